Source: an optimization exercise on an open RTL-to-GDS flow (aim: a short achievable clock period). Production flows keep margins and buffers that such runs may drop.
Only simulation tests tie the RTL to the original design; equivalence was not proved.
Order is by start time. A run may have started before the one above it ended, and the first run may already hold edits.
Some runs may be left out. An edit can pass the tests and still lose a function that they never use.
No driver is modelled on the clock port, so clocking that relies on it looks cheaper here than on a real chip.
Power is estimated from default activity; no workload was simulated.

==> config.mk <==
export PLATFORM = sky130hd
export DESIGN_NAME = core_complex_fabric
export DESIGN_NICKNAME = core_complex_fabric
export VERILOG_FILES = /design/flow/design.v
export SDC_FILE = /design/flow/constraint.sdc
export NUM_CORES = 4
export LEC_CHECK = 0
export CAP_MARGIN = 20
export CORE_MARGIN = 2
export CORE_UTILIZATION = 40
export SLEW_MARGIN = 20
==> constraint.sdc <==
create_clock -name core_clock -period 5.0 [get_ports {clk_i}]
set_input_delay 1.0000 -clock core_clock [delete_from_list [all_inputs] [get_ports {clk_i}]]
set_output_delay 1.0000 -clock core_clock [all_outputs]
set_load 0.01 [all_outputs]
==> design.v <==
`default_nettype none
package offload_pkg;
  typedef logic [31:0] data_t;
  typedef logic [31:0] addr_t;
  typedef logic [4:0]  acc_id_t;
  typedef logic [1:0]  acc_target_t;
  typedef logic [3:0]  strb_t;
  typedef logic [11:0] ssr_word_t;
  localparam acc_target_t TARGET_FPU  = 2'd0;
  localparam acc_target_t TARGET_HIVE = 2'd1;
  localparam acc_target_t TARGET_SSR  = 2'd2;
  localparam int unsigned NUM_TARGETS = 3;
  localparam int unsigned TGT_IDX_W   = $clog2(NUM_TARGETS);
  localparam int unsigned NUM_SSRS      = 3;
  localparam int unsigned NUM_SSR_REGS  = 8;
  localparam int unsigned SSR_DM_SEL_W  = $clog2(NUM_SSRS);
  localparam int unsigned SSR_REG_SEL_W = $clog2(NUM_SSR_REGS);
  localparam logic [31:0] SCFG_MASK    = 32'h0000_707f;
  localparam logic [31:0] SCFGRI_MATCH = 32'h0000_102b;
  localparam logic [31:0] SCFGWI_MATCH = 32'h0000_202b;
  localparam logic [31:0] SCFGR_MATCH  = 32'h0000_502b;
  localparam logic [31:0] SCFGW_MATCH  = 32'h0000_602b;
  localparam int unsigned TCDM_ADDR_WIDTH = 17;
  localparam addr_t       TCDM_MASK       = {32{1'b1}} << TCDM_ADDR_WIDTH;
  localparam int unsigned MEM_RSP_DEPTH   = 4;
  localparam int unsigned MEM_PTR_W       = $clog2(MEM_RSP_DEPTH);
  typedef struct packed {
    acc_target_t target;
    acc_id_t     id;
    data_t       data_op;
    data_t       data_arga;
    data_t       data_argb;
    data_t       data_argc;
  } acc_req_t;
  typedef struct packed {
    acc_id_t id;
    data_t   data;
    logic    error;
  } acc_rsp_t;
  localparam int unsigned ACC_RSP_W = 5 + 32 + 1;
  typedef struct packed {
    addr_t addr;
    data_t wdata;
    logic  write;
    strb_t strb;
  } mem_req_t;
  typedef struct packed {
    data_t rdata;
    logic  error;
  } mem_rsp_t;
  typedef enum logic {
    MEM_SOC  = 1'b0,
    MEM_TCDM = 1'b1
  } mem_port_t;
endpackage
`default_nettype wire
`timescale 1ns/1ps
`default_nettype none
module offload_req_stage
(
  input  logic                   clk_i,
  input  logic                   rst_ni,
  input  offload_pkg::acc_req_t               acc_req_i,
  input  logic                   acc_valid_i,
  output logic                   acc_ready_o,
  output offload_pkg::acc_req_t               tgt_req_o,
  output logic [offload_pkg::NUM_TARGETS-1:0] tgt_valid_o,
  input  logic [offload_pkg::NUM_TARGETS-1:0] tgt_ready_i
);
  offload_pkg::acc_req_t             a_data_q, b_data_q;
  logic                 a_full_q, b_full_q;
  logic                 a_fill, a_drain, b_fill, b_drain;
  logic                 out_valid, out_ready;
  logic [offload_pkg::TGT_IDX_W-1:0] tgt_idx;
  assign acc_ready_o = ~a_full_q | ~b_full_q;
  assign a_fill      = acc_valid_i & acc_ready_o;
  assign a_drain     = a_full_q & ~b_full_q;
  assign b_fill      = a_drain & ~out_ready;
  assign b_drain     = b_full_q & out_ready;
  always_ff @(posedge clk_i) begin
    if (rst_ni) begin
      a_full_q <= 1'b0;
      b_full_q <= 1'b0;
    end else begin
      if (a_fill || a_drain) begin
        a_full_q <= a_fill;
      end
      if (b_fill || b_drain) begin
        b_full_q <= b_fill;
      end
    end
  end
  always_ff @(posedge clk_i) begin
    if (a_fill) begin
      a_data_q <= acc_req_i;
    end
    if (b_fill) begin
      b_data_q <= a_data_q;
    end
  end
  assign out_valid = a_full_q | b_full_q;
  assign tgt_req_o = b_full_q ? b_data_q : a_data_q;
  always_comb begin
    case (tgt_req_o.target)
      offload_pkg::TARGET_HIVE: tgt_idx = offload_pkg::TGT_IDX_W'(1);
      offload_pkg::TARGET_SSR:  tgt_idx = offload_pkg::TGT_IDX_W'(2);
      default:     tgt_idx = offload_pkg::TGT_IDX_W'(0);
    endcase
  end
  always_comb begin
    for (int unsigned i = 0; i < offload_pkg::NUM_TARGETS; i++) begin
      tgt_valid_o[i] = out_valid && (tgt_idx == i);
    end
  end
  assign out_ready = tgt_ready_i[tgt_idx];
endmodule
`default_nettype wire
`timescale 1ns/1ps
`default_nettype none
module ssr_cfg_unit
(
  input  logic     clk_i,
  input  logic     rst_ni,
  input  offload_pkg::acc_req_t req_i,
  input  logic     valid_i,
  output logic     ready_o,
  output offload_pkg::acc_rsp_t rsp_o,
  output logic     rsp_valid_o,
  input  logic     rsp_ready_i
);
  logic [offload_pkg::NUM_SSRS*offload_pkg::NUM_SSR_REGS-1:0][31:0] cfg_q;
  logic [4:0]  cfg_idx;
  offload_pkg::acc_rsp_t    rsp_q;
  logic        rsp_valid_q;
  logic        is_rd_imm, is_wr_imm, is_rd_reg, is_wr_reg;
  logic        is_write;
  logic [11:0] cfg_addr;
  offload_pkg::ssr_word_t   cfg_word;
  logic [4:0]  word_dm;
  logic [6:0]  word_reg;
  logic        in_range;
  offload_pkg::data_t       rdata;
  logic        req_hs;
  assign is_rd_imm = (req_i.data_op & offload_pkg::SCFG_MASK) == offload_pkg::SCFGRI_MATCH;
  assign is_wr_imm = (req_i.data_op & offload_pkg::SCFG_MASK) == offload_pkg::SCFGWI_MATCH;
  assign is_rd_reg = (req_i.data_op & offload_pkg::SCFG_MASK) == offload_pkg::SCFGR_MATCH;
  assign is_wr_reg = (req_i.data_op & offload_pkg::SCFG_MASK) == offload_pkg::SCFGW_MATCH;
  assign is_write  = is_wr_imm | is_wr_reg;
  always_comb begin
    if (is_rd_imm || is_wr_imm) begin
      cfg_addr = req_i.data_op[31:20];
    end else if (is_rd_reg || is_wr_reg) begin
      cfg_addr = req_i.data_argb[11:0];
    end else begin
      cfg_addr = '0;
    end
  end
  assign cfg_word = {cfg_addr[4:0], cfg_addr[11:5]};
  assign word_dm  = cfg_word[11:7];
  assign word_reg = cfg_word[6:0];
  assign cfg_idx  = {word_dm[offload_pkg::SSR_DM_SEL_W-1:0], word_reg[offload_pkg::SSR_REG_SEL_W-1:0]};
  assign in_range = (word_dm < offload_pkg::NUM_SSRS) && (word_reg < offload_pkg::NUM_SSR_REGS);
  assign rdata = in_range ?
      cfg_q[cfg_idx] : '0;
  assign ready_o = ~rsp_valid_q | rsp_ready_i;
  assign req_hs  = valid_i & ready_o;
  always_ff @(posedge clk_i) begin
    if (rst_ni) begin
      cfg_q <= '0;
    end else begin
      for (int unsigned w = 0; w < offload_pkg::NUM_SSRS*offload_pkg::NUM_SSR_REGS; w++) begin
        if (req_hs && is_write && in_range && (cfg_idx == w)) begin
          cfg_q[w] <= req_i.data_arga[31:0];
        end
      end
    end
  end
  always_ff @(posedge clk_i) begin
    if (rst_ni) begin
      rsp_valid_q <= 1'b0;
    end else if (req_hs) begin
      rsp_valid_q <= 1'b1;
    end else if (rsp_ready_i) begin
      rsp_valid_q <= 1'b0;
    end
  end
  always_ff @(posedge clk_i) begin
    if (req_hs) begin
      rsp_q.id    <= is_write ? offload_pkg::acc_id_t'(0) : req_i.id;
      rsp_q.data  <= rdata;
      rsp_q.error <= 1'b0;
    end
  end
  assign rsp_o       = rsp_q;
  assign rsp_valid_o = rsp_valid_q;
endmodule
`default_nettype wire
`timescale 1ns/1ps
`default_nettype none
module offload_rsp_arbiter
(
  input  logic                              clk_i,
  input  logic                              rst_ni,
  input  logic [offload_pkg::NUM_TARGETS*offload_pkg::ACC_RSP_W-1:0] src_rsp_i,
  input  logic     [offload_pkg::NUM_TARGETS-1:0]        src_valid_i,
  output logic     [offload_pkg::NUM_TARGETS-1:0]        src_ready_o,
  output offload_pkg::acc_rsp_t                          rsp_o,
  output logic                              rsp_valid_o,
  input  logic                              rsp_ready_i
);
  offload_pkg::acc_rsp_t               rsp_q;
  logic                   rsp_valid_q;
  logic [offload_pkg::TGT_IDX_W-1:0]   last_q, gnt_idx;
  logic [offload_pkg::NUM_TARGETS-1:0] gnt;
  logic                   any_gnt;
  logic                   load_en;
  assign load_en = ~rsp_valid_q | rsp_ready_i;
  always_comb begin
    int unsigned idx;
    gnt     = '0;
    gnt_idx = last_q;
    any_gnt = 1'b0;
    for (int unsigned k = 1; k <= offload_pkg::NUM_TARGETS; k++) begin
      idx = (last_q + k) % offload_pkg::NUM_TARGETS;
      if (!any_gnt && src_valid_i[idx]) begin
        any_gnt  = 1'b1;
        gnt_idx  = idx[offload_pkg::TGT_IDX_W-1:0];
        gnt[idx] = 1'b1;
      end
    end
  end
  assign src_ready_o = gnt & {offload_pkg::NUM_TARGETS{load_en}};
  always_ff @(posedge clk_i) begin
    if (rst_ni) begin
      rsp_valid_q <= 1'b0;
      last_q      <= offload_pkg::TGT_IDX_W'(offload_pkg::NUM_TARGETS - 1);
    end else if (load_en) begin
      rsp_valid_q <= any_gnt;
      if (any_gnt) begin
        last_q <= gnt_idx;
      end
    end
  end
  always_ff @(posedge clk_i) begin
    if (load_en && any_gnt) begin
      rsp_q <= src_rsp_i[gnt_idx*offload_pkg::ACC_RSP_W +: offload_pkg::ACC_RSP_W];
    end
  end
  assign rsp_o       = rsp_q;
  assign rsp_valid_o = rsp_valid_q;
endmodule
`default_nettype wire
`timescale 1ns/1ps
`default_nettype none
module mem_route
(
  input  logic     clk_i,
  input  logic     rst_ni,
  input  offload_pkg::addr_t    tcdm_base_i,
  input  offload_pkg::mem_req_t core_req_i,
  input  logic     core_valid_i,
  output logic     core_ready_o,
  output offload_pkg::mem_rsp_t core_rsp_o,
  output logic     core_rsp_valid_o,
  output offload_pkg::mem_req_t tcdm_req_o,
  output logic     tcdm_valid_o,
  input  logic     tcdm_ready_i,
  input  offload_pkg::mem_rsp_t tcdm_rsp_i,
  input  logic     tcdm_rsp_valid_i,
  output logic     tcdm_rsp_ready_o,
  output offload_pkg::mem_req_t soc_req_o,
  output logic     soc_valid_o,
  input  logic     soc_ready_i,
  input  offload_pkg::mem_rsp_t soc_rsp_i,
  input  logic     soc_rsp_valid_i,
  output logic     soc_rsp_ready_o
);
  logic                              fifo_q [offload_pkg::MEM_RSP_DEPTH];
  logic [offload_pkg::MEM_PTR_W-1:0] wr_ptr_q, rd_ptr_q;
  logic [offload_pkg::MEM_PTR_W:0]   count_q;
  logic                 fifo_full, fifo_empty;
  logic                 is_tcdm;
  logic                 push, pop;
  logic                              head_port;
  assign is_tcdm = (core_req_i.addr & offload_pkg::TCDM_MASK) == (tcdm_base_i & offload_pkg::TCDM_MASK);
  assign tcdm_req_o   = core_req_i;
  assign soc_req_o    = core_req_i;
  assign tcdm_valid_o = core_valid_i & ~fifo_full & is_tcdm;
  assign soc_valid_o  = core_valid_i & ~fifo_full & ~is_tcdm;
  assign core_ready_o = ~fifo_full & (is_tcdm ? tcdm_ready_i : soc_ready_i);
  assign push         = core_valid_i & core_ready_o;
  assign fifo_full  = count_q == (offload_pkg::MEM_PTR_W + 1)'(offload_pkg::MEM_RSP_DEPTH);
  assign fifo_empty = count_q == '0;
  assign head_port  = fifo_q[rd_ptr_q];
  assign tcdm_rsp_ready_o = ~fifo_empty & (head_port == offload_pkg::MEM_TCDM);
  assign soc_rsp_ready_o  = ~fifo_empty & (head_port == offload_pkg::MEM_SOC);
  assign core_rsp_valid_o = (tcdm_rsp_valid_i & tcdm_rsp_ready_o) |
                            (soc_rsp_valid_i & soc_rsp_ready_o);
  assign core_rsp_o       = (head_port == offload_pkg::MEM_TCDM) ? tcdm_rsp_i : soc_rsp_i;
  assign pop              = core_rsp_valid_o;
  always_ff @(posedge clk_i) begin
    if (rst_ni) begin
      wr_ptr_q <= '0;
      rd_ptr_q <= '0;
      count_q  <= '0;
    end else begin
      if (push) begin
        wr_ptr_q <= wr_ptr_q + 1'b1;
      end
      if (pop) begin
        rd_ptr_q <= rd_ptr_q + 1'b1;
      end
      case ({push, pop})
        2'b10:   count_q <= count_q + 1'b1;
        2'b01:   count_q <= count_q - 1'b1;
        default: count_q <= count_q;
      endcase
    end
  end
  always_ff @(posedge clk_i) begin
    if (push) begin
      fifo_q[wr_ptr_q] <= is_tcdm ? offload_pkg::MEM_TCDM : offload_pkg::MEM_SOC;
    end
  end
endmodule
`default_nettype wire
`timescale 1ns/1ps
`default_nettype none
module core_complex_fabric
(
  input  logic     clk_i,
  input  logic     rst_ni,
  input  offload_pkg::acc_req_t acc_req_i,
  input  logic     acc_valid_i,
  output logic     acc_ready_o,
  output offload_pkg::acc_rsp_t acc_rsp_o,
  output logic     acc_rsp_valid_o,
  input  logic     acc_rsp_ready_i,
  output offload_pkg::acc_req_t fpu_req_o,
  output logic     fpu_valid_o,
  input  logic     fpu_ready_i,
  input  offload_pkg::acc_rsp_t fpu_rsp_i,
  input  logic     fpu_rsp_valid_i,
  output logic     fpu_rsp_ready_o,
  output offload_pkg::acc_req_t hive_req_o,
  output logic     hive_valid_o,
  input  logic     hive_ready_i,
  input  offload_pkg::acc_rsp_t hive_rsp_i,
  input  logic     hive_rsp_valid_i,
  output logic     hive_rsp_ready_o,
  input  offload_pkg::addr_t    tcdm_base_i,
  input  offload_pkg::mem_req_t core_req_i,
  input  logic     core_valid_i,
  output logic     core_ready_o,
  output offload_pkg::mem_rsp_t core_rsp_o,
  output logic     core_rsp_valid_o,
  output offload_pkg::mem_req_t tcdm_req_o,
  output logic     tcdm_valid_o,
  input  logic     tcdm_ready_i,
  input  offload_pkg::mem_rsp_t tcdm_rsp_i,
  input  logic     tcdm_rsp_valid_i,
  output logic     tcdm_rsp_ready_o,
  output offload_pkg::mem_req_t soc_req_o,
  output logic     soc_valid_o,
  input  logic     soc_ready_i,
  input  offload_pkg::mem_rsp_t soc_rsp_i,
  input  logic     soc_rsp_valid_i,
  output logic     soc_rsp_ready_o
);
  offload_pkg::acc_req_t                   tgt_req;
  logic     [offload_pkg::NUM_TARGETS-1:0] tgt_valid, tgt_ready;
  offload_pkg::acc_rsp_t                   ssr_rsp;
  logic                       ssr_rsp_valid;
  logic [offload_pkg::NUM_TARGETS*offload_pkg::ACC_RSP_W-1:0] src_rsp;
  logic     [offload_pkg::NUM_TARGETS-1:0] src_valid, src_ready;
  offload_req_stage i_offload_req_stage (
    .clk_i       (clk_i),
    .rst_ni      (rst_ni),
    .acc_req_i   (acc_req_i),
    .acc_valid_i (acc_valid_i),
    .acc_ready_o (acc_ready_o),
    .tgt_req_o   (tgt_req),
    .tgt_valid_o (tgt_valid),
    .tgt_ready_i (tgt_ready)
  );
  assign fpu_req_o    = tgt_req;
  assign hive_req_o   = tgt_req;
  assign fpu_valid_o  = tgt_valid[offload_pkg::TARGET_FPU];
  assign hive_valid_o = tgt_valid[offload_pkg::TARGET_HIVE];
  assign tgt_ready[offload_pkg::TARGET_FPU]  = fpu_ready_i;
  assign tgt_ready[offload_pkg::TARGET_HIVE] = hive_ready_i;
  ssr_cfg_unit i_ssr_cfg_unit (
    .clk_i       (clk_i),
    .rst_ni      (rst_ni),
    .req_i       (tgt_req),
    .valid_i     (tgt_valid[offload_pkg::TARGET_SSR]),
    .ready_o     (tgt_ready[offload_pkg::TARGET_SSR]),
    .rsp_o       (ssr_rsp),
    .rsp_valid_o (ssr_rsp_valid),
    .rsp_ready_i (src_ready[offload_pkg::TARGET_SSR])
  );
  assign src_rsp   = {ssr_rsp, hive_rsp_i, fpu_rsp_i};
  assign src_valid = {ssr_rsp_valid, hive_rsp_valid_i, fpu_rsp_valid_i};
  assign fpu_rsp_ready_o  = src_ready[offload_pkg::TARGET_FPU];
  assign hive_rsp_ready_o = src_ready[offload_pkg::TARGET_HIVE];
  offload_rsp_arbiter i_offload_rsp_arbiter (
    .clk_i       (clk_i),
    .rst_ni      (rst_ni),
    .src_rsp_i   (src_rsp),
    .src_valid_i (src_valid),
    .src_ready_o (src_ready),
    .rsp_o       (acc_rsp_o),
    .rsp_valid_o (acc_rsp_valid_o),
    .rsp_ready_i (acc_rsp_ready_i)
  );
  mem_route i_mem_route (
    .clk_i            (clk_i),
    .rst_ni           (rst_ni),
    .tcdm_base_i      (tcdm_base_i),
    .core_req_i       (core_req_i),
    .core_valid_i     (core_valid_i),
    .core_ready_o     (core_ready_o),
    .core_rsp_o       (core_rsp_o),
    .core_rsp_valid_o (core_rsp_valid_o),
    .tcdm_req_o       (tcdm_req_o),
    .tcdm_valid_o     (tcdm_valid_o),
    .tcdm_ready_i     (tcdm_ready_i),
    .tcdm_rsp_i       (tcdm_rsp_i),
    .tcdm_rsp_valid_i (tcdm_rsp_valid_i),
    .tcdm_rsp_ready_o (tcdm_rsp_ready_o),
    .soc_req_o        (soc_req_o),
    .soc_valid_o      (soc_valid_o),
    .soc_ready_i      (soc_ready_i),
    .soc_rsp_i        (soc_rsp_i),
    .soc_rsp_valid_i  (soc_rsp_valid_i),
    .soc_rsp_ready_o  (soc_rsp_ready_o)
  );
endmodule
`default_nettype wire
==> run.sh <==
#!/bin/bash
# synth_recipe.tcl (not shown) runs the flow's synth.tcl, then flattens the netlist and writes it again
# the make line also repeats each setting of config.mk as NAME=value (left out here)
make -C /OpenROAD-flow-scripts/flow DESIGN_CONFIG=/design/flow/config.mk WORK_HOME=/design/flow/orfs CLKGATE_MAP_FILE= SYNTH_SCRIPT=/design/flow/synth_recipe.tcl finish
==> run_results.csv, run 1 <==
group,metric,value,unit
setup_path,critical_path.slowest_cell,"mux2i_1",
logic_synthesis,synth_area_leaders,"dfxtp_1, edfxtp_1, a211oi_1",
final_layout,layout.cells.non_filler,7433,
grt,antenna_found_initial,36,
routing,drc,0,
grt,grt_pass1_wl,275000,um
status,status,"finished clean",
setup_path,critical_path.startpoint,"i_offload_req_stage.b_full_q",
logic_synthesis,yosysWarnings,4,
timing,skew,0.0292,ns
setup_path,crit_family,"buffers and inverters",
routing,drt_iter0_markers,3683,
logic_synthesis,synth_ff_type,"dfxtp_1",
setup_path,crit_type,"flip-flop to primary output",
power,vdd_drop_max,0.000394,V
grt,grt_pass1_vias,38300,
die,start_util,40.4,%
clock_tree,post_cts_buffers,0,
logic_synthesis,syn_nets,5671,
setup_path,crit_chain,"buf_12 > mux2i_1 > inv_1 > clkdlybuf4s50_1",
setup_path,crit_path_end,"hive_req_o[67]",
clock_tree,cts_tree,"built",
timing,drv_slew,0,
logic_synthesis,synth_area_per_cell,9.54,sq um
placed_design,dpl.hpwl,137000,um
logic_synthesis,synth_edf_count,349,
clock_tree,cts_root_buffer,"clkbuf_16",
setup_path,r2r_start,"i_offload_req_stage.b_full_q",
timing,tightest_slew,1.46,ns
setup_path,worst-path-max-fanout,54,
clock_tree,ctsResizeCount,0,
final_layout,fillers,11600,
setup_path,worstSetupStartpointType,"flip-flop",
placed_design,place_inst,7112,
logic_synthesis,syn-cell-area,0.0502,sq mm
clock_tree,numCtsBuffers,118,
clock_tree,clk_pin_slew_worst_paths,0.06,ns
timing,finalHoldViolations,0,
setup_path,worstSetupPathDepth,4,
placed_design,place_ws,0.514,ns
logic_synthesis,ys_ff_latch,1132,
routing,drt-total-wl,197000,um
die,placementRows,129,
grt,grt_usage,29.5,%
setup_path,worst_setup_path_end_kind,"primary output",
final_layout,final_nets,6004,
logic_synthesis,synth_cells,5263,
timing,min_period,4.88,ns
timing,setup_violations,0,
timing,fmax,0.205,GHz
logic_synthesis,synth_top_area_share,31.2,%
placed_design,port_buffers,702,
clock_tree,cts_buffer_depth,3,
logic_synthesis,ys_async_sr_fraction,0,%
timing,setup_tns,0,ns
routing,drt-vias-per-instance,5.50,
logic_synthesis,synth_top_area_cell,"dfxtp_1",
power,p_leak,0.0213,uW
setup_path,worst-path-buf-inv,3,
hold_path,hold_class,"flip-flop to flip-flop",
setup_path,worstPathArrival,3.88,ns
clock_tree,insertion_delay,0.75,ns
timing,holdWs,0.444,ns
setup_path,rrSetupSlack,0.47,ns
setup_path,rr_worst_depth,8,
die,fp.dieH,358,um
logic_synthesis,synth.distinct_cells,77,
routing,ant_nets,0,
timing,setup_ws,0.121,ns
grt,grt_max_degree,130,
clock_tree,cts.sinks,1132,
routing,vias,40900,
logic_synthesis,ys_seq_area_share,52.1,%
grt,grt_overflow,0,
setup_path,rr_endpoint,"i_ssr_cfg_unit.rsp_q[8]",
clock_tree,h-tree-depth,3,
clock_tree,hold_buffers,0,
die,die_w,358,um
setup_path,critPathMaxStageDelay,0.99,ns
power,powerDensity,391,mW/mm^2
die,ios,882,
die,die-area,0.128,sq mm
routing,wl_per_cell,26.5,um
die,core-area,0.124,sq mm
job,max_cap_viol_count,0,
setup_path,critPathRequiredTime,4.00,ns
timing,maxSlewHeadroom,2.14,%
final_layout,drive_gt1_share,11.1,%
final_layout,fin_util,50.0,%
timing,rsz0062_at_grt,"no",
timing,post-route-period-util,97.6,%
final_layout,areaGrowthSynthToFinish,23.7,%
routing,dr.pass1.iters,8,
placed_design,gp_congestion,0.910,
==> cells by family after synthesis <==
kind of cell,after synthesis,synth area share (%)
AO/OA/AOI/OAI,1028,13.8
XOR/XNOR,21,0.381
adder cells (fa/ha/maj),17,0.439
buffers and inverters,779,8.40
flip-flops,1132,52.1
multiplexers,483,10.1
AND/OR/NAND/NOR,1803,14.8
==> cells in the mapped netlist (all sizes together), types with 33 or more instances <==
cell type    n
a211oi     460
o2bb2ai     37
inv         51
nand3       92
mux2i      342
mux2       140
nand2      808
nor4        33
nor2       769
clkbuf     280
o21ai       47
dfxtp      783
a31oi       64
edfxtp     349
buf        448
nor3        33
a21oi      297
==> cell usage in the layout (no fill, tap or decap), types with 6 or more instances in the layout <==
cell type,synthesis,routed
nand2_1,806,805
dfxtp_1,783,780
nor2_1,768,764
clkdlybuf4s50_1,0,701
a211oi_1,460,460
edfxtp_1,349,349
mux2i_1,339,333
a21oi_1,295,294
buf_4,294,201
mux2_2,136,135
clkbuf_16,0,123
diode_2,0,95
nand3_1,92,92
a31oi_1,64,64
inv_1,50,50
o21ai_0,47,47
buf_12,0,38
o2bb2ai_1,37,37
nor4_1,31,31
a221oi_1,28,28
clkbuf_1,280,28
o22ai_1,29,27
nand4_1,24,24
nor3_1,23,23
clkinv_2,0,18
clkbuf_8,0,18
xnor2_1,17,17
ha_1,16,16
bufinv_16,0,14
a32oi_1,12,12
o41ai_1,9,9
o221ai_1,8,8
nor3_4,8,8
clkinv_1,0,7
clkinvlp_2,0,7
and3_1,6,6
mux2i_2,1,6
==> registers in the layout, indices dropped and copies added (netlist names), 3 cells and up, named ones only <==
signal / flops
i_offload_req_stage.b_data_q: 135
i_mem_route.fifo_q: 4
i_offload_req_stage.a_data_q: 135
i_offload_rsp_arbiter.rsp_q: 38
i_ssr_cfg_unit.rsp_q: 37
i_ssr_cfg_unit.cfg_q: 768
i_mem_route.count_q: 3
==> layer usage <==
layer  part of all wire [%]  GRT usage (%)
met5                  0.011              0
met2                     45           45.7
met3                    7.8           5.80
met1                     38           35.5
met4                    8.9           24.9
==> power by group <==
part	switching, uW	total, uW	internal, uW
combinational	2680	4710	2030
sequential	137	10200	10100
clock	3870	9380	5510
==> how the worst min path moves through the flow <==
stage,endpoint,start,cells after the start
final,i_offload_req_stage.b_data_q[113],i_offload_req_stage.a_data_q[113],0
after global routing,i_offload_req_stage.b_data_q[27],i_offload_req_stage.a_data_q[27],0
after CTS,i_offload_req_stage.b_data_q[113],i_offload_req_stage.a_data_q[113],0
after detailed placement,i_offload_req_stage.b_data_q[9],i_offload_req_stage.a_data_q[9],0
after global placement,i_offload_req_stage.b_data_q[57],i_offload_req_stage.a_data_q[57],0
after floorplan,i_offload_req_stage.b_data_q[0],i_offload_req_stage.a_data_q[0],0
==> through the flow <==
| stage | total power, uW | instance area, sq um |
|---|---|---|
| 6_report | 24300 | 62100 |
| 5_1_grt | 25000 | 62100 |
| 4_1_cts | 24400 | 61900 |
| 3_5_place_dp | 15100 | 57700 |
| 3_3_place_gp | 15000 | 57700 |
| 2_1_floorplan | 13000 | 50200 |
==> area by class of cell <==
class,count,area [sq um],share of cell area (%)
diodes,95,238,0.383
flip-flops and latches,1132,26200,42.1
clock buffers,171,3440,5.54
clock inverters,54,729,1.17
multi-input cells,3352,20000,32.2
inverters,51,191,0.308
repair buffers,941,9300,15.0
well taps,1637,2050,3.30
==> run 2, diff against run 1 <==
--- a/design.v
+++ b/design.v
@@ -60,59 +60,89 @@
 (
   input  logic                   clk_i,
   input  logic                   rst_ni,
-  input  offload_pkg::acc_req_t               acc_req_i,
+  input  offload_pkg::acc_req_t  acc_req_i,
   input  logic                   acc_valid_i,
   output logic                   acc_ready_o,
-  output offload_pkg::acc_req_t               tgt_req_o,
+  output offload_pkg::acc_req_t  tgt_req_o,
   output logic [offload_pkg::NUM_TARGETS-1:0] tgt_valid_o,
-  input  logic [offload_pkg::NUM_TARGETS-1:0] tgt_ready_i
+  input  logic [offload_pkg::NUM_TARGETS-1:0] tgt_ready_i,
+  output logic                   ssr_we_o,
+  output logic [offload_pkg::NUM_SSRS*offload_pkg::NUM_SSR_REGS-1:0] ssr_sel_o,
+  output offload_pkg::acc_id_t   ssr_rid_o
 );
-  offload_pkg::acc_req_t             a_data_q, b_data_q;
-  logic                 a_full_q, b_full_q;
-  logic                 a_fill, a_drain, b_fill, b_drain;
-  logic                 out_valid, out_ready;
-  logic [offload_pkg::TGT_IDX_W-1:0] tgt_idx;
-  assign acc_ready_o = ~a_full_q | ~b_full_q;
-  assign a_fill      = acc_valid_i & acc_ready_o;
-  assign a_drain     = a_full_q & ~b_full_q;
-  assign b_fill      = a_drain & ~out_ready;
-  assign b_drain     = b_full_q & out_ready;
+  localparam int unsigned NW = offload_pkg::NUM_SSRS*offload_pkg::NUM_SSR_REGS;
+  logic          in_rd_imm, in_wr_imm, in_rd_reg, in_wr_reg, in_write;
+  logic [11:0]   in_addr;
+  logic          in_range;
+  logic [NW-1:0] in_sel;
+  logic [offload_pkg::NUM_TARGETS-1:0] in_tgt;
+  assign in_rd_imm = (acc_req_i.data_op & offload_pkg::SCFG_MASK) == offload_pkg::SCFGRI_MATCH;
+  assign in_wr_imm = (acc_req_i.data_op & offload_pkg::SCFG_MASK) == offload_pkg::SCFGWI_MATCH;
+  assign in_rd_reg = (acc_req_i.data_op & offload_pkg::SCFG_MASK) == offload_pkg::SCFGR_MATCH;
+  assign in_wr_reg = (acc_req_i.data_op & offload_pkg::SCFG_MASK) == offload_pkg::SCFGW_MATCH;
+  assign in_write  = in_wr_imm | in_wr_reg;
+  always_comb begin
+    if (in_rd_imm || in_wr_imm) begin
+      in_addr = acc_req_i.data_op[31:20];
+    end else if (in_rd_reg || in_wr_reg) begin
+      in_addr = acc_req_i.data_argb[11:0];
+    end else begin
+      in_addr = '0;
+    end
+  end
+  assign in_range = (in_addr[4:0] < 5'(offload_pkg::NUM_SSRS)) &&
+                    (in_addr[11:5] < 7'(offload_pkg::NUM_SSR_REGS));
+  always_comb begin
+    for (int unsigned w = 0; w < NW; w++) begin
+      in_sel[w] = in_range &&
+                  (in_addr[1:0] == 2'(w / offload_pkg::NUM_SSR_REGS)) &&
+                  (in_addr[7:5] == 3'(w % offload_pkg::NUM_SSR_REGS));
+    end
+  end
+  assign in_tgt[offload_pkg::TARGET_FPU]  = (acc_req_i.target != offload_pkg::TARGET_HIVE) &&
+                                            (acc_req_i.target != offload_pkg::TARGET_SSR);
+  assign in_tgt[offload_pkg::TARGET_HIVE] = acc_req_i.target == offload_pkg::TARGET_HIVE;
+  assign in_tgt[offload_pkg::TARGET_SSR]  = acc_req_i.target == offload_pkg::TARGET_SSR;
+  offload_pkg::acc_req_t h_req_q, t_req_q;
+  logic                  h_we_q, t_we_q;
+  logic [NW-1:0]         h_sel_q, t_sel_q;
+  offload_pkg::acc_id_t  h_rid_q, t_rid_q;
+  logic [offload_pkg::NUM_TARGETS-1:0] h_vld_q, t_tgt_q;
+  logic                  full2_q;
+  logic                  stall;
+  assign stall       = |(h_vld_q & ~tgt_ready_i);
+  assign acc_ready_o = ~full2_q;
   always_ff @(posedge clk_i) begin
     if (rst_ni) begin
-      a_full_q <= 1'b0;
-      b_full_q <= 1'b0;
+      h_vld_q <= '0;
+      full2_q <= 1'b0;
     end else begin
-      if (a_fill || a_drain) begin
-        a_full_q <= a_fill;
-      end
-      if (b_fill || b_drain) begin
-        b_full_q <= b_fill;
+      if (!stall) begin
+        h_vld_q <= full2_q ? t_tgt_q : (in_tgt & {offload_pkg::NUM_TARGETS{acc_valid_i}});
       end
+      full2_q <= stall & (full2_q | acc_valid_i);
     end
   end
   always_ff @(posedge clk_i) begin
-    if (a_fill) begin
-      a_data_q <= acc_req_i;
-    end
-    if (b_fill) begin
-      b_data_q <= a_data_q;
-    end
-  end
-  assign out_valid = a_full_q | b_full_q;
-  assign tgt_req_o = b_full_q ? b_data_q : a_data_q;
-  always_comb begin
-    case (tgt_req_o.target)
-      offload_pkg::TARGET_HIVE: tgt_idx = offload_pkg::TGT_IDX_W'(1);
-      offload_pkg::TARGET_SSR:  tgt_idx = offload_pkg::TGT_IDX_W'(2);
-      default:     tgt_idx = offload_pkg::TGT_IDX_W'(0);
-    endcase
-  end
-  always_comb begin
-    for (int unsigned i = 0; i < offload_pkg::NUM_TARGETS; i++) begin
-      tgt_valid_o[i] = out_valid && (tgt_idx == i);
-    end
-  end
-  assign out_ready = tgt_ready_i[tgt_idx];
+    if (!stall) begin
+      h_req_q <= full2_q ? t_req_q : acc_req_i;
+      h_we_q  <= full2_q ? t_we_q  : (in_write & in_range);
+      h_sel_q <= full2_q ? t_sel_q : in_sel;
+      h_rid_q <= full2_q ? t_rid_q : (in_write ? offload_pkg::acc_id_t'(0) : acc_req_i.id);
+    end
+    if (!full2_q) begin
+      t_req_q <= acc_req_i;
+      t_we_q  <= in_write & in_range;
+      t_sel_q <= in_sel;
+      t_rid_q <= in_write ? offload_pkg::acc_id_t'(0) : acc_req_i.id;
+      t_tgt_q <= in_tgt;
+    end
+  end
+  assign tgt_req_o   = h_req_q;
+  assign tgt_valid_o = h_vld_q;
+  assign ssr_we_o    = h_we_q;
+  assign ssr_sel_o   = h_sel_q;
+  assign ssr_rid_o   = h_rid_q;
 endmodule
 `default_nettype wire
 `timescale 1ns/1ps
@@ -124,53 +154,51 @@
   input  offload_pkg::acc_req_t req_i,
   input  logic     valid_i,
   output logic     ready_o,
+  input  logic     we_i,
+  input  logic [offload_pkg::NUM_SSRS*offload_pkg::NUM_SSR_REGS-1:0] sel_i,
+  input  offload_pkg::acc_id_t  rid_i,
   output offload_pkg::acc_rsp_t rsp_o,
   output logic     rsp_valid_o,
   input  logic     rsp_ready_i
 );
-  logic [offload_pkg::NUM_SSRS*offload_pkg::NUM_SSR_REGS-1:0][31:0] cfg_q;
-  logic [4:0]  cfg_idx;
-  offload_pkg::acc_rsp_t    rsp_q;
-  logic        rsp_valid_q;
-  logic        is_rd_imm, is_wr_imm, is_rd_reg, is_wr_reg;
-  logic        is_write;
-  logic [11:0] cfg_addr;
-  offload_pkg::ssr_word_t   cfg_word;
-  logic [4:0]  word_dm;
-  logic [6:0]  word_reg;
-  logic        in_range;
-  offload_pkg::data_t       rdata;
-  logic        req_hs;
-  assign is_rd_imm = (req_i.data_op & offload_pkg::SCFG_MASK) == offload_pkg::SCFGRI_MATCH;
-  assign is_wr_imm = (req_i.data_op & offload_pkg::SCFG_MASK) == offload_pkg::SCFGWI_MATCH;
-  assign is_rd_reg = (req_i.data_op & offload_pkg::SCFG_MASK) == offload_pkg::SCFGR_MATCH;
-  assign is_wr_reg = (req_i.data_op & offload_pkg::SCFG_MASK) == offload_pkg::SCFGW_MATCH;
-  assign is_write  = is_wr_imm | is_wr_reg;
+  localparam int unsigned NW = offload_pkg::NUM_SSRS*offload_pkg::NUM_SSR_REGS;
+  logic [NW-1:0][31:0]    cfg_q;
+  logic                   pend_we_q;
+  logic [NW-1:0]          pend_sel_q;
+  offload_pkg::data_t     pend_data_q;
+  offload_pkg::acc_rsp_t  rsp_q;
+  logic                   rsp_valid_q;
+  offload_pkg::data_t     rdata, fdata;
+  logic                   fwd;
+  logic                   req_hs;
   always_comb begin
-    if (is_rd_imm || is_wr_imm) begin
-      cfg_addr = req_i.data_op[31:20];
-    end else if (is_rd_reg || is_wr_reg) begin
-      cfg_addr = req_i.data_argb[11:0];
-    end else begin
-      cfg_addr = '0;
+    fdata = '0;
+    for (int unsigned w = 0; w < NW; w++) begin
+      fdata = fdata | (cfg_q[w] & {32{sel_i[w]}});
     end
   end
-  assign cfg_word = {cfg_addr[4:0], cfg_addr[11:5]};
-  assign word_dm  = cfg_word[11:7];
-  assign word_reg = cfg_word[6:0];
-  assign cfg_idx  = {word_dm[offload_pkg::SSR_DM_SEL_W-1:0], word_reg[offload_pkg::SSR_REG_SEL_W-1:0]};
-  assign in_range = (word_dm < offload_pkg::NUM_SSRS) && (word_reg < offload_pkg::NUM_SSR_REGS);
-  assign rdata = in_range ?
-      cfg_q[cfg_idx] : '0;
+  assign fwd   = pend_we_q & |(pend_sel_q & sel_i);
+  assign rdata = fwd ? pend_data_q : fdata;
   assign ready_o = ~rsp_valid_q | rsp_ready_i;
   assign req_hs  = valid_i & ready_o;
   always_ff @(posedge clk_i) begin
     if (rst_ni) begin
+      pend_we_q <= 1'b0;
+    end else begin
+      pend_we_q <= req_hs & we_i;
+    end
+  end
+  always_ff @(posedge clk_i) begin
+    pend_sel_q  <= sel_i;
+    pend_data_q <= req_i.data_arga;
+  end
+  always_ff @(posedge clk_i) begin
+    if (rst_ni) begin
       cfg_q <= '0;
     end else begin
-      for (int unsigned w = 0; w < offload_pkg::NUM_SSRS*offload_pkg::NUM_SSR_REGS; w++) begin
-        if (req_hs && is_write && in_range && (cfg_idx == w)) begin
-          cfg_q[w] <= req_i.data_arga[31:0];
+      for (int unsigned w = 0; w < NW; w++) begin
+        if (pend_we_q && pend_sel_q[w]) begin
+          cfg_q[w] <= pend_data_q;
         end
       end
     end
@@ -186,7 +214,7 @@
   end
   always_ff @(posedge clk_i) begin
     if (req_hs) begin
-      rsp_q.id    <= is_write ? offload_pkg::acc_id_t'(0) : req_i.id;
+      rsp_q.id    <= rid_i;
       rsp_q.data  <= rdata;
       rsp_q.error <= 1'b0;
     end
@@ -208,42 +236,39 @@
   output logic                              rsp_valid_o,
   input  logic                              rsp_ready_i
 );
-  offload_pkg::acc_rsp_t               rsp_q;
+  offload_pkg::acc_rsp_t  rsp_q, rsp_d;
   logic                   rsp_valid_q;
-  logic [offload_pkg::TGT_IDX_W-1:0]   last_q, gnt_idx;
-  logic [offload_pkg::NUM_TARGETS-1:0] gnt;
+  logic [2:0]             last_q, gnt, v;
   logic                   any_gnt;
   logic                   load_en;
+  assign v = src_valid_i;
   assign load_en = ~rsp_valid_q | rsp_ready_i;
+  assign gnt[0] = v[0] & (last_q[2] | (last_q[1] & ~v[2]) | (last_q[0] & ~v[2] & ~v[1]));
+  assign gnt[1] = v[1] & (last_q[0] | (last_q[2] & ~v[0]) | (last_q[1] & ~v[0] & ~v[2]));
+  assign gnt[2] = v[2] & (last_q[1] | (last_q[0] & ~v[1]) | (last_q[2] & ~v[1] & ~v[0]));
+  assign any_gnt = |v;
+  assign src_ready_o = gnt & {3{load_en}};
   always_comb begin
-    int unsigned idx;
-    gnt     = '0;
-    gnt_idx = last_q;
-    any_gnt = 1'b0;
-    for (int unsigned k = 1; k <= offload_pkg::NUM_TARGETS; k++) begin
-      idx = (last_q + k) % offload_pkg::NUM_TARGETS;
-      if (!any_gnt && src_valid_i[idx]) begin
-        any_gnt  = 1'b1;
-        gnt_idx  = idx[offload_pkg::TGT_IDX_W-1:0];
-        gnt[idx] = 1'b1;
-      end
+    rsp_d = '0;
+    for (int unsigned s = 0; s < 3; s++) begin
+      rsp_d = rsp_d | (src_rsp_i[s*offload_pkg::ACC_RSP_W +: offload_pkg::ACC_RSP_W] &
+                       {offload_pkg::ACC_RSP_W{gnt[s]}});
     end
   end
-  assign src_ready_o = gnt & {offload_pkg::NUM_TARGETS{load_en}};
   always_ff @(posedge clk_i) begin
     if (rst_ni) begin
       rsp_valid_q <= 1'b0;
-      last_q      <= offload_pkg::TGT_IDX_W'(offload_pkg::NUM_TARGETS - 1);
+      last_q      <= 3'b100;
     end else if (load_en) begin
       rsp_valid_q <= any_gnt;
       if (any_gnt) begin
-        last_q <= gnt_idx;
+        last_q <= gnt;
       end
     end
   end
   always_ff @(posedge clk_i) begin
     if (load_en && any_gnt) begin
-      rsp_q <= src_rsp_i[gnt_idx*offload_pkg::ACC_RSP_W +: offload_pkg::ACC_RSP_W];
+      rsp_q <= rsp_d;
     end
   end
   assign rsp_o       = rsp_q;
@@ -275,53 +300,57 @@
   input  logic     soc_rsp_valid_i,
   output logic     soc_rsp_ready_o
 );
-  logic                              fifo_q [offload_pkg::MEM_RSP_DEPTH];
-  logic [offload_pkg::MEM_PTR_W-1:0] wr_ptr_q, rd_ptr_q;
-  logic [offload_pkg::MEM_PTR_W:0]   count_q;
-  logic                 fifo_full, fifo_empty;
-  logic                 is_tcdm;
-  logic                 push, pop;
-  logic                              head_port;
+  localparam int unsigned D = offload_pkg::MEM_RSP_DEPTH;
+  logic [D-1:0] port_q;    
+  logic [D-1:0] cnt_q;     
+  logic         hr_tcdm_q, hr_soc_q;
+  logic [D-1:0] port_a, port_d, cnt_a, cnt_d;
+  logic [D:0]   cnt_ext;
+  logic         is_tcdm;
+  logic         push, pop;
   assign is_tcdm = (core_req_i.addr & offload_pkg::TCDM_MASK) == (tcdm_base_i & offload_pkg::TCDM_MASK);
   assign tcdm_req_o   = core_req_i;
   assign soc_req_o    = core_req_i;
-  assign tcdm_valid_o = core_valid_i & ~fifo_full & is_tcdm;
-  assign soc_valid_o  = core_valid_i & ~fifo_full & ~is_tcdm;
-  assign core_ready_o = ~fifo_full & (is_tcdm ? tcdm_ready_i : soc_ready_i);
+  assign tcdm_valid_o = core_valid_i & ~cnt_q[D-1] & is_tcdm;
+  assign soc_valid_o  = core_valid_i & ~cnt_q[D-1] & ~is_tcdm;
+  assign core_ready_o = ~cnt_q[D-1] & (is_tcdm ? tcdm_ready_i : soc_ready_i);
   assign push         = core_valid_i & core_ready_o;
-  assign fifo_full  = count_q == (offload_pkg::MEM_PTR_W + 1)'(offload_pkg::MEM_RSP_DEPTH);
-  assign fifo_empty = count_q == '0;
-  assign head_port  = fifo_q[rd_ptr_q];
-  assign tcdm_rsp_ready_o = ~fifo_empty & (head_port == offload_pkg::MEM_TCDM);
-  assign soc_rsp_ready_o  = ~fifo_empty & (head_port == offload_pkg::MEM_SOC);
-  assign core_rsp_valid_o = (tcdm_rsp_valid_i & tcdm_rsp_ready_o) |
-                            (soc_rsp_valid_i & soc_rsp_ready_o);
-  assign core_rsp_o       = (head_port == offload_pkg::MEM_TCDM) ? tcdm_rsp_i : soc_rsp_i;
+  assign tcdm_rsp_ready_o = hr_tcdm_q;
+  assign soc_rsp_ready_o  = hr_soc_q;
+  assign core_rsp_valid_o = (tcdm_rsp_valid_i & hr_tcdm_q) | (soc_rsp_valid_i & hr_soc_q);
+  assign core_rsp_o       = hr_tcdm_q ? tcdm_rsp_i : soc_rsp_i;
   assign pop              = core_rsp_valid_o;
-  always_ff @(posedge clk_i) begin
-    if (rst_ni) begin
-      wr_ptr_q <= '0;
-      rd_ptr_q <= '0;
-      count_q  <= '0;
+  always_comb begin
+    if (pop) begin
+      port_a = {1'b0, port_q[D-1:1]};
+      cnt_a  = {1'b0, cnt_q[D-1:1]};
     end else begin
-      if (push) begin
-        wr_ptr_q <= wr_ptr_q + 1'b1;
-      end
-      if (pop) begin
-        rd_ptr_q <= rd_ptr_q + 1'b1;
+      port_a = port_q;
+      cnt_a  = cnt_q;
+    end
+    port_d  = port_a;
+    cnt_ext = {cnt_a, 1'b1};
+    for (int unsigned k = 0; k < D; k++) begin
+      if (push && !cnt_a[k] && cnt_ext[k]) begin
+        port_d[k] = is_tcdm;
       end
-      case ({push, pop})
-        2'b10:   count_q <= count_q + 1'b1;
-        2'b01:   count_q <= count_q - 1'b1;
-        default: count_q <= count_q;
-      endcase
     end
+    cnt_d = push ? {cnt_a[D-2:0], 1'b1} : cnt_a;
   end
   always_ff @(posedge clk_i) begin
-    if (push) begin
-      fifo_q[wr_ptr_q] <= is_tcdm ? offload_pkg::MEM_TCDM : offload_pkg::MEM_SOC;
+    if (rst_ni) begin
+      cnt_q     <= '0;
+      hr_tcdm_q <= 1'b0;
+      hr_soc_q  <= 1'b0;
+    end else begin
+      cnt_q     <= cnt_d;
+      hr_tcdm_q <= cnt_d[0] & port_d[0];
+      hr_soc_q  <= cnt_d[0] & ~port_d[0];
     end
   end
+  always_ff @(posedge clk_i) begin
+    port_q <= port_d;
+  end
 endmodule
 `default_nettype wire
 `timescale 1ns/1ps
@@ -372,6 +401,9 @@
   offload_pkg::acc_rsp_t                   ssr_rsp;
   logic                       ssr_rsp_valid;
   logic [offload_pkg::NUM_TARGETS*offload_pkg::ACC_RSP_W-1:0] src_rsp;
+  logic                       ssr_we;
+  logic [offload_pkg::NUM_SSRS*offload_pkg::NUM_SSR_REGS-1:0] ssr_sel;
+  offload_pkg::acc_id_t       ssr_rid;
   logic     [offload_pkg::NUM_TARGETS-1:0] src_valid, src_ready;
   offload_req_stage i_offload_req_stage (
     .clk_i       (clk_i),
@@ -381,7 +413,10 @@
     .acc_ready_o (acc_ready_o),
     .tgt_req_o   (tgt_req),
     .tgt_valid_o (tgt_valid),
-    .tgt_ready_i (tgt_ready)
+    .tgt_ready_i (tgt_ready),
+    .ssr_we_o    (ssr_we),
+    .ssr_sel_o   (ssr_sel),
+    .ssr_rid_o   (ssr_rid)
   );
   assign fpu_req_o    = tgt_req;
   assign hive_req_o   = tgt_req;
@@ -395,6 +430,9 @@
     .req_i       (tgt_req),
     .valid_i     (tgt_valid[offload_pkg::TARGET_SSR]),
     .ready_o     (tgt_ready[offload_pkg::TARGET_SSR]),
+    .we_i        (ssr_we),
+    .sel_i       (ssr_sel),
+    .rid_i       (ssr_rid),
     .rsp_o       (ssr_rsp),
     .rsp_valid_o (ssr_rsp_valid),
     .rsp_ready_i (src_ready[offload_pkg::TARGET_SSR])
==> run_results.csv, run 2 <==
group,metric,value,unit
power,p_leak,0.0203,uW
clock_tree,clk_pin_slew_worst_paths,0.05,ns
final_layout,layout.cells.non_filler,7371,
logic_synthesis,yosysWarnings,4,
die,start_util,40.4,%
final_layout,final_nets,6045,
final_layout,fin_util,49.1,%
setup_path,rr_worst_depth,4,
setup_path,r2r_start,"i_ssr_cfg_unit.pend_we_q",
clock_tree,cts.sinks,1252,
timing,post-route-period-util,94.6,%
logic_synthesis,synth_top_area_cell,"dfxtp_1",
timing,finalHoldViolations,0,
status,status,"finished clean",
logic_synthesis,synth_area_leaders,"dfxtp_1, edfxtp_1, nand2_1",
routing,drc,0,
setup_path,rr_endpoint,"i_ssr_cfg_unit.cfg_q[185]",
power,switching_share,25.7,%
grt,grt_pass1_vias,40300,
final_layout,final-seq-area,0.0275,sq mm
power,pwr-share-clk,41.8,%
logic_synthesis,syn-cell-area,0.0493,sq mm
final_layout,largest_register,"i_ssr_cfg_unit.cfg_q",
logic_synthesis,synth_top_area_share,40.8,%
setup_path,worstSetupStartpointType,"input port",
clock_tree,hold_buffers,0,
hold_path,hold_class,"flip-flop to flip-flop",
logic_synthesis,ys_ff_latch,1252,
final_layout,multi_input_comb_area,0.0178,sq mm
clock_tree,post_cts_buffers,0,
final_layout,layout_commonest_cell,"nand2_1",
final_layout,largest_register_ffs,768,
grt,grt_overflow,0,
clock_tree,cts_buffer_depth,3,
timing,maxSlewHeadroom,17.2,%
clock_tree,cts_tree,"built",
clock_tree,numCtsBuffers,133,
power,powerDensity,394,mW/mm^2
placed_design,dpl.hpwl,139000,um
job,max_cap_viol_count,0,
setup_path,crit_type,"input port to primary output",
hold_path,hold_start,"i_offload_req_stage.h_rid_q[3]",
final_layout,areaGrowthSynthToFinish,21.3,%
setup_path,worstPathArrival,3.73,ns
logic_synthesis,synth_edf_count,246,
timing,rsz0062_at_grt,"no",
clock_tree,cts_root_buffer,"clkbuf_16",
power,p_comb_share,10.9,%
timing,fmax,0.211,GHz
final_layout,largestRegisters,"i_ssr_cfg_unit.cfg_q (768), i_offload_req_stage.h_req_q (135), i_offload_req_stage.t_req_q (135)",
placed_design,place_inst,7142,
setup_path,worst-path-max-fanout,4,
final_layout,fillers,11400,
timing,tightest_slew,1.24,ns
routing,drt_iter0_markers,6033,
logic_synthesis,syn_nets,5850,
setup_path,worst_setup_path_end_kind,"primary output",
logic_synthesis,ys_seq_area_share,55.8,%
logic_synthesis,synth.most_common_cell,"nand2_1",
timing,min_period,4.73,ns
grt,antenna_found_initial,9,
clock_tree,insertion_delay,0.74,ns
setup_path,rrSetupSlack,1.98,ns
routing,vias,42900,
timing,skew,0.0264,ns
power,vdd_drop_max,0.000293,V
setup_path,critPathRequiredTime,4.00,ns
logic_synthesis,synth_ff_type,"dfxtp_1",
die,fp.dieH,355,um
die,die-area,0.126,sq mm
logic_synthesis,synth_area_per_cell,9.04,sq um
timing,setup_violations,0,
placed_design,gp_congestion,0.942,
final_layout,drive_gt1_share,9.32,%
routing,dr.pass1.iters,9,
logic_synthesis,synthTopCellsByCount,"nand2_1, dfxtp_1, a21oi_1, clkbuf_1, a22oi_1",
power,power.internal,17500,uW
die,die_w,355,um
final_layout,layout_common_cells,"nand2_1, dfxtp_1, a21oi_1",
hold_path,hold_depth,0,
logic_synthesis,ys_async_sr_fraction,0,%
grt,grt_max_degree,152,
grt,grt_usage,33.8,%
hold_path,min_to,"i_ssr_cfg_unit.rsp_q[36]",
logic_synthesis,synth.distinct_cells,59,
setup_path,critical_path.startpoint,"core_req_i[56]",
die,core-area,0.122,sq mm
placed_design,port_buffers,702,
routing,drt-vias-per-instance,5.81,
routing,drt-total-wl,221000,um
clock_tree,h-tree-depth,4,
die,placementRows,128,
power,p_sw,6050,uW
grt,grt_pass1_wl,304000,um
timing,drv_slew,0,
routing,wl_per_cell,30.0,um
power,seqPwrFrac,47.4,%
clock_tree,ctsResizeCount,0,
die,ios,882,
logic_synthesis,synth_cells,5457,
routing,ant_nets,0,
## run 2: changes by cell type in the layout (fill, tap and decap cells not counted), moves of 58 or more
cell / previous run / this run
a211oi_1: 460 / 5
a21oi_1: 294 / 812
a22oi_1: 5 / 337
a31oi_1: 64 / 6
buf_4: 201 / 115
dfxtp_1: 780 / 1003
diode_2: 95 / 5
edfxtp_1: 349 / 246
mux2i_1: 333 / 0
nand2_1: 805 / 1587
nor2_1: 764 / 62
## run 2: power groups by stage
stage,logic [uW],registers [uW],clock network (uW)
finish,2560,11200,9860
global route,2590,11200,10300
CTS,2500,11200,9890
detailed placement,2490,11400,0
global placement,2490,11400,0
floorplan,1180,11200,0
## run 2: how the worst max path moves through the flow
stage	cells past startpoint	slack, ns	endpoint
6_report	7	0.27	core_ready_o
5_1_grt	7	0.30	core_ready_o
4_1_cts	7	0.36	core_ready_o
3_5_place_dp	7	0.38	core_ready_o
3_3_place_gp	7	0.34	core_ready_o
2_1_floorplan	5	-1.49	i_offload_req_stage.h_vld_q[1]
## run 2: cell families (layout without fill, tap and decap cells)
| group | Yosys count | count (layout) | synth area share, % |
|---|---|---|---|
| AND/OR/NAND/NOR | 1885 | 1885 | 15.4 |
| AO/OA/AOI/OAI | 1329 | 1329 | 16.5 |
| other | 0 | 5 | 0 |
| adder cells (fa/ha/maj) | 2 | 2 | 0.0507 |
| XOR/XNOR | 16 | 16 | 0.284 |
| multiplexers | 157 | 157 | 3.58 |
| buffers and inverters | 816 | 1100 | 8.43 |
| flip-flops | 1252 | 1252 | 55.8 |
## run 2: layout make-up
type	instances	area share, %
Multi-Input combinational cell	3389	29.7
Tap cell	1625	3.40
Timing Repair Buffer	826	13.5
Inverter	50	0.313
Clock inverter	37	0.644
Sequential cell	1252	46.0
Clock buffer	187	6.45
Antenna cell	5	0.0209
## run 2: layer usage
layer	share of wire (%)	GRT usage (%)	vias up
met4	6.4	19.5	6
met2	45	52.5	2869
li1	-	-	18800
met5	0.074	0.717	-
met1	36	40.8	20700
met3	13	11.4	569
## run 2: through the flow
step	power (uW)	instance area [sq um]	TNS [ns]	hold slack (ns)	worst slack, ns
final	23600	59900	0	0.417	0.271
after detailed placement	13900	55600	0	0.405	0.382
after global routing	24100	59900	0	0.438	0.297
after CTS	23600	59900	0	0.419	0.365
after floorplan	12400	49400	-228.98	0.346	-1.49
after global placement	13900	55600	0	0.402	0.343
## run 2: worst max-delay path: stages
cell and delay [ns]:
clkdlybuf4s50_1 0.56, xor2_1 0.21, nor4_1 0.38, and4_1 0.30
nand3_1 0.11, a21oi_1 0.50, clkdlybuf4s50_1 0.67
==> run 3, diff against run 2 <==
--- a/config.mk
+++ b/config.mk
@@ -5,7 +5,9 @@
 export SDC_FILE = /design/flow/constraint.sdc
 export NUM_CORES = 4
 export LEC_CHECK = 0
+export ABC_CLOCK_PERIOD_IN_PS = 2500
 export CAP_MARGIN = 20
 export CORE_MARGIN = 2
 export CORE_UTILIZATION = 40
+export SETUP_SLACK_MARGIN = 2.5
 export SLEW_MARGIN = 20
==> run_results.csv, run 3 <==
group,metric,value,unit
final_layout,largest_register_ffs,768,
placed_design,place_area,0.0555,sq mm
setup_path,worst_setup_path_end_kind,"primary output",
setup_path,critPathMaxStageDelay,0.36,ns
clock_tree,hold_buffers,0,
status,status,"finished clean",
clock_tree,cts_buffer_depth,3,
clock_tree,cts_root_buffer,"clkbuf_16",
final_layout,areaGrowthSynthToFinish,24.7,%
timing,setup_violations,0,
timing,min_period,3.31,ns
timing,drv_slew,0,
setup_path,critPathRequiredTime,4.00,ns
setup_path,worst-path-buf-inv,2,
die,ios,882,
logic_synthesis,yosysWarnings,4,
power,powerDensity,392,mW/mm^2
timing,rsz0062_at_grt,"yes",
grt,antenna_found_initial,24,
final_layout,stdcell_area,0.0615,sq mm
logic_synthesis,syn-cell-area,0.0493,sq mm
clock_tree,cts.sinks,1252,
grt,grt_overflow,0,
logic_synthesis,synth_top_area_share,40.8,%
logic_synthesis,synthTopCellsByCount,"nand2_1, dfxtp_1, a21oi_1, clkbuf_1, a22oi_1",
logic_synthesis,synth.most_common_cell,"nand2_1",
final_layout,layout_commonest_cell,"nand2_1",
final_layout,largestRegisters,"i_ssr_cfg_unit.cfg_q (768), i_offload_req_stage.h_req_q (135), i_offload_req_stage.t_req_q (135)",
routing,dr.pass1.iters,9,
timing,tightest_slew,1.10,ns
hold_path,hold_class,"flip-flop to flip-flop",
timing,skew,0.0286,ns
routing,drc,0,
grt,grt_pass1_vias,40500,
setup_path,worstSetupStartpointType,"input port",
logic_synthesis,syn_nets,5850,
logic_synthesis,synth_edf_count,246,
routing,drt-vias-per-instance,5.77,
logic_synthesis,ys_async_sr_fraction,0,%
timing,finalHoldViolations,0,
setup_path,crit_type,"input port to primary output",
logic_synthesis,synth.distinct_cells,59,
die,core-area,0.122,sq mm
final_layout,fin_util,50.4,%
logic_synthesis,ys_ff_latch,1252,
die,placementRows,128,
routing,ant_nets,0,
grt,grt_max_degree,179,
timing,setup_tns,0,ns
final_layout,largest_register,"i_ssr_cfg_unit.cfg_q",
setup_path,crit_family,"simple AND/OR/NAND/NOR gates",
logic_synthesis,synth_area_leaders,"dfxtp_1, edfxtp_1, nand2_1",
die,die_w,355,um
setup_path,worstPathArrival,2.31,ns
job,max_cap_viol_count,0,
timing,fmax,0.302,GHz
power,total_power,24100,uW
final_layout,drive_gt1_share,15.9,%
routing,vias,43300,
grt,grt_usage,34.5,%
clock_tree,h-tree-depth,4,
routing,drt_iter0_markers,5931,
die,fp.dieH,355,um
logic_synthesis,ys_seq_area_share,55.8,%
die,die-area,0.126,sq mm
timing,holdWs,0.420,ns
routing,drt-total-wl,227000,um
die,start_util,40.4,%
setup_path,crit_chain,"buf_4 > xor2_1 > nor4_2 > and2_4 > nand3_2 > a21oi_2 > buf_2",
clock_tree,cts_tree,"built",
logic_synthesis,synth_area_per_cell,9.04,sq um
final_layout,layout_common_cells,"nand2_1, dfxtp_1, a21oi_1",
clock_tree,numCtsBuffers,136,
logic_synthesis,synth_cells,5457,
timing,maxSlewHeadroom,26.8,%
placed_design,port_buffers,702,
power,vdd_drop_max,0.000321,V
setup_path,worst-path-max-fanout,4,
grt,grt_pass1_wl,309000,um
clock_tree,insertion_delay,0.76,ns
routing,wl_per_cell,30.2,um
setup_path,critical_path.slowest_cell,"nor4_2",
placed_design,dpl.hpwl,138000,um
power,p_leak,0.0220,uW
placed_design,gp_congestion,1.00,
timing,post-route-period-util,66.1,%
logic_synthesis,synth_ff_type,"dfxtp_1",
logic_synthesis,synth_top_area_cell,"dfxtp_1",
final_layout,final_nets,6166,
clock_tree,clk_pin_slew_worst_paths,0.06,ns
[run 3: cell types whose count changed in the layout (fill, tap and decap cells not counted), moves of 10 or more]
| cell | previous run | this run |
|---|---|---|
| clkdlybuf4s50_1 | 701 | 234 |
| dlygate4sd2_1 | 0 | 146 |
| buf_6 | 0 | 136 |
| clkdlybuf4s15_1 | 0 | 118 |
| buf_2 | 0 | 75 |
| buf_4 | 115 | 158 |
| mux2_2 | 157 | 126 |
| mux2_4 | 0 | 31 |
| clkdlybuf4s15_2 | 0 | 23 |
| a21oi_1 | 812 | 790 |
| a21oi_2 | 1 | 22 |
| buf_8 | 1 | 13 |
| clkbuf_2 | 0 | 11 |
| buf_12 | 9 | 19 |
[run 3: kinds of logic (layout without fill, tap and decap cells)]
logic type | after synthesis | count (layout) | synth area share, %
buffers and inverters | 816 | 1238 | 8.43
XOR/XNOR | 16 | 16 | 0.284
multiplexers | 157 | 157 | 3.58
AO/OA/AOI/OAI | 1329 | 1329 | 16.5
flip-flops | 1252 | 1252 | 55.8
adder cells (fa/ha/maj) | 2 | 2 | 0.0507
other | 0 | 8 | 0
AND/OR/NAND/NOR | 1885 | 1885 | 15.4
[run 3: layout make-up]
cell class / instances / area [sq um]
Clock inverter: 51 / 573
Tap cell: 1625 / 2030
Antenna cell: 8 / 20.0
Multi-Input combinational cell: 3389 / 18200
Fill cell: 11200 / 60500
Inverter: 50 / 198
Clock buffer: 193 / 3950
Sequential cell: 1252 / 27500
Timing Repair Buffer: 944 / 8980
[run 3: repair_timing]
item                                     CTS  global route
endpoints found under the setup margin   774           160
pin swaps                                 32            26
gates resized for setup                 1369           133
gates cloned                               3             2
setup buffers                            111            16
[run 3: metrics by stage]
step	worst slack, ns	instances
floorplan	-1.49	5457
global placement	0.714	7128
detailed placement	0.793	7128
CTS	1.72	7486
global route	1.67	7506
finish	1.69	7512
[run 3: power breakdown]
part           switching, uW  total [uW]  internal, uW
Combinational           1680        2720          1040
Clock                   4270       10300          6030
Sequential               353       11100         10700
Total                   6310       24100         17800
[run 3: metal layers]
layer	global-route usage (%)	up-vias	share of wire [%]
li1	-	19000	-
met1	41.7	20900	36
met2	54.5	2832	45
met3	11.4	634	13
met4	18.7	20	6.2
met5	0	-	0.061
[run 3: final timing paths]
check / startpoint / end / slack [ns] / cells past startpoint
worst max register to register: i_offload_req_stage.h_sel_q[3] / i_ssr_cfg_unit.rsp_q[24] / 2.46 / 6
worst max-delay path: tcdm_base_i[30] / core_ready_o / 1.69 / 7
worst min-delay path: i_offload_req_stage.h_rid_q[2] / i_ssr_cfg_unit.rsp_q[35] / 0.42 / 0
worst min register to register: i_offload_req_stage.h_rid_q[2] / i_ssr_cfg_unit.rsp_q[35] / 0.42 / 0
[run 3: worst reg2reg max path: stages (launching register included)]
cell and delay (ns):
edfxtp_1 0.40, buf_4 0.38, a22o_1 0.39, a221oi_1 0.25
nand3_1 0.16, nor3_1 0.54, a21oi_1 0.15
==> run 4, diff against run 3 <==
--- a/design.v
+++ b/design.v
@@ -247,7 +247,15 @@
   assign gnt[1] = v[1] & (last_q[0] | (last_q[2] & ~v[0]) | (last_q[1] & ~v[0] & ~v[2]));
   assign gnt[2] = v[2] & (last_q[1] | (last_q[0] & ~v[1]) | (last_q[2] & ~v[1] & ~v[0]));
   assign any_gnt = |v;
-  assign src_ready_o = gnt & {3{load_en}};
+  assign src_ready_o[2] = gnt[2] & load_en;
+  logic fa, fb_n, le_out, sel0, sel1;
+  assign fa   = last_q[2] | (last_q[1] & ~v[2]);
+  assign fb_n = ~(last_q[0] & ~v[2]);
+  cc_nand2b u_le   (.a_n(rsp_ready_i), .b(rsp_valid_q), .y(le_out));
+  cc_nor2   u_sel0 (.a(v[1]), .b(fb_n), .y(sel0));
+  cc_nor2   u_sel1 (.a(v[0]), .b(~fa), .y(sel1));
+  cc_o211a  u_rdy0 (.a1(fa), .a2(sel0), .b1(v[0]), .c1(le_out), .x(src_ready_o[0]));
+  cc_o211a  u_rdy1 (.a1(last_q[0]), .a2(sel1), .b1(v[1]), .c1(le_out), .x(src_ready_o[1]));
   always_comb begin
     rsp_d = '0;
     for (int unsigned s = 0; s < 3; s++) begin
@@ -308,17 +316,44 @@
   logic [D:0]   cnt_ext;
   logic         is_tcdm;
   logic         push, pop;
-  assign is_tcdm = (core_req_i.addr & offload_pkg::TCDM_MASK) == (tcdm_base_i & offload_pkg::TCDM_MASK);
+  localparam int unsigned NSEL = 4;
+  logic [NSEL-1:0] rsp_sel_q;
+  localparam int unsigned NB = 32 - offload_pkg::TCDM_ADDR_WIDTH;   
+  logic [NB-1:0]   bit_eq;
+  logic [NB/3-1:0] grp_ne;
+  logic            half_eq_a, half_eq_b, win_ne, win_ne_int;
+  logic            vld_nf_n, tr_nf_n, sr_nf_n, not_full;
+  for (genvar i = 0; i < NB; i++) begin : g_bit
+    cc_xnor2 u_eq (.a(core_req_i.addr[offload_pkg::TCDM_ADDR_WIDTH+i]),
+                   .b(tcdm_base_i[offload_pkg::TCDM_ADDR_WIDTH+i]), .y(bit_eq[i]));
+  end
+  for (genvar j = 0; j < NB/3; j++) begin : g_grp
+    cc_nand3 u_ne (.a(bit_eq[3*j]), .b(bit_eq[3*j+1]), .c(bit_eq[3*j+2]), .y(grp_ne[j]));
+  end
+  cc_nor3  u_half_a (.a(grp_ne[0]), .b(grp_ne[1]), .c(grp_ne[2]), .y(half_eq_a));
+  cc_nor2  u_half_b (.a(grp_ne[3]), .b(grp_ne[4]), .y(half_eq_b));
+  cc_nand2 u_win_ne (.a(half_eq_a), .b(half_eq_b), .y(win_ne));
+  assign not_full = ~cnt_q[D-1];
+  cc_nand2 u_vld_nf (.a(core_valid_i), .b(not_full), .y(vld_nf_n));
+  cc_nand2 u_tr_nf  (.a(tcdm_ready_i), .b(not_full), .y(tr_nf_n));
+  cc_nand2 u_sr_nf  (.a(soc_ready_i),  .b(not_full), .y(sr_nf_n));
+  cc_nand2 u_win_ne_int (.a(half_eq_a), .b(half_eq_b), .y(win_ne_int));
+  assign is_tcdm = ~win_ne_int;
   assign tcdm_req_o   = core_req_i;
   assign soc_req_o    = core_req_i;
-  assign tcdm_valid_o = core_valid_i & ~cnt_q[D-1] & is_tcdm;
-  assign soc_valid_o  = core_valid_i & ~cnt_q[D-1] & ~is_tcdm;
-  assign core_ready_o = ~cnt_q[D-1] & (is_tcdm ? tcdm_ready_i : soc_ready_i);
-  assign push         = core_valid_i & core_ready_o;
+  cc_nor2  u_tcdm_vld (.a(win_ne), .b(vld_nf_n), .y(tcdm_valid_o));
+  cc_a21oi u_soc_vld (.a1(half_eq_a), .a2(half_eq_b), .b1(vld_nf_n), .y(soc_valid_o));
+  cc_mux2i u_ready (.s(win_ne), .a0(tr_nf_n), .a1(sr_nf_n), .y(core_ready_o));
+  assign push         = core_valid_i & ~cnt_q[D-1] & (is_tcdm ? tcdm_ready_i : soc_ready_i);
   assign tcdm_rsp_ready_o = hr_tcdm_q;
   assign soc_rsp_ready_o  = hr_soc_q;
   assign core_rsp_valid_o = (tcdm_rsp_valid_i & hr_tcdm_q) | (soc_rsp_valid_i & hr_soc_q);
-  assign core_rsp_o       = hr_tcdm_q ? tcdm_rsp_i : soc_rsp_i;
+  for (genvar c = 0; c < NSEL; c++) begin : g_sel
+    cc_dff u_sel (.clk_i(clk_i), .d_i(port_d[0]), .q_o(rsp_sel_q[c]));
+  end
+  for (genvar k = 0; k < 33; k++) begin : g_rsp
+    assign core_rsp_o[k] = rsp_sel_q[k % NSEL] ? tcdm_rsp_i[k] : soc_rsp_i[k];
+  end
   assign pop              = core_rsp_valid_o;
   always_comb begin
     if (pop) begin
@@ -475,3 +510,37 @@
   );
 endmodule
 `default_nettype wire
+`default_nettype none
+module cc_xnor2 (input logic a, input logic b, output logic y);
+  assign y = ~(a ^ b);
+endmodule
+module cc_nand3 (input logic a, input logic b, input logic c, output logic y);
+  assign y = ~(a & b & c);
+endmodule
+module cc_nor3 (input logic a, input logic b, input logic c, output logic y);
+  assign y = ~(a | b | c);
+endmodule
+module cc_nor2 (input logic a, input logic b, output logic y);
+  assign y = ~(a | b);
+endmodule
+module cc_nand2 (input logic a, input logic b, output logic y);
+  assign y = ~(a & b);
+endmodule
+module cc_a21oi (input logic a1, input logic a2, input logic b1, output logic y);
+  assign y = ~((a1 & a2) | b1);
+endmodule
+module cc_mux2i (input logic s, input logic a0, input logic a1, output logic y);
+  assign y = ~(s ? a1 : a0);
+endmodule
+module cc_nand2b (input logic a_n, input logic b, output logic y);
+  assign y = ~(~a_n & b);
+endmodule
+module cc_o211a (input logic a1, input logic a2, input logic b1, input logic c1, output logic x);
+  assign x = (a1 | a2) & b1 & c1;
+endmodule
+module cc_dff (input logic clk_i, input logic d_i, output logic q_o);
+  always_ff @(posedge clk_i) begin
+    q_o <= d_i;
+  end
+endmodule
+`default_nettype wire
--- a/config.mk
+++ b/config.mk
@@ -11,3 +11,4 @@
 export CORE_UTILIZATION = 40
 export SETUP_SLACK_MARGIN = 2.5
 export SLEW_MARGIN = 20
+export SYNTH_HIERARCHICAL = 1
==> run_results.csv, run 4 <==
group,metric,value,unit
status,status,"finished clean",
power,seqPwrFrac,45.4,%
logic_synthesis,synth_xor_area_share,0.277,%
timing,tightest_slew,1.15,ns
routing,dr.pass1.iters,6,
timing,rsz0062_at_grt,"yes",
timing,min_period,3.17,ns
setup_path,worst_setup_path_end_kind,"primary output",
routing,drc,0,
routing,ant_nets,0,
setup_path,crit_family,"simple AND/OR/NAND/NOR gates",
final_layout,stdcell_area,0.0630,sq mm
grt,grt_pass1_vias,41400,
timing,maxSlewHeadroom,23.3,%
grt,grt_pass1_wl,305000,um
power,p_leak,0.0224,uW
logic_synthesis,synthTopCellsByCount,"nand2_1, dfxtp_1, a21oi_1, clkbuf_1, buf_4",
job,max_cap_viol_count,0,
final_layout,largestRegisters,"i_ssr_cfg_unit.cfg_q (768), i_offload_req_stage.h_req_q (135), i_offload_req_stage.t_req_q (135)",
logic_synthesis,synthAdderAreaFrac,0.0494,%
setup_path,worstPathArrival,2.17,ns
routing,drt-vias-per-instance,5.77,
die,core-area,0.126,sq mm
die,ios,882,
timing,setup_violations,0,
clock_tree,cts_buffer_depth,3,
setup_path,critPathMaxStageDelay,0.25,ns
clock_tree,insertion_delay,0.78,ns
setup_path,critical_path.slowest_cell,"nor3_4",
logic_synthesis,ys_async_sr_fraction,0,%
die,start_util,40.3,%
placed_design,place_area,0.0568,sq mm
die,fp.dieH,360,um
clock_tree,cts_root_buffer,"clkbuf_16",
power,pwr-share-clk,42.9,%
setup_path,worst-path-max-fanout,2,
placed_design,port_buffers,702,
placed_design,place_ws,0.498,ns
timing,finalHoldViolations,0,
logic_synthesis,synth.most_common_cell,"nand2_1",
power,power.internal,17900,uW
hold_path,hold_class,"flip-flop to flip-flop",
power,vdd_drop_max,0.000316,V
logic_synthesis,synth_mux_area_share,3.56,%
routing,wl_per_cell,28.5,um
final_layout,final_nets,6242,
final_layout,drive_gt1_share,17.3,%
final_layout,largest_register_ffs,768,
logic_synthesis,synth_ff_type,"dfxtp_1",
final_layout,fillers,11500,
logic_synthesis,syn-cell-area,0.0507,sq mm
logic_synthesis,syn_nets,5925,
hold_path,hold_depth,0,
logic_synthesis,synth_edf_count,246,
grt,grt_overflow,0,
clock_tree,cts.sinks,1256,
die,die-area,0.129,sq mm
logic_synthesis,synth_area_leaders,"dfxtp_1, edfxtp_1, nand2_1",
power,p_comb_share,11.7,%
die,placementRows,130,
timing,setup_tns,0,ns
power,powerDensity,386,mW/mm^2
placed_design,gp_congestion,0.968,
setup_path,worstSetupStartpointType,"input port",
logic_synthesis,synth.distinct_cells,73,
routing,drt_iter0_markers,5386,
logic_synthesis,synth_top_area_share,39.9,%
clock_tree,clk_pin_slew_worst_paths,0.06,ns
logic_synthesis,yosys.area_share.simple,14.4,%
clock_tree,h-tree-depth,4,
clock_tree,cts_tree,"built",
timing,setup_ws,1.83,ns
setup_path,worstSetupPathDepth,7,
final_layout,layout_common_cells,"nand2_1, dfxtp_1, a21oi_1",
logic_synthesis,yosysWarnings,11,
timing,holdWs,0.390,ns
setup_path,worst-path-buf-inv,2,
setup_path,crit_type,"input port to primary output",
final_layout,areaGrowthSynthToFinish,24.3,%
grt,antenna_found_initial,11,
setup_path,rr_worst_depth,6,
final_layout,final-seq-area,0.0276,sq mm
timing,post-route-period-util,63.4,%
grt,grt_max_degree,118,
routing,drt-total-wl,217000,um
logic_synthesis,ys_ff_latch,1256,
grt,grt_usage,32.3,%
power,p_sw,6420,uW
power,switching_share,26.4,%
placed_design,dpl.hpwl,138000,um
clock_tree,hold_buffers,0,
clock_tree,numCtsBuffers,136,
logic_synthesis,ys_seq_area_share,54.5,%
routing,vias,43900,
logic_synthesis,synth_cells,5532,
logic_synthesis,synth_compound_area_share,18.2,%
logic_synthesis,synth_comb_area_leader,"compound AO/OA/AOI/OAI gates",
setup_path,critPathRequiredTime,4.00,ns
final_layout,largest_register,"i_ssr_cfg_unit.cfg_q",
logic_synthesis,synth_top_area_cell,"dfxtp_1",
final_layout,multi_input_comb_area,0.0194,sq mm
final_layout,layout_commonest_cell,"nand2_1",
timing,fmax,0.315,GHz
timing,drv_slew,0,
die,die_w,360,um
setup_path,crit_chain,"buf_12 > xnor2_4 > nand3_4 > nor3_4 > nand2_4 > mux2i_4 > buf_2",
logic_synthesis,synth_area_per_cell,9.16,sq um
timing,skew,0.0382,ns
[run 4: cell families (layout without fill, tap and decap cells)]
kind of cell / after synthesis / in the layout
mux: 160 / 160
flops: 1256 / 1256
fa+ha+maj: 2 / 2
simple gates: 1853 / 1853
compound gates: 1392 / 1394
buf+inv: 852 / 1276
xor+xnor: 16 / 16
other cells: 1 / 6
[run 4: area by class of cell]
cell class,count,share of cell area (%)
Antenna cell,5,0.0199
Clock buffer,190,6.19
Clock inverter,57,1.17
Inverter,56,0.342
Multi-Input combinational cell,3426,30.8
Sequential cell,1256,43.9
Tap cell,1650,3.28
Timing Repair Buffer,973,14.3
[run 4: timing repair]
item | 4_1_cts | 5_1_grt
cloned | 2 | 0
gates resized for setup | 1399 | 147
pin swaps | 30 | 20
setup endpoints to repair | 1054 | 304
setup buffers | 95 | 33
[run 4: metrics by stage]
stage	total power [uW]	util, %	std cells
after floorplan	12500	-	5532
after global placement	13900	45.3	7231
after detailed placement	13900	45.3	7231
after CTS	24300	49.7	7575
after global routing	25000	50.1	7609
final	24300	50.1	7613
[run 4: power by group through the flow]
| stage | clock, uW | sequential [uW] | combinational (uW) |
|---|---|---|---|
| after floorplan | 0 | 11200 | 1280 |
| after global placement | 0 | 11300 | 2640 |
| after detailed placement | 0 | 11300 | 2640 |
| after CTS | 10500 | 11000 | 2730 |
| after global routing | 11000 | 11100 | 2920 |
| final | 10400 | 11000 | 2850 |
[run 4: Yosys stat by module, one instance, submodules excluded]
module	flip-flops and latches	cells inside	times used	cell area, sq um
ssr_cfg_unit	863	4283	1	34100
offload_req_stage	337	643	1	10800
offload_rsp_arbiter	42	209	1	2460
mem_route	10	223	1	1910
core_complex_fabric	0	135	1	1010
cc_dff	1	1	4	20.0
cc_mux2i	0	1	1	10.0
cc_nor3	0	1	1	10.0
cc_o211a	0	1	2	10.0
cc_a21oi	0	1	1	8.76
cc_xnor2	0	1	15	8.76
cc_nand2b	0	1	1	6.26
cc_nand3	0	1	5	5.00
cc_nand2	0	1	5	3.75
cc_nor2	0	1	4	3.75
[run 4: path summary, 6_finish.rpt]
path                                                       end  slack (ns)                             from
worst min-delay path            i_ssr_cfg_unit.pend_data_q[22]        0.39  i_offload_req_stage.h_req_q[86]
worst min register to register  i_ssr_cfg_unit.pend_data_q[22]        0.39  i_offload_req_stage.h_req_q[86]
worst max-delay path                              core_ready_o        1.83                   core_req_i[55]
worst max register to register        i_ssr_cfg_unit.rsp_q[27]        2.45   i_offload_req_stage.h_sel_q[5]
[run 4: worst register-to-register path, cell delays in order, from the launching register on]
cell and delay (ns):
edfxtp_1 0.51, buf_4 0.35, buf_4 0.32, a22oi_1 0.23, nand4_1 0.14, nor3_1 0.50
a41oi_2 0.22
[run 4: routing by layer]
| metal | up-vias | track usage (%) | share of wire [%] |
|---|---|---|---|
| met1 | 21100 | 39.5 | 37 |
| met5 | - | 0 | 0.012 |
| met3 | 626 | 8.86 | 12 |
| met2 | 2800 | 50.7 | 45 |
| met4 | 4 | 19.8 | 7.0 |
| li1 | 19400 | - | - |
==> run 5, diff against run 4 <==
--- a/design.v
+++ b/design.v
@@ -159,6 +159,7 @@
   input  offload_pkg::acc_id_t  rid_i,
   output offload_pkg::acc_rsp_t rsp_o,
   output logic     rsp_valid_o,
+  output logic     rsp_valid_d_o,
   input  logic     rsp_ready_i
 );
   localparam int unsigned NW = offload_pkg::NUM_SSRS*offload_pkg::NUM_SSR_REGS;
@@ -203,16 +204,21 @@
       end
     end
   end
-  always_ff @(posedge clk_i) begin
+  always_comb begin
     if (rst_ni) begin
-      rsp_valid_q <= 1'b0;
+      rsp_valid_d_o = 1'b0;
     end else if (req_hs) begin
-      rsp_valid_q <= 1'b1;
+      rsp_valid_d_o = 1'b1;
     end else if (rsp_ready_i) begin
-      rsp_valid_q <= 1'b0;
+      rsp_valid_d_o = 1'b0;
+    end else begin
+      rsp_valid_d_o = rsp_valid_q;
     end
   end
   always_ff @(posedge clk_i) begin
+    rsp_valid_q <= rsp_valid_d_o;
+  end
+  always_ff @(posedge clk_i) begin
     if (req_hs) begin
       rsp_q.id    <= rid_i;
       rsp_q.data  <= rdata;
@@ -231,6 +237,7 @@
   input  logic                              rst_ni,
   input  logic [offload_pkg::NUM_TARGETS*offload_pkg::ACC_RSP_W-1:0] src_rsp_i,
   input  logic     [offload_pkg::NUM_TARGETS-1:0]        src_valid_i,
+  input  logic                              ssr_valid_d_i,
   output logic     [offload_pkg::NUM_TARGETS-1:0]        src_ready_o,
   output offload_pkg::acc_rsp_t                          rsp_o,
   output logic                              rsp_valid_o,
@@ -248,13 +255,26 @@
   assign gnt[2] = v[2] & (last_q[1] | (last_q[0] & ~v[1]) | (last_q[2] & ~v[1] & ~v[0]));
   assign any_gnt = |v;
   assign src_ready_o[2] = gnt[2] & load_en;
-  logic fa, fb_n, le_out, sel0, sel1;
-  assign fa   = last_q[2] | (last_q[1] & ~v[2]);
-  assign fb_n = ~(last_q[0] & ~v[2]);
+  logic fa_q, fa_n_q, fb_n_q, le_out, sel0, sel1;
+  logic [2:0] last_d;
+  always_comb begin
+    if (rst_ni) begin
+      last_d = 3'b100;
+    end else if (load_en && any_gnt) begin
+      last_d = gnt;
+    end else begin
+      last_d = last_q;
+    end
+  end
+  always_ff @(posedge clk_i) begin
+    fa_q   <= last_d[2] | (last_d[1] & ~ssr_valid_d_i);
+    fa_n_q <= ~(last_d[2] | (last_d[1] & ~ssr_valid_d_i));
+    fb_n_q <= ~(last_d[0] & ~ssr_valid_d_i);
+  end
   cc_nand2b u_le   (.a_n(rsp_ready_i), .b(rsp_valid_q), .y(le_out));
-  cc_nor2   u_sel0 (.a(v[1]), .b(fb_n), .y(sel0));
-  cc_nor2   u_sel1 (.a(v[0]), .b(~fa), .y(sel1));
-  cc_o211a  u_rdy0 (.a1(fa), .a2(sel0), .b1(v[0]), .c1(le_out), .x(src_ready_o[0]));
+  cc_nor2   u_sel0 (.a(v[1]), .b(fb_n_q), .y(sel0));
+  cc_nor2   u_sel1 (.a(v[0]), .b(fa_n_q), .y(sel1));
+  cc_o211a  u_rdy0 (.a1(fa_q), .a2(sel0), .b1(v[0]), .c1(le_out), .x(src_ready_o[0]));
   cc_o211a  u_rdy1 (.a1(last_q[0]), .a2(sel1), .b1(v[1]), .c1(le_out), .x(src_ready_o[1]));
   always_comb begin
     rsp_d = '0;
@@ -266,15 +286,14 @@
   always_ff @(posedge clk_i) begin
     if (rst_ni) begin
       rsp_valid_q <= 1'b0;
-      last_q      <= 3'b100;
     end else if (load_en) begin
       rsp_valid_q <= any_gnt;
-      if (any_gnt) begin
-        last_q <= gnt;
-      end
     end
   end
   always_ff @(posedge clk_i) begin
+    last_q <= last_d;
+  end
+  always_ff @(posedge clk_i) begin
     if (load_en && any_gnt) begin
       rsp_q <= rsp_d;
     end
@@ -316,43 +335,53 @@
   logic [D:0]   cnt_ext;
   logic         is_tcdm;
   logic         push, pop;
-  localparam int unsigned NSEL = 4;
-  logic [NSEL-1:0] rsp_sel_q;
+  localparam int unsigned NSEL = 6;
+  logic [NSEL-1:0] rsp_sel_t_q, rsp_sel_s_q;
   localparam int unsigned NB = 32 - offload_pkg::TCDM_ADDR_WIDTH;   
+  logic [NB-1:0]   base_q;
   logic [NB-1:0]   bit_eq;
-  logic [NB/3-1:0] grp_ne;
-  logic            half_eq_a, half_eq_b, win_ne, win_ne_int;
+  logic [3:0]      grp_ne;
+  logic            pair_eq_a, pair_eq_b, win_ne_v, win_ne_r, win_ne_int;
   logic            vld_nf_n, tr_nf_n, sr_nf_n, not_full;
+  always_ff @(posedge clk_i) begin
+    if (rst_ni) begin
+      base_q <= tcdm_base_i[31:offload_pkg::TCDM_ADDR_WIDTH];
+    end
+  end
   for (genvar i = 0; i < NB; i++) begin : g_bit
     cc_xnor2 u_eq (.a(core_req_i.addr[offload_pkg::TCDM_ADDR_WIDTH+i]),
-                   .b(tcdm_base_i[offload_pkg::TCDM_ADDR_WIDTH+i]), .y(bit_eq[i]));
+                   .b(base_q[i]), .y(bit_eq[i]));
   end
-  for (genvar j = 0; j < NB/3; j++) begin : g_grp
-    cc_nand3 u_ne (.a(bit_eq[3*j]), .b(bit_eq[3*j+1]), .c(bit_eq[3*j+2]), .y(grp_ne[j]));
-  end
-  cc_nor3  u_half_a (.a(grp_ne[0]), .b(grp_ne[1]), .c(grp_ne[2]), .y(half_eq_a));
-  cc_nor2  u_half_b (.a(grp_ne[3]), .b(grp_ne[4]), .y(half_eq_b));
-  cc_nand2 u_win_ne (.a(half_eq_a), .b(half_eq_b), .y(win_ne));
+  cc_nand4 u_ne0 (.a(bit_eq[0]),  .b(bit_eq[1]),  .c(bit_eq[2]),  .d(bit_eq[3]),  .y(grp_ne[0]));
+  cc_nand4 u_ne1 (.a(bit_eq[4]),  .b(bit_eq[5]),  .c(bit_eq[6]),  .d(bit_eq[7]),  .y(grp_ne[1]));
+  cc_nand4 u_ne2 (.a(bit_eq[8]),  .b(bit_eq[9]),  .c(bit_eq[10]), .d(bit_eq[11]), .y(grp_ne[2]));
+  cc_nand3 u_ne3 (.a(bit_eq[12]), .b(bit_eq[13]), .c(bit_eq[14]), .y(grp_ne[3]));
+  cc_nor2  u_pair_a (.a(grp_ne[0]), .b(grp_ne[1]), .y(pair_eq_a));
+  cc_nor2  u_pair_b (.a(grp_ne[2]), .b(grp_ne[3]), .y(pair_eq_b));
+  cc_nand2 u_win_ne_v (.a(pair_eq_a), .b(pair_eq_b), .y(win_ne_v));
+  cc_nand2 u_win_ne_r (.a(pair_eq_a), .b(pair_eq_b), .y(win_ne_r));
+  cc_nand2 u_win_ne_int (.a(pair_eq_a), .b(pair_eq_b), .y(win_ne_int));
   assign not_full = ~cnt_q[D-1];
   cc_nand2 u_vld_nf (.a(core_valid_i), .b(not_full), .y(vld_nf_n));
   cc_nand2 u_tr_nf  (.a(tcdm_ready_i), .b(not_full), .y(tr_nf_n));
   cc_nand2 u_sr_nf  (.a(soc_ready_i),  .b(not_full), .y(sr_nf_n));
-  cc_nand2 u_win_ne_int (.a(half_eq_a), .b(half_eq_b), .y(win_ne_int));
   assign is_tcdm = ~win_ne_int;
   assign tcdm_req_o   = core_req_i;
   assign soc_req_o    = core_req_i;
-  cc_nor2  u_tcdm_vld (.a(win_ne), .b(vld_nf_n), .y(tcdm_valid_o));
-  cc_a21oi u_soc_vld (.a1(half_eq_a), .a2(half_eq_b), .b1(vld_nf_n), .y(soc_valid_o));
-  cc_mux2i u_ready (.s(win_ne), .a0(tr_nf_n), .a1(sr_nf_n), .y(core_ready_o));
+  cc_nor2  u_tcdm_vld (.a(win_ne_v), .b(vld_nf_n), .y(tcdm_valid_o));
+  cc_a21oi u_soc_vld (.a1(pair_eq_a), .a2(pair_eq_b), .b1(vld_nf_n), .y(soc_valid_o));
+  cc_mux2i u_ready (.s(win_ne_r), .a0(tr_nf_n), .a1(sr_nf_n), .y(core_ready_o));
   assign push         = core_valid_i & ~cnt_q[D-1] & (is_tcdm ? tcdm_ready_i : soc_ready_i);
   assign tcdm_rsp_ready_o = hr_tcdm_q;
   assign soc_rsp_ready_o  = hr_soc_q;
   assign core_rsp_valid_o = (tcdm_rsp_valid_i & hr_tcdm_q) | (soc_rsp_valid_i & hr_soc_q);
   for (genvar c = 0; c < NSEL; c++) begin : g_sel
-    cc_dff u_sel (.clk_i(clk_i), .d_i(port_d[0]), .q_o(rsp_sel_q[c]));
+    cc_dff u_sel_t (.clk_i(clk_i), .d_i(port_d[0]),  .q_o(rsp_sel_t_q[c]));
+    cc_dff u_sel_s (.clk_i(clk_i), .d_i(~port_d[0]), .q_o(rsp_sel_s_q[c]));
   end
   for (genvar k = 0; k < 33; k++) begin : g_rsp
-    assign core_rsp_o[k] = rsp_sel_q[k % NSEL] ? tcdm_rsp_i[k] : soc_rsp_i[k];
+    cc_a22o u_rsp (.a1(tcdm_rsp_i[k]), .a2(rsp_sel_t_q[k % NSEL]),
+                   .b1(soc_rsp_i[k]),  .b2(rsp_sel_s_q[k % NSEL]), .x(core_rsp_o[k]));
   end
   assign pop              = core_rsp_valid_o;
   always_comb begin
@@ -434,7 +463,7 @@
   offload_pkg::acc_req_t                   tgt_req;
   logic     [offload_pkg::NUM_TARGETS-1:0] tgt_valid, tgt_ready;
   offload_pkg::acc_rsp_t                   ssr_rsp;
-  logic                       ssr_rsp_valid;
+  logic                       ssr_rsp_valid, ssr_rsp_valid_d;
   logic [offload_pkg::NUM_TARGETS*offload_pkg::ACC_RSP_W-1:0] src_rsp;
   logic                       ssr_we;
   logic [offload_pkg::NUM_SSRS*offload_pkg::NUM_SSR_REGS-1:0] ssr_sel;
@@ -470,6 +499,7 @@
     .rid_i       (ssr_rid),
     .rsp_o       (ssr_rsp),
     .rsp_valid_o (ssr_rsp_valid),
+    .rsp_valid_d_o (ssr_rsp_valid_d),
     .rsp_ready_i (src_ready[offload_pkg::TARGET_SSR])
   );
   assign src_rsp   = {ssr_rsp, hive_rsp_i, fpu_rsp_i};
@@ -481,6 +511,7 @@
     .rst_ni      (rst_ni),
     .src_rsp_i   (src_rsp),
     .src_valid_i (src_valid),
+    .ssr_valid_d_i (ssr_rsp_valid_d),
     .src_ready_o (src_ready),
     .rsp_o       (acc_rsp_o),
     .rsp_valid_o (acc_rsp_valid_o),
@@ -517,6 +548,12 @@
 module cc_nand3 (input logic a, input logic b, input logic c, output logic y);
   assign y = ~(a & b & c);
 endmodule
+module cc_nand4 (input logic a, input logic b, input logic c, input logic d, output logic y);
+  assign y = ~(a & b & c & d);
+endmodule
+module cc_a22o (input logic a1, input logic a2, input logic b1, input logic b2, output logic x);
+  assign x = (a1 & a2) | (b1 & b2);
+endmodule
 module cc_nor3 (input logic a, input logic b, input logic c, output logic y);
   assign y = ~(a | b | c);
 endmodule
==> run_results.csv, run 5 <==
group,metric,value,unit
setup_path,worstPathArrival,2.18,ns
logic_synthesis,synth_ff_type,"dfxtp_1",
logic_synthesis,syn_nets,5893,
logic_synthesis,synth.distinct_cells,66,
final_layout,layout_common_cells,"nand2_1, dfxtp_1, a21oi_1",
grt,grt_pass1_wl,305000,um
clock_tree,insertion_delay,0.78,ns
clock_tree,cts_root_buffer,"clkbuf_16",
routing,dr.pass1.iters,8,
logic_synthesis,syn-cell-area,0.0507,sq mm
timing,min_period,3.18,ns
routing,drt_iter0_markers,5546,
die,die_w,360,um
die,placementRows,130,
logic_synthesis,synth.most_common_cell,"nand2_1",
power,switching_share,26.6,%
clock_tree,cts_buffer_depth,3,
routing,drt-vias-per-instance,5.83,
final_layout,largest_register,"i_ssr_cfg_unit.cfg_q",
final_layout,areaGrowthSynthToFinish,23.2,%
die,fp.dieH,360,um
final_layout,stdcell_area,0.0625,sq mm
timing,rsz0062_at_grt,"yes",
grt,antenna_found_initial,13,
power,p_sw,6460,uW
power,p_leak,0.0223,uW
setup_path,worstSetupStartpointType,"input port",
timing,setup_violations,0,
power,p_comb_share,11.0,%
logic_synthesis,yosysWarnings,11,
grt,grt_usage,32.4,%
timing,maxSlewHeadroom,19.3,%
logic_synthesis,synth_edf_count,261,
logic_synthesis,ys_async_sr_fraction,0,%
logic_synthesis,synth_area_leaders,"dfxtp_1, edfxtp_1, nand2_1",
grt,grt_pass1_vias,41800,
clock_tree,cts.sinks,1282,
clock_tree,hold_buffers,0,
final_layout,layout_commonest_cell,"nand2_1",
setup_path,critPathRequiredTime,4.00,ns
die,core-area,0.126,sq mm
die,start_util,40.3,%
logic_synthesis,synth_top_area_cell,"dfxtp_1",
placed_design,dpl.hpwl,133000,um
clock_tree,cts_tree,"built",
timing,setup_tns,0,ns
clock_tree,clk_pin_slew_worst_paths,0.06,ns
logic_synthesis,synth_area_per_cell,9.22,sq um
routing,drt-total-wl,220000,um
final_layout,largestRegisters,"i_ssr_cfg_unit.cfg_q (768), i_offload_req_stage.h_req_q (135), i_offload_req_stage.t_req_q (135)",
power,powerDensity,389,mW/mm^2
grt,grt_overflow,0,
placed_design,place_area,0.0570,sq mm
routing,wl_per_cell,28.9,um
power,seqPwrFrac,46.6,%
routing,vias,44300,
clock_tree,h-tree-depth,4,
timing,fmax,0.315,GHz
power,power.internal,17800,uW
routing,ant_nets,0,
logic_synthesis,synth_cells,5500,
die,ios,882,
clock_tree,numCtsBuffers,138,
placed_design,gp_congestion,0.934,
logic_synthesis,ys_seq_area_share,55.8,%
die,die-area,0.130,sq mm
timing,drv_slew,0,
power,vdd_drop_max,0.000371,V
grt,grt_max_degree,127,
logic_synthesis,synth_top_area_share,40.3,%
timing,finalHoldViolations,0,
status,status,"finished clean",
final_layout,fillers,11600,
final_layout,largest_register_ffs,768,
timing,post-route-period-util,63.6,%
job,max_cap_viol_count,0,
logic_synthesis,synthTopCellsByCount,"nand2_1, dfxtp_1, a21oi_1, clkbuf_1, buf_4",
placed_design,port_buffers,702,
setup_path,worst-path-max-fanout,4,
final_layout,drive_gt1_share,17.6,%
final_layout,final_nets,6223,
power,pwr-share-clk,42.4,%
timing,skew,0.0404,ns
setup_path,worst_setup_path_end_kind,"primary output",
setup_path,crit_type,"input port to primary output",
logic_synthesis,ys_ff_latch,1282,
hold_path,hold_class,"flip-flop to flip-flop",
timing,tightest_slew,1.21,ns
routing,drc,0,
==> run 5: Yosys stat by module (local to each module, per instance), a selection <==
module | flip-flops and latches | cell area, sq um | cells
cc_nor2 | 0 | 3.75 | 1
cc_dff | 1 | 20.0 | 1
cc_nand2b | 0 | 6.26 | 1
cc_o211a | 0 | 10.0 | 1
cc_mux2i | 0 | 10.0 | 1
cc_nand3 | 0 | 5.00 | 1
cc_a21oi | 0 | 8.76 | 1
offload_rsp_arbiter | 45 | 2040 | 157
ssr_cfg_unit | 863 | 34100 | 4283
cc_a22o | 0 | 8.76 | 1
cc_nand2 | 0 | 3.75 | 1
==> run 5: kinds of logic (layout without fill, tap and decap cells) <==
family,count (synthesis),in the layout,synth area share [%]
fa+ha+maj,2,2,0.0494
simple gates,1851,1851,14.4
buf+inv,834,1275,8.69
other cells,1,11,0.00740
flops,1282,1282,55.8
compound gates,1387,1389,18.0
mux,127,127,2.82
xor+xnor,16,16,0.276
==> run 5: layer usage <==
metal  wire length [um]  global-route usage [%]  up-vias
li1                   -                       -    19300
met5                268                    1.22        -
met4              14900                    18.8       12
met3              28200                    11.3      690
met2              96800                    50.3     2953
met1              79400                    38.8    21400
==> run 5: through the flow <==
stage	worst slack [ns]	power, uW	hold slack, ns	instances	utilization [%]
after global routing	1.79	24900	0.424	7594	49.7
final	1.82	24300	0.406	7603	49.7
after CTS	1.79	24300	0.416	7567	49.4
after floorplan	1.37	12700	0.343	5500	-
after global placement	0.988	14200	0.398	7211	45.3
after detailed placement	0.973	14200	0.398	7211	45.3
==> run 5: layout make-up <==
class | count | area [sq um] | share of cell area, %
antenna | 10 | 25.0 | 0.0401
clock buffer | 201 | 4010 | 6.41
clock inverter | 52 | 574 | 0.919
inverter | 54 | 208 | 0.333
multi-input combinational | 3386 | 18700 | 29.9
sequential | 1282 | 28300 | 45.3
tap | 1650 | 2060 | 3.31
timing repair buffer | 968 | 8600 | 13.8
==> run 5: power groups by stage <==
stage,logic (uW),clock network (uW),registers [uW]
finish,2670,10300,11300
global route,2720,10800,11400
CTS,2560,10400,11300
detailed placement,2600,0,11600
global placement,2600,0,11600
floorplan,1240,0,11500
==> run 5: repair_timing <==
item | in CTS | in global routing
pin swaps | 58 | 51
setup endpoints to repair | 974 | 290
resized for setup | 1385 | 180
gates cloned | 1 | 2
setup buffers | 102 | 24
==> run 5: final timing paths <==
check | from | end | slack, ns | cells past startpoint
worst max-delay path | core_req_i[65] | core_ready_o | 1.82 | 7
worst min-delay path | i_offload_req_stage.h_req_q[82] | i_ssr_cfg_unit.pend_data_q[18] | 0.41 | 0
worst max register to register | i_mem_route.base_q[11] | i_mem_route.cnt_q[1] | 2.11 | 20
worst min register to register | i_offload_req_stage.h_req_q[82] | i_ssr_cfg_unit.pend_data_q[18] | 0.41 | 0
==> run 5: critical path, stage by stage <==
cell	delay (ns)
clkdlybuf4s15_2	0.22
xnor2_1	0.18
nand4_1	0.16
nor2_4	0.16
nand2_2	0.08
mux2i_2	0.20
buf_2	0.18
==> run 6, diff against run 5 <==
--- a/config.mk
+++ b/config.mk
@@ -8,7 +8,7 @@
 export ABC_CLOCK_PERIOD_IN_PS = 2500
 export CAP_MARGIN = 20
 export CORE_MARGIN = 2
-export CORE_UTILIZATION = 40
+export CORE_UTILIZATION = 65
 export SETUP_SLACK_MARGIN = 2.5
 export SLEW_MARGIN = 20
 export SYNTH_HIERARCHICAL = 1
==> run_results.csv, run 6 <==
group,metric,value,unit
clock_tree,h-tree-depth,4,
status,status,"finished clean",
grt,grt_pass1_vias,43800,
logic_synthesis,ys_seq_area_share,55.8,%
clock_tree,cts_tree,"built",
timing,finalHoldViolations,0,
final_layout,fin_util,79.3,%
setup_path,worstSetupStartpointType,"flip-flop",
grt,grt_overflow,0,
clock_tree,clk_pin_slew_worst_paths,0.06,ns
die,fp.dieH,283,um
timing,setup_tns,0,ns
logic_synthesis,synth_compound_area_share,18.0,%
setup_path,rrSetupSlack,2.36,ns
clock_tree,cts.sinks,1282,
clock_tree,insertion_delay,0.75,ns
logic_synthesis,synth_ff_type,"dfxtp_1",
final_layout,layout_common_cells,"nand2_1, dfxtp_1, a21oi_1",
die,core-area,0.0773,sq mm
final_layout,drive_gt1_share,15.3,%
grt,grt_max_degree,138,
logic_synthesis,synthTopCellsByCount,"nand2_1, dfxtp_1, a21oi_1, clkbuf_1, buf_4",
grt,grt_pass1_wl,303000,um
setup_path,critPathRequiredTime,4.00,ns
timing,tightest_slew,1.26,ns
timing,setup_violations,0,
die,die-area,0.0802,sq mm
job,max_cap_viol_count,0,
timing,holdWs,0.418,ns
logic_synthesis,synth_top_area_share,40.3,%
setup_path,critical_path.startpoint,"i_mem_route.base_q[2]",
die,die_w,283,um
logic_synthesis,synth_comb_area_leader,"compound AO/OA/AOI/OAI gates",
die,ios,882,
logic_synthesis,syn-cell-area,0.0507,sq mm
hold_path,hold_start,"i_offload_req_stage.h_req_q[79]",
setup_path,rr_worst_depth,5,
setup_path,worst-path-max-fanout,2,
final_layout,final_nets,6203,
setup_path,worstPathArrival,2.27,ns
routing,vias,46500,
routing,ant_nets,0,
clock_tree,cts_buffer_depth,3,
setup_path,r2r_start,"i_offload_req_stage.h_sel_q[21]",
die,start_util,65.5,%
routing,met3_length,41400,um
power,p_leak,0.0222,uW
timing,min_period,3.27,ns
timing,drv_slew,0,
logic_synthesis,synth.distinct_cells,66,
routing,drt-vias-per-instance,6.67,
clock_tree,cts_root_buffer,"clkbuf_16",
final_layout,layout.cells.non_filler,6969,
logic_synthesis,synth_area_leaders,"dfxtp_1, edfxtp_1, nand2_1",
logic_synthesis,syn_nets,5893,
logic_synthesis,synth.most_common_cell,"nand2_1",
logic_synthesis,synth_mux_area_share,2.82,%
logic_synthesis,synth_area_per_cell,9.22,sq um
grt,grt_usage,52.0,%
routing,dr.pass1.iters,12,
final_layout,largestRegisters,"i_ssr_cfg_unit.cfg_q (768), i_offload_req_stage.h_req_q (135), i_offload_req_stage.t_req_q (135)",
final_layout,areaGrowthSynthToFinish,20.9,%
placed_design,dpl.hpwl,131000,um
final_layout,largest_register,"i_ssr_cfg_unit.cfg_q",
setup_path,rr_endpoint,"i_ssr_cfg_unit.rsp_q[12]",
timing,skew,0.0279,ns
power,vdd_drop_max,0.000328,V
placed_design,port_buffers,702,
clock_tree,hold_buffers,0,
power,powerDensity,393,mW/mm^2
final_layout,layout_commonest_cell,"nand2_1",
routing,route.met2.wl,87100,um
setup_path,crit_type,"flip-flop to primary output",
die,placementRows,102,
logic_synthesis,synth_edf_count,261,
setup_path,worst_setup_path_end_kind,"primary output",
routing,drt-total-wl,216000,um
logic_synthesis,ys_ff_latch,1282,
logic_synthesis,yosysWarnings,11,
logic_synthesis,ys_async_sr_fraction,0,%
final_layout,fillers,5225,
routing,top_layer_used,"met5",
timing,maxSlewHeadroom,16.3,%
logic_synthesis,synthAdderAreaFrac,0.0494,%
routing,met1_length,67900,um
logic_synthesis,yosys.area_share.simple,14.4,%
timing,fmax,0.306,GHz
hold_path,hold_class,"flip-flop to flip-flop",
grt,antenna_found_initial,13,
routing,wl_per_cell,31.0,um
final_layout,largest_register_ffs,768,
placed_design,gp_congestion,1.18,
clock_tree,numCtsBuffers,132,
setup_path,crit_path_end,"tcdm_valid_o",
timing,rsz0062_at_grt,"yes",
routing,drt_iter0_markers,7964,
placed_design,place_inst,6613,
logic_synthesis,synth_top_area_cell,"dfxtp_1",
timing,post-route-period-util,65.4,%
logic_synthesis,synth_cells,5500,
routing,drc,0,
logic_synthesis,synth_xor_area_share,0.276,%
==> run 6: worst min path at each step <==
| stage | slack (ns) | endpoint | cells past startpoint |
|---|---|---|---|
| after floorplan | 0.34 | i_ssr_cfg_unit.pend_sel_q[0] | 0 |
| after global routing | 0.42 | i_ssr_cfg_unit.rsp_q[37] | 0 |
| after detailed placement | 0.40 | i_ssr_cfg_unit.rsp_q[37] | 0 |
| final | 0.42 | i_ssr_cfg_unit.pend_data_q[15] | 0 |
| after CTS | 0.41 | i_ssr_cfg_unit.rsp_q[33] | 0 |
| after global placement | 0.40 | i_ssr_cfg_unit.rsp_q[35] | 0 |
==> run 6: layout make-up <==
cell class                      instances  area [sq um]  area share [%]
Antenna cell                           14          35.0          0.0571
Inverter                               54           211           0.345
Clock inverter                         49           532           0.867
Multi-Input combinational cell       3386         18500            30.1
Tap cell                             1040          1300            2.12
Clock buffer                          190          3820            6.23
Sequential cell                      1282         28300            46.2
Timing Repair Buffer                  954          8610            14.0
==> run 6: per-module statistics from Yosys, one instance, submodules excluded, a selection <==
module               cells inside  flip-flops and latches
offload_req_stage             643                     337
cc_nand3                        1                       0
cc_mux2i                        1                       0
ssr_cfg_unit                 4283                     863
mem_route                     202                      25
core_complex_fabric           135                       0
cc_nand2                        1                       0
cc_a22o                         1                       0
cc_xnor2                        1                       0
cc_a21oi                        1                       0
cc_o211a                        1                       0
offload_rsp_arbiter           157                      45
cc_nand2b                       1                       0
cc_nor2                         1                       0
==> run 6: power breakdown <==
group	switching, uW	total (uW)	internal [uW]
combinational	1700	2720	1020
sequential	385	11400	11000
clock	4210	9960	5750
==> run 6: what timing repair did <==
action	in CTS	in global routing
endpoints found under the setup margin	861	255
resized for setup	1138	205
setup buffers	85	16
pin swaps	49	36
gates cloned	1	1
==> run 6: critical path, stage by stage, from the launching register on <==
cell and delay [ns]:
edfxtp_1 0.43, xnor2_2 0.15, nand4_1 0.15, nor2_4 0.19
nand2_2 0.09, nor2_4 0.34, buf_6 0.17
==> run 6: routing by layer <==
metal  up-vias  global-route usage, %
met5         -                   1.31
li1      19300                      -
met2      4387                   72.5
met4        10                   37.2
met1     21600                   59.5
met3      1236                   29.7
==> run 6: cell families after synthesis <==
group           Yosys count
compound gates         1387
xor+xnor                 16
fa+ha+maj                 2
buf+inv                 834
flops                  1282
mux                     127
other cells               1
simple gates           1851
==> run 6: stage by stage <==
step	area [sq um]	setup slack (ns)	power, uW
floorplan	50900	1.37	12700
global placement	56300	0.839	14100
detailed placement	56300	0.864	14200
CTS	60900	1.79	23800
global route	61300	1.71	24500
finish	61300	1.73	24100
==> run 7, diff against run 6 <==
==> flow/run.sh (new file) <==
#!/bin/bash
# Own layout flow: the standard synthesis unchanged, then the
# standard ORFS layout with sizing not tied to cell footprints, so that
# the timing repair may swap port buffers and gates between cell
# families. Each step's full output goes to a log in this folder.
set -euo pipefail
cd "$(dirname "$0")/.."
W=$PWD

# 1. Standard synthesis, unchanged
bash standard.sh synth > "$W/log_synth.txt" 2>&1

# 2. Layout: the standard make command with extra settings
EXTRA="MATCH_CELL_FOOTPRINT=0"
if [[ -f "$W/flow/io.tcl" ]]; then
  EXTRA="$EXTRA PRE_IO_PLACEMENT_TCL=$W/flow/io.tcl"
fi
sed "s|\"\${@:-finish}\"|$EXTRA \"\${@:-finish}\"|" standard.sh > "$W/layout.sh"
bash "$W/layout.sh" finish > "$W/log_layout.txt" 2>&1
==> standard.sh (new file) <==
#!/bin/bash
# synth_recipe.tcl (not shown) runs the flow's synth.tcl, then flattens the netlist and writes it again
# the make line also repeats each setting of config.mk as NAME=value (left out here)
make -C /OpenROAD-flow-scripts/flow DESIGN_CONFIG=/design/flow/config.mk WORK_HOME=/design/flow/orfs CLKGATE_MAP_FILE= SYNTH_SCRIPT=/design/flow/synth_recipe.tcl "${@:-finish}"
--- a/config.mk
+++ b/config.mk
@@ -8,7 +8,7 @@
 export ABC_CLOCK_PERIOD_IN_PS = 2500
 export CAP_MARGIN = 20
 export CORE_MARGIN = 2
-export CORE_UTILIZATION = 65
+export CORE_UTILIZATION = 40
 export SETUP_SLACK_MARGIN = 2.5
 export SLEW_MARGIN = 20
 export SYNTH_HIERARCHICAL = 1
removed: run.sh
==> run_results.csv, run 7 <==
group,metric,value,unit
logic_synthesis,synth_cells,5500,
routing,drt-total-wl,220000,um
logic_synthesis,synthAdderAreaFrac,0.0494,%
logic_synthesis,synth.most_common_cell,"nand2_1",
logic_synthesis,synth_edf_count,261,
clock_tree,cts.sinks,1282,
grt,grt_pass1_vias,41400,
placed_design,dpl.hpwl,133000,um
power,power.internal,17900,uW
routing,ant_nets,0,
final_layout,fin_util,50.6,%
clock_tree,numCtsBuffers,138,
final_layout,fillers,11400,
timing,setup_tns,0,ns
timing,tightest_slew,1.22,ns
power,p_sw,6420,uW
power,switching_share,26.4,%
clock_tree,cts_buffer_depth,3,
setup_path,worst_setup_path_end_kind,"primary output",
power,vdd_drop_max,0.000369,V
routing,met1_length,79000,um
final_layout,drive_gt1_share,14.1,%
routing,vias,44100,
die,start_util,40.3,%
logic_synthesis,synth_top_area_cell,"dfxtp_1",
power,total_power,24300,uW
timing,setup_ws,1.79,ns
die,die-area,0.130,sq mm
routing,drt_iter0_markers,5714,
power,p_comb_share,11.1,%
timing,skew,0.0392,ns
power,pwr-share-clk,42.3,%
clock_tree,h-tree-depth,4,
final_layout,largest_register_ffs,768,
logic_synthesis,synthTopCellsByCount,"nand2_1, dfxtp_1, a21oi_1, clkbuf_1, buf_4",
grt,grt_usage,32.4,%
die,placementRows,130,
logic_synthesis,synth_xor_area_share,0.276,%
timing,drv_slew,0,
setup_path,crit_chain,"xnor2_1 > nand4_1 > nor2_4 > nand2_1 > nor2_4 > buf_6",
timing,min_period,3.21,ns
setup_path,critPathRequiredTime,4.00,ns
die,ios,882,
routing,met3_length,28400,um
setup_path,crit_type,"flip-flop to primary output",
power,p_leak,0.0254,uW
job,max_cap_viol_count,0,
logic_synthesis,yosysWarnings,11,
setup_path,worstSetupStartpointType,"flip-flop",
timing,setup_violations,0,
final_layout,final_nets,6192,
routing,drc,0,
logic_synthesis,synth_mux_area_share,2.82,%
timing,fmax,0.311,GHz
clock_tree,clk_pin_slew_worst_paths,0.06,ns
logic_synthesis,syn_nets,5893,
placed_design,gp_congestion,0.934,
power,seqPwrFrac,46.5,%
grt,grt_overflow,0,
grt,grt_pass1_wl,304000,um
logic_synthesis,synth_area_leaders,"dfxtp_1, edfxtp_1, nand2_1",
logic_synthesis,ys_seq_area_share,55.8,%
placed_design,place_area,0.0570,sq mm
die,fp.dieH,360,um
clock_tree,insertion_delay,0.77,ns
setup_path,worst-path-max-fanout,4,
logic_synthesis,synth_ff_type,"dfxtp_1",
logic_synthesis,ys_async_sr_fraction,0,%
setup_path,cp_common_cell,"nor2_4",
logic_synthesis,synth_area_per_cell,9.22,sq um
power,powerDensity,382,mW/mm^2
routing,route.met2.wl,96400,um
status,status,"finished clean",
timing,rsz0062_at_grt,"yes",
final_layout,layout_common_cells,"nand2_1, dfxtp_1, a21oi_1",
final_layout,largestRegisters,"i_ssr_cfg_unit.cfg_q (768), i_offload_req_stage.h_req_q (135), i_offload_req_stage.t_req_q (135)",
final_layout,areaGrowthSynthToFinish,25.5,%
timing,finalHoldViolations,0,
logic_synthesis,synth.distinct_cells,66,
setup_path,critPathMaxStageDelay,0.43,ns
die,die_w,360,um
logic_synthesis,yosys.area_share.simple,14.4,%
logic_synthesis,ys_ff_latch,1282,
routing,drt-vias-per-instance,5.82,
clock_tree,cts_root_buffer,"clkbuf_16",
routing,wl_per_cell,29.0,um
final_layout,stdcell_area,0.0636,sq mm
setup_path,critical_path.slowest_cell,"edfxtp_1",
die,core-area,0.126,sq mm
setup_path,worstPathArrival,2.21,ns
final_layout,layout_commonest_cell,"nand2_1",
timing,post-route-period-util,64.3,%
placed_design,place_ws,0.973,ns
grt,antenna_found_initial,12,
logic_synthesis,synth_compound_area_share,18.0,%
hold_path,hold_class,"flip-flop to flip-flop",
placed_design,port_buffers,702,
logic_synthesis,syn-cell-area,0.0507,sq mm
routing,dr.pass1.iters,9,
logic_synthesis,synth_top_area_share,40.3,%
grt,grt_max_degree,127,
routing,top_layer_used,"met5",
final_layout,largest_register,"i_ssr_cfg_unit.cfg_q",
timing,maxSlewHeadroom,18.4,%
logic_synthesis,synth_comb_area_leader,"compound AO/OA/AOI/OAI gates",
clock_tree,cts_tree,"built",
## run 7: cell counts after synthesis
No cell type changed its count.
## run 7: cell families after synthesis
logic type / after synthesis
XOR/XNOR: 16
buffers and inverters: 834
AO/OA/AOI/OAI: 1387
flip-flops: 1282
adder cells (fa/ha/maj): 2
multiplexers: 127
AND/OR/NAND/NOR: 1851
other: 1
## run 7: worst paths after layout
path	depth (start not counted)	from	to	slack [ns]
worst max-delay path	6	i_mem_route.base_q[9]	tcdm_valid_o	1.79
worst min-delay path	0	i_offload_req_stage.h_req_q[82]	i_ssr_cfg_unit.pend_data_q[18]	0.40
worst max register to register	18	i_mem_route.base_q[9]	i_mem_route.port_q[2]	2.05
worst min register to register	0	i_offload_req_stage.h_req_q[82]	i_ssr_cfg_unit.pend_data_q[18]	0.40
## run 7: worst max-delay path, delay by kind of cell, from the launching register on
kind	cells	cell delay, ns
XOR/XNOR	1	0.22
AND/OR/NAND/NOR	4	0.68
flip-flops	1	0.43
buffers and inverters	1	0.12
## run 7: timing repair
action	CTS	global route
setup buffers	66	29
pin swaps	46	43
resized for setup	683	128
gates cloned	1	2
hold endpoints to repair	0	0
endpoints found under the setup margin	974	236
hold buffers	0	0
## run 7: routing by layer
layer,vias up,global-route usage [%]
met3,709,11.1
li1,19200,-
met2,2893,50.0
met5,-,1.22
met4,12,19.6
met1,21200,38.7
## run 7: metrics by stage
stage               hold WS, ns  instances
detailed placement        0.398       7211
floorplan                 0.343       5500
global route              0.424       7564
CTS                       0.406       7531
finish                    0.398       7571
global placement          0.398       7211
## run 7: modules after synthesis (local to each module, per instance)
| module | area, sq um | flip-flops and latches |
|---|---|---|
| offload_rsp_arbiter | 2040 | 45 |
| cc_mux2i | 10.0 | 0 |
| cc_nand2b | 6.26 | 0 |
| cc_a22o | 8.76 | 0 |
| mem_route | 1980 | 25 |
| cc_xnor2 | 8.76 | 0 |
| cc_nor2 | 3.75 | 0 |
| cc_a21oi | 8.76 | 0 |
| cc_nand4 | 6.26 | 0 |
| cc_nand3 | 5.00 | 0 |
| ssr_cfg_unit | 34100 | 863 |
| cc_o211a | 10.0 | 0 |
| cc_dff | 20.0 | 1 |
| core_complex_fabric | 1010 | 0 |
| cc_nand2 | 3.75 | 0 |
| offload_req_stage | 10800 | 337 |
## run 7: area by class of cell
| class | instances | area [sq um] | area share (%) |
|---|---|---|---|
| Antenna cell | 9 | 22.5 | 0.0354 |
| Clock buffer | 201 | 4010 | 6.30 |
| Clock inverter | 52 | 574 | 0.902 |
| Inverter | 54 | 206 | 0.324 |
| Multi-Input combinational cell | 3386 | 18600 | 29.2 |
| Sequential cell | 1282 | 28300 | 44.5 |
| Tap cell | 1650 | 2060 | 3.24 |
| Timing Repair Buffer | 937 | 9830 | 15.5 |
## run 7: power groups by stage
stage,combinational (uW),sequential (uW),clock (uW)
global placement,2600,11600,0
global route,2760,11300,10800
floorplan,1240,11500,0
CTS,2590,11300,10400
finish,2710,11300,10300
detailed placement,2600,11600,0
==> run 8, diff against run 7 <==
--- a/design.v
+++ b/design.v
@@ -338,19 +338,13 @@
   localparam int unsigned NSEL = 6;
   logic [NSEL-1:0] rsp_sel_t_q, rsp_sel_s_q;
   localparam int unsigned NB = 32 - offload_pkg::TCDM_ADDR_WIDTH;   
-  logic [NB-1:0]   base_q;
   logic [NB-1:0]   bit_eq;
   logic [3:0]      grp_ne;
   logic            pair_eq_a, pair_eq_b, win_ne_v, win_ne_r, win_ne_int;
   logic            vld_nf_n, tr_nf_n, sr_nf_n, not_full;
-  always_ff @(posedge clk_i) begin
-    if (rst_ni) begin
-      base_q <= tcdm_base_i[31:offload_pkg::TCDM_ADDR_WIDTH];
-    end
-  end
   for (genvar i = 0; i < NB; i++) begin : g_bit
     cc_xnor2 u_eq (.a(core_req_i.addr[offload_pkg::TCDM_ADDR_WIDTH+i]),
-                   .b(base_q[i]), .y(bit_eq[i]));
+                   .b(tcdm_base_i[offload_pkg::TCDM_ADDR_WIDTH+i]), .y(bit_eq[i]));
   end
   cc_nand4 u_ne0 (.a(bit_eq[0]),  .b(bit_eq[1]),  .c(bit_eq[2]),  .d(bit_eq[3]),  .y(grp_ne[0]));
   cc_nand4 u_ne1 (.a(bit_eq[4]),  .b(bit_eq[5]),  .c(bit_eq[6]),  .d(bit_eq[7]),  .y(grp_ne[1]));
==> flow/run.sh (replaced) <==
#!/bin/bash
# Own layout flow: the standard synthesis unchanged, then the
# standard ORFS layout with
#  - sizing not tied to cell footprints (MATCH_CELL_FOOTPRINT=0),
#  - delay cells kept out of the layout (added to DONT_USE_CELLS),
#  - the ports of the memory window compare kept together (io.tcl),
#  - a greedy gate-sizing pass after CTS and after global routing
#    (post_cts.tcl, post_grt.tcl, sizer.tcl).
# Each step's full output goes to a log in this folder (and ORFS's own
# per-step logs under orfs/logs).
set -euo pipefail
cd "$(dirname "$0")/.."
W=$PWD

# 1. Standard synthesis, unchanged
bash standard.sh synth > "$W/log_synth.txt" 2>&1

# 2. Layout: the standard make command with extra settings
export DONT_USE_CELLS="sky130_fd_sc_hd__clkdlybuf4s15_1 sky130_fd_sc_hd__clkdlybuf4s15_2 sky130_fd_sc_hd__clkdlybuf4s18_1 sky130_fd_sc_hd__clkdlybuf4s18_2 sky130_fd_sc_hd__clkdlybuf4s25_1 sky130_fd_sc_hd__clkdlybuf4s25_2 sky130_fd_sc_hd__clkdlybuf4s50_1 sky130_fd_sc_hd__clkdlybuf4s50_2 sky130_fd_sc_hd__dlymetal6s2s_1 sky130_fd_sc_hd__dlymetal6s4s_1 sky130_fd_sc_hd__dlymetal6s6s_1 sky130_fd_sc_hd__dlygate4sd1_1 sky130_fd_sc_hd__dlygate4sd2_1 sky130_fd_sc_hd__dlygate4sd3_1"
export PRE_IO_PLACEMENT_TCL="$W/flow/io.tcl"
export POST_CTS_TCL="$W/flow/post_cts.tcl"
export POST_GLOBAL_ROUTE_TCL="$W/flow/post_grt.tcl"
sed "s|\"\${@:-finish}\"|MATCH_CELL_FOOTPRINT=0 \"\${@:-finish}\"|" standard.sh > "$W/layout.sh"
bash "$W/layout.sh" finish > "$W/log_layout.txt" 2>&1
==> flow/io.tcl (new file) <==
# Keep the ports of the memory route's window compare together on the
# die edge, so the compare logic sits next to all of them.
set crit {}
for {set i 17} {$i <= 31} {incr i} {
  lappend crit "core_req_i\[[expr {$i + 37}]\]" "tcdm_base_i\[$i\]"
}
lappend crit core_valid_i tcdm_ready_i soc_ready_i core_ready_o tcdm_valid_o soc_valid_o
set_io_pin_constraint -group -order -pin_names $crit
==> flow/post_cts.tcl (new file) <==
# After CTS and its timing repair: greedy sizing on the worst paths,
# then legalize.
source [file join [file dirname [info script]] sizer.tcl]
estimate_parasitics -placement
puts "bench post_cts start ws [worst_slack -max]"
my_greedy_size 12 1 {estimate_parasitics -placement}
detailed_placement
check_placement -verbose
estimate_parasitics -placement
puts "bench post_cts end ws [worst_slack -max]"
==> flow/post_grt.tcl (new file) <==
# After global routing and its timing repair: greedy sizing with the
# global-route parasitics, then legalize, route the changed nets and
# write the guides again.
source [file join [file dirname [info script]] sizer.tcl]
puts "bench post_grt start ws [worst_slack -max]"
global_route -start_incremental
my_greedy_size 12 1 {estimate_parasitics -global_routing}
detailed_placement
global_route -end_incremental -congestion_report_file $::env(REPORTS_DIR)/congestion_post_bench_size.rpt
estimate_parasitics -global_routing
check_placement -verbose
puts "bench post_grt end ws [worst_slack -max]"
write_guides $::env(RESULTS_DIR)/route.guide
==> flow/sizer.tcl (new file) <==
# Greedy gate sizing on the worst paths: for each instance on a path,
# try the other drive strengths of its cell (any buffer for a buffer)
# and keep the one that gives the best worst slack. Flip-flops and clock
# cells are left alone.
proc my_path_insts {n} {
  set insts {}
  foreach pe [find_timing_paths -path_delay max -group_path_count $n -endpoint_path_count 1] {
    foreach p [get_property $pe points] {
      set inst [get_cells -quiet -of_objects [get_property $p pin]]
      if {$inst eq ""} continue
      set name [get_full_name $inst]
      if {[lsearch -exact $insts $name] < 0} { lappend insts $name }
    }
  }
  return $insts
}

proc my_candidates {cur} {
  regsub {_[0-9]+$} $cur "" base
  if {[regexp {__(buf|clkdlybuf4s[0-9]+|dlymetal6s[0-9]+s|dlygate4sd[0-9]+)$} $base]} {
    return [get_lib_cells */sky130_fd_sc_hd__buf_*]
  }
  return [get_lib_cells */${base}_*]
}

# est: the command that refreshes parasitics after a change
proc my_ws {est} {
  eval $est
  return [worst_slack -max]
}

# Drive strengths next to the current one (two below, two above)
proc my_near {cur cands} {
  set names {}
  foreach lc $cands { lappend names [get_name $lc] }
  set names [lsort -dictionary $names]
  if {[regexp {__buf_} $cur]} { return $names }
  set i [lsearch -exact $names $cur]
  if {$i < 0} { return $names }
  return [lrange $names [expr {max(0, $i - 2)}] [expr {$i + 2}]]
}

proc my_greedy_size {rounds npaths est} {
  for {set r 0} {$r < $rounds} {incr r} {
    set improved 0
    foreach iname [my_path_insts $npaths] {
      set inst [get_cells $iname]
      set cur [get_property $inst ref_name]
      if {[regexp {df|dl[a-z]*x|clkbuf|clkinv|tap|fill|decap|diode|conb} $cur]} continue
      set best_ws [my_ws $est]
      set best $cur
      foreach cand [my_near $cur [my_candidates $cur]] {
        if {$cand eq $cur} continue
        replace_cell $inst $cand
        set ws [my_ws $est]
        if {$ws > $best_ws + 1e-4} {
          set best_ws $ws
          set best $cand
        }
      }
      replace_cell $inst $best
      eval $est
      if {$best ne $cur} {
        set improved 1
        puts "my_size $iname $cur -> $best ws [format %.4f $best_ws]"
      }
    }
    if {!$improved} break
  }
}
==> run_results.csv, run 8 <==
group,metric,value,unit
status,status,"finished clean",
routing,top_layer_used,"met5",
die,start_util,40.2,%
setup_path,rrSetupSlack,2.37,ns
setup_path,worstPathArrival,2.01,ns
die,placementRows,130,
hold_path,hold_class,"flip-flop to flip-flop",
logic_synthesis,synth_top_area_cell,"dfxtp_1",
grt,grt_overflow,0,
logic_synthesis,syn_nets,5878,
die,core-area,0.125,sq mm
timing,post-route-period-util,60.1,%
setup_path,rr_endpoint,"i_ssr_cfg_unit.rsp_q[28]",
timing,setup_tns,0,ns
timing,setup_violations,0,
timing,skew,0.0255,ns
logic_synthesis,synth_edf_count,246,
grt,grt_pass1_wl,305000,um
routing,route.met2.wl,98600,um
final_layout,layout_common_cells,"nand2_1, dfxtp_1, a21oi_1",
clock_tree,insertion_delay,0.76,ns
power,powerDensity,385,mW/mm^2
setup_path,crit_family,"buffers and inverters",
hold_path,hold_start,"i_offload_req_stage.h_req_q[84]",
timing,fmax,0.333,GHz
setup_path,critical_path.slowest_cell,"xnor2_2",
logic_synthesis,ys_seq_area_share,55.4,%
final_layout,largest_register_ffs,768,
final_layout,areaGrowthSynthToFinish,25.4,%
routing,drc,0,
die,die_w,358,um
final_layout,largest_register,"i_ssr_cfg_unit.cfg_q",
setup_path,worst-path-buf-inv,3,
final_layout,layout.cells.non_filler,7547,
routing,ant_nets,0,
logic_synthesis,synth.distinct_cells,66,
placed_design,port_buffers,702,
clock_tree,cts_tree,"built",
timing,holdWs,0.405,ns
setup_path,crit_type,"input port to primary output",
setup_path,critPathRequiredTime,4.00,ns
hold_path,hold_depth,0,
setup_path,r2r_start,"i_offload_req_stage.h_sel_q[11]",
hold_path,min_to,"i_ssr_cfg_unit.pend_data_q[20]",
final_layout,drive_gt1_share,14.8,%
logic_synthesis,yosysWarnings,11,
placed_design,place_inst,7198,
grt,grt_max_degree,122,
routing,met3_length,29200,um
logic_synthesis,synth_ff_type,"dfxtp_1",
clock_tree,cts.sinks,1267,
placed_design,gp_congestion,0.923,
clock_tree,clk_pin_slew_worst_paths,0.06,ns
routing,met1_length,78400,um
logic_synthesis,synth.most_common_cell,"nand2_1",
routing,drt_iter0_markers,6249,
grt,antenna_found_initial,11,
setup_path,critPathMaxStageDelay,0.16,ns
logic_synthesis,synth_area_leaders,"dfxtp_1, edfxtp_1, nand2_1",
timing,tightest_slew,1.13,ns
setup_path,worst-path-max-fanout,2,
setup_path,worst_setup_path_end_kind,"primary output",
routing,vias,44200,
power,p_leak,0.0251,uW
die,ios,882,
setup_path,rr_worst_depth,6,
grt,grt_pass1_vias,40500,
timing,finalHoldViolations,0,
logic_synthesis,synth_area_per_cell,9.16,sq um
placed_design,dpl.hpwl,136000,um
timing,maxSlewHeadroom,24.5,%
logic_synthesis,synth_cells,5485,
final_layout,fin_util,50.4,%
setup_path,worstSetupStartpointType,"input port",
routing,drt-vias-per-instance,5.86,
job,max_cap_viol_count,0,
die,die-area,0.128,sq mm
final_layout,layout_commonest_cell,"nand2_1",
routing,drt-total-wl,222000,um
logic_synthesis,ys_ff_latch,1267,
power,vdd_drop_max,0.000248,V
logic_synthesis,ys_async_sr_fraction,0,%
routing,dr.pass1.iters,9,
grt,grt_usage,33.3,%
logic_synthesis,synthTopCellsByCount,"nand2_1, dfxtp_1, a21oi_1, clkbuf_1, buf_4",
timing,drv_slew,0,
logic_synthesis,syn-cell-area,0.0502,sq mm
die,fp.dieH,358,um
timing,min_period,3.01,ns
final_layout,largestRegisters,"i_ssr_cfg_unit.cfg_q (768), i_offload_req_stage.h_req_q (135), i_offload_req_stage.t_req_q (135)",
setup_path,crit_chain,"buf_8 > xnor2_2 > nand4_2 > nor2_4 > buf_6 > nand2_4 > mux2i_1 > buf_4",
final_layout,final_nets,6174,
routing,wl_per_cell,29.4,um
logic_synthesis,synth_top_area_share,40.7,%
## run 8: cell count changes in the layout (fill, tap and decap cells not counted), moves of 8 or more
cell,previous run,this run
buf_2,33,13
buf_6,56,85
buf_8,1,12
bufinv_16,3,11
clkbuf_2,33,58
clkdlybuf4s50_1,230,215
dlymetal6s2s_1,379,350
edfxtp_1,261,246
xnor2_1,12,1
xnor2_2,4,13
## run 8: cells by family (layout without fill, tap and decap cells)
family / Yosys count / in the layout / share of synthesized area (%)
DFF: 1267 / 1267 / 55.4
buffers and inverters: 834 / 1236 / 8.77
other: 1 / 8 / 0.00746
muxes: 127 / 127 / 2.85
AOI/OAI and AO/OA: 1387 / 1389 / 18.2
xor gates and xnor gates: 16 / 16 / 0.279
adders and majority gates: 2 / 2 / 0.0498
and+or+nand+nor: 1851 / 1852 / 14.5
## run 8: worst max path at each step
| stage | startpoint | endpoint | slack [ns] | depth (start not counted) |
|---|---|---|---|---|
| global placement | core_req_i[56] | core_ready_o | 0.87 | 7 |
| detailed placement | core_req_i[56] | core_ready_o | 0.91 | 7 |
| floorplan | fpu_rsp_valid_i | i_offload_req_stage.h_req_q[0] | 1.37 | 7 |
| finish | core_req_i[54] | core_ready_o | 1.99 | 8 |
## run 8: layout make-up
class | count | area, sq um
antenna | 7 | 17.5
timing repair buffer | 935 | 9770
multi-input combinational | 3387 | 18600
sequential | 1267 | 27900
clock buffer | 192 | 3900
clock inverter | 55 | 617
inverter | 54 | 206
fill | 11300 | 62100
tap | 1650 | 2060
## run 8: layer usage
| metal | vias to the layer above | track usage [%] |
|---|---|---|
| met5 | - | 1.19 |
| met4 | 12 | 19.9 |
| met3 | 709 | 10.7 |
| met2 | 3204 | 51.8 |
| met1 | 21100 | 40.0 |
| li1 | 19200 | - |
## run 8: Yosys stat by module (local to each module, per instance), excerpt
module               times used  cells inside  flops+latches
offload_rsp_arbiter           1           157             45
core_complex_fabric           1           135              0
cc_a22o                      33             1              0
cc_mux2i                      1             1              0
cc_a21oi                      1             1              0
cc_dff                       12             1              1
cc_nand2b                     1             1              0
mem_route                     1           187             10
## run 8: power breakdown
group / leakage (uW) / internal [uW] / switching (uW)
Clock: 0.00223 / 6020 / 4270
Sequential: 0.0109 / 10900 / 313
Combinational: 0.0120 / 1130 / 1680
Total: 0.0251 / 18000 / 6260
## run 8: stage by stage
stage	power, uW	area (sq um)	setup slack (ns)
2_1_floorplan	12500	50400	1.37
3_3_place_gp	14100	56500	0.870
3_5_place_dp	14100	56600	0.911
6_report	24300	63000	1.99
==> run 9, diff against run 8 <==
==> run.sh (new file) <==
#!/bin/bash
# synth_recipe.tcl (not shown) runs the flow's synth.tcl, then flattens the netlist and writes it again
# the make line also repeats each setting of config.mk as NAME=value (left out here)
make -C /OpenROAD-flow-scripts/flow DESIGN_CONFIG=/design/flow/config.mk WORK_HOME=/design/flow/orfs CLKGATE_MAP_FILE= SYNTH_SCRIPT=/design/flow/synth_recipe.tcl finish
removed: flow/run.sh
removed: flow/io.tcl
removed: flow/post_cts.tcl
removed: flow/post_grt.tcl
removed: flow/sizer.tcl
removed: standard.sh
==> run_results.csv, run 9 <==
group,metric,value,unit
logic_synthesis,synthTopCellsByCount,"nand2_1, dfxtp_1, a21oi_1, clkbuf_1, buf_4",
timing,setup_tns,0,ns
setup_path,worst_setup_path_end_kind,"primary output",
clock_tree,hold_buffers,0,
setup_path,worst-path-max-fanout,3,
final_layout,largestRegisters,"i_ssr_cfg_unit.cfg_q (768), i_offload_req_stage.h_req_q (135), i_offload_req_stage.t_req_q (135)",
placed_design,place_area,0.0566,sq mm
hold_path,hold_class,"flip-flop to flip-flop",
routing,ant_nets,0,
logic_synthesis,synth_top_area_share,40.7,%
setup_path,crit_type,"input port to primary output",
setup_path,critPathRequiredTime,4.00,ns
routing,drt-total-wl,218000,um
routing,wl_per_cell,28.8,um
clock_tree,cts_root_buffer,"clkbuf_16",
die,ios,882,
setup_path,worstSetupStartpointType,"input port",
routing,drc,0,
final_layout,stdcell_area,0.0618,sq mm
hold_path,min_to,"i_ssr_cfg_unit.rsp_q[36]",
final_layout,largest_register,"i_ssr_cfg_unit.cfg_q",
logic_synthesis,syn-cell-area,0.0502,sq mm
timing,fmax,0.325,GHz
final_layout,drive_gt1_share,17.2,%
logic_synthesis,syn_nets,5878,
job,max_cap_viol_count,0,
placed_design,port_buffers,702,
power,vdd_drop_max,0.000307,V
die,start_util,40.2,%
logic_synthesis,synth_ff_type,"dfxtp_1",
grt,grt_usage,32.7,%
routing,vias,43900,
setup_path,rr_endpoint,"i_ssr_cfg_unit.rsp_q[2]",
setup_path,r2r_start,"i_offload_req_stage.h_sel_q[0]",
timing,post-route-period-util,61.5,%
routing,drt_iter0_markers,5656,
hold_path,hold_start,"i_offload_req_stage.h_rid_q[3]",
timing,setup_violations,0,
timing,min_period,3.07,ns
grt,grt_max_degree,150,
routing,drt-vias-per-instance,5.79,
final_layout,fillers,11600,
final_layout,areaGrowthSynthToFinish,23.0,%
logic_synthesis,ys_async_sr_fraction,0,%
timing,drv_slew,0,
logic_synthesis,synth_edf_count,246,
power,p_leak,0.0222,uW
die,fp.dieH,358,um
clock_tree,numCtsBuffers,137,
clock_tree,insertion_delay,0.77,ns
logic_synthesis,synth_top_area_cell,"dfxtp_1",
clock_tree,h-tree-depth,4,
logic_synthesis,synth_cells,5485,
clock_tree,cts_tree,"built",
timing,maxSlewHeadroom,25.9,%
setup_path,worstPathArrival,2.07,ns
placed_design,gp_congestion,0.930,
clock_tree,cts_buffer_depth,3,
hold_path,hold_depth,0,
logic_synthesis,synth.distinct_cells,66,
final_layout,layout_common_cells,"nand2_1, dfxtp_1, a21oi_1",
final_layout,layout_commonest_cell,"nand2_1",
logic_synthesis,ys_seq_area_share,55.4,%
grt,antenna_found_initial,10,
timing,tightest_slew,1.11,ns
timing,rsz0062_at_grt,"yes",
clock_tree,clk_pin_slew_worst_paths,0.06,ns
routing,dr.pass1.iters,9,
final_layout,final_nets,6206,
timing,finalHoldViolations,0,
setup_path,rr_worst_depth,6,
power,total_power,24200,uW
status,status,"finished clean",
final_layout,largest_register_ffs,768,
clock_tree,cts.sinks,1267,
grt,grt_overflow,0,
die,die_w,358,um
grt,grt_pass1_wl,301000,um
die,placementRows,130,
logic_synthesis,synth_area_per_cell,9.16,sq um
placed_design,dpl.hpwl,134000,um
grt,grt_pass1_vias,40800,
setup_path,rrSetupSlack,2.44,ns
die,die-area,0.128,sq mm
logic_synthesis,ys_ff_latch,1267,
timing,skew,0.0353,ns
power,powerDensity,391,mW/mm^2
logic_synthesis,yosysWarnings,11,
timing,holdWs,0.415,ns
logic_synthesis,synth_area_leaders,"dfxtp_1, edfxtp_1, nand2_1",
die,core-area,0.125,sq mm
logic_synthesis,synth.most_common_cell,"nand2_1",
-- run 9: cell counts after synthesis --
Identical to the previous run, type by type.
-- run 9: cell families (layout without fill, tap and decap cells) --
kind of cell	after synthesis	in the layout	share of synthesized area (%)
other cells	1	4	0.00746
simple gates	1851	1852	14.5
flops	1267	1267	55.4
mux	127	127	2.85
fa+ha+maj	2	2	0.0498
compound gates	1387	1389	18.2
xor+xnor	16	16	0.279
buf+inv	834	1271	8.77
-- run 9: worst max-delay path by stage --
stage	from	endpoint	slack [ns]
final	core_req_i[56]	tcdm_valid_o	1.93
after global routing	tcdm_base_i[17]	tcdm_valid_o	1.90
after floorplan	fpu_rsp_valid_i	i_offload_req_stage.h_req_q[0]	1.37
after CTS	core_req_i[59]	core_ready_o	1.92
after global placement	core_req_i[65]	core_ready_o	0.91
after detailed placement	core_req_i[65]	core_ready_o	0.96
-- run 9: metal layers --
layer / vias up / routed length (um) / GRT usage (%)
li1: 19200 / - / -
met1: 21100 / 79400 / 40.1
met2: 2924 / 95700 / 50.6
met3: 631 / 27800 / 10.2
met4: 6 / 15300 / 19.3
met5: - / 150 / 0.704
-- run 9: repair_timing --
action                      CTS  global route
pin swaps                    60            45
setup endpoints to repair   728           246
setup buffers                94            23
resized for setup          1356           166
cloned                        1             5
-- run 9: stage by stage --
stage | std cells | utilization, % | setup slack [ns]
6_report | 7578 | 49.4 | 1.93
5_1_grt | 7576 | 49.4 | 1.90
4_1_cts | 7547 | 49.2 | 1.92
3_5_place_dp | 7201 | 45.2 | 0.959
3_3_place_gp | 7201 | 45.2 | 0.908
2_1_floorplan | 5485 | - | 1.37
-- run 9: final cells by class --
| type | count | area [sq um] | share of cell area (%) |
|---|---|---|---|
| Inverter | 54 | 215 | 0.348 |
| Clock inverter | 49 | 510 | 0.826 |
| Timing Repair Buffer | 966 | 8540 | 13.8 |
| Multi-Input combinational cell | 3387 | 18500 | 30.0 |
| Clock buffer | 202 | 4040 | 6.54 |
| Sequential cell | 1267 | 27900 | 45.1 |
| Antenna cell | 3 | 7.51 | 0.0122 |
| Tap cell | 1650 | 2060 | 3.34 |
-- run 9: report_power, final --
group          switching, uW  internal (uW)
clock                   4350           5920
sequential               294          10900
combinational           1700           1040
-- run 9: per-module statistics from Yosys, one instance, submodules excluded, a selection --
| module | cells | copies in the design |
|---|---|---|
| cc_o211a | 1 | 2 |
| cc_nand2 | 1 | 6 |
| cc_nor2 | 1 | 5 |
| cc_nand3 | 1 | 1 |
| cc_nand2b | 1 | 1 |
| mem_route | 187 | 1 |
| ssr_cfg_unit | 4283 | 1 |
| offload_req_stage | 643 | 1 |
-- run 9: critical path, cell delays in order --
cell	delay, ns
buf_6	0.11
xnor2_2	0.14
nand4_1	0.12
nor2_2	0.18
buf_4	0.15
buf_6	0.10
nand2_4	0.04
nor2_2	0.10
buf_2	0.14
==> run 10, diff against run 9 <==
--- a/design.v
+++ b/design.v
@@ -338,23 +338,27 @@
   localparam int unsigned NSEL = 6;
   logic [NSEL-1:0] rsp_sel_t_q, rsp_sel_s_q;
   localparam int unsigned NB = 32 - offload_pkg::TCDM_ADDR_WIDTH;   
-  logic [NB-1:0]   bit_eq;
-  logic [3:0]      grp_ne;
-  logic            pair_eq_a, pair_eq_b, win_ne_v, win_ne_r, win_ne_int;
+  localparam int unsigned NT = 4;   
+  logic [NT-1:0]   pair_eq_a, pair_eq_b;
+  logic            win_ne_v, win_ne_r, win_ne_int;
   logic            vld_nf_n, tr_nf_n, sr_nf_n, not_full;
-  for (genvar i = 0; i < NB; i++) begin : g_bit
-    cc_xnor2 u_eq (.a(core_req_i.addr[offload_pkg::TCDM_ADDR_WIDTH+i]),
-                   .b(tcdm_base_i[offload_pkg::TCDM_ADDR_WIDTH+i]), .y(bit_eq[i]));
+  for (genvar t = 0; t < NT; t++) begin : g_tree
+    logic [NB-1:0] bit_eq;
+    logic [3:0]    grp_ne;
+    for (genvar i = 0; i < NB; i++) begin : g_bit
+      cc_xnor2 u_eq (.a(core_req_i.addr[offload_pkg::TCDM_ADDR_WIDTH+i]),
+                     .b(tcdm_base_i[offload_pkg::TCDM_ADDR_WIDTH+i]), .y(bit_eq[i]));
+    end
+    cc_nand4 u_ne0 (.a(bit_eq[0]),  .b(bit_eq[1]),  .c(bit_eq[2]),  .d(bit_eq[3]),  .y(grp_ne[0]));
+    cc_nand4 u_ne1 (.a(bit_eq[4]),  .b(bit_eq[5]),  .c(bit_eq[6]),  .d(bit_eq[7]),  .y(grp_ne[1]));
+    cc_nand4 u_ne2 (.a(bit_eq[8]),  .b(bit_eq[9]),  .c(bit_eq[10]), .d(bit_eq[11]), .y(grp_ne[2]));
+    cc_nand3 u_ne3 (.a(bit_eq[12]), .b(bit_eq[13]), .c(bit_eq[14]), .y(grp_ne[3]));
+    cc_nor2  u_pair_a (.a(grp_ne[0]), .b(grp_ne[1]), .y(pair_eq_a[t]));
+    cc_nor2  u_pair_b (.a(grp_ne[2]), .b(grp_ne[3]), .y(pair_eq_b[t]));
   end
-  cc_nand4 u_ne0 (.a(bit_eq[0]),  .b(bit_eq[1]),  .c(bit_eq[2]),  .d(bit_eq[3]),  .y(grp_ne[0]));
-  cc_nand4 u_ne1 (.a(bit_eq[4]),  .b(bit_eq[5]),  .c(bit_eq[6]),  .d(bit_eq[7]),  .y(grp_ne[1]));
-  cc_nand4 u_ne2 (.a(bit_eq[8]),  .b(bit_eq[9]),  .c(bit_eq[10]), .d(bit_eq[11]), .y(grp_ne[2]));
-  cc_nand3 u_ne3 (.a(bit_eq[12]), .b(bit_eq[13]), .c(bit_eq[14]), .y(grp_ne[3]));
-  cc_nor2  u_pair_a (.a(grp_ne[0]), .b(grp_ne[1]), .y(pair_eq_a));
-  cc_nor2  u_pair_b (.a(grp_ne[2]), .b(grp_ne[3]), .y(pair_eq_b));
-  cc_nand2 u_win_ne_v (.a(pair_eq_a), .b(pair_eq_b), .y(win_ne_v));
-  cc_nand2 u_win_ne_r (.a(pair_eq_a), .b(pair_eq_b), .y(win_ne_r));
-  cc_nand2 u_win_ne_int (.a(pair_eq_a), .b(pair_eq_b), .y(win_ne_int));
+  cc_nand2 u_win_ne_v   (.a(pair_eq_a[0]), .b(pair_eq_b[0]), .y(win_ne_v));
+  cc_nand2 u_win_ne_r   (.a(pair_eq_a[2]), .b(pair_eq_b[2]), .y(win_ne_r));
+  cc_nand2 u_win_ne_int (.a(pair_eq_a[3]), .b(pair_eq_b[3]), .y(win_ne_int));
   assign not_full = ~cnt_q[D-1];
   cc_nand2 u_vld_nf (.a(core_valid_i), .b(not_full), .y(vld_nf_n));
   cc_nand2 u_tr_nf  (.a(tcdm_ready_i), .b(not_full), .y(tr_nf_n));
@@ -363,7 +367,7 @@
   assign tcdm_req_o   = core_req_i;
   assign soc_req_o    = core_req_i;
   cc_nor2  u_tcdm_vld (.a(win_ne_v), .b(vld_nf_n), .y(tcdm_valid_o));
-  cc_a21oi u_soc_vld (.a1(pair_eq_a), .a2(pair_eq_b), .b1(vld_nf_n), .y(soc_valid_o));
+  cc_a21oi u_soc_vld (.a1(pair_eq_a[1]), .a2(pair_eq_b[1]), .b1(vld_nf_n), .y(soc_valid_o));
   cc_mux2i u_ready (.s(win_ne_r), .a0(tr_nf_n), .a1(sr_nf_n), .y(core_ready_o));
   assign push         = core_valid_i & ~cnt_q[D-1] & (is_tcdm ? tcdm_ready_i : soc_ready_i);
   assign tcdm_rsp_ready_o = hr_tcdm_q;
==> run_results.csv, run 10 <==
group,metric,value,unit
routing,vias,44400,
setup_path,rrSetupSlack,2.44,ns
setup_path,rr_endpoint,"i_ssr_cfg_unit.rsp_q[4]",
power,vdd_drop_max,0.000356,V
setup_path,rr_worst_depth,5,
routing,wl_per_cell,29.3,um
timing,rsz0062_at_grt,"yes",
clock_tree,clk_pin_slew_worst_paths,0.06,ns
final_layout,drive_gt1_share,16.4,%
setup_path,cp_common_cell,"buf_2",
logic_synthesis,ys_async_sr_fraction,0,%
logic_synthesis,syn_nets,5941,
final_layout,largest_register_ffs,768,
logic_synthesis,synth_ff_type,"dfxtp_1",
logic_synthesis,synthTopCellsByCount,"nand2_1, dfxtp_1, a21oi_1, clkbuf_1, buf_4",
timing,finalHoldViolations,0,
setup_path,worstSetupStartpointType,"input port",
timing,holdWs,0.384,ns
die,placementRows,130,
routing,drc,0,
timing,setup_ws,1.95,ns
setup_path,critPathMaxStageDelay,0.24,ns
final_layout,largestRegisters,"i_ssr_cfg_unit.cfg_q (768), i_offload_req_stage.h_req_q (135), i_offload_req_stage.t_req_q (135)",
timing,setup_tns,0,ns
logic_synthesis,synth_top_area_share,40.3,%
grt,grt_usage,33.2,%
logic_synthesis,synth.most_common_cell,"nand2_1",
timing,setup_violations,0,
die,die-area,0.130,sq mm
hold_path,hold_start,"i_offload_req_stage.h_req_q[84]",
timing,fmax,0.328,GHz
logic_synthesis,synthAdderAreaFrac,0.0493,%
logic_synthesis,ys_seq_area_share,54.9,%
logic_synthesis,synth_mux_area_share,2.82,%
clock_tree,cts_buffer_depth,3,
routing,drt_iter0_markers,5898,
hold_path,hold_depth,0,
setup_path,crit_chain,"buf_2 > xnor2_2 > nand4_1 > nor2_1 > nand2_1 > mux2i_2 > buf_2",
logic_synthesis,syn-cell-area,0.0507,sq mm
die,die_w,360,um
placed_design,dpl.hpwl,141000,um
setup_path,worstPathArrival,2.05,ns
power,p_leak,0.0223,uW
clock_tree,cts_root_buffer,"clkbuf_16",
setup_path,critical_path.slowest_cell,"mux2i_2",
power,powerDensity,391,mW/mm^2
logic_synthesis,yosys.area_share.simple,14.5,%
logic_synthesis,synth_area_leaders,"dfxtp_1, edfxtp_1, nand2_1",
setup_path,worst-path-max-fanout,4,
grt,grt_pass1_vias,41500,
grt,grt_overflow,0,
hold_path,min_to,"i_ssr_cfg_unit.pend_data_q[20]",
clock_tree,hold_buffers,0,
logic_synthesis,yosysWarnings,11,
final_layout,fin_util,49.6,%
clock_tree,numCtsBuffers,137,
clock_tree,cts.sinks,1267,
placed_design,port_buffers,702,
logic_synthesis,synth_edf_count,246,
die,start_util,40.3,%
timing,post-route-period-util,61.1,%
timing,skew,0.0289,ns
logic_synthesis,synth_xor_area_share,1.05,%
logic_synthesis,ys_ff_latch,1267,
final_layout,largest_register,"i_ssr_cfg_unit.cfg_q",
timing,maxSlewHeadroom,16.2,%
logic_synthesis,synth_comb_area_leader,"compound AO/OA/AOI/OAI gates",
setup_path,crit_family,"buffers and inverters",
die,core-area,0.126,sq mm
setup_path,worst_setup_path_end_kind,"primary output",
logic_synthesis,synth.distinct_cells,66,
grt,grt_pass1_wl,311000,um
setup_path,r2r_start,"i_offload_req_stage.h_sel_q[22]",
job,max_cap_viol_count,0,
routing,drt-vias-per-instance,5.82,
final_layout,areaGrowthSynthToFinish,23.0,%
final_layout,fillers,11700,
grt,grt_max_degree,173,
logic_synthesis,synth_top_area_cell,"dfxtp_1",
grt,antenna_found_initial,10,
timing,min_period,3.05,ns
status,status,"finished clean",
routing,ant_nets,0,
clock_tree,insertion_delay,0.77,ns
logic_synthesis,synth_area_per_cell,9.14,sq um
placed_design,gp_congestion,0.962,
clock_tree,cts_tree,"built",
final_layout,layout_commonest_cell,"nand2_1",
routing,dr.pass1.iters,10,
logic_synthesis,synth_cells,5548,
setup_path,critPathRequiredTime,4.00,ns
setup_path,worst-path-buf-inv,2,
timing,tightest_slew,1.25,ns
die,ios,882,
setup_path,crit_type,"input port to primary output",
final_layout,final_nets,6258,
hold_path,hold_class,"flip-flop to flip-flop",
logic_synthesis,synth_compound_area_share,18.0,%
die,fp.dieH,360,um
placed_design,place_ws,0.903,ns
routing,drt-total-wl,224000,um
clock_tree,h-tree-depth,4,
timing,drv_slew,0,
final_layout,layout_common_cells,"nand2_1, dfxtp_1, a21oi_1",
-- run 10: cell count changes after synthesis, sizes merged --
cell   delta
nand4     +9
nand3     +3
nor2      +6
xnor2    +45
-- run 10: cell families (layout without fill, tap and decap cells) --
family	Yosys count	count (layout)
xor gates and xnor gates	61	61
and+or+nand+nor	1869	1869
muxes	127	127
other	1	6
AOI/OAI and AO/OA	1387	1389
DFF	1267	1267
buffers and inverters	834	1259
adders and majority gates	2	2
-- run 10: stage by stage --
step | instances | total power [uW] | instance area, sq um
3_5_place_dp | 7267 | 14100 | 57000
6_report | 7630 | 24400 | 62400
4_1_cts | 7614 | 24400 | 62100
5_1_grt | 7625 | 25000 | 62400
2_1_floorplan | 5548 | 12600 | 50900
3_3_place_gp | 7267 | 14100 | 57000
-- run 10: where the power goes --
group | total (uW) | switching, uW | leakage, uW | internal (uW)
combinational | 2780 | 1690 | 0.00917 | 1090
clock | 10500 | 4360 | 0.00226 | 6100
sequential | 11200 | 321 | 0.0108 | 10900
total | 24400 | 6370 | 0.0223 | 18100
-- run 10: area by class of cell --
class	instances	area, sq um	area share [%]
clock inverters	53	672	1.08
multi-input cells	3449	19000	30.5
repair buffers	956	8630	13.8
inverters	54	208	0.333
clock buffers	196	3940	6.31
diodes	5	12.5	0.0201
flip-flops and latches	1267	27900	44.7
well taps	1650	2060	3.31
-- run 10: how the worst max path moves through the flow --
| stage | startpoint | to | slack [ns] | cells past startpoint |
|---|---|---|---|---|
| finish | tcdm_base_i[24] | core_ready_o | 1.95 | 7 |
| detailed placement | core_req_i[57] | core_ready_o | 0.90 | 7 |
| CTS | core_req_i[64] | core_ready_o | 1.94 | 8 |
| global placement | core_req_i[57] | core_ready_o | 0.90 | 7 |
| global route | tcdm_base_i[24] | core_ready_o | 1.92 | 7 |
| floorplan | fpu_rsp_valid_i | i_offload_req_stage.h_req_q[0] | 1.37 | 7 |
-- run 10: what timing repair did --
action,CTS,global route
setup buffers,96,8
pin swaps,53,49
cloned,2,2
endpoints found under the setup margin,629,308
gates resized for setup,1425,138
-- run 10: modules after synthesis, one instance, submodules excluded, excerpt --
module	area, sq um	cells	flip-flops and latches	times used
cc_nand3	5.00	1	0	4
cc_dff	20.0	1	1	12
offload_req_stage	10800	643	337	1
cc_o211a	10.0	1	0	2
core_complex_fabric	1010	135	0	1
cc_a21oi	8.76	1	0	1
cc_nor2	3.75	1	0	11
offload_rsp_arbiter	2040	157	45	1
cc_mux2i	10.0	1	0	1
cc_xnor2	8.76	1	0	60
cc_nand2b	6.26	1	0	1
cc_nand2	3.75	1	0	6
cc_a22o	8.76	1	0	33
mem_route	1530	187	10	1
-- run 10: per-layer routing --
layer | GRT usage [%] | routed length (um) | vias to the layer above
met1 | 40.4 | 81400 | 21300
met5 | 0.999 | 237 | -
li1 | - | - | 19400
met3 | 10.6 | 27900 | 706
met2 | 50.8 | 98100 | 3046
met4 | 20.3 | 16000 | 12
==> run 11, diff against run 10 <==
==> flow/run.sh (new file) <==
#!/bin/bash
# Own layout flow: the standard synthesis unchanged, then the
# standard ORFS layout with
#  - sizing not tied to cell footprints (MATCH_CELL_FOOTPRINT=0),
#  - delay cells kept out of the layout (added to DONT_USE_CELLS),
#  - the ports of the memory window compare kept together (io.tcl),
#  - a greedy gate-sizing pass after CTS and after global routing
#    (post_cts.tcl, post_grt.tcl, sizer.tcl).
# Each step's full output goes to a log in this folder (and ORFS's own
# per-step logs under orfs/logs).
set -euo pipefail
cd "$(dirname "$0")/.."
W=$PWD

# 1. Standard synthesis, unchanged
bash standard.sh synth > "$W/log_synth.txt" 2>&1

# 2. Layout: the standard make command with extra settings
export DONT_USE_CELLS="sky130_fd_sc_hd__clkdlybuf4s15_1 sky130_fd_sc_hd__clkdlybuf4s15_2 sky130_fd_sc_hd__clkdlybuf4s18_1 sky130_fd_sc_hd__clkdlybuf4s18_2 sky130_fd_sc_hd__clkdlybuf4s25_1 sky130_fd_sc_hd__clkdlybuf4s25_2 sky130_fd_sc_hd__clkdlybuf4s50_1 sky130_fd_sc_hd__clkdlybuf4s50_2 sky130_fd_sc_hd__dlymetal6s2s_1 sky130_fd_sc_hd__dlymetal6s4s_1 sky130_fd_sc_hd__dlymetal6s6s_1 sky130_fd_sc_hd__dlygate4sd1_1 sky130_fd_sc_hd__dlygate4sd2_1 sky130_fd_sc_hd__dlygate4sd3_1"
export PRE_IO_PLACEMENT_TCL="$W/flow/io.tcl"
export POST_CTS_TCL="$W/flow/post_cts.tcl"
export POST_GLOBAL_ROUTE_TCL="$W/flow/post_grt.tcl"
sed "s|\"\${@:-finish}\"|MATCH_CELL_FOOTPRINT=0 \"\${@:-finish}\"|" standard.sh > "$W/layout.sh"
bash "$W/layout.sh" finish > "$W/log_layout.txt" 2>&1
==> flow/io.tcl (new file) <==
# Keep the ports of the memory route's window compare together on the
# die edge, so the compare logic sits next to all of them.
set crit {}
for {set i 17} {$i <= 31} {incr i} {
  lappend crit "core_req_i\[[expr {$i + 37}]\]" "tcdm_base_i\[$i\]"
}
lappend crit core_valid_i tcdm_ready_i soc_ready_i core_ready_o tcdm_valid_o soc_valid_o
set_io_pin_constraint -group -order -pin_names $crit
==> flow/post_cts.tcl (new file) <==
# After CTS and its timing repair: greedy sizing on the worst paths,
# then legalize.
source [file join [file dirname [info script]] sizer.tcl]
estimate_parasitics -placement
puts "bench post_cts start ws [worst_slack -max]"
my_greedy_size 12 1 {estimate_parasitics -placement}
detailed_placement
check_placement -verbose
estimate_parasitics -placement
puts "bench post_cts end ws [worst_slack -max]"
==> flow/post_grt.tcl (new file) <==
# After global routing and its timing repair: greedy sizing with the
# global-route parasitics, then legalize, route the changed nets and
# write the guides again.
source [file join [file dirname [info script]] sizer.tcl]
puts "bench post_grt start ws [worst_slack -max]"
global_route -start_incremental
my_greedy_size 12 1 {estimate_parasitics -global_routing}
detailed_placement
global_route -end_incremental -congestion_report_file $::env(REPORTS_DIR)/congestion_post_bench_size.rpt
estimate_parasitics -global_routing
check_placement -verbose
puts "bench post_grt end ws [worst_slack -max]"
write_guides $::env(RESULTS_DIR)/route.guide
==> flow/sizer.tcl (new file) <==
# Greedy gate sizing on the worst paths: for each instance on a path,
# try the other drive strengths of its cell (any buffer for a buffer)
# and keep the one that gives the best worst slack. Flip-flops and clock
# cells are left alone.
proc my_path_insts {n} {
  set insts {}
  foreach pe [find_timing_paths -path_delay max -group_path_count $n -endpoint_path_count 1] {
    foreach p [get_property $pe points] {
      set inst [get_cells -quiet -of_objects [get_property $p pin]]
      if {$inst eq ""} continue
      set name [get_full_name $inst]
      if {[lsearch -exact $insts $name] < 0} { lappend insts $name }
    }
  }
  return $insts
}

proc my_candidates {cur} {
  regsub {_[0-9]+$} $cur "" base
  if {[regexp {__(buf|clkdlybuf4s[0-9]+|dlymetal6s[0-9]+s|dlygate4sd[0-9]+)$} $base]} {
    return [get_lib_cells */sky130_fd_sc_hd__buf_*]
  }
  return [get_lib_cells */${base}_*]
}

# est: the command that refreshes parasitics after a change
proc my_ws {est} {
  eval $est
  return [worst_slack -max]
}

# Drive strengths next to the current one (two below, two above)
proc my_near {cur cands} {
  set names {}
  foreach lc $cands { lappend names [get_name $lc] }
  set names [lsort -dictionary $names]
  if {[regexp {__buf_} $cur]} { return $names }
  set i [lsearch -exact $names $cur]
  if {$i < 0} { return $names }
  return [lrange $names [expr {max(0, $i - 2)}] [expr {$i + 2}]]
}

proc my_greedy_size {rounds npaths est} {
  for {set r 0} {$r < $rounds} {incr r} {
    set improved 0
    foreach iname [my_path_insts $npaths] {
      set inst [get_cells $iname]
      set cur [get_property $inst ref_name]
      if {[regexp {df|dl[a-z]*x|clkbuf|clkinv|tap|fill|decap|diode|conb} $cur]} continue
      set best_ws [my_ws $est]
      set best $cur
      foreach cand [my_near $cur [my_candidates $cur]] {
        if {$cand eq $cur} continue
        replace_cell $inst $cand
        set ws [my_ws $est]
        if {$ws > $best_ws + 1e-4} {
          set best_ws $ws
          set best $cand
        }
      }
      replace_cell $inst $best
      eval $est
      if {$best ne $cur} {
        set improved 1
        puts "my_size $iname $cur -> $best ws [format %.4f $best_ws]"
      }
    }
    if {!$improved} break
  }
}
==> standard.sh (new file) <==
#!/bin/bash
# synth_recipe.tcl (not shown) runs the flow's synth.tcl, then flattens the netlist and writes it again
# the make line also repeats each setting of config.mk as NAME=value (left out here)
make -C /OpenROAD-flow-scripts/flow DESIGN_CONFIG=/design/flow/config.mk WORK_HOME=/design/flow/orfs CLKGATE_MAP_FILE= SYNTH_SCRIPT=/design/flow/synth_recipe.tcl "${@:-finish}"
removed: run.sh
==> run_results.csv, run 11 <==
group,metric,value,unit
final_layout,drive_gt1_share,14.2,%
clock_tree,clk_pin_slew_worst_paths,0.06,ns
placed_design,dpl.hpwl,138000,um
timing,tightest_slew,1.09,ns
final_layout,layout_common_cells,"nand2_1, dfxtp_1, a21oi_1",
logic_synthesis,ys_ff_latch,1267,
routing,drt-total-wl,220000,um
logic_synthesis,synth_cells,5548,
clock_tree,cts.sinks,1267,
logic_synthesis,syn-cell-area,0.0507,sq mm
power,p_leak,0.0253,uW
die,start_util,40.3,%
final_layout,fillers,11400,
power,seqPwrFrac,46.0,%
routing,ant_nets,0,
logic_synthesis,syn_nets,5941,
power,powerDensity,381,mW/mm^2
logic_synthesis,synth.most_common_cell,"nand2_1",
grt,antenna_found_initial,13,
logic_synthesis,synth_ff_type,"dfxtp_1",
grt,grt_pass1_vias,41100,
grt,grt_usage,32.5,%
timing,finalHoldViolations,0,
setup_path,worstSetupStartpointType,"input port",
logic_synthesis,synth_area_leaders,"dfxtp_1, edfxtp_1, nand2_1",
power,p_comb_share,11.8,%
power,p_sw,6340,uW
setup_path,worst_setup_path_end_kind,"primary output",
routing,vias,44100,
placed_design,port_buffers,702,
logic_synthesis,synth_top_area_cell,"dfxtp_1",
final_layout,layout_commonest_cell,"nand2_1",
logic_synthesis,synth_area_per_cell,9.14,sq um
die,die-area,0.130,sq mm
grt,grt_pass1_wl,305000,um
setup_path,critPathRequiredTime,4.00,ns
die,placementRows,130,
setup_path,worst-path-max-fanout,3,
setup_path,crit_family,"simple AND/OR/NAND/NOR gates",
hold_path,hold_class,"flip-flop to flip-flop",
timing,min_period,2.92,ns
timing,setup_tns,0,ns
setup_path,critPathMaxStageDelay,0.14,ns
power,pwr-share-clk,42.2,%
final_layout,areaGrowthSynthToFinish,25.5,%
power,vdd_drop_max,0.000364,V
job,max_cap_viol_count,0,
final_layout,largest_register_ffs,768,
routing,drc,0,
power,power.internal,17900,uW
timing,maxSlewHeadroom,26.9,%
setup_path,critical_path.slowest_cell,"xnor2_1",
setup_path,worst-path-buf-inv,3,
logic_synthesis,synth_edf_count,246,
timing,drv_slew,0,
die,die_w,360,um
routing,drt_iter0_markers,6215,
routing,wl_per_cell,29.0,um
clock_tree,cts_tree,"built",
logic_synthesis,ys_async_sr_fraction,0,%
setup_path,crit_type,"input port to primary output",
grt,grt_max_degree,149,
setup_path,rrSetupSlack,2.39,ns
die,ios,882,
final_layout,fin_util,50.6,%
clock_tree,insertion_delay,0.79,ns
logic_synthesis,synth.distinct_cells,66,
placed_design,gp_congestion,0.939,
timing,post-route-period-util,58.5,%
grt,grt_overflow,0,
logic_synthesis,ys_seq_area_share,54.9,%
timing,fmax,0.342,GHz
die,fp.dieH,360,um
power,switching_share,26.1,%
die,core-area,0.126,sq mm
final_layout,largest_register,"i_ssr_cfg_unit.cfg_q",
logic_synthesis,synth_top_area_share,40.3,%
routing,dr.pass1.iters,9,
final_layout,largestRegisters,"i_ssr_cfg_unit.cfg_q (768), i_offload_req_stage.h_req_q (135), i_offload_req_stage.t_req_q (135)",
logic_synthesis,synthTopCellsByCount,"nand2_1, dfxtp_1, a21oi_1, clkbuf_1, buf_4",
setup_path,crit_chain,"buf_12 > buf_6 > xnor2_1 > nand4_1 > nor2_1 > nand2_1 > nor2_2 > buf_2",
status,status,"finished clean",
setup_path,worstPathArrival,1.92,ns
timing,skew,0.0503,ns
timing,setup_violations,0,
final_layout,final_nets,6227,
routing,drt-vias-per-instance,5.80,
logic_synthesis,yosysWarnings,11,
run 11: cell counts after synthesis:
No cell type changed its count.
run 11: path summary, 6_finish.rpt:
path | from | to | cells past startpoint
hold reg to reg | i_offload_req_stage.h_req_q[84] | i_ssr_cfg_unit.pend_data_q[20] | 0
setup reg to reg | i_offload_req_stage.h_sel_q[11] | i_ssr_cfg_unit.rsp_q[3] | 6
hold / removal | i_offload_req_stage.h_req_q[84] | i_ssr_cfg_unit.pend_data_q[20] | 0
setup / recovery | tcdm_base_i[26] | tcdm_valid_o | 8
run 11: power groups by stage:
stage / combinational (uW) / sequential [uW] / clock [uW]
6_report: 2860 / 11200 / 10200
3_5_place_dp: 2660 / 11400 / 0
3_3_place_gp: 2670 / 11400 / 0
2_1_floorplan: 1270 / 11300 / 0
run 11: metal layers:
layer / part of all wire [%] / routed length (um) / GRT usage [%]
met4: 6.3 / 13800 / 17.9
met5: 0.12 / 266 / 1.04
met1: 36 / 79400 / 39.5
met2: 44 / 97400 / 50.3
met3: 13 / 29100 / 11.1
run 11: modules after synthesis (local to each module, per instance), a selection:
module	flip-flops and latches	cell area, sq um	copies in the design	cells
ssr_cfg_unit	863	34100	1	4283
offload_req_stage	337	10800	1	643
offload_rsp_arbiter	45	2040	1	157
cc_dff	1	20.0	12	1
cc_a22o	0	8.76	33	1
cc_nand4	0	6.26	12	1
cc_nor2	0	3.75	11	1
cc_nand2	0	3.75	6	1
run 11: logic make-up after synthesis:
kind of cell             synth area share [%]
AND/OR/NAND/NOR                          14.6
AO/OA/AOI/OAI                            18.0
flip-flops                               54.9
buffers and inverters                    8.69
multiplexers                             2.82
XOR/XNOR                                 1.05
adder cells (fa/ha/maj)                0.0493
other                                 0.00739
run 11: cell type report:
class | count | area [sq um] | share of cell area (%)
flip-flops and latches | 1267 | 27900 | 43.8
repair buffers | 925 | 9880 | 15.5
clock inverters | 56 | 578 | 0.908
inverters | 54 | 206 | 0.324
diodes | 6 | 15.0 | 0.0236
well taps | 1650 | 2060 | 3.24
clock buffers | 194 | 3910 | 6.14
multi-input cells | 3448 | 19100 | 30.0
run 11: per-stage QoR:
stage	total power, uW	cells	worst slack, ns	hold slack (ns)	cell area (sq um)
finish	24200	7600	2.08	0.398	63600
detailed placement	14100	7261	1.00	0.407	57000
global placement	14100	7261	1.00	0.389	57000
floorplan	12600	5548	1.37	0.343	50900
==> run 12, diff against run 11 <==
--- a/design.v
+++ b/design.v
@@ -15,6 +15,7 @@
   localparam int unsigned NUM_SSR_REGS  = 8;
   localparam int unsigned SSR_DM_SEL_W  = $clog2(NUM_SSRS);
   localparam int unsigned SSR_REG_SEL_W = $clog2(NUM_SSR_REGS);
+  localparam int unsigned NSC           = 4;
   localparam logic [31:0] SCFG_MASK    = 32'h0000_707f;
   localparam logic [31:0] SCFGRI_MATCH = 32'h0000_102b;
   localparam logic [31:0] SCFGWI_MATCH = 32'h0000_202b;
@@ -67,7 +68,7 @@
   output logic [offload_pkg::NUM_TARGETS-1:0] tgt_valid_o,
   input  logic [offload_pkg::NUM_TARGETS-1:0] tgt_ready_i,
   output logic                   ssr_we_o,
-  output logic [offload_pkg::NUM_SSRS*offload_pkg::NUM_SSR_REGS-1:0] ssr_sel_o,
+  output logic [offload_pkg::NSC:0][offload_pkg::NUM_SSRS*offload_pkg::NUM_SSR_REGS-1:0] ssr_sel_o,
   output offload_pkg::acc_id_t   ssr_rid_o
 );
   localparam int unsigned NW = offload_pkg::NUM_SSRS*offload_pkg::NUM_SSR_REGS;
@@ -105,7 +106,7 @@
   assign in_tgt[offload_pkg::TARGET_SSR]  = acc_req_i.target == offload_pkg::TARGET_SSR;
   offload_pkg::acc_req_t h_req_q, t_req_q;
   logic                  h_we_q, t_we_q;
-  logic [NW-1:0]         h_sel_q, t_sel_q;
+  logic [NW-1:0]         t_sel_q;
   offload_pkg::acc_id_t  h_rid_q, t_rid_q;
   logic [offload_pkg::NUM_TARGETS-1:0] h_vld_q, t_tgt_q;
   logic                  full2_q;
@@ -127,7 +128,6 @@
     if (!stall) begin
       h_req_q <= full2_q ? t_req_q : acc_req_i;
       h_we_q  <= full2_q ? t_we_q  : (in_write & in_range);
-      h_sel_q <= full2_q ? t_sel_q : in_sel;
       h_rid_q <= full2_q ? t_rid_q : (in_write ? offload_pkg::acc_id_t'(0) : acc_req_i.id);
     end
     if (!full2_q) begin
@@ -141,7 +141,10 @@
   assign tgt_req_o   = h_req_q;
   assign tgt_valid_o = h_vld_q;
   assign ssr_we_o    = h_we_q;
-  assign ssr_sel_o   = h_sel_q;
+  for (genvar c = 0; c <= offload_pkg::NSC; c++) begin : g_hsel
+    cc_edffv #(.W(NW)) u_h_sel (.clk_i(clk_i), .en_i(!stall),
+                                .d_i(full2_q ? t_sel_q : in_sel), .q_o(ssr_sel_o[c]));
+  end
   assign ssr_rid_o   = h_rid_q;
 endmodule
 `default_nettype wire
@@ -155,7 +158,7 @@
   input  logic     valid_i,
   output logic     ready_o,
   input  logic     we_i,
-  input  logic [offload_pkg::NUM_SSRS*offload_pkg::NUM_SSR_REGS-1:0] sel_i,
+  input  logic [offload_pkg::NSC:0][offload_pkg::NUM_SSRS*offload_pkg::NUM_SSR_REGS-1:0] sel_i,
   input  offload_pkg::acc_id_t  rid_i,
   output offload_pkg::acc_rsp_t rsp_o,
   output logic     rsp_valid_o,
@@ -174,11 +177,13 @@
   logic                   req_hs;
   always_comb begin
     fdata = '0;
-    for (int unsigned w = 0; w < NW; w++) begin
-      fdata = fdata | (cfg_q[w] & {32{sel_i[w]}});
+    for (int unsigned b = 0; b < 32; b++) begin
+      for (int unsigned w = 0; w < NW; w++) begin
+        fdata[b] = fdata[b] | (cfg_q[w][b] & sel_i[b / 8][w]);
+      end
     end
   end
-  assign fwd   = pend_we_q & |(pend_sel_q & sel_i);
+  assign fwd   = pend_we_q & |(pend_sel_q & sel_i[offload_pkg::NSC]);
   assign rdata = fwd ? pend_data_q : fdata;
   assign ready_o = ~rsp_valid_q | rsp_ready_i;
   assign req_hs  = valid_i & ready_o;
@@ -190,7 +195,7 @@
     end
   end
   always_ff @(posedge clk_i) begin
-    pend_sel_q  <= sel_i;
+    pend_sel_q  <= sel_i[offload_pkg::NSC];
     pend_data_q <= req_i.data_arga;
   end
   always_ff @(posedge clk_i) begin
@@ -464,7 +469,7 @@
   logic                       ssr_rsp_valid, ssr_rsp_valid_d;
   logic [offload_pkg::NUM_TARGETS*offload_pkg::ACC_RSP_W-1:0] src_rsp;
   logic                       ssr_we;
-  logic [offload_pkg::NUM_SSRS*offload_pkg::NUM_SSR_REGS-1:0] ssr_sel;
+  logic [offload_pkg::NSC:0][offload_pkg::NUM_SSRS*offload_pkg::NUM_SSR_REGS-1:0] ssr_sel;
   offload_pkg::acc_id_t       ssr_rid;
   logic     [offload_pkg::NUM_TARGETS-1:0] src_valid, src_ready;
   offload_req_stage i_offload_req_stage (
@@ -573,6 +578,18 @@
 module cc_o211a (input logic a1, input logic a2, input logic b1, input logic c1, output logic x);
   assign x = (a1 | a2) & b1 & c1;
 endmodule
+module cc_edffv #(parameter int unsigned W = 1) (
+  input  logic         clk_i,
+  input  logic         en_i,
+  input  logic [W-1:0] d_i,
+  output logic [W-1:0] q_o
+);
+  always_ff @(posedge clk_i) begin
+    if (en_i) begin
+      q_o <= d_i;
+    end
+  end
+endmodule
 module cc_dff (input logic clk_i, input logic d_i, output logic q_o);
   always_ff @(posedge clk_i) begin
     q_o <= d_i;
--- a/flow/run.sh
+++ b/flow/run.sh
@@ -2,7 +2,8 @@
 # Own layout flow: the standard synthesis unchanged, then the
 # standard ORFS layout with
 #  - sizing not tied to cell footprints (MATCH_CELL_FOOTPRINT=0),
-#  - delay cells kept out of the layout (added to DONT_USE_CELLS),
+#  - delay cells kept out of the layout (added to DONT_USE_CELLS), and
+#    the port buffers made of plain buffers (BUFFER_PORTS_ARGS),
 #  - the ports of the memory window compare kept together (io.tcl),
 #  - a greedy gate-sizing pass after CTS and after global routing
 #    (post_cts.tcl, post_grt.tcl, sizer.tcl).
@@ -17,6 +18,7 @@
 
 # 2. Layout: the standard make command with extra settings
 export DONT_USE_CELLS="sky130_fd_sc_hd__clkdlybuf4s15_1 sky130_fd_sc_hd__clkdlybuf4s15_2 sky130_fd_sc_hd__clkdlybuf4s18_1 sky130_fd_sc_hd__clkdlybuf4s18_2 sky130_fd_sc_hd__clkdlybuf4s25_1 sky130_fd_sc_hd__clkdlybuf4s25_2 sky130_fd_sc_hd__clkdlybuf4s50_1 sky130_fd_sc_hd__clkdlybuf4s50_2 sky130_fd_sc_hd__dlymetal6s2s_1 sky130_fd_sc_hd__dlymetal6s4s_1 sky130_fd_sc_hd__dlymetal6s6s_1 sky130_fd_sc_hd__dlygate4sd1_1 sky130_fd_sc_hd__dlygate4sd2_1 sky130_fd_sc_hd__dlygate4sd3_1"
+export BUFFER_PORTS_ARGS="-buffer_cell sky130_fd_sc_hd__buf_4"
 export PRE_IO_PLACEMENT_TCL="$W/flow/io.tcl"
 export POST_CTS_TCL="$W/flow/post_cts.tcl"
 export POST_GLOBAL_ROUTE_TCL="$W/flow/post_grt.tcl"
==> run_results.csv, run 12 <==
group,metric,value,unit
status,status,"finished clean",
placed_design,place_ws,1.53,ns
placed_design,dpl.hpwl,127000,um
logic_synthesis,synthTopCellsByCount,"nand2_1, dfxtp_1, a21oi_1, edfxtp_1, clkbuf_1",
timing,post-route-period-util,58.9,%
logic_synthesis,synth_edf_count,342,
timing,drv_slew,0,
die,ios,882,
clock_tree,clk_pin_slew_worst_paths,0.06,ns
placed_design,place_area,0.0582,sq mm
setup_path,crit_path_end,"core_ready_o",
logic_synthesis,synth_area_per_cell,9.53,sq um
timing,holdWs,0.368,ns
final_layout,areaGrowthSynthToFinish,19.1,%
routing,drt_iter0_markers,5675,
setup_path,critical_path.slowest_cell,"xnor2_2",
routing,wl_per_cell,26.4,um
grt,grt_max_degree,138,
timing,skew,0.0283,ns
timing,min_period,2.94,ns
routing,dr.pass1.iters,8,
setup_path,worst_setup_path_end_kind,"primary output",
grt,grt_pass1_wl,289000,um
timing,finalHoldViolations,0,
setup_path,rrSetupSlack,2.50,ns
grt,grt_overflow,0,
setup_path,worstPathArrival,1.94,ns
final_layout,fin_util,48.1,%
clock_tree,cts.sinks,1363,
logic_synthesis,synth.distinct_cells,73,
setup_path,worstSetupPathDepth,7,
grt,antenna_found_initial,4,
final_layout,stdcell_area,0.0642,sq mm
die,start_util,40.3,%
timing,setup_tns,0,ns
final_layout,final_nets,6276,
setup_path,crit_family,"simple AND/OR/NAND/NOR gates",
final_layout,fillers,12200,
setup_path,rr_worst_depth,5,
placed_design,port_buffers,702,
final_layout,largest_register,"i_ssr_cfg_unit.cfg_q",
timing,setup_violations,0,
setup_path,crit_type,"input port to primary output",
power,vdd_drop_max,0.000346,V
logic_synthesis,synth.most_common_cell,"nand2_1",
setup_path,crit_chain,"buf_8 > xnor2_2 > nand4_2 > nor2_2 > nand2_1 > mux2i_1 > buf_4",
setup_path,rr_endpoint,"i_ssr_cfg_unit.cfg_q[566]",
die,core-area,0.134,sq mm
die,die_w,371,um
logic_synthesis,ys_seq_area_share,57.0,%
routing,vias,44300,
die,placementRows,134,
routing,ant_nets,0,
clock_tree,insertion_delay,0.79,ns
final_layout,largestRegisters,"i_ssr_cfg_unit.cfg_q (768), i_offload_req_stage.h_req_q (135), i_offload_req_stage.t_req_q (135)",
logic_synthesis,synth_top_area_share,37.9,%
final_layout,drive_gt1_share,22.6,%
setup_path,r2r_start,"i_ssr_cfg_unit.pend_we_q",
setup_path,critPathRequiredTime,4.00,ns
logic_synthesis,ys_ff_latch,1363,
logic_synthesis,syn_nets,6048,
logic_synthesis,yosysWarnings,12,
setup_path,critical_path.startpoint,"core_req_i[56]",
clock_tree,cts_tree,"built",
final_layout,layout_common_cells,"nand2_1, dfxtp_1, a21oi_1",
job,max_cap_viol_count,0,
setup_path,worst-path-buf-inv,2,
grt,grt_pass1_vias,41200,
routing,drt-vias-per-instance,5.69,
setup_path,worstSetupStartpointType,"input port",
die,fp.dieH,371,um
timing,maxSlewHeadroom,23.8,%
hold_path,hold_class,"flip-flop to flip-flop",
die,die-area,0.138,sq mm
routing,drt-total-wl,205000,um
logic_synthesis,synth_cells,5655,
power,powerDensity,403,mW/mm^2
timing,tightest_slew,1.14,ns
logic_synthesis,synth_area_leaders,"dfxtp_1, edfxtp_1, nand2_1",
setup_path,critPathMaxStageDelay,0.17,ns
placed_design,gp_congestion,0.876,
timing,setup_ws,2.06,ns
logic_synthesis,synth_ff_type,"dfxtp_1",
setup_path,worst-path-max-fanout,6,
logic_synthesis,ys_async_sr_fraction,0,%
power,p_leak,0.0233,uW
logic_synthesis,syn-cell-area,0.0539,sq mm
timing,fmax,0.340,GHz
final_layout,largest_register_ffs,768,
routing,drc,0,
grt,grt_usage,28.7,%
logic_synthesis,synth_top_area_cell,"dfxtp_1",
final_layout,layout_commonest_cell,"nand2_1",
[run 12: per-layer routing]
metal	vias to the layer above	GRT usage, %	wire (um)
li1	19700	-	-
met1	21400	38.3	81000
met2	2657	44.5	91800
met3	524	6.76	22800
met4	0	12.6	9880
met5	-	0	0
[run 12: final cells by class]
type                    count  area [sq um]  share of cell area, %
clock inverters            61           651                   1.01
diodes                      3          7.51                 0.0117
well taps                1768          2210                   3.44
inverters                  48           184                  0.286
clock buffers             210          4220                   6.57
repair buffers            857          6990                   10.9
flip-flops and latches   1363         30700                   47.9
multi-input cells        3465         19200                   29.9
[run 12: kinds of logic after synthesis]
kind of cell | synth area share (%)
other cells | 0.00696
buf+inv | 8.29
xor+xnor | 1.00
simple gates | 13.9
fa+ha+maj | 0.0464
flops | 57.0
compound gates | 17.0
mux | 2.79
[run 12: how the worst min path moves through the flow]
stage                               endpoint  depth (start not counted)                                          start  slack, ns
2_1_floorplan   i_ssr_cfg_unit.pend_sel_q[0]                          0   i_offload_req_stage.g_hsel[4].u_h_sel.q_o[0]       0.35
3_3_place_gp    i_ssr_cfg_unit.pend_sel_q[5]                          0   i_offload_req_stage.g_hsel[4].u_h_sel.q_o[5]       0.35
3_5_place_dp   i_ssr_cfg_unit.pend_sel_q[11]                          0  i_offload_req_stage.g_hsel[4].u_h_sel.q_o[11]       0.36
6_report       i_ssr_cfg_unit.pend_sel_q[20]                          0  i_offload_req_stage.g_hsel[4].u_h_sel.q_o[20]       0.37
[run 12: power breakdown]
part / internal [uW] / switching (uW)
sequential: 11900 / 774
clock: 6420 / 4630
combinational: 1010 / 1210
total: 19300 / 6620
[run 12: Yosys stat by module, one instance, submodules excluded, a selection]
module | cells | area, sq um | copies in the design
ssr_cfg_unit | 4284 | 34100 | 1
cc_mux2i | 1 | 10.0 | 1
cc_xnor2 | 1 | 8.76 | 60
mem_route | 187 | 1530 | 1
cc_nand3 | 1 | 5.00 | 4
cc_a21oi | 1 | 8.76 | 1
cc_dff | 1 | 20.0 | 12
offload_rsp_arbiter | 157 | 2040 | 1
cc_nand2b | 1 | 6.26 | 1
[run 12: stage by stage]
step,instances,power [uW]
final,7775,25900
after detailed placement,7444,14900
after global placement,7444,14800
after floorplan,5655,13700
==> run 13, diff against run 12 <==
--- a/config.mk
+++ b/config.mk
@@ -12,3 +12,4 @@
 export SETUP_SLACK_MARGIN = 2.5
 export SLEW_MARGIN = 20
 export SYNTH_HIERARCHICAL = 1
+export TNS_END_PERCENT = 0
==> run_results.csv, run 13 <==
group,metric,value,unit
final_layout,final_nets,6244,
clock_tree,clk_pin_slew_worst_paths,0.06,ns
routing,drt_iter0_markers,5714,
die,placementRows,134,
status,status,"finished clean",
clock_tree,cts_tree,"built",
placed_design,place_ws,1.30,ns
logic_synthesis,synth_cells,5655,
final_layout,final-seq-area,0.0307,sq mm
logic_synthesis,synthTopCellsByCount,"nand2_1, dfxtp_1, a21oi_1, edfxtp_1, clkbuf_1",
logic_synthesis,synth.most_common_cell,"nand2_1",
routing,drc,0,
placed_design,place_area,0.0581,sq mm
logic_synthesis,ys_seq_area_share,57.0,%
setup_path,worstPathArrival,1.91,ns
grt,grt_pass1_wl,288000,um
timing,min_period,2.91,ns
power,vdd_drop_max,0.000355,V
logic_synthesis,synth.distinct_cells,73,
timing,drv_slew,0,
timing,maxSlewHeadroom,20.5,%
final_layout,largestRegisters,"i_ssr_cfg_unit.cfg_q (768), i_offload_req_stage.h_req_q (135), i_offload_req_stage.t_req_q (135)",
power,total_power,25600,uW
die,fp.dieH,371,um
grt,grt_usage,28.7,%
logic_synthesis,syn_nets,6048,
routing,drt-vias-per-instance,5.72,
final_layout,drive_gt1_share,21.5,%
final_layout,fillers,12400,
timing,tightest_slew,1.19,ns
grt,antenna_found_initial,11,
routing,wl_per_cell,26.4,um
hold_path,hold_class,"flip-flop to flip-flop",
final_layout,stdcell_area,0.0634,sq mm
timing,finalHoldViolations,0,
die,die-area,0.138,sq mm
timing,setup_ws,2.09,ns
logic_synthesis,ys_async_sr_fraction,0,%
timing,fmax,0.343,GHz
placed_design,port_buffers,702,
timing,post-route-period-util,58.3,%
die,die_w,371,um
routing,ant_nets,0,
logic_synthesis,yosysWarnings,12,
power,powerDensity,404,mW/mm^2
setup_path,worst_setup_path_end_kind,"primary output",
logic_synthesis,synth_top_area_cell,"dfxtp_1",
job,max_cap_viol_count,0,
die,start_util,40.3,%
final_layout,largest_register_ffs,768,
setup_path,worstSetupStartpointType,"input port",
grt,grt_overflow,0,
power,p_leak,0.0230,uW
final_layout,layout_common_cells,"nand2_1, dfxtp_1, buf_4",
final_layout,areaGrowthSynthToFinish,17.7,%
die,ios,882,
logic_synthesis,syn-cell-area,0.0539,sq mm
placed_design,dpl.hpwl,127000,um
logic_synthesis,synth_ff_type,"dfxtp_1",
placed_design,gp_congestion,0.891,
setup_path,crit_type,"input port to primary output",
clock_tree,cts.sinks,1363,
setup_path,critPathRequiredTime,4.00,ns
final_layout,layout_commonest_cell,"nand2_1",
final_layout,fin_util,47.5,%
logic_synthesis,synth_area_leaders,"dfxtp_1, edfxtp_1, nand2_1",
logic_synthesis,synth_area_per_cell,9.53,sq um
logic_synthesis,synth_edf_count,342,
routing,dr.pass1.iters,7,
final_layout,multi_input_comb_area,0.0190,sq mm
grt,grt_pass1_vias,41500,
logic_synthesis,ys_ff_latch,1363,
grt,grt_max_degree,117,
routing,vias,44300,
timing,setup_violations,0,
die,core-area,0.134,sq mm
clock_tree,insertion_delay,0.82,ns
setup_path,worst-path-max-fanout,6,
final_layout,largest_register,"i_ssr_cfg_unit.cfg_q",
routing,drt-total-wl,204000,um
timing,skew,0.0663,ns
logic_synthesis,synth_top_area_share,37.9,%
-- run 13: through the flow --
stage               std cells  hold slack [ns]  setup TNS (ns)
finish                   7740            0.358               0
detailed placement       7456            0.358               0
global placement         7456            0.349               0
floorplan                5655            0.348        -1063.50
-- run 13: per-layer routing --
metal  GRT usage (%)  share of wire, %
met5           0.245             0.030
met3            7.11                12
met4            12.8               4.7
met2            45.3                45
met1            37.2                38
-- run 13: critical path, stage by stage --
cell,delay (ns)
buf_12,0.12
xnor2_4,0.16
nand4_2,0.12
nor2_2,0.13
nand2_1,0.08
mux2i_1,0.15
buf_4,0.15
-- run 13: layout make-up --
type / count / share of cell area [%]
timing repair buffer: 827 / 10.3
multi-input combinational: 3465 / 29.9
antenna: 2 / 0.00789
inverter: 48 / 0.290
clock buffer: 206 / 6.43
sequential: 1363 / 48.4
clock inverter: 61 / 1.23
tap: 1768 / 3.49
-- run 13: power by group --
group	switching, uW	internal [uW]	total, uW
Combinational	1180	929	2110
Sequential	786	11800	12600
Clock	4780	6110	10900
Total	6750	18900	25600
-- run 13: logic make-up (layout without fill, tap and decap cells) --
kind of cell               after synthesis  in the layout  synth area share [%]
buffers and inverters                  828           1142                  8.29
muxes                                  134            134                  2.79
DFF                                   1363           1363                  57.0
adders and majority gates                2              2                0.0464
xor gates and xnor gates                61             61                  1.00
AOI/OAI and AO/OA                     1384           1385                  17.0
other                                    1              3               0.00696
and+or+nand+nor                       1882           1882                  13.9
-- run 13: worst paths after layout --
check	startpoint	end	slack, ns	cells past startpoint
min reg2reg	i_offload_req_stage.g_hsel[4].u_h_sel.q_o[15]	i_ssr_cfg_unit.pend_sel_q[15]	0.36	0
min	i_offload_req_stage.g_hsel[4].u_h_sel.q_o[15]	i_ssr_cfg_unit.pend_sel_q[15]	0.36	0
max reg2reg	i_offload_req_stage.g_hsel[4].u_h_sel.q_o[11]	i_ssr_cfg_unit.rsp_q[17]	2.13	5
max	core_req_i[60]	core_ready_o	2.09	7
-- run 13: Yosys stat by module (local to each module, per instance), a selection --
| module | copies in the design | area, sq um |
|---|---|---|
| cc_a21oi | 1 | 8.76 |
| cc_mux2i | 1 | 10.0 |
| cc_nand2 | 6 | 3.75 |
| cc_nand3 | 4 | 5.00 |
| cc_nor2 | 11 | 3.75 |
| cc_o211a | 2 | 10.0 |
| core_complex_fabric | 1 | 1010 |
| offload_req_stage | 1 | 10300 |
| offload_rsp_arbiter | 1 | 2040 |
==> run 14, diff against run 13 <==
--- a/design.v
+++ b/design.v
@@ -346,7 +346,7 @@
   localparam int unsigned NT = 4;   
   logic [NT-1:0]   pair_eq_a, pair_eq_b;
   logic            win_ne_v, win_ne_r, win_ne_int;
-  logic            vld_nf_n, tr_nf_n, sr_nf_n, not_full;
+  logic            vld_nf_n, tr_nf_n, sr_nf_n, not_full, not_full_q;
   for (genvar t = 0; t < NT; t++) begin : g_tree
     logic [NB-1:0] bit_eq;
     logic [3:0]    grp_ne;
@@ -364,7 +364,10 @@
   cc_nand2 u_win_ne_v   (.a(pair_eq_a[0]), .b(pair_eq_b[0]), .y(win_ne_v));
   cc_nand2 u_win_ne_r   (.a(pair_eq_a[2]), .b(pair_eq_b[2]), .y(win_ne_r));
   cc_nand2 u_win_ne_int (.a(pair_eq_a[3]), .b(pair_eq_b[3]), .y(win_ne_int));
-  assign not_full = ~cnt_q[D-1];
+  always_ff @(posedge clk_i) begin
+    not_full_q <= rst_ni | ~cnt_d[D-1];
+  end
+  assign not_full = not_full_q;
   cc_nand2 u_vld_nf (.a(core_valid_i), .b(not_full), .y(vld_nf_n));
   cc_nand2 u_tr_nf  (.a(tcdm_ready_i), .b(not_full), .y(tr_nf_n));
   cc_nand2 u_sr_nf  (.a(soc_ready_i),  .b(not_full), .y(sr_nf_n));
==> run_results.csv, run 14 <==
group,metric,value,unit
final_layout,drive_gt1_share,21.3,%
clock_tree,insertion_delay,0.79,ns
clock_tree,cts_tree,"built",
die,ios,882,
job,max_cap_viol_count,0,
power,powerDensity,407,mW/mm^2
hold_path,hold_class,"flip-flop to flip-flop",
routing,drc,0,
hold_path,min_to,"i_ssr_cfg_unit.pend_sel_q[15]",
logic_synthesis,synth_cells,5657,
logic_synthesis,synth_area_leaders,"dfxtp_1, edfxtp_1, nand2_1",
final_layout,largest_register,"i_ssr_cfg_unit.cfg_q",
setup_path,crit_type,"input port to primary output",
hold_path,hold_depth,0,
logic_synthesis,synth_top_area_share,37.9,%
grt,gr-usage-met3,7.06,%
final_layout,areaGrowthSynthToFinish,17.7,%
timing,fmax,0.339,GHz
timing,skew,0.0550,ns
grt,use_met2,45.9,%
setup_path,rr_worst_depth,5,
final_layout,final_nets,6248,
setup_path,worstSetupStartpointType,"input port",
logic_synthesis,synth.most_common_cell,"nand2_1",
logic_synthesis,synth_top_area_cell,"dfxtp_1",
timing,finalHoldViolations,0,
logic_synthesis,synth_comb_area_leader,"compound AO/OA/AOI/OAI gates",
logic_synthesis,synthAdderAreaFrac,0.0464,%
routing,drt-total-wl,204000,um
die,die_w,371,um
timing,tightest_slew,1.26,ns
die,start_util,40.4,%
logic_synthesis,synth_compound_area_share,17.0,%
die,placementRows,134,
die,core-area,0.134,sq mm
logic_synthesis,yosysWarnings,12,
logic_synthesis,ys_async_sr_fraction,0,%
setup_path,critPathMaxStageDelay,0.18,ns
setup_path,r2r_start,"i_ssr_cfg_unit.pend_we_q",
final_layout,fin_util,47.5,%
timing,holdWs,0.365,ns
power,vdd_drop_max,0.000330,V
final_layout,largest_register_ffs,768,
grt,grt_pass1_vias,41100,
final_layout,stdcell_area,0.0635,sq mm
logic_synthesis,synthTopCellsByCount,"nand2_1, dfxtp_1, a21oi_1, edfxtp_1, clkbuf_1",
logic_synthesis,synth_edf_count,342,
grt,top_usage_layer,"met2",
routing,ant_nets,0,
setup_path,critPathRequiredTime,4.00,ns
setup_path,critical_path.slowest_cell,"mux2i_1",
routing,drt_iter0_markers,5882,
final_layout,layout_commonest_cell,"nand2_1",
grt,grtUsageMet1,36.8,%
logic_synthesis,syn-cell-area,0.0539,sq mm
routing,vias,44200,
grt,antenna_found_initial,7,
final_layout,layout_common_cells,"nand2_1, dfxtp_1, buf_4",
hold_path,hold_start,"i_offload_req_stage.g_hsel[4].u_h_sel.q_o[15]",
placed_design,gp_congestion,0.878,
grt,grt_max_degree,135,
timing,post-route-period-util,59.0,%
grt,grt_pass1_wl,288000,um
placed_design,port_buffers,702,
die,fp.dieH,371,um
timing,min_period,2.95,ns
logic_synthesis,synth_xor_area_share,1.00,%
logic_synthesis,syn_nets,6050,
timing,drv_slew,0,
clock_tree,clk_pin_slew_worst_paths,0.06,ns
logic_synthesis,synth_mux_area_share,2.79,%
placed_design,place_area,0.0581,sq mm
final_layout,largestRegisters,"i_ssr_cfg_unit.cfg_q (768), i_offload_req_stage.h_req_q (135), i_offload_req_stage.t_req_q (135)",
logic_synthesis,ys_seq_area_share,57.0,%
routing,drt-vias-per-instance,5.71,
routing,wl_per_cell,26.4,um
setup_path,worstPathArrival,1.95,ns
setup_path,worst_setup_path_end_kind,"primary output",
grt,grt_usage,28.6,%
setup_path,worst-path-max-fanout,4,
logic_synthesis,yosys.area_share.simple,13.8,%
die,die-area,0.138,sq mm
logic_synthesis,synth_area_per_cell,9.53,sq um
power,total_power,25800,uW
logic_synthesis,ys_ff_latch,1364,
power,p_leak,0.0230,uW
logic_synthesis,synth_ff_type,"dfxtp_1",
setup_path,rr_endpoint,"i_ssr_cfg_unit.cfg_q[289]",
routing,dr.pass1.iters,8,
logic_synthesis,synth.distinct_cells,72,
grt,grt_overflow,0,
setup_path,rrSetupSlack,2.22,ns
setup_path,cp_common_cell,"buf_4",
placed_design,dpl.hpwl,128000,um
timing,maxSlewHeadroom,15.9,%
clock_tree,cts.sinks,1364,
status,status,"finished clean",
timing,setup_violations,0,
setup_path,crit_chain,"buf_4 > xnor2_2 > nand4_1 > nor2_1 > nand2_1 > mux2i_1 > buf_4",
-- run 14: cell types whose count changed in the layout (fill, tap and decap cells not counted), moves of 4 or more --
cell	change
buf_4	+13
buf_6	-5
bufinv_16	+7
clkbuf_1	+6
clkinv_1	-5
clkinv_16	-8
clkinv_2	-8
clkinv_4	+4
inv_6	+4
nand2_1	+7
nand2_2	-7
-- run 14: how the worst max path moves through the flow --
stage / from / end / slack (ns) / cells past startpoint
after floorplan: fpu_rsp_valid_i / i_offload_req_stage.h_vld_q[1] / -4.14 / 9
after global placement: acc_req_i[98] / i_offload_req_stage.g_hsel[3].u_h_sel.q_o[18] / 1.28 / 4
after detailed placement: acc_req_i[98] / i_offload_req_stage.g_hsel[3].u_h_sel.q_o[18] / 1.21 / 4
final: tcdm_base_i[24] / core_ready_o / 2.05 / 7
-- run 14: layout make-up --
class                           instances  area, sq um
Clock buffer                          211         4110
Multi-Input combinational cell       3465        19000
Timing Repair Buffer                  831         6460
Tap cell                             1768         2210
Clock inverter                         56          801
Fill cell                           12500        70200
Sequential cell                      1364        30700
Inverter                               48          184
Antenna cell                            2         5.00
-- run 14: stage by stage --
| stage | setup TNS, ns | instances | setup slack [ns] |
|---|---|---|---|
| floorplan | -1063.50 | 5657 | -4.14 |
| global placement | 0 | 7459 | 1.28 |
| detailed placement | 0 | 7459 | 1.21 |
| finish | 0 | 7745 | 2.05 |
-- run 14: where the power goes --
group	switching [uW]	total (uW)	internal, uW
Sequential	759	12600	11900
Combinational	1200	2120	928
Clock	4660	11100	6450
Total	6610	25800	19200
-- run 14: cells by family after synthesis --
| family | Yosys count |
|---|---|
| AND/OR/NAND/NOR | 1882 |
| AO/OA/AOI/OAI | 1385 |
| other | 1 |
| flip-flops | 1364 |
| XOR/XNOR | 61 |
| multiplexers | 134 |
| adder cells (fa/ha/maj) | 2 |
| buffers and inverters | 828 |
-- run 14: metal layers --
| layer | wire, um | vias up |
|---|---|---|
| li1 | - | 19600 |
| met1 | 78800 | 21400 |
| met2 | 94100 | 2664 |
| met3 | 23000 | 531 |
| met4 | 8410 | 2 |
| met5 | 13 | - |
-- run 14: modules after synthesis (local to each module, per instance), excerpt --
module,times used,cells
cc_nor2,11,1
offload_rsp_arbiter,1,157
cc_xnor2,60,1
cc_a21oi,1,1
cc_dff,12,1
mem_route,1,189
cc_nand4,12,1
offload_req_stage,1,629
cc_mux2i,1,1
cc_o211a,2,1
cc_nand2,6,1
core_complex_fabric,1,135
cc_nand3,4,1
cc_nand2b,1,1
cc_a22o,33,1
-- run 14: worst max-delay path, delay by kind of cell --
family	cells	cell delay, ns
XOR/XNOR	1	0.15
buffers and inverters	2	0.30
multiplexers	1	0.18
AND/OR/NAND/NOR	3	0.30
==> run 15, diff against run 14 <==
--- a/config.mk
+++ b/config.mk
@@ -9,6 +9,7 @@
 export CAP_MARGIN = 20
 export CORE_MARGIN = 2
 export CORE_UTILIZATION = 40
+export PLACE_DENSITY = 0.8
 export SETUP_SLACK_MARGIN = 2.5
 export SLEW_MARGIN = 20
 export SYNTH_HIERARCHICAL = 1
==> run_results.csv, run 15 <==
group,metric,value,unit
logic_synthesis,synth.most_common_cell,"nand2_1",
routing,drt_iter0_markers,6959,
timing,setup_tns,0,ns
routing,drt-vias-per-instance,5.92,
setup_path,worst-path-max-fanout,32,
logic_synthesis,synthTopCellsByCount,"nand2_1, dfxtp_1, a21oi_1, edfxtp_1, clkbuf_1",
die,die_w,371,um
placed_design,gp_congestion,0.924,
final_layout,layout.cells.non_filler,7717,
timing,finalHoldViolations,0,
power,p_sw,6590,uW
logic_synthesis,synth_edf_count,342,
die,fp.dieH,371,um
routing,dr.pass1.iters,8,
power,p_leak,0.0227,uW
timing,min_period,3.03,ns
placed_design,place_inst,7446,
setup_path,worstPathArrival,3.43,ns
logic_synthesis,ys_async_sr_fraction,0,%
logic_synthesis,synth_area_per_cell,9.53,sq um
hold_path,hold_class,"flip-flop to flip-flop",
timing,fmax,0.330,GHz
die,placementRows,134,
power,total_power,25400,uW
logic_synthesis,syn-cell-area,0.0539,sq mm
placed_design,dpl.hpwl,124000,um
logic_synthesis,synth_cells,5657,
logic_synthesis,synth_top_area_share,37.9,%
die,start_util,40.4,%
final_layout,largest_register,"i_ssr_cfg_unit.cfg_q",
setup_path,critPathRequiredTime,5.40,ns
routing,wl_per_cell,25.4,um
power,pwr-share-clk,42.0,%
power,vdd_drop_max,0.000347,V
routing,vias,45700,
logic_synthesis,ys_ff_latch,1364,
final_layout,layout_commonest_cell,"nand2_1",
final_layout,areaGrowthSynthToFinish,17.0,%
routing,top_layer_used,"met5",
grt,grt_max_degree,125,
grt,grt_overflow,0,
final_layout,drive_gt1_share,20.8,%
power,p_comb_share,8.2,%
power,seqPwrFrac,49.9,%
placed_design,port_buffers,702,
timing,holdWs,0.371,ns
logic_synthesis,syn_nets,6050,
status,status,"finished clean",
clock_tree,cts_tree,"built",
clock_tree,insertion_delay,0.80,ns
die,ios,882,
timing,post-route-period-util,60.6,%
routing,met1_length,66900,um
routing,drt-total-wl,196000,um
logic_synthesis,synth_top_area_cell,"dfxtp_1",
routing,drc,0,
setup_path,crit_type,"flip-flop to flip-flop",
final_layout,largestRegisters,"i_ssr_cfg_unit.cfg_q (768), i_offload_req_stage.h_req_q (135), i_offload_req_stage.t_req_q (135)",
routing,met3_length,28400,um
job,max_cap_viol_count,0,
timing,setup_violations,0,
clock_tree,cts.sinks,1364,
final_layout,layout_common_cells,"nand2_1, dfxtp_1, buf_4",
logic_synthesis,ys_seq_area_share,57.0,%
logic_synthesis,synth.distinct_cells,72,
grt,grt_pass1_vias,43600,
timing,skew,0.0711,ns
timing,tightest_slew,1.25,ns
clock_tree,clk_pin_slew_worst_paths,0.06,ns
grt,antenna_found_initial,5,
setup_path,worst_setup_path_end_kind,"flip-flop",
final_layout,largest_register_ffs,768,
routing,ant_nets,0,
timing,drv_slew,0,
die,die-area,0.138,sq mm
final_layout,final_nets,6222,
die,core-area,0.134,sq mm
setup_path,worstSetupStartpointType,"flip-flop",
logic_synthesis,synth_area_leaders,"dfxtp_1, edfxtp_1, nand2_1",
routing,route.met2.wl,84100,um
power,powerDensity,402,mW/mm^2
grt,grt_pass1_wl,278000,um
timing,maxSlewHeadroom,16.5,%
power,power.internal,18800,uW
logic_synthesis,synth_ff_type,"dfxtp_1",
power,switching_share,26.0,%
logic_synthesis,yosysWarnings,12,
grt,grt_usage,27.2,%
run 15: critical path, cell delays in order (launching register included):
cell	delay, ns
edfxtp_1	0.40
a22oi_1	0.23
and4_1	0.71
a31o_4	0.89
a41oi_2	0.42
run 15: kinds of logic (layout without fill, tap and decap cells):
family	after synthesis	after routing	synth area share, %
other	1	5	0.00695
flip-flops	1364	1364	57.0
XOR/XNOR	61	61	1.00
adder cells (fa/ha/maj)	2	2	0.0464
AO/OA/AOI/OAI	1385	1385	17.0
AND/OR/NAND/NOR	1882	1882	13.8
multiplexers	134	134	2.79
buffers and inverters	828	1116	8.29
run 15: power by group through the flow:
stage	Sequential (uW)	Combinational (uW)	Clock, uW
after detailed placement	12800	2010	0
after global placement	12800	1980	0
final	12600	2070	10600
after floorplan	12400	1320	0
run 15: layout make-up:
class                      instances  area, sq um
inverter                          48          185
antenna                            4         10.0
tap                             1768         2210
timing repair buffer             811         6330
clock buffer                     205         4030
clock inverter                    52          701
fill                           11800        70500
multi-input combinational       3465        18900
sequential                      1364        30700
run 15: stage by stage:
stage          util, %  cell area, sq um  setup WS, ns
2_1_floorplan        -             53900         -4.14
3_3_place_gp      43.4             58000          1.46
3_5_place_dp      43.4             58000          1.35
6_report          47.2             63100          1.97
run 15: per-module statistics from Yosys (local to each module, per instance), a selection:
module,cells,area (sq um),copies in the design
cc_a21oi,1,8.76,1
offload_req_stage,629,10300,1
core_complex_fabric,135,1010,1
ssr_cfg_unit,4284,34100,1
cc_nor2,1,3.75,11
offload_rsp_arbiter,157,2040,1
run 15: worst paths after layout:
check	from	endpoint	slack [ns]	cells after the start
worst max register to register	i_offload_req_stage.g_hsel[4].u_h_sel.q_o[7]	i_ssr_cfg_unit.rsp_q[25]	1.97	4
worst min-delay path	i_offload_req_stage.g_hsel[4].u_h_sel.q_o[6]	i_ssr_cfg_unit.pend_sel_q[6]	0.37	0
worst max-delay path	i_offload_req_stage.g_hsel[4].u_h_sel.q_o[7]	i_ssr_cfg_unit.rsp_q[25]	1.97	4
worst min register to register	i_offload_req_stage.g_hsel[4].u_h_sel.q_o[6]	i_ssr_cfg_unit.pend_sel_q[6]	0.37	0
run 15: per-layer routing:
| metal | track usage (%) | vias to the layer above |
|---|---|---|
| li1 | - | 19500 |
| met1 | 32.6 | 21300 |
| met2 | 41.2 | 3777 |
| met3 | 8.65 | 1094 |
| met4 | 19.5 | 6 |
| met5 | 0.455 | - |
==> run 16, diff against run 15 <==
--- a/design.v
+++ b/design.v
@@ -69,7 +69,8 @@
   input  logic [offload_pkg::NUM_TARGETS-1:0] tgt_ready_i,
   output logic                   ssr_we_o,
   output logic [offload_pkg::NSC:0][offload_pkg::NUM_SSRS*offload_pkg::NUM_SSR_REGS-1:0] ssr_sel_o,
-  output offload_pkg::acc_id_t   ssr_rid_o
+  output offload_pkg::acc_id_t   ssr_rid_o,
+  output logic [offload_pkg::NUM_SSRS*offload_pkg::NUM_SSR_REGS-1:0] ssr_sel_next_o
 );
   localparam int unsigned NW = offload_pkg::NUM_SSRS*offload_pkg::NUM_SSR_REGS;
   logic          in_rd_imm, in_wr_imm, in_rd_reg, in_wr_reg, in_write;
@@ -141,9 +142,10 @@
   assign tgt_req_o   = h_req_q;
   assign tgt_valid_o = h_vld_q;
   assign ssr_we_o    = h_we_q;
+  assign ssr_sel_next_o = full2_q ? t_sel_q : in_sel;
   for (genvar c = 0; c <= offload_pkg::NSC; c++) begin : g_hsel
     cc_edffv #(.W(NW)) u_h_sel (.clk_i(clk_i), .en_i(!stall),
-                                .d_i(full2_q ? t_sel_q : in_sel), .q_o(ssr_sel_o[c]));
+                                .d_i(ssr_sel_next_o), .q_o(ssr_sel_o[c]));
   end
   assign ssr_rid_o   = h_rid_q;
 endmodule
@@ -160,6 +162,7 @@
   input  logic     we_i,
   input  logic [offload_pkg::NSC:0][offload_pkg::NUM_SSRS*offload_pkg::NUM_SSR_REGS-1:0] sel_i,
   input  offload_pkg::acc_id_t  rid_i,
+  input  logic [offload_pkg::NUM_SSRS*offload_pkg::NUM_SSR_REGS-1:0] sel_next_i,
   output offload_pkg::acc_rsp_t rsp_o,
   output logic     rsp_valid_o,
   output logic     rsp_valid_d_o,
@@ -183,7 +186,11 @@
       end
     end
   end
-  assign fwd   = pend_we_q & |(pend_sel_q & sel_i[offload_pkg::NSC]);
+  logic fwd_q;
+  always_ff @(posedge clk_i) begin
+    fwd_q <= ~rst_ni & req_hs & we_i & |(sel_i[offload_pkg::NSC] & sel_next_i);
+  end
+  assign fwd   = fwd_q;
   assign rdata = fwd ? pend_data_q : fdata;
   assign ready_o = ~rsp_valid_q | rsp_ready_i;
   assign req_hs  = valid_i & ready_o;
@@ -474,6 +481,7 @@
   logic                       ssr_we;
   logic [offload_pkg::NSC:0][offload_pkg::NUM_SSRS*offload_pkg::NUM_SSR_REGS-1:0] ssr_sel;
   offload_pkg::acc_id_t       ssr_rid;
+  logic [offload_pkg::NUM_SSRS*offload_pkg::NUM_SSR_REGS-1:0] ssr_sel_next;
   logic     [offload_pkg::NUM_TARGETS-1:0] src_valid, src_ready;
   offload_req_stage i_offload_req_stage (
     .clk_i       (clk_i),
@@ -486,7 +494,8 @@
     .tgt_ready_i (tgt_ready),
     .ssr_we_o    (ssr_we),
     .ssr_sel_o   (ssr_sel),
-    .ssr_rid_o   (ssr_rid)
+    .ssr_rid_o   (ssr_rid),
+    .ssr_sel_next_o (ssr_sel_next)
   );
   assign fpu_req_o    = tgt_req;
   assign hive_req_o   = tgt_req;
@@ -503,6 +512,7 @@
     .we_i        (ssr_we),
     .sel_i       (ssr_sel),
     .rid_i       (ssr_rid),
+    .sel_next_i  (ssr_sel_next),
     .rsp_o       (ssr_rsp),
     .rsp_valid_o (ssr_rsp_valid),
     .rsp_valid_d_o (ssr_rsp_valid_d),
--- a/config.mk
+++ b/config.mk
@@ -9,7 +9,6 @@
 export CAP_MARGIN = 20
 export CORE_MARGIN = 2
 export CORE_UTILIZATION = 40
-export PLACE_DENSITY = 0.8
 export SETUP_SLACK_MARGIN = 2.5
 export SLEW_MARGIN = 20
 export SYNTH_HIERARCHICAL = 1
==> run_results.csv, run 16 <==
group,metric,value,unit
status,status,"finished clean",
power,p_leak,0.0228,uW
power,switching_share,24.8,%
timing,drv_slew,0,
grt,grt_pass1_wl,266000,um
logic_synthesis,synth_area_leaders,"dfxtp_1, edfxtp_1, nand2_1",
setup_path,worstSetupStartpointType,"input port",
die,die_w,371,um
timing,fmax,0.340,GHz
logic_synthesis,syn-cell-area,0.0538,sq mm
logic_synthesis,synth_top_area_cell,"dfxtp_1",
timing,maxSlewHeadroom,14.5,%
setup_path,worst-path-max-fanout,5,
routing,vias,43100,
routing,wl_per_cell,24.3,um
final_layout,final-seq-area,0.0308,sq mm
grt,grt_pass1_vias,39800,
routing,met1_length,75000,um
die,placementRows,134,
die,fp.dieH,371,um
logic_synthesis,yosysWarnings,12,
routing,route.met2.wl,83700,um
routing,ant_nets,0,
clock_tree,cts.sinks,1365,
routing,dr.pass1.iters,7,
setup_path,rrSetupSlack,2.06,ns
power,seqPwrFrac,49.3,%
power,pwr-share-clk,42.6,%
grt,grt_overflow,0,
timing,setup_ws,2.06,ns
power,p_sw,6290,uW
die,core-area,0.133,sq mm
logic_synthesis,ys_async_sr_fraction,0,%
final_layout,layout_commonest_cell,"nand2_1",
grt,grt_max_degree,158,
logic_synthesis,ys_ff_latch,1365,
final_layout,largest_register,"i_ssr_cfg_unit.cfg_q",
setup_path,crit_type,"input port to primary output",
hold_path,hold_class,"flip-flop to flip-flop",
placed_design,port_buffers,702,
placed_design,gp_congestion,0.886,
logic_synthesis,synth_top_area_share,38.1,%
grt,antenna_found_initial,14,
routing,drt_iter0_markers,5366,
routing,top_layer_used,"met5",
clock_tree,clk_pin_slew_worst_paths,0.06,ns
final_layout,final_nets,6205,
grt,grt_usage,26.1,%
setup_path,rr_worst_depth,5,
logic_synthesis,synth_edf_count,342,
timing,skew,0.0286,ns
timing,finalHoldViolations,0,
placed_design,place_inst,7425,
logic_synthesis,syn_nets,5976,
clock_tree,cts_tree,"built",
logic_synthesis,synth_ff_type,"dfxtp_1",
final_layout,fin_util,47.2,%
clock_tree,insertion_delay,0.78,ns
timing,setup_violations,0,
power,vdd_drop_max,0.000323,V
routing,drt-vias-per-instance,5.59,
final_layout,drive_gt1_share,21.5,%
final_layout,multi_input_comb_area,0.0185,sq mm
timing,min_period,2.94,ns
die,ios,882,
final_layout,layout_common_cells,"nand2_1, dfxtp_1, buf_4",
hold_path,min_to,"i_ssr_cfg_unit.pend_sel_q[10]",
hold_path,hold_depth,0,
die,start_util,40.3,%
final_layout,areaGrowthSynthToFinish,17.2,%
die,die-area,0.137,sq mm
job,max_cap_viol_count,0,
power,p_comb_share,8.0,%
routing,drt-total-wl,187000,um
logic_synthesis,synth.most_common_cell,"nand2_1",
logic_synthesis,synth_area_per_cell,9.64,sq um
final_layout,fillers,12400,
setup_path,r2r_start,"i_ssr_cfg_unit.pend_we_q",
placed_design,dpl.hpwl,119000,um
setup_path,rr_endpoint,"i_ssr_cfg_unit.cfg_q[240]",
final_layout,largest_register_ffs,768,
setup_path,worst_setup_path_end_kind,"primary output",
routing,met3_length,20000,um
logic_synthesis,synth.distinct_cells,70,
power,power.internal,19100,uW
final_layout,layout.cells.non_filler,7700,
setup_path,worstPathArrival,1.94,ns
logic_synthesis,synth_cells,5583,
logic_synthesis,ys_seq_area_share,57.1,%
placed_design,place_ws,1.34,ns
logic_synthesis,synthTopCellsByCount,"nand2_1, dfxtp_1, a21oi_1, edfxtp_1, buf_4",
routing,drc,0,
timing,tightest_slew,1.28,ns
hold_path,hold_start,"i_offload_req_stage.g_hsel[4].u_h_sel.q_o[10]",
setup_path,critPathRequiredTime,4.00,ns
timing,post-route-period-util,58.8,%
final_layout,largestRegisters,"i_ssr_cfg_unit.cfg_q (768), i_offload_req_stage.h_req_q (135), i_offload_req_stage.t_req_q (135)",
power,powerDensity,403,mW/mm^2
setup_path,critical_path.startpoint,"core_req_i[59]",
run 16: per-module statistics from Yosys (local to each module, per instance), excerpt:
module / flip-flops and latches / cells inside / area [sq um] / times used
cc_o211a: 0 / 1 / 10.0 / 2
cc_mux2i: 0 / 1 / 10.0 / 1
core_complex_fabric: 0 / 135 / 1010 / 1
cc_nand4: 0 / 1 / 6.26 / 12
cc_nand2: 0 / 1 / 3.75 / 6
cc_dff: 1 / 1 / 20.0 / 12
cc_nand3: 0 / 1 / 5.00 / 4
offload_rsp_arbiter: 45 / 157 / 2040 / 1
cc_a21oi: 0 / 1 / 8.76 / 1
cc_nand2b: 0 / 1 / 6.26 / 1
cc_a22o: 0 / 1 / 8.76 / 33
cc_nor2: 0 / 1 / 3.75 / 11
run 16: critical path: stages:
cell     delay (ns)
buf_12         0.12
xnor2_4        0.16
nand4_1        0.13
nor2_2         0.14
nand2_1        0.08
mux2i_1        0.16
buf_4          0.15
run 16: metal layers:
metal  track usage [%]  vias up
li1                  -    19400
met1              35.8    20700
met2              39.8     2465
met3              4.99      424
met4              12.2       12
met5                 0        -
run 16: kinds of logic after synthesis:
kind of cell | count (synthesis) | synth area share, %
fa+ha+maj | 2 | 0.0465
other cells | 1 | 0.00697
buf+inv | 817 | 8.78
simple gates | 1850 | 13.8
compound gates | 1353 | 16.4
flops | 1365 | 57.1
xor+xnor | 61 | 1.01
mux | 134 | 2.80
run 16: worst max-delay path by stage:
stage	end	slack (ns)	depth (start not counted)
final	core_ready_o	2.06	7
after detailed placement	i_ssr_cfg_unit.fwd_q	1.34	9
after global placement	i_ssr_cfg_unit.fwd_q	1.33	9
after floorplan	i_offload_req_stage.h_vld_q[1]	-4.14	9
run 16: layout make-up:
cell class | count | area share (%)
clock buffer | 212 | 6.52
clock inverter | 55 | 1.02
inverter | 48 | 0.292
multi-input combinational | 3401 | 29.4
tap | 1768 | 3.51
sequential | 1365 | 48.8
antenna | 2 | 0.00794
timing repair buffer | 849 | 10.5
run 16: per-stage QoR:
stage	hold WS, ns	power (uW)	setup TNS [ns]	area [sq um]
2_1_floorplan	0.349	13700	-1063.50	53800
3_3_place_gp	0.353	14700	0	58000
3_5_place_dp	0.355	14700	0	58000
6_report	0.357	25400	0	63100
run 16: power by group through the flow:
stage / clock network [uW] / registers (uW) / logic (uW)
floorplan: 0 / 12400 / 1340
global placement: 0 / 12700 / 1990
detailed placement: 0 / 12700 / 2010
finish: 10800 / 12500 / 2040
==> run 17, diff against run 16 <==
--- a/config.mk
+++ b/config.mk
@@ -9,7 +9,7 @@
 export CAP_MARGIN = 20
 export CORE_MARGIN = 2
 export CORE_UTILIZATION = 40
-export SETUP_SLACK_MARGIN = 2.5
+export SETUP_SLACK_MARGIN = 2.2
 export SLEW_MARGIN = 20
 export SYNTH_HIERARCHICAL = 1
-export TNS_END_PERCENT = 0
+export TNS_END_PERCENT = 100
==> run_results.csv, run 17 <==
group,metric,value,unit
power,seqPwrFrac,50.0,%
setup_path,worstPathArrival,1.92,ns
timing,post-route-period-util,58.4,%
timing,finalHoldViolations,0,
grt,grt_max_degree,129,
final_layout,areaGrowthSynthToFinish,17.7,%
routing,vias,43100,
placed_design,gp_congestion,0.892,
final_layout,largest_register_ffs,768,
timing,drv_slew,0,
logic_synthesis,synthAdderAreaFrac,0.0465,%
logic_synthesis,syn_nets,5976,
job,max_cap_viol_count,0,
die,start_util,40.3,%
logic_synthesis,synthTopCellsByCount,"nand2_1, dfxtp_1, a21oi_1, edfxtp_1, buf_4",
power,vdd_drop_max,0.000371,V
die,fp.dieH,371,um
routing,dr.pass1.iters,8,
final_layout,layout_common_cells,"nand2_1, dfxtp_1, buf_4",
logic_synthesis,synth.distinct_cells,70,
power,p_leak,0.0230,uW
grt,grt_pass1_wl,269000,um
power,p_sw,6380,uW
timing,maxSlewHeadroom,21.8,%
clock_tree,cts.sinks,1365,
logic_synthesis,synth.most_common_cell,"nand2_1",
routing,drc,0,
die,ios,882,
grt,grt_overflow,0,
power,switching_share,25.3,%
logic_synthesis,syn-cell-area,0.0538,sq mm
timing,tightest_slew,1.17,ns
logic_synthesis,ys_seq_area_share,57.1,%
final_layout,largest_register,"i_ssr_cfg_unit.cfg_q",
setup_path,worst_setup_path_end_kind,"primary output",
placed_design,port_buffers,702,
status,status,"finished clean",
logic_synthesis,synth_cells,5583,
logic_synthesis,ys_ff_latch,1365,
logic_synthesis,synth_top_area_share,38.1,%
timing,skew,0.0376,ns
power,power.internal,18800,uW
logic_synthesis,yosys.area_share.simple,13.8,%
hold_path,hold_class,"flip-flop to flip-flop",
clock_tree,clk_pin_slew_worst_paths,0.06,ns
timing,setup_violations,0,
final_layout,drive_gt1_share,22.1,%
die,core-area,0.133,sq mm
setup_path,critical_path.startpoint,"core_req_i[59]",
grt,antenna_found_initial,8,
logic_synthesis,synth_area_per_cell,9.64,sq um
routing,drt-total-wl,190000,um
logic_synthesis,ys_async_sr_fraction,0,%
grt,grt_usage,26.5,%
clock_tree,cts_tree,"built",
power,total_power,25200,uW
final_layout,fin_util,47.4,%
timing,min_period,2.92,ns
setup_path,r2r_start,"i_ssr_cfg_unit.pend_we_q",
logic_synthesis,synth_edf_count,342,
final_layout,largestRegisters,"i_ssr_cfg_unit.cfg_q (768), i_offload_req_stage.h_req_q (135), i_offload_req_stage.t_req_q (135)",
routing,ant_nets,0,
final_layout,stdcell_area,0.0633,sq mm
placed_design,place_area,0.0579,sq mm
logic_synthesis,synth_xor_area_share,1.01,%
logic_synthesis,synth_area_leaders,"dfxtp_1, edfxtp_1, nand2_1",
logic_synthesis,synth_compound_area_share,16.4,%
logic_synthesis,synth_top_area_cell,"dfxtp_1",
setup_path,crit_type,"input port to primary output",
routing,drt_iter0_markers,5026,
logic_synthesis,synth_comb_area_leader,"compound AO/OA/AOI/OAI gates",
power,powerDensity,398,mW/mm^2
die,placementRows,134,
logic_synthesis,synth_mux_area_share,2.80,%
hold_path,hold_start,"i_offload_req_stage.g_hsel[4].u_h_sel.q_o[11]",
power,pwr-share-clk,41.9,%
final_layout,final_nets,6223,
logic_synthesis,synth_ff_type,"dfxtp_1",
setup_path,worst-path-max-fanout,6,
power,p_comb_share,8.1,%
grt,grt_pass1_vias,40100,
die,die_w,371,um
setup_path,worstSetupStartpointType,"input port",
die,die-area,0.137,sq mm
routing,drt-vias-per-instance,5.59,
placed_design,dpl.hpwl,121000,um
routing,wl_per_cell,24.7,um
setup_path,critPathRequiredTime,4.00,ns
logic_synthesis,yosysWarnings,12,
final_layout,layout_commonest_cell,"nand2_1",
clock_tree,insertion_delay,0.79,ns
timing,fmax,0.342,GHz
run 17: cell counts after synthesis:
No cell type changed its count.
run 17: power groups by stage:
stage          registers, uW  clock network, uW  logic (uW)
3_5_place_dp           12800                  0        1950
2_1_floorplan          12400                  0        1340
3_3_place_gp           12800                  0        1940
6_report               12600              10500        2040
run 17: kinds of logic (layout without fill, tap and decap cells):
kind of cell | count (synthesis) | in the layout
other cells | 1 | 3
xor+xnor | 61 | 61
simple gates | 1850 | 1850
compound gates | 1353 | 1355
buf+inv | 817 | 1174
fa+ha+maj | 2 | 2
flops | 1365 | 1365
mux | 134 | 134
run 17: final timing paths:
path | to | slack (ns) | depth (start not counted)
min | i_ssr_cfg_unit.pend_sel_q[11] | 0.37 | 0
min reg2reg | i_ssr_cfg_unit.pend_sel_q[11] | 0.37 | 0
max | core_ready_o | 2.08 | 7
max reg2reg | i_ssr_cfg_unit.cfg_q[252] | 2.35 | 4
run 17: metrics by stage:
stage | cells | setup slack, ns | setup TNS (ns) | hold WS [ns]
3_5_place_dp | 7419 | 1.12 | 0 | 0.356
6_report | 7712 | 2.08 | 0 | 0.370
3_3_place_gp | 7419 | 1.12 | 0 | 0.357
2_1_floorplan | 5583 | -4.07 | -1040.26 | 0.349
run 17: worst max-delay path, cell delays in order:
cell and delay (ns):
buf_12 0.12, xnor2_4 0.16, nand4_1 0.12, nor2_2 0.16, nand2_2 0.07, mux2i_1 0.14, buf_4 0.15
run 17: area by class of cell:
type	count	area [sq um]
sequential	1365	30800
clock inverter	47	490
fill	12500	70200
timing repair buffer	865	6840
antenna	2	5.00
clock buffer	214	4110
tap	1768	2210
multi-input combinational	3403	18700
inverter	48	180
run 17: metal layers:
metal	up-vias	track usage (%)	share of wire [%]
li1	19500	-	-
met1	20800	34.3	39
met2	2422	42.9	46
met3	409	6.15	10
met4	10	10.3	4.0
met5	-	0	0.036
run 17: modules after synthesis, one instance, submodules excluded, a selection:
module / flops+latches / copies in the design
offload_rsp_arbiter: 45 / 1
core_complex_fabric: 0 / 1
cc_dff: 1 / 12
cc_xnor2: 0 / 60
cc_a21oi: 0 / 1
cc_nand4: 0 / 12
cc_nand2b: 0 / 1
cc_nor2: 0 / 11
==> run 18, diff against run 17 <==
--- a/design.v
+++ b/design.v
@@ -170,8 +170,6 @@
 );
   localparam int unsigned NW = offload_pkg::NUM_SSRS*offload_pkg::NUM_SSR_REGS;
   logic [NW-1:0][31:0]    cfg_q;
-  logic                   pend_we_q;
-  logic [NW-1:0]          pend_sel_q;
   offload_pkg::data_t     pend_data_q;
   offload_pkg::acc_rsp_t  rsp_q;
   logic                   rsp_valid_q;
@@ -195,22 +193,18 @@
   assign ready_o = ~rsp_valid_q | rsp_ready_i;
   assign req_hs  = valid_i & ready_o;
   always_ff @(posedge clk_i) begin
-    if (rst_ni) begin
-      pend_we_q <= 1'b0;
-    end else begin
-      pend_we_q <= req_hs & we_i;
-    end
+    pend_data_q <= req_i.data_arga;
   end
+  logic [NW-1:0] pend_wen_q;
   always_ff @(posedge clk_i) begin
-    pend_sel_q  <= sel_i[offload_pkg::NSC];
-    pend_data_q <= req_i.data_arga;
+    pend_wen_q <= {NW{~rst_ni & req_hs & we_i}} & sel_i[offload_pkg::NSC];
   end
   always_ff @(posedge clk_i) begin
     if (rst_ni) begin
       cfg_q <= '0;
     end else begin
       for (int unsigned w = 0; w < NW; w++) begin
-        if (pend_we_q && pend_sel_q[w]) begin
+        if (pend_wen_q[w]) begin
           cfg_q[w] <= pend_data_q;
         end
       end
==> run_results.csv, run 18 <==
group,metric,value,unit
logic_synthesis,synth_top_area_share,37.8,%
grt,grt_max_degree,190,
die,placementRows,134,
setup_path,crit_type,"input port to primary output",
final_layout,areaGrowthSynthToFinish,17.4,%
timing,setup_violations,0,
grt,grt_overflow,0,
setup_path,critical_path.slowest_cell,"mux2i_1",
logic_synthesis,synth_ff_type,"dfxtp_1",
timing,holdWs,0.406,ns
timing,maxSlewHeadroom,19.9,%
setup_path,cp_common_cell,"buf_4",
setup_path,crit_chain,"buf_4 > xnor2_2 > nand4_1 > nor2_1 > nand2_1 > mux2i_1 > buf_4",
logic_synthesis,synth.distinct_cells,68,
timing,skew,0.0308,ns
logic_synthesis,yosysWarnings,12,
timing,finalHoldViolations,0,
routing,dr.pass1.iters,7,
grt,grt_usage,22.8,%
routing,drt-vias-per-instance,5.39,
routing,drt-total-wl,163000,um
clock_tree,cts_tree,"built",
timing,tightest_slew,1.20,ns
logic_synthesis,syn_nets,5108,
die,core-area,0.134,sq mm
status,status,"finished clean",
timing,min_period,2.92,ns
setup_path,critPathMaxStageDelay,0.18,ns
power,powerDensity,399,mW/mm^2
routing,drc,0,
routing,drt_iter0_markers,3243,
final_layout,largest_register_ffs,768,
logic_synthesis,synth_area_leaders,"dfxtp_1, edfxtp_1, mux2i_1",
grt,grt_pass1_vias,35600,
setup_path,worstSetupStartpointType,"input port",
logic_synthesis,synth_edf_count,342,
logic_synthesis,ys_ff_latch,1364,
final_layout,largest_register,"i_ssr_cfg_unit.cfg_q",
hold_path,hold_class,"flip-flop to flip-flop",
logic_synthesis,synthTopCellsByCount,"dfxtp_1, nor2_1, mux2i_1, edfxtp_1, buf_4",
setup_path,worstPathArrival,1.92,ns
timing,drv_slew,0,
logic_synthesis,syn-cell-area,0.0541,sq mm
timing,post-route-period-util,58.5,%
logic_synthesis,synth.most_common_cell,"dfxtp_1",
power,total_power,25400,uW
grt,antenna_found_initial,3,
logic_synthesis,synth_top_area_cell,"dfxtp_1",
job,max_cap_viol_count,0,
power,vdd_drop_max,0.000380,V
setup_path,worst_setup_path_end_kind,"primary output",
placed_design,port_buffers,702,
die,die_w,372,um
final_layout,largestRegisters,"i_ssr_cfg_unit.cfg_q (768), i_offload_req_stage.h_req_q (135), i_offload_req_stage.t_req_q (135)",
logic_synthesis,ys_seq_area_share,56.8,%
setup_path,worst-path-max-fanout,4,
placed_design,dpl.hpwl,103000,um
routing,wl_per_cell,23.8,um
die,start_util,40.4,%
die,ios,882,
clock_tree,clk_pin_slew_worst_paths,0.06,ns
setup_path,critPathRequiredTime,4.00,ns
die,fp.dieH,372,um
routing,ant_nets,0,
final_layout,layout_commonest_cell,"dfxtp_1",
final_layout,layout_common_cells,"dfxtp_1, nor2_1, mux2i_1",
placed_design,gp_congestion,0.802,
logic_synthesis,ys_async_sr_fraction,0,%
die,die-area,0.138,sq mm
clock_tree,insertion_delay,0.78,ns
clock_tree,cts.sinks,1364,
grt,grt_pass1_wl,235000,um
power,p_leak,0.0234,uW
routing,vias,36900,
logic_synthesis,synth_area_per_cell,11.5,sq um
timing,fmax,0.342,GHz
logic_synthesis,synth_cells,4715,
final_layout,final_nets,5343,
final_layout,drive_gt1_share,24.7,%
-- run 18: worst paths after layout --
kind | endpoint | from | slack, ns | depth (start not counted)
max | core_ready_o | tcdm_base_i[23] | 2.08 | 7
min | i_ssr_cfg_unit.pend_data_q[13] | i_offload_req_stage.h_req_q[77] | 0.41 | 0
max reg2reg | i_offload_req_stage.g_hsel[4].u_h_sel.q_o[14] | i_offload_rsp_arbiter.last_q[2] | 2.43 | 8
min reg2reg | i_ssr_cfg_unit.pend_data_q[13] | i_offload_req_stage.h_req_q[77] | 0.41 | 0
-- run 18: metrics by stage --
| step | cells | cell area, sq um | util (%) | worst slack [ns] | setup TNS [ns] |
|---|---|---|---|---|---|
| after global placement | 6560 | 58300 | 43.6 | 1.56 | 0 |
| final | 6839 | 63600 | 47.5 | 2.08 | 0 |
| after detailed placement | 6560 | 58300 | 43.6 | 1.57 | 0 |
| after floorplan | 4715 | 54200 | - | -4.07 | -1040.26 |
-- run 18: worst max-delay path, delay by kind of cell --
| kind | cells | cell delay (ns) |
|---|---|---|
| AND/OR/NAND/NOR | 3 | 0.29 |
| buffers and inverters | 2 | 0.30 |
| multiplexers | 1 | 0.18 |
| XOR/XNOR | 1 | 0.14 |
-- run 18: where the power goes --
group          switching [uW]  leakage, uW  total (uW)  internal (uW)
Clock                    4530      0.00237       10900           6350
Sequential                793       0.0120       12600          11800
Combinational             953      0.00903        1880            930
-- run 18: per-layer routing --
layer  global-route usage [%]  up-vias  routed length (um)
li1                         -    17000                   -
met1                     30.4    18100               70800
met2                     37.3     1507               75700
met3                     4.39      279               12200
met4                     6.92        0                4120
met5                        0        -                   0
-- run 18: final cells by class --
type / instances / area (sq um)
Antenna cell: 1 / 2.50
Clock buffer: 197 / 4170
Clock inverter: 72 / 667
Fill cell: 12200 / 70400
Inverter: 48 / 184
Multi-Input combinational cell: 2609 / 19500
Sequential cell: 1364 / 30800
Tap cell: 1768 / 2210
Timing Repair Buffer: 780 / 6100
-- run 18: logic make-up after synthesis --
logic type | Yosys count | share of synthesized area (%)
other cells | 1 | 0.00693
buf+inv | 742 | 7.77
simple gates | 1058 | 8.22
fa+ha+maj | 2 | 0.0462
compound gates | 585 | 9.22
xor+xnor | 61 | 1.00
mux | 902 | 17.0
flops | 1364 | 56.8
-- run 18: Yosys stat by module (local to each module, per instance), a selection --
module               cell area, sq um  copies in the design
cc_a21oi                         8.76                     1
cc_nor2                          3.75                    11
core_complex_fabric              1010                     1
cc_dff                           20.0                    12
cc_a22o                          8.76                    33
mem_route                        1550                     1
offload_req_stage               10300                     1
cc_nand2                         3.75                     6
ssr_cfg_unit                    34300                     1
cc_xnor2                         8.76                    60
cc_mux2i                         10.0                     1
offload_rsp_arbiter              2040                     1
cc_nand3                         5.00                     4
cc_nand4                         6.26                    12
cc_nand2b                        6.26                     1
cc_o211a                         10.0                     2
==> run 19, diff against run 18 <==
==> flow/io.tcl (replaced) <==
# Keep the ports of the memory route's window compare together on the
# die edge, so the compare logic sits next to all of them: the address
# and base bit pairs on both sides, the valid, readies and the three
# outputs in the middle.
set crit {}
for {set i 17} {$i <= 23} {incr i} {
  lappend crit "core_req_i\[[expr {$i + 37}]\]" "tcdm_base_i\[$i\]"
}
lappend crit core_valid_i tcdm_ready_i core_ready_o tcdm_valid_o soc_valid_o soc_ready_i
for {set i 24} {$i <= 31} {incr i} {
  lappend crit "core_req_i\[[expr {$i + 37}]\]" "tcdm_base_i\[$i\]"
}
set_io_pin_constraint -group -order -pin_names $crit
==> run_results.csv, run 19 <==
group,metric,value,unit
routing,drt_iter0_markers,3189,
placed_design,gp_congestion,0.798,
setup_path,worstPathArrival,1.89,ns
setup_path,critPathMaxStageDelay,0.17,ns
final_layout,layout_commonest_cell,"dfxtp_1",
setup_path,worst-path-max-fanout,4,
grt,grt_pass1_vias,35400,
logic_synthesis,synthTopCellsByCount,"dfxtp_1, nor2_1, mux2i_1, edfxtp_1, buf_4",
routing,wl_per_cell,24.0,um
final_layout,final-seq-area,0.0308,sq mm
grt,grt_max_degree,177,
final_layout,largestRegisters,"i_ssr_cfg_unit.cfg_q (768), i_offload_req_stage.h_req_q (135), i_offload_req_stage.t_req_q (135)",
timing,skew,0.0306,ns
placed_design,port_buffers,702,
timing,min_period,2.89,ns
logic_synthesis,yosysWarnings,12,
logic_synthesis,synth_top_area_cell,"dfxtp_1",
die,ios,882,
final_layout,drive_gt1_share,25.1,%
logic_synthesis,synth_top_area_share,37.8,%
setup_path,worst_setup_path_end_kind,"primary output",
logic_synthesis,synth_xor_area_share,1.00,%
setup_path,critPathRequiredTime,4.00,ns
timing,fmax,0.346,GHz
logic_synthesis,synth.distinct_cells,68,
final_layout,largest_register_ffs,768,
die,core-area,0.134,sq mm
die,fp.dieH,372,um
die,placementRows,134,
final_layout,layout_common_cells,"dfxtp_1, nor2_1, mux2i_1",
hold_path,hold_class,"flip-flop to flip-flop",
logic_synthesis,synth_cells,4715,
logic_synthesis,synth_area_per_cell,11.5,sq um
logic_synthesis,synth_compound_area_share,9.22,%
timing,setup_tns,0,ns
grt,antenna_found_initial,6,
final_layout,multi_input_comb_area,0.0195,sq mm
logic_synthesis,synth_edf_count,342,
routing,vias,36900,
timing,maxSlewHeadroom,25.2,%
clock_tree,cts_tree,"built",
hold_path,hold_depth,0,
power,powerDensity,399,mW/mm^2
placed_design,dpl.hpwl,103000,um
final_layout,areaGrowthSynthToFinish,18.0,%
timing,tightest_slew,1.12,ns
setup_path,rrSetupSlack,2.44,ns
routing,drt-vias-per-instance,5.39,
final_layout,layout.cells.non_filler,6845,
timing,finalHoldViolations,0,
logic_synthesis,ys_ff_latch,1364,
die,die_w,372,um
routing,drt-total-wl,164000,um
logic_synthesis,synth_mux_area_share,17.0,%
setup_path,crit_type,"input port to primary output",
timing,setup_ws,2.11,ns
status,status,"finished clean",
setup_path,cp_common_cell,"nor2_2",
job,max_cap_viol_count,0,
clock_tree,clk_pin_slew_worst_paths,0.05,ns
setup_path,crit_family,"simple AND/OR/NAND/NOR gates",
placed_design,place_inst,6566,
clock_tree,insertion_delay,0.78,ns
setup_path,r2r_start,"i_offload_rsp_arbiter.last_q[2]",
placed_design,place_ws,1.24,ns
logic_synthesis,synthAdderAreaFrac,0.0462,%
power,vdd_drop_max,0.000363,V
final_layout,largest_register,"i_ssr_cfg_unit.cfg_q",
final_layout,fillers,12100,
routing,ant_nets,0,
logic_synthesis,ys_async_sr_fraction,0,%
setup_path,worst-path-buf-inv,2,
grt,grt_overflow,0,
logic_synthesis,ys_seq_area_share,56.8,%
timing,post-route-period-util,57.8,%
setup_path,crit_chain,"buf_6 > xnor2_1 > nand4_1 > nor2_2 > nand2_1 > nor2_2 > buf_4",
die,start_util,40.4,%
hold_path,hold_start,"i_offload_req_stage.h_req_q[78]",
routing,drc,0,
logic_synthesis,synth_area_leaders,"dfxtp_1, edfxtp_1, mux2i_1",
setup_path,rr_endpoint,"i_ssr_cfg_unit.fwd_q",
clock_tree,cts.sinks,1364,
setup_path,worstSetupStartpointType,"input port",
final_layout,diodes,0,
logic_synthesis,syn_nets,5108,
power,p_leak,0.0235,uW
die,die-area,0.138,sq mm
logic_synthesis,synth_comb_area_leader,"multiplexers",
logic_synthesis,synth_ff_type,"dfxtp_1",
logic_synthesis,synth.most_common_cell,"dfxtp_1",
setup_path,rr_worst_depth,7,
hold_path,min_to,"i_ssr_cfg_unit.pend_data_q[14]",
timing,setup_violations,0,
routing,dr.pass1.iters,7,
logic_synthesis,syn-cell-area,0.0541,sq mm
timing,drv_slew,0,
grt,grt_pass1_wl,235000,um
final_layout,fin_util,47.7,%
grt,grt_usage,22.9,%
setup_path,critical_path.slowest_cell,"xnor2_1",
logic_synthesis,yosys.area_share.simple,8.22,%
final_layout,final_nets,5353,
==> run 19: routing by layer <==
metal / GRT usage (%) / part of all wire, % / vias up / wire [um]
met3: 4.80 / 7.4 / 266 / 12200
met1: 30.2 / 43 / 18200 / 70600
li1: - / - / 17000 / -
met5: 0 / 0 / - / 0
met4: 7.19 / 2.7 / 0 / 4490
met2: 37.5 / 47 / 1498 / 76900
==> run 19: cells by family (layout without fill, tap and decap cells) <==
logic type               count (synthesis)  count (layout)
adder cells (fa/ha/maj)                  2               2
flip-flops                            1364            1364
buffers and inverters                  742            1104
AO/OA/AOI/OAI                          585             585
other                                    1               1
multiplexers                           902             902
XOR/XNOR                                61              61
AND/OR/NAND/NOR                       1058            1058
==> run 19: through the flow <==
step	hold WS (ns)	power [uW]	instance area (sq um)
finish	0.411	25500	63900
detailed placement	0.404	14700	58400
floorplan	0.400	13700	54200
global placement	0.397	14700	58400
==> run 19: Yosys stat by module (local to each module, per instance), a selection <==
module / copies in the design / flip-flops and latches / area, sq um / cells inside
cc_dff: 12 / 1 / 20.0 / 1
cc_nand4: 12 / 0 / 6.26 / 1
cc_o211a: 2 / 0 / 10.0 / 1
cc_mux2i: 1 / 0 / 10.0 / 1
ssr_cfg_unit: 1 / 863 / 34300 / 3342
core_complex_fabric: 1 / 0 / 1010 / 135
cc_nor2: 11 / 0 / 3.75 / 1
cc_nand3: 4 / 0 / 5.00 / 1
cc_nand2: 6 / 0 / 3.75 / 1
offload_req_stage: 1 / 313 / 10300 / 629
mem_route: 1 / 11 / 1550 / 189
offload_rsp_arbiter: 1 / 45 / 2040 / 157
cc_xnor2: 60 / 0 / 8.76 / 1
cc_a22o: 33 / 0 / 8.76 / 1
cc_nand2b: 1 / 0 / 6.26 / 1
cc_a21oi: 1 / 0 / 8.76 / 1
==> run 19: cell type report <==
cell class,instances,area share [%]
Sequential cell,1364,48.2
Multi-Input combinational cell,2609,30.6
Timing Repair Buffer,791,9.93
Clock buffer,195,6.47
Tap cell,1768,3.46
Clock inverter,70,1.11
Inverter,48,0.288
==> run 19: how the worst max path moves through the flow <==
stage,startpoint,slack [ns],cells past startpoint,to
finish,tcdm_base_i[18],2.11,7,tcdm_valid_o
floorplan,fpu_rsp_valid_i,-4.07,9,i_offload_req_stage.h_vld_q[2]
detailed placement,acc_req_i[110],1.24,9,i_ssr_cfg_unit.fwd_q
global placement,acc_req_i[43],1.13,9,i_ssr_cfg_unit.fwd_q
==> run 19: where the power goes <==
part / leakage [uW] / switching (uW) / internal (uW)
logic: 0.00919 / 980 / 961
registers: 0.0120 / 778 / 11800
clock network: 0.00240 / 4550 / 6400
total: 0.0235 / 6310 / 19200
==> run 19: worst reg2reg max path, delay by kind of cell (launching register included) <==
family	cells	cell delay, ns
AOI/OAI and AO/OA	2	0.43
DFF	1	0.39
and+or+nand+nor	5	1.71
==> run 20, diff against run 19 <==
--- a/design.v
+++ b/design.v
@@ -344,7 +344,7 @@
   localparam int unsigned NSEL = 6;
   logic [NSEL-1:0] rsp_sel_t_q, rsp_sel_s_q;
   localparam int unsigned NB = 32 - offload_pkg::TCDM_ADDR_WIDTH;   
-  localparam int unsigned NT = 4;   
+  localparam int unsigned NT = 3;   
   logic [NT-1:0]   pair_eq_a, pair_eq_b;
   logic            win_ne_v, win_ne_r, win_ne_int;
   logic            vld_nf_n, tr_nf_n, sr_nf_n, not_full, not_full_q;
@@ -363,8 +363,8 @@
     cc_nor2  u_pair_b (.a(grp_ne[2]), .b(grp_ne[3]), .y(pair_eq_b[t]));
   end
   cc_nand2 u_win_ne_v   (.a(pair_eq_a[0]), .b(pair_eq_b[0]), .y(win_ne_v));
-  cc_nand2 u_win_ne_r   (.a(pair_eq_a[2]), .b(pair_eq_b[2]), .y(win_ne_r));
-  cc_nand2 u_win_ne_int (.a(pair_eq_a[3]), .b(pair_eq_b[3]), .y(win_ne_int));
+  cc_nand2 u_win_ne_r   (.a(pair_eq_a[1]), .b(pair_eq_b[1]), .y(win_ne_r));
+  cc_nand2 u_win_ne_int (.a(pair_eq_a[2]), .b(pair_eq_b[2]), .y(win_ne_int));
   always_ff @(posedge clk_i) begin
     not_full_q <= rst_ni | ~cnt_d[D-1];
   end
@@ -376,7 +376,7 @@
   assign tcdm_req_o   = core_req_i;
   assign soc_req_o    = core_req_i;
   cc_nor2  u_tcdm_vld (.a(win_ne_v), .b(vld_nf_n), .y(tcdm_valid_o));
-  cc_a21oi u_soc_vld (.a1(pair_eq_a[1]), .a2(pair_eq_b[1]), .b1(vld_nf_n), .y(soc_valid_o));
+  cc_a21oi u_soc_vld (.a1(pair_eq_a[0]), .a2(pair_eq_b[0]), .b1(vld_nf_n), .y(soc_valid_o));
   cc_mux2i u_ready (.s(win_ne_r), .a0(tr_nf_n), .a1(sr_nf_n), .y(core_ready_o));
   assign push         = core_valid_i & ~cnt_q[D-1] & (is_tcdm ? tcdm_ready_i : soc_ready_i);
   assign tcdm_rsp_ready_o = hr_tcdm_q;
==> run_results.csv, run 20 <==
group,metric,value,unit
final_layout,layout_common_cells,"dfxtp_1, nor2_1, mux2i_1",
setup_path,critical_path.slowest_cell,"nor2_2",
die,fp.dieH,371,um
logic_synthesis,ys_seq_area_share,56.9,%
setup_path,rrSetupSlack,2.58,ns
clock_tree,cts.sinks,1364,
job,max_cap_viol_count,0,
logic_synthesis,synthTopCellsByCount,"dfxtp_1, nor2_1, mux2i_1, edfxtp_1, buf_4",
timing,post-route-period-util,58.9,%
setup_path,critPathMaxStageDelay,0.19,ns
logic_synthesis,ys_async_sr_fraction,0,%
logic_synthesis,ys_ff_latch,1364,
grt,grt_usage,22.9,%
timing,skew,0.0299,ns
timing,setup_tns,0,ns
timing,drv_slew,0,
logic_synthesis,synth_ff_type,"dfxtp_1",
die,placementRows,134,
timing,maxSlewHeadroom,23.4,%
logic_synthesis,syn-cell-area,0.0540,sq mm
die,die-area,0.138,sq mm
final_layout,fillers,12100,
setup_path,critPathRequiredTime,4.00,ns
clock_tree,cts_tree,"built",
logic_synthesis,synth_area_leaders,"dfxtp_1, edfxtp_1, mux2i_1",
power,total_power,25700,uW
setup_path,worstPathArrival,1.94,ns
setup_path,crit_chain,"buf_4 > xnor2_2 > nand4_1 > nor2_2 > nand2_2 > nor2_2 > buf_4",
hold_path,hold_class,"flip-flop to flip-flop",
final_layout,final_nets,5314,
setup_path,worstSetupStartpointType,"input port",
final_layout,largest_register,"i_ssr_cfg_unit.cfg_q",
logic_synthesis,synth_edf_count,342,
placed_design,gp_congestion,0.797,
hold_path,min_to,"i_ssr_cfg_unit.pend_data_q[15]",
clock_tree,insertion_delay,0.79,ns
logic_synthesis,syn_nets,5087,
routing,drt-total-wl,164000,um
grt,antenna_found_initial,3,
setup_path,rr_worst_depth,8,
setup_path,rr_endpoint,"i_offload_req_stage.h_req_q[72]",
setup_path,worst_setup_path_end_kind,"primary output",
hold_path,hold_start,"i_offload_req_stage.h_req_q[79]",
status,status,"finished clean",
placed_design,dpl.hpwl,102000,um
timing,finalHoldViolations,0,
routing,dr.pass1.iters,6,
final_layout,areaGrowthSynthToFinish,17.6,%
final_layout,drive_gt1_share,24.9,%
setup_path,worst-path-buf-inv,2,
routing,drt-vias-per-instance,5.42,
logic_synthesis,synth_area_per_cell,11.5,sq um
logic_synthesis,yosysWarnings,12,
routing,drt_iter0_markers,3182,
hold_path,hold_depth,0,
clock_tree,clk_pin_slew_worst_paths,0.06,ns
grt,grt_max_degree,164,
timing,setup_violations,0,
power,vdd_drop_max,0.000341,V
grt,grt_overflow,0,
logic_synthesis,synth_cells,4694,
die,die_w,371,um
setup_path,crit_type,"input port to primary output",
timing,min_period,2.94,ns
setup_path,crit_family,"simple AND/OR/NAND/NOR gates",
routing,drc,0,
placed_design,port_buffers,702,
setup_path,worst-path-max-fanout,3,
routing,ant_nets,0,
routing,wl_per_cell,24.0,um
final_layout,largestRegisters,"i_ssr_cfg_unit.cfg_q (768), i_offload_req_stage.h_req_q (135), i_offload_req_stage.t_req_q (135)",
die,core-area,0.134,sq mm
routing,vias,36900,
logic_synthesis,synth_top_area_cell,"dfxtp_1",
grt,grt_pass1_wl,234000,um
logic_synthesis,synth_top_area_share,37.9,%
power,powerDensity,405,mW/mm^2
die,start_util,40.4,%
final_layout,largest_register_ffs,768,
final_layout,layout_commonest_cell,"dfxtp_1",
logic_synthesis,synth.most_common_cell,"dfxtp_1",
timing,holdWs,0.404,ns
power,p_leak,0.0234,uW
timing,fmax,0.340,GHz
final_layout,diodes,0,
timing,tightest_slew,1.15,ns
logic_synthesis,synth.distinct_cells,68,
setup_path,r2r_start,"i_offload_rsp_arbiter.last_q[2]",
die,ios,882,
grt,grt_pass1_vias,35300,
## run 20: cell types whose count changed after synthesis, sizes merged
cell   change
nand4      -3
nor2       -2
nand3      -1
xnor2     -15
## run 20: report_power, final
group / internal [uW] / switching, uW
registers: 11800 / 799
logic: 912 / 947
clock network: 6650 / 4550
total: 19400 / 6300
## run 20: final cells by class
type | instances | area (sq um) | area share, %
multi-input combinational | 2588 | 19300 | 30.3
clock buffer | 205 | 4260 | 6.71
clock inverter | 64 | 744 | 1.17
sequential | 1364 | 30800 | 48.5
tap | 1768 | 2210 | 3.49
inverter | 48 | 184 | 0.290
timing repair buffer | 772 | 6040 | 9.51
## run 20: metal layers
metal / vias up / wire length, um / track usage [%]
met5: - / 0 / 0
met2: 1600 / 75100 / 36.5
li1: 16900 / - / -
met4: 0 / 4480 / 7.19
met1: 18200 / 69800 / 30.3
met3: 271 / 14200 / 5.84
## run 20: metrics by stage
step                      instances  utilization, %  instance area [sq um]  setup WS, ns
after floorplan                4694               -                  54000         -4.07
after global placement         6534            43.5                  58200          1.39
after detailed placement       6534            43.5                  58200          1.36
final                          6809            47.5                  63500          2.06
## run 20: cell families (layout without fill, tap and decap cells)
| family | Yosys count | count (layout) | synth area share, % |
|---|---|---|---|
| flip-flops | 1364 | 1364 | 56.9 |
| AND/OR/NAND/NOR | 1052 | 1052 | 8.19 |
| multiplexers | 902 | 902 | 17.0 |
| buffers and inverters | 742 | 1089 | 7.79 |
| AO/OA/AOI/OAI | 585 | 585 | 9.25 |
| XOR/XNOR | 46 | 46 | 0.760 |
| adder cells (fa/ha/maj) | 2 | 2 | 0.0464 |
| other | 1 | 1 | 0.00695 |
## run 20: worst max path at each step
| stage | start | to | slack, ns | cells past startpoint |
|---|---|---|---|---|
| after floorplan | fpu_rsp_valid_i | i_offload_req_stage.h_vld_q[2] | -4.07 | 9 |
| after global placement | acc_req_i[43] | i_ssr_cfg_unit.fwd_q | 1.39 | 9 |
| after detailed placement | acc_req_i[43] | i_ssr_cfg_unit.fwd_q | 1.36 | 9 |
| final | tcdm_base_i[22] | tcdm_valid_o | 2.06 | 7 |
## run 20: per-module statistics from Yosys (local to each module, per instance), a selection
module	cells inside	area [sq um]	times used
cc_a21oi	1	8.76	1
cc_a22o	1	8.76	33
cc_nand3	1	5.00	3
cc_nor2	1	3.75	9
cc_xnor2	1	8.76	45
mem_route	189	1550	1
==> run 21, diff against run 20 <==
--- a/design.v
+++ b/design.v
@@ -344,7 +344,7 @@
   localparam int unsigned NSEL = 6;
   logic [NSEL-1:0] rsp_sel_t_q, rsp_sel_s_q;
   localparam int unsigned NB = 32 - offload_pkg::TCDM_ADDR_WIDTH;   
-  localparam int unsigned NT = 3;   
+  localparam int unsigned NT = 4;   
   logic [NT-1:0]   pair_eq_a, pair_eq_b;
   logic            win_ne_v, win_ne_r, win_ne_int;
   logic            vld_nf_n, tr_nf_n, sr_nf_n, not_full, not_full_q;
@@ -363,8 +363,8 @@
     cc_nor2  u_pair_b (.a(grp_ne[2]), .b(grp_ne[3]), .y(pair_eq_b[t]));
   end
   cc_nand2 u_win_ne_v   (.a(pair_eq_a[0]), .b(pair_eq_b[0]), .y(win_ne_v));
-  cc_nand2 u_win_ne_r   (.a(pair_eq_a[1]), .b(pair_eq_b[1]), .y(win_ne_r));
-  cc_nand2 u_win_ne_int (.a(pair_eq_a[2]), .b(pair_eq_b[2]), .y(win_ne_int));
+  cc_nand2 u_win_ne_r   (.a(pair_eq_a[2]), .b(pair_eq_b[2]), .y(win_ne_r));
+  cc_nand2 u_win_ne_int (.a(pair_eq_a[3]), .b(pair_eq_b[3]), .y(win_ne_int));
   always_ff @(posedge clk_i) begin
     not_full_q <= rst_ni | ~cnt_d[D-1];
   end
@@ -376,7 +376,7 @@
   assign tcdm_req_o   = core_req_i;
   assign soc_req_o    = core_req_i;
   cc_nor2  u_tcdm_vld (.a(win_ne_v), .b(vld_nf_n), .y(tcdm_valid_o));
-  cc_a21oi u_soc_vld (.a1(pair_eq_a[0]), .a2(pair_eq_b[0]), .b1(vld_nf_n), .y(soc_valid_o));
+  cc_a21oi u_soc_vld (.a1(pair_eq_a[1]), .a2(pair_eq_b[1]), .b1(vld_nf_n), .y(soc_valid_o));
   cc_mux2i u_ready (.s(win_ne_r), .a0(tr_nf_n), .a1(sr_nf_n), .y(core_ready_o));
   assign push         = core_valid_i & ~cnt_q[D-1] & (is_tcdm ? tcdm_ready_i : soc_ready_i);
   assign tcdm_rsp_ready_o = hr_tcdm_q;
--- a/config.mk
+++ b/config.mk
@@ -9,7 +9,7 @@
 export CAP_MARGIN = 20
 export CORE_MARGIN = 2
 export CORE_UTILIZATION = 40
-export SETUP_SLACK_MARGIN = 2.2
+export SETUP_SLACK_MARGIN = 2.35
 export SLEW_MARGIN = 20
 export SYNTH_HIERARCHICAL = 1
 export TNS_END_PERCENT = 100
==> run_results.csv, run 21 <==
group,metric,value,unit
status,status,"finished clean",
final_layout,largestRegisters,"i_ssr_cfg_unit.cfg_q (768), i_offload_req_stage.h_req_q (135), i_offload_req_stage.t_req_q (135)",
grt,grt_overflow,0,
clock_tree,cts.sinks,1364,
logic_synthesis,ys_seq_area_share,56.8,%
die,die-area,0.138,sq mm
timing,fmax,0.343,GHz
placed_design,place_ws,1.27,ns
grt,grt_max_degree,136,
logic_synthesis,synth.distinct_cells,68,
logic_synthesis,synthTopCellsByCount,"dfxtp_1, nor2_1, mux2i_1, edfxtp_1, buf_4",
placed_design,gp_congestion,0.794,
setup_path,critPathRequiredTime,4.00,ns
setup_path,crit_type,"input port to primary output",
routing,vias,37300,
hold_path,hold_start,"i_offload_req_stage.h_req_q[86]",
timing,tightest_slew,1.12,ns
final_layout,stdcell_area,0.0640,sq mm
power,power.internal,19000,uW
power,p_comb_share,7.7,%
final_layout,layout_commonest_cell,"dfxtp_1",
clock_tree,clk_pin_slew_worst_paths,0.06,ns
clock_tree,insertion_delay,0.78,ns
hold_path,hold_class,"flip-flop to flip-flop",
timing,post-route-period-util,58.2,%
logic_synthesis,synth_top_area_cell,"dfxtp_1",
timing,min_period,2.91,ns
placed_design,place_inst,6569,
logic_synthesis,syn_nets,5108,
power,powerDensity,396,mW/mm^2
power,switching_share,25.2,%
routing,drt-vias-per-instance,5.42,
final_layout,largest_register,"i_ssr_cfg_unit.cfg_q",
final_layout,fillers,12100,
power,total_power,25400,uW
setup_path,worstPathArrival,1.91,ns
routing,drc,0,
routing,ant_nets,0,
setup_path,critical_path.startpoint,"tcdm_base_i[19]",
clock_tree,cts_tree,"built",
logic_synthesis,synth_area_per_cell,11.5,sq um
logic_synthesis,syn-cell-area,0.0541,sq mm
grt,grt_pass1_wl,236000,um
final_layout,layout_common_cells,"dfxtp_1, nor2_1, mux2i_1",
setup_path,worst-path-max-fanout,4,
logic_synthesis,ys_async_sr_fraction,0,%
die,die_w,372,um
timing,finalHoldViolations,0,
die,placementRows,134,
die,start_util,40.4,%
timing,setup_violations,0,
placed_design,place_area,0.0584,sq mm
final_layout,fin_util,47.8,%
placed_design,port_buffers,702,
grt,grt_pass1_vias,35300,
final_layout,areaGrowthSynthToFinish,18.2,%
final_layout,drive_gt1_share,25.3,%
routing,drt-total-wl,164000,um
placed_design,dpl.hpwl,103000,um
setup_path,worstSetupStartpointType,"input port",
final_layout,largest_register_ffs,768,
timing,skew,0.0234,ns
final_layout,layout.cells.non_filler,6874,
power,p_sw,6380,uW
timing,maxSlewHeadroom,25.1,%
power,seqPwrFrac,49.6,%
setup_path,r2r_start,"i_ssr_cfg_unit.rsp_valid_q",
routing,dr.pass1.iters,7,
power,pwr-share-clk,42.6,%
grt,grt_usage,22.9,%
die,ios,882,
grt,antenna_found_initial,2,
timing,drv_slew,0,
routing,drt_iter0_markers,3220,
logic_synthesis,ys_ff_latch,1364,
die,core-area,0.134,sq mm
power,p_leak,0.0236,uW
logic_synthesis,synth_cells,4715,
timing,setup_ws,2.09,ns
setup_path,worst_setup_path_end_kind,"primary output",
logic_synthesis,synth.most_common_cell,"dfxtp_1",
routing,wl_per_cell,23.9,um
logic_synthesis,synth_ff_type,"dfxtp_1",
die,fp.dieH,372,um
logic_synthesis,synth_top_area_share,37.8,%
job,max_cap_viol_count,0,
power,vdd_drop_max,0.000366,V
logic_synthesis,yosysWarnings,12,
logic_synthesis,synth_area_leaders,"dfxtp_1, edfxtp_1, mux2i_1",
final_layout,final_nets,5372,
logic_synthesis,synth_edf_count,342,
==> run 21: cell count changes in the layout (fill, tap and decap cells not counted), moves of 5 or more <==
| cell | delta |
|---|---|
| bufinv_16 | -10 |
| xnor2_4 | +5 |
| clkbuf_1 | +9 |
| buf_4 | +26 |
| clkbuf_8 | +9 |
| dfxtp_2 | +8 |
| buf_12 | +9 |
| o31ai_4 | +5 |
| o31ai_2 | -5 |
| clkinv_2 | -7 |
| xnor2_1 | +14 |
==> run 21: critical path: stages <==
cell,delay (ns)
buf_12,0.11
xnor2_2,0.18
nand4_2,0.15
nor2_1,0.11
nand2_1,0.07
mux2i_1,0.15
buf_4,0.15
==> run 21: path summary, 6_finish.rpt <==
path                                      to  slack, ns  depth (start not counted)
max                             core_ready_o       2.09                          7
min           i_ssr_cfg_unit.pend_data_q[22]       0.42                          0
max reg2reg  i_offload_req_stage.h_req_q[22]       2.54                          7
min reg2reg   i_ssr_cfg_unit.pend_data_q[22]       0.42                          0
==> run 21: area by class of cell <==
class	instances	area (sq um)	share of cell area (%)
Tap cell	1768	2210	3.46
Clock inverter	55	524	0.819
Clock buffer	220	4320	6.75
Timing Repair Buffer	809	6430	10.0
Antenna cell	1	2.50	0.00391
Sequential cell	1364	30800	48.1
Inverter	48	184	0.287
Multi-Input combinational cell	2609	19600	30.6
==> run 21: power by group through the flow <==
stage / sequential, uW / combinational [uW] / clock [uW]
6_report: 12600 / 1970 / 10800
3_3_place_gp: 12800 / 1880 / 0
2_1_floorplan: 12300 / 1330 / 0
3_5_place_dp: 12800 / 1900 / 0
==> run 21: per-stage QoR <==
stage | hold slack, ns | setup TNS, ns
floorplan | 0.400 | -1040.26
finish | 0.415 | 0
global placement | 0.403 | 0
detailed placement | 0.405 | 0
==> run 21: metal layers <==
metal | global-route usage, % | wire (um)
met1 | 31.1 | 71600
met2 | 36.6 | 75700
met3 | 4.73 | 12800
met4 | 6.79 | 3960
met5 | 0 | 0
==> run 21: logic make-up after synthesis <==
logic type,after synthesis,share of synthesized area [%]
AOI/OAI and AO/OA,585,9.22
buffers and inverters,742,7.77
xor gates and xnor gates,61,1.00
muxes,902,17.0
and+or+nand+nor,1058,8.22
other,1,0.00693
DFF,1364,56.8
adders and majority gates,2,0.0462
==> run 21: Yosys stat by module (local to each module, per instance), excerpt <==
module | cells | flip-flops and latches | copies in the design | area [sq um]
cc_nand4 | 1 | 0 | 12 | 6.26
cc_a21oi | 1 | 0 | 1 | 8.76
cc_nor2 | 1 | 0 | 11 | 3.75
ssr_cfg_unit | 3342 | 863 | 1 | 34300
cc_a22o | 1 | 0 | 33 | 8.76
cc_mux2i | 1 | 0 | 1 | 10.0
cc_nand3 | 1 | 0 | 4 | 5.00
cc_dff | 1 | 1 | 12 | 20.0
cc_nand2b | 1 | 0 | 1 | 6.26
core_complex_fabric | 135 | 0 | 1 | 1010
offload_req_stage | 629 | 313 | 1 | 10300
cc_nand2 | 1 | 0 | 6 | 3.75
==> run 22, diff against run 21 <==
--- a/flow/post_cts.tcl
+++ b/flow/post_cts.tcl
@@ -3,7 +3,7 @@
 source [file join [file dirname [info script]] sizer.tcl]
 estimate_parasitics -placement
 puts "bench post_cts start ws [worst_slack -max]"
-my_greedy_size 12 1 {estimate_parasitics -placement}
+my_greedy_size 6 3 {estimate_parasitics -placement}
 detailed_placement
 check_placement -verbose
 estimate_parasitics -placement
--- a/flow/post_grt.tcl
+++ b/flow/post_grt.tcl
@@ -4,7 +4,7 @@
 source [file join [file dirname [info script]] sizer.tcl]
 puts "bench post_grt start ws [worst_slack -max]"
 global_route -start_incremental
-my_greedy_size 12 1 {estimate_parasitics -global_routing}
+my_greedy_size 6 3 {estimate_parasitics -global_routing}
 detailed_placement
 global_route -end_incremental -congestion_report_file $::env(REPORTS_DIR)/congestion_post_bench_size.rpt
 estimate_parasitics -global_routing
--- a/config.mk
+++ b/config.mk
@@ -9,7 +9,7 @@
 export CAP_MARGIN = 20
 export CORE_MARGIN = 2
 export CORE_UTILIZATION = 40
-export SETUP_SLACK_MARGIN = 2.35
+export SETUP_SLACK_MARGIN = 2.2
 export SLEW_MARGIN = 20
 export SYNTH_HIERARCHICAL = 1
 export TNS_END_PERCENT = 100
==> run_results.csv, run 22 <==
group,metric,value,unit
status,status,"finished clean",
setup_path,critical_path.startpoint,"tcdm_base_i[18]",
final_layout,areaGrowthSynthToFinish,18.0,%
timing,tightest_slew,1.13,ns
power,p_leak,0.0235,uW
final_layout,stdcell_area,0.0639,sq mm
logic_synthesis,synth.most_common_cell,"dfxtp_1",
hold_path,hold_class,"flip-flop to flip-flop",
placed_design,place_ws,1.24,ns
setup_path,critical_path.slowest_cell,"nand4_1",
placed_design,gp_congestion,0.798,
die,die_w,372,um
logic_synthesis,synth_area_per_cell,11.5,sq um
routing,dr.pass1.iters,6,
timing,fmax,0.346,GHz
setup_path,worst-path-buf-inv,2,
die,start_util,40.4,%
placed_design,place_area,0.0584,sq mm
logic_synthesis,synth_top_area_share,37.8,%
final_layout,largestRegisters,"i_ssr_cfg_unit.cfg_q (768), i_offload_req_stage.h_req_q (135), i_offload_req_stage.t_req_q (135)",
setup_path,critPathMaxStageDelay,0.18,ns
grt,grt_overflow,0,
die,placementRows,134,
final_layout,fin_util,47.7,%
final_layout,largest_register_ffs,768,
logic_synthesis,ys_ff_latch,1364,
logic_synthesis,synth_top_area_cell,"dfxtp_1",
setup_path,r2r_start,"i_offload_rsp_arbiter.last_q[2]",
grt,grt_pass1_wl,235000,um
placed_design,place_inst,6566,
setup_path,crit_chain,"buf_6 > xnor2_1 > nand4_1 > nor2_2 > nand2_1 > nor2_2 > buf_4",
timing,setup_tns,0,ns
logic_synthesis,synth.distinct_cells,68,
grt,grt_usage,22.9,%
timing,skew,0.0314,ns
timing,maxSlewHeadroom,24.8,%
hold_path,hold_start,"i_offload_req_stage.h_req_q[79]",
timing,setup_violations,0,
final_layout,layout.cells.non_filler,6845,
setup_path,cp_common_cell,"nor2_2",
grt,grt_pass1_vias,35400,
routing,vias,36800,
final_layout,final_nets,5353,
clock_tree,clk_pin_slew_worst_paths,0.06,ns
power,vdd_drop_max,0.000362,V
setup_path,worst_setup_path_end_kind,"primary output",
grt,grt_max_degree,177,
setup_path,worstSetupStartpointType,"input port",
routing,wl_per_cell,24.0,um
die,core-area,0.134,sq mm
setup_path,crit_family,"simple AND/OR/NAND/NOR gates",
power,powerDensity,399,mW/mm^2
logic_synthesis,synthTopCellsByCount,"dfxtp_1, nor2_1, mux2i_1, edfxtp_1, buf_4",
logic_synthesis,ys_async_sr_fraction,0,%
timing,post-route-period-util,57.8,%
logic_synthesis,synth_cells,4715,
setup_path,worst-path-max-fanout,4,
logic_synthesis,synth_edf_count,342,
setup_path,crit_type,"input port to primary output",
final_layout,diodes,0,
clock_tree,cts.sinks,1364,
timing,setup_ws,2.11,ns
setup_path,critPathRequiredTime,4.00,ns
logic_synthesis,syn_nets,5108,
logic_synthesis,synth_ff_type,"dfxtp_1",
logic_synthesis,syn-cell-area,0.0541,sq mm
placed_design,port_buffers,702,
routing,drt-total-wl,164000,um
setup_path,worstPathArrival,1.89,ns
final_layout,drive_gt1_share,25.1,%
logic_synthesis,yosysWarnings,12,
logic_synthesis,ys_seq_area_share,56.8,%
grt,antenna_found_initial,6,
routing,drt_iter0_markers,3203,
final_layout,largest_register,"i_ssr_cfg_unit.cfg_q",
clock_tree,cts_tree,"built",
die,fp.dieH,372,um
timing,finalHoldViolations,0,
final_layout,layout_common_cells,"dfxtp_1, nor2_1, mux2i_1",
timing,min_period,2.89,ns
placed_design,dpl.hpwl,103000,um
clock_tree,insertion_delay,0.78,ns
routing,drt-vias-per-instance,5.38,
die,ios,882,
final_layout,layout_commonest_cell,"dfxtp_1",
logic_synthesis,synth_area_leaders,"dfxtp_1, edfxtp_1, mux2i_1",
routing,ant_nets,0,
die,die-area,0.138,sq mm
job,max_cap_viol_count,0,
timing,drv_slew,0,
routing,drc,0,
## run 22: cell counts after synthesis
Identical to the previous run, type by type.
## run 22: stage by stage
step	total power (uW)	hold WS [ns]
finish	25500	0.410
detailed placement	14700	0.404
global placement	14700	0.397
floorplan	13700	0.400
## run 22: kinds of logic (layout without fill, tap and decap cells)
logic type               after synthesis  in the layout  synth area share [%]
AO/OA/AOI/OAI                        585            585                  9.22
adder cells (fa/ha/maj)                2              2                0.0462
flip-flops                          1364           1364                  56.8
other                                  1              1               0.00693
multiplexers                         902            902                  17.0
XOR/XNOR                              61             61                  1.00
buffers and inverters                742           1104                  7.77
AND/OR/NAND/NOR                     1058           1058                  8.22
## run 22: final cells by class
cell class,instances,area [sq um]
fill,12100,70100
sequential,1364,30800
multi-input combinational,2609,19500
timing repair buffer,791,6330
clock buffer,195,4140
tap,1768,2210
clock inverter,70,712
inverter,48,184
## run 22: final timing paths
kind,endpoint,depth (start not counted),slack [ns]
min,i_ssr_cfg_unit.pend_data_q[15],0,0.41
max,tcdm_valid_o,7,2.11
min reg2reg,i_ssr_cfg_unit.pend_data_q[15],0,0.41
max reg2reg,i_ssr_cfg_unit.fwd_q,7,2.46
## run 22: modules after synthesis (local to each module, per instance), excerpt
module,cells,copies in the design
cc_nand3,1,4
cc_dff,1,12
cc_nand2b,1,1
mem_route,189,1
core_complex_fabric,135,1
offload_req_stage,629,1
cc_nand4,1,12
cc_nand2,1,6
## run 22: where the power goes
| part | internal [uW] | switching (uW) | total, uW |
|---|---|---|---|
| clock | 6400 | 4550 | 10900 |
| combinational | 959 | 980 | 1940 |
| sequential | 11800 | 779 | 12600 |
| total | 19200 | 6310 | 25500 |
## run 22: routing by layer
layer	up-vias	wire (um)	track usage (%)
met5	-	0	0
met4	0	4420	7.19
met3	260	12700	4.80
met2	1563	76700	37.5
met1	18100	70300	30.2
li1	17000	-	-
==> run 23, diff against run 22 <==
--- a/flow/post_cts.tcl
+++ b/flow/post_cts.tcl
@@ -3,7 +3,7 @@
 source [file join [file dirname [info script]] sizer.tcl]
 estimate_parasitics -placement
 puts "bench post_cts start ws [worst_slack -max]"
-my_greedy_size 6 3 {estimate_parasitics -placement}
+my_greedy_size 12 1 {estimate_parasitics -placement}
 detailed_placement
 check_placement -verbose
 estimate_parasitics -placement
--- a/flow/post_grt.tcl
+++ b/flow/post_grt.tcl
@@ -4,7 +4,7 @@
 source [file join [file dirname [info script]] sizer.tcl]
 puts "bench post_grt start ws [worst_slack -max]"
 global_route -start_incremental
-my_greedy_size 6 3 {estimate_parasitics -global_routing}
+my_greedy_size 12 1 {estimate_parasitics -global_routing}
 detailed_placement
 global_route -end_incremental -congestion_report_file $::env(REPORTS_DIR)/congestion_post_bench_size.rpt
 estimate_parasitics -global_routing
--- a/config.mk
+++ b/config.mk
@@ -9,6 +9,7 @@
 export CAP_MARGIN = 20
 export CORE_MARGIN = 2
 export CORE_UTILIZATION = 40
+export GPL_ROUTABILITY_DRIVEN = 0
 export SETUP_SLACK_MARGIN = 2.2
 export SLEW_MARGIN = 20
 export SYNTH_HIERARCHICAL = 1
==> run_results.csv, run 23 <==
group,metric,value,unit
grt,grt_usage,22.9,%
setup_path,worstPathArrival,1.89,ns
logic_synthesis,synth_ff_type,"dfxtp_1",
power,powerDensity,399,mW/mm^2
logic_synthesis,synth_xor_area_share,1.00,%
clock_tree,clk_pin_slew_worst_paths,0.05,ns
placed_design,port_buffers,702,
power,vdd_drop_max,0.000363,V
logic_synthesis,synth_top_area_share,37.8,%
clock_tree,cts.sinks,1364,
logic_synthesis,synth_area_per_cell,11.5,sq um
setup_path,crit_type,"input port to primary output",
timing,setup_violations,0,
final_layout,areaGrowthSynthToFinish,18.0,%
routing,drc,0,
die,core-area,0.134,sq mm
timing,maxSlewHeadroom,25.2,%
setup_path,worst-path-max-fanout,4,
logic_synthesis,synth.most_common_cell,"dfxtp_1",
timing,min_period,2.89,ns
grt,antenna_found_initial,6,
clock_tree,cts_tree,"built",
timing,setup_tns,0,ns
logic_synthesis,synth_top_area_cell,"dfxtp_1",
final_layout,diodes,0,
hold_path,hold_class,"flip-flop to flip-flop",
job,max_cap_viol_count,0,
logic_synthesis,ys_seq_area_share,56.8,%
setup_path,cp_common_cell,"nor2_2",
setup_path,crit_chain,"buf_6 > xnor2_1 > nand4_1 > nor2_2 > nand2_1 > nor2_2 > buf_4",
logic_synthesis,synth_compound_area_share,9.22,%
final_layout,final_nets,5353,
final_layout,drive_gt1_share,25.1,%
grt,grt_overflow,0,
routing,dr.pass1.iters,7,
routing,drt_iter0_markers,3189,
routing,wl_per_cell,24.0,um
logic_synthesis,synth_edf_count,342,
logic_synthesis,ys_async_sr_fraction,0,%
placed_design,place_ws,1.24,ns
final_layout,largestRegisters,"i_ssr_cfg_unit.cfg_q (768), i_offload_req_stage.h_req_q (135), i_offload_req_stage.t_req_q (135)",
timing,fmax,0.346,GHz
routing,ant_nets,0,
status,status,"finished clean",
timing,tightest_slew,1.12,ns
grt,grt_pass1_wl,235000,um
routing,drt-vias-per-instance,5.39,
final_layout,layout_commonest_cell,"dfxtp_1",
die,die_w,372,um
logic_synthesis,synth_cells,4715,
logic_synthesis,yosysWarnings,12,
logic_synthesis,synthTopCellsByCount,"dfxtp_1, nor2_1, mux2i_1, edfxtp_1, buf_4",
setup_path,critical_path.slowest_cell,"xnor2_1",
timing,skew,0.0306,ns
setup_path,worstSetupStartpointType,"input port",
final_layout,largest_register_ffs,768,
logic_synthesis,synth_mux_area_share,17.0,%
timing,setup_ws,2.11,ns
routing,vias,36900,
final_layout,largest_register,"i_ssr_cfg_unit.cfg_q",
logic_synthesis,syn-cell-area,0.0541,sq mm
die,fp.dieH,372,um
logic_synthesis,yosys.area_share.simple,8.22,%
power,p_leak,0.0235,uW
timing,post-route-period-util,57.8,%
logic_synthesis,syn_nets,5108,
logic_synthesis,ys_ff_latch,1364,
logic_synthesis,synth_area_leaders,"dfxtp_1, edfxtp_1, mux2i_1",
clock_tree,insertion_delay,0.78,ns
grt,grt_pass1_vias,35400,
timing,drv_slew,0,
power,total_power,25500,uW
setup_path,worst_setup_path_end_kind,"primary output",
grt,grt_max_degree,177,
placed_design,place_area,0.0584,sq mm
placed_design,dpl.hpwl,103000,um
setup_path,critPathMaxStageDelay,0.17,ns
logic_synthesis,synthAdderAreaFrac,0.0462,%
routing,drt-total-wl,164000,um
timing,finalHoldViolations,0,
die,ios,882,
die,placementRows,134,
setup_path,critPathRequiredTime,4.00,ns
logic_synthesis,synth_comb_area_leader,"multiplexers",
final_layout,stdcell_area,0.0639,sq mm
logic_synthesis,synth.distinct_cells,68,
die,die-area,0.138,sq mm
final_layout,layout_common_cells,"dfxtp_1, nor2_1, mux2i_1",
die,start_util,40.4,%
## run 23: metrics by stage
step                hold WS [ns]  util (%)  cells
global placement           0.397      43.6   6566
floorplan                  0.400         -   4715
finish                     0.411      47.7   6845
detailed placement         0.404      43.6   6566
## run 23: final timing paths
check        cells after the start                             from                              to  slack [ns]
min reg2reg                      0  i_offload_req_stage.h_req_q[78]  i_ssr_cfg_unit.pend_data_q[14]        0.41
min                              0  i_offload_req_stage.h_req_q[78]  i_ssr_cfg_unit.pend_data_q[14]        0.41
max                              7                  tcdm_base_i[18]                    tcdm_valid_o        2.11
max reg2reg                      7  i_offload_rsp_arbiter.last_q[2]            i_ssr_cfg_unit.fwd_q        2.44
## run 23: metal layers
layer	vias to the layer above	track usage, %	share of wire (%)
met5	-	0	0
met4	0	7.19	2.7
met3	266	4.80	7.4
met2	1498	37.5	47
met1	18200	30.2	43
li1	17000	-	-
## run 23: kinds of logic after synthesis
logic type	after synthesis
mux	902
compound gates	585
xor+xnor	61
flops	1364
other cells	1
simple gates	1058
buf+inv	742
fa+ha+maj	2
## run 23: modules after synthesis, one instance, submodules excluded, excerpt
module | flops+latches | copies in the design | cells inside | area (sq um)
cc_a21oi | 0 | 1 | 1 | 8.76
cc_a22o | 0 | 33 | 1 | 8.76
cc_nand2b | 0 | 1 | 1 | 6.26
core_complex_fabric | 0 | 1 | 135 | 1010
mem_route | 11 | 1 | 189 | 1550
offload_req_stage | 313 | 1 | 629 | 10300
## run 23: power breakdown
| part | switching [uW] | internal (uW) |
|---|---|---|
| combinational | 980 | 961 |
| clock | 4550 | 6400 |
| sequential | 778 | 11800 |
## run 23: area by class of cell
type / count / area, sq um
Multi-Input combinational cell: 2609 / 19500
Sequential cell: 1364 / 30800
Clock buffer: 195 / 4140
Clock inverter: 70 / 712
Tap cell: 1768 / 2210
Timing Repair Buffer: 791 / 6340
Inverter: 48 / 184
Fill cell: 12100 / 70100
## run 23: worst max-delay path: cells and delay by family
kind / cells / cell delay [ns]
and+or+nand+nor: 4 / 0.48
buffers and inverters: 2 / 0.23
xor gates and xnor gates: 1 / 0.17
==> run 24, diff against run 23 <==
--- a/design.v
+++ b/design.v
@@ -345,20 +345,23 @@
   logic [NSEL-1:0] rsp_sel_t_q, rsp_sel_s_q;
   localparam int unsigned NB = 32 - offload_pkg::TCDM_ADDR_WIDTH;   
   localparam int unsigned NT = 4;   
+  localparam int unsigned NX = 2;   
   logic [NT-1:0]   pair_eq_a, pair_eq_b;
   logic            win_ne_v, win_ne_r, win_ne_int;
   logic            vld_nf_n, tr_nf_n, sr_nf_n, not_full, not_full_q;
-  for (genvar t = 0; t < NT; t++) begin : g_tree
-    logic [NB-1:0] bit_eq;
-    logic [3:0]    grp_ne;
+  logic [NX-1:0][NB-1:0] bit_eq;
+  for (genvar x = 0; x < NX; x++) begin : g_xset
     for (genvar i = 0; i < NB; i++) begin : g_bit
       cc_xnor2 u_eq (.a(core_req_i.addr[offload_pkg::TCDM_ADDR_WIDTH+i]),
-                     .b(tcdm_base_i[offload_pkg::TCDM_ADDR_WIDTH+i]), .y(bit_eq[i]));
+                     .b(tcdm_base_i[offload_pkg::TCDM_ADDR_WIDTH+i]), .y(bit_eq[x][i]));
     end
-    cc_nand4 u_ne0 (.a(bit_eq[0]),  .b(bit_eq[1]),  .c(bit_eq[2]),  .d(bit_eq[3]),  .y(grp_ne[0]));
-    cc_nand4 u_ne1 (.a(bit_eq[4]),  .b(bit_eq[5]),  .c(bit_eq[6]),  .d(bit_eq[7]),  .y(grp_ne[1]));
-    cc_nand4 u_ne2 (.a(bit_eq[8]),  .b(bit_eq[9]),  .c(bit_eq[10]), .d(bit_eq[11]), .y(grp_ne[2]));
-    cc_nand3 u_ne3 (.a(bit_eq[12]), .b(bit_eq[13]), .c(bit_eq[14]), .y(grp_ne[3]));
+  end
+  for (genvar t = 0; t < NT; t++) begin : g_tree
+    logic [3:0]    grp_ne;
+    cc_nand4 u_ne0 (.a(bit_eq[t * NX / NT][0]),  .b(bit_eq[t * NX / NT][1]),  .c(bit_eq[t * NX / NT][2]),  .d(bit_eq[t * NX / NT][3]),  .y(grp_ne[0]));
+    cc_nand4 u_ne1 (.a(bit_eq[t * NX / NT][4]),  .b(bit_eq[t * NX / NT][5]),  .c(bit_eq[t * NX / NT][6]),  .d(bit_eq[t * NX / NT][7]),  .y(grp_ne[1]));
+    cc_nand4 u_ne2 (.a(bit_eq[t * NX / NT][8]),  .b(bit_eq[t * NX / NT][9]),  .c(bit_eq[t * NX / NT][10]), .d(bit_eq[t * NX / NT][11]), .y(grp_ne[2]));
+    cc_nand3 u_ne3 (.a(bit_eq[t * NX / NT][12]), .b(bit_eq[t * NX / NT][13]), .c(bit_eq[t * NX / NT][14]), .y(grp_ne[3]));
     cc_nor2  u_pair_a (.a(grp_ne[0]), .b(grp_ne[1]), .y(pair_eq_a[t]));
     cc_nor2  u_pair_b (.a(grp_ne[2]), .b(grp_ne[3]), .y(pair_eq_b[t]));
   end
--- a/config.mk
+++ b/config.mk
@@ -9,7 +9,6 @@
 export CAP_MARGIN = 20
 export CORE_MARGIN = 2
 export CORE_UTILIZATION = 40
-export GPL_ROUTABILITY_DRIVEN = 0
 export SETUP_SLACK_MARGIN = 2.2
 export SLEW_MARGIN = 20
 export SYNTH_HIERARCHICAL = 1
==> run_results.csv, run 24 <==
group,metric,value,unit
final_layout,fillers,12000,
timing,finalHoldViolations,0,
logic_synthesis,synth_edf_count,342,
logic_synthesis,synthTopCellsByCount,"dfxtp_1, nor2_1, mux2i_1, edfxtp_1, buf_4",
logic_synthesis,synth_top_area_cell,"dfxtp_1",
routing,dr.pass1.iters,6,
final_layout,stdcell_area,0.0642,sq mm
placed_design,place_area,0.0581,sq mm
routing,top_layer_used,"met4",
setup_path,crit_type,"input port to primary output",
power,pwr-share-clk,43.3,%
logic_synthesis,syn-cell-area,0.0539,sq mm
die,start_util,40.3,%
setup_path,worstPathArrival,2.09,ns
routing,route.met2.wl,73800,um
routing,wl_per_cell,23.5,um
clock_tree,clk_pin_slew_worst_paths,0.05,ns
logic_synthesis,synth.distinct_cells,68,
grt,antenna_found_initial,3,
power,vdd_drop_max,0.000349,V
logic_synthesis,ys_ff_latch,1364,
logic_synthesis,ys_seq_area_share,57.0,%
logic_synthesis,syn_nets,5078,
timing,setup_violations,0,
logic_synthesis,synth_cells,4685,
routing,drt-total-wl,161000,um
clock_tree,cts.sinks,1364,
logic_synthesis,yosys.area_share.simple,8.26,%
power,p_sw,6300,uW
final_layout,layout_commonest_cell,"dfxtp_1",
routing,ant_nets,0,
timing,fmax,0.324,GHz
setup_path,critPathRequiredTime,4.00,ns
routing,met1_length,70500,um
clock_tree,insertion_delay,0.77,ns
hold_path,hold_depth,0,
die,die_w,371,um
grt,grt_pass1_wl,232000,um
die,die-area,0.138,sq mm
logic_synthesis,synthAdderAreaFrac,0.0464,%
final_layout,final_nets,5360,
final_layout,areaGrowthSynthToFinish,19.2,%
final_layout,layout_common_cells,"dfxtp_1, buf_4, nor2_1",
status,status,"finished clean",
routing,met3_length,12700,um
timing,skew,0.0279,ns
logic_synthesis,synth_mux_area_share,17.1,%
hold_path,hold_class,"flip-flop to flip-flop",
die,ios,882,
timing,min_period,3.09,ns
power,p_leak,0.0238,uW
grt,grt_pass1_vias,35600,
logic_synthesis,synth.most_common_cell,"dfxtp_1",
placed_design,port_buffers,702,
power,switching_share,24.5,%
setup_path,rr_worst_depth,4,
final_layout,final-seq-area,0.0308,sq mm
grt,grt_usage,22.6,%
logic_synthesis,synth_xor_area_share,0.518,%
grt,grt_overflow,0,
timing,maxSlewHeadroom,27.5,%
final_layout,drive_gt1_share,26.2,%
routing,drt_iter0_markers,3392,
logic_synthesis,yosysWarnings,12,
die,placementRows,134,
timing,drv_slew,0,
power,powerDensity,400,mW/mm^2
setup_path,worst-path-max-fanout,4,
routing,vias,37100,
logic_synthesis,synth_comb_area_leader,"multiplexers",
die,core-area,0.134,sq mm
timing,setup_ws,1.91,ns
power,seqPwrFrac,49.1,%
clock_tree,cts_tree,"built",
logic_synthesis,synth_compound_area_share,9.27,%
final_layout,largestRegisters,"i_ssr_cfg_unit.cfg_q (768), i_offload_req_stage.h_req_q (135), i_offload_req_stage.t_req_q (135)",
die,fp.dieH,371,um
final_layout,multi_input_comb_area,0.0195,sq mm
placed_design,gp_congestion,0.788,
final_layout,largest_register,"i_ssr_cfg_unit.cfg_q",
placed_design,dpl.hpwl,100000,um
power,p_comb_share,7.7,%
final_layout,largest_register_ffs,768,
logic_synthesis,synth_top_area_share,38.0,%
logic_synthesis,synth_area_per_cell,11.5,sq um
routing,drt-vias-per-instance,5.41,
job,max_cap_viol_count,0,
power,power.internal,19400,uW
timing,post-route-period-util,61.8,%
timing,tightest_slew,1.09,ns
power,total_power,25700,uW
logic_synthesis,ys_async_sr_fraction,0,%
setup_path,worstSetupStartpointType,"input port",
setup_path,worst_setup_path_end_kind,"primary output",
routing,drc,0,
grt,grt_max_degree,214,
logic_synthesis,synth_ff_type,"dfxtp_1",
logic_synthesis,synth_area_leaders,"dfxtp_1, edfxtp_1, mux2i_1",
placed_design,place_ws,1.28,ns
-- run 24: layer usage --
layer  vias to the layer above  global-route usage [%]
met5                         -                       0
met3                       300                    4.71
met1                     18200                    30.7
li1                      17000                       -
met2                      1608                    35.9
met4                         0                    6.93
-- run 24: cell type report --
| type | count | share of cell area, % |
|---|---|---|
| Inverter | 48 | 0.281 |
| Timing Repair Buffer | 827 | 10.2 |
| Antenna cell | 1 | 0.00390 |
| Sequential cell | 1364 | 47.9 |
| Clock buffer | 209 | 6.86 |
| Multi-Input combinational cell | 2579 | 30.4 |
| Clock inverter | 64 | 0.941 |
| Tap cell | 1768 | 3.45 |
-- run 24: kinds of logic (layout without fill, tap and decap cells) --
group	count (synthesis)	after routing
other	1	2
DFF	1364	1364
adders and majority gates	2	2
xor gates and xnor gates	31	31
and+or+nand+nor	1058	1058
AOI/OAI and AO/OA	585	585
buffers and inverters	742	1148
muxes	902	902
-- run 24: stage by stage --
step                hold WS [ns]  std cells  TNS [ns]  utilization (%)
floorplan                  0.400       4685  -1040.26                -
global placement           0.400       6529         0             43.5
detailed placement         0.395       6529         0             43.5
finish                     0.404       6860         0             48.0
-- run 24: power groups by stage --
stage,registers [uW],logic (uW),clock network [uW]
final,12600,1970,11100
after detailed placement,12800,1830,0
after global placement,12800,1820,0
after floorplan,12300,1310,0
-- run 24: final timing paths --
kind	from	slack [ns]	to
worst max-delay path	core_req_i[64]	1.91	core_ready_o
worst min-delay path	i_offload_req_stage.h_req_q[89]	0.40	i_ssr_cfg_unit.pend_data_q[25]
worst max register to register	i_ssr_cfg_unit.fwd_q	2.43	i_ssr_cfg_unit.rsp_q[2]
worst min register to register	i_offload_req_stage.h_req_q[89]	0.40	i_ssr_cfg_unit.pend_data_q[25]
-- run 24: worst max-delay path, stage by stage --
cell	delay (ns)
buf_8	0.11
xnor2_2	0.23
nand4_2	0.14
nor2_2	0.17
nand2_2	0.08
mux2i_1	0.19
buf_4	0.16
-- run 24: modules after synthesis (local to each module, per instance), excerpt --
| module | cell area, sq um | cells inside |
|---|---|---|
| cc_a21oi | 8.76 | 1 |
| cc_dff | 20.0 | 1 |
| cc_nand2 | 3.75 | 1 |
| cc_nand2b | 6.26 | 1 |
| cc_nand4 | 6.26 | 1 |
| cc_nor2 | 3.75 | 1 |
| cc_o211a | 10.0 | 1 |
| cc_xnor2 | 8.76 | 1 |
| mem_route | 1550 | 189 |
| offload_req_stage | 10300 | 629 |
| offload_rsp_arbiter | 2040 | 157 |
==> run 25, diff against run 24 <==
--- a/design.v
+++ b/design.v
@@ -345,7 +345,7 @@
   logic [NSEL-1:0] rsp_sel_t_q, rsp_sel_s_q;
   localparam int unsigned NB = 32 - offload_pkg::TCDM_ADDR_WIDTH;   
   localparam int unsigned NT = 4;   
-  localparam int unsigned NX = 2;   
+  localparam int unsigned NX = 1;   
   logic [NT-1:0]   pair_eq_a, pair_eq_b;
   logic            win_ne_v, win_ne_r, win_ne_int;
   logic            vld_nf_n, tr_nf_n, sr_nf_n, not_full, not_full_q;
==> run_results.csv, run 25 <==
group,metric,value,unit
power,pwr-share-clk,43.1,%
setup_path,crit_type,"input port to primary output",
logic_synthesis,synth_ff_type,"dfxtp_1",
timing,drv_slew,0,
final_layout,largest_register,"i_ssr_cfg_unit.cfg_q",
logic_synthesis,syn-cell-area,0.0537,sq mm
final_layout,drive_gt1_share,25.4,%
setup_path,worstSetupStartpointType,"input port",
logic_synthesis,synthTopCellsByCount,"dfxtp_1, nor2_1, mux2i_1, edfxtp_1, buf_4",
timing,min_period,3.04,ns
logic_synthesis,synth.distinct_cells,68,
hold_path,min_to,"i_ssr_cfg_unit.pend_data_q[21]",
logic_synthesis,synth.most_common_cell,"dfxtp_1",
final_layout,final-seq-area,0.0308,sq mm
final_layout,multi_input_comb_area,0.0192,sq mm
power,seqPwrFrac,49.4,%
final_layout,fillers,12100,
timing,skew,0.0326,ns
power,powerDensity,402,mW/mm^2
status,status,"finished clean",
placed_design,port_buffers,702,
grt,grt_max_degree,176,
final_layout,layout.cells.non_filler,6835,
placed_design,place_ws,1.25,ns
placed_design,place_area,0.0580,sq mm
power,switching_share,24.9,%
clock_tree,insertion_delay,0.79,ns
timing,post-route-period-util,60.8,%
setup_path,rr_endpoint,"i_offload_req_stage.g_hsel[1].u_h_sel.q_o[3]",
setup_path,rr_worst_depth,7,
hold_path,hold_start,"i_offload_req_stage.h_req_q[85]",
placed_design,place_inst,6523,
setup_path,rrSetupSlack,2.58,ns
routing,drc,0,
setup_path,r2r_start,"i_ssr_cfg_unit.rsp_valid_q",
setup_path,worst-path-max-fanout,4,
setup_path,critPathRequiredTime,4.00,ns
job,max_cap_viol_count,0,
routing,drt-vias-per-instance,5.43,
die,fp.dieH,371,um
timing,maxSlewHeadroom,20.6,%
die,start_util,40.3,%
routing,wl_per_cell,24.7,um
logic_synthesis,synth_area_leaders,"dfxtp_1, edfxtp_1, mux2i_1",
power,p_sw,6390,uW
final_layout,areaGrowthSynthToFinish,18.5,%
logic_synthesis,synth_top_area_share,38.1,%
placed_design,gp_congestion,0.803,
timing,tightest_slew,1.19,ns
routing,ant_nets,0,
logic_synthesis,synth_edf_count,342,
die,die-area,0.137,sq mm
final_layout,final_nets,5330,
setup_path,worst_setup_path_end_kind,"primary output",
setup_path,worstPathArrival,2.04,ns
logic_synthesis,synth_area_per_cell,11.5,sq um
routing,drt_iter0_markers,3380,
power,vdd_drop_max,0.000327,V
die,ios,882,
power,power.internal,19200,uW
logic_synthesis,synth_cells,4670,
logic_synthesis,yosysWarnings,12,
timing,finalHoldViolations,0,
logic_synthesis,ys_seq_area_share,57.2,%
grt,grt_overflow,0,
grt,grt_usage,23.7,%
timing,setup_ws,1.96,ns
logic_synthesis,ys_async_sr_fraction,0,%
logic_synthesis,syn_nets,5063,
routing,vias,37100,
final_layout,largestRegisters,"i_ssr_cfg_unit.cfg_q (768), i_offload_req_stage.h_req_q (135), i_offload_req_stage.t_req_q (135)",
routing,dr.pass1.iters,9,
grt,grt_pass1_vias,35800,
die,die_w,371,um
grt,grt_pass1_wl,241000,um
final_layout,largest_register_ffs,768,
routing,drt-total-wl,169000,um
timing,setup_violations,0,
power,p_leak,0.0235,uW
clock_tree,clk_pin_slew_worst_paths,0.05,ns
clock_tree,cts_tree,"built",
timing,fmax,0.329,GHz
die,core-area,0.133,sq mm
final_layout,layout_commonest_cell,"dfxtp_1",
hold_path,hold_class,"flip-flop to flip-flop",
final_layout,stdcell_area,0.0637,sq mm
logic_synthesis,ys_ff_latch,1364,
final_layout,layout_common_cells,"dfxtp_1, nor2_1, buf_4",
timing,setup_tns,0,ns
power,total_power,25600,uW
grt,antenna_found_initial,13,
die,placementRows,134,
clock_tree,cts.sinks,1364,
hold_path,hold_depth,0,
power,p_comb_share,7.6,%
logic_synthesis,synth_top_area_cell,"dfxtp_1",
placed_design,dpl.hpwl,105000,um
==> run 25: power by group through the flow <==
stage                     Clock [uW]  Sequential (uW)  Combinational (uW)
final                          11000            12600                1940
after detailed placement           0            12900                1850
after global placement             0            12900                1840
after floorplan                    0            12300                1310
==> run 25: how the worst max path moves through the flow <==
stage	depth (start not counted)	to	startpoint
final	7	core_ready_o	tcdm_base_i[23]
after detailed placement	7	i_ssr_cfg_unit.fwd_q	acc_req_i[110]
after global placement	7	i_ssr_cfg_unit.fwd_q	acc_req_i[110]
after floorplan	9	i_offload_req_stage.h_vld_q[2]	fpu_rsp_valid_i
==> run 25: area by class of cell <==
| cell class | count | share of cell area [%] |
|---|---|---|
| clock inverter | 70 | 1.14 |
| inverter | 48 | 0.283 |
| timing repair buffer | 811 | 10.0 |
| sequential | 1364 | 48.3 |
| clock buffer | 202 | 6.56 |
| tap | 1768 | 3.47 |
| multi-input combinational | 2564 | 30.1 |
| antenna | 8 | 0.0314 |
==> run 25: modules after synthesis (local to each module, per instance), a selection <==
module	times used	cell area [sq um]	cells	flops+latches
mem_route	1	1550	189	11
cc_a21oi	1	8.76	1	0
offload_req_stage	1	10300	629	313
cc_mux2i	1	10.0	1	0
cc_xnor2	15	8.76	1	0
cc_dff	12	20.0	1	1
cc_nand2	6	3.75	1	0
ssr_cfg_unit	1	34300	3342	863
cc_nand3	4	5.00	1	0
cc_nand4	12	6.26	1	0
cc_nor2	11	3.75	1	0
==> run 25: routing by layer <==
| layer | track usage (%) | up-vias | share of wire [%] |
|---|---|---|---|
| met2 | 38.2 | 1722 | 46 |
| met5 | 0 | - | 0.0077 |
| met1 | 31.2 | 18200 | 42 |
| met4 | 8.70 | 2 | 3.4 |
| met3 | 5.06 | 335 | 8.4 |
| li1 | - | 16900 | - |
==> run 25: cell families (layout without fill, tap and decap cells) <==
family	Yosys count	count (layout)	synth area share (%)
adders and majority gates	2	2	0.0465
DFF	1364	1364	57.2
other	1	9	0.00698
muxes	902	902	17.1
AOI/OAI and AO/OA	585	585	9.29
buffers and inverters	742	1131	7.82
and+or+nand+nor	1058	1058	8.28
xor gates and xnor gates	16	16	0.275
==> run 25: stage by stage <==
stage | utilization [%] | hold slack, ns
detailed placement | 43.5 | 0.400
global placement | 43.5 | 0.395
floorplan | - | 0.400
finish | 47.7 | 0.405
==> run 25: critical path, cell delays in order <==
cell     delay [ns]
buf_8          0.10
xnor2_4        0.24
nand4_2        0.18
nor2_2         0.15
nand2_1        0.07
mux2i_1        0.15
buf_4          0.15

==> port drivers added, routing unchanged <==
How much do the figures lean on ideal ports? The routed layouts below were timed once more, with nothing changed but the port constraints.
Step 1 (the two cells are an assumption about what drives the block):
set clk [get_ports {clk_i}]
set_driving_cell -lib_cell sky130_fd_sc_hd__clkbuf_16 $clk
set_driving_cell -lib_cell sky130_fd_sc_hd__buf_2 [delete_from_list [all_inputs] $clk]
Step 2 adds t to the input delays and takes it off the output delays; t is the mean of the earliest and latest rising clock arrival at the registers after step 1. Input paths then give back, and output paths get back, about the clock's delay inside the block.
Slacks: ideal / step 1 / step 2; pairs: ideal / step 1.
| run | shift t [ns] | slack for setup (ns) | worst register clock-pin slew, ns |
|---|---|---|---|
| run 1 | 0.811 | 0.121 / 0.047 / 0.435 | 0.07 / 0.07 |
| run 2 | 0.817 | 0.271 / 0.180 / 0.180 | 0.07 / 0.07 |
| run 3 | 0.819 | 1.693 / 1.594 / 1.487 | 0.07 / 0.07 |
| run 4 | 0.837 | 1.828 / 1.672 / 1.672 | 0.07 / 0.07 |
| run 5 | 0.834 | 1.822 / 1.763 / 1.304 | 0.07 / 0.07 |
| run 6 | 0.807 | 1.729 / 1.652 / 1.711 | 0.07 / 0.07 |
| run 7 | 0.831 | 1.787 / 1.714 / 1.314 | 0.07 / 0.07 |
| run 8 | 0.838 | 1.995 / 1.951 / 1.723 | 0.07 / 0.07 |
| run 9 | 0.845 | 1.925 / 1.857 / 1.707 | 0.07 / 0.07 |
| run 10 | 0.841 | 1.947 / 1.887 / 1.712 | 0.07 / 0.07 |
| run 11 | 0.856 | 2.075 / 2.014 / 1.690 | 0.07 / 0.07 |
| run 12 | 0.855 | 2.057 / 2.010 / 1.676 | 0.07 / 0.07 |
| run 13 | 0.865 | 2.085 / 2.034 / 1.507 | 0.06 / 0.06 |
| run 14 | 0.841 | 2.050 / 2.004 / 1.579 | 0.07 / 0.07 |
| run 15 | 0.855 | 1.970 / 1.970 / 1.277 | 0.07 / 0.07 |
| run 16 | 0.845 | 2.058 / 2.004 / 1.284 | 0.06 / 0.06 |
| run 17 | 0.849 | 2.079 / 2.016 / 1.488 | 0.06 / 0.06 |
| run 18 | 0.837 | 2.076 / 2.031 / 1.612 | 0.06 / 0.06 |
| run 19 | 0.845 | 2.110 / 2.069 / 1.476 | 0.06 / 0.06 |
| run 20 | 0.855 | 2.057 / 2.036 / 1.411 | 0.07 / 0.07 |
| run 21 | 0.839 | 2.088 / 2.028 / 1.632 | 0.07 / 0.07 |
| run 22 | 0.845 | 2.108 / 2.068 / 1.477 | 0.06 / 0.06 |
| run 23 | 0.845 | 2.110 / 2.069 / 1.476 | 0.06 / 0.06 |
| run 24 | 0.839 | 1.911 / 1.826 / 1.464 | 0.07 / 0.07 |
| run 25 | 0.847 | 1.961 / 1.904 / 1.476 | 0.07 / 0.07 |
After both steps setup and hold are still met in every run listed. For run 16, which loses most, drivers alone change the setup slack by -0.054 ns; drivers and shift together by -0.774 ns.
